What follows belongs to an exercise in optimizing a design on an open flow for small area, a short achievable clock period and few clock cycles per item; a production flow would make more cautious choices.
At most, simulation tests tie the RTL to the original design; equivalence was not proved.
Order is by start time. A run may have started before the one above it ended, and the first run may already hold edits.
Some runs may be left out. An edit can pass the tests and still lose a function that they never use.
Only the layout flow was run in runs 5, 6, 8, 11, 15, 16, 19 and 24; the RTL was not checked for function there.
Power figures rest on the tool's default switching activity, not on a simulated workload. No driver is modelled on the clock port, so clocking that relies on it looks cheaper here than on a real chip.

==> flow/design.v <==
package bvlq_pkg;
	localparam int unsigned MAX_BITS   = 1024;
	localparam int unsigned BLOCK_BITS = 16;
	localparam int unsigned NUM_BLOCKS = MAX_BITS / BLOCK_BITS;
	localparam int unsigned POS_W      = 11;
	localparam int unsigned OFF_W      = $clog2(BLOCK_BITS);
	localparam int unsigned BLK_W      = $clog2(NUM_BLOCKS);
	localparam int unsigned FUNC_W     = 2;
	localparam int unsigned STAT_W     = 2;
	typedef enum logic [FUNC_W-1:0] {
		FUNC_APPEND = 2'd0,
		FUNC_SET    = 2'd1,
		FUNC_QUERY  = 2'd2
	} func_t;
	typedef enum logic [STAT_W-1:0] {
		ST_OK    = 2'd0,
		ST_BOUND = 2'd1,
		ST_RANGE = 2'd2
	} status_t;
	typedef enum logic {
		S_IDLE = 1'b0,
		S_EXEC = 1'b1
	} state_t;
	typedef logic [BLOCK_BITS-1:0] word_t;
	typedef logic [POS_W-1:0]      pos_t;
	typedef logic [BLK_W-1:0]      blk_t;
	typedef logic [OFF_W-1:0]      off_t;
	typedef struct packed {
		logic re;
		blk_t word_addr;
		blk_t last_addr;
	} rd_req_t;
	typedef struct packed {
		logic  we_word;
		logic  we_last;
		blk_t  addr;
		word_t word;
		pos_t  last;
	} wr_req_t;
	typedef struct packed {
		logic hit;
		off_t idx;
	} top_t;
	function automatic top_t top_bit(word_t w);
		logic hit;
		off_t idx;
		hit = 1'b0;
		idx = '0;
		for (int k = 0; k < BLOCK_BITS; k++) begin
			if (w[k]) begin
				hit = 1'b1;
				idx = off_t'(k);
			end
		end
		top_bit = {hit, idx};
	endfunction
endpackage
module bvlq_store (
	input  logic              clk,
	input  bvlq_pkg::rd_req_t rd,
	input  bvlq_pkg::wr_req_t wr,
	output bvlq_pkg::word_t   rd_word,
	output bvlq_pkg::pos_t    rd_last
);
	bvlq_pkg::word_t words_q [bvlq_pkg::NUM_BLOCKS];
	bvlq_pkg::pos_t  lasts_q [bvlq_pkg::NUM_BLOCKS];
	bvlq_pkg::word_t rd_word_q;
	bvlq_pkg::pos_t  rd_last_q;
	always_ff @(posedge clk) begin
		if (wr.we_word) begin
			words_q[wr.addr] <= wr.word;
		end
		if (rd.re) begin
			rd_word_q <= words_q[rd.word_addr];
		end
	end
	always_ff @(posedge clk) begin
		if (wr.we_last) begin
			lasts_q[wr.addr] <= wr.last;
		end
		if (rd.re) begin
			rd_last_q <= lasts_q[rd.last_addr];
		end
	end
	assign rd_word = rd_word_q;
	assign rd_last = rd_last_q;
endmodule
module bit_vector_last_one_query_core (
	input  logic                           clk,
	input  logic                           arst_n,
	input  logic                           in_valid,
	output logic                           in_stall,
	input  logic [bvlq_pkg::FUNC_W-1:0]    func,
	input  logic                           bit_value,
	input  logic [bvlq_pkg::POS_W-1:0]     query_pos,
	output logic                           out_valid,
	input  logic                           out_stall,
	output logic [bvlq_pkg::POS_W-1:0]     last_one_pos,
	output logic                           found,
	output logic [bvlq_pkg::STAT_W-1:0]    status
);
	localparam int unsigned IDX_W = bvlq_pkg::BLK_W + bvlq_pkg::OFF_W;
	bvlq_pkg::state_t  state_q, state_d;
	bvlq_pkg::pos_t    bit_count_q;
	bvlq_pkg::rd_req_t rd;
	bvlq_pkg::wr_req_t wr;
	bvlq_pkg::word_t   rd_word;
	bvlq_pkg::pos_t    rd_last;
	logic accept_in;
	logic fire;
	bvlq_pkg::pos_t              idx;
	logic                        act;
	logic [bvlq_pkg::STAT_W-1:0] stat;
	bvlq_pkg::blk_t              blk;
	bvlq_pkg::off_t              off;
	logic [bvlq_pkg::FUNC_W-1:0] func_s1;
	logic                        bit_s1;
	bvlq_pkg::blk_t              blk_s1;
	bvlq_pkg::off_t              off_s1;
	logic [bvlq_pkg::STAT_W-1:0] stat_s1;
	logic                        act_s1;
	bvlq_pkg::pos_t  prev_last;
	bvlq_pkg::word_t new_word;
	bvlq_pkg::word_t q_mask;
	bvlq_pkg::top_t  full_top;
	bvlq_pkg::top_t  q_top;
	bvlq_pkg::pos_t  summary;
	bvlq_pkg::pos_t  q_pos;
	logic            is_write;
	logic                        out_valid_q;
	bvlq_pkg::pos_t              last_one_pos_q;
	logic                        found_q;
	logic [bvlq_pkg::STAT_W-1:0] status_q;
	always_comb begin
		idx  = '0;
		act  = 1'b0;
		stat = bvlq_pkg::ST_OK;
		case (func)
			bvlq_pkg::FUNC_APPEND: begin
				idx = bit_count_q;
				if (bit_count_q >= bvlq_pkg::pos_t'(bvlq_pkg::MAX_BITS)) begin
					stat = bvlq_pkg::ST_BOUND;
				end else begin
					act = 1'b1;
				end
			end
			bvlq_pkg::FUNC_SET: begin
				idx = bit_count_q - bvlq_pkg::pos_t'(1);
				if (bit_count_q == '0) begin
					stat = bvlq_pkg::ST_BOUND;
				end else begin
					act = 1'b1;
				end
			end
			bvlq_pkg::FUNC_QUERY: begin
				idx = query_pos - bvlq_pkg::pos_t'(1);
				if (query_pos > bit_count_q) begin
					stat = bvlq_pkg::ST_RANGE;
				end else begin
					act = (query_pos != '0);
				end
			end
			default: begin
				idx = '0;
			end
		endcase
		blk = idx[IDX_W-1:bvlq_pkg::OFF_W];
		off = idx[bvlq_pkg::OFF_W-1:0];
	end
	assign accept_in = in_valid && !in_stall;
	assign fire      = (state_q == bvlq_pkg::S_EXEC) && (!out_valid_q || !out_stall);
	always_comb begin
		rd.re        = accept_in;
		rd.word_addr = blk;
		rd.last_addr = blk - bvlq_pkg::blk_t'(1);
	end
	bvlq_store u_store (
		.clk     (clk),
		.rd      (rd),
		.wr      (wr),
		.rd_word (rd_word),
		.rd_last (rd_last)
	);
	always_ff @(posedge clk) begin
		if (accept_in) begin
			func_s1 <= func;
			bit_s1  <= bit_value;
			blk_s1  <= blk;
			off_s1  <= off;
			stat_s1 <= stat;
		end
	end
	always_ff @(posedge clk or negedge arst_n) begin
		if (!arst_n) begin
			act_s1 <= 1'b0;
		end else if (accept_in) begin
			act_s1 <= act;
		end
	end
	always_comb begin
		prev_last = (blk_s1 == '0) ? '0 : rd_last;
		case (func_s1)
			bvlq_pkg::FUNC_APPEND: begin
				if (off_s1 == '0) begin
					new_word = bvlq_pkg::word_t'(bit_s1);
				end else begin
					new_word = rd_word | (bvlq_pkg::word_t'(bit_s1) << off_s1);
				end
			end
			bvlq_pkg::FUNC_SET: begin
				new_word = (rd_word & ~(bvlq_pkg::word_t'(1) << off_s1))
					| (bvlq_pkg::word_t'(bit_s1) << off_s1);
			end
			default: begin
				new_word = rd_word;
			end
		endcase
		full_top = bvlq_pkg::top_bit(new_word);
		summary  = full_top.hit
			? bvlq_pkg::pos_t'({blk_s1, full_top.idx}) + bvlq_pkg::pos_t'(1)
			: prev_last;
		q_mask = {bvlq_pkg::BLOCK_BITS{1'b1}}
			>> (bvlq_pkg::off_t'(bvlq_pkg::BLOCK_BITS - 1) - off_s1);
		q_top  = bvlq_pkg::top_bit(rd_word & q_mask);
		q_pos  = q_top.hit
			? bvlq_pkg::pos_t'({blk_s1, q_top.idx}) + bvlq_pkg::pos_t'(1)
			: prev_last;
		is_write = (func_s1 == bvlq_pkg::FUNC_APPEND) || (func_s1 == bvlq_pkg::FUNC_SET);
	end
	always_comb begin
		wr.we_word = fire && act_s1 && is_write;
		wr.we_last = fire && act_s1 && is_write && (off_s1 == '1);
		wr.addr    = blk_s1;
		wr.word    = new_word;
		wr.last    = summary;
	end
	always_ff @(posedge clk or negedge arst_n) begin
		if (!arst_n) begin
			bit_count_q <= '0;
		end else if (fire && act_s1 && (func_s1 == bvlq_pkg::FUNC_APPEND)) begin
			bit_count_q <= bit_count_q + bvlq_pkg::pos_t'(1);
		end
	end
	always_ff @(posedge clk or negedge arst_n) begin
		if (!arst_n) begin
			state_q <= bvlq_pkg::S_IDLE;
		end else begin
			state_q <= state_d;
		end
	end
	always_comb begin
		state_d = state_q;
		case (state_q)
			bvlq_pkg::S_IDLE: begin
				if (accept_in) begin
					state_d = bvlq_pkg::S_EXEC;
				end
			end
			bvlq_pkg::S_EXEC: begin
				if (fire) begin
					state_d = bvlq_pkg::S_IDLE;
				end
			end
			default: begin
				state_d = bvlq_pkg::S_IDLE;
			end
		endcase
	end
	always_comb begin
		case (state_q)
			bvlq_pkg::S_IDLE: begin
				in_stall = 1'b0;
			end
			bvlq_pkg::S_EXEC: begin
				in_stall = 1'b1;
			end
			default: begin
				in_stall = 1'b1;
			end
		endcase
	end
	always_ff @(posedge clk or negedge arst_n) begin
		if (!arst_n) begin
			out_valid_q <= 1'b0;
		end else if (fire) begin
			out_valid_q <= 1'b1;
		end else if (out_valid_q && !out_stall) begin
			out_valid_q <= 1'b0;
		end
	end
	always_ff @(posedge clk) begin
		if (fire) begin
			status_q <= stat_s1;
			if (act_s1 && (func_s1 == bvlq_pkg::FUNC_QUERY)) begin
				last_one_pos_q <= q_pos;
				found_q        <= (q_pos != '0);
			end else begin
				last_one_pos_q <= '0;
				found_q        <= 1'b0;
			end
		end
	end
	assign out_valid    = out_valid_q;
	assign last_one_pos = last_one_pos_q;
	assign found        = found_q;
	assign status       = status_q;
endmodule
==> flow/run.sh <==
#!/bin/bash
# synth_recipe.tcl (not shown) runs the flow's synth.tcl, then flattens the netlist and writes it again
# the make line also repeats each setting of config.mk as NAME=value (left out here)
make -C /OpenROAD-flow-scripts/flow DESIGN_CONFIG=/design/flow/config.mk WORK_HOME=/design/flow/orfs CLKGATE_MAP_FILE= SYNTH_SCRIPT=/design/flow/synth_recipe.tcl finish
==> flow/config.mk <==
export PLATFORM = sky130hd
export DESIGN_NAME = bit_vector_last_one_query_core
export DESIGN_NICKNAME = bit_vector_last_one_query_core
export VERILOG_FILES = /design/flow/design.v
export SDC_FILE = /design/flow/constraint.sdc
export NUM_CORES = 4
export LEC_CHECK = 0
export CAP_MARGIN = 20
export CORE_MARGIN = 2
export CORE_UTILIZATION = 40
export SLEW_MARGIN = 20
export SYNTH_MEMORY_MAX_BITS = 8192
==> flow/constraint.sdc <==
create_clock -name core_clock -period 10.0 [get_ports {clk}]
set_input_delay 2.0000 -clock core_clock [delete_from_list [all_inputs] [get_ports {clk}]]
set_output_delay 2.0000 -clock core_clock [all_outputs]
set_load 0.01 [all_outputs]
==> metrics.yaml, run 1 <==
status: "finished clean"
wl_per_cell_um: 28.9
path_cells: "clkdlybuf4s50_1, inv_1, ha_1, buf_4, mux2i_1, ha_1, nor4b_2, a221o_1, nor2_1, nor2_4, buf_4, buf_4, a221oi_1, o31ai_1, nand4_1, a311oi_1, nor3_1"
power_uw: 19200
dr.pass1.iters: 6
clk_latency_ps: 840
ys_warn_count: 2
period_share_pct: 70.4
cap_violations: 0
cts_setup_buffers: 0
relSlewSlack_pct: 26.0
htree_levels: 4
grt_busiest_layer: "met2"
die_h_um: 432
synth_enable_flop_cells: 1784
drtIter0Drc: 5591
async_reset_ff_share_pct: 0.779
syn2layout_area_growth_pct: 13.5
gr-usage-met1_pct: 29.8
grt-ovfl-total: 0
drc: 0
final_max_slew_viol_count: 0
multiInputGateArea_um2: 18300
worst-path-buf-inv: 5
power.density_nw_per_um2: 230
hp-class: "reg2reg"
nFillCells: 15700
required_ps: 10570
drtAntennaViolNets: 0
fp.dieW_um: 432
wirelength_mm: 207
vias_per_cell: 5.96
postCtsHoldBufs: 0
grt_usage_pct: 21.8
ys_seq_elements: 1798
seq_area_frac_synth_pct: 73.6
syn_area_um2: 73300
critical_path_arrival_ps: 7600
critPathLaunchType: "input pin"
initial_utilization_pct: 40.1
synth.most_common_cell: "edfxtp_1"
num_rows: 157
cpPeakStageDelay_ps: 740
cts-root-buf: "clkbuf_16"
post-dp-hpwl_mm: 122
vdd.ir_drop.worst_mv: 0.159
critPathSlowestCell: "buf_4"
clk_pin_slew_ps: 60
p_leak_uw: 0.0265
critical_path_class: "in2reg"
cp_max_fo: 67
clk_path_buf_depth: 3
fin_crit_ps: 7040
grt_pass1_vias: 40700
ff_latch_area_um2: 53900
dieArea_um2: 187000
antenna_found_initial: 4
core_area_um2: 182000
endpoint_kind: "flop"
setup_tns_ps: 0
synth.largest_area_cell: "edfxtp_1"
fin_skew_ps: 62.2
synthTopCellsByArea: "edfxtp_1 (73%), mux4_2 (5.9%), nand2_1 (2.5%)"
drive_gt1_share_pct: 17.0
met3_usage_pct: 3.63
grt_util_met2_pct: 35.2
grt_max_degree: 103
port_buffers: 33
max_freq_ghz: 0.142
numCtsBuffers: 179
cts_sinks: 1798
ys_types: 90
cts_resized: 0
ys_top_cells_by_count: "edfxtp_1 (1,784), nand2_1 (479), nand3_1 (196)"
layout.nets: 4663
synth_nets: 4547
avgSynthCellArea_um2: 16.3
ios: 34
gp_congestion: 0.872
vias: 42600
cts_tree: "done"
synthFlopType: "edfxtp_1"
syn_inst: 4508
crit_path_frequent_cell: "buf_4"
rsz0062_at_grt: "false"
worstMarginPinSlew_ps: 1110
crit_family: "buffers and inverters"
hold_viol_final: 0
setup_viol: 0
grt_first_pass_wirelength_mm: 296
synth_top_area_share_pct: 73.1
==> layout by cell type (no fill, tap or decap), drive strengths merged, types with 22 or more instances in the layout <==
cell / netlist / final
edfxtp: 1784 / 1784
nand2: 479 / 479
clkbuf: 183 / 216
buf: 121 / 205
nand3: 196 / 196
mux4: 191 / 191
nor2: 191 / 191
a21oi: 166 / 166
mux2i: 159 / 159
a211oi: 119 / 119
clkinv: 0 / 90
and3: 82 / 82
nor2b: 64 / 64
o21ai: 64 / 64
a31oi: 53 / 53
mux2: 45 / 45
nor3: 44 / 44
a22oi: 43 / 43
inv: 36 / 42
o211ai: 38 / 38
a222oi: 37 / 37
clkdlybuf4s50: 0 / 33
a22o: 23 / 23
nand4: 22 / 22
==> power by group <==
part / internal [µW] / total (µW) / switching (µW)
logic: 1100 / 3580 / 2470
registers: 8850 / 8990 / 137
clock network: 3670 / 6590 / 2920
total: 13600 / 19200 / 5530
==> flip-flops by register name, summed over array words and instances, names as in the netlist, 4 cells and up <==
name and cells:
u_store.words_q 1024, u_store.lasts_q 704, u_store.rd_word_q 16, bit_count_q 11, last_one_pos_q 11, u_store.rd_last_q 11
blk_s1 6, off_s1 4
==> through the flow <==
stage          area, µm²  hold WS (ps)  cells  util, %  setup slack [ps]
2_1_floorplan      73300           400   4508        -              1310
3_3_place_gp       77300           409   6822     42.3              2210
3_5_place_dp       77300           407   6825     42.4              2250
4_1_cts            83100           421   7152     45.5              3130
5_1_grt            83200           436   7156     45.6              2740
6_report           83200           423   7157     45.6              2960
==> layer usage <==
layer | vias up | share of wire (%)
met3 | 360 | 7.9
met4 | 2 | 3.7
met1 | 22100 | 40
met5 | - | 0.0058
met2 | 2000 | 48
li1 | 18200 | -
==> area by class of cell <==
type | count | area share [%]
Antenna cell | 2 | 0.00602
Clock buffer | 216 | 5.63
Clock inverter | 111 | 1.27
Inverter | 36 | 0.178
Multi-Input combinational cell | 2370 | 22.0
Sequential cell | 1798 | 64.8
Tap cell | 2385 | 3.59
Timing Repair Buffer | 239 | 2.46
==> kinds of logic after synthesis <==
family	Yosys count	share of synthesized area [%]
adder cells (fa/ha/maj)	22	0.372
AO/OA/AOI/OAI	771	7.62
buffers and inverters	340	2.06
AND/OR/NAND/NOR	1157	7.28
multiplexers	395	8.74
XOR/XNOR	25	0.319
flip-flops	1798	73.6
==> path summary, 6_finish.rpt <==
check	from	end	slack (ps)	cells past startpoint
max in group asynchronous	arst_n	bit_count_q[2]	7940	1
min in group asynchronous	arst_n	bit_count_q[4]	1600	1
worst min-delay path	stat_s1[0]	status_q[0]	420	0
worst max register to register	off_s1[1]	u_store.lasts_q[52][5]	4710	10
worst max-delay path	func[0]	u_store.rd_word_q[15]	2960	17
worst min register to register	stat_s1[0]	status_q[0]	420	0
Testbench counts, summed over its fixed seeds: cycles 25,608, items 12,800.
==> run 2: changes to the inputs <==
==> flow/design.v (replaced) <==
package bvlq_pkg;
	localparam int unsigned MAX_BITS   = 1024;
	localparam int unsigned BLOCK_BITS = 16;
	localparam int unsigned NUM_BLOCKS = MAX_BITS / BLOCK_BITS;
	localparam int unsigned NUM_ROWS   = NUM_BLOCKS - 1;    
	localparam int unsigned POS_W      = 11;
	localparam int unsigned OFF_W      = $clog2(BLOCK_BITS);
	localparam int unsigned BLK_W      = $clog2(NUM_BLOCKS);
	localparam int unsigned FUNC_W     = 2;
	localparam int unsigned STAT_W     = 2;
	localparam logic [FUNC_W-1:0] FUNC_APPEND = 2'd0;
	localparam logic [FUNC_W-1:0] FUNC_SET    = 2'd1;
	localparam logic [FUNC_W-1:0] FUNC_QUERY  = 2'd2;
	localparam logic [STAT_W-1:0] ST_OK    = 2'd0;
	localparam logic [STAT_W-1:0] ST_BOUND = 2'd1;
	localparam logic [STAT_W-1:0] ST_RANGE = 2'd2;
	typedef logic [BLOCK_BITS-1:0] word_t;
	typedef logic [POS_W-1:0]      pos_t;
	typedef logic [BLK_W-1:0]      blk_t;
	typedef logic [OFF_W-1:0]      off_t;
	function automatic logic [1:0] top4(logic [3:0] w);
		logic [1:0] r;
		r[1] = w[3] | w[2];
		r[0] = w[3] | (~w[2] & w[1]);
		top4 = r;
	endfunction
	function automatic logic [OFF_W:0] top16(word_t w);
		logic [3:0] g;
		logic [1:0] gi;
		logic [1:0] li;
		for (int i = 0; i < 4; i++) g[i] = |w[4*i +: 4];
		gi = top4(g);
		li = top4(w[4*gi +: 4]);
		top16 = {|g, gi, li};
	endfunction
endpackage
module bvlq_store (
	input  logic                                  clk,
	input  logic                                  we,
	input  bvlq_pkg::blk_t                        waddr,
	input  bvlq_pkg::word_t                       wdata,
	input  logic [bvlq_pkg::NUM_ROWS-1:0]         rsel_a,
	output bvlq_pkg::word_t                       rdata_a,
	input  logic [bvlq_pkg::NUM_ROWS-1:0]         rsel_b,
	output bvlq_pkg::word_t                       rdata_b,
	output logic [bvlq_pkg::NUM_ROWS-1:0]         nz
);
	bvlq_pkg::word_t rows_q [bvlq_pkg::NUM_ROWS];
	for (genvar k = 0; k < bvlq_pkg::NUM_ROWS; k++) begin : g_row
		always_ff @(posedge clk) begin
			if (we && (waddr == bvlq_pkg::blk_t'(k))) begin
				rows_q[k] <= wdata;
			end
		end
		assign nz[k] = |rows_q[k];
	end
	always_comb begin
		rdata_a = '0;
		rdata_b = '0;
		for (int k = 0; k < bvlq_pkg::NUM_ROWS; k++) begin
			rdata_a = rdata_a | (rows_q[k] & {bvlq_pkg::BLOCK_BITS{rsel_a[k]}});
			rdata_b = rdata_b | (rows_q[k] & {bvlq_pkg::BLOCK_BITS{rsel_b[k]}});
		end
	end
endmodule
module bit_vector_last_one_query_core (
	input  logic                           clk,
	input  logic                           arst_n,
	input  logic                           in_valid,
	output logic                           in_stall,
	input  logic [bvlq_pkg::FUNC_W-1:0]    func,
	input  logic                           bit_value,
	input  logic [bvlq_pkg::POS_W-1:0]     query_pos,
	output logic                           out_valid,
	input  logic                           out_stall,
	output logic [bvlq_pkg::POS_W-1:0]     last_one_pos,
	output logic                           found,
	output logic [bvlq_pkg::STAT_W-1:0]    status
);
	localparam int unsigned NR = bvlq_pkg::NUM_ROWS;
	logic hold_q;    
	logic                        a_valid_q;
	logic [bvlq_pkg::FUNC_W-1:0] a_func_q;
	logic                        a_bit_q;
	bvlq_pkg::pos_t              a_pos_q;
	always_ff @(posedge clk or negedge arst_n) begin
		if (!arst_n) begin
			a_valid_q <= 1'b0;
		end else if (!hold_q) begin
			a_valid_q <= in_valid;
		end
	end
	always_ff @(posedge clk) begin
		if (!hold_q) begin
			a_func_q <= func;
			a_bit_q  <= bit_value;
			a_pos_q  <= query_pos;
		end
	end
	assign in_stall = hold_q;
	bvlq_pkg::pos_t  len_q;      
	logic            empty_q;    
	bvlq_pkg::blk_t  tblk_q;     
	bvlq_pkg::word_t tail_q;     
	logic a_go;
	logic is_app, is_set, is_qry;
	logic full, at_bnd;
	logic app_ok, set_ok, commit;
	bvlq_pkg::off_t  app_off, set_off;
	logic [bvlq_pkg::STAT_W-1:0] a_stat;
	logic            a_qv;
	bvlq_pkg::pos_t  a_pm1;
	assign a_go   = a_valid_q && !hold_q;
	assign is_app = (a_func_q == bvlq_pkg::FUNC_APPEND);
	assign is_set = (a_func_q == bvlq_pkg::FUNC_SET);
	assign is_qry = (a_func_q == bvlq_pkg::FUNC_QUERY);
	assign full   = len_q[bvlq_pkg::POS_W-1];
	assign at_bnd = (len_q[bvlq_pkg::OFF_W-1:0] == '0) && !empty_q;
	assign app_ok = a_go && is_app && !full;
	assign set_ok = a_go && is_set && !empty_q;
	assign commit = app_ok && at_bnd;
	assign app_off = len_q[bvlq_pkg::OFF_W-1:0];
	assign set_off = len_q[bvlq_pkg::OFF_W-1:0] - bvlq_pkg::off_t'(1);
	assign a_pm1  = a_pos_q - bvlq_pkg::pos_t'(1);
	always_comb begin
		a_stat = bvlq_pkg::ST_OK;
		if (is_app && full) a_stat = bvlq_pkg::ST_BOUND;
		if (is_set && empty_q) a_stat = bvlq_pkg::ST_BOUND;
		if (is_qry && (a_pos_q > len_q)) a_stat = bvlq_pkg::ST_RANGE;
	end
	assign a_qv = is_qry && (a_pos_q != '0) && !(a_pos_q > len_q);
	always_ff @(posedge clk or negedge arst_n) begin
		if (!arst_n) begin
			len_q   <= '0;
			empty_q <= 1'b1;
			tblk_q  <= '0;
		end else if (app_ok) begin
			len_q   <= len_q + bvlq_pkg::pos_t'(1);
			empty_q <= 1'b0;
			tblk_q  <= len_q[bvlq_pkg::POS_W-2:bvlq_pkg::OFF_W];
		end
	end
	for (genvar i = 0; i < bvlq_pkg::BLOCK_BITS; i++) begin : g_tail
		always_ff @(posedge clk) begin
			if ((app_ok && (app_off == bvlq_pkg::off_t'(i)))
			    || (set_ok && (set_off == bvlq_pkg::off_t'(i)))) begin
				tail_q[i] <= a_bit_q;
			end
		end
	end
	logic [NR-1:0]   rsel_a, rsel_b, nz;
	bvlq_pkg::word_t rdata_a, rdata_b;
	bvlq_store u_store (
		.clk     (clk),
		.we      (commit),
		.waddr   (tblk_q),
		.wdata   (tail_q),
		.rsel_a  (rsel_a),
		.rdata_a (rdata_a),
		.rsel_b  (rsel_b),
		.rdata_b (rdata_b),
		.nz      (nz)
	);
	logic                        b_valid_q;
	logic [bvlq_pkg::STAT_W-1:0] b_stat_q;
	logic                        b_qv_q;
	bvlq_pkg::blk_t              b_blk_q;
	bvlq_pkg::off_t              b_off_q;
	always_ff @(posedge clk or negedge arst_n) begin
		if (!arst_n) begin
			b_valid_q <= 1'b0;
		end else if (!hold_q) begin
			b_valid_q <= a_valid_q;
		end
	end
	always_ff @(posedge clk) begin
		if (!hold_q) begin
			b_stat_q <= a_stat;
			b_qv_q   <= a_qv;
			b_blk_q  <= a_pm1[bvlq_pkg::POS_W-2:bvlq_pkg::OFF_W];
			b_off_q  <= a_pm1[bvlq_pkg::OFF_W-1:0];
		end
	end
	logic            b_is_tail;
	bvlq_pkg::word_t b_word;
	assign b_is_tail = (b_blk_q == tblk_q);
	for (genvar k = 0; k < NR; k++) begin : g_rsel_a
		assign rsel_a[k] = (b_blk_q == bvlq_pkg::blk_t'(k));
	end
	assign b_word = b_is_tail ? tail_q : rdata_a;
	logic [7:0]      grp_any;
	logic [2:0]      grp_top [8];
	logic [63:0]     nzm;
	logic [2:0]      b_jg, b_jl;
	logic            b_hit2;
	always_comb begin
		for (int k = 0; k < 64; k++) begin
			nzm[k] = (k < NR) ? (nz[k] && (bvlq_pkg::blk_t'(k) < b_blk_q)) : 1'b0;
		end
		for (int g = 0; g < 8; g++) begin
			grp_any[g] = |nzm[8*g +: 8];
			grp_top[g] = '0;
			for (int i = 0; i < 8; i++) begin
				if (nzm[8*g + i]) grp_top[g] = 3'(i);
			end
		end
		b_jg = '0;
		for (int g = 0; g < 8; g++) begin
			if (grp_any[g]) b_jg = 3'(g);
		end
		b_jl   = grp_top[b_jg];
		b_hit2 = |grp_any;
	end
	logic                        c_valid_q;
	logic [bvlq_pkg::STAT_W-1:0] c_stat_q;
	logic                        c_qv_q;
	bvlq_pkg::blk_t              c_blk_q;
	bvlq_pkg::off_t              c_off_q;
	bvlq_pkg::word_t             c_word_q;
	bvlq_pkg::blk_t              c_jblk_q;
	logic                        c_hit2_q;
	always_ff @(posedge clk or negedge arst_n) begin
		if (!arst_n) begin
			c_valid_q <= 1'b0;
		end else if (!hold_q) begin
			c_valid_q <= b_valid_q;
		end
	end
	always_ff @(posedge clk) begin
		if (!hold_q) begin
			c_stat_q <= b_stat_q;
			c_qv_q   <= b_qv_q;
			c_blk_q  <= b_blk_q;
			c_off_q  <= b_off_q;
			c_word_q <= b_word;
			c_jblk_q <= {b_jg, b_jl};
			c_hit2_q <= b_hit2;
		end
	end
	bvlq_pkg::word_t         c_mask;
	logic [bvlq_pkg::OFF_W:0] c_top1, c_top2;
	assign c_mask = {bvlq_pkg::BLOCK_BITS{1'b1}}
		>> (bvlq_pkg::off_t'(bvlq_pkg::BLOCK_BITS - 1) - c_off_q);
	assign c_top1 = bvlq_pkg::top16(c_word_q & c_mask);
	for (genvar k = 0; k < NR; k++) begin : g_rsel_b
		assign rsel_b[k] = (c_jblk_q == bvlq_pkg::blk_t'(k));
	end
	assign c_top2 = bvlq_pkg::top16(rdata_b);
	logic                        d_valid_q;
	logic [bvlq_pkg::STAT_W-1:0] d_stat_q;
	logic                        d_qv_q;
	logic                        d_hit_q;
	logic [bvlq_pkg::POS_W-2:0]  d_idx_q;
	always_ff @(posedge clk or negedge arst_n) begin
		if (!arst_n) begin
			d_valid_q <= 1'b0;
		end else if (!hold_q) begin
			d_valid_q <= c_valid_q;
		end
	end
	always_ff @(posedge clk) begin
		if (!hold_q) begin
			d_stat_q <= c_stat_q;
			d_hit_q  <= c_qv_q && (c_top1[bvlq_pkg::OFF_W] || c_hit2_q);
			d_idx_q  <= c_top1[bvlq_pkg::OFF_W]
				? {c_blk_q, c_top1[bvlq_pkg::OFF_W-1:0]}
				: {c_jblk_q, c_top2[bvlq_pkg::OFF_W-1:0]};
		end
	end
	bvlq_pkg::pos_t d_pos;
	assign d_pos = d_hit_q ? (bvlq_pkg::pos_t'(d_idx_q) + bvlq_pkg::pos_t'(1)) : '0;
	logic                        o_valid_q;
	bvlq_pkg::pos_t              o_pos_q;
	logic                        o_found_q;
	logic [bvlq_pkg::STAT_W-1:0] o_stat_q;
	bvlq_pkg::pos_t              k_pos_q;
	logic                        k_found_q;
	logic [bvlq_pkg::STAT_W-1:0] k_stat_q;
	logic take, produce, o_load;
	assign take    = o_valid_q && !out_stall;
	assign produce = d_valid_q && !hold_q;
	assign o_load  = !o_valid_q || !out_stall;
	always_ff @(posedge clk or negedge arst_n) begin
		if (!arst_n) begin
			o_valid_q <= 1'b0;
			hold_q    <= 1'b0;
		end else begin
			if (o_load) begin
				o_valid_q <= hold_q || produce;
			end
			if (hold_q) begin
				hold_q <= !take;
			end else begin
				hold_q <= produce && !o_load;
			end
		end
	end
	always_ff @(posedge clk) begin
		if (o_load) begin
			if (hold_q) begin
				o_pos_q   <= k_pos_q;
				o_found_q <= k_found_q;
				o_stat_q  <= k_stat_q;
			end else begin
				o_pos_q   <= d_pos;
				o_found_q <= d_hit_q;
				o_stat_q  <= d_stat_q;
			end
		end
		if (!hold_q) begin
			k_pos_q   <= d_pos;
			k_found_q <= d_hit_q;
			k_stat_q  <= d_stat_q;
		end
	end
	assign out_valid    = o_valid_q;
	assign last_one_pos = o_pos_q;
	assign found        = o_found_q;
	assign status       = o_stat_q;
endmodule
==> run 2 against run 1 <==
  * Synthesized cell count down 11%
  * Synthesized area down 28%
  * The flow now stops in global routing
==> metrics.yaml, run 2 <==
synth.largest_area_cell: "edfxtp_1"
ys_warn_count: 4  # +2
cts_sinks: 1152  # -36%
grt-ovfl-total: 48
ys_top_cells_by_count: "edfxtp_1 (1,114), a22oi_1 (557), nor4_1 (301)"
clk_path_buf_depth: 3  # unchanged
ys_types: 91  # +1.1%
postCtsHoldBufs: 0  # unchanged
grt_pass1_vias: 54700
num_rows: 133  # -15%
synthFlopType: "edfxtp_1"
cts_setup_buffers: 0  # unchanged
syn_inst: 4015  # -11%
port_buffers: 33  # unchanged
grt_first_pass_wirelength_mm: 635
syn_area_um2: 52600  # -28%
gp_congestion: 1.27  # +45%
dp_cells: 5846  # -14%
dpl_cell_area_um2: 57000  # -26%
ios: 34  # unchanged
synth_nets: 4052  # -11%
async_reset_ff_share_pct: 2.08  # +1.3 points
grt_max_degree: 79
failing_step: "global routing"
die_h_um: 367  # -15%
initial_utilization_pct: 40.1  # about the same
post-dp-hpwl_mm: 343  # +180%
synth.most_common_cell: "edfxtp_1"
numCtsBuffers: 116  # -35%
status: "stopped before the end"
synthTopCellsByArea: "edfxtp_1 (64%), a22oi_1 (8.0%), nor4_1 (3.6%)"
synth_top_area_share_pct: 63.6  # -9.5 points
synth_enable_flop_cells: 1114  # -38%
seq_area_frac_synth_pct: 65.3  # -8.3 points
cts-root-buf: "clkbuf_16"
htree_levels: 3  # -1
ys_seq_elements: 1152  # -36%
error: "[ERROR GRT-0116] Global routing finished with congestion. Check the congestion regions in the DRC Viewer."
avgSynthCellArea_um2: 13.1  # -19%
grt_usage_pct: 73.2
cts_resized: 0  # unchanged
fp.dieW_um: 367  # -15%
-- run 2: changes by cell type after synthesis, sizes merged, moves of 131 or more --
cell    delta
a22oi    +515
mux2i    -131
nor4     +285
nand4    +207
nand2    -282
edfxtp   -670
mux4     -189
-- run 2: kinds of logic after synthesis --
kind of cell | Yosys count | synth area share (%)
mux | 55 | 1.15
fa+ha+maj | 19 | 0.452
simple gates | 1379 | 14.2
flops | 1152 | 65.3
buf+inv | 262 | 2.04
xor+xnor | 31 | 0.516
compound gates | 1117 | 16.3
-- run 2: stage by stage --
step	worst slack, ps	util, %
detailed placement	3880	43.5
global placement	4130	43.4
floorplan	4830	-
CTS	3780	46.5
-- run 2: worst max path at each step --
stage / slack, ps / to / depth (start not counted) / from
2_1_floorplan: 4830 / u_store.rows_q[62][0] / 10 / hold_q
3_5_place_dp: 3880 / u_store.rows_q[46][4] / 9 / hold_q
4_1_cts: 3780 / u_store.rows_q[46][13] / 9 / hold_q
3_3_place_gp: 4130 / u_store.rows_q[46][1] / 9 / hold_q
-- run 2: routing by layer --
layer | GRT overflow | GRT usage, %
met3 | 0 | 61.5
met5 | 0 | 36.6
met1 | 0 | 76.0
met2 | 27 | 85.9
met4 | 21 | 66.0
-- run 2: power groups by stage --
stage	combinational [µW]	sequential, µW	clock [µW]
2_1_floorplan	2140	5860	0
3_3_place_gp	4530	5950	0
3_5_place_dp	4520	5970	0
4_1_cts	4550	5880	4520
Testbench counts for the RTL of run 2, summed over its fixed seeds: cycles 12,840, items 12,800.
==> run 3: changes to the inputs <==
--- a/flow/config.mk
+++ b/flow/config.mk
@@ -7,6 +7,6 @@
 export LEC_CHECK = 0
 export CAP_MARGIN = 20
 export CORE_MARGIN = 2
-export CORE_UTILIZATION = 40
+export CORE_UTILIZATION = 30
 export SLEW_MARGIN = 20
 export SYNTH_MEMORY_MAX_BITS = 8192
==> run 3 against run 2 <==
  * Synthesized cell count unchanged
  * Now fails the layout checks on max-capacitance violations, max-slew violations
  * Synthesized area unchanged
==> metrics.yaml, run 3 <==
ys_top_cells_by_count: "edfxtp_1 (1,114), a22oi_1 (557), nor4_1 (301)"
grt_usage_pct: 57.7
vdd.ir_drop.worst_mv: 0.162
r2r_slack_ps: 3900
drtAntennaViolNets: 0
period_share_pct: 61.0
die_h_um: 423  # +15%
final_max_slew_viol_count: 2
largest_reg_flops: 1008
setup_tns_ps: 0
reg2reg_from: "c_jblk_q[5]"
wirelength_mm: 528
cts_setup_buffers: 0  # unchanged
num_rows: 153  # +15%
worst-path-stages: 13
synthTopCellsByArea: "edfxtp_1 (64%), a22oi_1 (8.0%), nor4_1 (3.6%)"
clk_latency_ps: 850
dr.pass1.iters: 13
ys_types: 91  # unchanged
initial_utilization_pct: 30.2  # -9.9 points
grt_max_degree: 65
cpPeakStageDelay_ps: 810
final_common_cell: "edfxtp_1"
ios: 34  # unchanged
dieArea_um2: 179000
hold_viol_final: 0
numCtsBuffers: 132  # +14%
fin_crit_ps: 6100
synth_enable_flop_cells: 1114  # unchanged
reg2reg_depth: 13
gp_congestion: 1.19  # -5.9%
cap_violations: 2
design_area_um2: 63300
worstMarginPinSlew_ps: 1570
cts_sinks: 1152  # unchanged
path_cells: "buf_4, buf_4, nand4b_1, nor2_2, buf_4, a22oi_1, nand4_1, nor4_1, nand4_1, nor4_1, a2111oi_0, a211o_1, o2bb2ai_1"
top_regs: "u_store.rows_q: 1008 flops, c_word_q: 16 flops, tail_q: 16 flops"
max_freq_ghz: 0.164
dpl_cell_area_um2: 58500  # +2.6%
min_path_cells: 0
drive_gt1_share_pct: 18.5
grt_first_pass_wirelength_mm: 640
nFillCells: 16800
wl_per_cell_um: 77.0
required_ps: 10670
grt-ovfl-total: 0
async_reset_ff_share_pct: 2.08  # unchanged
ys_seq_elements: 1152  # unchanged
syn_inst: 4015  # unchanged
critical_path_class: "reg2reg"
clk_pin_slew_ps: 60
seq_area_frac_synth_pct: 65.3  # unchanged
cts_tree: "done"
vias: 57300
ys_warn_count: 4  # unchanged
status: "finished with violations"
synth.most_common_cell: "edfxtp_1"
ff_latch_area_um2: 34300
power_uw: 16300
top_register: "u_store.rows_q"
fp.dieW_um: 423  # +15%
drtIter0Drc: 13400
p_leak_uw: 0.0197
rsz0062_at_grt: "false"
synth_nets: 4052  # unchanged
core_area_um2: 174000
so.violations: "max-capacitance violations, max-slew violations"
synth_top_area_share_pct: 63.6  # unchanged
layout.nets: 4341
syn2layout_area_growth_pct: 20.5
endpoint: "d_idx_q[0]"
power.density_nw_per_um2: 257
crit_path_frequent_cell: "buf_4"
critPathSlowestCell: "nor4_1"
relSlewSlack_pct: -5.75
hp-class: "reg2reg"
clk_path_buf_depth: 3  # unchanged
postCtsHoldBufs: 0  # unchanged
antenna_found_initial: 124
avgSynthCellArea_um2: 13.1  # unchanged
cp_max_fo: 28
fin_skew_ps: 46.4
drc: 0
timing.rr.end: "d_idx_q[0]"
cts-root-buf: "clkbuf_16"
grt_pass1_vias: 48700
worst-path-buf-inv: 3
cts_resized: 0  # unchanged
post-dp-hpwl_mm: 390  # +14%
multiInputGateArea_um2: 18400
critical_path.startpoint: "c_jblk_q[5]"
synthFlopType: "edfxtp_1"
setup_viol: 0
crit_family: "simple AND/OR/NAND/NOR gates"
vias_per_cell: 8.35
port_buffers: 33  # unchanged
htree_levels: 4  # +1
synth.largest_area_cell: "edfxtp_1"
syn_area_um2: 52600  # unchanged
endpoint_kind: "flop"
critPathLaunchType: "flop"
final_cell_mix: "edfxtp_1 (1,114), a22oi_1 (553), buf_4 (333), nor4_1 (239), nand4_1 (229)"
critical_path_arrival_ps: 6780
-- run 3: layout make-up --
class                           instances  share of cell area (%)
Antenna cell                          122                   0.482
Timing Repair Buffer                  384                    4.77
Inverter                               33                   0.198
Tap cell                             2325                    4.59
Clock buffer                          154                    5.46
Sequential cell                      1152                    54.2
Multi-Input combinational cell       2601                    29.1
Clock inverter                         82                    1.19
-- run 3: through the flow --
step,util [%],setup WS [ps],hold WS [ps],cells
floorplan,-,4830,400,4015
global placement,33.5,2980,404,6470
detailed placement,33.6,4350,405,6476
CTS,36.0,4350,417,6712
global route,36.3,4020,424,6751
finish,36.4,3900,418,6853
-- run 3: metal layers --
layer / wire, µm / global-route usage, %
met4: 71100 / 58.1
met2: 202000 / 75.6
met1: 172000 / 61.4
met5: 757 / 3.47
met3: 81200 / 35.3
-- run 3: worst reg2reg max path: cells and delay by family, from the launching register on --
family,cells,cell delay [ps]
AND/OR/NAND/NOR,6,2790
buffers and inverters,3,1370
AO/OA/AOI/OAI,4,1380
flip-flops,1,420
-- run 3: how the worst min path moves through the flow --
| stage | slack, ps | to | from |
|---|---|---|---|
| after floorplan | 400 | c_off_q[0] | b_off_q[0] |
| after global placement | 400 | c_off_q[3] | b_off_q[3] |
| after detailed placement | 400 | c_off_q[3] | b_off_q[3] |
| after CTS | 420 | c_stat_q[1] | b_stat_q[1] |
| after global routing | 420 | c_off_q[1] | b_off_q[1] |
| final | 420 | c_off_q[3] | b_off_q[3] |
-- run 3: report_power, final --
group | switching [µW] | internal, µW
clock network | 2220 | 2720
registers | 265 | 5630
logic | 4160 | 1300
-- run 3: logic make-up (layout without fill, tap and decap cells) --
logic type,count (synthesis),in the layout,share of synthesized area (%)
AOI/OAI and AO/OA,1117,1117,16.3
xor gates and xnor gates,31,31,0.516
adders and majority gates,19,19,0.452
buffers and inverters,262,653,2.04
DFF,1152,1152,65.3
muxes,55,55,1.15
other,0,122,0
and+or+nand+nor,1379,1379,14.2
==> run 4: changes to the inputs <==
==> flow/design.v (replaced) <==
package bvlq_pkg;
	localparam int unsigned MAX_BITS   = 1024;
	localparam int unsigned BLOCK_BITS = 64;
	localparam int unsigned NUM_BLOCKS = MAX_BITS / BLOCK_BITS;
	localparam int unsigned NUM_ROWS   = NUM_BLOCKS - 1;    
	localparam int unsigned POS_W      = 11;
	localparam int unsigned OFF_W      = $clog2(BLOCK_BITS);
	localparam int unsigned BLK_W      = $clog2(NUM_BLOCKS);
	localparam int unsigned FUNC_W     = 2;
	localparam int unsigned STAT_W     = 2;
	localparam logic [FUNC_W-1:0] FUNC_APPEND = 2'd0;
	localparam logic [FUNC_W-1:0] FUNC_SET    = 2'd1;
	localparam logic [FUNC_W-1:0] FUNC_QUERY  = 2'd2;
	localparam logic [STAT_W-1:0] ST_OK    = 2'd0;
	localparam logic [STAT_W-1:0] ST_BOUND = 2'd1;
	localparam logic [STAT_W-1:0] ST_RANGE = 2'd2;
	typedef logic [BLOCK_BITS-1:0] word_t;
	typedef logic [NUM_ROWS-1:0]   rows_t;
	typedef logic [POS_W-1:0]      pos_t;
	typedef logic [BLK_W-1:0]      blk_t;
	typedef logic [OFF_W-1:0]      off_t;
endpackage
module bvlq_store (
	input  logic              clk,
	input  logic              we,
	input  bvlq_pkg::blk_t    waddr,
	input  bvlq_pkg::word_t   wdata,
	input  bvlq_pkg::rows_t   rsel,
	output bvlq_pkg::word_t   rdata,
	output bvlq_pkg::rows_t   nz
);
	bvlq_pkg::word_t rows_q [bvlq_pkg::NUM_ROWS];
	bvlq_pkg::rows_t nz_q;
	logic            wnz;
	assign wnz = |wdata;
	for (genvar k = 0; k < bvlq_pkg::NUM_ROWS; k++) begin : g_row
		always_ff @(posedge clk) begin
			if (we && (waddr == bvlq_pkg::blk_t'(k))) begin
				rows_q[k] <= wdata;
				nz_q[k]   <= wnz;
			end
		end
	end
	always_comb begin
		rdata = '0;
		for (int k = 0; k < bvlq_pkg::NUM_ROWS; k++) begin
			rdata = rdata | (rows_q[k] & {bvlq_pkg::BLOCK_BITS{rsel[k]}});
		end
	end
	assign nz = nz_q;
endmodule
module bvlq_top #(
	parameter int unsigned W  = 64,
	parameter int unsigned IW = $clog2(W)
) (
	input  logic [W-1:0]  w,
	output logic          hit,
	output logic [IW-1:0] idx
);
	logic          h [IW+1][W];
	logic [IW-1:0] x [IW+1][W];
	always_comb begin
		for (int i = 0; i < W; i++) begin
			h[0][i] = w[i];
			x[0][i] = '0;
		end
		for (int l = 0; l < IW; l++) begin
			for (int i = 0; i < W; i++) begin
				h[l+1][i] = 1'b0;
				x[l+1][i] = '0;
			end
			for (int i = 0; i < (W >> (l + 1)); i++) begin
				h[l+1][i] = h[l][2*i] | h[l][2*i+1];
				x[l+1][i] = h[l][2*i+1] ? x[l][2*i+1] : x[l][2*i];
				x[l+1][i][l] = h[l][2*i+1];
			end
		end
		hit = h[IW][0];
		idx = x[IW][0];
	end
endmodule
module bit_vector_last_one_query_core (
	input  logic                           clk,
	input  logic                           arst_n,
	input  logic                           in_valid,
	output logic                           in_stall,
	input  logic [bvlq_pkg::FUNC_W-1:0]    func,
	input  logic                           bit_value,
	input  logic [bvlq_pkg::POS_W-1:0]     query_pos,
	output logic                           out_valid,
	input  logic                           out_stall,
	output logic [bvlq_pkg::POS_W-1:0]     last_one_pos,
	output logic                           found,
	output logic [bvlq_pkg::STAT_W-1:0]    status
);
	localparam int unsigned NR = bvlq_pkg::NUM_ROWS;
	localparam int unsigned BB = bvlq_pkg::BLOCK_BITS;
	localparam int unsigned OW = bvlq_pkg::OFF_W;
	localparam int unsigned BW = bvlq_pkg::BLK_W;
	logic hold_q;    
	logic miss;      
	logic run_ab;
	logic                        a_valid_q;
	logic [bvlq_pkg::FUNC_W-1:0] a_func_q;
	logic                        a_bit_q;
	bvlq_pkg::pos_t              a_pos_q;
	assign run_ab   = !hold_q && !miss;
	assign in_stall = !run_ab;
	always_ff @(posedge clk or negedge arst_n) begin
		if (!arst_n) begin
			a_valid_q <= 1'b0;
		end else if (run_ab) begin
			a_valid_q <= in_valid;
		end
	end
	always_ff @(posedge clk) begin
		if (run_ab) begin
			a_func_q <= func;
			a_bit_q  <= bit_value;
			a_pos_q  <= query_pos;
		end
	end
	bvlq_pkg::pos_t  len_q;      
	logic            empty_q;    
	bvlq_pkg::blk_t  tblk_q;     
	bvlq_pkg::word_t tail_q;     
	logic a_go;
	logic is_app, is_set, is_qry;
	logic full, at_bnd;
	logic app_ok, set_ok, commit;
	bvlq_pkg::off_t  app_off, set_off;
	logic [bvlq_pkg::STAT_W-1:0] a_stat;
	logic            a_rng;
	logic            a_qv;
	bvlq_pkg::pos_t  a_pm1;
	bvlq_pkg::blk_t  a_blk;
	logic            a_tail;
	assign a_go   = a_valid_q && run_ab;
	assign is_app = (a_func_q == bvlq_pkg::FUNC_APPEND);
	assign is_set = (a_func_q == bvlq_pkg::FUNC_SET);
	assign is_qry = (a_func_q == bvlq_pkg::FUNC_QUERY);
	assign full   = len_q[bvlq_pkg::POS_W-1];
	assign at_bnd = (len_q[OW-1:0] == '0) && !empty_q;
	assign app_ok = a_go && is_app && !full;
	assign set_ok = a_go && is_set && !empty_q;
	assign commit = app_ok && at_bnd;
	assign app_off = len_q[OW-1:0];
	assign set_off = len_q[OW-1:0] - bvlq_pkg::off_t'(1);
	assign a_rng  = (a_pos_q > len_q);
	assign a_pm1  = a_pos_q - bvlq_pkg::pos_t'(1);
	assign a_blk  = a_pm1[bvlq_pkg::POS_W-2:OW];
	assign a_tail = (a_blk == tblk_q);
	assign a_qv   = is_qry && (a_pos_q != '0) && !a_rng;
	always_comb begin
		a_stat = bvlq_pkg::ST_OK;
		if (is_app && full) a_stat = bvlq_pkg::ST_BOUND;
		if (is_set && empty_q) a_stat = bvlq_pkg::ST_BOUND;
		if (is_qry && a_rng) a_stat = bvlq_pkg::ST_RANGE;
	end
	always_ff @(posedge clk or negedge arst_n) begin
		if (!arst_n) begin
			len_q   <= '0;
			empty_q <= 1'b1;
			tblk_q  <= '0;
		end else if (app_ok) begin
			len_q   <= len_q + bvlq_pkg::pos_t'(1);
			empty_q <= 1'b0;
			tblk_q  <= len_q[bvlq_pkg::POS_W-2:OW];
		end
	end
	for (genvar i = 0; i < BB; i++) begin : g_tail
		always_ff @(posedge clk) begin
			if ((app_ok && (app_off == bvlq_pkg::off_t'(i)))
			    || (set_ok && (set_off == bvlq_pkg::off_t'(i)))) begin
				tail_q[i] <= a_bit_q;
			end
		end
	end
	bvlq_pkg::rows_t psel, nz;
	bvlq_pkg::word_t pdata;
	bvlq_store u_store (
		.clk   (clk),
		.we    (commit),
		.waddr (tblk_q),
		.wdata (tail_q),
		.rsel  (psel),
		.rdata (pdata),
		.nz    (nz)
	);
	logic                        b_valid_q;
	logic [bvlq_pkg::STAT_W-1:0] b_stat_q;
	logic                        b_qv_q;
	logic                        b_tail_q;
	bvlq_pkg::blk_t              b_blk_q;
	bvlq_pkg::off_t              b_off_q;
	bvlq_pkg::rows_t             b_sel_q;
	always_ff @(posedge clk or negedge arst_n) begin
		if (!arst_n) begin
			b_valid_q <= 1'b0;
		end else if (run_ab) begin
			b_valid_q <= a_valid_q;
		end
	end
	always_ff @(posedge clk) begin
		if (run_ab) begin
			b_stat_q <= a_stat;
			b_qv_q   <= a_qv;
			b_tail_q <= a_tail;
			b_blk_q  <= a_blk;
			b_off_q  <= a_pm1[OW-1:0];
			for (int k = 0; k < NR; k++) begin
				b_sel_q[k] <= a_qv && !a_tail && (a_blk == bvlq_pkg::blk_t'(k));
			end
		end
	end
	bvlq_pkg::rows_t c_h_q;
	bvlq_pkg::word_t b_word, b_mask;
	logic            b_hit;
	bvlq_pkg::off_t  b_idx;
	assign psel   = miss ? c_h_q : b_sel_q;
	assign b_word = pdata | (tail_q & {BB{b_tail_q && !miss}});
	always_comb begin
		for (int i = 0; i < BB; i++) begin
			b_mask[i] = miss || (bvlq_pkg::off_t'(i) <= b_off_q);
		end
	end
	bvlq_top #(.W(BB)) u_top_b (
		.w   (b_word & b_mask),
		.hit (b_hit),
		.idx (b_idx)
	);
	logic [bvlq_pkg::NUM_BLOCKS-1:0] b_nzm;
	logic                            b_hit2;
	bvlq_pkg::blk_t                  b_j;
	bvlq_pkg::rows_t                 b_h;
	always_comb begin
		b_nzm = '0;
		for (int k = 0; k < NR; k++) begin
			b_nzm[k] = nz[k] && (bvlq_pkg::blk_t'(k) < b_blk_q);
		end
	end
	bvlq_top #(.W(bvlq_pkg::NUM_BLOCKS)) u_top_j (
		.w   (b_nzm),
		.hit (b_hit2),
		.idx (b_j)
	);
	always_comb begin
		for (int k = 0; k < NR; k++) begin
			b_h[k] = b_hit2 && (b_j == bvlq_pkg::blk_t'(k));
		end
	end
	logic                        c_valid_q;
	logic [bvlq_pkg::STAT_W-1:0] c_stat_q;
	logic                        c_qv_q;
	logic                        c_hit1_q;
	bvlq_pkg::off_t              c_idx_q;
	bvlq_pkg::blk_t              c_blk_q;
	logic                        c_hit2_q;
	bvlq_pkg::blk_t              c_j_q;
	assign miss = c_valid_q && c_qv_q && !c_hit1_q && c_hit2_q && !hold_q;
	always_ff @(posedge clk or negedge arst_n) begin
		if (!arst_n) begin
			c_valid_q <= 1'b0;
		end else if (run_ab) begin
			c_valid_q <= b_valid_q;
		end
	end
	always_ff @(posedge clk) begin
		if (!hold_q) begin
			c_hit1_q <= b_hit;
			c_idx_q  <= b_idx;
			if (miss) begin
				c_blk_q <= c_j_q;
			end else begin
				c_stat_q <= b_stat_q;
				c_qv_q   <= b_qv_q;
				c_blk_q  <= b_blk_q;
				c_hit2_q <= b_hit2;
				c_j_q    <= b_j;
				c_h_q    <= b_h;
			end
		end
	end
	logic           c_found;
	bvlq_pkg::pos_t c_pos;
	assign c_found = c_qv_q && c_hit1_q;
	assign c_pos   = c_found
		? (bvlq_pkg::pos_t'({c_blk_q, c_idx_q}) + bvlq_pkg::pos_t'(1)) : '0;
	logic                        o_valid_q;
	bvlq_pkg::pos_t              o_pos_q;
	logic                        o_found_q;
	logic [bvlq_pkg::STAT_W-1:0] o_stat_q;
	bvlq_pkg::pos_t              k_pos_q;
	logic                        k_found_q;
	logic [bvlq_pkg::STAT_W-1:0] k_stat_q;
	logic take, produce, o_load;
	assign take    = o_valid_q && !out_stall;
	assign produce = c_valid_q && run_ab;
	assign o_load  = !o_valid_q || !out_stall;
	always_ff @(posedge clk or negedge arst_n) begin
		if (!arst_n) begin
			o_valid_q <= 1'b0;
			hold_q    <= 1'b0;
		end else begin
			if (o_load) begin
				o_valid_q <= hold_q || produce;
			end
			if (hold_q) begin
				hold_q <= !take;
			end else begin
				hold_q <= produce && !o_load;
			end
		end
	end
	always_ff @(posedge clk) begin
		if (o_load) begin
			if (hold_q) begin
				o_pos_q   <= k_pos_q;
				o_found_q <= k_found_q;
				o_stat_q  <= k_stat_q;
			end else begin
				o_pos_q   <= c_pos;
				o_found_q <= c_found;
				o_stat_q  <= c_stat_q;
			end
		end
		if (!hold_q) begin
			k_pos_q   <= c_pos;
			k_found_q <= c_found;
			k_stat_q  <= c_stat_q;
		end
	end
	assign out_valid    = o_valid_q;
	assign last_one_pos = o_pos_q;
	assign found        = o_found_q;
	assign status       = o_stat_q;
endmodule
--- a/flow/config.mk
+++ b/flow/config.mk
@@ -7,6 +7,6 @@
 export LEC_CHECK = 0
 export CAP_MARGIN = 20
 export CORE_MARGIN = 2
-export CORE_UTILIZATION = 30
+export CORE_UTILIZATION = 35
 export SLEW_MARGIN = 20
 export SYNTH_MEMORY_MAX_BITS = 8192
==> run 4 against run 3 <==
  * The run now finishes clean
  * Count of clock-buffer cells in the layout is 8 lower
  * Cell count is 24% lower
  * Combinational power is 26% lower
  * Synthesized area is 8.5% lower
  * Cell area is 13% lower
  * Maximum frequency is 9.1% higher
  * Power is 13% lower
  * Sequential power hardly changed
  * Sequential share of layout area is 9.0 points higher
  * Clock power is 14% lower
  * Clock skew is 20 ps lower
  * Critical path depth is 1 lower
  * Critical endpoint is now c_idx_q[1]
  * Largest cell class unchanged
==> metrics.yaml, run 4 <==
grt_pass1_vias: 31600  # -35%
endpoint: "c_idx_q[1]"
reg2reg_depth: 12  # -1
dieArea_um2: 140000  # -21%
fp.dieW_um: 375  # -11%
setup_viol: 0  # unchanged
cts_resized: 0  # unchanged
syn2layout_area_growth_pct: 14.2
post-dp-hpwl_mm: 100  # -74%
ys_seq_elements: 1165  # +1.1%
p_leak_uw: 0.0172  # -13%
cp_max_fo: 24  # -14%
drive_gt1_share_pct: 12.2  # -6.3 points
grt_usage_pct: 24.0  # -34 points
syn_area_um2: 48100  # -8.5%
hold_viol_final: 0  # unchanged
cts_setup_buffers: 0  # unchanged
wirelength_mm: 173  # -67%
ys_warn_count: 9  # +5
final_cell_mix: "edfxtp_1 (1,130), a21boi_0 (383), a22oi_1 (224), buf_4 (168), nand2_1 (157)"
initial_utilization_pct: 35.1  # +4.9 points
synthFlopType: "edfxtp_1"
top_regs: "u_store.rows_q: 960 flops, tail_q: 64 flops"
critical_path.startpoint: "c_hit1_q"
grt-ovfl-total: 0  # unchanged
power.density_nw_per_um2: 258  # +0.33%
clk_pin_slew_ps: 70  # about the same
synthTopCellsByArea: "edfxtp_1 (71%), a21boi_0 (6.0%), a22oi_1 (3.5%)"
vias: 32700  # -43%
dr.pass1.iters: 6  # -7
syn_inst: 3174  # -21%
synth_enable_flop_cells: 1130  # +1.4%
final_max_slew_viol_count: 0  # -2
status: "finished clean"
relSlewSlack_pct: 27.2  # +33 points
largest_reg_flops: 960  # -4.8%
finalHoldWorstSlack_ps: 427  # +8.74 ps
fin_skew_ps: 26.2  # -20.2 ps
cap_violations: 0  # -2
avgSynthCellArea_um2: 15.2  # +16%
timing.rr.end: "c_idx_q[1]"
drc: 0  # unchanged
seq_area_frac_synth_pct: 72.2  # +6.9 points
hp-class: "reg2reg"
r2r_slack_ps: 4410  # +510 ps
final_common_cell: "edfxtp_1"
layout.nets: 3326  # -23%
grt_max_degree: 70  # +7.7%
die_h_um: 375  # -11%
fin_ws_ps: 4410  # +508 ps
synth_top_area_share_pct: 70.6  # +6.9 points
antenna_found_initial: 10  # -92%
vias_per_cell: 6.31  # -24%
clk_latency_ps: 720  # -130 ps
fin_crit_ps: 5590  # -508 ps
ios: 34  # unchanged
synth.largest_area_cell: "edfxtp_1"
cts-root-buf: "clkbuf_16"
required_ps: 10470  # -200 ps
cts_tree: "done"
htree_levels: 3  # -1
critical_path_arrival_ps: 6060  # -720 ps
max_freq_ghz: 0.179  # +9.1%
numCtsBuffers: 115  # -13%
postCtsHoldBufs: 0  # unchanged
cts_sinks: 1165  # +1.1%
preCtsSetupSlack_ps: 4600  # +243 ps
nFillCells: 12300  # -26%
top_register: "u_store.rows_q"
critical_path_class: "reg2reg"
gp_congestion: 0.967  # -19%
min_path_cells: 0  # unchanged
synth_nets: 3212  # -21%
endpoint_kind: "flop"
core_area_um2: 137000  # -21%
vdd.ir_drop.worst_mv: 0.155  # -4.4%
setup_tns_ps: 0  # unchanged
drtIter0Drc: 5368  # -60%
grt_first_pass_wirelength_mm: 240  # -62%
port_buffers: 33  # unchanged
critPathLaunchType: "flop"
num_rows: 136  # -11%
period_share_pct: 55.9  # -5.1 points
clk_path_buf_depth: 3  # unchanged
worstMarginPinSlew_ps: 1090  # -482 ps
wl_per_cell_um: 33.4  # -57%
ys_top_cells_by_count: "edfxtp_1 (1,130), a21boi_0 (383), a22oi_1 (224)"
rsz0062_at_grt: "false"
ys_types: 88  # -3.3%
synth.most_common_cell: "edfxtp_1"
power_uw: 14200  # -13%
async_reset_ff_share_pct: 1.80  # -0.28 points
drtAntennaViolNets: 0  # unchanged
reg2reg_from: "c_hit1_q"
run 4: cell count changes in the layout (fill, tap and decap cells not counted), moves of 65 or more:
cell,before,now
o22ai_1,1,67
a22o_1,135,22
a21boi_0,3,383
nor4_1,239,34
a2111oi_0,11,140
nand3_1,184,80
a221oi_1,115,32
diode_2,122,1
a22oi_1,553,224
nor2_1,123,58
nand4_1,229,60
buf_4,333,168
run 4: power by group:
part	internal (µW)	switching (µW)	leakage, µW
combinational	1170	2850	0.00480
clock	2410	1850	0.00178
sequential	5620	275	0.0106
total	9210	4970	0.0172
run 4: how the worst min path moves through the flow:
stage / start / endpoint / slack [ps]
floorplan: b_qv_q / c_qv_q / 400
global placement: b_stat_q[0] / c_stat_q[0] / 410
detailed placement: b_stat_q[0] / c_stat_q[0] / 410
CTS: b_stat_q[0] / c_stat_q[0] / 430
global route: b_stat_q[1] / c_stat_q[1] / 440
finish: b_stat_q[0] / c_stat_q[0] / 430
run 4: critical path, cell delays in order (launching register included):
cell,delay [ps]
edfxtp_1,460
nand4b_4,590
o21ai_4,300
buf_4,490
nand2_2,570
buf_4,460
a2111oi_0,450
nand3_1,180
o31ai_1,540
nand4b_1,310
and4bb_4,490
o211ai_1,150
a32o_1,280
run 4: logic make-up (layout without fill, tap and decap cells):
group | count (synthesis) | in the layout | share of synthesized area [%]
other | 0 | 1 | 0
DFF | 1165 | 1165 | 72.2
xor gates and xnor gates | 31 | 31 | 0.565
adders and majority gates | 20 | 20 | 0.520
AOI/OAI and AO/OA | 1134 | 1134 | 17.9
and+or+nand+nor | 576 | 576 | 6.35
buffers and inverters | 238 | 446 | 2.17
muxes | 10 | 10 | 0.232
run 4: layout make-up:
cell class / instances / area (µm²) / area share, %
antenna: 1 / 2.50 / 0.00455
clock buffer: 146 / 3140 / 5.72
clock inverter: 65 / 519 / 0.945
inverter: 33 / 124 / 0.225
multi-input combinational: 1771 / 12600 / 22.9
sequential: 1165 / 34700 / 63.2
tap: 1794 / 2240 / 4.09
timing repair buffer: 202 / 1610 / 2.93
run 4: metal layers:
| layer | GRT usage, % | routed length, µm |
|---|---|---|
| met1 | 32.1 | 65200 |
| met2 | 37.0 | 76900 |
| met3 | 4.80 | 20700 |
| met4 | 12.7 | 9920 |
| met5 | 0 | 21 |
run 4: metrics by stage:
| stage | cell area [µm²] | cells | util (%) |
|---|---|---|---|
| 2_1_floorplan | 48100 | 3174 | - |
| 3_3_place_gp | 51300 | 4965 | 37.4 |
| 3_5_place_dp | 51300 | 4965 | 37.4 |
| 4_1_cts | 54900 | 5176 | 40.1 |
| 5_1_grt | 54900 | 5177 | 40.1 |
| 6_report | 54900 | 5177 | 40.1 |
Testbench counts for the RTL of run 4, summed over its fixed seeds: cycles 13,025, items 12,800.
==> run 5: changes to the inputs <==
--- a/flow/design.v
+++ b/flow/design.v
@@ -97,15 +97,18 @@
 	localparam int unsigned BB = bvlq_pkg::BLOCK_BITS;
 	localparam int unsigned OW = bvlq_pkg::OFF_W;
 	localparam int unsigned BW = bvlq_pkg::BLK_W;
+	localparam int unsigned NG = BB / 8;
+	localparam int unsigned GW = $clog2(NG);
 	logic hold_q;    
-	logic miss;      
+	logic miss_q;    
+	logic stall_q;   
 	logic run_ab;
 	logic                        a_valid_q;
 	logic [bvlq_pkg::FUNC_W-1:0] a_func_q;
 	logic                        a_bit_q;
 	bvlq_pkg::pos_t              a_pos_q;
-	assign run_ab   = !hold_q && !miss;
-	assign in_stall = !run_ab;
+	assign run_ab   = !stall_q;
+	assign in_stall = stall_q;
 	always_ff @(posedge clk or negedge arst_n) begin
 		if (!arst_n) begin
 			a_valid_q <= 1'b0;
@@ -216,19 +219,23 @@
 	bvlq_pkg::rows_t c_h_q;
 	bvlq_pkg::word_t b_word, b_mask;
 	logic            b_hit;
-	bvlq_pkg::off_t  b_idx;
-	assign psel   = miss ? c_h_q : b_sel_q;
-	assign b_word = pdata | (tail_q & {BB{b_tail_q && !miss}});
+	assign psel   = miss_q ? c_h_q : b_sel_q;
+	assign b_word = pdata | (tail_q & {BB{b_tail_q && !miss_q}});
 	always_comb begin
 		for (int i = 0; i < BB; i++) begin
-			b_mask[i] = miss || (bvlq_pkg::off_t'(i) <= b_off_q);
+			b_mask[i] = miss_q || (bvlq_pkg::off_t'(i) <= b_off_q);
 		end
 	end
-	bvlq_top #(.W(BB)) u_top_b (
-		.w   (b_word & b_mask),
-		.hit (b_hit),
-		.idx (b_idx)
-	);
+	logic [NG-1:0] b_ghit;
+	logic [NG-1:0][2:0] b_gidx;
+	for (genvar g = 0; g < NG; g++) begin : g_grp
+		bvlq_top #(.W(8)) u_top_g (
+			.w   (b_word[8*g +: 8] & b_mask[8*g +: 8]),
+			.hit (b_ghit[g]),
+			.idx (b_gidx[g])
+		);
+	end
+	assign b_hit = |b_ghit;
 	logic [bvlq_pkg::NUM_BLOCKS-1:0] b_nzm;
 	logic                            b_hit2;
 	bvlq_pkg::blk_t                  b_j;
@@ -252,40 +259,56 @@
 	logic                        c_valid_q;
 	logic [bvlq_pkg::STAT_W-1:0] c_stat_q;
 	logic                        c_qv_q;
-	logic                        c_hit1_q;
-	bvlq_pkg::off_t              c_idx_q;
+	logic [NG-1:0]               c_ghit_q;
+	logic [NG-1:0][2:0]          c_gidx_q;
 	bvlq_pkg::blk_t              c_blk_q;
-	logic                        c_hit2_q;
 	bvlq_pkg::blk_t              c_j_q;
-	assign miss = c_valid_q && c_qv_q && !c_hit1_q && c_hit2_q && !hold_q;
+	logic miss_d, hold_d;
 	always_ff @(posedge clk or negedge arst_n) begin
 		if (!arst_n) begin
 			c_valid_q <= 1'b0;
-		end else if (run_ab) begin
-			c_valid_q <= b_valid_q;
+			miss_q    <= 1'b0;
+			stall_q   <= 1'b0;
+		end else begin
+			if (run_ab) begin
+				c_valid_q <= b_valid_q;
+			end
+			if (!hold_q) begin
+				miss_q <= miss_d;
+			end
+			stall_q <= hold_d || (hold_q ? miss_q : miss_d);
 		end
 	end
+	assign miss_d = !miss_q && b_valid_q && b_qv_q && !b_hit && b_hit2;
 	always_ff @(posedge clk) begin
 		if (!hold_q) begin
-			c_hit1_q <= b_hit;
-			c_idx_q  <= b_idx;
-			if (miss) begin
+			c_ghit_q <= b_ghit;
+			c_gidx_q <= b_gidx;
+			if (miss_q) begin
 				c_blk_q <= c_j_q;
 			end else begin
 				c_stat_q <= b_stat_q;
 				c_qv_q   <= b_qv_q;
 				c_blk_q  <= b_blk_q;
-				c_hit2_q <= b_hit2;
 				c_j_q    <= b_j;
 				c_h_q    <= b_h;
 			end
 		end
 	end
-	logic           c_found;
-	bvlq_pkg::pos_t c_pos;
-	assign c_found = c_qv_q && c_hit1_q;
+	logic                c_found;
+	logic [GW-1:0]       c_g;
+	logic [2:0]          c_l;
+	bvlq_pkg::pos_t      c_pos;
+	always_comb begin
+		c_g = '0;
+		for (int g = 0; g < NG; g++) begin
+			if (c_ghit_q[g]) c_g = GW'(g);
+		end
+		c_l = c_gidx_q[c_g];
+	end
+	assign c_found = c_qv_q && (|c_ghit_q);
 	assign c_pos   = c_found
-		? (bvlq_pkg::pos_t'({c_blk_q, c_idx_q}) + bvlq_pkg::pos_t'(1)) : '0;
+		? (bvlq_pkg::pos_t'({c_blk_q, c_g, c_l}) + bvlq_pkg::pos_t'(1)) : '0;
 	logic                        o_valid_q;
 	bvlq_pkg::pos_t              o_pos_q;
 	logic                        o_found_q;
@@ -296,6 +319,7 @@
 	logic take, produce, o_load;
 	assign take    = o_valid_q && !out_stall;
 	assign produce = c_valid_q && run_ab;
+	assign hold_d  = hold_q ? !take : (produce && !o_load);
 	assign o_load  = !o_valid_q || !out_stall;
 	always_ff @(posedge clk or negedge arst_n) begin
 		if (!arst_n) begin
@@ -305,11 +329,7 @@
 			if (o_load) begin
 				o_valid_q <= hold_q || produce;
 			end
-			if (hold_q) begin
-				hold_q <= !take;
-			end else begin
-				hold_q <= produce && !o_load;
-			end
+			hold_q <= hold_d;
 		end
 	end
 	always_ff @(posedge clk) begin
==> run 5 against run 4 <==
  * Synthesized area fell by 2.2%
  * Global-route usage fell by 1.1 points
  * Clock skew barely moved
  * Count of clock-buffer cells in the layout rose by 4
  * Cell area fell by 2.0%
  * Sequential power rose by 2%
  * Setup slack got worse by 61 ps
  * Sequential share of layout area rose by 2.7 points
  * Cell count fell by 4.4%
  * Clock power rose by 7.3%
  * Combinational power rose by 2%
  * Critical path type unchanged
  * Largest cell class unchanged
  * Largest power group unchanged
==> metrics.yaml, run 5 <==
status: "finished clean"
worstMarginPinSlew_ps: 1230  # +142 ps
grt_max_degree: 65  # -7.1%
grt_usage_pct: 22.9  # -1.1 points
hold_viol_final: 0  # unchanged
syn2layout_area_growth_pct: 14.6
drtAntennaViolNets: 0  # unchanged
postCtsHoldBufs: 0  # unchanged
drive_gt1_share_pct: 12.1  # -0.11 points
top_regs: "u_store.rows_q: 960 flops, tail_q: 64 flops, c_gidx_q: 24 flops"
synth.most_common_cell: "edfxtp_1"
synth_nets: 3009  # -6.3%
cts_sinks: 1191  # +2.2%
power.density_nw_per_um2: 273  # +5.8%
cts_setup_buffers: 0  # unchanged
synth_top_area_share_pct: 73.7  # +3.2 points
core_area_um2: 133000  # -2.6%
grt_first_pass_wirelength_mm: 224  # -6.8%
drc: 0  # unchanged
final_common_cell: "edfxtp_1"
setup_tns_ps: 0  # unchanged
die_h_um: 371  # -1.1%
met1_length_mm: 60.6  # -7.1%
ys_seq_elements: 1191  # +2.2%
layout.nets: 3117  # -6.3%
hp-class: "reg2reg"
top_register: "u_store.rows_q"
fp.dieW_um: 371  # -1.1%
critPathLaunchType: "flop"
vias: 31000  # -5.3%
initial_utilization_pct: 35.2  # +0.12 points
relSlewSlack_pct: 16.9  # -10 points
finalHoldWorstSlack_ps: 413  # -13.8 ps
ios: 34  # unchanged
synth.largest_area_cell: "edfxtp_1"
wl_per_cell_um: 32.6  # -2.3%
cp_max_fo: 63  # +160%
synthFlopType: "edfxtp_1"
grt-ovfl-total: 0  # unchanged
nFillCells: 12200  # -0.94%
async_reset_ff_share_pct: 1.93  # +0.13 points
switching_share_pct: 34.4  # -0.66 points
htree_levels: 3  # unchanged
synth_enable_flop_cells: 1154  # +2.1%
port_buffers: 33  # unchanged
seq_area_frac_synth_pct: 75.5  # +3.3 points
clk_latency_ps: 720  # about the same
largest_reg_flops: 960  # unchanged
met3WireLength_mm: 21.6  # +4.3%
ff_latch_area_um2: 35500  # +2.2%
p_switching_uw: 5060  # +1.8%
power_frac_seq_pct: 41.1  # -0.5 points
clk_pin_slew_ps: 60  # about the same
cts_resized: 0  # unchanged
syn_inst: 2972  # -6.4%
top_layer_used: "met5"
gp_congestion: 0.905  # -6.4%
ys_warn_count: 9  # unchanged
wirelength_mm: 161  # -6.6%
endpoint_kind: "flop"
final_cell_mix: "edfxtp_1 (1,154), a22oi_1 (363), nand2_1 (171), buf_4 (130), clkbuf_16 (123)"
multiInputGateArea_um2: 10700  # -15%
avgSynthCellArea_um2: 15.8  # +4.4%
cap_violations: 0  # unchanged
drtIter0Drc: 5828  # +8.6%
setup_viol: 0  # unchanged
ys_top_cells_by_count: "edfxtp_1 (1,154), a22oi_1 (363), nand2_1 (171)"
post-dp-hpwl_mm: 94.5  # -6.0%
critical_path_class: "reg2reg"
cts_tree: "done"
fin_crit_ps: 5650  # +60.6 ps
required_ps: 10640  # +170 ps
numCtsBuffers: 119  # +3.5%
internal-power_uw: 9640  # +4.8%
p_leak_uw: 0.0170  # -1.3%
ys_types: 77  # -13%
max_freq_ghz: 0.177  # -1.1%
critical_path_arrival_ps: 6290  # +230 ps
cts-root-buf: "clkbuf_16"
antenna_found_initial: 6  # -4
rsz0062_at_grt: "false"
vdd.ir_drop.worst_mv: 0.185  # +19%
dieArea_um2: 137000  # -2.2%
period_share_pct: 56.5  # +0.61 points
clk_path_buf_depth: 3  # unchanged
wl_met2_mm: 71.1  # -7.5%
p_comb_share_pct: 27.9  # -0.5 points
syn_area_um2: 47000  # -2.2%
num_rows: 134  # -1.5%
synthTopCellsByArea: "edfxtp_1 (74%), a22oi_1 (5.8%), a22o_1 (1.9%)"
grt_pass1_vias: 29600  # -6.4%
pwr-share-clk_pct: 31.1  # +1.1 points
fin_skew_ps: 26.6  # +0.331 ps
dr.pass1.iters: 8  # +2
final_max_slew_viol_count: 0  # unchanged
vias_per_cell: 6.25  # -0.96%
run 5: changes by cell type after synthesis, moves of 18 or more:
cell,delta
a2111oi_0,-140
a21boi_0,-374
a21boi_1,-20
a21oi_1,+23
a22o_1,+80
a22oi_1,+139
a31oi_1,-18
and3_1,-29
buf_1,+20
buf_2,-18
clkbuf_1,-33
edfxtp_1,+24
o21ai_0,+58
run 5: power groups by stage:
stage          Sequential, µW  Clock, µW  Combinational, µW
6_report                 6040       4570               4100
2_1_floorplan            6040          0               2250
3_3_place_gp             6120          0               3920
3_5_place_dp             6130          0               3950
5_1_grt                  6060       4760               4240
4_1_cts                  6030       4580               3960
run 5: per-layer routing:
layer	up-vias	global-route usage, %
li1	12500	-
met5	-	0
met1	15600	30.6
met2	2415	34.7
met4	2	10.2
met3	455	6.56
run 5: critical path, stage by stage (launching register included):
cell,delay [ps]
dfrtp_4,1030
buf_4,670
mux2_2,630
buf_4,450
a22oi_1,260
nand2_1,80
nor3_1,720
o21ai_0,300
or3_1,390
or4b_1,530
o31ai_2,320
or2_1,150
run 5: through the flow:
| stage | instances | setup WS (ps) | util, % | power (µW) | cell area (µm²) |
|---|---|---|---|---|---|
| 3_5_place_dp | 4727 | 4500 | 37.4 | 10100 | 49900 |
| 6_report | 4951 | 4350 | 40.4 | 14700 | 53900 |
| 2_1_floorplan | 2972 | 2320 | - | 8280 | 47000 |
| 5_1_grt | 4949 | 4360 | 40.4 | 15100 | 53900 |
| 4_1_cts | 4949 | 4490 | 40.3 | 14600 | 53800 |
| 3_3_place_gp | 4727 | 4560 | 37.4 | 10000 | 49900 |
run 5: final timing paths:
kind / start / end / slack [ps] / depth (start not counted)
max: miss_q / stall_q / 4350 / 11
min: b_stat_q[0] / c_stat_q[0] / 410 / 0
max reg2reg: miss_q / stall_q / 4350 / 11
min reg2reg: b_stat_q[0] / c_stat_q[0] / 410 / 0
max in group asynchronous: arst_n / miss_q / 7940 / 2
min in group asynchronous: arst_n / len_q[4] / 1680 / 2
run 5: logic make-up (layout without fill, tap and decap cells):
| logic type | Yosys count | count (layout) | synth area share [%] |
|---|---|---|---|
| DFF | 1191 | 1191 | 75.5 |
| AOI/OAI and AO/OA | 931 | 931 | 14.6 |
| and+or+nand+nor | 548 | 548 | 5.87 |
| buffers and inverters | 221 | 430 | 2.08 |
| muxes | 34 | 34 | 0.876 |
| xor gates and xnor gates | 28 | 28 | 0.522 |
| adders and majority gates | 19 | 19 | 0.506 |
| other | 0 | 2 | 0 |
run 5: layout make-up:
| type | instances | share of cell area, % |
|---|---|---|
| well taps | 1768 | 4.11 |
| inverters | 45 | 0.314 |
| flip-flops and latches | 1191 | 65.9 |
| repair buffers | 163 | 2.43 |
| clock buffers | 150 | 6.03 |
| multi-input cells | 1560 | 19.8 |
| diodes | 2 | 0.00929 |
| clock inverters | 72 | 1.35 |
==> run 6: changes to the inputs <==
--- a/flow/design.v
+++ b/flow/design.v
@@ -221,9 +221,11 @@
 	logic            b_hit;
 	assign psel   = miss_q ? c_h_q : b_sel_q;
 	assign b_word = pdata | (tail_q & {BB{b_tail_q && !miss_q}});
+	bvlq_pkg::off_t b_moff;
+	assign b_moff = b_off_q | {OW{miss_q}};
 	always_comb begin
 		for (int i = 0; i < BB; i++) begin
-			b_mask[i] = miss_q || (bvlq_pkg::off_t'(i) <= b_off_q);
+			b_mask[i] = (bvlq_pkg::off_t'(i) <= b_moff);
 		end
 	end
 	logic [NG-1:0] b_ghit;
@@ -284,15 +286,13 @@
 		if (!hold_q) begin
 			c_ghit_q <= b_ghit;
 			c_gidx_q <= b_gidx;
-			if (miss_q) begin
-				c_blk_q <= c_j_q;
-			end else begin
-				c_stat_q <= b_stat_q;
-				c_qv_q   <= b_qv_q;
-				c_blk_q  <= b_blk_q;
-				c_j_q    <= b_j;
-				c_h_q    <= b_h;
-			end
+			c_blk_q  <= miss_q ? c_j_q : b_blk_q;
+		end
+		if (run_ab) begin
+			c_stat_q <= b_stat_q;
+			c_qv_q   <= b_qv_q;
+			c_j_q    <= b_j;
+			c_h_q    <= b_h;
 		end
 	end
 	logic                c_found;
--- a/flow/config.mk
+++ b/flow/config.mk
@@ -8,5 +8,6 @@
 export CAP_MARGIN = 20
 export CORE_MARGIN = 2
 export CORE_UTILIZATION = 35
+export SETUP_SLACK_MARGIN = 5
 export SLEW_MARGIN = 20
 export SYNTH_MEMORY_MAX_BITS = 8192
==> run 6 against run 5 <==
  * Still clean
  * Die area is 0.20% lower
  * Utilization down 0.22 points
  * Clock skew grew 13 ps
  * Setup slack better by 740 ps
  * Clock power is 5.3% lower
  * Critical path type unchanged
  * Largest cell class unchanged
  * Highest routed layer unchanged
==> metrics.yaml, run 6 <==
status: "finished clean"
timing.rr.end: "stall_q"
setup_viol: 0  # unchanged
grt_max_degree: 65  # unchanged
antenna_found_initial: 5  # -1
multiInputGateArea_um2: 10700  # -0.14%
grt_usage_pct: 23.4  # +0.46 points
ys_warn_count: 9  # unchanged
drtAntennaViolNets: 0  # unchanged
syn2layout_area_growth_pct: 14.0
critical_path.startpoint: "miss_q"
synth.most_common_cell: "edfxtp_1"
async_reset_ff_share_pct: 1.93  # unchanged
drtIter0Drc: 6140  # +5.4%
largest_reg_flops: 960  # unchanged
cts_tree: "done"
hold_viol_final: 0  # unchanged
post-dp-hpwl_mm: 93.8  # -0.74%
clk_path_buf_depth: 3  # unchanged
top_layer_used: "met5"
nFillCells: 12000  # -1.9%
core_area_um2: 133000  # -0.13%
critical_path_class: "reg2reg"
wl_per_cell_um: 33.3  # +2.2%
synth_nets: 2996  # -0.43%
fp.dieW_um: 370  # about the same
drc: 0  # unchanged
synth_top_area_share_pct: 73.9  # +0.15 points
final_max_slew_viol_count: 0  # unchanged
clk_latency_ps: 760  # +40 ps
grt_first_pass_wirelength_mm: 227  # +1.2%
fin_util_pct: 40.1  # -0.22 points
reg2reg_from: "miss_q"
top_regs: "u_store.rows_q: 960 flops, tail_q: 64 flops, c_gidx_q: 24 flops"
ys_seq_elements: 1191  # unchanged
gp_congestion: 0.917  # +1.2%
relSlewSlack_pct: 19.8  # +2.9 points
r2r_slack_ps: 5080  # +740 ps
die_h_um: 370  # about the same
seq_area_frac_synth_pct: 75.7  # +0.15 points
endpoint: "stall_q"
grt-ovfl-total: 0  # unchanged
grt_pass1_vias: 29400  # -0.37%
layout.nets: 3085  # -1.0%
cap_violations: 0  # unchanged
drive_gt1_share_pct: 11.4  # -0.70 points
port_buffers: 33  # unchanged
cts_sinks: 1191  # unchanged
cp_max_fo: 41  # -35%
synthFlopType: "edfxtp_1"
wl_met2_mm: 71.1  # about the same
met3WireLength_mm: 22.8  # +5.4%
vias_per_cell: 6.33  # +1.3%
fin_crit_ps: 4920  # -736 ps
wirelength_mm: 164  # +1.5%
preCtsSetupSlack_ps: 4840  # +341 ps
critPathLaunchType: "flop"
power.density_nw_per_um2: 271  # -0.82%
dieArea_um2: 137000  # -0.20%
critical_path_arrival_ps: 5600  # -690 ps
required_ps: 10680  # +40 ps
synth.largest_area_cell: "edfxtp_1"
rsz0062_at_grt: "false"
cts-root-buf: "clkbuf_16"
synth_enable_flop_cells: 1154  # unchanged
syn_area_um2: 46900  # -0.20%
dr.pass1.iters: 8  # unchanged
vdd.ir_drop.worst_mv: 0.176  # -4.9%
num_rows: 134  # unchanged
reg2reg_depth: 10  # -1
top_register: "u_store.rows_q"
clk_pin_slew_ps: 60  # about the same
ys_top_cells_by_count: "edfxtp_1 (1,154), a22oi_1 (377), nand2_1 (138)"
final_common_cell: "edfxtp_1"
htree_levels: 3  # unchanged
avgSynthCellArea_um2: 15.9  # +0.24%
vias: 31200  # +0.63%
ys_types: 73  # -5.2%
met1_length_mm: 62.4  # +2.9%
final_cell_mix: "edfxtp_1 (1,154), a22oi_1 (377), nand2_1 (138), clkbuf_16 (119), buf_4 (113)"
max_freq_ghz: 0.203  # +15%
fin_ws_ps: 5080  # +736 ps
period_share_pct: 49.2  # -7.4 points
postCtsHoldBufs: 0  # unchanged
numCtsBuffers: 118  # -0.84%
p_leak_uw: 0.0166  # -1.8%
initial_utilization_pct: 35.2  # about the same
ios: 34  # unchanged
fin_skew_ps: 39.5  # +12.9 ps
synthTopCellsByArea: "edfxtp_1 (74%), a22oi_1 (6.0%), a222oi_1 (1.9%)"
hp-class: "reg2reg"
endpoint_kind: "flop"
ff_latch_area_um2: 35500  # unchanged
setup_tns_ps: 0  # unchanged
syn_inst: 2959  # -0.44%
worstMarginPinSlew_ps: 1200  # -30.5 ps
-- run 6: cell type report --
cell class | instances | area share [%]
flip-flops and latches | 1191 | 66.4
multi-input cells | 1543 | 19.9
clock buffers | 150 | 5.82
well taps | 1768 | 4.13
repair buffers | 150 | 2.30
clock inverters | 71 | 1.12
inverters | 44 | 0.316
diodes | 1 | 0.00468
-- run 6: power by group --
group	leakage [µW]	internal [µW]	switching [µW]
clock	0.00181	2390	1950
combinational	0.00399	1150	2890
sequential	0.0109	5790	325
total	0.0166	9330	5160
-- run 6: worst min path at each step --
stage / startpoint / cells after the start / end / slack, ps
6_report: k_pos_q[10] / 2 / k_pos_q[10] / 460
5_1_grt: k_pos_q[10] / 2 / k_pos_q[10] / 490
4_1_cts: k_pos_q[10] / 2 / k_pos_q[10] / 470
3_5_place_dp: k_found_q / 1 / k_found_q / 450
3_3_place_gp: k_pos_q[10] / 2 / k_pos_q[10] / 430
2_1_floorplan: b_stat_q[0] / 0 / c_stat_q[0] / 400
-- run 6: kinds of logic (layout without fill, tap and decap cells) --
logic type,count (synthesis),in the layout,share of synthesized area (%)
flip-flops,1191,1191,75.7
buffers and inverters,225,415,1.99
adder cells (fa/ha/maj),19,19,0.507
AND/OR/NAND/NOR,542,542,5.72
XOR/XNOR,29,29,0.541
multiplexers,36,36,0.957
other,0,1,0
AO/OA/AOI/OAI,917,917,14.6
-- run 6: stage by stage --
step                      power (µW)  hold WS, ps  cell area (µm²)  cells
after detailed placement       10100          454            49700   4694
after CTS                      14300          469            53400   4915
after global routing           14900          488            53500   4917
final                          14500          462            53500   4918
after floorplan                 8240          400            47000   2959
after global placement         10000          430            49700   4694
-- run 6: repair_timing --
item	in CTS	in global routing
setup endpoints to repair	2	2
setup buffers	0	1
resized for setup	4	6
-- run 6: critical path: stages, from the launching register on --
cell and delay [ps]:
dfrtp_4 590, buf_8 370, mux2_4 540, buf_4 470
a22oi_1 290, nand4_1 150, o21ai_0 650, nand4_1 380
or4b_2 790, nor4_2 380, a211o_1 140
-- run 6: metal layers --
metal,global-route usage [%],up-vias
met4,9.68,2
met1,32.3,15800
met3,6.73,395
li1,-,12500
met2,34.5,2419
met5,0,-
==> run 7: changes to the inputs <==
--- a/flow/design.v
+++ b/flow/design.v
@@ -125,6 +125,7 @@
 	end
 	bvlq_pkg::pos_t  len_q;      
 	logic            empty_q;    
+	logic            bnd_q;      
 	bvlq_pkg::blk_t  tblk_q;     
 	bvlq_pkg::word_t tail_q;     
 	logic a_go;
@@ -143,7 +144,7 @@
 	assign is_set = (a_func_q == bvlq_pkg::FUNC_SET);
 	assign is_qry = (a_func_q == bvlq_pkg::FUNC_QUERY);
 	assign full   = len_q[bvlq_pkg::POS_W-1];
-	assign at_bnd = (len_q[OW-1:0] == '0) && !empty_q;
+	assign at_bnd = bnd_q;
 	assign app_ok = a_go && is_app && !full;
 	assign set_ok = a_go && is_set && !empty_q;
 	assign commit = app_ok && at_bnd;
@@ -164,10 +165,12 @@
 		if (!arst_n) begin
 			len_q   <= '0;
 			empty_q <= 1'b1;
+			bnd_q   <= 1'b0;
 			tblk_q  <= '0;
 		end else if (app_ok) begin
 			len_q   <= len_q + bvlq_pkg::pos_t'(1);
 			empty_q <= 1'b0;
+			bnd_q   <= (len_q[OW-1:0] == '1);
 			tblk_q  <= len_q[bvlq_pkg::POS_W-2:OW];
 		end
 	end
==> run 7 against run 6 <==
  * Still clean
  * Clock power grew 1%
  * Utilization is 0.11 points higher
  * Worst hold slack lost 44 ps
  * Synthesized cell count rose by 0.64%
  * Critical path depth rose by 1
  * Wire length increased by 0.17%
  * Global-route usage hardly changed
  * Cell count rose by 0.37%
  * Synthesized area up 0.37%
  * Non-clock buffer count rose by 1
  * Sequential cell count grew 1
  * Combinational power is 1% higher
  * Critical path type unchanged
  * Critical endpoint unchanged
  * Largest power group unchanged
==> metrics.yaml, run 7 <==
status: "finished clean"
timing.rr.end: "stall_q"
die_h_um: 371  # +0.18%
hold_viol_final: 0  # unchanged
numCtsBuffers: 117  # -0.85%
port_buffers: 33  # unchanged
p_switching_uw: 5110  # -0.88%
critical_path.startpoint: "miss_q"
reg2reg_from: "miss_q"
top_regs: "u_store.rows_q: 960 flops, tail_q: 64 flops, c_gidx_q: 24 flops"
synth_top_area_share_pct: 73.6  # -0.27 points
reg2reg_depth: 11  # +1
clk_path_buf_depth: 3  # unchanged
finalHoldWorstSlack_ps: 418  # -43.7 ps
synth_nets: 3015  # +0.63%
gp_congestion: 0.912  # -0.52%
dieArea_um2: 138000  # +0.37%
synthFlopType: "edfxtp_1"
grt_first_pass_wirelength_mm: 227  # about the same
vdd.ir_drop.worst_mv: 0.154  # -12%
wirelength_mm: 164  # +0.17%
async_reset_ff_share_pct: 2.01  # +0.082 points
period_share_pct: 48.2  # -0.95 points
drtAntennaViolNets: 0  # unchanged
relSlewSlack_pct: 21.7  # +2.0 points
ios: 34  # unchanged
cts-root-buf: "clkbuf_16"
endpoint_kind: "flop"
preCtsSetupSlack_ps: 5090  # +249 ps
dr.pass1.iters: 8  # unchanged
final_cell_mix: "edfxtp_1 (1,154), a22oi_1 (414), nand2_1 (155), clkbuf_16 (119), buf_4 (115)"
fin_crit_ps: 4820  # -95.3 ps
post-dp-hpwl_mm: 95.2  # +1.5%
setup_tns_ps: 0  # unchanged
rsz0062_at_grt: "false"
core_area_um2: 133000  # +0.13%
synth.largest_area_cell: "edfxtp_1"
cts_tree: "done"
final_max_slew_viol_count: 0  # unchanged
cp_max_fo: 38  # -7.3%
top_register: "u_store.rows_q"
worstMarginPinSlew_ps: 1170  # -29.3 ps
largest_reg_flops: 960  # unchanged
r2r_slack_ps: 5180  # +100 ps
ys_warn_count: 9  # unchanged
seq_area_frac_synth_pct: 75.5  # -0.23 points
final_common_cell: "edfxtp_1"
vias: 31400  # +0.65%
cap_violations: 0  # unchanged
power.density_nw_per_um2: 270  # -0.32%
grt_usage_pct: 23.3  # -0.047 points
p_comb_share_pct: 28.2  # +0.3 points
fin_skew_ps: 34.2  # -5.21 ps
grt-ovfl-total: 0  # unchanged
grt_pass1_vias: 29400  # -0.21%
clk_pin_slew_ps: 60  # about the same
nFillCells: 12100  # +0.65%
clk_latency_ps: 750  # about the same
required_ps: 10670  # about the same
setup_viol: 0  # unchanged
power_frac_seq_pct: 41.5  # -0.7 points
syn2layout_area_growth_pct: 14.1  # about the same
synth_enable_flop_cells: 1154  # unchanged
drtIter0Drc: 5936  # -3.3%
design_area_um2: 53700  # +0.39%
fin_util_pct: 40.2  # +0.11 points
synth.most_common_cell: "edfxtp_1"
drive_gt1_share_pct: 11.7  # +0.32 points
wl_per_cell_um: 33.2  # -0.20%
critical_path_arrival_ps: 5490  # -110 ps
syn_area_um2: 47100  # +0.37%
critical_path_class: "reg2reg"
ys_seq_elements: 1192  # +0.084%
ys_top_cells_by_count: "edfxtp_1 (1,154), a22oi_1 (414), nand2_1 (155)"
syn_inst: 2978  # +0.64%
fp.dieW_um: 371  # +0.18%
fin_ws_ps: 5180  # +95.3 ps
antenna_found_initial: 12  # +7
internal-power_uw: 9390  # +0.60%
num_rows: 134  # unchanged
ys_types: 76  # +4.1%
grt_max_degree: 66  # +1.5%
vias_per_cell: 6.35  # +0.28%
hp-class: "reg2reg"
pwr-share-clk_pct: 30.2  # +0.3 points
critPathLaunchType: "flop"
max_freq_ghz: 0.207  # +2.0%
cts_sinks: 1192  # +0.084%
p_leak_uw: 0.0168  # +0.83%
dpl_cell_area_um2: 49900  # +0.36%
layout.nets: 3100  # +0.49%
synthTopCellsByArea: "edfxtp_1 (74%), a22oi_1 (6.6%), a22o_1 (1.5%)"
endpoint: "stall_q"
switching_share_pct: 35.3  # -0.34 points
initial_utilization_pct: 35.3  # +0.087 points
avgSynthCellArea_um2: 15.8  # -0.27%
htree_levels: 3  # unchanged
drc: 0  # unchanged
run 7: layout make-up:
type                            count  area [µm²]  area share (%)
Sequential cell                  1192       35500            66.2
Multi-Input combinational cell   1556       10800            20.0
Clock buffer                      142        3100            5.78
Tap cell                         1768        2210            4.12
Timing Repair Buffer              151        1230            2.29
Clock inverter                     80         697            1.30
Inverter                           45         173           0.321
Antenna cell                        2        5.00         0.00932
run 7: power by group through the flow:
stage / combinational (µW) / clock [µW] / sequential, µW
final: 4100 / 4380 / 6020
after global placement: 3920 / 0 / 6110
after floorplan: 2220 / 0 / 6020
after detailed placement: 3930 / 0 / 6120
after CTS: 3940 / 4420 / 6020
after global routing: 4210 / 4610 / 6040
run 7: worst min-delay path by stage:
stage | start | end | cells after the start
2_1_floorplan | b_stat_q[0] | c_stat_q[0] | 0
3_3_place_gp | b_stat_q[1] | c_stat_q[1] | 0
3_5_place_dp | b_stat_q[1] | c_stat_q[1] | 0
4_1_cts | b_stat_q[1] | c_stat_q[1] | 0
5_1_grt | b_stat_q[1] | c_stat_q[1] | 0
6_report | b_stat_q[1] | c_stat_q[1] | 0
run 7: cells by family (layout without fill, tap and decap cells):
kind of cell / Yosys count / after routing / share of synthesized area, %
buffers and inverters: 230 / 418 / 2.01
multiplexers: 30 / 30 / 0.826
XOR/XNOR: 32 / 32 / 0.595
AND/OR/NAND/NOR: 517 / 517 / 5.53
adder cells (fa/ha/maj): 19 / 19 / 0.505
flip-flops: 1192 / 1192 / 75.5
other: 0 / 2 / 0
AO/OA/AOI/OAI: 958 / 958 / 15.1
run 7: critical path, cell delays in order, from the launching register on:
cell      delay [ps]
dfrtp_4          800
buf_6            410
mux2_2           660
buf_4            430
a22oi_1          260
o211ai_1         110
nor4_1           430
nor3_1           150
or3b_4           430
or4b_4           570
and4bb_1         330
a211o_1          110
run 7: what timing repair did:
item	in CTS	in global routing
setup buffers	0	0
hold buffers	0	0
setup endpoints to repair	0	2
resized for setup	0	1
run 7: per-stage QoR:
stage	cells	power (µW)
global route	4934	14900
floorplan	2978	8230
finish	4936	14500
global placement	4710	10000
detailed placement	4711	10000
CTS	4933	14400
run 7: metal layers:
| layer | up-vias | global-route usage [%] | wire length (µm) |
|---|---|---|---|
| li1 | 12600 | - | - |
| met1 | 15900 | 32.6 | 63600 |
| met2 | 2469 | 35.2 | 72300 |
| met3 | 390 | 5.09 | 20800 |
| met4 | 2 | 9.62 | 7440 |
| met5 | - | 0 | 13 |
Testbench counts for the RTL of run 7, summed over its fixed seeds: cycles 13,025, items 12,800.
==> run 8: changes to the inputs <==
--- a/flow/design.v
+++ b/flow/design.v
@@ -22,8 +22,7 @@
 endpackage
 module bvlq_store (
 	input  logic              clk,
-	input  logic              we,
-	input  bvlq_pkg::blk_t    waddr,
+	input  bvlq_pkg::rows_t   we,
 	input  bvlq_pkg::word_t   wdata,
 	input  bvlq_pkg::rows_t   rsel,
 	output bvlq_pkg::word_t   rdata,
@@ -35,7 +34,7 @@
 	assign wnz = |wdata;
 	for (genvar k = 0; k < bvlq_pkg::NUM_ROWS; k++) begin : g_row
 		always_ff @(posedge clk) begin
-			if (we && (waddr == bvlq_pkg::blk_t'(k))) begin
+			if (we[k]) begin
 				rows_q[k] <= wdata;
 				nz_q[k]   <= wnz;
 			end
@@ -107,7 +106,7 @@
 	logic [bvlq_pkg::FUNC_W-1:0] a_func_q;
 	logic                        a_bit_q;
 	bvlq_pkg::pos_t              a_pos_q;
-	assign run_ab   = !stall_q;
+	assign run_ab   = !hold_q && !miss_q;
 	assign in_stall = stall_q;
 	always_ff @(posedge clk or negedge arst_n) begin
 		if (!arst_n) begin
@@ -130,8 +129,8 @@
 	bvlq_pkg::word_t tail_q;     
 	logic a_go;
 	logic is_app, is_set, is_qry;
-	logic full, at_bnd;
-	logic app_ok, set_ok, commit;
+	logic full;
+	logic app_ok, set_ok;
 	bvlq_pkg::off_t  app_off, set_off;
 	logic [bvlq_pkg::STAT_W-1:0] a_stat;
 	logic            a_rng;
@@ -144,10 +143,24 @@
 	assign is_set = (a_func_q == bvlq_pkg::FUNC_SET);
 	assign is_qry = (a_func_q == bvlq_pkg::FUNC_QUERY);
 	assign full   = len_q[bvlq_pkg::POS_W-1];
-	assign at_bnd = bnd_q;
 	assign app_ok = a_go && is_app && !full;
 	assign set_ok = a_go && is_set && !empty_q;
-	assign commit = app_ok && at_bnd;
+	logic            bnd_n, full_n;
+	bvlq_pkg::blk_t  tblk_n;
+	bvlq_pkg::rows_t wr_q;
+	assign bnd_n  = app_ok ? (len_q[OW-1:0] == '1) : bnd_q;
+	assign full_n = app_ok ? (len_q == bvlq_pkg::pos_t'(bvlq_pkg::MAX_BITS - 1)) : full;
+	assign tblk_n = app_ok ? len_q[bvlq_pkg::POS_W-2:OW] : tblk_q;
+	always_ff @(posedge clk or negedge arst_n) begin
+		if (!arst_n) begin
+			wr_q <= '0;
+		end else if (run_ab) begin
+			for (int k = 0; k < NR; k++) begin
+				wr_q[k] <= in_valid && (func == bvlq_pkg::FUNC_APPEND) && bnd_n && !full_n
+					&& (tblk_n == bvlq_pkg::blk_t'(k));
+			end
+		end
+	end
 	assign app_off = len_q[OW-1:0];
 	assign set_off = len_q[OW-1:0] - bvlq_pkg::off_t'(1);
 	assign a_rng  = (a_pos_q > len_q);
@@ -186,8 +199,7 @@
 	bvlq_pkg::word_t pdata;
 	bvlq_store u_store (
 		.clk   (clk),
-		.we    (commit),
-		.waddr (tblk_q),
+		.we    (wr_q & {NR{run_ab}}),
 		.wdata (tail_q),
 		.rsel  (psel),
 		.rdata (pdata),
==> flow/flow/run.sh (new file) <==
#!/bin/bash
set -euo pipefail
MARGIN=$(cat flow/margin.txt)
bash standard.sh SETUP_SLACK_MARGIN="$MARGIN" finish > make_finish.log 2>&1
==> flow/flow/margin.txt (new file) <==
6.5
==> flow/standard.sh (new file) <==
#!/bin/bash
# synth_recipe.tcl (not shown) runs the flow's synth.tcl, then flattens the netlist and writes it again
# the make line also repeats each setting of config.mk as NAME=value (left out here)
make -C /OpenROAD-flow-scripts/flow DESIGN_CONFIG=/design/flow/config.mk WORK_HOME=/design/flow/orfs CLKGATE_MAP_FILE= SYNTH_SCRIPT=/design/flow/synth_recipe.tcl "${@:-finish}"
removed: flow/run.sh
==> run 8 against run 7 <==
  * Power is 9.0% higher
  * Clock skew grew 3.0 ps
  * Critical path depth shrank 1
  * Sequential power about the same
  * Largest cell class unchanged
==> metrics.yaml, run 8 <==
wl_met2_mm: 77.8  # +7.6%
drive_gt1_share_pct: 16.4  # +4.7 points
switching_share_pct: 36.2  # +0.91 points
grt_pass1_vias: 31100  # +5.8%
fin_skew_ps: 37.2  # +2.98 ps
timing.rr.end: "miss_q"
top_register: "u_store.rows_q"
layout.nets: 3258  # +5.1%
ys_seq_elements: 1207  # +1.3%
rsz0062_at_grt: "true"
fin_crit_ps: 4000  # -824 ps
required_ps: 10660  # about the same
finalHoldWorstSlack_ps: 428  # +9.75 ps
grt-ovfl-total: 0  # unchanged
whs_endpoint: "c_stat_q[1]"
yosys.area_share.adder_pct: 0.499  # -0.0062 points
power_uw: 15800  # +9.0%
core_area_um2: 135000  # +1.4%
synthTopCellsByArea: "edfxtp_1 (73%), a22oi_1 (5.9%), dfrtp_1 (2.0%)"
endpoint_kind: "flop"
max_freq_ghz: 0.250  # +21%
yosys.area_share.xor_xnor_pct: 0.478  # -0.12 points
die_h_um: 373  # +0.61%
final_common_cell: "edfxtp_1"
power.density_nw_per_um2: 278  # +3.0%
gp_congestion: 0.902  # -1.1%
worstMarginPinSlew_ps: 1070  # -106 ps
ios: 34  # unchanged
p_comb_share_pct: 32.9  # +4.7 points
reg2reg_from: "miss_q"
grt_max_degree: 68  # +3.0%
numCtsBuffers: 118  # +0.85%
drtAntennaViolNets: 0  # unchanged
syn_area_um2: 47700  # +1.2%
ys_top_cells_by_count: "edfxtp_1 (1,154), a22oi_1 (374), nand2_1 (175)"
power_frac_seq_pct: 38.3  # -3.2 points
p_leak_uw: 0.0183  # +8.8%
syn_inst: 3024  # +1.5%
ys_warn_count: 9  # unchanged
final_max_slew_viol_count: 0  # unchanged
wl_per_cell_um: 35.8  # +7.7%
postCtsHoldBufs: 0  # unchanged
avgSynthCellArea_um2: 15.8  # -0.30%
wirelength_mm: 183  # +11%
port_buffers: 33  # unchanged
synth_enable_flop_cells: 1154  # unchanged
cap_violations: 0  # unchanged
pwr-share-clk_pct: 28.9  # -1.3 points
fp.dieW_um: 373  # +0.61%
r2r_slack_ps: 6000  # +820 ps
grt_first_pass_wirelength_mm: 248  # +9.4%
htree_levels: 3  # unchanged
grt_usage_pct: 25.3  # +1.9 points
synthFlopType: "edfxtp_1"
cts_sinks: 1207  # +1.3%
p_switching_uw: 5720  # +12%
met1_length_mm: 65.2  # +2.5%
status: "finished clean"
dpl_cell_area_um2: 50200  # +0.69%
setup_tns_ps: 0  # unchanged
final_cell_mix: "edfxtp_1 (1,154), a22oi_1 (364), nand2_1 (172), buf_4 (145), clkbuf_16 (121)"
initial_utilization_pct: 35.2  # -0.048 points
relSlewSlack_pct: 28.8  # +7.1 points
num_rows: 135  # +0.75%
min_path_cells: 0  # unchanged
setup_viol: 0  # unchanged
ys_types: 79  # +3.9%
critical_path_class: "reg2reg"
design_area_um2: 56800  # +5.8%
hp-class: "reg2reg"
preCtsSetupSlack_ps: 4950  # -140 ps
cts_tree: "done"
drc: 0  # unchanged
internal-power_uw: 10100  # +7.5%
met3WireLength_mm: 28.8  # +38%
cp_max_fo: 13  # -66%
vias: 33500  # +6.8%
nFillCells: 12000  # -1.0%
fin_ws_ps: 6000  # +824 ps
vias_per_cell: 6.56  # +3.3%
clk_pin_slew_ps: 60  # about the same
synth_compound_area_share_pct: 14.9  # -0.13 points
critPathLaunchType: "flop"
period_share_pct: 40.0  # -8.2 points
synth_top_area_share_pct: 72.7  # -0.90 points
clk_latency_ps: 760  # about the same
dieArea_um2: 139000  # +1.2%
synth_comb_area_leader: "compound AO/OA/AOI/OAI gates"
top_regs: "u_store.rows_q: 960 flops, tail_q: 64 flops, c_gidx_q: 24 flops"
dr.pass1.iters: 9  # +1
largest_reg_flops: 960  # unchanged
drtIter0Drc: 7254  # +22%
synth_nets: 3061  # +1.5%
top_layer_used: "met5"
synth-simple-area-share_pct: 5.99  # +0.45 points
hold_viol_final: 0  # unchanged
syn2layout_area_growth_pct: 19.2
clk_path_buf_depth: 3  # unchanged
synth.largest_area_cell: "edfxtp_1"
cts-root-buf: "clkbuf_16"
synth.most_common_cell: "edfxtp_1"
critical_path_arrival_ps: 4660  # -830 ps
reg2reg_depth: 10  # -1
synth.mux.area_fraction_pct: 0.766  # -0.060 points
vdd.ir_drop.worst_mv: 0.188  # +22%
seq_area_frac_synth_pct: 75.3  # -0.14 points
post-dp-hpwl_mm: 97.6  # +2.5%
async_reset_ff_share_pct: 3.23  # +1.2 points
antenna_found_initial: 16  # +4
worst_hold_startpoint: "b_stat_q[1]"
==> run 8: changes by cell type after synthesis, moves of 13 or more <==
| cell | before | now |
|---|---|---|
| nor2_1 | 73 | 89 |
| o21ai_0 | 94 | 78 |
| nand4_1 | 77 | 56 |
| nor4_1 | 36 | 23 |
| nand2_1 | 155 | 175 |
| nand3_1 | 59 | 86 |
| and2_1 | 15 | 31 |
| a22oi_1 | 414 | 374 |
| o22ai_1 | 78 | 52 |
| a221oi_1 | 44 | 62 |
| dfrtp_1 | 23 | 38 |
| a222oi_1 | 44 | 71 |
==> run 8: cells by family after synthesis <==
group / count (synthesis)
xor+xnor: 26
compound gates: 939
buf+inv: 232
mux: 29
flops: 1207
simple gates: 572
fa+ha+maj: 19
==> run 8: critical path, stage by stage, from the launching register on <==
cell	delay, ps
dfrtp_4	600
buf_12	180
buf_16	140
mux2_4	350
buf_6	200
a222oi_1	430
nand4_1	480
o22ai_1	260
or4b_4	530
or4_4	570
o22ai_2	150
==> run 8: stage by stage <==
stage | utilization (%) | instances
after detailed placement | 37.1 | 4749
after global placement | 37.1 | 4749
after floorplan | - | 3024
final | 42.0 | 5105
after global routing | 42.0 | 5101
after CTS | 41.7 | 5074
==> run 8: timing repair <==
action	CTS	global route
gates resized for setup	234	38
endpoints found under the setup margin	1084	656
gates cloned	29	3
pin swaps	40	12
setup buffers	77	24
==> run 8: layer usage <==
layer / GRT usage (%) / vias to the layer above
met5: 0 / -
met4: 12.5 / 10
met3: 8.41 / 588
met2: 37.1 / 3114
met1: 33.5 / 16800
li1: - / 13000
==> run 8: worst max path at each step <==
stage                 from                   end  slack, ps  depth (start not counted)
finish              miss_q                miss_q       6000                         10
CTS                 miss_q                miss_q       6240                         11
detailed placement  hold_q  u_store.rows_q[5][9]       4950                          8
floorplan           miss_q      u_store.nz_q[10]       6380                         11
global route        miss_q               stall_q       6100                         12
global placement    hold_q  u_store.rows_q[5][9]       5010                          8
==> run 8: power groups by stage <==
stage	clock, µW	sequential, µW	combinational, µW
6_report	4560	6050	5200
5_1_grt	4760	6070	5270
4_1_cts	4560	6050	4800
3_5_place_dp	0	6200	4020
3_3_place_gp	0	6190	4000
2_1_floorplan	0	6070	2290
==> run 8: layout make-up <==
cell class,count,area [µm²],share of cell area (%)
sequential,1207,35900,63.2
multi-input combinational,1607,11900,20.8
clock buffer,147,3100,5.46
timing repair buffer,245,2810,4.93
tap,1781,2230,3.92
clock inverter,72,771,1.36
inverter,42,163,0.286
antenna,4,10.0,0.0176
==> run 9: changes to the inputs <==
--- a/flow/design.v
+++ b/flow/design.v
@@ -99,14 +99,14 @@
 	localparam int unsigned NG = BB / 8;
 	localparam int unsigned GW = $clog2(NG);
 	logic hold_q;    
-	logic miss_q;    
+	logic fix_q;     
 	logic stall_q;   
 	logic run_ab;
 	logic                        a_valid_q;
 	logic [bvlq_pkg::FUNC_W-1:0] a_func_q;
 	logic                        a_bit_q;
 	bvlq_pkg::pos_t              a_pos_q;
-	assign run_ab   = !hold_q && !miss_q;
+	assign run_ab   = !hold_q && !fix_q;
 	assign in_stall = stall_q;
 	always_ff @(posedge clk or negedge arst_n) begin
 		if (!arst_n) begin
@@ -210,8 +210,10 @@
 	logic                        b_qv_q;
 	logic                        b_tail_q;
 	bvlq_pkg::blk_t              b_blk_q;
-	bvlq_pkg::off_t              b_off_q;
 	bvlq_pkg::rows_t             b_sel_q;
+	logic [NG-1:0]               b_glt_q;    
+	logic [NG-1:0]               b_geq_q;    
+	logic [7:0]                  b_lle_q;    
 	always_ff @(posedge clk or negedge arst_n) begin
 		if (!arst_n) begin
 			b_valid_q <= 1'b0;
@@ -225,22 +227,27 @@
 			b_qv_q   <= a_qv;
 			b_tail_q <= a_tail;
 			b_blk_q  <= a_blk;
-			b_off_q  <= a_pm1[OW-1:0];
 			for (int k = 0; k < NR; k++) begin
 				b_sel_q[k] <= a_qv && !a_tail && (a_blk == bvlq_pkg::blk_t'(k));
 			end
+			for (int g = 0; g < NG; g++) begin
+				b_glt_q[g] <= (GW'(g) < a_pm1[OW-1:3]);
+				b_geq_q[g] <= (GW'(g) == a_pm1[OW-1:3]);
+			end
+			for (int l = 0; l < 8; l++) begin
+				b_lle_q[l] <= (3'(l) <= a_pm1[2:0]);
+			end
 		end
 	end
-	bvlq_pkg::rows_t c_h_q;
+	bvlq_pkg::rows_t d_h_q;
 	bvlq_pkg::word_t b_word, b_mask;
-	logic            b_hit;
-	assign psel   = miss_q ? c_h_q : b_sel_q;
-	assign b_word = pdata | (tail_q & {BB{b_tail_q && !miss_q}});
-	bvlq_pkg::off_t b_moff;
-	assign b_moff = b_off_q | {OW{miss_q}};
+	assign psel   = fix_q ? d_h_q : b_sel_q;
+	assign b_word = pdata | (tail_q & {BB{b_tail_q && !fix_q}});
 	always_comb begin
-		for (int i = 0; i < BB; i++) begin
-			b_mask[i] = (bvlq_pkg::off_t'(i) <= b_moff);
+		for (int g = 0; g < NG; g++) begin
+			for (int l = 0; l < 8; l++) begin
+				b_mask[8*g+l] = fix_q || b_glt_q[g] || (b_geq_q[g] && b_lle_q[l]);
+			end
 		end
 	end
 	logic [NG-1:0] b_ghit;
@@ -252,11 +259,9 @@
 			.idx (b_gidx[g])
 		);
 	end
-	assign b_hit = |b_ghit;
 	logic [bvlq_pkg::NUM_BLOCKS-1:0] b_nzm;
 	logic                            b_hit2;
 	bvlq_pkg::blk_t                  b_j;
-	bvlq_pkg::rows_t                 b_h;
 	always_comb begin
 		b_nzm = '0;
 		for (int k = 0; k < NR; k++) begin
@@ -268,62 +273,89 @@
 		.hit (b_hit2),
 		.idx (b_j)
 	);
-	always_comb begin
-		for (int k = 0; k < NR; k++) begin
-			b_h[k] = b_hit2 && (b_j == bvlq_pkg::blk_t'(k));
-		end
-	end
 	logic                        c_valid_q;
 	logic [bvlq_pkg::STAT_W-1:0] c_stat_q;
 	logic                        c_qv_q;
 	logic [NG-1:0]               c_ghit_q;
 	logic [NG-1:0][2:0]          c_gidx_q;
 	bvlq_pkg::blk_t              c_blk_q;
+	logic                        c_hit2_q;
 	bvlq_pkg::blk_t              c_j_q;
-	logic miss_d, hold_d;
 	always_ff @(posedge clk or negedge arst_n) begin
 		if (!arst_n) begin
 			c_valid_q <= 1'b0;
-			miss_q    <= 1'b0;
+		end else if (run_ab) begin
+			c_valid_q <= b_valid_q;
+		end
+	end
+	always_ff @(posedge clk) begin
+		if (run_ab) begin
+			c_stat_q <= b_stat_q;
+			c_qv_q   <= b_qv_q;
+			c_ghit_q <= b_ghit;
+			c_gidx_q <= b_gidx;
+			c_blk_q  <= b_blk_q;
+			c_hit2_q <= b_hit2;
+			c_j_q    <= b_j;
+		end
+	end
+	logic c_miss;
+	assign c_miss = c_valid_q && c_qv_q && !(|c_ghit_q) && c_hit2_q;
+	logic                        d_valid_q;
+	logic [bvlq_pkg::STAT_W-1:0] d_stat_q;
+	logic                        d_qv_q;
+	logic [NG-1:0]               d_ghit_q;
+	logic [NG-1:0][2:0]          d_gidx_q;
+	bvlq_pkg::blk_t              d_blk_q;
+	bvlq_pkg::blk_t              d_j_q;
+	logic fix_d, hold_d;
+	always_ff @(posedge clk or negedge arst_n) begin
+		if (!arst_n) begin
+			d_valid_q <= 1'b0;
+			fix_q     <= 1'b0;
 			stall_q   <= 1'b0;
 		end else begin
 			if (run_ab) begin
-				c_valid_q <= b_valid_q;
+				d_valid_q <= c_valid_q;
 			end
 			if (!hold_q) begin
-				miss_q <= miss_d;
+				fix_q <= fix_d;
 			end
-			stall_q <= hold_d || (hold_q ? miss_q : miss_d);
+			stall_q <= hold_d || (hold_q ? fix_q : fix_d);
 		end
 	end
-	assign miss_d = !miss_q && b_valid_q && b_qv_q && !b_hit && b_hit2;
+	assign fix_d = !fix_q && c_miss;
 	always_ff @(posedge clk) begin
-		if (!hold_q) begin
-			c_ghit_q <= b_ghit;
-			c_gidx_q <= b_gidx;
-			c_blk_q  <= miss_q ? c_j_q : b_blk_q;
-		end
 		if (run_ab) begin
-			c_stat_q <= b_stat_q;
-			c_qv_q   <= b_qv_q;
-			c_j_q    <= b_j;
-			c_h_q    <= b_h;
+			d_stat_q <= c_stat_q;
+			d_qv_q   <= c_qv_q;
+			d_ghit_q <= c_ghit_q;
+			d_gidx_q <= c_gidx_q;
+			d_blk_q  <= c_blk_q;
+			d_j_q    <= c_j_q;
+			for (int k = 0; k < NR; k++) begin
+				d_h_q[k] <= (c_j_q == bvlq_pkg::blk_t'(k));
+			end
+		end else if (fix_q && !hold_q) begin
+			d_ghit_q <= b_ghit;
+			d_gidx_q <= b_gidx;
+			d_blk_q  <= d_j_q;
 		end
 	end
-	logic                c_found;
-	logic [GW-1:0]       c_g;
-	logic [2:0]          c_l;
-	bvlq_pkg::pos_t      c_pos;
+	logic                d_found;
+	logic [GW-1:0]       d_g;
+	logic [2:0]          d_l;
+	bvlq_pkg::pos_t      d_pos;
 	always_comb begin
-		c_g = '0;
+		d_g = '0;
 		for (int g = 0; g < NG; g++) begin
-			if (c_ghit_q[g]) c_g = GW'(g);
+			if (d_ghit_q[g]) d_g = GW'(g);
 		end
-		c_l = c_gidx_q[c_g];
+		d_l = d_gidx_q[d_g];
 	end
-	assign c_found = c_qv_q && (|c_ghit_q);
-	assign c_pos   = c_found
-		? (bvlq_pkg::pos_t'({c_blk_q, c_g, c_l}) + bvlq_pkg::pos_t'(1)) : '0;
+	assign d_found = d_qv_q && (|d_ghit_q);
+	assign d_pos   = d_found
+		? (bvlq_pkg::pos_t'({d_blk_q, d_g, d_l}) + bvlq_pkg::pos_t'(1)) : '0;
 	logic                        o_valid_q;
 	bvlq_pkg::pos_t              o_pos_q;
 	logic                        o_found_q;
@@ -333,7 +365,7 @@
 	logic [bvlq_pkg::STAT_W-1:0] k_stat_q;
 	logic take, produce, o_load;
 	assign take    = o_valid_q && !out_stall;
-	assign produce = c_valid_q && run_ab;
+	assign produce = d_valid_q && run_ab;
 	assign hold_d  = hold_q ? !take : (produce && !o_load);
 	assign o_load  = !o_valid_q || !out_stall;
 	always_ff @(posedge clk or negedge arst_n) begin
@@ -354,15 +386,15 @@
 				o_found_q <= k_found_q;
 				o_stat_q  <= k_stat_q;
 			end else begin
-				o_pos_q   <= c_pos;
-				o_found_q <= c_found;
-				o_stat_q  <= c_stat_q;
+				o_pos_q   <= d_pos;
+				o_found_q <= d_found;
+				o_stat_q  <= d_stat_q;
 			end
 		end
 		if (!hold_q) begin
-			k_pos_q   <= c_pos;
-			k_found_q <= c_found;
-			k_stat_q  <= c_stat_q;
+			k_pos_q   <= d_pos;
+			k_found_q <= d_found;
+			k_stat_q  <= d_stat_q;
 		end
 	end
 	assign out_valid    = o_valid_q;
==> run 9 against run 8 <==
  * Still clean on timing, DRC and antenna
  * Global-route usage shrank 1.2 points
  * Clock power up 4%
  * Via count grew 0.27%
  * Critical endpoint is now d_ghit_q[4]
  * Largest power group unchanged
==> metrics.yaml, run 9 <==
synthFlopType: "edfxtp_1"
synth.mux.area_fraction_pct: 1.29  # +0.52 points
required_ps: 10500  # -160 ps
async_reset_ff_share_pct: 3.15  # -0.079 points
fin_crit_ps: 3650  # -349 ps
drtAntennaViolNets: 0  # unchanged
cap_violations: 0  # unchanged
die_h_um: 382  # +2.3%
period_share_pct: 36.5  # -3.5 points
max_freq_ghz: 0.274  # +9.6%
reg2reg_from: "fix_q"
cts_sinks: 1269  # +5.1%
core_area_um2: 142000  # +4.6%
synth_enable_flop_cells: 1215  # +5.3%
drtIter0Drc: 6382  # -12%
critPathLaunchType: "flop"
yosys.area_share.adder_pct: 0.551  # +0.053 points
r2r_slack_ps: 6350  # +350 ps
relSlewSlack_pct: 14.8  # -14 points
ys_types: 84  # +6.3%
initial_utilization_pct: 35.3  # about the same
top_regs: "u_store.rows_q: 960 flops, tail_q: 64 flops"
seq_area_frac_synth_pct: 75.6  # +0.32 points
vias_per_cell: 6.28  # -4.2%
cp_max_fo: 17  # +4
grt_util_met2_pct: 36.3  # -0.80 points
p_comb_share_pct: 30.2  # -2.7 points
gp_congestion: 0.995  # +10%
final_cell_mix: "edfxtp_1 (1,215), a22oi_1 (332), nand2_1 (282), buf_4 (152), clkbuf_16 (138)"
ys_warn_count: 9  # unchanged
antenna_found_initial: 7  # -9
synth_compound_area_share_pct: 13.7  # -1.3 points
drive_gt1_share_pct: 16.2  # -0.20 points
whs_endpoint: "c_stat_q[0]"
status: "finished clean"
ios: 34  # unchanged
layout.nets: 3392  # +4.1%
post-dp-hpwl_mm: 94.7  # -3.0%
fin_util_pct: 41.5  # -0.53 points
port_buffers: 33  # unchanged
hold_viol_final: 0  # unchanged
fp.dieW_um: 382  # +2.3%
dieArea_um2: 146000  # +4.7%
num_rows: 138  # +2.2%
vdd.ir_drop.worst_mv: 0.151  # -19%
syn2layout_area_growth_pct: 17.6
critical_path_arrival_ps: 4150  # -510 ps
ys_seq_elements: 1269  # +5.1%
grt_usage_pct: 24.0  # -1.2 points
synthTopCellsByArea: "edfxtp_1 (73%), a22oi_1 (5.1%), nand2_1 (2.1%)"
htree_levels: 4  # +1
p_leak_uw: 0.0189  # +3.7%
pwr-share-clk_pct: 28.8  # about the same
clk_pin_slew_ps: 60  # about the same
ff_latch_area_um2: 37800  # +5.2%
internal-power_uw: 10700  # +5.6%
min_path_cells: 0  # unchanged
power_frac_seq_pct: 41.0  # +2.7 points
worst_hold_startpoint: "b_stat_q[0]"
clk_latency_ps: 760  # about the same
setup_viol: 0  # unchanged
grt-ovfl-total: 0  # unchanged
synth_top_area_share_pct: 73.1  # +0.39 points
synth_nets: 3202  # +4.6%
clk_path_buf_depth: 3  # unchanged
switching_share_pct: 35.3  # -0.86 points
wl_per_cell_um: 34.0  # -5.2%
worstMarginPinSlew_ps: 1280  # +210 ps
final_common_cell: "edfxtp_1"
reg2reg_depth: 12  # +2
synth_comb_area_leader: "compound AO/OA/AOI/OAI gates"
endpoint_kind: "flop"
p_switching_uw: 5820  # +1.8%
avgSynthCellArea_um2: 15.8  # +0.16%
gr-usage-met1_pct: 31.9  # -1.5 points
hp-class: "reg2reg"
grt_first_pass_wirelength_mm: 247  # -0.62%
grt_max_degree: 65  # -4.4%
ys_top_cells_by_count: "edfxtp_1 (1,215), a22oi_1 (341), nand2_1 (284)"
multiInputGateArea_um2: 11900  # +0.16%
wirelength_mm: 182  # -0.69%
top_register: "u_store.rows_q"
cts_tree: "done"
drc: 0  # unchanged
dr.pass1.iters: 8  # -1
vias: 33600  # +0.27%
timing.rr.end: "d_ghit_q[4]"
yosys.area_share.xor_xnor_pct: 0.526  # +0.049 points
grt_pass1_vias: 31000  # -0.42%
synth.largest_area_cell: "edfxtp_1"
power.density_nw_per_um2: 281  # +0.89%
syn_area_um2: 49900  # +4.7%
fin_skew_ps: 34.7  # -2.54 ps
syn_inst: 3162  # +4.6%
postCtsHoldBufs: 0  # unchanged
largest_reg_flops: 960  # unchanged
synth-simple-area-share_pct: 6.25  # +0.27 points
synth.most_common_cell: "edfxtp_1"
critical_path_class: "reg2reg"
rsz0062_at_grt: "true"
cts-root-buf: "clkbuf_16"
nFillCells: 12700  # +6.1%
grt_busiest_layer: "met2"
met3_usage_pct: 6.54  # -1.9 points
setup_tns_ps: 0  # unchanged
numCtsBuffers: 132  # +12%
final_max_slew_viol_count: 0  # unchanged
[run 9: stage by stage]
step	std cells	area (µm²)	hold WS (ps)	power, µW	worst slack, ps
2_1_floorplan	3162	49900	400	8980	6750
3_3_place_gp	4968	52300	409	10800	5050
3_5_place_dp	4968	52300	415	10800	5040
4_1_cts	5304	58000	428	16000	6420
5_1_grt	5344	58700	436	16800	6310
6_report	5345	58700	426	16500	6350
[run 9: power groups by stage]
stage               combinational [µW]  clock [µW]  sequential [µW]
CTS                               4530        4770             6720
global placement                  3860           0             6900
global route                      5100        4960             6760
detailed placement                3880           0             6910
finish                            4980        4740             6750
floorplan                         2410           0             6570
[run 9: worst max path at each step]
stage / from / to / slack [ps]
3_3_place_gp: fix_q / d_ghit_q[0] / 5050
2_1_floorplan: fix_q / u_store.nz_q[11] / 6750
6_report: fix_q / d_ghit_q[4] / 6350
4_1_cts: fix_q / d_ghit_q[0] / 6420
5_1_grt: fix_q / d_ghit_q[4] / 6310
3_5_place_dp: fix_q / d_ghit_q[0] / 5040
[run 9: layer usage]
layer	vias up	part of all wire (%)
met5	-	0.12
li1	13300	-
met2	2708	44
met3	565	14
met1	17000	36
met4	14	5.8
[run 9: cells by family (layout without fill, tap and decap cells)]
| logic type | after synthesis | count (layout) |
|---|---|---|
| DFF | 1269 | 1269 |
| AOI/OAI and AO/OA | 905 | 905 |
| and+or+nand+nor | 654 | 654 |
| buffers and inverters | 229 | 511 |
| muxes | 53 | 63 |
| xor gates and xnor gates | 30 | 30 |
| adders and majority gates | 22 | 22 |
| other | 0 | 1 |
[run 9: repair_timing]
| item | 4_1_cts | 5_1_grt |
|---|---|---|
| gates cloned | 21 | 2 |
| hold endpoints to repair | 0 | 0 |
| setup endpoints to repair | 742 | 52 |
| resized for setup | 121 | 83 |
| pin swaps | 15 | 59 |
| setup buffers | 79 | 38 |
[run 9: final cells by class]
type                       instances  area share [%]
inverter                          45           0.315
antenna                            1         0.00426
timing repair buffer             229            4.18
timing repair inverter             1          0.0149
sequential                      1269            64.3
multi-input combinational       1674            20.2
clock inverter                    56           0.797
tap                             1890            4.03
clock buffer                     180            6.15
[run 9: worst max-delay path, stage by stage, from the launching register on]
cell      delay, ps
dfrtp_4         500
buf_12          160
buf_12          140
buf_16          150
mux2_8          390
buf_16          200
a22oi_1         250
nand4_1         160
nor3_2          360
o21ai_2         100
or2_4           280
a2111o_1        370
mux2_4          260
Testbench counts for the RTL of run 9, summed over its fixed seeds: cycles 13,033, items 12,800.
==> run 10: changes to the inputs <==
==> flow/design.v: back to that of run 7 <==
==> run 10 against run 9 <==
  * Still clean on timing, DRC and antenna
  * Synthesized cell count down 5.8%
  * Largest cell class unchanged
  * Register-to-register slack worse by 220 ps
  * Sequential share of layout area decreased by 0.78 points
  * First-iteration DRC count rose by 11%
  * Die area is 5.6% lower
  * Utilization grew 0.43 points
  * Combinational power fell by 2%
  * Critical path depth shrank 4
  * Cell area decreased by 4.8%
  * Wire length shrank 2.6%
==> metrics.yaml, run 10 <==
status: "finished clean"
num_rows: 134  # -2.9%
final_max_slew_viol_count: 0  # unchanged
vdd.ir_drop.worst_mv: 0.169  # +11%
p_switching_uw: 5510  # -5.3%
dpl_cell_area_um2: 49800  # -4.8%
nFillCells: 11900  # -6.4%
gp_congestion: 0.907  # -8.8%
preCtsSetupSlack_ps: 4880  # -157 ps
grt_usage_pct: 25.0  # +0.96 points
fp.dieW_um: 371  # -2.9%
post-dp-hpwl_mm: 94.3  # -0.34%
cts-root-buf: "clkbuf_16"
cap_violations: 0  # unchanged
clk_pin_slew_ps: 70  # about the same
power_frac_seq_pct: 39.6  # -1.4 points
yosys.area_share.adder_pct: 0.505  # -0.046 points
max_freq_ghz: 0.259  # -5.6%
worst-path-stages: 8  # -4
ys_types: 76  # -9.5%
cts_sinks: 1192  # -6.1%
wl_per_cell_um: 35.2  # +3.6%
top_regs: "u_store.rows_q: 960 flops, tail_q: 64 flops, c_gidx_q: 24 flops"
fin_util_pct: 41.9  # +0.43 points
syn2layout_area_growth_pct: 18.8
fin_skew_ps: 34.7  # +0.0295 ps
whs_endpoint: "k_pos_q[10]"
grt_max_degree: 67  # +3.1%
setup_viol: 0  # unchanged
synth_compound_area_share_pct: 15.1  # +1.4 points
top_register: "u_store.rows_q"
final_cell_mix: "edfxtp_1 (1,154), a22oi_1 (407), nand2_1 (150), clkbuf_16 (124), buf_4 (120)"
rsz0062_at_grt: "true"
initial_utilization_pct: 35.3  # about the same
numCtsBuffers: 118  # -11%
vias: 32600  # -2.9%
required_ps: 10640  # +140 ps
finalHoldWorstSlack_ps: 462  # +36.5 ps
synth.largest_area_cell: "edfxtp_1"
internal-power_uw: 9830  # -7.8%
final_common_cell: "edfxtp_1"
syn_area_um2: 47100  # -5.7%
die_h_um: 371  # -2.9%
design_area_um2: 55900  # -4.8%
synth-simple-area-share_pct: 5.53  # -0.72 points
seq_area_frac_synth_pct: 75.5  # -0.18 points
antenna_found_initial: 5  # -2
worstMarginPinSlew_ps: 1170  # -108 ps
dieArea_um2: 138000  # -5.6%
cpPeakStageDelay_ps: 1060  # +560 ps
critPathLaunchType: "flop"
syn_inst: 2978  # -5.8%
core_area_um2: 133000  # -5.7%
yosys.area_share.xor_xnor_pct: 0.595  # +0.069 points
avgSynthCellArea_um2: 15.8  # +0.14%
synth_top_area_share_pct: 73.6  # +0.51 points
largest_reg_flops: 960  # unchanged
r2r_slack_ps: 6130  # -220 ps
hold_viol_final: 0  # unchanged
p_comb_share_pct: 31.6  # +1.4 points
ys_seq_elements: 1192  # -6.1%
synthTopCellsByArea: "edfxtp_1 (74%), a22oi_1 (6.6%), a22o_1 (1.5%)"
ys_top_cells_by_count: "edfxtp_1 (1,154), a22oi_1 (414), nand2_1 (155)"
dr.pass1.iters: 8  # unchanged
synth_comb_area_leader: "compound AO/OA/AOI/OAI gates"
drtAntennaViolNets: 0  # unchanged
fin_ws_ps: 6130  # -217 ps
ys_warn_count: 9  # unchanged
cts_tree: "done"
synth_enable_flop_cells: 1154  # -5.0%
p_leak_uw: 0.0177  # -6.4%
pwr-share-clk_pct: 28.8  # about the same
grt-ovfl-total: 0  # unchanged
clk_latency_ps: 730  # -30 ps
grt_first_pass_wirelength_mm: 242  # -2.0%
reg2reg_from: "b_off_q[2]"
critPathSlowestCell: "nor3_1"
worst_hold_startpoint: "k_pos_q[10]"
power.density_nw_per_um2: 274  # -2.2%
async_reset_ff_share_pct: 2.01  # -1.1 points
layout.nets: 3189  # -6.0%
vias_per_cell: 6.48  # +3.2%
synth_nets: 3015  # -5.8%
critical_path_arrival_ps: 4510  # +360 ps
port_buffers: 33  # unchanged
drive_gt1_share_pct: 15.5  # -0.73 points
drc: 0  # unchanged
switching_share_pct: 35.9  # +0.61 points
wirelength_mm: 177  # -2.6%
period_share_pct: 38.7  # +2.2 points
path_cells: "nor3_1, a21oi_1, o32ai_4, nand2_2, or3_1, nor4_2, and4bb_4, a211o_1"
worst-path-buf-inv: 0  # -4
endpoint_kind: "flop"
cp_max_fo: 15  # -2
fin_crit_ps: 3870  # +217 ps
clk_path_buf_depth: 3  # unchanged
reg2reg_depth: 8  # -4
timing.rr.end: "stall_q"
ios: 34  # unchanged
synth.mux.area_fraction_pct: 0.826  # -0.46 points
synth.most_common_cell: "edfxtp_1"
drtIter0Drc: 7093  # +11%
setup_tns_ps: 0  # unchanged
htree_levels: 3  # -1
relSlewSlack_pct: 22.0  # +7.2 points
hp-class: "reg2reg"
min_path_cells: 2  # +2
crit_family: "simple AND/OR/NAND/NOR gates"
synthFlopType: "edfxtp_1"
grt_pass1_vias: 30700  # -0.71%
critical_path_class: "reg2reg"
run 10: cell families after synthesis:
logic type,count (synthesis)
compound gates,958
xor+xnor,32
fa+ha+maj,19
buf+inv,230
flops,1192
mux,30
simple gates,517
run 10: what timing repair did:
item                       4_1_cts  5_1_grt
gates cloned                    26        4
resized for setup              186       21
pin swaps                       35       17
setup buffers                   61        8
hold buffers                     0        0
setup endpoints to repair      987      262
run 10: layout make-up:
class	instances	area (µm²)	share of cell area [%]
Sequential cell	1192	35500	63.5
Clock inverter	79	649	1.16
Multi-Input combinational cell	1568	11400	20.4
Inverter	45	174	0.311
Tap cell	1768	2210	3.95
Clock buffer	145	3160	5.65
Antenna cell	3	7.51	0.0134
Timing Repair Buffer	227	2790	4.99
run 10: how the worst max path moves through the flow:
stage                from               to  slack [ps]
6_report       b_off_q[2]          stall_q        6130
4_1_cts            miss_q          stall_q        6250
3_5_place_dp       miss_q          stall_q        4880
3_3_place_gp       miss_q          stall_q        4930
2_1_floorplan     stall_q  u_store.nz_q[0]        5570
5_1_grt            miss_q          stall_q        6180
run 10: power groups by stage:
stage          combinational [µW]  clock [µW]  sequential, µW
2_1_floorplan                2220           0            6020
3_3_place_gp                 3830           0            6170
3_5_place_dp                 3840           0            6180
4_1_cts                      4530        4420            6060
5_1_grt                      4920        4620            6080
6_report                     4860        4420            6070
run 10: routing by layer:
metal | vias to the layer above | track usage (%) | wire (µm)
li1 | 12800 | - | -
met1 | 16400 | 33.4 | 64200
met2 | 2901 | 37.7 | 77300
met3 | 539 | 7.39 | 25800
met4 | 2 | 11.1 | 9590
met5 | - | 0 | 13
run 10: stage by stage:
step	power, µW	cells
CTS	15000	5012
global placement	10000	4701
detailed placement	10000	4701
finish	15300	5027
floorplan	8240	2978
global route	15600	5024
run 10: worst reg2reg max path: cells and delay by family (launching register included):
| kind | cells | cell delay [ps] |
|---|---|---|
| AOI/OAI and AO/OA | 3 | 700 |
| DFF | 1 | 860 |
| and+or+nand+nor | 5 | 2240 |
Testbench counts for the RTL of run 10, summed over its fixed seeds: cycles 13,025, items 12,800.
==> run 11: changes to the inputs <==
--- a/flow/design.v
+++ b/flow/design.v
@@ -22,8 +22,7 @@
 endpackage
 module bvlq_store (
 	input  logic              clk,
-	input  logic              we,
-	input  bvlq_pkg::blk_t    waddr,
+	input  bvlq_pkg::rows_t   we,
 	input  bvlq_pkg::word_t   wdata,
 	input  bvlq_pkg::rows_t   rsel,
 	output bvlq_pkg::word_t   rdata,
@@ -35,7 +34,7 @@
 	assign wnz = |wdata;
 	for (genvar k = 0; k < bvlq_pkg::NUM_ROWS; k++) begin : g_row
 		always_ff @(posedge clk) begin
-			if (we && (waddr == bvlq_pkg::blk_t'(k))) begin
+			if (we[k]) begin
 				rows_q[k] <= wdata;
 				nz_q[k]   <= wnz;
 			end
@@ -100,14 +99,14 @@
 	localparam int unsigned NG = BB / 8;
 	localparam int unsigned GW = $clog2(NG);
 	logic hold_q;    
-	logic miss_q;    
+	logic fix_q;     
 	logic stall_q;   
 	logic run_ab;
 	logic                        a_valid_q;
 	logic [bvlq_pkg::FUNC_W-1:0] a_func_q;
 	logic                        a_bit_q;
 	bvlq_pkg::pos_t              a_pos_q;
-	assign run_ab   = !stall_q;
+	assign run_ab   = !hold_q && !fix_q;
 	assign in_stall = stall_q;
 	always_ff @(posedge clk or negedge arst_n) begin
 		if (!arst_n) begin
@@ -130,8 +129,8 @@
 	bvlq_pkg::word_t tail_q;     
 	logic a_go;
 	logic is_app, is_set, is_qry;
-	logic full, at_bnd;
-	logic app_ok, set_ok, commit;
+	logic full;
+	logic app_ok, set_ok;
 	bvlq_pkg::off_t  app_off, set_off;
 	logic [bvlq_pkg::STAT_W-1:0] a_stat;
 	logic            a_rng;
@@ -144,10 +143,14 @@
 	assign is_set = (a_func_q == bvlq_pkg::FUNC_SET);
 	assign is_qry = (a_func_q == bvlq_pkg::FUNC_QUERY);
 	assign full   = len_q[bvlq_pkg::POS_W-1];
-	assign at_bnd = bnd_q;
 	assign app_ok = a_go && is_app && !full;
 	assign set_ok = a_go && is_set && !empty_q;
-	assign commit = app_ok && at_bnd;
+	logic commit;
+	assign commit = app_ok && bnd_q;
+	bvlq_pkg::rows_t wr;
+	for (genvar k = 0; k < NR; k++) begin : g_wr
+		assign wr[k] = commit && (tblk_q == bvlq_pkg::blk_t'(k));
+	end
 	assign app_off = len_q[OW-1:0];
 	assign set_off = len_q[OW-1:0] - bvlq_pkg::off_t'(1);
 	assign a_rng  = (a_pos_q > len_q);
@@ -186,8 +189,7 @@
 	bvlq_pkg::word_t pdata;
 	bvlq_store u_store (
 		.clk   (clk),
-		.we    (commit),
-		.waddr (tblk_q),
+		.we    (wr),
 		.wdata (tail_q),
 		.rsel  (psel),
 		.rdata (pdata),
@@ -198,8 +200,10 @@
 	logic                        b_qv_q;
 	logic                        b_tail_q;
 	bvlq_pkg::blk_t              b_blk_q;
-	bvlq_pkg::off_t              b_off_q;
 	bvlq_pkg::rows_t             b_sel_q;
+	logic [NG-1:0]               b_glt_q;    
+	logic [NG-1:0]               b_geq_q;    
+	logic [7:0]                  b_lle_q;    
 	always_ff @(posedge clk or negedge arst_n) begin
 		if (!arst_n) begin
 			b_valid_q <= 1'b0;
@@ -213,22 +217,27 @@
 			b_qv_q   <= a_qv;
 			b_tail_q <= a_tail;
 			b_blk_q  <= a_blk;
-			b_off_q  <= a_pm1[OW-1:0];
 			for (int k = 0; k < NR; k++) begin
 				b_sel_q[k] <= a_qv && !a_tail && (a_blk == bvlq_pkg::blk_t'(k));
 			end
+			for (int g = 0; g < NG; g++) begin
+				b_glt_q[g] <= (GW'(g) < a_pm1[OW-1:3]);
+				b_geq_q[g] <= (GW'(g) == a_pm1[OW-1:3]);
+			end
+			for (int l = 0; l < 8; l++) begin
+				b_lle_q[l] <= (3'(l) <= a_pm1[2:0]);
+			end
 		end
 	end
-	bvlq_pkg::rows_t c_h_q;
+	bvlq_pkg::rows_t d_h_q;
 	bvlq_pkg::word_t b_word, b_mask;
-	logic            b_hit;
-	assign psel   = miss_q ? c_h_q : b_sel_q;
-	assign b_word = pdata | (tail_q & {BB{b_tail_q && !miss_q}});
-	bvlq_pkg::off_t b_moff;
-	assign b_moff = b_off_q | {OW{miss_q}};
+	assign psel   = fix_q ? d_h_q : b_sel_q;
+	assign b_word = pdata | (tail_q & {BB{b_tail_q && !fix_q}});
 	always_comb begin
-		for (int i = 0; i < BB; i++) begin
-			b_mask[i] = (bvlq_pkg::off_t'(i) <= b_moff);
+		for (int g = 0; g < NG; g++) begin
+			for (int l = 0; l < 8; l++) begin
+				b_mask[8*g+l] = fix_q || b_glt_q[g] || (b_geq_q[g] && b_lle_q[l]);
+			end
 		end
 	end
 	logic [NG-1:0] b_ghit;
@@ -240,11 +249,9 @@
 			.idx (b_gidx[g])
 		);
 	end
-	assign b_hit = |b_ghit;
 	logic [bvlq_pkg::NUM_BLOCKS-1:0] b_nzm;
 	logic                            b_hit2;
 	bvlq_pkg::blk_t                  b_j;
-	bvlq_pkg::rows_t                 b_h;
 	always_comb begin
 		b_nzm = '0;
 		for (int k = 0; k < NR; k++) begin
@@ -256,62 +263,89 @@
 		.hit (b_hit2),
 		.idx (b_j)
 	);
-	always_comb begin
-		for (int k = 0; k < NR; k++) begin
-			b_h[k] = b_hit2 && (b_j == bvlq_pkg::blk_t'(k));
-		end
-	end
 	logic                        c_valid_q;
 	logic [bvlq_pkg::STAT_W-1:0] c_stat_q;
 	logic                        c_qv_q;
 	logic [NG-1:0]               c_ghit_q;
 	logic [NG-1:0][2:0]          c_gidx_q;
 	bvlq_pkg::blk_t              c_blk_q;
+	logic                        c_hit2_q;
 	bvlq_pkg::blk_t              c_j_q;
-	logic miss_d, hold_d;
 	always_ff @(posedge clk or negedge arst_n) begin
 		if (!arst_n) begin
 			c_valid_q <= 1'b0;
-			miss_q    <= 1'b0;
+		end else if (run_ab) begin
+			c_valid_q <= b_valid_q;
+		end
+	end
+	always_ff @(posedge clk) begin
+		if (run_ab) begin
+			c_stat_q <= b_stat_q;
+			c_qv_q   <= b_qv_q;
+			c_ghit_q <= b_ghit;
+			c_gidx_q <= b_gidx;
+			c_blk_q  <= b_blk_q;
+			c_hit2_q <= b_hit2;
+			c_j_q    <= b_j;
+		end
+	end
+	logic c_miss;
+	assign c_miss = c_valid_q && c_qv_q && !(|c_ghit_q) && c_hit2_q;
+	logic                        d_valid_q;
+	logic [bvlq_pkg::STAT_W-1:0] d_stat_q;
+	logic                        d_qv_q;
+	logic [NG-1:0]               d_ghit_q;
+	logic [NG-1:0][2:0]          d_gidx_q;
+	bvlq_pkg::blk_t              d_blk_q;
+	bvlq_pkg::blk_t              d_j_q;
+	logic fix_d, hold_d;
+	always_ff @(posedge clk or negedge arst_n) begin
+		if (!arst_n) begin
+			d_valid_q <= 1'b0;
+			fix_q     <= 1'b0;
 			stall_q   <= 1'b0;
 		end else begin
 			if (run_ab) begin
-				c_valid_q <= b_valid_q;
+				d_valid_q <= c_valid_q;
 			end
 			if (!hold_q) begin
-				miss_q <= miss_d;
+				fix_q <= fix_d;
 			end
-			stall_q <= hold_d || (hold_q ? miss_q : miss_d);
+			stall_q <= hold_d || (hold_q ? fix_q : fix_d);
 		end
 	end
-	assign miss_d = !miss_q && b_valid_q && b_qv_q && !b_hit && b_hit2;
+	assign fix_d = !fix_q && c_miss;
 	always_ff @(posedge clk) begin
-		if (!hold_q) begin
-			c_ghit_q <= b_ghit;
-			c_gidx_q <= b_gidx;
-			c_blk_q  <= miss_q ? c_j_q : b_blk_q;
-		end
 		if (run_ab) begin
-			c_stat_q <= b_stat_q;
-			c_qv_q   <= b_qv_q;
-			c_j_q    <= b_j;
-			c_h_q    <= b_h;
+			d_stat_q <= c_stat_q;
+			d_qv_q   <= c_qv_q;
+			d_ghit_q <= c_ghit_q;
+			d_gidx_q <= c_gidx_q;
+			d_blk_q  <= c_blk_q;
+			d_j_q    <= c_j_q;
+			for (int k = 0; k < NR; k++) begin
+				d_h_q[k] <= (c_j_q == bvlq_pkg::blk_t'(k));
+			end
+		end else if (fix_q && !hold_q) begin
+			d_ghit_q <= b_ghit;
+			d_gidx_q <= b_gidx;
+			d_blk_q  <= d_j_q;
 		end
 	end
-	logic                c_found;
-	logic [GW-1:0]       c_g;
-	logic [2:0]          c_l;
-	bvlq_pkg::pos_t      c_pos;
+	logic                d_found;
+	logic [GW-1:0]       d_g;
+	logic [2:0]          d_l;
+	bvlq_pkg::pos_t      d_pos;
 	always_comb begin
-		c_g = '0;
+		d_g = '0;
 		for (int g = 0; g < NG; g++) begin
-			if (c_ghit_q[g]) c_g = GW'(g);
+			if (d_ghit_q[g]) d_g = GW'(g);
 		end
-		c_l = c_gidx_q[c_g];
+		d_l = d_gidx_q[d_g];
 	end
-	assign c_found = c_qv_q && (|c_ghit_q);
-	assign c_pos   = c_found
-		? (bvlq_pkg::pos_t'({c_blk_q, c_g, c_l}) + bvlq_pkg::pos_t'(1)) : '0;
+	assign d_found = d_qv_q && (|d_ghit_q);
+	assign d_pos   = d_found
+		? (bvlq_pkg::pos_t'({d_blk_q, d_g, d_l}) + bvlq_pkg::pos_t'(1)) : '0;
 	logic                        o_valid_q;
 	bvlq_pkg::pos_t              o_pos_q;
 	logic                        o_found_q;
@@ -321,7 +355,7 @@
 	logic [bvlq_pkg::STAT_W-1:0] k_stat_q;
 	logic take, produce, o_load;
 	assign take    = o_valid_q && !out_stall;
-	assign produce = c_valid_q && run_ab;
+	assign produce = d_valid_q && run_ab;
 	assign hold_d  = hold_q ? !take : (produce && !o_load);
 	assign o_load  = !o_valid_q || !out_stall;
 	always_ff @(posedge clk or negedge arst_n) begin
@@ -342,15 +376,15 @@
 				o_found_q <= k_found_q;
 				o_stat_q  <= k_stat_q;
 			end else begin
-				o_pos_q   <= c_pos;
-				o_found_q <= c_found;
-				o_stat_q  <= c_stat_q;
+				o_pos_q   <= d_pos;
+				o_found_q <= d_found;
+				o_stat_q  <= d_stat_q;
 			end
 		end
 		if (!hold_q) begin
-			k_pos_q   <= c_pos;
-			k_found_q <= c_found;
-			k_stat_q  <= c_stat_q;
+			k_pos_q   <= d_pos;
+			k_found_q <= d_found;
+			k_stat_q  <= d_stat_q;
 		end
 	end
 	assign out_valid    = o_valid_q;
==> flow/flow/run.sh (replaced) <==
#!/bin/bash
set -euo pipefail
MARGIN=$(cat flow/margin.txt)
CTS=$(cat flow/cts_args.txt)
bash standard.sh SETUP_SLACK_MARGIN="$MARGIN" "CTS_ARGS=$CTS" finish > make_finish.log 2>&1
==> flow/flow/cts_args.txt (new file) <==
-sink_clustering_enable -repair_clock_nets -dont_use_dummy_load -sink_clustering_size 24 -sink_clustering_max_diameter 90
==> run 11 against run 10 <==
  * Synthesized area increased by 4.7%
  * Clock power fell by 39%
  * Power fell by 4.4%
  * Largest power group unchanged
  * Largest cell class unchanged
  * Sequential share of layout area increased by 0.96 points
  * Maximum frequency rose by 3.3%
  * Sequential cell count is 62 higher
  * Via count up 1.8%
  * Clock skew rose by 24 ps
  * Global-route usage down 1.1 points
  * Combinational power increased by 8.2%
  * Cell area grew 3.7%
  * Worst hold slack worse by 37 ps
==> metrics.yaml, run 11 <==
synth_enable_flop_cells: 1215  # +5.3%
postCtsHoldBufs: 0  # unchanged
worst-path-buf-inv: 3  # +3
antenna_found_initial: 7  # +2
layout.nets: 3348  # +5.0%
yosys.area_share.adder_pct: 0.558  # +0.053 points
cap_violations: 0  # unchanged
synth_nets: 3121  # +3.5%
clk_latency_ps: 730  # about the same
avgSynthCellArea_um2: 16.0  # +1.2%
rsz0062_at_grt: "true"
ys_top_cells_by_count: "edfxtp_1 (1,215), a22oi_1 (316), nand2_1 (215)"
fin_skew_ps: 58.6  # +23.9 ps
critical_path_class: "reg2reg"
synthFlopType: "edfxtp_1"
grt_pass1_vias: 30400  # -1.2%
fin_ws_ps: 6260  # +125 ps
synth_top_area_share_pct: 74.0  # +0.38 points
dr.pass1.iters: 9  # +1
grt_first_pass_wirelength_mm: 240  # -0.71%
gp_congestion: 0.906  # -0.11%
ys_types: 79  # +3.9%
drtIter0Drc: 6237  # -12%
setup_viol: 0  # unchanged
crit_family: "simple AND/OR/NAND/NOR gates"
ys_seq_elements: 1254  # +5.2%
dieArea_um2: 144000  # +4.7%
vdd.ir_drop.worst_mv: 0.189  # +12%
grt_max_degree: 71  # +6.0%
num_rows: 137  # +2.2%
cts_tree: "done"
relSlewSlack_pct: 23.2  # +1.2 points
fp.dieW_um: 379  # +2.3%
ys_warn_count: 9  # unchanged
synth_comb_area_leader: "compound AO/OA/AOI/OAI gates"
critPathLaunchType: "flop"
vias: 33200  # +1.8%
setup_tns_ps: 0  # unchanged
ios: 34  # unchanged
max_freq_ghz: 0.267  # +3.3%
synth_compound_area_share_pct: 14.2  # -0.87 points
drtAntennaViolNets: 0  # unchanged
required_ps: 10460  # -180 ps
clk_pin_slew_ps: 100  # +30 ps
synthTopCellsByArea: "edfxtp_1 (74%), a22oi_1 (4.8%), a22o_1 (2.0%)"
drive_gt1_share_pct: 18.1  # +2.6 points
async_reset_ff_share_pct: 1.99  # -0.020 points
post-dp-hpwl_mm: 94.8  # +0.52%
cts-root-buf: "clkbuf_16"
cp_max_fo: 7  # -8
top_register: "u_store.rows_q"
top_regs: "u_store.rows_q: 960 flops, tail_q: 64 flops"
port_buffers: 33  # unchanged
p_leak_uw: 0.0183  # +3.1%
syn_area_um2: 49300  # +4.7%
largest_reg_flops: 960  # unchanged
cpPeakStageDelay_ps: 570  # -490 ps
cts_sinks: 1254  # +5.2%
power.density_nw_per_um2: 253  # -7.8%
path_cells: "buf_12, buf_16, mux2_8, buf_16, a22oi_2, nand4_1, o31ai_4, nand4_1, or4b_4, mux2_4"
final_cell_mix: "edfxtp_1 (1,215), a22oi_1 (296), nand2_1 (210), buf_4 (187), a22o_1 (110)"
syn_inst: 3081  # +3.5%
synth-simple-area-share_pct: 6.06  # +0.53 points
critPathSlowestCell: "dfrtp_4"
design_area_um2: 58000  # +3.7%
yosys.area_share.xor_xnor_pct: 0.533  # -0.062 points
drc: 0  # unchanged
hold_viol_final: 0  # unchanged
fin_crit_ps: 3740  # -125 ps
period_share_pct: 37.4  # -1.3 points
synth.largest_area_cell: "edfxtp_1"
status: "finished clean"
finalHoldWorstSlack_ps: 425  # -37.0 ps
core_area_um2: 140000  # +4.7%
grt_usage_pct: 23.9  # -1.1 points
vias_per_cell: 6.40  # -1.3%
grt-ovfl-total: 0  # unchanged
final_max_slew_viol_count: 0  # unchanged
synth.most_common_cell: "edfxtp_1"
critical_path_arrival_ps: 4200  # -310 ps
final_common_cell: "edfxtp_1"
clk_path_buf_depth: 3  # unchanged
die_h_um: 379  # +2.3%
synth.mux.area_fraction_pct: 0.931  # +0.10 points
dpl_cell_area_um2: 52200  # +4.8%
hp-class: "reg2reg"
preCtsSetupSlack_ps: 3760  # -1120 ps
numCtsBuffers: 61  # -48%
seq_area_frac_synth_pct: 75.8  # +0.35 points
endpoint_kind: "flop"
htree_levels: 2  # -1
wirelength_mm: 179  # +1.4%
syn2layout_area_growth_pct: 17.6
worstMarginPinSlew_ps: 1150  # -17.7 ps
wl_per_cell_um: 34.6  # -1.7%
initial_utilization_pct: 35.3  # about the same
run 11: final cells by class:
cell class,instances,area (µm²)
repair buffers,328,4160
clock buffers,61,1530
well taps,1876,2350
diodes,3,7.51
multi-input cells,1627,12400
repair inverters,2,17.5
fillers,12400,81700
flip-flops and latches,1254,37400
inverters,34,148
run 11: path summary, 6_finish.rpt:
check | depth (start not counted) | slack (ps) | endpoint | startpoint
min in group asynchronous | 1 | 1400 | tblk_q[1] | arst_n
worst min register to register | 0 | 430 | c_qv_q | b_qv_q
worst min-delay path | 0 | 430 | c_qv_q | b_qv_q
max in group asynchronous | 1 | 7900 | hold_q | arst_n
worst max register to register | 10 | 6260 | d_ghit_q[5] | fix_q
worst max-delay path | 10 | 6260 | d_ghit_q[5] | fix_q
run 11: where the power goes:
group | internal (µW) | switching (µW) | total, µW
Combinational | 1860 | 3400 | 5260
Sequential | 6230 | 490 | 6720
Clock | 1080 | 1610 | 2690
run 11: cells by family after synthesis:
family,after synthesis
DFF,1254
and+or+nand+nor,595
muxes,37
xor gates and xnor gates,30
buffers and inverters,216
AOI/OAI and AO/OA,927
adders and majority gates,22
run 11: what timing repair did:
action	4_1_cts	5_1_grt
setup buffers	105	43
pin swaps	56	45
endpoints found under the setup margin	1225	615
resized for setup	292	98
gates cloned	37	13
run 11: per-stage QoR:
stage / std cells / utilization [%] / total power [µW]
CTS: 5126 / 40.7 / 14100
finish: 5185 / 41.5 / 14700
floorplan: 3081 / - / 8940
detailed placement: 4923 / 37.4 / 10700
global route: 5183 / 41.5 / 15000
global placement: 4922 / 37.4 / 10700
run 11: worst reg2reg max path: cells and delay by family (launching register included):
family | cells | cell delay [ps]
and+or+nand+nor | 3 | 1170
AOI/OAI and AO/OA | 2 | 600
DFF | 1 | 570
buffers and inverters | 3 | 490
muxes | 2 | 660
run 11: per-layer routing:
layer  vias up  GRT usage (%)  wire (µm)
met5         -              0         11
met4         2           10.4       9850
met3       541           8.09      27700
met2      2719           35.7      77500
met1     16800           31.6      64300
li1      13100              -          -
==> run 12: changes to the inputs <==
--- a/flow/design.v
+++ b/flow/design.v
@@ -145,11 +145,21 @@
 	assign full   = len_q[bvlq_pkg::POS_W-1];
 	assign app_ok = a_go && is_app && !full;
 	assign set_ok = a_go && is_set && !empty_q;
-	logic commit;
-	assign commit = app_ok && bnd_q;
-	bvlq_pkg::rows_t wr;
-	for (genvar k = 0; k < NR; k++) begin : g_wr
-		assign wr[k] = commit && (tblk_q == bvlq_pkg::blk_t'(k));
+	logic            bnd_n, full_n;
+	bvlq_pkg::blk_t  tblk_n;
+	bvlq_pkg::rows_t wr_q;
+	assign bnd_n  = app_ok ? (len_q[OW-1:0] == '1) : bnd_q;
+	assign full_n = app_ok ? (len_q == bvlq_pkg::pos_t'(bvlq_pkg::MAX_BITS - 1)) : full;
+	assign tblk_n = app_ok ? len_q[bvlq_pkg::POS_W-2:OW] : tblk_q;
+	always_ff @(posedge clk or negedge arst_n) begin
+		if (!arst_n) begin
+			wr_q <= '0;
+		end else if (run_ab) begin
+			for (int k = 0; k < NR; k++) begin
+				wr_q[k] <= in_valid && (func == bvlq_pkg::FUNC_APPEND) && bnd_n && !full_n
+					&& (tblk_n == bvlq_pkg::blk_t'(k));
+			end
+		end
 	end
 	assign app_off = len_q[OW-1:0];
 	assign set_off = len_q[OW-1:0] - bvlq_pkg::off_t'(1);
@@ -189,7 +199,7 @@
 	bvlq_pkg::word_t pdata;
 	bvlq_store u_store (
 		.clk   (clk),
-		.we    (wr),
+		.we    (wr_q & {NR{run_ab}}),
 		.wdata (tail_q),
 		.rsel  (psel),
 		.rdata (pdata),
==> flow/flow/margin.txt (replaced) <==
7.0
==> run 12 against run 11 <==
  * Setup slack gained 230 ps
  * Wire length grew 5.7%
  * Clock skew shrank 5.1 ps
  * Cell area grew 1.7%
  * Sequential share of layout area shrank 0.42 points
  * Sequential power grew 0.6%
  * Via count grew 2.9%
  * Largest cell class unchanged
  * Clock power is essentially flat
  * Power grew 4.9%
  * Cell count grew 2.2%
  * First-iteration DRC count grew 0.35%
==> metrics.yaml, run 12 <==
fp.dieW_um: 382  # +0.60%
largest_reg_flops: 960  # unchanged
syn_area_um2: 49900  # +1.2%
synthFlopType: "edfxtp_1"
hold_viol_final: 0  # unchanged
r2r_slack_ps: 6490  # +230 ps
initial_utilization_pct: 35.3  # -0.043 points
numCtsBuffers: 59  # -3.3%
synth_nets: 3202  # +2.6%
cts-root-buf: "clkbuf_16"
power.density_nw_per_um2: 261  # +3.2%
drtIter0Drc: 6259  # +0.35%
syn_inst: 3162  # +2.6%
min_path_cells: 0  # unchanged
cap_violations: 0  # unchanged
setup_tns_ps: 0  # unchanged
top_layer_used: "met5"
post-dp-hpwl_mm: 96.5  # +1.8%
met3WireLength_mm: 28.0  # +1.1%
worst_hold_startpoint: "c_stat_q[0]"
port_buffers: 33  # unchanged
postCtsHoldBufs: 0  # unchanged
critPathLaunchType: "flop"
finalHoldWorstSlack_ps: 427  # +1.99 ps
dieArea_um2: 146000  # +1.2%
final_common_cell: "edfxtp_1"
status: "finished clean"
rsz0062_at_grt: "true"
avgSynthCellArea_um2: 15.8  # -1.4%
setup_viol: 0  # unchanged
dr.pass1.iters: 9  # unchanged
whs_endpoint: "d_stat_q[0]"
ys_warn_count: 9  # unchanged
grt-ovfl-total: 0  # unchanged
required_ps: 10490  # +30 ps
final_cell_mix: "edfxtp_1 (1,215), a22oi_1 (301), nand2_1 (266), buf_4 (165), a22o_1 (109)"
final_max_slew_viol_count: 0  # unchanged
die_h_um: 382  # +0.60%
ys_seq_elements: 1269  # +1.2%
seq_area_frac_synth_pct: 75.6  # -0.17 points
syn2layout_area_growth_pct: 18.1
cts_tree: "done"
drive_gt1_share_pct: 21.5  # +3.4 points
multiInputGateArea_um2: 13000  # +4.7%
synthTopCellsByArea: "edfxtp_1 (73%), a22oi_1 (5.1%), nand2_1 (2.1%)"
synth_top_area_share_pct: 73.1  # -0.90 points
critical_path_class: "reg2reg"
relSlewSlack_pct: 16.1  # -7.1 points
drtAntennaViolNets: 0  # unchanged
wl_per_cell_um: 35.8  # +3.4%
cts_sinks: 1269  # +1.2%
reg2reg_depth: 11  # +1
period_share_pct: 35.1  # -2.3 points
reg2reg_from: "fix_q"
htree_levels: 2  # unchanged
ys_top_cells_by_count: "edfxtp_1 (1,215), a22oi_1 (341), nand2_1 (284)"
max_freq_ghz: 0.285  # +6.5%
p_leak_uw: 0.0189  # +3.1%
endpoint_kind: "flop"
vias_per_cell: 6.45  # +0.72%
ff_latch_area_um2: 37800  # +0.99%
vdd.ir_drop.worst_mv: 0.183  # -3.0%
top_register: "u_store.rows_q"
worstMarginPinSlew_ps: 1260  # +106 ps
synth.most_common_cell: "edfxtp_1"
drc: 0  # unchanged
nFillCells: 12600  # +1.6%
grt_max_degree: 65  # -8.5%
antenna_found_initial: 16  # +9
top_regs: "u_store.rows_q: 960 flops, tail_q: 64 flops"
gp_congestion: 0.970  # +7.0%
clk_pin_slew_ps: 100  # about the same
clk_latency_ps: 720  # about the same
critical_path_arrival_ps: 4000  # -200 ps
vias: 34200  # +2.9%
met1_length_mm: 67.3  # +4.6%
cp_max_fo: 8  # +1
fin_skew_ps: 53.5  # -5.14 ps
num_rows: 138  # +0.73%
layout.nets: 3447  # +3.0%
grt_pass1_vias: 31800  # +4.7%
ios: 34  # unchanged
async_reset_ff_share_pct: 3.15  # +1.2 points
core_area_um2: 142000  # +1.3%
clk_path_buf_depth: 3  # unchanged
grt_first_pass_wirelength_mm: 257  # +7.1%
synth_enable_flop_cells: 1215  # unchanged
ys_types: 84  # +6.3%
grt_usage_pct: 25.1  # +1.2 points
wl_met2_mm: 82.6  # +6.6%
synth.largest_area_cell: "edfxtp_1"
wirelength_mm: 190  # +5.7%
timing.rr.end: "d_ghit_q[6]"
fin_crit_ps: 3510  # -228 ps
hp-class: "reg2reg"
==> run 12: cell count changes in the layout (fill, tap and decap cells not counted), moves of 20 or more <==
cell,previous run,this run
nand4_1,37,57
o21ai_2,5,27
nand2_1,210,266
a21oi_1,78,47
nand3_1,33,53
a22oi_2,21,42
and2_4,0,23
buf_4,187,165
buf_6,9,61
o22ai_1,69,49
==> run 12: cell type report <==
type,count,share of cell area [%]
repair buffers,344,6.99
repair inverters,3,0.0807
well taps,1890,4.01
clock buffers,59,2.50
multi-input cells,1685,22.0
inverters,45,0.314
diodes,3,0.0127
flip-flops and latches,1269,64.1
==> run 12: worst max-delay path, cell delays in order (launching register included) <==
cell	delay, ps
dfrtp_4	570
buf_16	210
buf_6	140
mux2_4	370
buf_16	200
a22oi_1	250
nand4b_1	200
o21ai_2	180
nand2_2	90
or2_4	270
or4_4	510
mux2_4	260
==> run 12: timing repair <==
action | 4_1_cts | 5_1_grt
endpoints found under the hold margin | 0 | 0
resized for setup | 459 | 146
endpoints found under the setup margin | 1254 | 169
pin swaps | 123 | 85
gates cloned | 49 | 3
setup buffers | 172 | 40
==> run 12: per-layer routing <==
layer,vias up,GRT usage (%)
met5,-,0
met4,18,12.3
met3,632,7.82
met2,2933,37.7
met1,17200,33.0
li1,13300,-
==> run 12: per-stage QoR <==
| step | power [µW] | util, % | setup WS (ps) | instance area, µm² | std cells |
|---|---|---|---|---|---|
| floorplan | 8980 | - | 7030 | 50000 | 3162 |
| global placement | 10700 | 37.0 | 5030 | 52300 | 4972 |
| detailed placement | 10700 | 37.0 | 4970 | 52300 | 4972 |
| CTS | 14700 | 40.9 | 6560 | 57900 | 5252 |
| global route | 15700 | 41.6 | 6440 | 58900 | 5296 |
| finish | 15400 | 41.6 | 6490 | 58900 | 5298 |
==> run 12: power by group <==
group	total [µW]	internal [µW]	switching, µW
Clock	2670	1050	1620
Sequential	6760	6280	476
Combinational	5950	2260	3690
Total	15400	9600	5780
==> run 12: cell families after synthesis <==
logic type | count (synthesis) | share of synthesized area, %
mux | 53 | 1.29
xor+xnor | 30 | 0.526
compound gates | 905 | 13.7
simple gates | 654 | 6.25
flops | 1269 | 75.6
fa+ha+maj | 22 | 0.551
buf+inv | 229 | 2.08
==> run 12: how the worst max path moves through the flow <==
stage | from | end | slack (ps)
3_5_place_dp | fix_q | u_store.rows_q[10][40] | 4970
6_report | fix_q | d_ghit_q[6] | 6490
5_1_grt | fix_q | d_ghit_q[6] | 6440
4_1_cts | fix_q | d_ghit_q[6] | 6560
3_3_place_gp | fix_q | u_store.rows_q[10][14] | 5030
2_1_floorplan | fix_q | u_store.nz_q[0] | 7030
Testbench counts for the RTL of run 12, summed over its fixed seeds: cycles 13,033, items 12,800.
==> run 13: changes to the inputs <==
==> flow/flow/margin.txt (replaced) <==
6.5
==> run 13 against run 12 <==
  * Wire length fell by 4.8%
  * Global-route usage decreased by 2.1 points
  * Cell area down 4.8%
  * Critical path type unchanged
  * Critical endpoint unchanged
==> metrics.yaml, run 13 <==
dpl_cell_area_um2: 52300  # about the same
fin_skew_ps: 50.1  # -3.35 ps
ys_top_cells_by_count: "edfxtp_1 (1,215), a22oi_1 (341), nand2_1 (284)"
clk_path_buf_depth: 3  # unchanged
synth_top_area_share_pct: 73.1  # unchanged
async_reset_ff_share_pct: 3.15  # unchanged
syn_inst: 3162  # unchanged
relSlewSlack_pct: 11.1  # -5.0 points
clk_latency_ps: 720  # about the same
top_regs: "u_store.rows_q: 960 flops, tail_q: 64 flops"
grt-ovfl-total: 0  # unchanged
cp_max_fo: 10  # +2
dp_cells: 4968  # -0.080%
fp.dieW_um: 382  # unchanged
final_cell_mix: "edfxtp_1 (1,215), a22oi_1 (331), nand2_1 (282), buf_4 (123), a22o_1 (110)"
cts_tree: "done"
nFillCells: 12900  # +2.4%
wl_per_cell_um: 35.0  # -2.2%
final_max_slew_viol_count: 0  # unchanged
vias_per_cell: 6.41  # -0.65%
setup_tns_ps: 0  # unchanged
power.density_nw_per_um2: 255  # -2.1%
syn2layout_area_growth_pct: 12.4
synthFlopType: "edfxtp_1"
cts_sinks: 1269  # unchanged
syn_area_um2: 49900  # unchanged
critPathLaunchType: "flop"
dieArea_um2: 146000  # unchanged
final_common_cell: "edfxtp_1"
setup_viol: 0  # unchanged
drive_gt1_share_pct: 13.1  # -8.4 points
initial_utilization_pct: 35.3  # unchanged
endpoint_kind: "flop"
wirelength_mm: 180  # -4.8%
rsz0062_at_grt: "true"
fin_crit_ps: 3590  # +75.6 ps
status: "finished clean"
grt_first_pass_wirelength_mm: 239  # -7.2%
grt_max_degree: 65  # unchanged
synth.most_common_cell: "edfxtp_1"
design_area_um2: 56100  # -4.8%
ys_seq_elements: 1269  # unchanged
synth_nets: 3202  # unchanged
critical_path_arrival_ps: 4060  # +60 ps
grt_usage_pct: 23.0  # -2.1 points
dr.pass1.iters: 8  # -1
cts-root-buf: "clkbuf_16"
largest_reg_flops: 960  # unchanged
required_ps: 10470  # -20 ps
gp_congestion: 0.995  # +2.6%
synth.largest_area_cell: "edfxtp_1"
drtAntennaViolNets: 0  # unchanged
cap_violations: 0  # unchanged
critical_path_class: "reg2reg"
port_buffers: 33  # unchanged
clk_pin_slew_ps: 100  # about the same
seq_area_frac_synth_pct: 75.6  # unchanged
post-dp-hpwl_mm: 94.7  # -1.9%
synthTopCellsByArea: "edfxtp_1 (73%), a22oi_1 (5.1%), nand2_1 (2.1%)"
drtIter0Drc: 6364  # +1.7%
p_leak_uw: 0.0176  # -6.6%
ys_warn_count: 9  # unchanged
hp-class: "reg2reg"
power_uw: 14300  # -6.8%
antenna_found_initial: 6  # -10
avgSynthCellArea_um2: 15.8  # unchanged
drc: 0  # unchanged
numCtsBuffers: 60  # +1.7%
ios: 34  # unchanged
worstMarginPinSlew_ps: 1330  # +75.3 ps
vias: 33000  # -3.3%
top_register: "u_store.rows_q"
grt_pass1_vias: 29900  # -6.0%
num_rows: 138  # unchanged
max_freq_ghz: 0.279  # -2.1%
htree_levels: 2  # unchanged
core_area_um2: 142000  # unchanged
hold_viol_final: 0  # unchanged
vdd.ir_drop.worst_mv: 0.213  # +16%
ys_types: 84  # unchanged
period_share_pct: 35.9  # +0.76 points
synth_enable_flop_cells: 1215  # unchanged
layout.nets: 3304  # -4.1%
die_h_um: 382  # unchanged
layoutNonFillerInstCount: 5159  # -2.6%
run 13: changes by cell type in the layout (fill, tap and decap cells not counted), moves of 18 or more:
cell and change:
mux2_4 -18, a221oi_2 -18, buf_4 -42, buf_2 -18
a22oi_1 +30, a22oi_2 -30, a221oi_1 +20, buf_16 -18
o22ai_1 +18, buf_6 -50
run 13: path summary, 6_finish.rpt:
| path | from | end | slack, ps | cells after the start |
|---|---|---|---|---|
| max in group asynchronous | arst_n | fix_q | 7840 | 1 |
| worst min-delay path | c_stat_q[1] | d_stat_q[1] | 410 | 0 |
| worst max-delay path | fix_q | d_ghit_q[6] | 6410 | 11 |
| worst min register to register | c_stat_q[1] | d_stat_q[1] | 410 | 0 |
| worst max register to register | fix_q | d_ghit_q[6] | 6410 | 11 |
| min in group asynchronous | arst_n | b_valid_q | 1450 | 1 |
run 13: per-stage QoR:
stage	worst slack, ps	hold slack, ps	utilization [%]
final	6410	413	39.6
after global routing	6370	419	39.6
after CTS	6370	420	38.7
after detailed placement	5040	415	37.0
after global placement	5050	409	36.9
after floorplan	6750	400	-
run 13: cells by family (layout without fill, tap and decap cells):
kind of cell | count (synthesis) | after routing | share of synthesized area, %
buffers and inverters | 229 | 317 | 2.08
other | 0 | 7 | 0
xor gates and xnor gates | 30 | 30 | 0.526
AOI/OAI and AO/OA | 905 | 905 | 13.7
DFF | 1269 | 1269 | 75.6
and+or+nand+nor | 654 | 654 | 6.25
adders and majority gates | 22 | 22 | 0.551
muxes | 53 | 65 | 1.29
run 13: repair_timing:
item,in CTS,in global routing
gates cloned,15,15
hold buffers,0,0
setup endpoints to repair,742,47
setup buffers,41,53
resized for setup,101,101
pin swaps,3,46
run 13: power breakdown:
group / total [µW] / switching, µW / internal [µW] / leakage (µW)
combinational: 4900 / 3290 / 1610 / 0.00521
clock: 2670 / 1600 / 1070 / 0.000739
sequential: 6760 / 475 / 6280 / 0.0117
run 13: cell type report:
| cell class | count | area [µm²] | area share, % |
|---|---|---|---|
| tap | 1890 | 2360 | 4.21 |
| timing repair inverter | 1 | 8.76 | 0.0156 |
| multi-input combinational | 1676 | 11900 | 21.2 |
| clock buffer | 60 | 1500 | 2.68 |
| antenna | 7 | 17.5 | 0.0312 |
| sequential | 1269 | 37800 | 67.3 |
| timing repair buffer | 211 | 2400 | 4.27 |
| inverter | 45 | 185 | 0.330 |
run 13: worst max-delay path: stages, from the launching register on:
cell and delay (ps):
dfrtp_4 580, buf_12 180, buf_16 160, mux2_4 390
buf_16 190, a22oi_2 190, nand4_1 170, o31ai_4 280
nand2_1 120, or2_4 280, or4_4 520, mux2_4 270
run 13: routing by layer:
layer / GRT usage [%] / vias up / share of wire (%)
met4: 10.9 / 8 / 5.3
met5: 0.694 / - / 0.10
li1: - / 13000 / -
met1: 31.3 / 16800 / 36
met2: 35.4 / 2716 / 44
met3: 4.67 / 472 / 14
==> run 14: changes to the inputs <==
--- a/flow/config.mk
+++ b/flow/config.mk
@@ -7,7 +7,7 @@
 export LEC_CHECK = 0
 export CAP_MARGIN = 20
 export CORE_MARGIN = 2
-export CORE_UTILIZATION = 35
+export CORE_UTILIZATION = 45
 export SETUP_SLACK_MARGIN = 5
 export SLEW_MARGIN = 20
 export SYNTH_MEMORY_MAX_BITS = 8192
==> run 14 against run 13 <==
  * Count of clock-buffer cells in the layout fell by 1
  * Non-clock buffer count grew 6
  * Synthesized cell count unchanged
  * Critical path depth unchanged
  * Critical endpoint unchanged
  * Clock skew grew 27 ps
  * Maximum frequency down 2.3%
  * Synthesized area unchanged
==> metrics.yaml, run 14 <==
fp.dieW_um: 337  # -12%
max_freq_ghz: 0.272  # -2.3%
post-dp-hpwl_mm: 96.1  # +1.5%
vias: 33500  # +1.5%
largest_reg_flops: 960  # unchanged
drive_gt1_share_pct: 12.9  # -0.17 points
synth.most_common_cell: "edfxtp_1"
setup_viol: 0  # unchanged
seq_area_frac_synth_pct: 75.6  # unchanged
critical_path_class: "reg2reg"
layoutNonFillerInstCount: 4766  # -7.6%
final_cell_mix: "edfxtp_1 (1,215), a22oi_1 (331), nand2_1 (281), buf_4 (125), a22o_1 (109)"
grt_pass1_vias: 31300  # +4.5%
ys_types: 84  # unchanged
initial_utilization_pct: 45.2  # +10 points
fin_crit_ps: 3670  # +84.6 ps
critPathSlowestCell: "dfrtp_4"
cpPeakStageDelay_ps: 580  # about the same
wirelength_mm: 186  # +2.9%
nFillCells: 8996  # -30%
final_common_cell: "edfxtp_1"
numCtsBuffers: 59  # -1.7%
period_share_pct: 36.7  # +0.85 points
async_reset_ff_share_pct: 3.15  # unchanged
hp-class: "reg2reg"
required_ps: 10460  # about the same
grt_max_degree: 71  # +9.2%
ios: 34  # unchanged
grt-ovfl-total: 0  # unchanged
clk_path_buf_depth: 3  # unchanged
grt_first_pass_wirelength_mm: 247  # +3.4%
power.density_nw_per_um2: 260  # +1.7%
synth.largest_area_cell: "edfxtp_1"
ys_top_cells_by_count: "edfxtp_1 (1,215), a22oi_1 (341), nand2_1 (284)"
path_cells: "buf_16, buf_4, mux2_8, buf_12, a22o_1, a221oi_1, and4_1, o21ai_1, or2_4, or4_4, mux2_4"
status: "finished clean"
avgSynthCellArea_um2: 15.8  # unchanged
preCtsSetupSlack_ps: 5010  # -26.3 ps
worstMarginPinSlew_ps: 1320  # -11.4 ps
syn_inst: 3162  # unchanged
vias_per_cell: 7.03  # +9.8%
top_register: "u_store.rows_q"
setup_tns_ps: 0  # unchanged
clk_latency_ps: 730  # about the same
ys_seq_elements: 1269  # unchanged
postCtsHoldBufs: 0  # unchanged
syn2layout_area_growth_pct: 11.4
synth_top_area_share_pct: 73.1  # unchanged
die_h_um: 337  # -12%
drtIter0Drc: 6502  # +2.2%
port_buffers: 33  # unchanged
gp_congestion: 0.974  # -2.1%
synth_enable_flop_cells: 1215  # unchanged
cap_violations: 0  # unchanged
p_leak_uw: 0.0177  # +0.28%
hold_viol_final: 0  # unchanged
final_max_slew_viol_count: 0  # unchanged
drc: 0  # unchanged
cp_max_fo: 7  # -3
dr.pass1.iters: 9  # +1
endpoint_kind: "flop"
antenna_found_initial: 13  # +7
num_rows: 122  # -12%
cts-root-buf: "clkbuf_16"
layout.nets: 3309  # +0.15%
synthTopCellsByArea: "edfxtp_1 (73%), a22oi_1 (5.1%), nand2_1 (2.1%)"
rsz0062_at_grt: "true"
fin_skew_ps: 77.3  # +27.2 ps
syn_area_um2: 49900  # unchanged
critPathLaunchType: "flop"
synthFlopType: "edfxtp_1"
htree_levels: 2  # unchanged
core_area_um2: 110000  # -22%
clk_pin_slew_ps: 100  # about the same
top_regs: "u_store.rows_q: 960 flops, tail_q: 64 flops"
grt_usage_pct: 31.5  # +8.4 points
dp_cells: 4561  # -8.2%
power_uw: 14500  # +0.86%
synth_nets: 3202  # unchanged
fin_ws_ps: 6330  # -84.6 ps
ys_warn_count: 9  # unchanged
wl_per_cell_um: 39.0  # +11%
dieArea_um2: 114000  # -22%
cts_sinks: 1269  # unchanged
drtAntennaViolNets: 0  # unchanged
cts_tree: "done"
relSlewSlack_pct: 11.9  # +0.76 points
vdd.ir_drop.worst_mv: 0.208  # -2.3%
critical_path_arrival_ps: 4140  # +80 ps
## run 14: changes by cell type in the layout (fill, tap and decap cells not counted), sizes merged
cell	before	now
or2	14	15
and2	26	27
diode	7	11
mux2	56	54
buf	164	169
clkbuf	71	68
bufbuf	4	7
## run 14: through the flow
step | util (%) | hold slack (ps) | area (µm²)
2_1_floorplan | - | 400 | 49900
3_3_place_gp | 46.9 | 402 | 51800
3_5_place_dp | 46.9 | 406 | 51800
4_1_cts | 49.5 | 428 | 54700
5_1_grt | 50.4 | 443 | 55600
6_report | 50.4 | 426 | 55600
## run 14: logic make-up after synthesis
group                    count (synthesis)  share of synthesized area (%)
buffers and inverters                  229                           2.08
XOR/XNOR                                30                          0.526
AO/OA/AOI/OAI                          905                           13.7
multiplexers                            53                           1.29
adder cells (fa/ha/maj)                 22                          0.551
flip-flops                            1269                           75.6
AND/OR/NAND/NOR                        654                           6.25
## run 14: path summary, 6_finish.rpt
kind | from | endpoint | slack (ps) | cells after the start
max | fix_q | d_ghit_q[6] | 6330 | 11
min | c_stat_q[1] | d_stat_q[1] | 430 | 0
max reg2reg | fix_q | d_ghit_q[6] | 6330 | 11
min reg2reg | c_stat_q[1] | d_stat_q[1] | 430 | 0
max in group asynchronous | arst_n | fix_q | 7890 | 1
min in group asynchronous | arst_n | b_valid_q | 1400 | 1
## run 14: worst max-delay path, delay by kind of cell, from the launching register on
kind,cells,cell delay [ps]
and+or+nand+nor,3,1090
DFF,1,580
muxes,2,650
buffers and inverters,3,510
AOI/OAI and AO/OA,3,550
## run 14: where the power goes
group	switching (µW)	internal, µW	total, µW
combinational	3370	1660	5030
sequential	495	6280	6780
clock	1600	1050	2640
## run 14: cell type report
class,instances,area (µm²),share of cell area (%)
clock buffers,59,1480,2.65
multi-input cells,1676,11800,21.2
diodes,11,27.5,0.0495
flip-flops and latches,1269,37800,67.9
well taps,1488,1860,3.35
inverters,45,185,0.333
repair inverters,1,8.76,0.0157
repair buffers,217,2520,4.53
## run 14: repair_timing
item                                   CTS  global route
resized for setup                      118            84
setup endpoints to repair              837            62
pin swaps                               10            45
setup buffers                           64            39
endpoints found under the hold margin    0             0
gates cloned                            21            11
## run 14: per-layer routing
layer  global-route usage, %  vias up  wire length, µm
met5                       0        -               78
met4                    15.7       12            10900
met3                    10.1      604            26900
met2                    47.7     2829            82500
met1                    40.9    17100            65300
li1                        -    13000                -
==> run 15: changes to the inputs <==
--- a/flow/design.v
+++ b/flow/design.v
@@ -211,9 +211,7 @@
 	logic                        b_tail_q;
 	bvlq_pkg::blk_t              b_blk_q;
 	bvlq_pkg::rows_t             b_sel_q;
-	logic [NG-1:0]               b_glt_q;    
-	logic [NG-1:0]               b_geq_q;    
-	logic [7:0]                  b_lle_q;    
+	bvlq_pkg::off_t              b_off_q;
 	always_ff @(posedge clk or negedge arst_n) begin
 		if (!arst_n) begin
 			b_valid_q <= 1'b0;
@@ -230,23 +228,26 @@
 			for (int k = 0; k < NR; k++) begin
 				b_sel_q[k] <= a_qv && !a_tail && (a_blk == bvlq_pkg::blk_t'(k));
 			end
-			for (int g = 0; g < NG; g++) begin
-				b_glt_q[g] <= (GW'(g) < a_pm1[OW-1:3]);
-				b_geq_q[g] <= (GW'(g) == a_pm1[OW-1:3]);
-			end
-			for (int l = 0; l < 8; l++) begin
-				b_lle_q[l] <= (3'(l) <= a_pm1[2:0]);
-			end
+			b_off_q  <= a_pm1[OW-1:0];
 		end
 	end
 	bvlq_pkg::rows_t d_h_q;
 	bvlq_pkg::word_t b_word, b_mask;
 	assign psel   = fix_q ? d_h_q : b_sel_q;
 	assign b_word = pdata | (tail_q & {BB{b_tail_q && !fix_q}});
+	logic [NG-1:0] b_glt, b_geq;
+	logic [7:0]    b_lle;
 	always_comb begin
 		for (int g = 0; g < NG; g++) begin
+			b_glt[g] = (GW'(g) < b_off_q[OW-1:3]);
+			b_geq[g] = (GW'(g) == b_off_q[OW-1:3]);
+		end
+		for (int l = 0; l < 8; l++) begin
+			b_lle[l] = (3'(l) <= b_off_q[2:0]);
+		end
+		for (int g = 0; g < NG; g++) begin
 			for (int l = 0; l < 8; l++) begin
-				b_mask[8*g+l] = fix_q || b_glt_q[g] || (b_geq_q[g] && b_lle_q[l]);
+				b_mask[8*g+l] = fix_q || b_glt[g] || (b_geq[g] && b_lle[l]);
 			end
 		end
 	end
--- a/flow/config.mk
+++ b/flow/config.mk
@@ -7,7 +7,7 @@
 export LEC_CHECK = 0
 export CAP_MARGIN = 20
 export CORE_MARGIN = 2
-export CORE_UTILIZATION = 45
+export CORE_UTILIZATION = 35
 export SETUP_SLACK_MARGIN = 5
 export SLEW_MARGIN = 20
 export SYNTH_MEMORY_MAX_BITS = 8192
==> run 15 against run 14 <==
  * Maximum frequency decreased by 0.43%
  * Cell count increased by 6.5%
  * Non-clock buffer count decreased by 11
  * Critical path depth decreased by 5
  * Via count about the same
  * Utilization decreased by 11 points
  * Setup slack got worse by 16 ps
  * Still clean on timing, DRC and antenna
  * Cell area decreased by 0.32%
  * Count of clock-buffer cells in the layout decreased by 1
==> metrics.yaml, run 15 <==
vdd.ir_drop.worst_mv: 0.173  # -17%
critPathLaunchType: "flop"
rsz0062_at_grt: "true"
cts-root-buf: "clkbuf_16"
syn_inst: 3086  # -2.4%
async_reset_ff_share_pct: 3.19  # +0.043 points
ios: 34  # unchanged
top_register: "u_store.rows_q"
ys_seq_elements: 1252  # -1.3%
final_max_slew_viol_count: 0  # unchanged
grt_usage_pct: 24.8  # -6.7 points
port_buffers: 33  # unchanged
dieArea_um2: 144000  # +26%
avgSynthCellArea_um2: 16.0  # +1.0%
nFillCells: 12700  # +41%
max_freq_ghz: 0.271  # -0.43%
timing.rr.end: "d_ghit_q[2]"
grt_pass1_vias: 30700  # -1.9%
layout.nets: 3222  # -2.6%
largest_reg_flops: 960  # unchanged
clk_path_buf_depth: 3  # unchanged
drive_gt1_share_pct: 12.5  # -0.41 points
relSlewSlack_pct: 19.7  # +7.8 points
clk_latency_ps: 720  # about the same
hp-class: "reg2reg"
fin_ws_ps: 6310  # -15.9 ps
post-dp-hpwl_mm: 96.2  # +0.13%
cts_tree: "done"
antenna_found_initial: 9  # -4
r2r_slack_ps: 6310  # -20 ps
vias_per_cell: 6.60  # -6.1%
core_area_um2: 140000  # +26%
final_cell_mix: "edfxtp_1 (1,198), a22oi_1 (357), nand2_1 (169), buf_4 (111), a22o_1 (109)"
cap_violations: 0  # unchanged
wl_per_cell_um: 36.8  # -5.7%
numCtsBuffers: 58  # -1.7%
synth.most_common_cell: "edfxtp_1"
clk_pin_slew_ps: 100  # about the same
synth.largest_area_cell: "edfxtp_1"
critical_path_arrival_ps: 4130  # about the same
fp.dieW_um: 379  # +12%
grt_first_pass_wirelength_mm: 247  # +0.25%
ys_top_cells_by_count: "edfxtp_1 (1,198), a22oi_1 (362), nand2_1 (171)"
ys_types: 79  # -6.0%
synth_nets: 3123  # -2.5%
drtAntennaViolNets: 0  # unchanged
die_h_um: 379  # +12%
drtIter0Drc: 7046  # +8.4%
top_regs: "u_store.rows_q: 960 flops, tail_q: 64 flops"
setup_tns_ps: 0  # unchanged
grt-ovfl-total: 0  # unchanged
cts_sinks: 1252  # -1.3%
worstMarginPinSlew_ps: 1190  # -128 ps
required_ps: 10440  # -20 ps
htree_levels: 2  # unchanged
reg2reg_depth: 6  # -5
fin_crit_ps: 3690  # +15.9 ps
reg2reg_from: "b_off_q[0]"
ys_warn_count: 9  # unchanged
critical_path_class: "reg2reg"
vias: 33500  # -0.042%
gp_congestion: 0.950  # -2.5%
endpoint_kind: "flop"
postCtsHoldBufs: 0  # unchanged
final_common_cell: "edfxtp_1"
synthTopCellsByArea: "edfxtp_1 (73%), a22oi_1 (5.5%), dfrtp_1 (2.0%)"
synthFlopType: "edfxtp_1"
whs_endpoint: "c_qv_q"
syn2layout_area_growth_pct: 12.6
power.density_nw_per_um2: 258  # -0.76%
setup_viol: 0  # unchanged
status: "finished clean"
grt_max_degree: 73  # +2.8%
cp_max_fo: 10  # +3
syn_area_um2: 49200  # -1.4%
fin_skew_ps: 66.7  # -10.6 ps
drc: 0  # unchanged
preCtsSetupSlack_ps: 5270  # +263 ps
period_share_pct: 36.9  # +0.16 points
synth_top_area_share_pct: 73.1  # about the same
min_path_cells: 0  # unchanged
num_rows: 137  # +12%
p_leak_uw: 0.0173  # -2.1%
dr.pass1.iters: 6  # -3
initial_utilization_pct: 35.3  # -10 points
synth_enable_flop_cells: 1198  # -1.4%
worst_hold_startpoint: "b_qv_q"
hold_viol_final: 0  # unchanged
wirelength_mm: 186  # +0.43%
seq_area_frac_synth_pct: 75.7  # about the same
## run 15: final cells by class
cell class / count / area, µm² / area share (%)
antenna: 15 / 37.5 / 0.0677
multi-input combinational: 1627 / 11800 / 21.3
clock buffer: 58 / 1450 / 2.62
tap: 1876 / 2350 / 4.23
timing repair buffer: 206 / 2370 / 4.28
sequential: 1252 / 37300 / 67.2
inverter: 40 / 176 / 0.318
## run 15: kinds of logic after synthesis
| kind of cell | after synthesis | share of synthesized area [%] |
|---|---|---|
| simple gates | 580 | 5.92 |
| compound gates | 939 | 14.5 |
| xor+xnor | 30 | 0.534 |
| mux | 40 | 0.961 |
| buf+inv | 226 | 1.95 |
| flops | 1252 | 75.7 |
| fa+ha+maj | 19 | 0.483 |
## run 15: worst max-delay path, cell delays in order (launching register included)
cell      delay [ps]
edfxtp_1         750
a21oi_1         1010
o21ai_0          540
o31ai_2          270
nand2_1          150
or3_1            400
mux2_2           270
## run 15: stage by stage
step	cell area (µm²)	std cells	hold slack (ps)	total power, µW	util, %
floorplan	49300	3086	400	8850	-
global placement	51800	4891	401	10800	37.1
detailed placement	51800	4891	408	10800	37.1
CTS	54700	5017	424	13700	39.2
global route	55400	5059	444	14500	39.7
finish	55500	5074	427	14300	39.7
## run 15: per-layer routing
layer	part of all wire, %	GRT usage [%]
met3	15	7.19
met2	42	36.4
met1	35	32.7
met5	0.013	0
met4	7.2	14.3
## run 15: what timing repair did
action	in CTS	in global routing
setup buffers	44	32
cloned	24	10
gates resized for setup	140	50
pin swaps	21	29
endpoints found under the setup margin	642	199
## run 15: worst max-delay path by stage
| stage | start | endpoint | slack (ps) | cells past startpoint |
|---|---|---|---|---|
| floorplan | hold_q | a_bit_q | 6090 | 6 |
| global placement | fix_q | d_ghit_q[4] | 5330 | 9 |
| detailed placement | fix_q | d_ghit_q[2] | 5270 | 9 |
| CTS | fix_q | d_ghit_q[2] | 6370 | 9 |
| global route | fix_q | d_ghit_q[4] | 6340 | 11 |
| finish | b_off_q[0] | d_ghit_q[2] | 6310 | 6 |
## run 15: power breakdown
| part | internal [µW] | total [µW] | switching [µW] |
|---|---|---|---|
| Sequential | 6170 | 6470 | 299 |
| Clock | 1030 | 2620 | 1590 |
| Combinational | 1630 | 5200 | 3570 |
| Total | 8830 | 14300 | 5460 |
==> run 16: changes to the inputs <==
--- a/flow/design.v
+++ b/flow/design.v
@@ -131,7 +131,7 @@
 	logic is_app, is_set, is_qry;
 	logic full;
 	logic app_ok, set_ok;
-	bvlq_pkg::off_t  app_off, set_off;
+	bvlq_pkg::off_t  app_off;
 	logic [bvlq_pkg::STAT_W-1:0] a_stat;
 	logic            a_rng;
 	logic            a_qv;
@@ -162,7 +162,6 @@
 		end
 	end
 	assign app_off = len_q[OW-1:0];
-	assign set_off = len_q[OW-1:0] - bvlq_pkg::off_t'(1);
 	assign a_rng  = (a_pos_q > len_q);
 	assign a_pm1  = a_pos_q - bvlq_pkg::pos_t'(1);
 	assign a_blk  = a_pm1[bvlq_pkg::POS_W-2:OW];
@@ -187,10 +186,11 @@
 			tblk_q  <= len_q[bvlq_pkg::POS_W-2:OW];
 		end
 	end
+	bvlq_pkg::word_t tail_dec;
 	for (genvar i = 0; i < BB; i++) begin : g_tail
+		assign tail_dec[i] = (app_off == bvlq_pkg::off_t'(i));
 		always_ff @(posedge clk) begin
-			if ((app_ok && (app_off == bvlq_pkg::off_t'(i)))
-			    || (set_ok && (set_off == bvlq_pkg::off_t'(i)))) begin
+			if ((app_ok && tail_dec[i]) || (set_ok && tail_dec[(i + 1) % BB])) begin
 				tail_q[i] <= a_bit_q;
 			end
 		end
@@ -211,7 +211,9 @@
 	logic                        b_tail_q;
 	bvlq_pkg::blk_t              b_blk_q;
 	bvlq_pkg::rows_t             b_sel_q;
-	bvlq_pkg::off_t              b_off_q;
+	logic [NG-1:0]               b_glt_q;    
+	logic [NG-1:0]               b_geq_q;    
+	logic [7:0]                  b_lle_q;    
 	always_ff @(posedge clk or negedge arst_n) begin
 		if (!arst_n) begin
 			b_valid_q <= 1'b0;
@@ -228,26 +230,23 @@
 			for (int k = 0; k < NR; k++) begin
 				b_sel_q[k] <= a_qv && !a_tail && (a_blk == bvlq_pkg::blk_t'(k));
 			end
-			b_off_q  <= a_pm1[OW-1:0];
+			for (int g = 0; g < NG; g++) begin
+				b_glt_q[g] <= (GW'(g) < a_pm1[OW-1:3]);
+				b_geq_q[g] <= (GW'(g) == a_pm1[OW-1:3]);
+			end
+			for (int l = 0; l < 8; l++) begin
+				b_lle_q[l] <= (3'(l) <= a_pm1[2:0]);
+			end
 		end
 	end
 	bvlq_pkg::rows_t d_h_q;
 	bvlq_pkg::word_t b_word, b_mask;
 	assign psel   = fix_q ? d_h_q : b_sel_q;
 	assign b_word = pdata | (tail_q & {BB{b_tail_q && !fix_q}});
-	logic [NG-1:0] b_glt, b_geq;
-	logic [7:0]    b_lle;
 	always_comb begin
 		for (int g = 0; g < NG; g++) begin
-			b_glt[g] = (GW'(g) < b_off_q[OW-1:3]);
-			b_geq[g] = (GW'(g) == b_off_q[OW-1:3]);
-		end
-		for (int l = 0; l < 8; l++) begin
-			b_lle[l] = (3'(l) <= b_off_q[2:0]);
-		end
-		for (int g = 0; g < NG; g++) begin
 			for (int l = 0; l < 8; l++) begin
-				b_mask[8*g+l] = fix_q || b_glt[g] || (b_geq[g] && b_lle[l]);
+				b_mask[8*g+l] = fix_q || b_glt_q[g] || (b_geq_q[g] && b_lle_q[l]);
 			end
 		end
 	end
==> run 16 against run 15 <==
  * Clock skew shrank 29 ps
  * Setup slack about the same
  * Synthesized cell count shrank 0.32%
  * First-iteration DRC count down 7.3%
  * Cell count hardly changed
  * Combinational power is about 10% lower
  * Cell area is 0.59% higher
  * Register-to-register slack about the same
  * Maximum frequency about the same
  * Wire length is 2.8% lower
==> metrics.yaml, run 16 <==
vias: 32500  # -3.0%
fin_skew_ps: 37.4  # -29.4 ps
synth_enable_flop_cells: 1215  # +1.4%
final_common_cell: "edfxtp_1"
critPathSlowestCell: "dfrtp_4"
period_share_pct: 36.9  # about the same
largest_reg_flops: 960  # unchanged
post-dp-hpwl_mm: 93.8  # -2.5%
relSlewSlack_pct: 18.7  # -0.99 points
worst-path-buf-inv: 3  # +3
top_register: "u_store.rows_q"
cap_violations: 0  # unchanged
path_cells: "buf_12, buf_16, mux2_2, buf_12, a22o_1, nor4_4, a31oi_2, or2_2, or4_4, mux2_2"
r2r_slack_ps: 6310  # about the same
core_area_um2: 141000  # +1.1%
cts-root-buf: "clkbuf_16"
critical_path_arrival_ps: 4160  # +30 ps
grt_usage_pct: 24.2  # -0.59 points
fin_crit_ps: 3690  # -0.180 ps
preCtsSetupSlack_ps: 5010  # -265 ps
grt_max_degree: 91  # +25%
dp_cells: 4885  # -0.12%
wl_per_cell_um: 35.7  # -2.7%
fp.dieW_um: 380  # +0.33%
ys_seq_elements: 1269  # +1.4%
rsz0062_at_grt: "true"
power.density_nw_per_um2: 253  # -2.0%
async_reset_ff_share_pct: 3.15  # -0.043 points
cp_max_fo: 37  # +27
reg2reg_from: "fix_q"
fin_ws_ps: 6310  # +0.180 ps
synthTopCellsByArea: "edfxtp_1 (74%), a22oi_1 (4.8%), a22o_1 (2.1%)"
setup_tns_ps: 0  # unchanged
dieArea_um2: 145000  # +0.66%
hold_viol_final: 0  # unchanged
cts_tree: "done"
crit_family: "simple AND/OR/NAND/NOR gates"
antenna_found_initial: 5  # -4
grt_first_pass_wirelength_mm: 247  # -0.15%
wirelength_mm: 181  # -2.8%
reg2reg_depth: 10  # +4
top_regs: "u_store.rows_q: 960 flops, tail_q: 64 flops"
vias_per_cell: 6.41  # -2.9%
worst_hold_startpoint: "c_stat_q[0]"
syn_area_um2: 49600  # +0.66%
dr.pass1.iters: 10  # +4
vdd.ir_drop.worst_mv: 0.176  # +1.7%
initial_utilization_pct: 35.1  # -0.15 points
required_ps: 10470  # +30 ps
synth_top_area_share_pct: 73.6  # +0.55 points
synth.most_common_cell: "edfxtp_1"
whs_endpoint: "d_stat_q[0]"
postCtsHoldBufs: 0  # unchanged
ios: 34  # unchanged
drtAntennaViolNets: 0  # unchanged
syn_inst: 3076  # -0.32%
p_leak_uw: 0.0175  # +1.1%
final_max_slew_viol_count: 0  # unchanged
grt-ovfl-total: 0  # unchanged
layout.nets: 3221  # -0.031%
htree_levels: 2  # unchanged
seq_area_frac_synth_pct: 76.2  # +0.53 points
clk_path_buf_depth: 3  # unchanged
synth_nets: 3114  # -0.29%
endpoint_kind: "flop"
drc: 0  # unchanged
worstMarginPinSlew_ps: 1220  # +25.9 ps
layoutNonFillerInstCount: 5072  # -0.039%
avgSynthCellArea_um2: 16.1  # +0.99%
clk_pin_slew_ps: 100  # about the same
numCtsBuffers: 59  # +1.7%
syn2layout_area_growth_pct: 12.5  # about the same
grt_pass1_vias: 30400  # -0.80%
timing.rr.end: "d_ghit_q[4]"
max_freq_ghz: 0.271  # about the same
clk_latency_ps: 710  # about the same
die_h_um: 380  # +0.33%
drive_gt1_share_pct: 13.3  # +0.83 points
num_rows: 138  # +0.73%
critPathLaunchType: "flop"
critical_path_class: "reg2reg"
synthFlopType: "edfxtp_1"
min_path_cells: 0  # unchanged
gp_congestion: 0.912  # -3.9%
setup_viol: 0  # unchanged
cpPeakStageDelay_ps: 560  # -450 ps
cts_sinks: 1269  # +1.4%
synth.largest_area_cell: "edfxtp_1"
ys_top_cells_by_count: "edfxtp_1 (1,215), a22oi_1 (319), nand2_1 (197)"
power_uw: 14100  # -1.4%
port_buffers: 33  # unchanged
drtIter0Drc: 6530  # -7.3%
ys_warn_count: 9  # unchanged
hp-class: "reg2reg"
fin_util_pct: 39.5  # -0.20 points
nFillCells: 12800  # +0.61%
final_cell_mix: "edfxtp_1 (1,215), a22oi_1 (314), nand2_1 (194), a22o_1 (119), buf_4 (114)"
status: "finished clean"
ys_types: 79  # unchanged
[run 16: final cells by class]
| class | instances | area (µm²) | share of cell area (%) |
|---|---|---|---|
| Clock buffer | 59 | 1480 | 2.65 |
| Tap cell | 1890 | 2360 | 4.24 |
| Sequential cell | 1269 | 37800 | 67.7 |
| Inverter | 37 | 151 | 0.271 |
| Timing Repair Buffer | 204 | 2240 | 4.01 |
| Antenna cell | 1 | 2.50 | 0.00449 |
| Multi-Input combinational cell | 1612 | 11800 | 21.1 |
[run 16: power by group]
group,total [µW],switching [µW],internal (µW)
Sequential,6770,493,6270
Combinational,4670,3100,1570
Clock,2650,1600,1050
[run 16: metal layers]
layer,vias up,global-route usage (%),routed length [µm]
li1,12800,-,-
met1,16400,31.5,64800
met2,2697,36.6,79200
met4,10,14.4,12800
met5,-,0,66
met3,591,5.98,24400
[run 16: what timing repair did]
action,4_1_cts,5_1_grt
endpoints found under the setup margin,1062,460
gates resized for setup,139,59
setup buffers,60,31
gates cloned,32,3
hold endpoints to repair,0,0
pin swaps,33,32
[run 16: worst max-delay path by stage]
stage | start | end | depth (start not counted)
2_1_floorplan | hold_q | u_store.nz_q[10] | 6
3_3_place_gp | fix_q | d_ghit_q[4] | 9
3_5_place_dp | fix_q | d_ghit_q[7] | 9
4_1_cts | fix_q | d_ghit_q[3] | 10
5_1_grt | fix_q | d_ghit_q[4] | 10
6_report | fix_q | d_ghit_q[4] | 10
[run 16: logic make-up after synthesis]
family / count (synthesis) / synth area share (%)
mux: 48 / 1.13
simple gates: 574 / 5.80
flops: 1269 / 76.2
buf+inv: 222 / 1.87
compound gates: 919 / 14.1
fa+ha+maj: 20 / 0.505
xor+xnor: 24 / 0.424
[run 16: per-stage QoR]
| step | hold slack (ps) | cell area [µm²] |
|---|---|---|
| detailed placement | 405 | 52100 |
| finish | 428 | 55800 |
| CTS | 426 | 55200 |
| global placement | 403 | 52100 |
| floorplan | 400 | 49600 |
| global route | 445 | 55800 |
==> run 17: changes to the inputs <==
--- a/flow/design.v
+++ b/flow/design.v
@@ -131,7 +131,7 @@
 	logic is_app, is_set, is_qry;
 	logic full;
 	logic app_ok, set_ok;
-	bvlq_pkg::off_t  app_off;
+	bvlq_pkg::off_t  app_off, set_off;
 	logic [bvlq_pkg::STAT_W-1:0] a_stat;
 	logic            a_rng;
 	logic            a_qv;
@@ -162,6 +162,7 @@
 		end
 	end
 	assign app_off = len_q[OW-1:0];
+	assign set_off = len_q[OW-1:0] - bvlq_pkg::off_t'(1);
 	assign a_rng  = (a_pos_q > len_q);
 	assign a_pm1  = a_pos_q - bvlq_pkg::pos_t'(1);
 	assign a_blk  = a_pm1[bvlq_pkg::POS_W-2:OW];
@@ -186,11 +187,10 @@
 			tblk_q  <= len_q[bvlq_pkg::POS_W-2:OW];
 		end
 	end
-	bvlq_pkg::word_t tail_dec;
 	for (genvar i = 0; i < BB; i++) begin : g_tail
-		assign tail_dec[i] = (app_off == bvlq_pkg::off_t'(i));
 		always_ff @(posedge clk) begin
-			if ((app_ok && tail_dec[i]) || (set_ok && tail_dec[(i + 1) % BB])) begin
+			if ((app_ok && (app_off == bvlq_pkg::off_t'(i)))
+			    || (set_ok && (set_off == bvlq_pkg::off_t'(i)))) begin
 				tail_q[i] <= a_bit_q;
 			end
 		end
==> flow/flow/margin.txt (replaced) <==
7.0
--- a/flow/config.mk
+++ b/flow/config.mk
@@ -11,3 +11,4 @@
 export SETUP_SLACK_MARGIN = 5
 export SLEW_MARGIN = 20
 export SYNTH_MEMORY_MAX_BITS = 8192
+export TNS_END_PERCENT = 10
==> run 17 against run 16 <==
  * Still clean on timing, DRC and antenna
  * Setup slack gained 67 ps
  * Die area grew 0.72%
  * Global-route usage grew 0.30 points
  * Via count up 2.7%
  * Combinational power grew 11%
  * Clock skew up 79 ps
  * Critical path depth did not move
  * Wire length increased by 3.4%
  * Register-to-register slack better by 70 ps
  * Worst hold slack gained 7.7 ps
  * Utilization is 0.63 points higher
  * Critical path type unchanged
  * Largest cell class unchanged
  * Largest power group unchanged
==> metrics.yaml, run 17 <==
status: "finished clean"
synth.largest_area_cell: "edfxtp_1"
worst_hold_startpoint: "b_stat_q[0]"
cp_max_fo: 35  # -5.4%
top_register: "u_store.rows_q"
critical_path_arrival_ps: 4100  # -60 ps
initial_utilization_pct: 35.3  # +0.13 points
vdd.ir_drop.worst_mv: 0.187  # +6.4%
min_path_cells: 0  # unchanged
required_ps: 10480  # about the same
final_common_cell: "edfxtp_1"
worst-path-buf-inv: 2  # -1
ys_warn_count: 9  # unchanged
clk_path_buf_depth: 3  # unchanged
fin_util_pct: 40.2  # +0.63 points
grt_max_degree: 65  # -29%
layout.nets: 3350  # +4.0%
grt_pass1_vias: 30800  # +1.4%
wl_per_cell_um: 36.0  # +0.81%
ios: 34  # unchanged
dr.pass1.iters: 7  # -3
synth_enable_flop_cells: 1215  # unchanged
die_h_um: 382  # +0.36%
synth_nets: 3202  # +2.8%
cpPeakStageDelay_ps: 600  # +40 ps
avgSynthCellArea_um2: 15.8  # -2.0%
period_share_pct: 36.2  # -0.67 points
relSlewSlack_pct: 13.0  # -5.7 points
drc: 0  # unchanged
vias_per_cell: 6.42  # +0.19%
numCtsBuffers: 60  # +1.7%
clk_latency_ps: 730  # +20 ps
drtIter0Drc: 6471  # -0.90%
vias: 33400  # +2.7%
critical_path_class: "reg2reg"
synthTopCellsByArea: "edfxtp_1 (73%), a22oi_1 (5.1%), nand2_1 (2.1%)"
ys_types: 84  # +6.3%
critPathLaunchType: "flop"
path_cells: "buf_4, mux2_4, buf_12, a22oi_2, nand4_1, o31ai_2, nand2_1, or2_4, or4_4, mux2_4"
wirelength_mm: 187  # +3.4%
whs_endpoint: "c_stat_q[0]"
gp_congestion: 0.954  # +4.6%
finalHoldWorstSlack_ps: 436  # +7.71 ps
final_max_slew_viol_count: 0  # unchanged
endpoint_kind: "flop"
reg2reg_depth: 10  # unchanged
grt_usage_pct: 24.5  # +0.30 points
hold_viol_final: 0  # unchanged
largest_reg_flops: 960  # unchanged
p_leak_uw: 0.0179  # +2.7%
syn2layout_area_growth_pct: 13.9
timing.rr.end: "d_ghit_q[6]"
post-dp-hpwl_mm: 94.2  # +0.38%
critPathSlowestCell: "dfrtp_4"
synth.most_common_cell: "edfxtp_1"
setup_viol: 0  # unchanged
final_cell_mix: "edfxtp_1 (1,215), a22oi_1 (331), nand2_1 (280), buf_4 (133), a22o_1 (110)"
drtAntennaViolNets: 0  # unchanged
multiInputGateArea_um2: 12200  # +3.9%
fin_crit_ps: 3620  # -66.8 ps
r2r_slack_ps: 6380  # +70 ps
setup_tns_ps: 0  # unchanged
nFillCells: 12800  # +0.27%
postCtsHoldBufs: 0  # unchanged
rsz0062_at_grt: "true"
ys_seq_elements: 1269  # unchanged
hp-class: "reg2reg"
fin_skew_ps: 117  # +79.4 ps
top_regs: "u_store.rows_q: 960 flops, tail_q: 64 flops"
syn_inst: 3162  # +2.8%
grt_first_pass_wirelength_mm: 251  # +1.5%
port_buffers: 33  # unchanged
max_freq_ghz: 0.276  # +1.8%
drive_gt1_share_pct: 15.1  # +1.8 points
syn_area_um2: 49900  # +0.73%
seq_area_frac_synth_pct: 75.6  # -0.55 points
async_reset_ff_share_pct: 3.15  # unchanged
synthFlopType: "edfxtp_1"
power_uw: 14600  # +3.7%
core_area_um2: 142000  # +0.37%
power.density_nw_per_um2: 257  # +1.7%
ys_top_cells_by_count: "edfxtp_1 (1,215), a22oi_1 (341), nand2_1 (284)"
grt-ovfl-total: 0  # unchanged
cts-root-buf: "clkbuf_16"
synth_top_area_share_pct: 73.1  # -0.53 points
clk_pin_slew_ps: 100  # about the same
antenna_found_initial: 10  # +5
reg2reg_from: "fix_q"
cts_sinks: 1269  # unchanged
crit_path_frequent_cell: "mux2_4"
worstMarginPinSlew_ps: 1310  # +86.0 ps
fp.dieW_um: 382  # +0.36%
htree_levels: 2  # unchanged
cts_tree: "done"
crit_family: "simple AND/OR/NAND/NOR gates"
cap_violations: 0  # unchanged
dieArea_um2: 146000  # +0.72%
num_rows: 138  # unchanged
ff_latch_area_um2: 37800  # unchanged
run 17: through the flow:
step	worst slack [ps]	instance area, µm²	std cells
finish	6380	56900	5201
global route	6330	56900	5199
CTS	6510	56100	5154
detailed placement	5410	52300	4973
global placement	5410	52300	4973
floorplan	6750	49900	3162
run 17: cell families after synthesis:
| kind of cell | share of synthesized area (%) |
|---|---|
| xor gates and xnor gates | 0.526 |
| DFF | 75.6 |
| and+or+nand+nor | 6.25 |
| muxes | 1.29 |
| adders and majority gates | 0.551 |
| AOI/OAI and AO/OA | 13.7 |
| buffers and inverters | 2.08 |
run 17: cell type report:
class                      instances  area share, %
multi-input combinational       1690           21.5
sequential                      1269           66.4
tap                             1890           4.16
timing repair inverter             3         0.0462
clock buffer                      60           2.64
inverter                          45          0.325
antenna                            3         0.0132
timing repair buffer             241           4.91
run 17: metal layers:
layer | GRT usage [%] | up-vias | wire length, µm
met5 | 0 | - | 235
met4 | 12.6 | 8 | 11900
met3 | 6.39 | 548 | 25800
met2 | 37.5 | 2715 | 83000
met1 | 32.0 | 17000 | 66500
li1 | - | 13100 | -
run 17: worst max path at each step:
stage / cells past startpoint / end / slack [ps] / startpoint
after global placement: 11 / len_q[7] / 5410 / fix_q
final: 10 / d_ghit_q[6] / 6380 / fix_q
after floorplan: 5 / u_store.nz_q[12] / 6750 / fix_q
after CTS: 11 / d_ghit_q[6] / 6510 / fix_q
after detailed placement: 11 / tail_q[63] / 5410 / fix_q
after global routing: 10 / d_ghit_q[6] / 6330 / fix_q
run 17: where the power goes:
group | switching, µW | leakage (µW) | internal [µW] | total (µW)
logic | 3430 | 0.00555 | 1760 | 5190
clock network | 1610 | 0.000739 | 1070 | 2680
registers | 464 | 0.0117 | 6280 | 6750
run 17: worst register-to-register path, cell delays in order, from the launching register on:
cell	delay, ps
dfrtp_4	600
buf_4	210
mux2_4	330
buf_12	180
a22oi_2	360
nand4_1	150
o31ai_2	330
nand2_1	160
or2_4	290
or4_4	520
mux2_4	270
run 17: what timing repair did:
action	in CTS	in global routing
resized for setup	210	92
setup buffers	84	39
cloned	37	5
setup endpoints to repair	1256	491
pin swaps	36	50
Testbench counts for the RTL of run 17, summed over its fixed seeds: cycles 13,033, items 12,800.
==> run 18: changes to the inputs <==
==> flow/flow/margin.txt (replaced) <==
6.5
==> run 18 against run 17 <==
  * Power decreased by 4.0%
  * Clock skew decreased by 63 ps
  * Cell area decreased by 2.6%
  * Highest routed layer unchanged
  * Register-to-register slack got worse by 50 ps
==> metrics.yaml, run 18 <==
timing.rr.end: "d_ghit_q[4]"
ios: 34  # unchanged
cts_tree: "done"
drtIter0Drc: 6101  # -5.7%
synth_top_area_share_pct: 73.1  # unchanged
largest_reg_flops: 960  # unchanged
avgSynthCellArea_um2: 15.8  # unchanged
fin_util_pct: 39.1  # -1.0 points
synth_compound_area_share_pct: 13.7  # unchanged
numCtsBuffers: 60  # unchanged
yosys.area_share.xor_xnor_pct: 0.526  # unchanged
synthTopCellsByArea: "edfxtp_1 (73%), a22oi_1 (5.1%), nand2_1 (2.1%)"
clk_path_buf_depth: 3  # unchanged
synthFlopType: "edfxtp_1"
reg2reg_from: "fix_q"
status: "finished clean"
clk_latency_ps: 720  # about the same
cap_violations: 0  # unchanged
dieArea_um2: 146000  # unchanged
grt_first_pass_wirelength_mm: 239  # -4.8%
syn_area_um2: 49900  # unchanged
preCtsSetupSlack_ps: 5040  # -373 ps
grt_pass1_vias: 29900  # -3.1%
setup_viol: 0  # unchanged
required_ps: 10460  # -20 ps
drc: 0  # unchanged
yosys.area_share.adder_pct: 0.551  # unchanged
p_leak_uw: 0.0173  # -3.7%
layout.nets: 3271  # -2.4%
gp_congestion: 0.995  # +4.3%
min_path_cells: 0  # unchanged
setup_tns_ps: 0  # unchanged
synth.mux.area_fraction_pct: 1.29  # unchanged
synth_nets: 3202  # unchanged
critical_path_class: "reg2reg"
relSlewSlack_pct: 14.4  # +1.4 points
grt_max_degree: 65  # unchanged
top_register: "u_store.rows_q"
power.density_nw_per_um2: 253  # -1.4%
num_rows: 138  # unchanged
hold_viol_final: 0  # unchanged
reg2reg_depth: 11  # +1
final_max_slew_viol_count: 0  # unchanged
cts_sinks: 1269  # unchanged
worstMarginPinSlew_ps: 1280  # -20.8 ps
cts-root-buf: "clkbuf_16"
final_cell_mix: "edfxtp_1 (1,215), a22oi_1 (339), nand2_1 (283), a22o_1 (110), buf_4 (108)"
rsz0062_at_grt: "true"
syn_inst: 3162  # unchanged
ys_types: 84  # unchanged
die_h_um: 382  # unchanged
grt-ovfl-total: 0  # unchanged
wirelength_mm: 176  # -6.2%
worst_hold_startpoint: "c_stat_q[1]"
clk_pin_slew_ps: 100  # about the same
ys_seq_elements: 1269  # unchanged
postCtsHoldBufs: 0  # unchanged
fp.dieW_um: 382  # unchanged
post-dp-hpwl_mm: 94.7  # +0.51%
ys_warn_count: 9  # unchanged
critical_path_arrival_ps: 4130  # +30 ps
grt_usage_pct: 23.0  # -1.4 points
max_freq_ghz: 0.273  # -1.3%
hp-class: "reg2reg"
antenna_found_initial: 7  # -3
r2r_slack_ps: 6330  # -50 ps
fin_crit_ps: 3670  # +46.2 ps
cp_max_fo: 8  # -77%
wl_per_cell_um: 34.3  # -4.7%
dpl_cell_area_um2: 52300  # about the same
drtAntennaViolNets: 0  # unchanged
final_common_cell: "edfxtp_1"
synth.largest_area_cell: "edfxtp_1"
port_buffers: 33  # unchanged
vdd.ir_drop.worst_mv: 0.172  # -7.9%
critical_path.startpoint: "fix_q"
endpoint_kind: "flop"
fin_skew_ps: 54.1  # -62.7 ps
synth_enable_flop_cells: 1215  # unchanged
synth.most_common_cell: "edfxtp_1"
synth_comb_area_leader: "compound AO/OA/AOI/OAI gates"
vias: 32500  # -2.7%
async_reset_ff_share_pct: 3.15  # unchanged
syn2layout_area_growth_pct: 11.0
initial_utilization_pct: 35.3  # unchanged
htree_levels: 2  # unchanged
critPathLaunchType: "flop"
dr.pass1.iters: 6  # -1
seq_area_frac_synth_pct: 75.6  # unchanged
fin_ws_ps: 6330  # -46.2 ps
design_area_um2: 55400  # -2.6%
top_regs: "u_store.rows_q: 960 flops, tail_q: 64 flops"
core_area_um2: 142000  # unchanged
period_share_pct: 36.7  # +0.46 points
synth-simple-area-share_pct: 6.25  # unchanged
whs_endpoint: "d_stat_q[1]"
drive_gt1_share_pct: 11.1  # -4.1 points
ys_top_cells_by_count: "edfxtp_1 (1,215), a22oi_1 (341), nand2_1 (284)"
vias_per_cell: 6.35  # -1.2%
==> run 18: area by class of cell <==
class	instances	area [µm²]
Fill cell	12900	86200
Sequential cell	1269	37800
Multi-Input combinational cell	1674	11600
Tap cell	1890	2360
Timing Repair Buffer	180	1980
Clock buffer	60	1500
Inverter	45	185
Timing Repair inverter	1	8.76
Antenna cell	2	5.00
==> run 18: kinds of logic after synthesis <==
family / after synthesis
flops: 1269
simple gates: 654
fa+ha+maj: 22
buf+inv: 229
xor+xnor: 30
mux: 53
compound gates: 905
==> run 18: per-layer routing <==
metal | share of wire (%) | up-vias | GRT usage (%)
met5 | 0.10 | - | 0.694
met4 | 5.5 | 8 | 11.0
met3 | 13 | 464 | 4.69
met2 | 44 | 2586 | 35.4
met1 | 37 | 16500 | 31.3
li1 | - | 12900 | -
==> run 18: metrics by stage <==
stage | power (µW) | hold WS (ps) | instances
after global placement | 10800 | 409 | 4968
after global routing | 14300 | 419 | 5119
after floorplan | 8980 | 400 | 3162
after CTS | 13700 | 420 | 5084
final | 14000 | 412 | 5121
after detailed placement | 10800 | 415 | 4968
==> run 18: worst max path at each step <==
stage | to | slack (ps) | cells after the start
after CTS | last_one_pos[8] | 6370 | 1
after floorplan | u_store.nz_q[11] | 6750 | 5
after global placement | d_ghit_q[0] | 5050 | 9
final | d_ghit_q[4] | 6330 | 11
after global routing | d_ghit_q[2] | 6340 | 10
after detailed placement | d_ghit_q[0] | 5040 | 9
==> run 18: worst max-delay path, cell delays in order, from the launching register on <==
cell and delay [ps]:
dfrtp_4 620, buf_12 210, buf_4 140, mux2_4 350
buf_12 150, clkbuf_16 160, buf_4 140, a22o_1 220
a221oi_1 250, nand4_1 380, a2111o_1 510, mux2_4 260
==> run 18: power breakdown <==
| part | total (µW) | switching, µW | leakage (µW) | internal, µW |
|---|---|---|---|---|
| Combinational | 4600 | 3110 | 0.00489 | 1490 |
| Clock | 2670 | 1600 | 0.000739 | 1070 |
| Sequential | 6760 | 475 | 0.0117 | 6280 |
==> run 18: timing repair <==
item / 4_1_cts / 5_1_grt
endpoints found under the setup margin: 742 / 65
cloned: 15 / 6
setup buffers: 41 / 29
pin swaps: 3 / 24
endpoints found under the hold margin: 0 / 0
resized for setup: 85 / 34
==> run 19: changes to the inputs <==
--- a/flow/design.v
+++ b/flow/design.v
@@ -26,17 +26,26 @@
 	input  bvlq_pkg::word_t   wdata,
 	input  bvlq_pkg::rows_t   rsel,
 	output bvlq_pkg::word_t   rdata,
-	output bvlq_pkg::rows_t   nz
+	output bvlq_pkg::rows_t   nz,
+	input  bvlq_pkg::blk_t    taddr,
+	output bvlq_pkg::off_t    rtop
 );
 	bvlq_pkg::word_t rows_q [bvlq_pkg::NUM_ROWS];
 	bvlq_pkg::rows_t nz_q;
+	bvlq_pkg::off_t  top_q [bvlq_pkg::NUM_ROWS];
 	logic            wnz;
-	assign wnz = |wdata;
+	bvlq_pkg::off_t  wtop;
+	bvlq_top #(.W(bvlq_pkg::BLOCK_BITS)) u_top_w (
+		.w   (wdata),
+		.hit (wnz),
+		.idx (wtop)
+	);
 	for (genvar k = 0; k < bvlq_pkg::NUM_ROWS; k++) begin : g_row
 		always_ff @(posedge clk) begin
 			if (we[k]) begin
 				rows_q[k] <= wdata;
 				nz_q[k]   <= wnz;
+				top_q[k]  <= wtop;
 			end
 		end
 	end
@@ -46,7 +55,8 @@
 			rdata = rdata | (rows_q[k] & {bvlq_pkg::BLOCK_BITS{rsel[k]}});
 		end
 	end
-	assign nz = nz_q;
+	assign nz   = nz_q;
+	assign rtop = (taddr < bvlq_pkg::blk_t'(bvlq_pkg::NUM_ROWS)) ? top_q[taddr] : '0;
 endmodule
 module bvlq_top #(
 	parameter int unsigned W  = 64,
@@ -99,14 +109,13 @@
 	localparam int unsigned NG = BB / 8;
 	localparam int unsigned GW = $clog2(NG);
 	logic hold_q;    
-	logic fix_q;     
 	logic stall_q;   
 	logic run_ab;
 	logic                        a_valid_q;
 	logic [bvlq_pkg::FUNC_W-1:0] a_func_q;
 	logic                        a_bit_q;
 	bvlq_pkg::pos_t              a_pos_q;
-	assign run_ab   = !hold_q && !fix_q;
+	assign run_ab   = !hold_q;
 	assign in_stall = stall_q;
 	always_ff @(posedge clk or negedge arst_n) begin
 		if (!arst_n) begin
@@ -195,15 +204,19 @@
 			end
 		end
 	end
-	bvlq_pkg::rows_t psel, nz;
+	bvlq_pkg::rows_t nz;
+	bvlq_pkg::blk_t  ptop_addr;
+	bvlq_pkg::off_t  ptop;
 	bvlq_pkg::word_t pdata;
 	bvlq_store u_store (
 		.clk   (clk),
 		.we    (wr_q & {NR{run_ab}}),
 		.wdata (tail_q),
-		.rsel  (psel),
+		.rsel  (b_sel_q),
 		.rdata (pdata),
-		.nz    (nz)
+		.nz    (nz),
+		.taddr (ptop_addr),
+		.rtop  (ptop)
 	);
 	logic                        b_valid_q;
 	logic [bvlq_pkg::STAT_W-1:0] b_stat_q;
@@ -239,14 +252,12 @@
 			end
 		end
 	end
-	bvlq_pkg::rows_t d_h_q;
 	bvlq_pkg::word_t b_word, b_mask;
-	assign psel   = fix_q ? d_h_q : b_sel_q;
-	assign b_word = pdata | (tail_q & {BB{b_tail_q && !fix_q}});
+	assign b_word = pdata | (tail_q & {BB{b_tail_q}});
 	always_comb begin
 		for (int g = 0; g < NG; g++) begin
 			for (int l = 0; l < 8; l++) begin
-				b_mask[8*g+l] = fix_q || b_glt_q[g] || (b_geq_q[g] && b_lle_q[l]);
+				b_mask[8*g+l] = b_glt_q[g] || (b_geq_q[g] && b_lle_q[l]);
 			end
 		end
 	end
@@ -273,6 +284,7 @@
 		.hit (b_hit2),
 		.idx (b_j)
 	);
+	assign ptop_addr = b_j;
 	logic                        c_valid_q;
 	logic [bvlq_pkg::STAT_W-1:0] c_stat_q;
 	logic                        c_qv_q;
@@ -281,6 +293,7 @@
 	bvlq_pkg::blk_t              c_blk_q;
 	logic                        c_hit2_q;
 	bvlq_pkg::blk_t              c_j_q;
+	bvlq_pkg::off_t              c_jtop_q;
 	always_ff @(posedge clk or negedge arst_n) begin
 		if (!arst_n) begin
 			c_valid_q <= 1'b0;
@@ -297,65 +310,35 @@
 			c_blk_q  <= b_blk_q;
 			c_hit2_q <= b_hit2;
 			c_j_q    <= b_j;
+			c_jtop_q <= ptop;
+		end
+	end
+	logic                c_hit1;
+	logic                c_found;
+	logic [GW-1:0]       c_g;
+	logic [2:0]          c_l;
+	bvlq_pkg::pos_t      c_idx;
+	bvlq_pkg::pos_t      c_pos;
+	always_comb begin
+		c_g = '0;
+		for (int g = 0; g < NG; g++) begin
+			if (c_ghit_q[g]) c_g = GW'(g);
 		end
+		c_l = c_gidx_q[c_g];
 	end
-	logic c_miss;
-	assign c_miss = c_valid_q && c_qv_q && !(|c_ghit_q) && c_hit2_q;
-	logic                        d_valid_q;
-	logic [bvlq_pkg::STAT_W-1:0] d_stat_q;
-	logic                        d_qv_q;
-	logic [NG-1:0]               d_ghit_q;
-	logic [NG-1:0][2:0]          d_gidx_q;
-	bvlq_pkg::blk_t              d_blk_q;
-	bvlq_pkg::blk_t              d_j_q;
-	logic fix_d, hold_d;
+	assign c_hit1  = |c_ghit_q;
+	assign c_found = c_qv_q && (c_hit1 || c_hit2_q);
+	assign c_idx   = c_hit1 ? bvlq_pkg::pos_t'({c_blk_q, c_g, c_l})
+		: bvlq_pkg::pos_t'({c_j_q, c_jtop_q});
+	assign c_pos   = c_found ? (c_idx + bvlq_pkg::pos_t'(1)) : '0;
+	logic hold_d;
 	always_ff @(posedge clk or negedge arst_n) begin
 		if (!arst_n) begin
-			d_valid_q <= 1'b0;
-			fix_q     <= 1'b0;
-			stall_q   <= 1'b0;
+			stall_q <= 1'b0;
 		end else begin
-			if (run_ab) begin
-				d_valid_q <= c_valid_q;
-			end
-			if (!hold_q) begin
-				fix_q <= fix_d;
-			end
-			stall_q <= hold_d || (hold_q ? fix_q : fix_d);
-		end
-	end
-	assign fix_d = !fix_q && c_miss;
-	always_ff @(posedge clk) begin
-		if (run_ab) begin
-			d_stat_q <= c_stat_q;
-			d_qv_q   <= c_qv_q;
-			d_ghit_q <= c_ghit_q;
-			d_gidx_q <= c_gidx_q;
-			d_blk_q  <= c_blk_q;
-			d_j_q    <= c_j_q;
-			for (int k = 0; k < NR; k++) begin
-				d_h_q[k] <= (c_j_q == bvlq_pkg::blk_t'(k));
-			end
-		end else if (fix_q && !hold_q) begin
-			d_ghit_q <= b_ghit;
-			d_gidx_q <= b_gidx;
-			d_blk_q  <= d_j_q;
-		end
-	end
-	logic                d_found;
-	logic [GW-1:0]       d_g;
-	logic [2:0]          d_l;
-	bvlq_pkg::pos_t      d_pos;
-	always_comb begin
-		d_g = '0;
-		for (int g = 0; g < NG; g++) begin
-			if (d_ghit_q[g]) d_g = GW'(g);
+			stall_q <= hold_d;
 		end
-		d_l = d_gidx_q[d_g];
 	end
-	assign d_found = d_qv_q && (|d_ghit_q);
-	assign d_pos   = d_found
-		? (bvlq_pkg::pos_t'({d_blk_q, d_g, d_l}) + bvlq_pkg::pos_t'(1)) : '0;
 	logic                        o_valid_q;
 	bvlq_pkg::pos_t              o_pos_q;
 	logic                        o_found_q;
@@ -365,7 +348,7 @@
 	logic [bvlq_pkg::STAT_W-1:0] k_stat_q;
 	logic take, produce, o_load;
 	assign take    = o_valid_q && !out_stall;
-	assign produce = d_valid_q && run_ab;
+	assign produce = c_valid_q && run_ab;
 	assign hold_d  = hold_q ? !take : (produce && !o_load);
 	assign o_load  = !o_valid_q || !out_stall;
 	always_ff @(posedge clk or negedge arst_n) begin
@@ -386,15 +369,15 @@
 				o_found_q <= k_found_q;
 				o_stat_q  <= k_stat_q;
 			end else begin
-				o_pos_q   <= d_pos;
-				o_found_q <= d_found;
-				o_stat_q  <= d_stat_q;
+				o_pos_q   <= c_pos;
+				o_found_q <= c_found;
+				o_stat_q  <= c_stat_q;
 			end
 		end
 		if (!hold_q) begin
-			k_pos_q   <= d_pos;
-			k_found_q <= d_found;
-			k_stat_q  <= d_stat_q;
+			k_pos_q   <= c_pos;
+			k_found_q <= c_found;
+			k_stat_q  <= c_stat_q;
 		end
 	end
 	assign out_valid    = o_valid_q;
--- a/flow/config.mk
+++ b/flow/config.mk
@@ -11,4 +11,3 @@
 export SETUP_SLACK_MARGIN = 5
 export SLEW_MARGIN = 20
 export SYNTH_MEMORY_MAX_BITS = 8192
-export TNS_END_PERCENT = 10
==> run 19 against run 18 <==
  * Die area rose by 0.78%
  * Sequential share of layout area rose by 2.5 points
  * Still clean on timing, DRC and antenna
  * Sequential power fell by 1%
  * Maximum frequency increased by 5.4%
  * Clock power is 1% higher
  * Non-clock buffer count decreased by 40
  * First-iteration DRC count fell by 25%
  * Highest routed layer unchanged
  * Largest power group unchanged
  * Sequential cell count rose by 35
  * Combinational power fell by 17%
  * Setup slack improved by 190 ps
  * Largest cell class unchanged
  * Cell area fell by 0.80%
  * Critical path depth decreased by 3
==> metrics.yaml, run 19 <==
status: "finished clean"
ys_top_cells_by_count: "edfxtp_1 (1,253), a22oi_1 (204), a22o_1 (170)"
synth_nets: 3079  # -3.8%
post-dp-hpwl_mm: 81.8  # -14%
power.density_nw_per_um2: 240  # -5.2%
cp_max_fo: 18  # +10
synth_top_area_share_pct: 74.8  # +1.7 points
antenna_found_initial: 2  # -5
clk_path_buf_depth: 3  # unchanged
vias: 30200  # -7.0%
hold_viol_final: 0  # unchanged
ys_types: 87  # +3.6%
core_area_um2: 143000  # +1.1%
worstMarginPinSlew_ps: 1140  # -148 ps
ys_warn_count: 13  # +4
nFillCells: 13000  # +0.53%
critPathSlowestCell: "nor4_2"
largest_reg_flops: 960  # unchanged
seq_area_frac_synth_pct: 77.2  # +1.5 points
dieArea_um2: 147000  # +0.78%
fin_util_pct: 38.4  # -0.73 points
drtAntennaViolNets: 0  # unchanged
ios: 34  # unchanged
synth_compound_area_share_pct: 13.8  # +0.14 points
final_max_slew_viol_count: 0  # unchanged
fin_skew_ps: 59.4  # +5.33 ps
clk_latency_ps: 710  # about the same
syn_area_um2: 50300  # +0.79%
fp.dieW_um: 383  # +0.39%
initial_utilization_pct: 35.2  # -0.11 points
p_leak_uw: 0.0168  # -2.6%
synth_enable_flop_cells: 1253  # +3.1%
wl_per_cell_um: 30.8  # -10%
hp-class: "reg2reg"
critical_path_class: "reg2reg"
gp_congestion: 0.979  # -1.6%
grt_usage_pct: 20.3  # -2.8 points
period_share_pct: 34.8  # -1.9 points
cap_violations: 0  # unchanged
syn_inst: 3039  # -3.9%
syn2layout_area_growth_pct: 9.25
worst-path-buf-inv: 1  # -4
port_buffers: 33  # unchanged
grt_max_degree: 71  # +9.2%
crit_family: "simple AND/OR/NAND/NOR gates"
cts_sinks: 1304  # +2.8%
numCtsBuffers: 61  # +1.7%
num_rows: 139  # +0.72%
drive_gt1_share_pct: 8.27  # -2.8 points
cpPeakStageDelay_ps: 680  # +60 ps
path_cells: "nor4_2, nand3_1, nor3_1, o31a_1, a2111oi_0, o31ai_1, a22oi_2, buf_2"
top_register: "u_store.rows_q"
async_reset_ff_share_pct: 2.84  # -0.31 points
setup_tns_ps: 0  # unchanged
clk_pin_slew_ps: 100  # about the same
grt-ovfl-total: 0  # unchanged
htree_levels: 2  # unchanged
synth.mux.area_fraction_pct: 0.617  # -0.67 points
synth.largest_area_cell: "edfxtp_1"
avgSynthCellArea_um2: 16.6  # +4.9%
grt_first_pass_wirelength_mm: 215  # -9.8%
max_freq_ghz: 0.287  # +5.4%
critical_path_arrival_ps: 3900  # -230 ps
synth_comb_area_leader: "compound AO/OA/AOI/OAI gates"
grt_pass1_vias: 28700  # -4.1%
power_uw: 13200  # -6.0%
critPathLaunchType: "flop"
drtIter0Drc: 4583  # -25%
drc: 0  # unchanged
required_ps: 10420  # -40 ps
wirelength_mm: 153  # -13%
die_h_um: 383  # +0.39%
finalHoldWorstSlack_ps: 431  # +19.7 ps
top_regs: "u_store.rows_q: 960 flops, u_store.top_q: 90 flops, tail_q: 64 flops"
rsz0062_at_grt: "false"
setup_viol: 0  # unchanged
cts_tree: "done"
cts-root-buf: "clkbuf_16"
fin_ws_ps: 6520  # +189 ps
vias_per_cell: 6.08  # -4.2%
final_cell_mix: "edfxtp_1 (1,253), a22oi_1 (203), a22o_1 (170), a221oi_1 (163), nand2_1 (107)"
preCtsSetupSlack_ps: 5660  # +624 ps
synthTopCellsByArea: "edfxtp_1 (75%), a22oi_1 (3.0%), a22o_1 (3.0%)"
dr.pass1.iters: 7  # +1
synthFlopType: "edfxtp_1"
diodes: 0  # -2
fin_crit_ps: 3480  # -189 ps
postCtsHoldBufs: 0  # unchanged
ys_seq_elements: 1304  # +2.8%
relSlewSlack_pct: 24.2  # +9.9 points
synth-simple-area-share_pct: 5.65  # -0.60 points
yosys.area_share.adder_pct: 0.547  # -0.0043 points
yosys.area_share.xor_xnor_pct: 0.487  # -0.039 points
final_common_cell: "edfxtp_1"
endpoint_kind: "flop"
synth.most_common_cell: "edfxtp_1"
layout.nets: 3112  # -4.9%
vdd.ir_drop.worst_mv: 0.201  # +17%
-- run 19: cell count changes after synthesis, sizes merged, moves of 21 or more --
cell    before   now
mux2        44    13
and3         8    35
nand2      284   107
a222oi      33     9
clkbuf      98    77
a31oi       10    31
a21oi       49    83
a221oi      80   165
a22oi      343   205
o21ai       95    51
a22o       110   170
edfxtp    1215  1253
nor4        39    17
-- run 19: repair_timing --
action	CTS	global route
setup endpoints to repair	61	54
pin swaps	1	2
setup buffers	3	27
resized for setup	32	9
gates cloned	1	0
-- run 19: area by class of cell --
class,count,area [µm²],area share [%]
Multi-Input combinational cell,1514,10900,19.8
Clock buffer,61,1530,2.78
Inverter,51,195,0.355
Timing Repair Buffer,140,1180,2.15
Tap cell,1903,2380,4.33
Sequential cell,1304,38800,70.6
-- run 19: final timing paths --
kind,from,end,slack [ps],cells past startpoint
worst max-delay path,tail_q[48],u_store.top_q[4][1],6520,8
worst min-delay path,b_stat_q[1],c_stat_q[1],430,0
worst max register to register,tail_q[48],u_store.top_q[4][1],6520,8
worst min register to register,b_stat_q[1],c_stat_q[1],430,0
max in group asynchronous,arst_n,stall_q,7940,1
min in group asynchronous,arst_n,tblk_q[3],1410,1
-- run 19: cells by family after synthesis --
kind of cell,count (synthesis)
flip-flops,1304
AND/OR/NAND/NOR,527
multiplexers,29
buffers and inverters,221
AO/OA/AOI/OAI,908
XOR/XNOR,28
adder cells (fa/ha/maj),22
-- run 19: metal layers --
layer  part of all wire [%]  vias up  GRT usage, %
li1                       -    12500             -
met1                     40    15800          28.2
met2                     47     1661          32.7
met3                    9.9      251          3.17
met4                    3.3        2          6.22
met5                 0.0098        -             0
-- run 19: through the flow --
step	std cells	cell area (µm²)
after global placement	4879	53100
final	4973	55000
after detailed placement	4881	53100
after global routing	4973	55000
after CTS	4946	54800
after floorplan	3039	50300
-- run 19: power by group --
part	internal [µW]	leakage [µW]	switching (µW)
clock network	1080	0.000752	1620
registers	6320	0.0118	361
logic	1270	0.00434	2530
==> run 20: changes to the inputs <==
--- a/flow/design.v
+++ b/flow/design.v
@@ -224,9 +224,7 @@
 	logic                        b_tail_q;
 	bvlq_pkg::blk_t              b_blk_q;
 	bvlq_pkg::rows_t             b_sel_q;
-	logic [NG-1:0]               b_glt_q;    
-	logic [NG-1:0]               b_geq_q;    
-	logic [7:0]                  b_lle_q;    
+	bvlq_pkg::off_t              b_off_q;
 	always_ff @(posedge clk or negedge arst_n) begin
 		if (!arst_n) begin
 			b_valid_q <= 1'b0;
@@ -243,22 +241,14 @@
 			for (int k = 0; k < NR; k++) begin
 				b_sel_q[k] <= a_qv && !a_tail && (a_blk == bvlq_pkg::blk_t'(k));
 			end
-			for (int g = 0; g < NG; g++) begin
-				b_glt_q[g] <= (GW'(g) < a_pm1[OW-1:3]);
-				b_geq_q[g] <= (GW'(g) == a_pm1[OW-1:3]);
-			end
-			for (int l = 0; l < 8; l++) begin
-				b_lle_q[l] <= (3'(l) <= a_pm1[2:0]);
-			end
+			b_off_q  <= a_pm1[OW-1:0];
 		end
 	end
 	bvlq_pkg::word_t b_word, b_mask;
 	assign b_word = pdata | (tail_q & {BB{b_tail_q}});
 	always_comb begin
-		for (int g = 0; g < NG; g++) begin
-			for (int l = 0; l < 8; l++) begin
-				b_mask[8*g+l] = b_glt_q[g] || (b_geq_q[g] && b_lle_q[l]);
-			end
+		for (int i = 0; i < BB; i++) begin
+			b_mask[i] = (bvlq_pkg::off_t'(i) <= b_off_q);
 		end
 	end
 	logic [NG-1:0] b_ghit;
==> run 20 against run 19 <==
  * Still clean on timing, DRC and antenna
  * Power decreased by 1.9%
  * Clock power about the same
  * Sequential share of layout area increased by 0.26 points
  * Worst hold slack about the same
  * Critical path type unchanged
  * Largest cell class unchanged
==> metrics.yaml, run 20 <==
htree_levels: 2  # unchanged
worstMarginPinSlew_ps: 1190  # +53.1 ps
wl_per_cell_um: 30.0  # -2.6%
final_cell_mix: "edfxtp_1 (1,236), a22oi_1 (201), a22o_1 (169), a221oi_1 (165), nand2_1 (129)"
endpoint_kind: "flop"
relSlewSlack_pct: 20.4  # -3.8 points
final_max_slew_viol_count: 0  # unchanged
final_common_cell: "edfxtp_1"
gp_congestion: 0.941  # -3.9%
postCtsHoldBufs: 0  # unchanged
r2r_slack_ps: 6570  # +50 ps
grt_usage_pct: 19.7  # -0.55 points
antenna_found_initial: 2  # unchanged
path_cells: "buf_4, buf_4, a22o_1, a221oi_1, a32oi_1, or2_2, or2_2, or4_1"
cts_tree: "done"
cts_sinks: 1287  # -1.3%
numCtsBuffers: 61  # unchanged
worst_hold_startpoint: "b_stat_q[0]"
grt_pass1_vias: 28500  # -0.51%
cpPeakStageDelay_ps: 540  # -140 ps
ys_top_cells_by_count: "edfxtp_1 (1,236), a22oi_1 (201), a22o_1 (169)"
cap_violations: 0  # unchanged
top_regs: "u_store.rows_q: 960 flops, u_store.top_q: 90 flops, tail_q: 64 flops"
ys_warn_count: 13  # unchanged
synth.most_common_cell: "edfxtp_1"
num_rows: 138  # -0.72%
critical_path_arrival_ps: 3850  # -50 ps
vias_per_cell: 6.02  # -1.0%
reg2reg_from: "b_sel_q[10]"
post-dp-hpwl_mm: 79.7  # -2.5%
drtAntennaViolNets: 0  # unchanged
critical_path_class: "reg2reg"
critPathLaunchType: "flop"
drc: 0  # unchanged
hold_viol_final: 0  # unchanged
setup_tns_ps: 0  # unchanged
synth_enable_flop_cells: 1236  # -1.4%
clk_latency_ps: 720  # about the same
layoutNonFillerInstCount: 4905  # -1.4%
timing.rr.end: "c_ghit_q[0]"
syn2layout_area_growth_pct: 8.98
critPathSlowestCell: "or4_1"
clk_path_buf_depth: 3  # unchanged
synthFlopType: "edfxtp_1"
required_ps: 10420  # about the same
core_area_um2: 141000  # -1.4%
synthTopCellsByArea: "edfxtp_1 (75%), a22oi_1 (3.0%), a22o_1 (3.0%)"
seq_area_frac_synth_pct: 77.3  # +0.096 points
reg2reg_depth: 8  # unchanged
whs_endpoint: "c_stat_q[0]"
dr.pass1.iters: 6  # -1
power.density_nw_per_um2: 239  # -0.23%
min_path_cells: 0  # unchanged
async_reset_ff_share_pct: 2.87  # +0.037 points
fp.dieW_um: 380  # -0.71%
synth_top_area_share_pct: 74.8  # about the same
fin_skew_ps: 70.7  # +11.3 ps
hp-class: "reg2reg"
clk_pin_slew_ps: 90  # about the same
vias: 29500  # -2.4%
synth_nets: 3027  # -1.7%
grt-ovfl-total: 0  # unchanged
wirelength_mm: 147  # -3.9%
avgSynthCellArea_um2: 16.6  # +0.18%
drive_gt1_share_pct: 8.00  # -0.28 points
max_freq_ghz: 0.292  # +1.4%
grt_first_pass_wirelength_mm: 209  # -2.8%
ys_seq_elements: 1287  # -1.3%
ios: 34  # unchanged
syn_area_um2: 49600  # -1.4%
die_h_um: 380  # -0.71%
top_register: "u_store.rows_q"
ys_types: 92  # +5.7%
syn_inst: 2990  # -1.6%
fin_crit_ps: 3430  # -49.4 ps
period_share_pct: 34.3  # -0.49 points
crit_family: "simple AND/OR/NAND/NOR gates"
cts-root-buf: "clkbuf_16"
setup_viol: 0  # unchanged
initial_utilization_pct: 35.2  # about the same
vdd.ir_drop.worst_mv: 0.158  # -21%
drtIter0Drc: 4120  # -10%
port_buffers: 33  # unchanged
dp_cells: 4831  # -1.0%
layout.nets: 3053  # -1.9%
worst-path-buf-inv: 2  # +1
p_leak_uw: 0.0165  # -1.9%
nFillCells: 13000  # -0.27%
dieArea_um2: 145000  # -1.4%
synth.largest_area_cell: "edfxtp_1"
largest_reg_flops: 960  # unchanged
rsz0062_at_grt: "true"
grt_max_degree: 70  # -1.4%
cp_max_fo: 36  # +18
status: "finished clean"
[run 20: cell types whose count changed in the layout (fill, tap and decap cells not counted), sizes merged, moves of 10 or more]
| cell | delta |
|---|---|
| buf | -13 |
| nand2 | +23 |
| a21oi | -36 |
| a31oi | -11 |
| and4 | -10 |
| edfxtp | -17 |
[run 20: logic make-up after synthesis]
family	after synthesis	synth area share, %
flops	1287	77.3
fa+ha+maj	19	0.479
buf+inv	218	1.85
mux	32	0.694
simple gates	552	5.84
xor+xnor	30	0.545
compound gates	852	13.3
[run 20: stage by stage]
step                      util [%]  instance area, µm²  setup slack, ps  hold WS (ps)  power, µW
after global placement        37.1               52300             5860           400      10300
final                         38.3               54100             6570           432      12900
after floorplan                  -               49600             5550           400       8790
after CTS                     38.2               53900             6460           433      12900
after global routing          38.3               54100             6480           443      13400
after detailed placement      37.1               52300             5860           410      10300
[run 20: area by class of cell]
type / instances / area [µm²] / share of cell area [%]
Multi-Input combinational cell: 1485 / 10500 / 19.5
Antenna cell: 1 / 2.50 / 0.00463
Tap cell: 1890 / 2360 / 4.37
Timing Repair Buffer: 126 / 1080 / 2.01
Timing Repair inverter: 1 / 5.00 / 0.00926
Clock buffer: 61 / 1530 / 2.82
Sequential cell: 1287 / 38300 / 70.9
Inverter: 54 / 209 / 0.387
[run 20: worst register-to-register path, delay by kind of cell (launching register included)]
kind            cells  cell delay [ps]
compound gates      3              760
buf+inv             2              800
flops               1              390
simple gates        3             1170
[run 20: layer usage]
metal  share of wire [%]  global-route usage (%)  up-vias
met5              0.0048                   0.132        -
met4                 2.8                    5.78        2
met3                 9.1                    2.83      239
met2                  48                    32.2     1558
met1                  40                    27.4    15400
li1                    -                       -    12300
[run 20: timing repair]
action / 4_1_cts / 5_1_grt
pin swaps: 1 / 1
setup endpoints to repair: 55 / 78
setup buffers: 3 / 8
cloned: 1 / 0
gates resized for setup: 21 / 20
[run 20: worst max path at each step]
stage                           start         endpoint  slack (ps)  cells past startpoint
after global placement       in_valid          wr_q[9]        5860                      5
after detailed placement     in_valid          wr_q[8]        5860                      5
after floorplan               stall_q  u_store.nz_q[0]        5550                      3
after CTS                     stall_q          wr_q[8]        6460                      9
after global routing         in_valid          wr_q[9]        6480                      5
final                     b_sel_q[10]      c_ghit_q[0]        6570                      8
[run 20: report_power, final]
group	switching (µW)	total, µW	leakage [µW]	internal [µW]
Combinational	2640	3860	0.00418	1220
Clock	1590	2680	0.000752	1080
Sequential	206	6400	0.0116	6190
Testbench counts for the RTL of run 20, summed over its fixed seeds: cycles 12,832, items 12,800.
==> run 21: changes to the inputs <==
==> flow/flow/margin.txt (replaced) <==
7.0
==> run 21 against run 20 <==
  * Largest cell class unchanged
  * Die area stayed put
  * Sequential power about the same
  * Synthesized area unchanged
  * Highest routed layer unchanged
  * Wire length grew 12%
  * Critical endpoint is now in_stall
  * Synthesized cell count unchanged
  * Cell count increased by 3.5%
==> metrics.yaml, run 21 <==
status: "finished clean"
synth_top_area_share_pct: 74.8  # unchanged
final_cell_mix: "edfxtp_1 (1,236), a22oi_1 (201), buf_4 (201), a22o_1 (169), a221oi_1 (151)"
met3WireLength_mm: 18.4  # +37%
top_layer_used: "met5"
synthFlopType: "edfxtp_1"
vdd.ir_drop.worst_mv: 0.148  # -6.0%
max_freq_ghz: 0.296  # +1.5%
grt_first_pass_wirelength_mm: 220  # +5.2%
pwr-share-clk_pct: 19.3  # -1.4 points
syn_area_um2: 49600  # unchanged
required_ps: 8000  # -2420 ps
relSlewSlack_pct: 30.5  # +10 points
gp_congestion: 0.916  # -2.7%
fin_skew_ps: 72.4  # +1.68 ps
largest_reg_flops: 960  # unchanged
cts-root-buf: "clkbuf_16"
post-dp-hpwl_mm: 82.4  # +3.3%
worstMarginPinSlew_ps: 1040  # -147 ps
die_h_um: 380  # unchanged
hp-class: "reg2reg"
synth.most_common_cell: "edfxtp_1"
syn2layout_area_growth_pct: 14.1
internal-power_uw: 9040  # +6.4%
synth.largest_area_cell: "edfxtp_1"
power.density_nw_per_um2: 246  # +2.7%
fin_crit_ps: 3380  # -52.0 ps
power_uw: 13900  # +7.6%
grt_max_degree: 65  # -7.1%
critical_path_class: "reg2out"
ios: 34  # unchanged
layoutNonFillerInstCount: 5075  # +3.5%
critPathLaunchType: "flop"
port_buffers: 33  # unchanged
met1_length_mm: 63.4  # +6.8%
drtAntennaViolNets: 0  # unchanged
htree_levels: 2  # unchanged
switching_share_pct: 35.0  # +0.70 points
p_comb_share_pct: 34.6  # +4.8 points
rsz0062_at_grt: "true"
grt_usage_pct: 21.0  # +1.3 points
p_switching_uw: 4880  # +9.8%
ys_warn_count: 13  # unchanged
preCtsSetupSlack_ps: 6090  # +227 ps
grt_pass1_vias: 28900  # +1.2%
setup_viol: 0  # unchanged
clk_latency_ps: 740  # +20 ps
dr.pass1.iters: 5  # -1
dieArea_um2: 145000  # unchanged
grt-ovfl-total: 0  # unchanged
top_regs: "u_store.rows_q: 960 flops, u_store.top_q: 90 flops, tail_q: 64 flops"
vias: 31400  # +6.4%
wl_per_cell_um: 32.4  # +8.0%
ys_top_cells_by_count: "edfxtp_1 (1,236), a22oi_1 (201), a22o_1 (169)"
clk_path_buf_depth: 3  # unchanged
layout.nets: 3224  # +5.6%
critical_path_arrival_ps: 1380  # -2470 ps
drive_gt1_share_pct: 15.5  # +7.5 points
synthTopCellsByArea: "edfxtp_1 (75%), a22oi_1 (3.0%), a22o_1 (3.0%)"
setup_tns_ps: 0  # unchanged
numCtsBuffers: 61  # unchanged
vias_per_cell: 6.19  # +2.9%
seq_area_frac_synth_pct: 77.3  # unchanged
ys_seq_elements: 1287  # unchanged
p_leak_uw: 0.0178  # +7.7%
initial_utilization_pct: 35.2  # unchanged
dp_cells: 4832  # +0.021%
period_share_pct: 33.8  # -0.52 points
final_common_cell: "edfxtp_1"
cts_sinks: 1287  # unchanged
power_frac_seq_pct: 46.0  # -3.5 points
endpoint_kind: "output pin"
r2r_slack_ps: 6950  # +380 ps
drtIter0Drc: 4682  # +14%
postCtsHoldBufs: 0  # unchanged
ys_types: 92  # unchanged
cap_violations: 0  # unchanged
synth_nets: 3027  # unchanged
synth_enable_flop_cells: 1236  # unchanged
cp_max_fo: 2  # -94%
fin_ws_ps: 6620  # +52.0 ps
num_rows: 138  # unchanged
antenna_found_initial: 6  # +4
avgSynthCellArea_um2: 16.6  # unchanged
async_reset_ff_share_pct: 2.87  # unchanged
wl_met2_mm: 75.7  # +8.2%
clk_pin_slew_ps: 90  # about the same
wirelength_mm: 164  # +12%
diodes: 0  # -1
fp.dieW_um: 380  # unchanged
syn_inst: 2990  # unchanged
final_max_slew_viol_count: 0  # unchanged
cts_tree: "done"
nFillCells: 12700  # -1.9%
top_register: "u_store.rows_q"
hold_viol_final: 0  # unchanged
core_area_um2: 141000  # unchanged
drc: 0  # unchanged
run 21: cell counts after synthesis:
Identical to the previous run, type by type.
run 21: layer usage:
layer,vias up,global-route usage [%]
met2,2105,33.8
met4,6,6.67
met5,-,0
met1,16300,29.1
li1,12700,-
met3,345,3.27
run 21: final timing paths:
path | start | cells past startpoint | end
hold reg to reg | b_stat_q[0] | 0 | c_stat_q[0]
hold / removal | b_stat_q[0] | 0 | c_stat_q[0]
min in group asynchronous | arst_n | 1 | stall_q
max in group asynchronous | arst_n | 1 | stall_q
setup reg to reg | c_ghit_q[5] | 8 | o_pos_q[9]
setup / recovery | stall_q | 2 | in_stall
run 21: power by group through the flow:
stage               Sequential (µW)  Combinational [µW]  Clock [µW]
floorplan                      6430                2390           0
global placement               6560                3730           0
detailed placement             6560                3740           0
CTS                            6400                4240        2710
global route                   6420                4980        2880
finish                         6410                4820        2690
run 21: final cells by class:
cell class / count / area [µm²] / share of cell area [%]
Clock buffer: 61 / 1530 / 2.70
Inverter: 54 / 211 / 0.374
Multi-Input combinational cell: 1486 / 11000 / 19.4
Sequential cell: 1287 / 38300 / 67.7
Tap cell: 1890 / 2360 / 4.18
Timing Repair Buffer: 296 / 3170 / 5.60
Timing Repair inverter: 1 / 5.00 / 0.00884
run 21: repair_timing:
| item | CTS | global route |
|---|---|---|
| pin swaps | 14 | 30 |
| resized for setup | 175 | 93 |
| setup buffers | 75 | 83 |
| gates cloned | 11 | 13 |
| endpoints found under the setup margin | 201 | 113 |
run 21: worst max-delay path: stages (launching register included):
cell	delay [ps]
dfrtp_2	440
buf_12	130
buf_6	110
run 21: stage by stage:
step                util (%)  hold WS [ps]  area (µm²)
global route            40.1           451       56600
detailed placement      37.1           409       52400
floorplan                  -           400       49800
global placement        37.1           403       52400
CTS                     39.1           431       55200
finish                  40.1           433       56600
run 21: kinds of logic (layout without fill, tap and decap cells):
group / Yosys count / count (layout) / share of synthesized area (%)
flip-flops: 1287 / 1287 / 77.3
multiplexers: 32 / 32 / 0.694
buffers and inverters: 218 / 412 / 1.85
AND/OR/NAND/NOR: 552 / 553 / 5.84
XOR/XNOR: 30 / 30 / 0.545
adder cells (fa/ha/maj): 19 / 19 / 0.479
AO/OA/AOI/OAI: 852 / 852 / 13.3
==> run 22: changes to the inputs <==
==> flow/flow/cts_args.txt (replaced) <==
-sink_clustering_enable -repair_clock_nets -dont_use_dummy_load -sink_clustering_size 30 -sink_clustering_max_diameter 90
==> flow/flow/margin.txt (replaced) <==
6.5
==> run 22 against run 21 <==
  * Sequential share of layout area up 3.5 points
  * Via count down 6.4%
  * Non-clock buffer count down 166
  * Maximum frequency down 1.4%
  * Still clean on timing, DRC and antenna
  * Synthesized area unchanged
  * First-iteration DRC count down 8.4%
  * Synthesized cell count unchanged
  * Power down 8.5%
  * Combinational power down about 20%
  * Critical path depth up 6
  * Utilization down 2.0 points
  * Die area unchanged
  * Largest power group unchanged
==> metrics.yaml, run 22 <==
status: "finished clean"
htree_levels: 2  # unchanged
rsz0062_at_grt: "false"
synthTopCellsByArea: "edfxtp_1 (75%), a22oi_1 (3.0%), a22o_1 (3.0%)"
postCtsHoldBufs: 0  # unchanged
final_cell_mix: "edfxtp_1 (1,236), a22oi_1 (201), a22o_1 (169), a221oi_1 (165), nand2_1 (129)"
final_max_slew_viol_count: 0  # unchanged
synth.mux.area_fraction_pct: 0.694  # unchanged
fin_skew_ps: 63.2  # -9.16 ps
synth_compound_area_share_pct: 13.3  # unchanged
critical_path_arrival_ps: 3850  # +2470 ps
final_common_cell: "edfxtp_1"
cpPeakStageDelay_ps: 540  # +100 ps
whs_endpoint: "c_stat_q[0]"
vias_per_cell: 6.00  # -3.0%
cts-root-buf: "clkbuf_16"
top_register: "u_store.rows_q"
reg2reg_from: "b_sel_q[10]"
synth_nets: 3027  # unchanged
initial_utilization_pct: 35.2  # unchanged
cts_sinks: 1287  # unchanged
layout.nets: 3047  # -5.5%
p_leak_uw: 0.0164  # -7.7%
dr.pass1.iters: 6  # +1
vdd.ir_drop.worst_mv: 0.141  # -4.9%
path_cells: "buf_4, buf_4, a22o_1, a221oi_1, a32oi_1, or2_2, or2_2, or4_1"
grt_pass1_vias: 28400  # -1.7%
critPathSlowestCell: "or4_1"
drtAntennaViolNets: 0  # unchanged
ios: 34  # unchanged
synthFlopType: "edfxtp_1"
die_h_um: 380  # unchanged
yosys.area_share.adder_pct: 0.479  # unchanged
synth_enable_flop_cells: 1236  # unchanged
endpoint_kind: "flop"
ys_warn_count: 13  # unchanged
syn_inst: 2990  # unchanged
power.density_nw_per_um2: 237  # -3.8%
syn_area_um2: 49600  # unchanged
avgSynthCellArea_um2: 16.6  # unchanged
vias: 29400  # -6.4%
cts_tree: "done"
fp.dieW_um: 380  # unchanged
synth_comb_area_leader: "compound AO/OA/AOI/OAI gates"
num_rows: 138  # unchanged
numCtsBuffers: 51  # -16%
design_area_um2: 53800  # -4.9%
setup_tns_ps: 0  # unchanged
cp_max_fo: 36  # +34
diodes: 0  # unchanged
period_share_pct: 34.3  # +0.47 points
clk_latency_ps: 710  # -30 ps
cap_violations: 0  # unchanged
worstMarginPinSlew_ps: 1160  # +115 ps
grt-ovfl-total: 0  # unchanged
relSlewSlack_pct: 22.2  # -8.4 points
grt_usage_pct: 19.7  # -1.3 points
antenna_found_initial: 4  # -2
clk_path_buf_depth: 3  # unchanged
seq_area_frac_synth_pct: 77.3  # unchanged
drive_gt1_share_pct: 7.88  # -7.6 points
wl_per_cell_um: 30.0  # -7.3%
critical_path_class: "reg2reg"
worst-path-buf-inv: 2  # unchanged
synth-simple-area-share_pct: 5.84  # unchanged
max_freq_ghz: 0.292  # -1.4%
timing.rr.end: "c_ghit_q[0]"
synth.most_common_cell: "edfxtp_1"
post-dp-hpwl_mm: 79.7  # -3.2%
fin_crit_ps: 3430  # +47.3 ps
crit_family: "simple AND/OR/NAND/NOR gates"
ys_top_cells_by_count: "edfxtp_1 (1,236), a22oi_1 (201), a22o_1 (169)"
reg2reg_depth: 8  # unchanged
grt_first_pass_wirelength_mm: 209  # -5.2%
top_regs: "u_store.rows_q: 960 flops, u_store.top_q: 90 flops, tail_q: 64 flops"
dp_cells: 4831  # -0.021%
layoutNonFillerInstCount: 4898  # -3.5%
largest_reg_flops: 960  # unchanged
dpl_cell_area_um2: 52300  # about the same
gp_congestion: 0.941  # +2.8%
required_ps: 10420  # +2420 ps
worst_hold_startpoint: "b_stat_q[0]"
r2r_slack_ps: 6570  # -380 ps
setup_viol: 0  # unchanged
drtIter0Drc: 4291  # -8.4%
async_reset_ff_share_pct: 2.87  # unchanged
synth.largest_area_cell: "edfxtp_1"
nFillCells: 13000  # +2.1%
hold_viol_final: 0  # unchanged
ys_seq_elements: 1287  # unchanged
critPathLaunchType: "flop"
port_buffers: 33  # unchanged
wirelength_mm: 147  # -11%
synth_top_area_share_pct: 74.8  # unchanged
hp-class: "reg2reg"
dieArea_um2: 145000  # unchanged
grt_max_degree: 70  # +7.7%
core_area_um2: 141000  # unchanged
yosys.area_share.xor_xnor_pct: 0.545  # unchanged
ys_types: 92  # unchanged
finalHoldWorstSlack_ps: 438  # +5.34 ps
drc: 0  # unchanged
clk_pin_slew_ps: 110  # +20 ps
syn2layout_area_growth_pct: 8.53
min_path_cells: 0  # unchanged
-- run 22: how the worst max path moves through the flow --
stage / slack, ps / start / end / cells after the start
floorplan: 5550 / stall_q / u_store.nz_q[0] / 3
global placement: 5860 / in_valid / wr_q[9] / 5
detailed placement: 5860 / in_valid / wr_q[8] / 5
CTS: 6520 / b_sel_q[12] / c_ghit_q[0] / 9
global route: 6510 / tail_q[49] / u_store.top_q[5][1] / 7
finish: 6570 / b_sel_q[10] / c_ghit_q[0] / 8
-- run 22: cell families after synthesis --
kind of cell | after synthesis
flops | 1287
compound gates | 852
simple gates | 552
buf+inv | 218
mux | 32
xor+xnor | 30
fa+ha+maj | 19
-- run 22: metal layers --
layer	wire length, µm	vias to the layer above	GRT usage, %
met1	59700	15400	27.3
met2	70000	1469	32.1
met5	103	-	0.298
li1	-	12300	-
met4	4190	8	5.69
met3	12900	239	2.80
-- run 22: report_power, final --
group	switching [µW]	internal, µW	total, µW
logic	2640	1220	3860
registers	204	6190	6400
clock network	1560	919	2480
-- run 22: cell type report --
type                       count  area (µm²)  area share (%)
clock buffer                  51        1280            2.37
sequential                  1287       38300            71.2
tap                         1890        2360            4.39
timing repair inverter         1        5.00         0.00930
multi-input combinational   1485       10500            19.6
timing repair buffer         130        1110            2.06
inverter                      54         209           0.388
-- run 22: what timing repair did --
action	4_1_cts	5_1_grt
setup endpoints to repair	54	63
resized for setup	21	18
setup buffers	3	12
pin swaps	1	1
cloned	1	0
-- run 22: metrics by stage --
stage,power (µW),worst slack (ps),utilization [%]
6_report,12700,6570,38.2
5_1_grt,13200,6510,38.2
4_1_cts,12700,6520,38.0
3_5_place_dp,10300,5860,37.1
3_3_place_gp,10300,5860,37.1
2_1_floorplan,8790,5550,-
==> run 23: changes to the inputs <==
--- a/flow/design.v
+++ b/flow/design.v
@@ -154,21 +154,11 @@
 	assign full   = len_q[bvlq_pkg::POS_W-1];
 	assign app_ok = a_go && is_app && !full;
 	assign set_ok = a_go && is_set && !empty_q;
-	logic            bnd_n, full_n;
-	bvlq_pkg::blk_t  tblk_n;
-	bvlq_pkg::rows_t wr_q;
-	assign bnd_n  = app_ok ? (len_q[OW-1:0] == '1) : bnd_q;
-	assign full_n = app_ok ? (len_q == bvlq_pkg::pos_t'(bvlq_pkg::MAX_BITS - 1)) : full;
-	assign tblk_n = app_ok ? len_q[bvlq_pkg::POS_W-2:OW] : tblk_q;
-	always_ff @(posedge clk or negedge arst_n) begin
-		if (!arst_n) begin
-			wr_q <= '0;
-		end else if (run_ab) begin
-			for (int k = 0; k < NR; k++) begin
-				wr_q[k] <= in_valid && (func == bvlq_pkg::FUNC_APPEND) && bnd_n && !full_n
-					&& (tblk_n == bvlq_pkg::blk_t'(k));
-			end
-		end
+	logic commit;
+	assign commit = app_ok && bnd_q;
+	bvlq_pkg::rows_t wr;
+	for (genvar k = 0; k < NR; k++) begin : g_wr
+		assign wr[k] = commit && (tblk_q == bvlq_pkg::blk_t'(k));
 	end
 	assign app_off = len_q[OW-1:0];
 	assign set_off = len_q[OW-1:0] - bvlq_pkg::off_t'(1);
@@ -210,7 +200,7 @@
 	bvlq_pkg::word_t pdata;
 	bvlq_store u_store (
 		.clk   (clk),
-		.we    (wr_q & {NR{run_ab}}),
+		.we    (wr),
 		.wdata (tail_q),
 		.rsel  (b_sel_q),
 		.rdata (pdata),
==> flow/flow/cts_args.txt (replaced) <==
-sink_clustering_enable -repair_clock_nets -dont_use_dummy_load -sink_clustering_size 24 -sink_clustering_max_diameter 90
==> run 23 against run 22 <==
  * Count of clock-buffer cells in the layout grew 8
  * Non-clock buffer count grew 17
  * Die area shrank 1.3%
  * Worst hold slack lost 22 ps
  * Register-to-register slack gained 60 ps
  * Maximum frequency grew 1.7%
  * Cell area shrank 0.13%
  * Synthesized area shrank 1.3%
  * Synthesized cell count shrank 0.64%
  * Global-route usage grew 0.36 points
  * Highest routed layer is now met4
==> metrics.yaml, run 23 <==
cpPeakStageDelay_ps: 590  # +50 ps
fin_skew_ps: 69.6  # +6.40 ps
diodes: 0  # unchanged
power.density_nw_per_um2: 240  # +1.4%
critPathLaunchType: "flop"
period_share_pct: 33.7  # -0.56 points
worst-path-buf-inv: 1  # -1
ys_seq_elements: 1272  # -1.2%
critical_path_arrival_ps: 3780  # -70 ps
gp_congestion: 0.897  # -4.7%
syn2layout_area_growth_pct: 9.79
p_switching_uw: 4420  # +0.25%
critical_path_class: "reg2reg"
wirelength_mm: 146  # -0.53%
p_comb_share_pct: 30.8  # +0.5 points
synth_enable_flop_cells: 1236  # unchanged
pwr-share-clk_pct: 20.3  # +0.8 points
fp.dieW_um: 378  # -0.63%
setup_tns_ps: 0  # unchanged
grt_first_pass_wirelength_mm: 208  # -0.41%
layout.nets: 3053  # +0.20%
core_area_um2: 139000  # -1.3%
reg2reg_from: "b_sel_q[3]"
critPathSlowestCell: "a221oi_1"
synth.largest_area_cell: "edfxtp_1"
antenna_found_initial: 2  # -2
cts-root-buf: "clkbuf_16"
numCtsBuffers: 59  # +16%
htree_levels: 2  # unchanged
wl_per_cell_um: 29.9  # -0.37%
path_cells: "buf_4, a22o_1, a221oi_1, nand4_1, and3_1, or2_2, or2_2, a211oi_1, nand2_1"
max_freq_ghz: 0.297  # +1.7%
switching_share_pct: 34.2  # -0.33 points
drive_gt1_share_pct: 8.29  # +0.42 points
clk_pin_slew_ps: 90  # -20 ps
num_rows: 137  # -0.72%
synth_top_area_share_pct: 75.8  # +0.97 points
setup_viol: 0  # unchanged
ys_warn_count: 13  # unchanged
final_common_cell: "edfxtp_1"
dieArea_um2: 143000  # -1.3%
critical_path.startpoint: "b_sel_q[3]"
grt-ovfl-total: 0  # unchanged
nFillCells: 12800  # -1.7%
postCtsHoldBufs: 0  # unchanged
async_reset_ff_share_pct: 1.73  # -1.1 points
worstMarginPinSlew_ps: 1020  # -137 ps
power_uw: 12900  # +1.2%
cap_violations: 0  # unchanged
final_max_slew_viol_count: 0  # unchanged
grt_max_degree: 65  # -7.1%
syn_inst: 2971  # -0.64%
ff_latch_area_um2: 37900  # -0.98%
endpoint_kind: "flop"
grt_usage_pct: 20.0  # +0.36 points
worst_hold_startpoint: "b_stat_q[1]"
synth.most_common_cell: "edfxtp_1"
vias_per_cell: 6.02  # +0.29%
cp_max_fo: 28  # -22%
vdd.ir_drop.worst_mv: 0.198  # +40%
p_leak_uw: 0.0163  # -0.78%
fin_crit_ps: 3370  # -56.1 ps
clk_path_buf_depth: 3  # unchanged
vias: 29400  # +0.13%
power_frac_seq_pct: 49.0  # -1.2 points
ios: 34  # unchanged
ys_types: 80  # -13%
top_regs: "u_store.rows_q: 960 flops, u_store.top_q: 90 flops, tail_q: 64 flops"
largest_reg_flops: 960  # unchanged
port_buffers: 33  # unchanged
cts_tree: "done"
fin_util_pct: 38.6  # +0.46 points
clk_latency_ps: 700  # about the same
synthTopCellsByArea: "edfxtp_1 (76%), a22o_1 (3.1%), a221oi_1 (3.1%)"
drc: 0  # unchanged
preCtsSetupSlack_ps: 6200  # +340 ps
required_ps: 10410  # about the same
grt_pass1_vias: 27800  # -2.0%
internal-power_uw: 8480  # +1.7%
multiInputGateArea_um2: 10400  # -1.5%
seq_area_frac_synth_pct: 77.5  # +0.23 points
rsz0062_at_grt: "false"
fin_ws_ps: 6630  # +56.1 ps
hold_viol_final: 0  # unchanged
finalHoldWorstSlack_ps: 417  # -21.7 ps
synth_nets: 3008  # -0.63%
synthFlopType: "edfxtp_1"
post-dp-hpwl_mm: 81.1  # +1.8%
drtIter0Drc: 4181  # -2.6%
relSlewSlack_pct: 31.5  # +9.3 points
top_register: "u_store.rows_q"
dr.pass1.iters: 5  # -1
crit_path_frequent_cell: "or2_2"
status: "finished clean"
hp-class: "reg2reg"
drtAntennaViolNets: 0  # unchanged
die_h_um: 378  # -0.63%
final_cell_mix: "edfxtp_1 (1,236), a22oi_1 (180), a22o_1 (175), a221oi_1 (168), nand2_1 (120)"
cts_sinks: 1272  # -1.2%
syn_area_um2: 49000  # -1.3%
ys_top_cells_by_count: "edfxtp_1 (1,236), a22oi_1 (180), a22o_1 (175)"
crit_family: "simple AND/OR/NAND/NOR gates"
initial_utilization_pct: 35.2  # about the same
avgSynthCellArea_um2: 16.5  # -0.65%
==> run 23: changes by cell type after synthesis, sizes merged, moves of 15 or more <==
cell / before / now
a22oi: 201 / 180
buf: 95 / 67
clkbuf: 69 / 97
dfrtp: 36 / 21
nor2: 102 / 117
nor2b: 33 / 17
==> run 23: layer usage <==
metal  track usage, %  wire length, µm  vias to the layer above  part of all wire [%]
li1                 -                -                    12300                     -
met1             28.8            61300                    15300                    42
met2             32.2            67800                     1609                    46
met3             2.69            13300                      208                   9.1
met4             4.71             3780                        0                   2.6
met5                0                0                        -                     0
==> run 23: power by group through the flow <==
stage          clock, µW  sequential, µW  combinational (µW)
2_1_floorplan          0            6370                2380
6_report            2610            6310                3960
4_1_cts             2640            6320                3840
3_5_place_dp           0            6440                3810
5_1_grt             2810            6340                4190
3_3_place_gp           0            6440                3790
==> run 23: worst paths after layout <==
kind	to	slack (ps)	depth (start not counted)
hold reg to reg	c_stat_q[1]	420	0
max in group asynchronous	stall_q	8300	1
setup / recovery	c_ghit_q[4]	6630	9
hold / removal	c_stat_q[1]	420	0
min in group asynchronous	len_q[5]	1310	1
setup reg to reg	c_ghit_q[4]	6630	9
==> run 23: kinds of logic after synthesis <==
group / count (synthesis) / synth area share [%]
muxes: 22 / 0.475
adders and majority gates: 19 / 0.485
buffers and inverters: 219 / 1.77
and+or+nand+nor: 557 / 5.81
DFF: 1272 / 77.5
xor gates and xnor gates: 31 / 0.554
AOI/OAI and AO/OA: 851 / 13.4
==> run 23: layout make-up <==
class,count,area share [%]
flip-flops and latches,1272,70.6
multi-input cells,1481,19.3
well taps,1876,4.37
clock buffers,59,2.75
repair buffers,147,2.59
inverters,55,0.398
==> run 23: what timing repair did <==
| action | 4_1_cts | 5_1_grt |
|---|---|---|
| endpoints found under the setup margin | 447 | 392 |
| pin swaps | 3 | 2 |
| setup buffers | 5 | 18 |
| cloned | 2 | 0 |
| resized for setup | 39 | 29 |
==> run 23: metrics by stage <==
step,instance area (µm²),cells
floorplan,49100,2971
global placement,51900,4806
detailed placement,51900,4806
CTS,53500,4872
global route,53800,4890
finish,53800,4890
Testbench counts for the RTL of run 23, summed over its fixed seeds: cycles 12,832, items 12,800.
==> run 24: changes to the inputs <==
--- a/flow/design.v
+++ b/flow/design.v
@@ -140,7 +140,7 @@
 	logic is_app, is_set, is_qry;
 	logic full;
 	logic app_ok, set_ok;
-	bvlq_pkg::off_t  app_off, set_off;
+	bvlq_pkg::off_t  app_off;
 	logic [bvlq_pkg::STAT_W-1:0] a_stat;
 	logic            a_rng;
 	logic            a_qv;
@@ -161,7 +161,6 @@
 		assign wr[k] = commit && (tblk_q == bvlq_pkg::blk_t'(k));
 	end
 	assign app_off = len_q[OW-1:0];
-	assign set_off = len_q[OW-1:0] - bvlq_pkg::off_t'(1);
 	assign a_rng  = (a_pos_q > len_q);
 	assign a_pm1  = a_pos_q - bvlq_pkg::pos_t'(1);
 	assign a_blk  = a_pm1[bvlq_pkg::POS_W-2:OW];
@@ -186,10 +185,11 @@
 			tblk_q  <= len_q[bvlq_pkg::POS_W-2:OW];
 		end
 	end
+	bvlq_pkg::word_t tail_dec;
 	for (genvar i = 0; i < BB; i++) begin : g_tail
+		assign tail_dec[i] = (app_off == bvlq_pkg::off_t'(i));
 		always_ff @(posedge clk) begin
-			if ((app_ok && (app_off == bvlq_pkg::off_t'(i)))
-			    || (set_ok && (set_off == bvlq_pkg::off_t'(i)))) begin
+			if ((app_ok && tail_dec[i]) || (set_ok && tail_dec[(i + 1) % BB])) begin
 				tail_q[i] <= a_bit_q;
 			end
 		end
==> run 24 against run 23 <==
  * Still clean on timing, DRC and antenna
  * Register-to-register slack got worse by 190 ps
  * Worst hold slack improved by 9.7 ps
  * Clock skew fell by 4.0 ps
  * Non-clock buffer count did not move
  * Via count rose by 0.12%
  * Critical path depth fell by 1
  * Synthesized cell count did not move
==> metrics.yaml, run 24 <==
port_buffers: 33  # unchanged
clk_path_buf_depth: 3  # unchanged
endpoint_kind: "flop"
ys_top_cells_by_count: "edfxtp_1 (1,236), a22oi_1 (208), a221oi_1 (175)"
vdd.ir_drop.worst_mv: 0.154  # -22%
power.density_nw_per_um2: 240  # +0.20%
vias: 29500  # +0.12%
critPathLaunchType: "flop"
grt_pass1_vias: 28100  # +1.0%
hp-class: "reg2reg"
top_regs: "u_store.rows_q: 960 flops, u_store.top_q: 90 flops, tail_q: 64 flops"
postCtsHoldBufs: 0  # unchanged
setup_viol: 0  # unchanged
power_uw: 12900  # +0.17%
largest_reg_flops: 960  # unchanged
diodes: 0  # unchanged
critical_path_arrival_ps: 3960  # +180 ps
dieArea_um2: 142000  # -0.33%
vias_per_cell: 6.03  # about the same
wl_per_cell_um: 30.6  # +2.5%
grt_max_degree: 65  # unchanged
initial_utilization_pct: 35.1  # -0.072 points
clk_latency_ps: 730  # +30 ps
antenna_found_initial: 1  # -1
cts_tree: "done"
post-dp-hpwl_mm: 81.1  # about the same
rsz0062_at_grt: "true"
synth_comb_area_leader: "compound AO/OA/AOI/OAI gates"
dp_cells: 4800  # -0.12%
grt_first_pass_wirelength_mm: 211  # +1.6%
critical_path.startpoint: "b_sel_q[7]"
die_h_um: 377  # -0.16%
p_leak_uw: 0.0163  # +0.29%
fin_util_pct: 38.7  # about the same
cp_max_fo: 33  # +18%
worstMarginPinSlew_ps: 1180  # +159 ps
drtAntennaViolNets: 0  # unchanged
seq_area_frac_synth_pct: 77.7  # +0.25 points
synth_enable_flop_cells: 1236  # unchanged
fp.dieW_um: 377  # -0.16%
yosys.area_share.adder_pct: 0.461  # -0.024 points
avgSynthCellArea_um2: 16.4  # -0.33%
worst_hold_startpoint: "b_qv_q"
drive_gt1_share_pct: 8.62  # +0.33 points
async_reset_ff_share_pct: 1.73  # unchanged
dpl_cell_area_um2: 51700  # -0.41%
layoutNonFillerInstCount: 4891  # +0.020%
synth_top_area_share_pct: 76.0  # +0.25 points
design_area_um2: 53800  # about the same
synth-simple-area-share_pct: 6.03  # +0.22 points
period_share_pct: 35.6  # +1.9 points
cts-root-buf: "clkbuf_16"
setup_tns_ps: 0  # unchanged
grt_usage_pct: 20.6  # +0.58 points
synth.mux.area_fraction_pct: 0.374  # -0.10 points
synthTopCellsByArea: "edfxtp_1 (76%), a22oi_1 (3.2%), a221oi_1 (3.1%)"
core_area_um2: 139000  # -0.12%
syn_inst: 2971  # unchanged
ios: 34  # unchanged
hold_viol_final: 0  # unchanged
drc: 0  # unchanged
drtIter0Drc: 4558  # +9.0%
synth_nets: 3007  # -0.033%
syn_area_um2: 48800  # -0.33%
fin_skew_ps: 65.6  # -3.97 ps
top_register: "u_store.rows_q"
numCtsBuffers: 59  # unchanged
critical_path_class: "reg2reg"
htree_levels: 2  # unchanged
reg2reg_depth: 8  # -1
required_ps: 10400  # about the same
yosys.area_share.xor_xnor_pct: 0.423  # -0.13 points
relSlewSlack_pct: 21.3  # -10 points
fin_crit_ps: 3560  # +189 ps
cap_violations: 0  # unchanged
synth_compound_area_share_pct: 13.2  # -0.18 points
synthFlopType: "edfxtp_1"
ys_warn_count: 13  # unchanged
reg2reg_from: "b_sel_q[7]"
final_max_slew_viol_count: 0  # unchanged
ys_types: 86  # +7.5%
clk_pin_slew_ps: 90  # about the same
layout.nets: 3053  # unchanged
wirelength_mm: 150  # +2.6%
grt-ovfl-total: 0  # unchanged
timing.rr.end: "c_ghit_q[5]"
dr.pass1.iters: 7  # +2
num_rows: 137  # unchanged
synth.most_common_cell: "edfxtp_1"
cts_sinks: 1272  # unchanged
r2r_slack_ps: 6440  # -190 ps
synth.largest_area_cell: "edfxtp_1"
status: "finished clean"
gp_congestion: 0.878  # -2.2%
final_cell_mix: "edfxtp_1 (1,236), a22oi_1 (208), a221oi_1 (175), a22o_1 (167), nor2_1 (153)"
endpoint: "c_ghit_q[5]"
max_freq_ghz: 0.281  # -5.3%
ys_seq_elements: 1272  # unchanged
final_common_cell: "edfxtp_1"
syn2layout_area_growth_pct: 10.1
run 24: changes by cell type after synthesis, moves of 18 or more:
cell,delta
o22ai_1,-65
nor2_1,+50
a22oi_1,+28
nand3_1,-24
clkbuf_1,+21
nor3_1,+18
run 24: report_power, final:
part           total [µW]  internal (µW)  leakage, µW  switching (µW)
sequential           6350           6130       0.0114             220
clock                2630           1050     0.000727            1580
combinational        3940           1230      0.00423            2700
total               12900           8410       0.0163            4500
run 24: metrics by stage:
stage | setup slack, ps | hold slack [ps]
2_1_floorplan | 5170 | 400
3_3_place_gp | 5650 | 408
3_5_place_dp | 5570 | 409
4_1_cts | 6460 | 429
5_1_grt | 6410 | 439
6_report | 6440 | 426
run 24: critical path, cell delays in order, from the launching register on:
cell and delay, ps:
edfxtp_1 660, buf_6 360, a22o_1 270, a221oi_1 220, nand4_1 380, o311ai_0 280, nand2_1 120, a211oi_1 820
nand2_1 130
run 24: worst min path at each step:
stage | end | slack (ps) | depth (start not counted)
detailed placement | c_stat_q[0] | 410 | 0
global placement | c_stat_q[0] | 410 | 0
floorplan | c_qv_q | 400 | 0
finish | c_qv_q | 430 | 0
CTS | c_qv_q | 430 | 0
global route | c_stat_q[0] | 440 | 0
run 24: what timing repair did:
item / 4_1_cts / 5_1_grt
pin swaps: 9 / 1
endpoints found under the setup margin: 805 / 303
resized for setup: 66 / 42
endpoints found under the hold margin: 0 / 0
setup buffers: 17 / 8
cloned: 6 / 0
run 24: layout make-up:
class / count / area [µm²]
Timing Repair Buffer: 147 / 1460
Multi-Input combinational cell: 1480 / 10300
Sequential cell: 1272 / 38000
Inverter: 57 / 218
Clock buffer: 59 / 1480
Fill cell: 12700 / 85300
Tap cell: 1876 / 2350
run 24: per-layer routing:
| metal | vias to the layer above | track usage (%) | part of all wire (%) |
|---|---|---|---|
| met5 | - | 0 | 0 |
| met4 | 0 | 9.90 | 5.2 |
| met1 | 15100 | 29.0 | 40 |
| li1 | 12200 | - | - |
| met2 | 1868 | 31.7 | 45 |
| met3 | 302 | 2.60 | 10 |
run 24: kinds of logic (layout without fill, tap and decap cells):
group                    after synthesis  in the layout
AO/OA/AOI/OAI                        823            823
buffers and inverters                224            263
XOR/XNOR                              22             22
adder cells (fa/ha/maj)               18             18
multiplexers                          17             17
flip-flops                          1272           1272
AND/OR/NAND/NOR                      595            600
==> run 25: changes to the inputs <==
--- a/flow/design.v
+++ b/flow/design.v
@@ -140,7 +140,7 @@
 	logic is_app, is_set, is_qry;
 	logic full;
 	logic app_ok, set_ok;
-	bvlq_pkg::off_t  app_off;
+	bvlq_pkg::off_t  app_off, set_off;
 	logic [bvlq_pkg::STAT_W-1:0] a_stat;
 	logic            a_rng;
 	logic            a_qv;
@@ -161,6 +161,7 @@
 		assign wr[k] = commit && (tblk_q == bvlq_pkg::blk_t'(k));
 	end
 	assign app_off = len_q[OW-1:0];
+	assign set_off = len_q[OW-1:0] - bvlq_pkg::off_t'(1);
 	assign a_rng  = (a_pos_q > len_q);
 	assign a_pm1  = a_pos_q - bvlq_pkg::pos_t'(1);
 	assign a_blk  = a_pm1[bvlq_pkg::POS_W-2:OW];
@@ -185,11 +186,10 @@
 			tblk_q  <= len_q[bvlq_pkg::POS_W-2:OW];
 		end
 	end
-	bvlq_pkg::word_t tail_dec;
 	for (genvar i = 0; i < BB; i++) begin : g_tail
-		assign tail_dec[i] = (app_off == bvlq_pkg::off_t'(i));
 		always_ff @(posedge clk) begin
-			if ((app_ok && tail_dec[i]) || (set_ok && tail_dec[(i + 1) % BB])) begin
+			if ((app_ok && (app_off == bvlq_pkg::off_t'(i)))
+			    || (set_ok && (set_off == bvlq_pkg::off_t'(i)))) begin
 				tail_q[i] <= a_bit_q;
 			end
 		end
==> flow/flow/margin.txt (replaced) <==
6.75
==> run 25 against run 24 <==
  * Highest routed layer is now met5
  * Via count is 0.50% higher
  * Sequential share of layout area is 0.69 points lower
  * Cell area is 0.99% higher
  * Maximum frequency is 6.5% higher
  * Count of clock-buffer cells in the layout stayed put
  * Cell count is 0.45% higher
  * Largest cell class unchanged
  * Global-route usage is 0.56 points lower
  * Power is 1.5% higher
==> metrics.yaml, run 25 <==
timing.rr.end: "u_store.top_q[0][3]"
hp-class: "reg2reg"
critPathLaunchType: "flop"
syn_inst: 2971  # unchanged
worst-path-buf-inv: 2  # +1
finalHoldWorstSlack_ps: 416  # -9.85 ps
dr.pass1.iters: 5  # -2
reg2reg_from: "stall_q"
power_frac_seq_pct: 48.0  # -1.2 points
synth.most_common_cell: "edfxtp_1"
seq_area_frac_synth_pct: 77.5  # -0.25 points
vias: 29600  # +0.50%
hold_viol_final: 0  # unchanged
required_ps: 8000  # -2400 ps
ys_types: 80  # -7.0%
die_h_um: 378  # +0.16%
largest_reg_flops: 960  # unchanged
grt_usage_pct: 20.1  # -0.56 points
grt_max_degree: 65  # unchanged
critical_path.startpoint: "stall_q"
fin_crit_ps: 3340  # -217 ps
synth.largest_area_cell: "edfxtp_1"
grt-ovfl-total: 0  # unchanged
ys_top_cells_by_count: "edfxtp_1 (1,236), a22oi_1 (180), a22o_1 (175)"
clk_pin_slew_ps: 90  # about the same
top_register: "u_store.rows_q"
layoutNonFillerInstCount: 4913  # +0.45%
synthFlopType: "edfxtp_1"
max_freq_ghz: 0.299  # +6.5%
min_path_cells: 0  # unchanged
core_area_um2: 139000  # +0.12%
clk_latency_ps: 700  # -30 ps
drtAntennaViolNets: 0  # unchanged
period_share_pct: 33.4  # -2.2 points
post-dp-hpwl_mm: 81.1  # about the same
ys_seq_elements: 1272  # unchanged
wirelength_mm: 148  # -1.5%
async_reset_ff_share_pct: 1.73  # unchanged
final_common_cell: "edfxtp_1"
p_switching_uw: 4500  # about the same
rsz0062_at_grt: "true"
avgSynthCellArea_um2: 16.5  # +0.33%
fp.dieW_um: 378  # +0.16%
worst-path-stages: 2  # -6
r2r_slack_ps: 6760  # +320 ps
cts_sinks: 1272  # unchanged
top_regs: "u_store.rows_q: 960 flops, u_store.top_q: 90 flops, tail_q: 64 flops"
drtIter0Drc: 3991  # -12%
critPathSlowestCell: "dfrtp_2"
initial_utilization_pct: 35.2  # +0.072 points
dp_cells: 4806  # +0.13%
critical_path_arrival_ps: 1340  # -2620 ps
endpoint_kind: "output pin"
critical_path_class: "reg2out"
synth_top_area_share_pct: 75.8  # -0.25 points
num_rows: 137  # unchanged
cts_tree: "done"
power.density_nw_per_um2: 241  # +0.51%
internal-power_uw: 8610  # +2.4%
worstMarginPinSlew_ps: 1000  # -174 ps
synthTopCellsByArea: "edfxtp_1 (76%), a22o_1 (3.1%), a221oi_1 (3.1%)"
drc: 0  # unchanged
syn2layout_area_growth_pct: 10.9
p_comb_share_pct: 32.0  # +1.5 points
syn_area_um2: 49000  # +0.33%
gp_congestion: 0.897  # +2.3%
dieArea_um2: 143000  # +0.33%
power_uw: 13100  # +1.5%
vias_per_cell: 6.03  # about the same
htree_levels: 2  # unchanged
cts-root-buf: "clkbuf_16"
fin_util_pct: 39.0  # +0.34 points
worst_hold_startpoint: "b_stat_q[1]"
layout.nets: 3075  # +0.72%
ys_warn_count: 13  # unchanged
crit_family: "flip-flops"
switching_share_pct: 34.3  # -0.54 points
p_leak_uw: 0.0165  # +1.0%
numCtsBuffers: 59  # unchanged
clk_path_buf_depth: 3  # unchanged
reg2reg_depth: 9  # +1
nFillCells: 12700  # +0.12%
synth_nets: 3008  # +0.033%
vdd.ir_drop.worst_mv: 0.197  # +28%
pwr-share-clk_pct: 20.0  # -0.4 points
final_max_slew_viol_count: 0  # unchanged
fin_skew_ps: 75.0  # +9.43 ps
relSlewSlack_pct: 33.0  # +12 points
path_cells: "buf_12, clkbuf_2"
whs_endpoint: "c_stat_q[1]"
cp_max_fo: 5  # -85%
cpPeakStageDelay_ps: 440  # -380 ps
synth_enable_flop_cells: 1236  # unchanged
port_buffers: 33  # unchanged
grt_pass1_vias: 27900  # -0.77%
setup_tns_ps: 0  # unchanged
cap_violations: 0  # unchanged
antenna_found_initial: 2  # +1
wl_per_cell_um: 30.0  # -2.0%
setup_viol: 0  # unchanged
status: "finished clean"
drive_gt1_share_pct: 10.0  # +1.4 points
ios: 34  # unchanged
grt_first_pass_wirelength_mm: 208  # -1.4%
final_cell_mix: "edfxtp_1 (1,236), a22oi_1 (180), a22o_1 (175), a221oi_1 (163), nand2_1 (120)"
-- run 25: power groups by stage --
| stage | combinational, µW | sequential (µW) | clock (µW) |
|---|---|---|---|
| after global placement | 3790 | 6440 | 0 |
| after floorplan | 2380 | 6370 | 0 |
| after detailed placement | 3810 | 6440 | 0 |
| after CTS | 3910 | 6310 | 2640 |
| after global routing | 4430 | 6320 | 2810 |
| final | 4200 | 6290 | 2620 |
-- run 25: cells by family after synthesis --
group	Yosys count	share of synthesized area, %
flip-flops	1272	77.5
AO/OA/AOI/OAI	851	13.4
multiplexers	22	0.475
buffers and inverters	219	1.77
AND/OR/NAND/NOR	557	5.81
XOR/XNOR	31	0.554
adder cells (fa/ha/maj)	19	0.485
-- run 25: final cells by class --
cell class                 instances  area [µm²]  share of cell area, %
antenna                            1        2.50                0.00461
clock buffer                      59        1480                   2.72
inverter                          55         214                  0.394
multi-input combinational       1481       10500                   19.4
sequential                      1272       38000                   69.9
tap                             1876        2350                   4.32
timing repair buffer             169        1790                   3.30
-- run 25: what timing repair did --
item | CTS | global route
resized for setup | 125 | 73
hold endpoints to repair | 0 | 0
gates cloned | 2 | 3
hold buffers | 0 | 0
pin swaps | 4 | 10
setup buffers | 15 | 27
setup endpoints to repair | 674 | 396
-- run 25: worst max-delay path by stage --
stage / to / slack, ps
final: in_stall / 6660
after global routing: in_stall / 6620
after CTS: in_stall / 6400
after detailed placement: u_store.top_q[9][4] / 6200
after global placement: u_store.rows_q[2][28] / 6220
after floorplan: u_store.nz_q[1] / 5140
-- run 25: metrics by stage --
step | worst slack [ps] | cell area, µm²
final | 6660 | 54300
after global routing | 6620 | 54300
after CTS | 6400 | 53700
after detailed placement | 6200 | 51900
after global placement | 6220 | 51900
after floorplan | 5140 | 49100
-- run 25: per-layer routing --
layer  vias up  share of wire (%)  GRT usage [%]
li1      12300                  -              -
met1     15500                 42           29.1
met2      1598                 46           32.2
met3       203                9.1           2.27
met4         2                2.6           4.83
met5         -             0.0088              0
-- run 25: worst reg2reg max path, delay by kind of cell (launching register included) --
| family | cells | cell delay (ps) |
|---|---|---|
| simple gates | 4 | 1130 |
| flops | 1 | 440 |
| buf+inv | 5 | 1330 |
Testbench counts for the RTL of run 25, summed over its fixed seeds: cycles 12,832, items 12,800.
==> run 26: changes to the inputs <==
==> flow/flow/margin.txt (replaced) <==
7.0
==> run 26 against run 25 <==
  * Clock skew is 3.9 ps lower
  * Die area stayed put
  * Count of clock-buffer cells in the layout stayed put
  * Sequential cell count stayed put
  * Critical path type unchanged
  * Largest power group unchanged
==> metrics.yaml, run 26 <==
initial_utilization_pct: 35.2  # unchanged
num_rows: 137  # unchanged
layout.nets: 3196  # +3.9%
clk_pin_slew_ps: 90  # about the same
cts_tree: "done"
cts_sinks: 1272  # unchanged
syn_area_um2: 49000  # unchanged
gp_congestion: 0.897  # unchanged
synthFlopType: "edfxtp_1"
top_layer_used: "met5"
synth.most_common_cell: "edfxtp_1"
period_share_pct: 33.3  # -0.12 points
nFillCells: 12500  # -1.6%
grt_first_pass_wirelength_mm: 217  # +4.1%
yosys.area_share.adder_pct: 0.485  # unchanged
final_max_slew_viol_count: 0  # unchanged
post-dp-hpwl_mm: 81.1  # unchanged
drive_gt1_share_pct: 15.0  # +5.0 points
critical_path_class: "reg2out"
ys_seq_elements: 1272  # unchanged
yosys.area_share.xor_xnor_pct: 0.554  # unchanged
synth-simple-area-share_pct: 5.81  # unchanged
synthTopCellsByArea: "edfxtp_1 (76%), a22o_1 (3.1%), a221oi_1 (3.1%)"
worstMarginPinSlew_ps: 1020  # +19.6 ps
met3WireLength_mm: 19.2  # +43%
grt-ovfl-total: 0  # unchanged
cts-root-buf: "clkbuf_16"
vias_per_cell: 6.15  # +2.0%
ys_warn_count: 13  # unchanged
vias: 31000  # +4.5%
syn2layout_area_growth_pct: 15.2
synth.mux.area_fraction_pct: 0.475  # unchanged
wl_per_cell_um: 32.7  # +9.0%
required_ps: 8000  # about the same
top_regs: "u_store.rows_q: 960 flops, u_store.top_q: 90 flops, tail_q: 64 flops"
grt_pass1_vias: 28300  # +1.6%
rsz0062_at_grt: "true"
synth_comb_area_leader: "compound AO/OA/AOI/OAI gates"
htree_levels: 2  # unchanged
postCtsHoldBufs: 0  # unchanged
dr.pass1.iters: 8  # +3
grt_usage_pct: 21.1  # +1.1 points
final_cell_mix: "edfxtp_1 (1,236), a22oi_1 (180), a22o_1 (174), buf_4 (158), a221oi_1 (146)"
pwr-share-clk_pct: 18.8  # -1.2 points
setup_tns_ps: 0  # unchanged
power.density_nw_per_um2: 248  # +2.8%
grt_max_degree: 65  # unchanged
p_switching_uw: 4970  # +10%
synth_top_area_share_pct: 75.8  # unchanged
met1_length_mm: 64.5  # +4.4%
synth_compound_area_share_pct: 13.4  # unchanged
avgSynthCellArea_um2: 16.5  # unchanged
wl_met2_mm: 73.6  # +7.3%
seq_area_frac_synth_pct: 77.5  # unchanged
clk_latency_ps: 700  # about the same
critPathLaunchType: "flop"
ys_types: 80  # unchanged
synth_enable_flop_cells: 1236  # unchanged
largest_reg_flops: 960  # unchanged
p_leak_uw: 0.0175  # +6.1%
numCtsBuffers: 59  # unchanged
dieArea_um2: 143000  # unchanged
fin_crit_ps: 3330  # -12.4 ps
critPathSlowestCell: "dfrtp_2"
synth.largest_area_cell: "edfxtp_1"
drtAntennaViolNets: 0  # unchanged
drtIter0Drc: 5002  # +25%
cpPeakStageDelay_ps: 440  # about the same
syn_inst: 2971  # unchanged
design_area_um2: 56400  # +3.9%
max_freq_ghz: 0.300  # +0.37%
ys_top_cells_by_count: "edfxtp_1 (1,236), a22oi_1 (180), a22o_1 (175)"
critical_path.startpoint: "stall_q"
relSlewSlack_pct: 31.7  # -1.4 points
endpoint_kind: "output pin"
clk_path_buf_depth: 3  # unchanged
cap_violations: 0  # unchanged
port_buffers: 33  # unchanged
vdd.ir_drop.worst_mv: 0.163  # -17%
path_cells: "buf_12, buf_6"
hp-class: "reg2reg"
crit_family: "flip-flops"
cp_max_fo: 2  # -3
die_h_um: 378  # unchanged
dpl_cell_area_um2: 51900  # unchanged
power_uw: 14000  # +6.9%
hold_viol_final: 0  # unchanged
core_area_um2: 139000  # unchanged
power_frac_seq_pct: 45.0  # -3.0 points
setup_viol: 0  # unchanged
antenna_found_initial: 2  # unchanged
ios: 34  # unchanged
internal-power_uw: 9040  # +5.0%
wirelength_mm: 165  # +12%
worst-path-buf-inv: 2  # unchanged
critical_path_arrival_ps: 1330  # about the same
async_reset_ff_share_pct: 1.73  # unchanged
p_comb_share_pct: 36.3  # +4.3 points
status: "finished clean"
fp.dieW_um: 378  # unchanged
reg2reg_from: "b_sel_q[3]"
fin_skew_ps: 71.2  # -3.88 ps
drc: 0  # unchanged
final_common_cell: "edfxtp_1"
switching_share_pct: 35.5  # +1.1 points
top_register: "u_store.rows_q"
synth_nets: 3008  # unchanged
worst_hold_startpoint: "b_stat_q[1]"
-- run 26: final cells by class --
| cell class | count | area [µm²] | share of cell area, % |
|---|---|---|---|
| diodes | 1 | 2.50 | 0.00443 |
| repair buffers | 290 | 3580 | 6.35 |
| inverters | 55 | 218 | 0.386 |
| multi-input cells | 1481 | 10800 | 19.2 |
| clock buffers | 59 | 1480 | 2.62 |
| flip-flops and latches | 1272 | 38000 | 67.3 |
| well taps | 1876 | 2350 | 4.16 |
-- run 26: power by group through the flow --
stage / clock (µW) / combinational (µW) / sequential [µW]
6_report: 2630 / 5080 / 6300
5_1_grt: 2810 / 5240 / 6320
4_1_cts: 2640 / 4410 / 6300
3_5_place_dp: 0 / 3810 / 6440
3_3_place_gp: 0 / 3790 / 6440
2_1_floorplan: 0 / 2380 / 6370
-- run 26: final timing paths --
check	end	slack (ps)	depth (start not counted)
worst max-delay path	in_stall	6670	2
worst min-delay path	c_stat_q[1]	410	0
worst max register to register	c_ghit_q[6]	6980	8
worst min register to register	c_stat_q[1]	410	0
max in group asynchronous	len_q[1]	8290	1
min in group asynchronous	bnd_q	1310	1
-- run 26: stage by stage --
step	std cells	utilization (%)	hold WS, ps	setup WS, ps
global route	5033	40.5	421	6640
finish	5034	40.5	414	6670
floorplan	2971	-	400	5140
detailed placement	4806	37.3	405	6200
CTS	4926	39.4	416	6620
global placement	4806	37.3	406	6220
-- run 26: cell families (layout without fill, tap and decap cells) --
group | after synthesis | in the layout
buf+inv | 219 | 404
other cells | 0 | 1
xor+xnor | 31 | 31
flops | 1272 | 1272
fa+ha+maj | 19 | 19
mux | 22 | 22
simple gates | 557 | 558
compound gates | 851 | 851
-- run 26: what timing repair did --
| action | 4_1_cts | 5_1_grt |
|---|---|---|
| pin swaps | 20 | 33 |
| cloned | 15 | 21 |
| gates resized for setup | 219 | 88 |
| setup endpoints to repair | 743 | 460 |
| setup buffers | 46 | 86 |
-- run 26: metal layers --
layer / track usage, % / up-vias
met5: 0 / -
met4: 6.29 / 2
met3: 3.51 / 333
met2: 33.2 / 2192
met1: 30.1 / 15800
li1: - / 12600
==> run 27: changes to the inputs <==
--- a/flow/design.v
+++ b/flow/design.v
@@ -194,6 +194,13 @@
 			end
 		end
 	end
+	logic                        b_valid_q;
+	logic [bvlq_pkg::STAT_W-1:0] b_stat_q;
+	logic                        b_qv_q;
+	logic                        b_tail_q;
+	bvlq_pkg::blk_t              b_blk_q;
+	bvlq_pkg::rows_t             b_sel_q;
+	bvlq_pkg::off_t              b_off_q;
 	bvlq_pkg::rows_t nz;
 	bvlq_pkg::blk_t  ptop_addr;
 	bvlq_pkg::off_t  ptop;
@@ -208,13 +215,6 @@
 		.taddr (ptop_addr),
 		.rtop  (ptop)
 	);
-	logic                        b_valid_q;
-	logic [bvlq_pkg::STAT_W-1:0] b_stat_q;
-	logic                        b_qv_q;
-	logic                        b_tail_q;
-	bvlq_pkg::blk_t              b_blk_q;
-	bvlq_pkg::rows_t             b_sel_q;
-	bvlq_pkg::off_t              b_off_q;
 	always_ff @(posedge clk or negedge arst_n) begin
 		if (!arst_n) begin
 			b_valid_q <= 1'b0;
==> flow/flow/margin.txt (replaced) <==
6.75
==> run 27 against run 26 <==
  * Clock skew rose by 3.9 ps
  * Sequential power about the same
  * Worst hold slack better by 2.1 ps
  * Power fell by 6.4%
  * Via count shrank 4.3%
  * Setup slack worse by 12 ps
  * First-iteration DRC count fell by 20%
  * Die area did not move
  * Critical path depth unchanged
  * Clock power about the same
  * Register-to-register slack worse by 220 ps
  * Critical endpoint unchanged
==> metrics.yaml, run 27 <==
status: "finished clean"
ys_top_cells_by_count: "edfxtp_1 (1,236), a22oi_1 (180), a22o_1 (175)"
setup_tns_ps: 0  # unchanged
syn2layout_area_growth_pct: 10.9
power.density_nw_per_um2: 241  # -2.7%
vias: 29600  # -4.3%
worstMarginPinSlew_ps: 1000  # -19.6 ps
clk_pin_slew_ps: 90  # about the same
relSlewSlack_pct: 33.0  # +1.4 points
fin_skew_ps: 75.0  # +3.88 ps
drc: 0  # unchanged
grt_pass1_vias: 27900  # -1.6%
fin_crit_ps: 3340  # +12.4 ps
dr.pass1.iters: 5  # -3
wl_per_cell_um: 30.0  # -8.3%
postCtsHoldBufs: 0  # unchanged
r2r_slack_ps: 6760  # -220 ps
ys_warn_count: 13  # unchanged
fin_util_pct: 39.0  # -1.5 points
drtIter0Drc: 3991  # -20%
worst_hold_startpoint: "b_stat_q[1]"
clk_path_buf_depth: 3  # unchanged
syn_area_um2: 49000  # unchanged
wirelength_mm: 148  # -10%
whs_endpoint: "c_stat_q[1]"
max_freq_ghz: 0.299  # -0.37%
ys_types: 80  # unchanged
gp_congestion: 0.897  # unchanged
final_common_cell: "edfxtp_1"
drtAntennaViolNets: 0  # unchanged
top_register: "u_store.rows_q"
yosys.area_share.adder_pct: 0.485  # unchanged
numCtsBuffers: 59  # unchanged
synth_enable_flop_cells: 1236  # unchanged
syn_inst: 2971  # unchanged
hp-class: "reg2reg"
synth_top_area_share_pct: 75.8  # unchanged
grt_first_pass_wirelength_mm: 208  # -4.0%
critPathLaunchType: "flop"
p_leak_uw: 0.0165  # -5.8%
htree_levels: 2  # unchanged
cts_tree: "done"
critical_path_class: "reg2out"
rsz0062_at_grt: "true"
async_reset_ff_share_pct: 1.73  # unchanged
synth_nets: 3008  # unchanged
cts_sinks: 1272  # unchanged
antenna_found_initial: 2  # unchanged
synth.largest_area_cell: "edfxtp_1"
grt-ovfl-total: 0  # unchanged
grt_max_degree: 65  # unchanged
grt_usage_pct: 20.1  # -1.1 points
largest_reg_flops: 960  # unchanged
period_share_pct: 33.4  # +0.12 points
core_area_um2: 139000  # unchanged
clk_latency_ps: 700  # about the same
nFillCells: 12700  # +1.7%
reg2reg_depth: 9  # +1
timing.rr.end: "u_store.top_q[0][3]"
min_path_cells: 0  # unchanged
initial_utilization_pct: 35.2  # unchanged
power_uw: 13100  # -6.4%
ys_seq_elements: 1272  # unchanged
synth-simple-area-share_pct: 5.81  # unchanged
synth.most_common_cell: "edfxtp_1"
cp_max_fo: 5  # +3
critPathSlowestCell: "dfrtp_2"
seq_area_frac_synth_pct: 77.5  # unchanged
fp.dieW_um: 378  # unchanged
cts-root-buf: "clkbuf_16"
top_regs: "u_store.rows_q: 960 flops, u_store.top_q: 90 flops, tail_q: 64 flops"
synthFlopType: "edfxtp_1"
synth.mux.area_fraction_pct: 0.475  # unchanged
vias_per_cell: 6.03  # -2.0%
endpoint_kind: "output pin"
cap_violations: 0  # unchanged
layout.nets: 3075  # -3.8%
path_cells: "buf_12, clkbuf_2"
setup_viol: 0  # unchanged
final_cell_mix: "edfxtp_1 (1,236), a22oi_1 (180), a22o_1 (175), a221oi_1 (163), nand2_1 (120)"
post-dp-hpwl_mm: 81.1  # unchanged
worst-path-buf-inv: 2  # unchanged
synthTopCellsByArea: "edfxtp_1 (76%), a22o_1 (3.1%), a221oi_1 (3.1%)"
final_max_slew_viol_count: 0  # unchanged
avgSynthCellArea_um2: 16.5  # unchanged
die_h_um: 378  # unchanged
crit_family: "flip-flops"
drive_gt1_share_pct: 10.0  # -5.0 points
ios: 34  # unchanged
vdd.ir_drop.worst_mv: 0.197  # +21%
port_buffers: 33  # unchanged
required_ps: 8000  # about the same
synth_compound_area_share_pct: 13.4  # unchanged
yosys.area_share.xor_xnor_pct: 0.554  # unchanged
dieArea_um2: 143000  # unchanged
reg2reg_from: "stall_q"
cpPeakStageDelay_ps: 440  # about the same
hold_viol_final: 0  # unchanged
critical_path_arrival_ps: 1340  # about the same
num_rows: 137  # unchanged
synth_comb_area_leader: "compound AO/OA/AOI/OAI gates"
[run 27: cell types whose count changed in the layout (fill, tap and decap cells not counted), sizes merged]
| cell | before | now |
|---|---|---|
| inv | 52 | 53 |
| bufbuf | 14 | 1 |
| clkbuf | 76 | 64 |
| clkinvlp | 3 | 2 |
| buf | 243 | 147 |
[run 27: cells by family after synthesis]
| logic type | Yosys count |
|---|---|
| AO/OA/AOI/OAI | 851 |
| buffers and inverters | 219 |
| adder cells (fa/ha/maj) | 19 |
| XOR/XNOR | 31 |
| flip-flops | 1272 |
| AND/OR/NAND/NOR | 557 |
| multiplexers | 22 |
[run 27: worst max path at each step]
| stage | start | to | slack [ps] | cells past startpoint |
|---|---|---|---|---|
| 2_1_floorplan | stall_q | u_store.nz_q[1] | 5140 | 6 |
| 3_3_place_gp | a_func_q[1] | u_store.rows_q[2][28] | 6220 | 7 |
| 3_5_place_dp | a_func_q[1] | u_store.top_q[9][4] | 6200 | 7 |
| 5_1_grt | stall_q | in_stall | 6620 | 2 |
| 6_report | stall_q | in_stall | 6660 | 2 |
| 4_1_cts | stall_q | in_stall | 6400 | 2 |
[run 27: timing repair]
action	4_1_cts	5_1_grt
gates cloned	2	3
hold endpoints to repair	0	0
setup endpoints to repair	674	396
pin swaps	4	10
setup buffers	15	27
gates resized for setup	125	73
[run 27: area by class of cell]
class	count	area, µm²	area share [%]
timing repair buffer	169	1790	3.30
antenna	1	2.50	0.00461
sequential	1272	38000	69.9
tap	1876	2350	4.32
multi-input combinational	1481	10500	19.4
clock buffer	59	1480	2.72
inverter	55	214	0.394
[run 27: worst register-to-register path, stage by stage, from the launching register on]
cell        delay (ps)
dfrtp_2            440
buf_4              150
clkinvlp_4          70
nand3_1            170
nor3_4             150
buf_4              310
or4b_4             600
nor3_4             210
buf_6              430
buf_12             370
[run 27: power breakdown]
| part | switching [µW] | internal, µW |
|---|---|---|
| logic | 2770 | 1430 |
| clock network | 1570 | 1050 |
| registers | 159 | 6130 |
| total | 4500 | 8610 |
[run 27: layer usage]
metal | wire (µm) | vias to the layer above | track usage, %
met2 | 68600 | 1598 | 32.2
met5 | 13 | - | 0
met4 | 3770 | 2 | 4.83
met1 | 61800 | 15500 | 29.1
met3 | 13400 | 203 | 2.27
li1 | - | 12300 | -
[run 27: metrics by stage]
stage               setup WS [ps]  hold WS, ps  area [µm²]  cells
floorplan                    5140          400       49100   2971
global placement             6220          406       51900   4806
finish                       6660          416       54300   4913
CTS                          6400          416       53700   4882
detailed placement           6200          405       51900   4806
global route                 6620          421       54300   4912
Testbench counts for the RTL of run 27, summed over its fixed seeds: cycles 12,832, items 12,800.

afterwards: timing with drivers on the ports:
The results above use ideal ports. As a check the final layouts listed here were re-extracted and re-timed, cells and wires unchanged. Step 1: set_driving_cell puts a clkbuf_16 on clk and a buf_2 on each other input, an assumption about the parent block. Step 2 adds t to the input delays and takes it off the output delays; t is the mean of the earliest and latest rising clock arrival at the registers after step 1. Input paths then give back, and output paths get back, about the clock's delay inside the block. a / b / c = ideal / step 1 / step 2; a / b = the first two.
run	t, ns	slack for setup (ns)	worst hold slack (ns)	latest minus earliest clock arrival (ns)	worst slew at a driven data input, ns
run 1	0.889	2.962 / 3.022 / 2.133	0.423 / 0.423 / 0.423	0.062 / 0.062	0.04
run 3	0.900	3.899 / 3.899 / 3.899	0.418 / 0.418 / 0.418	0.055 / 0.056	0.13
run 4	0.782	4.407 / 4.407 / 4.407	0.427 / 0.427 / 0.427	0.029 / 0.029	0.04
run 5	0.769	4.346 / 4.346 / 4.346	0.413 / 0.413 / 0.413	0.028 / 0.028	0.04
run 6	0.812	5.082 / 5.082 / 5.082	0.462 / 0.462 / 0.462	0.040 / 0.040	0.04
run 7	0.810	5.178 / 5.178 / 5.178	0.418 / 0.418 / 0.418	0.036 / 0.036	0.05
run 8	0.809	6.002 / 6.002 / 6.002	0.428 / 0.428 / 0.428	0.039 / 0.038	0.05
run 9	0.814	6.351 / 6.351 / 6.351	0.426 / 0.426 / 0.426	0.039 / 0.039	0.03
run 10	0.797	6.133 / 6.133 / 6.133	0.462 / 0.462 / 0.462	0.035 / 0.036	0.07
run 11	0.780	6.258 / 6.258 / 6.258	0.425 / 0.425 / 0.425	0.059 / 0.059	0.04
run 12	0.779	6.486 / 6.486 / 6.486	0.427 / 0.427 / 0.427	0.054 / 0.054	0.03
run 13	0.774	6.411 / 6.411 / 6.411	0.413 / 0.413 / 0.413	0.052 / 0.051	0.03
run 14	0.774	6.326 / 6.326 / 6.326	0.426 / 0.426 / 0.426	0.094 / 0.094	0.04
run 15	0.764	6.310 / 6.310 / 5.974	0.427 / 0.427 / 0.427	0.069 / 0.068	0.03
run 16	0.768	6.310 / 6.310 / 6.067	0.428 / 0.428 / 0.428	0.038 / 0.038	0.03
run 17	0.744	6.377 / 6.377 / 6.377	0.436 / 0.436 / 0.436	0.119 / 0.119	0.03
run 18	0.768	6.331 / 6.331 / 6.331	0.412 / 0.412 / 0.412	0.055 / 0.054	0.03
run 19	0.762	6.520 / 6.484 / 6.356	0.431 / 0.431 / 0.431	0.085 / 0.085	0.03
run 20	0.757	6.570 / 6.511 / 5.907	0.432 / 0.432 / 0.432	0.074 / 0.074	0.05
run 21	0.775	6.622 / 6.547 / 6.407	0.433 / 0.433 / 0.433	0.075 / 0.075	0.05
run 22	0.747	6.574 / 6.520 / 6.108	0.438 / 0.438 / 0.438	0.072 / 0.072	0.05
run 23	0.738	6.630 / 6.557 / 6.533	0.417 / 0.417 / 0.417	0.073 / 0.073	0.03
run 24	0.764	6.441 / 6.441 / 6.441	0.426 / 0.426 / 0.426	0.068 / 0.068	0.04
run 25	0.736	6.658 / 6.584 / 6.477	0.416 / 0.416 / 0.416	0.077 / 0.077	0.03
run 26	0.738	6.671 / 6.602 / 6.428	0.414 / 0.414 / 0.414	0.075 / 0.075	0.03
run 27	0.736	6.658 / 6.584 / 6.477	0.416 / 0.416 / 0.416	0.077 / 0.077	0.03
For run 1, which loses most, drivers alone change the setup slack by +0.060 ns; drivers and shift together by -0.829 ns.
